What follows belongs to an exercise in optimizing a design on an open flow for small area, a short achievable clock period and few clock cycles; a production flow would make more cautious choices. RTL that was checked went through simulation tests only; none was proved equivalent to the original. Order is by start time. A run may have started before the one above it ended, and the first run may already hold edits. Not every run is shown, and edits may drop behaviour that the tests do not exercise. Function not checked in runs 3 to 11, 14, 16, 17 and 19 to 21: the RTL went through the layout flow alone. No activity file was given, so power comes from the tool's default toggle rates.

`run.sh`:
```
#!/bin/bash
# synth_recipe.tcl (not shown) runs the flow's synth.tcl, then flattens the netlist and writes it again
# the make line also repeats each setting of config.mk as NAME=value (left out here)
make -C /OpenROAD-flow-scripts/flow DESIGN_CONFIG=/design/flow/config.mk WORK_HOME=/design/flow/orfs CLKGATE_MAP_FILE= SYNTH_SCRIPT=/design/flow/synth_recipe.tcl finish
```
`config.mk`:
```
export PLATFORM = sky130hd
export DESIGN_NAME = deparser_top
export DESIGN_NICKNAME = deparser_top
export VERILOG_FILES = /design/flow/design.v
export SDC_FILE = /design/flow/constraint.sdc
export NUM_CORES = 8
export LEC_CHECK = 0
export CAP_MARGIN = 40
export CORE_MARGIN = 2
export CORE_UTILIZATION = 40
export SLEW_MARGIN = 40
```
`constraint.sdc`:
```
create_clock -name core_clock -period 9.0 [get_ports {clk}]
set_input_delay 1.8000 -clock core_clock [delete_from_list [all_inputs] [get_ports {clk}]]
set_output_delay 1.8000 -clock core_clock [all_outputs]
set_load 0.01 [all_outputs]
```
`design.v`:
```
`default_nettype none
package deparser_pkg;
	typedef logic [8*8-1:0] seg_data_t;
	typedef logic [8-1:0] seg_keep_t;
	typedef logic [16*8-1:0] head_data_t;  
	typedef logic [16-1:0] head_keep_t;
	typedef logic [16/8-1:0] head_last_t;
	typedef logic [385-1:0] phv_t;
	typedef logic [12-1:0] vlan_id_t;
	typedef logic [$clog2(32)-1:0] table_addr_t;
	typedef logic [4*16-1:0] act_entry_t;  
	typedef logic [16-1:0] parse_act_t;
	typedef logic [1:0] field_kind_t;  
	typedef logic [47:0] field_val_t;
	typedef logic [6:0] byte_off_t;
	typedef enum logic [3:0] {IDLE, WAIT_RAM, START, PATCH, FLUSH_SEG0, FLUSH_SEG1,
		FLUSH_BODY, DROP_HEAD, DROP_BODY} depar_state_t;
	typedef enum logic [1:0] {WAIT_HDR, WAIT_ADDR, WAIT_DATA, FLUSH_REST} ctrl_state_t;
	typedef enum logic [1:0] {SEL_SEG0, SEL_SEG1, SEL_BODY} out_sel_t;
endpackage
`default_nettype wire
`timescale 1ns/1ps
`default_nettype none
module act_table_loader
(
	input wire clk,
	input wire aresetn,
	input deparser_pkg::seg_data_t ctrl_data,
	input wire ctrl_valid,
	input wire ctrl_last,
	output logic wr_en,
	output deparser_pkg::table_addr_t wr_addr,
	output deparser_pkg::act_entry_t wr_data
);
	deparser_pkg::ctrl_state_t state;
	deparser_pkg::act_entry_t data_rev;
	always_comb begin
		for (int i = 0; i < 8; i++)
			data_rev[8*i +: 8] = ctrl_data[8*(8-1-i) +: 8];
	end
	always_ff @(posedge clk) begin
		if (!aresetn) begin
			state <= deparser_pkg::WAIT_HDR;
			wr_en <= 1'b0;
		end else begin
			wr_en <= 1'b0;
			if (ctrl_valid) begin
				case (state)
					deparser_pkg::WAIT_HDR: if (!ctrl_last) state <= deparser_pkg::WAIT_ADDR;
					deparser_pkg::WAIT_ADDR: begin
						if (ctrl_data[2:0] == 3'b101 && !ctrl_last)
							state <= deparser_pkg::WAIT_DATA;
						else
							state <= ctrl_last ? deparser_pkg::WAIT_HDR : deparser_pkg::FLUSH_REST;  
					end
					deparser_pkg::WAIT_DATA: begin
						wr_en <= 1'b1;
						state <= ctrl_last ? deparser_pkg::WAIT_HDR : deparser_pkg::FLUSH_REST;
					end
					deparser_pkg::FLUSH_REST: if (ctrl_last) state <= deparser_pkg::WAIT_HDR;
				endcase
			end
		end
	end
	always_ff @(posedge clk) begin
		if (ctrl_valid && state == deparser_pkg::WAIT_ADDR)
			wr_addr <= ctrl_data[8 +: $clog2(32)];
		if (ctrl_valid && state == deparser_pkg::WAIT_DATA)
			wr_data <= data_rev;
	end
endmodule
`default_nettype wire
`timescale 1ns/1ps
`default_nettype none
module act_table_ram
(
	input wire clk,
	input wire wr_en,
	input deparser_pkg::table_addr_t wr_addr,
	input deparser_pkg::act_entry_t wr_data,
	input deparser_pkg::table_addr_t rd_addr,
	output deparser_pkg::act_entry_t rd_data
);
	deparser_pkg::act_entry_t mem [32];
	always_ff @(posedge clk) begin
		if (wr_en)
			mem[wr_addr] <= wr_data;
		rd_data <= mem[rd_addr];
	end
endmodule
`default_nettype wire
`timescale 1ns/1ps
`default_nettype none
module field_extract
(
	input wire clk,
	input wire aresetn,
	input wire extract_en,
	input deparser_pkg::phv_t phv,
	input deparser_pkg::parse_act_t act,
	output deparser_pkg::field_val_t val,
	output deparser_pkg::field_kind_t kind,
	output deparser_pkg::byte_off_t offset
);
	localparam int BASE_4B = 4 * 16;
	localparam int BASE_6B = BASE_4B + 4 * 32;
	logic [1:0] idx;
	deparser_pkg::field_val_t left, ordered;
	assign idx = act[4:3];
	always_comb begin
		left = '0;
		case (act[2:1])
			2'b01: left[47:32] = phv[16*idx +: 16];
			2'b10: left[47:16] = phv[BASE_4B + 32*idx +: 32];
			2'b11: left = phv[BASE_6B + 48*idx +: 48];
			default: left = '0;
		endcase
		for (int j = 0; j < 6; j++)
			ordered[8*j +: 8] = left[8*(5-j) +: 8];
	end
	always_ff @(posedge clk) begin
		if (!aresetn)
			kind <= 2'b00;
		else if (extract_en)
			kind <= act[0] ? act[2:1] : 2'b00;  
	end
	always_ff @(posedge clk) begin
		if (extract_en) begin
			val <= ordered;
			offset <= act[12:6];
		end
	end
endmodule
`default_nettype wire
`timescale 1ns/1ps
`default_nettype none
module head_buffer
(
	input wire clk,
	input wire aresetn,
	input wire head_load,
	input deparser_pkg::head_data_t head_data,
	input deparser_pkg::head_keep_t head_keep,
	input deparser_pkg::head_last_t head_last,
	input wire patch_en,
	input deparser_pkg::field_val_t [4-1:0] val,
	input deparser_pkg::field_kind_t [4-1:0] kind,
	input deparser_pkg::byte_off_t [4-1:0] offset,
	input wire out_load,
	input deparser_pkg::out_sel_t out_sel,
	input deparser_pkg::seg_data_t body_data,
	input deparser_pkg::seg_keep_t body_keep,
	input wire body_last,
	output deparser_pkg::head_last_t stored_last,
	output deparser_pkg::seg_data_t out_data,
	output deparser_pkg::seg_keep_t out_keep,
	output logic out_last
);
	deparser_pkg::head_data_t data_q, patched;
	deparser_pkg::head_keep_t keep_q;
	always_comb begin
		patched = data_q;
		for (int a = 0; a < 4; a++)
			for (int j = 0; j < 6; j++)
				if (j < 2*kind[a] && offset[a] + j < 16)
					patched[8*(offset[a]+j) +: 8] = val[a][8*j +: 8];
	end
	always_ff @(posedge clk) begin
		if (head_load) begin
			data_q <= head_data;
			keep_q <= head_keep;
		end else if (patch_en) begin
			data_q <= patched;
		end
	end
	always_ff @(posedge clk) begin
		if (!aresetn)
			stored_last <= '0;
		else if (head_load)
			stored_last <= head_last;
	end
	always_ff @(posedge clk) begin
		if (out_load) begin
			case (out_sel)
				deparser_pkg::SEL_SEG0: begin
					out_data <= data_q[0 +: 8*8];
					out_keep <= keep_q[0 +: 8];
					out_last <= stored_last[0];
				end
				deparser_pkg::SEL_SEG1: begin
					out_data <= data_q[8*8 +: 8*8];
					out_keep <= keep_q[8 +: 8];
					out_last <= stored_last[1];
				end
				default: begin
					out_data <= body_data;
					out_keep <= body_keep;
					out_last <= body_last;
				end
			endcase
		end
	end
endmodule
`default_nettype wire
`timescale 1ns/1ps
`default_nettype none
module deparse_fsm
(
	input wire clk,
	input wire aresetn,
	input wire phv_empty,
	input wire discard,
	input wire vlan_empty,
	input wire head_empty,
	input deparser_pkg::head_last_t head_last,
	input deparser_pkg::head_last_t stored_last,
	input wire body_empty,
	input wire body_last,
	input wire out_ready,
	output logic phv_rd_en,
	output logic vlan_rd_en,
	output logic head_rd_en,
	output logic body_rd_en,
	output logic extract_en,
	output logic head_load,
	output logic patch_en,
	output logic out_load,
	output deparser_pkg::out_sel_t out_sel,
	output logic out_valid
);
	deparser_pkg::depar_state_t state, state_next;
	always_comb begin
		state_next = state;
		phv_rd_en = 1'b0;
		vlan_rd_en = 1'b0;
		head_rd_en = 1'b0;
		body_rd_en = 1'b0;
		extract_en = 1'b0;
		head_load = 1'b0;
		patch_en = 1'b0;
		out_load = 1'b0;
		out_sel = deparser_pkg::SEL_SEG0;
		case (state)
			deparser_pkg::IDLE: if (!vlan_empty) state_next = deparser_pkg::WAIT_RAM;
			deparser_pkg::WAIT_RAM: state_next = deparser_pkg::START;  
			deparser_pkg::START: begin
				if (!head_empty && !phv_empty) begin
					if (discard) begin
						phv_rd_en = 1'b1;
						state_next = deparser_pkg::DROP_HEAD;
					end else begin
						extract_en = 1'b1;
						head_load = 1'b1;
						state_next = deparser_pkg::PATCH;
					end
				end
			end
			deparser_pkg::PATCH: begin
				patch_en = 1'b1;
				state_next = deparser_pkg::FLUSH_SEG0;
			end
			deparser_pkg::FLUSH_SEG0: begin
				if (out_ready) begin
					out_load = 1'b1;
					phv_rd_en = 1'b1;  
					vlan_rd_en = 1'b1;
					head_rd_en = 1'b1;
					state_next = stored_last[0] ? deparser_pkg::IDLE : deparser_pkg::FLUSH_SEG1;
				end
			end
			deparser_pkg::FLUSH_SEG1: begin
				out_sel = deparser_pkg::SEL_SEG1;
				if (out_ready) begin
					out_load = 1'b1;
					state_next = stored_last[1] ? deparser_pkg::IDLE : deparser_pkg::FLUSH_BODY;
				end
			end
			deparser_pkg::FLUSH_BODY: begin
				out_sel = deparser_pkg::SEL_BODY;
				if (out_ready && !body_empty) begin
					out_load = 1'b1;
					body_rd_en = 1'b1;
					if (body_last) state_next = deparser_pkg::IDLE;
				end
			end
			deparser_pkg::DROP_HEAD: begin
				head_rd_en = 1'b1;
				vlan_rd_en = 1'b1;
				state_next = |head_last ? deparser_pkg::IDLE : deparser_pkg::DROP_BODY;
			end
			deparser_pkg::DROP_BODY: begin
				if (!body_empty) begin
					body_rd_en = 1'b1;
					if (body_last) state_next = deparser_pkg::IDLE;
				end
			end
			default: state_next = deparser_pkg::IDLE;
		endcase
	end
	always_ff @(posedge clk) begin
		if (!aresetn) begin
			state <= deparser_pkg::IDLE;
			out_valid <= 1'b0;
		end else begin
			state <= state_next;
			out_valid <= out_load;  
		end
	end
endmodule
`default_nettype wire
`timescale 1ns/1ps
`default_nettype none
module deparser_top
(
	input wire clk,
	input wire aresetn,
	input deparser_pkg::phv_t phv,
	input wire phv_empty,
	output logic phv_rd_en,
	input deparser_pkg::vlan_id_t vlan_id,
	input wire vlan_empty,
	output logic vlan_rd_en,
	input deparser_pkg::head_data_t head_data,
	input deparser_pkg::head_keep_t head_keep,
	input deparser_pkg::head_last_t head_last,
	input wire head_empty,
	output logic head_rd_en,
	input deparser_pkg::seg_data_t body_data,
	input deparser_pkg::seg_keep_t body_keep,
	input wire body_last,
	input wire body_empty,
	output logic body_rd_en,
	output deparser_pkg::seg_data_t out_data,
	output deparser_pkg::seg_keep_t out_keep,
	output logic out_last,
	output logic out_valid,
	input wire out_ready,
	input deparser_pkg::seg_data_t ctrl_data,
	input wire ctrl_valid,
	input wire ctrl_last
);
	logic wr_en;
	deparser_pkg::table_addr_t wr_addr;
	deparser_pkg::act_entry_t wr_data;
	deparser_pkg::act_entry_t act_entry;
	logic extract_en, head_load, patch_en, out_load;
	deparser_pkg::out_sel_t out_sel;
	deparser_pkg::head_last_t stored_last;
	deparser_pkg::field_val_t [4-1:0] val;
	deparser_pkg::field_kind_t [4-1:0] kind;
	deparser_pkg::byte_off_t [4-1:0] offset;
	act_table_loader u_loader (.clk(clk), .aresetn(aresetn), .ctrl_data(ctrl_data),
		.ctrl_valid(ctrl_valid), .ctrl_last(ctrl_last), .wr_en(wr_en), .wr_addr(wr_addr),
		.wr_data(wr_data));
	act_table_ram u_ram (.clk(clk), .wr_en(wr_en), .wr_addr(wr_addr), .wr_data(wr_data),
		.rd_addr(vlan_id[8:4]), .rd_data(act_entry));
	for (genvar a = 0; a < 4; a++) begin : g_fx
		field_extract u_fx (.clk(clk), .aresetn(aresetn), .extract_en(extract_en), .phv(phv),
			.act(act_entry[16*(4-1-a) +: 16]),
			.val(val[a]), .kind(kind[a]), .offset(offset[a]));
	end
	head_buffer u_head (.clk(clk), .aresetn(aresetn), .head_load(head_load),
		.head_data(head_data), .head_keep(head_keep), .head_last(head_last),
		.patch_en(patch_en), .val(val), .kind(kind), .offset(offset), .out_load(out_load),
		.out_sel(out_sel), .body_data(body_data), .body_keep(body_keep), .body_last(body_last),
		.stored_last(stored_last), .out_data(out_data), .out_keep(out_keep),
		.out_last(out_last));
	deparse_fsm u_fsm (.clk(clk), .aresetn(aresetn), .phv_empty(phv_empty),
		.discard(phv[384]), .vlan_empty(vlan_empty), .head_empty(head_empty),
		.head_last(head_last), .stored_last(stored_last), .body_empty(body_empty),
		.body_last(body_last), .out_ready(out_ready), .phv_rd_en(phv_rd_en),
		.vlan_rd_en(vlan_rd_en), .head_rd_en(head_rd_en), .body_rd_en(body_rd_en),
		.extract_en(extract_en), .head_load(head_load), .patch_en(patch_en),
		.out_load(out_load), .out_sel(out_sel), .out_valid(out_valid));
endmodule
`default_nettype wire
```
==> results of run 1 <==
routing by layer:
layer  vias up  wire length [um]  share of wire [%]
met5         -              2740               0.25
met4       160            129000                 12
met3      5066            178000                 16
met2     16500            428000                 38
met1     77600            377000                 34
li1      55200                 -                  -
layout by cell type (no fill, tap or decap), types with 393 or more instances in the layout:
cell,instances
buf_4,895
mux4_2,1369
clkdlybuf4s50_1,737
nor2_1,828
a21oi_1,498
edfxtp_1,2026
diode_2,468
mux2i_1,393
nand2_1,1108
o21ai_0,614
power groups by stage:
stage                     sequential (mW)  combinational [mW]  clock [mW]
final                                11.2                8.45        9.25
after detailed placement             11.4                7.72           0
after global placement               11.4                7.58           0
after floorplan                      11.2                4.47           0
after CTS                            11.2                7.75        9.26
after global routing                 11.2                8.37        9.63
how the worst max path moves through the flow:
stage	start	end	slack, ns	cells past startpoint
after floorplan	phv_empty	u_head.data_q[34]	1.68	10
after global placement	g_fx[0].u_fx.offset[0]	u_head.data_q[125]	1.09	18
after detailed placement	g_fx[3].u_fx.offset[1]	u_head.data_q[83]	1.79	15
after CTS	g_fx[3].u_fx.offset[1]	u_head.data_q[83]	1.71	15
after global routing	g_fx[3].u_fx.offset[1]	u_head.data_q[19]	1.39	14
final	g_fx[3].u_fx.offset[1]	u_head.data_q[83]	1.11	15
synth_stat cells, types with 46 or more instances:
cell type	instances	share of area [%]
edfxtp_1	2026	40
mux4_2	1369	20
nand2_1	1114	2.8
clkbuf_1	1051	2.6
nor2_1	920	2.3
o21ai_0	659	2.2
a21oi_1	527	1.7
mux2i_1	401	2.7
nand3_1	355	1.2
nor3_1	333	1.1
mux2_2	263	2.0
a221oi_1	253	1.5
nor2b_1	246	1.0
a211oi_1	235	1.2
buf_1	234	0.58
o221ai_1	225	1.3
o22ai_1	175	0.73
o211ai_1	161	0.80
nand4_1	140	0.58
a22oi_1	125	0.62
a31oi_1	120	0.50
nor4_1	117	0.49
inv_1	116	0.29
a221o_1	94	0.62
a22o_1	94	0.55
ha_1	89	0.74
or3_1	88	0.36
xnor2_1	87	0.50
and3_1	85	0.35
and2_1	84	0.35
buf_2	76	0.25
o2111ai_1	76	0.44
dfxtp_1	66	0.88
nand2b_1	66	0.27
a2111oi_0	63	0.37
a222oi_1	54	0.36
o31ai_1	46	0.23
sequential cells by signal (all words and copies together), names as in the netlist, 4 cells and up:
signal and cells:
u_ram.mem 1536, g_fx.u_fx.val 192, u_head.data_q 128, u_head.out_data 64, u_loader.wr_data 48, u_ram.rd_data 48, g_fx.u_fx.offset 28, u_head.keep_q 16
g_fx.u_fx.kind 8, u_head.out_keep 8, u_loader.wr_addr 5, u_fsm.state 4
kinds of logic (layout without fill, tap and decap cells):
family          after synthesis  in the layout
buf+inv                    1509           2336
simple gates               3817           3817
other cells                   0            468
compound gates             3391           3391
fa+ha+maj                    89             89
mux                        2037           2037
xor+xnor                    130            130
flops                      2092           2092
cell type report:
class	count	share of cell area, %
flip-flops and latches	2092	34.7
clock buffers	284	3.30
well taps	4994	3.49
clock inverters	128	0.646
multi-input cells	9464	47.7
repair buffers	1798	9.19
inverters	126	0.268
diodes	468	0.654
worst register-to-register path, delay by kind of cell (launching register included):
| family | cells | cell delay (ns) |
|---|---|---|
| and+or+nand+nor | 8 | 4.19 |
| DFF | 1 | 0.61 |
| buffers and inverters | 1 | 0.19 |
| AOI/OAI and AO/OA | 4 | 1.72 |
| adders and majority gates | 2 | 0.89 |
per-stage QoR:
stage / hold WS (ns) / setup slack, ns / instances
global placement: 0.386 / 1.09 / 18300
finish: 0.402 / 1.11 / 19400
detailed placement: 0.389 / 1.79 / 18400
CTS: 0.402 / 1.71 / 18800
global route: 0.406 / 1.39 / 19100
floorplan: 0.386 / 1.68 / 13100
==> flow_summary.yaml, run 1 <==
global_routing:
  grt_use_met1_pct: 64.1
  gr-total-overflow: 0
  grt_pass1_vias: 136000
  antenna_found_initial: 333
  grt_max_degree: 130
  busiest_layer: "met2"
  grtUsageMet3_pct: 33.1
  grt_usage_pct: 56.8
  grt_util_met2_pct: 73.4
  grt_pass1_wl_mm: 1420
critical_path:
  cp_top_family: "simple AND/OR/NAND/NOR gates"
  cpMaxStageDelayCell: "a211oi_2"
  reg2reg_depth: 15
  crit_chain: "inv_1 -> ha_1 -> and2_1 -> nand2_1 -> nor4_1 -> ha_1 -> nor2b_1 -> a21boi_1 -> o21a_1 -> nand3_1 -> nand3_1 -> a211oi_2 -> nand4_1 -> nand2_1 -> a21oi_1"
  rr_startpoint: "g_fx[3].u_fx.offset[1]"
  path_buf_inv: 1
  start_kind: "register"
  crit_type: "reg2reg"
  path_max_fanout: 15
  slowest_delay_ns: 0.95
  reg2reg_slack_ns: 1.11
  required_ns: 9.67
  endpoint_kind: "register"
  reg2reg_to: "u_head.data_q[83]"
  crit_arrival_ns: 8.56
clock_network:
  cts_buffer_depth: 4
  cts-root-buf: "clkbuf_16"
  cts_setup_buffers: 0
  clkLatencyLatePin_ns: 1.06
  numCtsBuffers: 223
  cts.reportedPaths.clkPinSlew_ns: 0.07
  cts_resized: 0
  cts_tree: "built"
  postCtsHoldBufs: 0
  clock_sinks: 2092
  cts_max_level: 4
worst_hold_path:
  whs_path_depth: 0
  holdCritStartpoint: "u_ram.rd_data[44]"
  hold_path_end: "g_fx[1].u_fx.offset[6]"
  hp-class: "reg2reg"
drt:
  vias: 155000
  wl_per_cell_um: 57.5
  vias_per_cell: 7.98
  drtPass1Iterations: 12
  drc: 0
  drt_iter0_markers: 30600
  wl_mm: 1110
  ant_nets: 0
logic_synthesis:
  synthCells: 13100
  syn_avg_cell_area_sq_um: 11.6
  syn_area_sq_um: 151000
  synth_nets: 13800
  ys_seq_area_share_pct: 41.2
  async_flop_share_pct: 0
  post_synth_xor_area_fraction_pct: 0.829
  ys_ff_latch: 2092
  synth-edff-count: 2026
  yosys.area_share.adder_pct: 0.738
  synth_compound_area_share_pct: 16.0
  yosysWarnings: 5
  synth-simple-area-share_pct: 12.3
  synth_comb_area_leader: "multiplexers"
  synthMuxAreaShare_pct: 25.1
  ys.flop_type: "edfxtp_1"
  ys_types: 116
timing:
  max_slew.worst_pin.slew_ns: 1.27
  timing.slew.headroom_pct: 15.3
  tns_ns: 0
  fmax_mhz: 127
  fin_crit_sh_pct: 87.7
  fin_skew_ns: 0.152
  period_minus_slack_ns: 7.89
  rsz0062_at_grt: "false"
  hold_violations: 0
  setup_violations: 0
  final_max_slew_viol_count: 0
die:
  core_sq_um: 376000
  die_w_um: 618
  die_h_um: 618
  rows: 225
  start_util_pct: 40.2
  fp.dieArea_sq_um: 382000
  io_pins: 767
layout:
  final_nets: 14500
  fin_area_sq_um: 179000
  syn_to_final_growth_pct: 18.6
  nFillCells: 34000
  final_util_pct: 47.7
  multi_input_area_sq_um: 85400
  seq_area_sq_um: 62200
  drive_above_1_share_pct: 25.8
pwr:
  p_sw_share_pct: 33.8
  p_int_mw: 19.2
  leakagePower_nw: 58.1
  ir_drop_uv: 452
  clkPwrFrac_pct: 32.0
  p_sw_mw: 9.78
  p_comb_share_pct: 29.2
  share_seq_of_total_power_pct: 38.8
  finalPower_mw: 28.9
  power_density_nw_per_um2: 162
flow_run:
  maxCapViolations: 0
placed_design:
  finalWeightedCongestion: 1.20
  place_area_sq_um: 170000
  io_buffer_count: 743
  dpl.hpwl_mm: 812
run_status:
  outcome: "finished clean"
Testbench counts, summed over its fixed seeds: cycles 14,270.
==> run 2: changes to the inputs <==
==> design.v (replaced) <==
`default_nettype none
package deparser_pkg;
	typedef logic [8*8-1:0] seg_data_t;
	typedef logic [8-1:0] seg_keep_t;
	typedef logic [16*8-1:0] head_data_t;  
	typedef logic [16-1:0] head_keep_t;
	typedef logic [16/8-1:0] head_last_t;
	typedef logic [385-1:0] phv_t;
	typedef logic [12-1:0] vlan_id_t;
	typedef logic [$clog2(32)-1:0] table_addr_t;
	typedef logic [4*16-1:0] act_entry_t;  
	typedef logic [16-1:0] parse_act_t;
	typedef logic [1:0] field_kind_t;  
	typedef logic [47:0] field_val_t;
	typedef logic [6:0] byte_off_t;
	typedef enum logic [3:0] {IDLE, WAIT_RAM, START, PATCH, FLUSH_SEG0, FLUSH_SEG1,
		FLUSH_BODY, DROP_HEAD, DROP_BODY} depar_state_t;
	typedef enum logic [1:0] {WAIT_HDR, WAIT_ADDR, WAIT_DATA, FLUSH_REST} ctrl_state_t;
	typedef enum logic [1:0] {SEL_SEG0, SEL_SEG1, SEL_BODY} out_sel_t;
endpackage
`default_nettype wire
`timescale 1ns/1ps
`default_nettype none
module act_table_loader
(
	input wire clk,
	input wire aresetn,
	input deparser_pkg::seg_data_t ctrl_data,
	input wire ctrl_valid,
	input wire ctrl_last,
	output logic wr_en,
	output deparser_pkg::table_addr_t wr_addr,
	output logic [31:0] wr_data
);
	deparser_pkg::ctrl_state_t state;
	deparser_pkg::act_entry_t data_rev;
	always_comb begin
		for (int i = 0; i < 8; i++)
			data_rev[8*i +: 8] = ctrl_data[8*(8-1-i) +: 8];
	end
	always_comb begin
		for (int a = 0; a < 4; a++) begin
			wr_data[8*a+6 +: 2] = (data_rev[16*(3-a)] && data_rev[16*(3-a)+10 +: 3] == 3'b000) ?
				data_rev[16*(3-a)+1 +: 2] : 2'b00;
			wr_data[8*a+4 +: 2] = data_rev[16*(3-a)+3 +: 2];
			wr_data[8*a +: 4] = data_rev[16*(3-a)+6 +: 4];
		end
	end
	assign wr_en = ctrl_valid && state == deparser_pkg::WAIT_DATA;
	always_ff @(posedge clk) begin
		if (!aresetn) begin
			state <= deparser_pkg::WAIT_HDR;
		end else begin
			if (ctrl_valid) begin
				case (state)
					deparser_pkg::WAIT_HDR: if (!ctrl_last) state <= deparser_pkg::WAIT_ADDR;
					deparser_pkg::WAIT_ADDR: begin
						if (ctrl_data[2:0] == 3'b101 && !ctrl_last)
							state <= deparser_pkg::WAIT_DATA;
						else
							state <= ctrl_last ? deparser_pkg::WAIT_HDR : deparser_pkg::FLUSH_REST;
					end
					deparser_pkg::WAIT_DATA:
						state <= ctrl_last ? deparser_pkg::WAIT_HDR : deparser_pkg::FLUSH_REST;
					deparser_pkg::FLUSH_REST: if (ctrl_last) state <= deparser_pkg::WAIT_HDR;
				endcase
			end
		end
	end
	always_ff @(posedge clk) begin
		if (ctrl_valid && state == deparser_pkg::WAIT_ADDR)
			wr_addr <= ctrl_data[8 +: $clog2(32)];
	end
endmodule
`default_nettype wire
`timescale 1ns/1ps
`default_nettype none
module act_table_ram
(
	input wire clk,
	input wire wr_en,
	input deparser_pkg::table_addr_t wr_addr,
	input wire [31:0] wr_data,
	input deparser_pkg::table_addr_t rd_addr,
	output logic [31:0] rd_data
);
	logic [31:0] mem [32];
	always_ff @(posedge clk) begin
		if (wr_en)
			mem[wr_addr] <= wr_data;
	end
	assign rd_data = mem[rd_addr];
endmodule
`default_nettype wire
`timescale 1ns/1ps
`default_nettype none
module field_extract
(
	input deparser_pkg::phv_t phv,
	input wire [7:0] act,
	output deparser_pkg::field_val_t val
);
	localparam int BASE_4B = 4 * 16;
	localparam int BASE_6B = BASE_4B + 4 * 32;
	logic [1:0] kind, idx;
	deparser_pkg::field_val_t left;
	assign kind = act[7:6];
	assign idx = act[5:4];
	always_comb begin
		left = '0;
		case (kind)
			2'b01: left[47:32] = phv[16*idx +: 16];
			2'b10: left[47:16] = phv[BASE_4B + 32*idx +: 32];
			default: left = phv[BASE_6B + 48*idx +: 48];
		endcase
		for (int j = 0; j < 6; j++)
			val[8*j +: 8] = left[8*(5-j) +: 8];
	end
endmodule
`default_nettype wire
`timescale 1ns/1ps
`default_nettype none
module head_buffer
(
	input wire seg,
	input wire [31:0] ent,
	input deparser_pkg::field_val_t [4-1:0] val,
	input deparser_pkg::head_data_t head_data,
	output deparser_pkg::seg_data_t seg_data
);
	always_comb begin
		for (int p = 0; p < 8; p++) begin
			seg_data[8*p +: 8] = seg ? head_data[64 + 8*p +: 8] : head_data[8*p +: 8];
			for (int a = 0; a < 4; a++) begin
				for (int j = 0; j < 6; j++) begin
					if (ent[8*a+6 +: 2] != 2'b00 && j < 2*ent[8*a+6 +: 2] &&
							{1'b0, seg, 3'(p)} == {1'b0, ent[8*a +: 4]} + 5'(j))
						seg_data[8*p +: 8] = val[a][8*j +: 8];
				end
			end
		end
	end
endmodule
`default_nettype wire
`timescale 1ns/1ps
`default_nettype none
`default_nettype wire
`timescale 1ns/1ps
`default_nettype none
module deparser_top
(
	input wire clk,
	input wire aresetn,
	input deparser_pkg::phv_t phv,
	input wire phv_empty,
	output logic phv_rd_en,
	input deparser_pkg::vlan_id_t vlan_id,
	input wire vlan_empty,
	output logic vlan_rd_en,
	input deparser_pkg::head_data_t head_data,
	input deparser_pkg::head_keep_t head_keep,
	input deparser_pkg::head_last_t head_last,
	input wire head_empty,
	output logic head_rd_en,
	input deparser_pkg::seg_data_t body_data,
	input deparser_pkg::seg_keep_t body_keep,
	input wire body_last,
	input wire body_empty,
	output logic body_rd_en,
	output deparser_pkg::seg_data_t out_data,
	output deparser_pkg::seg_keep_t out_keep,
	output logic out_last,
	output logic out_valid,
	input wire out_ready,
	input deparser_pkg::seg_data_t ctrl_data,
	input wire ctrl_valid,
	input wire ctrl_last
);
	logic wr_en;
	deparser_pkg::table_addr_t wr_addr;
	logic [31:0] wr_data, lookup;
	act_table_loader u_loader (.clk(clk), .aresetn(aresetn), .ctrl_data(ctrl_data),
		.ctrl_valid(ctrl_valid), .ctrl_last(ctrl_last), .wr_en(wr_en), .wr_addr(wr_addr),
		.wr_data(wr_data));
	act_table_ram u_ram (.clk(clk), .wr_en(wr_en), .wr_addr(wr_addr), .wr_data(wr_data),
		.rd_addr(vlan_id[8:4]), .rd_data(lookup));
	logic [31:0] e0, e1;
	logic ev0, ev1;
	logic enq_e, deq_e;
	assign vlan_rd_en = !vlan_empty && !ev1;
	assign enq_e = vlan_rd_en;
	always_ff @(posedge clk) begin
		if (!aresetn) begin
			ev0 <= 1'b0;
			ev1 <= 1'b0;
		end else begin
			ev0 <= ev1 || (ev0 && !deq_e) || enq_e;
			ev1 <= ev1 ? !deq_e : (ev0 && !deq_e && enq_e);
		end
	end
	always_ff @(posedge clk) begin
		if (ev1 ? deq_e : (!ev0 || deq_e))
			e0 <= ev1 ? e1 : lookup;
		if (!ev1)
			e1 <= lookup;
	end
	logic j0v, j0d, j1v, j1d;
	logic b_pop, b_done, b_fwd, fwd_pending;
	logic j_enq, j_enq_d;
	assign fwd_pending = (j0v && !j0d) || (j1v && !j1d);
	assign b_pop = j0v && !body_empty && (j0d || out_ready);
	assign b_done = b_pop && body_last;
	assign b_fwd = b_pop && !j0d;
	assign body_rd_en = b_pop;
	always_ff @(posedge clk) begin
		if (!aresetn) begin
			j0v <= 1'b0;
			j1v <= 1'b0;
		end else begin
			if (b_done) begin
				j0v <= j1v || j_enq;
				j0d <= j1v ? j1d : j_enq_d;
				j1v <= j1v && j_enq;
				j1d <= j_enq_d;
			end else if (j_enq) begin
				if (j0v) begin
					j1v <= 1'b1;
					j1d <= j_enq_d;
				end else begin
					j0v <= 1'b1;
					j0d <= j_enq_d;
				end
			end
		end
	end
	logic seg_q;
	logic hv, disc, hasbody, last_seg, slot_ok, h_out, h_drop, consume;
	deparser_pkg::field_val_t [4-1:0] val;
	deparser_pkg::seg_data_t patched;
	assign hv = ev0 && !phv_empty && !head_empty;
	assign disc = phv[384];
	assign hasbody = head_last == 2'b00;
	assign last_seg = seg_q || head_last[0];
	assign slot_ok = !hasbody || !j1v;
	assign h_out = hv && !disc && !fwd_pending && out_ready && (!last_seg || slot_ok);
	assign h_drop = hv && disc && slot_ok;
	assign consume = h_drop || (h_out && last_seg);
	assign deq_e = consume;
	assign j_enq = consume && hasbody;
	assign j_enq_d = disc;
	assign phv_rd_en = consume;
	assign head_rd_en = consume;
	always_ff @(posedge clk) begin
		if (!aresetn)
			seg_q <= 1'b0;
		else if (h_out)
			seg_q <= !last_seg;
	end
	for (genvar a = 0; a < 4; a++) begin : g_fx
		field_extract u_fx (.phv(phv), .act(e0[8*a +: 8]), .val(val[a]));
	end
	head_buffer u_head (.seg(seg_q), .ent(e0), .val(val), .head_data(head_data),
		.seg_data(patched));
	logic b_sel;
	assign b_sel = j0v && !j0d;
	always_ff @(posedge clk) begin
		out_data <= b_sel ? body_data : patched;
		out_keep <= b_sel ? body_keep : (seg_q ? head_keep[15:8] : head_keep[7:0]);
		out_last <= b_sel ? body_last : (seg_q ? head_last[1] : head_last[0]);
	end
	always_ff @(posedge clk) begin
		if (!aresetn)
			out_valid <= 1'b0;
		else
			out_valid <= h_out || b_fwd;
	end
endmodule
`default_nettype wire
==> run 2 against run 1 <==
Combinational power grew 74%; largest power group is now combinational cells; critical path type unchanged; global-route usage shrank 8.8 points; first-iteration DRC count shrank 49%; critical endpoint is now out_data[42].
==> flow_summary.yaml, run 2 <==
run_status:
  outcome: "finished clean"
layout:
  reg_top3: "u_ram.mem (1024), out_data (64)"
  final_cell_mix: "1063 x edfxtp_1, 870 x mux4_2, 708 x clkdlybuf4s50_1"
  drive_above_1_share_pct: 23.5
  final_common_cell: "edfxtp_1"
  fin_area_sq_um: 108000
  nFillCells: 20800
  syn_to_final_growth_pct: 17.5
  largest_register_ff_count: 1024
  final_nets: 9163
  finalNonFillerCells: 11600
  top_register: "u_ram.mem"
logic_synthesis:
  yosysMostFrequentCell: "edfxtp_1"
  async_flop_share_pct: 0
  ys.flop_type: "edfxtp_1"
  ys_seq_area_share_pct: 37.3
  ys_types: 135
  syn_area_sq_um: 91700
  synth_commonest_cells: "1063 x edfxtp_1, 870 x mux4_2, 682 x mux2i_1, 660 x nand2_1, 549 x nor2_1"
  synth.area.top_cells: "edfxtp_1 35%, mux4_2 21%, mux2i_1 7.4%, nand2_1 2.7%, dfxtp_1 2.5%"
  syn_avg_cell_area_sq_um: 11.6
  yosysWarnings: 5
  synth.top_cell.area_share_pct: 34.8
  synth-edff-count: 1063
  yosysTopAreaCell: "edfxtp_1"
  synthCells: 7890
  ys_ff_latch: 1176
  synth_nets: 8628
clock_network:
  clkLatencyLatePin_ns: 0.81
  cts_buffer_depth: 3
  cts-root-buf: "clkbuf_16"
  cts_resized: 0
  postCtsHoldBufs: 0
  cts_tree: "built"
  cts.reportedPaths.clkPinSlew_ns: 0.06
  clock_sinks: 1176
  cts_setup_buffers: 0
  numCtsBuffers: 118
  cts_max_level: 3
critical_path:
  required_ns: 9.62
  rr_startpoint: "e0[4]"
  crit_arrival_ns: 7.84
  path_max_fanout: 40
  reg2reg_to: "out_data[42]"
  crit_path_start: "e0[4]"
  start_kind: "register"
  endpoint_kind: "register"
  reg2reg_slack_ns: 1.78
  reg2reg_depth: 14
  crit_type: "reg2reg"
timing:
  tns_ns: 0
  worst_slack_ns: 1.78
  setup_violations: 0
  fmax_mhz: 138
  max_slew.worst_pin.slew_ns: 1.08
  period_minus_slack_ns: 7.22
  timing.slew.headroom_pct: 28.2
  fin_skew_ns: 0.116
  rsz0062_at_grt: "false"
  hold_violations: 0
  fin_crit_sh_pct: 80.2
  final_max_slew_viol_count: 0
global_routing:
  grt_max_degree: 114
  grt_pass1_wl_mm: 758
  antenna_found_initial: 147
  gr-total-overflow: 0
  grt_usage_pct: 48.1
  grt_util_met2_pct: 67.0
  grt_pass1_vias: 81200
  grtUsageMet3_pct: 22.5
  grt_use_met1_pct: 58.0
  busiest_layer: "met2"
die:
  die_w_um: 483
  core_sq_um: 228000
  io_pins: 767
  fp.dieArea_sq_um: 233000
  rows: 175
  start_util_pct: 40.3
  die_h_um: 483
worst_hold_path:
  hp-class: "reg2reg"
  holdCritStartpoint: "e1[3]"
  whs_path_depth: 2
  hold_path_end: "e1[3]"
drt:
  vias: 88900
  vias_per_cell: 7.64
  drt_iter0_markers: 15700
  drc: 0
  drtPass1Iterations: 7
  ant_nets: 0
  wl_mm: 577
  wl_per_cell_um: 49.6
pwr:
  ir_drop_uv: 203
  finalPower_mw: 25.9
  leakagePower_nw: 36.0
  power_density_nw_per_um2: 240
placed_design:
  finalWeightedCongestion: 1.14
  io_buffer_count: 743
  pre_cts_ws_ns: 2.49
  place_area_sq_um: 103000
  placed_cells: 11300
  dpl.hpwl_mm: 424
flow_run:
  maxCapViolations: 0
-- run 2: stage by stage --
step | hold WS (ns) | util, %
after floorplan | 0.427 | -
after global placement | 0.447 | 45.2
after detailed placement | 0.457 | 45.4
after CTS | 0.471 | 47.1
after global routing | 0.494 | 47.3
final | 0.472 | 47.3
-- run 2: cells by family after synthesis --
family,count (synthesis),share of synthesized area [%]
AO/OA/AOI/OAI,2146,16.6
XOR/XNOR,36,0.519
adder cells (fa/ha/maj),49,0.669
buffers and inverters,860,4.98
flip-flops,1176,37.3
multiplexers,1641,29.9
AND/OR/NAND/NOR,1982,10.1
-- run 2: power by group --
part	leakage (nW)	total [mW]	switching, mW	internal [mW]
registers	10.3	6.30	0.138	6.16
clock network	1.88	4.88	2.17	2.71
logic	23.8	14.7	10.2	4.47
-- run 2: layer usage --
layer	share of wire (%)	routed length (um)	vias to the layer above
met4	9.4	54300	82
li1	-	-	33500
met2	40	234000	8176
met3	15	84100	2251
met1	35	204000	44900
met5	0.16	929	-
-- run 2: worst max-delay path by stage --
stage	endpoint	cells after the start
after floorplan	phv_rd_en	8
after global placement	out_data[36]	9
after detailed placement	phv_rd_en	8
after CTS	phv_rd_en	8
after global routing	out_data[42]	14
final	out_data[42]	14
-- run 2: layout make-up --
cell class,instances,area (sq um),area share [%]
well taps,3009,3760,3.49
clock buffers,140,3070,2.85
multi-input cells,5854,54400,50.5
repair buffers,1210,11100,10.3
flip-flops and latches,1176,34200,31.7
clock inverters,80,797,0.740
inverters,65,244,0.226
diodes,101,253,0.235
-- run 2: critical path, stage by stage, from the launching register on --
cell and delay, ns:
edfxtp_1 0.32, buf_4 0.54, inv_1 0.54, ha_4 0.87, buf_4 0.59, nand2_1 0.60, o22ai_2 0.77, o21ai_1 0.17
buf_4 0.26, o211ai_1 0.84, o2111ai_1 0.26, nand2_1 0.22, o31ai_1 0.16, a31oi_1 0.57, o22ai_1 0.20
Testbench counts for the RTL of run 2, summed over its fixed seeds: cycles 7,594.
==> run 3: changes to the inputs <==
--- a/design.v
+++ b/design.v
@@ -99,4 +99,5 @@
 	input deparser_pkg::phv_t phv,
-	input wire [7:0] act,
-	output deparser_pkg::field_val_t val
+	input wire [7:0] act,  
+	output deparser_pkg::head_data_t data,
+	output deparser_pkg::head_keep_t wmask
 );
@@ -105,5 +106,9 @@
 	logic [1:0] kind, idx;
-	deparser_pkg::field_val_t left;
+	logic [3:0] off;
+	logic [47:0] left;
+	deparser_pkg::head_data_t ordered;
+	deparser_pkg::head_keep_t span;
 	assign kind = act[7:6];
 	assign idx = act[5:4];
+	assign off = act[3:0];
 	always_comb begin
@@ -115,5 +120,14 @@
 		endcase
+		ordered = '0;
 		for (int j = 0; j < 6; j++)
-			val[8*j +: 8] = left[8*(5-j) +: 8];
+			ordered[8*j +: 8] = left[8*(5-j) +: 8];
+		case (kind)
+			2'b01: span = 16'h0003;
+			2'b10: span = 16'h000f;
+			2'b11: span = 16'h003f;
+			default: span = 16'h0000;
+		endcase
 	end
+	assign data = ordered << (8*off);
+	assign wmask = span << off;
 endmodule
@@ -125,4 +139,4 @@
 	input wire seg,
-	input wire [31:0] ent,
-	input deparser_pkg::field_val_t [4-1:0] val,
+	input deparser_pkg::head_data_t ov,
+	input deparser_pkg::head_keep_t ov_mask,
 	input deparser_pkg::head_data_t head_data,
@@ -132,10 +146,6 @@
 		for (int p = 0; p < 8; p++) begin
-			seg_data[8*p +: 8] = seg ? head_data[64 + 8*p +: 8] : head_data[8*p +: 8];
-			for (int a = 0; a < 4; a++) begin
-				for (int j = 0; j < 6; j++) begin
-					if (ent[8*a+6 +: 2] != 2'b00 && j < 2*ent[8*a+6 +: 2] &&
-							{1'b0, seg, 3'(p)} == {1'b0, ent[8*a +: 4]} + 5'(j))
-						seg_data[8*p +: 8] = val[a][8*j +: 8];
-				end
-			end
+			if (seg)
+				seg_data[8*p +: 8] = ov_mask[8+p] ? ov[64 + 8*p +: 8] : head_data[64 + 8*p +: 8];
+			else
+				seg_data[8*p +: 8] = ov_mask[p] ? ov[8*p +: 8] : head_data[8*p +: 8];
 		end
@@ -235,8 +245,27 @@
 	end
-	logic seg_q;
-	logic hv, disc, hasbody, last_seg, slot_ok, h_out, h_drop, consume;
-	deparser_pkg::field_val_t [4-1:0] val;
+	deparser_pkg::head_data_t ov0, ov1, pdata;
+	deparser_pkg::head_keep_t om0, om1, pcover;
+	logic full0, full1, drop0, drop1, wp, rp, pe_act;
+	logic [3:0] rem_q, rem, cur;
+	logic [7:0] cur_act;
+	logic pe_go, pe_step, pe_done;
+	always_comb begin
+		for (int a = 0; a < 4; a++)
+			rem[a] = pe_act ? rem_q[a] : (e0[8*a+6 +: 2] != 2'b00);
+		cur = rem & ~(rem - 4'd1);  
+		cur_act = '0;
+		for (int a = 0; a < 4; a++)
+			if (cur[a]) cur_act = e0[8*a +: 8];
+	end
+	field_extract u_fx (.phv(phv), .act(cur_act), .data(pdata), .wmask(pcover));
+	assign pe_go = ev0 && !phv_empty && !(wp ? full1 : full0);
+	assign pe_step = pe_go && !phv[384];
+	assign pe_done = pe_go && (phv[384] || (rem & ~cur) == 4'd0);
+	assign phv_rd_en = pe_done;
+	assign deq_e = pe_done;
+	logic a_full, a_drop, seg_q;
+	logic hasbody, last_seg, slot_ok, h_out, h_drop, consume;
 	deparser_pkg::seg_data_t patched;
-	assign hv = ev0 && !phv_empty && !head_empty;
-	assign disc = phv[384];
+	assign a_full = rp ? full1 : full0;
+	assign a_drop = rp ? drop1 : drop0;
 	assign hasbody = head_last == 2'b00;
@@ -244,21 +273,60 @@
 	assign slot_ok = !hasbody || !j1v;
-	assign h_out = hv && !disc && !fwd_pending && out_ready && (!last_seg || slot_ok);
-	assign h_drop = hv && disc && slot_ok;
+	assign h_out = a_full && !a_drop && !head_empty && !fwd_pending && out_ready &&
+		(!last_seg || slot_ok);
+	assign h_drop = a_full && a_drop && !head_empty && slot_ok;
 	assign consume = h_drop || (h_out && last_seg);
-	assign deq_e = consume;
 	assign j_enq = consume && hasbody;
-	assign j_enq_d = disc;
-	assign phv_rd_en = consume;
+	assign j_enq_d = a_drop;
 	assign head_rd_en = consume;
 	always_ff @(posedge clk) begin
-		if (!aresetn)
+		if (!aresetn) begin
+			pe_act <= 1'b0;
+			full0 <= 1'b0;
+			full1 <= 1'b0;
+			wp <= 1'b0;
+			rp <= 1'b0;
 			seg_q <= 1'b0;
-		else if (h_out)
-			seg_q <= !last_seg;
+		end else begin
+			if (pe_go)
+				pe_act <= !pe_done;
+			if (pe_done)
+				wp <= !wp;
+			if (consume)
+				rp <= !rp;
+			if (pe_done && !wp)
+				full0 <= 1'b1;
+			else if (consume && !rp)
+				full0 <= 1'b0;
+			if (pe_done && wp)
+				full1 <= 1'b1;
+			else if (consume && rp)
+				full1 <= 1'b0;
+			if (h_out)
+				seg_q <= !last_seg;
+		end
 	end
-	for (genvar a = 0; a < 4; a++) begin : g_fx
-		field_extract u_fx (.phv(phv), .act(e0[8*a +: 8]), .val(val[a]));
+	always_ff @(posedge clk) begin
+		if (pe_go)
+			rem_q <= rem & ~cur;
+		if (pe_done && !wp)
+			drop0 <= phv[384];
+		if (pe_done && wp)
+			drop1 <= phv[384];
+		if (pe_step && !wp) begin
+			for (int k = 0; k < 16; k++) begin
+				if (pcover[k])
+					ov0[8*k +: 8] <= pdata[8*k +: 8];
+				om0[k] <= pcover[k] || (pe_act && om0[k]);
+			end
+		end
+		if (pe_step && wp) begin
+			for (int k = 0; k < 16; k++) begin
+				if (pcover[k])
+					ov1[8*k +: 8] <= pdata[8*k +: 8];
+				om1[k] <= pcover[k] || (pe_act && om1[k]);
+			end
+		end
 	end
-	head_buffer u_head (.seg(seg_q), .ent(e0), .val(val), .head_data(head_data),
-		.seg_data(patched));
+	head_buffer u_head (.seg(seg_q), .ov(rp ? ov1 : ov0), .ov_mask(rp ? om1 : om0),
+		.head_data(head_data), .seg_data(patched));
 	logic b_sel;
--- a/config.mk
+++ b/config.mk
@@ -7,5 +7,8 @@
 export LEC_CHECK = 0
-export CAP_MARGIN = 40
+export CAP_MARGIN = 20
 export CORE_MARGIN = 2
 export CORE_UTILIZATION = 40
-export SLEW_MARGIN = 40
+export SETUP_SLACK_MARGIN = 4.5
+export SLEW_MARGIN = 20
+export SYNTH_HIERARCHICAL = 1
+export SYNTH_MINIMUM_KEEP_SIZE = 1000000
==> run 3 against run 2 <==
Highest routed layer unchanged; register-to-register slack better by 2.7 ns; routed wire length is 58% lower; largest cell class is now registers; power is 30% lower; area after synthesis is 29% lower; cell count is 39% lower; still clean; die area is 29% lower; sequential power is 23% higher; hold slack worse by 0.0061 ns; core utilization is 3.5 points higher; synthesized cell count is 49% lower.
==> flow_summary.yaml, run 3 <==
pwr:
  p_int_mw: 12.7
  p_comb_share_pct: 22.6
  leakagePower_nw: 26.4
  p_sw_share_pct: 30.0
  power_density_nw_per_um2: 222
  finalPower_mw: 18.2
  p_sw_mw: 5.46
  ir_drop_uv: 207
  share_seq_of_total_power_pct: 42.7
  clkPwrFrac_pct: 34.7
drt:
  wl_mm: 243
  ant_nets: 0
  drt_iter0_markers: 5756
  drtPass1Iterations: 6
  drc: 0
  vias: 42900
  vias_per_cell: 6.05
  wl_per_cell_um: 34.3
logic_synthesis:
  synth.top_cell.area_share_pct: 62.6
  syn_avg_cell_area_sq_um: 16.3
  synth_commonest_cells: "1356 x edfxtp_1, 384 x mux4_2, 348 x mux2i_1, 274 x nand2_1, 266 x o21ai_0"
  yosysTopAreaCell: "edfxtp_1"
  ys_ff_latch: 1474
  synth.area.top_cells: "edfxtp_1 63%, mux4_2 13%, mux2i_1 5.4%, dfxtp_1 3.6%, o21ai_0 2.0%"
  synth-edff-count: 1356
  syn_area_sq_um: 65000
  async_flop_share_pct: 0
  yosysMostFrequentCell: "edfxtp_1"
  synthCells: 3991
  synth_nets: 4690
  ys.flop_type: "edfxtp_1"
  ys_types: 95
  yosysWarnings: 11
  ys_seq_area_share_pct: 66.2
critical_path:
  start_kind: "input pin"
  crit_type: "in2out"
  path_max_fanout: 2
  rr_startpoint: "pe_act"
  crit_arrival_ns: 2.81
  required_ns: 7.20
  endpoint_kind: "output pin"
  crit_path_start: "phv_empty"
die:
  die_h_um: 407
  io_pins: 767
  fp.dieArea_sq_um: 166000
  rows: 147
  die_w_um: 407
  start_util_pct: 40.4
  core_sq_um: 161000
clock_network:
  cts_tree: "built"
  cts-root-buf: "clkbuf_16"
  numCtsBuffers: 156
  cts_buffer_depth: 3
  clkLatencyLatePin_ns: 0.80
  postCtsHoldBufs: 0
  cts_max_level: 4
  clock_sinks: 1474
  cts.reportedPaths.clkPinSlew_ns: 0.06
timing:
  final_max_slew_viol_count: 0
  hold_violations: 0
  setup_violations: 0
  fin_skew_ns: 0.0572
  fin_crit_sh_pct: 51.2
  timing.slew.headroom_pct: 23.3
  period_minus_slack_ns: 4.61
  rsz0062_at_grt: "true"
  tns_ns: 0
  fmax_mhz: 217
  max_slew.worst_pin.slew_ns: 1.15
global_routing:
  grt_max_degree: 106
  gr-total-overflow: 0
  grt_pass1_vias: 41100
  antenna_found_initial: 36
  grt_pass1_wl_mm: 334
  grt_usage_pct: 28.6
layout:
  final_nets: 5473
  largest_register_ff_count: 1024
  final_util_pct: 50.8
  finalNonFillerCells: 7088
  syn_to_final_growth_pct: 25.7
  final_cell_mix: "1356 x edfxtp_1, 721 x clkdlybuf4s50_1, 384 x mux4_2"
  reg_top3: "u_ram.mem (1024), ov0 (128), ov1 (128)"
  drive_above_1_share_pct: 20.9
  top_register: "u_ram.mem"
  final_common_cell: "edfxtp_1"
worst_hold_path:
  hp-class: "reg2reg"
  holdCritStartpoint: "e1[11]"
placed_design:
  io_buffer_count: 743
  placed_cells: 6695
  dpl.hpwl_mm: 164
  finalWeightedCongestion: 1.01
run_status:
  outcome: "finished clean"
flow_run:
  maxCapViolations: 0
## run 3: cell types whose count changed after synthesis, moves of 90 or more
cell | before | now
o211ai_1 | 151 | 13
nor3_1 | 149 | 19
mux2i_1 | 682 | 348
o22ai_1 | 202 | 27
a221oi_1 | 120 | 4
clkbuf_1 | 424 | 161
nor2_1 | 549 | 155
o221ai_1 | 119 | 29
nand2_1 | 660 | 274
a211oi_1 | 148 | 18
edfxtp_1 | 1063 | 1356
mux4_2 | 870 | 384
a21oi_1 | 343 | 149
## run 3: kinds of logic after synthesis
| logic type | after synthesis | synth area share (%) |
|---|---|---|
| AO/OA/AOI/OAI | 733 | 7.32 |
| XOR/XNOR | 1 | 0.0135 |
| adder cells (fa/ha/maj) | 10 | 0.192 |
| buffers and inverters | 306 | 2.06 |
| flip-flops | 1474 | 66.2 |
| multiplexers | 747 | 19.0 |
| AND/OR/NAND/NOR | 720 | 5.22 |
## run 3: worst paths after layout
check / end / slack, ns / cells past startpoint
max: phv_rd_en / 4.39 / 6
max reg2reg: ov0[47] / 4.43 / 12
min reg2reg: e1[11] / 0.47 / 2
min: e1[11] / 0.47 / 2
## run 3: power by group through the flow
stage	sequential, mW	combinational, mW	clock, mW
floorplan	7.88	1.81	0
global placement	7.91	3.39	0
detailed placement	7.91	3.41	0
CTS	7.76	3.78	6.40
global route	7.77	4.20	6.66
finish	7.76	4.11	6.31
## run 3: metal layers
layer / vias to the layer above / share of wire, % / track usage (%)
met1: 22400 / 42 / 41.0
met5: - / 0.033 / 0
met2: 2330 / 46 / 44.0
li1: 17800 / - / -
met4: 14 / 2.7 / 7.99
met3: 393 / 8.9 / 6.31
## run 3: final cells by class
cell class | instances | area [sq um]
fillers | 13500 | 79200
inverters | 18 | 67.6
well taps | 2160 | 2700
clock buffers | 194 | 4110
flip-flops and latches | 1474 | 43100
clock inverters | 92 | 905
repair buffers | 910 | 8970
multi-input cells | 2214 | 21800
diodes | 26 | 65.1
## run 3: worst max-delay path: stages
cell and delay [ns]:
clkdlybuf4s50_1 0.40, nand3b_1 0.22, inv_2 0.11, o21ai_4 0.06, inv_1 0.07, clkbuf_2 0.14
## run 3: repair_timing
item	in CTS	in global routing
setup buffers	63	14
pin swaps	31	11
endpoints found under the setup margin	418	306
gates cloned	3	1
gates resized for setup	138	70
## run 3: per-stage QoR
stage | worst slack (ns) | cell area [sq um] | hold WS [ns]
floorplan | 4.58 | 65000 | 0.427
global placement | 3.38 | 74900 | 0.447
detailed placement | 3.32 | 75000 | 0.454
CTS | 4.23 | 81200 | 0.469
global route | 4.35 | 81700 | 0.492
finish | 4.39 | 81700 | 0.466
==> run 4: changes to the inputs <==
--- a/config.mk
+++ b/config.mk
@@ -7,5 +7,6 @@
 export LEC_CHECK = 0
+export ABC_CLOCK_PERIOD_IN_PS = 4000
 export CAP_MARGIN = 20
 export CORE_MARGIN = 2
-export CORE_UTILIZATION = 40
+export CORE_UTILIZATION = 55
 export SETUP_SLACK_MARGIN = 4.5
==> run 4 against run 3 <==
Area after synthesis unchanged; fmax increased by 0.88%; count of clock-buffer cells in the layout shrank 14; clock skew is 0.0023 ns higher; largest power group unchanged.
==> flow_summary.yaml, run 4 <==
clock_network:
  clkLatencyLatePin_ns: 0.78
  cts_buffer_depth: 3
  cts_tree: "built"
  cts-root-buf: "clkbuf_16"
  numCtsBuffers: 148
  postCtsHoldBufs: 0
  cts_max_level: 4
  cts.reportedPaths.clkPinSlew_ns: 0.06
  clock_sinks: 1474
timing:
  tns_ns: 0
  max_slew.worst_pin.slew_ns: 1.12
  fmax_mhz: 219
  fin_crit_sh_pct: 50.8
  fin_skew_ns: 0.0595
  period_minus_slack_ns: 4.57
  rsz0062_at_grt: "true"
  timing.slew.headroom_pct: 25.1
  final_max_slew_viol_count: 0
  hold_violations: 0
  setup_violations: 0
layout:
  drive_above_1_share_pct: 21.6
  final_common_cell: "edfxtp_1"
  nFillCells: 7708
  final_nets: 5456
  reg_top3: "u_ram.mem (1024), ov0 (128), ov1 (128)"
  top_register: "u_ram.mem"
  final_cell_mix: "1356 x edfxtp_1, 717 x clkdlybuf4s50_1, 384 x mux4_2"
  largest_register_ff_count: 1024
  syn_to_final_growth_pct: 24.8
  finalNonFillerCells: 6438
logic_synthesis:
  synth_nets: 4690
  syn_avg_cell_area_sq_um: 16.3
  synth-edff-count: 1356
  ys.flop_type: "edfxtp_1"
  yosysMostFrequentCell: "edfxtp_1"
  ys_types: 95
  yosysWarnings: 11
  synthCells: 3991
  yosysTopAreaCell: "edfxtp_1"
  synth.area.top_cells: "edfxtp_1 63%, mux4_2 13%, mux2i_1 5.4%, dfxtp_1 3.6%, o21ai_0 2.0%"
  ys_seq_area_share_pct: 66.2
  ys_ff_latch: 1474
  syn_area_sq_um: 65000
  synth_commonest_cells: "1356 x edfxtp_1, 384 x mux4_2, 348 x mux2i_1, 274 x nand2_1, 266 x o21ai_0"
  async_flop_share_pct: 0
  synth.top_cell.area_share_pct: 62.6
drt:
  drc: 0
  drtPass1Iterations: 8
  wl_per_cell_um: 36.1
  wl_mm: 232
  vias: 43300
  ant_nets: 0
  drt_iter0_markers: 5995
  vias_per_cell: 6.72
critical_path:
  slowest_delay_ns: 0.59
  crit_type: "reg2reg"
  cpMaxStageDelayCell: "or4_1"
  crit_arrival_ns: 5.10
  path_max_fanout: 63
  endpoint_kind: "register"
  start_kind: "register"
  required_ns: 9.52
  crit_chain: "or4_1 -> o32ai_4 -> or3_4 -> clkbuf_8 -> nand3_1 -> a32oi_1 -> a221oi_2 -> o21ai_0 -> o21ai_4 -> buf_12 -> o21ai_1"
placed_design:
  placed_cells: 6070
  dpl.hpwl_mm: 156
  finalWeightedCongestion: 1.03
  io_buffer_count: 743
die:
  fp.dieArea_sq_um: 121000
  die_h_um: 348
  start_util_pct: 55.3
  rows: 126
  die_w_um: 348
  core_sq_um: 118000
  io_pins: 767
pwr:
  ir_drop_uv: 216
  power_density_nw_per_um2: 225
  leakagePower_nw: 26.4
flow_run:
  maxCapViolations: 0
global_routing:
  grt_pass1_wl_mm: 319
  gr-total-overflow: 0
  grt_max_degree: 129
  antenna_found_initial: 34
  grt_pass1_vias: 41400
  grt_usage_pct: 37.8
run_status:
  outcome: "finished clean"
worst_hold_path:
  hp-class: "reg2reg"
## run 4: what timing repair did
| action | in CTS | in global routing |
|---|---|---|
| setup buffers | 38 | 30 |
| cloned | 1 | 3 |
| setup endpoints to repair | 466 | 428 |
| resized for setup | 186 | 85 |
| pin swaps | 32 | 27 |
## run 4: per-stage QoR
stage / cell area (sq um) / util (%) / hold WS [ns] / total power, mW / setup WS [ns]
global route: 81100 / 69.0 / 0.488 / 18.6 / 4.34
detailed placement: 74100 / 63.0 / 0.458 / 11.3 / 2.71
global placement: 74100 / 63.0 / 0.445 / 11.3 / 2.77
CTS: 80400 / 68.3 / 0.471 / 17.9 / 4.40
finish: 81200 / 69.0 / 0.470 / 18.3 / 4.43
floorplan: 65000 / - / 0.427 / 9.69 / 4.58
## run 4: worst max-delay path, delay by kind of cell (launching register included)
kind            cells  cell delay [ns]
compound gates      6             1.96
buf+inv             2             0.63
flops               1             0.48
simple gates        3             1.22
## run 4: worst paths after layout
check / startpoint / endpoint / cells after the start / slack, ns
max: e0[7] / ov1[62] / 11 / 4.43
min: e1[23] / e1[23] / 2 / 0.47
max reg2reg: e0[7] / ov1[62] / 11 / 4.43
min reg2reg: e1[23] / e1[23] / 2 / 0.47
## run 4: area by class of cell
| type | instances | area, sq um | share of cell area [%] |
|---|---|---|---|
| antenna | 29 | 72.6 | 0.0894 |
| clock buffer | 180 | 3910 | 4.81 |
| clock inverter | 86 | 1060 | 1.31 |
| inverter | 18 | 70.1 | 0.0863 |
| multi-input combinational | 2213 | 22100 | 27.3 |
| sequential | 1474 | 43100 | 53.1 |
| tap | 1536 | 1920 | 2.37 |
| timing repair buffer | 902 | 8880 | 10.9 |
## run 4: kinds of logic after synthesis
| group | after synthesis | share of synthesized area (%) |
|---|---|---|
| AO/OA/AOI/OAI | 733 | 7.32 |
| multiplexers | 747 | 19.0 |
| AND/OR/NAND/NOR | 720 | 5.22 |
| XOR/XNOR | 1 | 0.0135 |
| adder cells (fa/ha/maj) | 10 | 0.192 |
| buffers and inverters | 306 | 2.06 |
| flip-flops | 1474 | 66.2 |
## run 4: power by group
part,switching (mW),internal [mW],total [mW],leakage [nW]
sequential,0.0667,7.69,7.76,13.0
combinational,2.76,1.51,4.27,11.0
clock,2.69,3.55,6.23,2.40
total,5.51,12.7,18.3,26.4
## run 4: layer usage
metal | wire length (um) | share of wire [%] | global-route usage [%] | up-vias
li1 | - | - | - | 17700
met1 | 85600 | 37 | 50.6 | 22000
met2 | 111000 | 48 | 60.4 | 2953
met3 | 23400 | 10 | 7.84 | 575
met4 | 12100 | 5.2 | 16.5 | 14
met5 | 101 | 0.043 | 0 | -
==> run 5: changes to the inputs <==
--- a/design.v
+++ b/design.v
@@ -36,2 +36,3 @@
 	deparser_pkg::act_entry_t data_rev;
+	logic [31:0] packed_acts;
 	always_comb begin
@@ -41,10 +42,17 @@
 	always_comb begin
+		logic [7:0] act;
+		int n;
+		packed_acts = '0;
+		n = 0;
 		for (int a = 0; a < 4; a++) begin
-			wr_data[8*a+6 +: 2] = (data_rev[16*(3-a)] && data_rev[16*(3-a)+10 +: 3] == 3'b000) ?
+			act[7:6] = (data_rev[16*(3-a)] && data_rev[16*(3-a)+10 +: 3] == 3'b000) ?
 				data_rev[16*(3-a)+1 +: 2] : 2'b00;
-			wr_data[8*a+4 +: 2] = data_rev[16*(3-a)+3 +: 2];
-			wr_data[8*a +: 4] = data_rev[16*(3-a)+6 +: 4];
+			act[5:4] = data_rev[16*(3-a)+3 +: 2];
+			act[3:0] = data_rev[16*(3-a)+6 +: 4];
+			if (act[7:6] != 2'b00) begin
+				packed_acts[8*n +: 8] = act;
+				n = n + 1;
+			end
 		end
 	end
-	assign wr_en = ctrl_valid && state == deparser_pkg::WAIT_DATA;
 	always_ff @(posedge clk) begin
@@ -52,3 +60,5 @@
 			state <= deparser_pkg::WAIT_HDR;
+			wr_en <= 1'b0;
 		end else begin
+			wr_en <= ctrl_valid && state == deparser_pkg::WAIT_DATA;
 			if (ctrl_valid) begin
@@ -72,2 +82,3 @@
 			wr_addr <= ctrl_data[8 +: $clog2(32)];
+		wr_data <= packed_acts;
 	end
@@ -213,2 +224,4 @@
 			e0 <= ev1 ? e1 : lookup;
+		else if (pe_step)
+			e0 <= {8'h00, e0[31:8]};
 		if (!ev1)
@@ -248,17 +261,8 @@
 	logic full0, full1, drop0, drop1, wp, rp, pe_act;
-	logic [3:0] rem_q, rem, cur;
-	logic [7:0] cur_act;
-	logic pe_go, pe_step, pe_done;
-	always_comb begin
-		for (int a = 0; a < 4; a++)
-			rem[a] = pe_act ? rem_q[a] : (e0[8*a+6 +: 2] != 2'b00);
-		cur = rem & ~(rem - 4'd1);  
-		cur_act = '0;
-		for (int a = 0; a < 4; a++)
-			if (cur[a]) cur_act = e0[8*a +: 8];
-	end
-	field_extract u_fx (.phv(phv), .act(cur_act), .data(pdata), .wmask(pcover));
-	assign pe_go = ev0 && !phv_empty && !(wp ? full1 : full0);
+	logic pe_go, pe_step, pe_done, pe_ok;
+	field_extract u_fx (.phv(phv), .act(e0[7:0]), .data(pdata), .wmask(pcover));
+	assign pe_ok = ev0 && !(wp ? full1 : full0);
+	assign pe_go = pe_ok && !phv_empty;
 	assign pe_step = pe_go && !phv[384];
-	assign pe_done = pe_go && (phv[384] || (rem & ~cur) == 4'd0);
+	assign pe_done = pe_go && (phv[384] || e0[15:14] == 2'b00);
 	assign phv_rd_en = pe_done;
@@ -308,4 +312,2 @@
 	always_ff @(posedge clk) begin
-		if (pe_go)
-			rem_q <= rem & ~cur;
 		if (pe_done && !wp)
--- a/config.mk
+++ b/config.mk
@@ -7,6 +7,5 @@
 export LEC_CHECK = 0
-export ABC_CLOCK_PERIOD_IN_PS = 4000
 export CAP_MARGIN = 20
 export CORE_MARGIN = 2
-export CORE_UTILIZATION = 55
+export CORE_UTILIZATION = 40
 export SETUP_SLACK_MARGIN = 4.5
==> run 5 against run 4 <==
Cell count increased by 5.8%; sequential power about the same; count of clock-buffer cells in the layout increased by 34; power decreased by 8.6%; clock skew increased by 0.021 ns; critical endpoint is now ov0[54]; largest cell class unchanged.
==> flow_summary.yaml, run 5 <==
global_routing:
  grt_pass1_wl_mm: 314
  grt_max_degree: 106
  grt_usage_pct: 27.8
  gr-total-overflow: 0
  antenna_found_initial: 32
  grt_pass1_vias: 38700
die:
  core_sq_um: 160000
  die_h_um: 405
  rows: 147
  io_pins: 767
  start_util_pct: 40.2
  fp.dieArea_sq_um: 164000
  die_w_um: 405
clock_network:
  clkLatencyLatePin_ns: 0.81
  cts_max_level: 4
  postCtsHoldBufs: 0
  numCtsBuffers: 156
  cts.reportedPaths.clkPinSlew_ns: 0.06
  cts_buffer_depth: 3
  cts-root-buf: "clkbuf_16"
  clock_sinks: 1504
  cts_tree: "built"
timing:
  tns_ns: 0
  rsz0062_at_grt: "true"
  hold_violations: 0
  period_minus_slack_ns: 4.52
  final_max_slew_viol_count: 0
  max_slew.worst_pin.slew_ns: 1.17
  fmax_mhz: 221
  timing.slew.headroom_pct: 22.0
  setup_violations: 0
  fin_crit_sh_pct: 50.2
  fin_skew_ns: 0.0804
pwr:
  p_sw_mw: 4.47
  share_seq_of_total_power_pct: 46.6
  p_int_mw: 12.2
  leakagePower_nw: 24.6
  clkPwrFrac_pct: 38.1
  ir_drop_uv: 209
  p_sw_share_pct: 26.8
  finalPower_mw: 16.7
  p_comb_share_pct: 15.3
  power_density_nw_per_um2: 209
logic_synthesis:
  synth.area.top_cells: "edfxtp_1 63%, mux4_2 13%, mux2i_1 6.7%, dfxtp_1 4.7%, o22ai_1 2.0%"
  synth-simple-area-share_pct: 4.40
  synthMuxAreaShare_pct: 19.9
  synth.top_cell.area_share_pct: 63.2
  ys_seq_area_share_pct: 67.9
  synthCells: 3799
  post_synth_xor_area_fraction_pct: 0.0272
  synth_commonest_cells: "1353 x edfxtp_1, 429 x mux2i_1, 361 x mux4_2, 275 x nand2_1, 205 x o22ai_1"
  ys.flop_type: "edfxtp_1"
  yosys.area_share.adder_pct: 0.304
  async_flop_share_pct: 0
  ys_types: 61
  yosysTopAreaCell: "edfxtp_1"
  yosysWarnings: 11
  synth_comb_area_leader: "multiplexers"
  syn_area_sq_um: 64300
  syn_avg_cell_area_sq_um: 16.9
  synth_compound_area_share_pct: 5.44
  synth-edff-count: 1353
  synth_nets: 4503
  yosysMostFrequentCell: "edfxtp_1"
  ys_ff_latch: 1504
layout:
  drive_above_1_share_pct: 18.1
  final_common_cell: "edfxtp_1"
  nFillCells: 13400
  syn_to_final_growth_pct: 24.1
  final_nets: 5280
  largest_register_ff_count: 1024
  final_cell_mix: "1353 x edfxtp_1, 730 x clkdlybuf4s50_1, 427 x mux2i_1"
  multi_input_area_sq_um: 19800
  seq_area_sq_um: 43700
  reg_top3: "u_ram.mem (1024), ov0 (128), ov1 (128)"
  top_register: "u_ram.mem"
drt:
  drtPass1Iterations: 6
  wl_per_cell_um: 34.2
  vias: 40200
  ant_nets: 0
  wl_mm: 233
  drc: 0
  drt_iter0_markers: 5098
  vias_per_cell: 5.91
critical_path:
  required_ns: 9.48
  crit_type: "reg2reg"
  crit_arrival_ns: 5.00
  slowest_delay_ns: 0.85
  path_max_fanout: 85
  cpMaxStageDelayCell: "a211oi_1"
  endpoint_kind: "register"
  start_kind: "register"
  crit_chain: "buf_4 -> buf_12 -> mux2i_1 -> o22ai_1 -> nor3_2 -> a21oi_1 -> a211oi_1 -> nor3_1"
worst_hold_path:
  hp-class: "reg2reg"
flow_run:
  maxCapViolations: 0
placed_design:
  finalWeightedCongestion: 0.954
  io_buffer_count: 743
  dpl.hpwl_mm: 161
run_status:
  outcome: "finished clean"
## run 5: logic make-up (layout without fill, tap and decap cells)
logic type,count (synthesis),count (layout)
xor+xnor,2,2
buf+inv,282,1191
other cells,0,18
mux,823,823
fa+ha+maj,15,15
flops,1504,1504
compound gates,541,541
simple gates,632,632
## run 5: path summary, 6_finish.rpt
| path | start | end | slack (ns) | cells past startpoint |
|---|---|---|---|---|
| worst max-delay path | e0[5] | ov0[54] | 4.48 | 8 |
| worst min-delay path | e1[22] | e1[22] | 0.45 | 2 |
| worst max register to register | e0[5] | ov0[54] | 4.48 | 8 |
| worst min register to register | e1[22] | e1[22] | 0.45 | 2 |
## run 5: cell type report
cell class                 count  area share (%)
inverter                      36           0.169
clock inverter                76            1.04
tap                         2086            3.27
sequential                  1504            54.7
clock buffer                 214            5.32
multi-input combinational   2013            24.9
antenna                       18          0.0564
timing repair buffer         865            10.6
## run 5: what timing repair did
item,4_1_cts,5_1_grt
resized for setup,37,33
endpoints found under the setup margin,32,61
setup buffers,27,7
pin swaps,5,6
## run 5: routing by layer
| layer | routed length [um] | GRT usage, % |
|---|---|---|
| met1 | 95900 | 38.4 |
| met2 | 107000 | 42.8 |
| met3 | 22100 | 7.51 |
| met4 | 7280 | 8.52 |
| met5 | 112 | 1.10 |
## run 5: metrics by stage
step                utilization, %  hold WS (ns)  instances  instance area (sq um)  setup slack (ns)
floorplan                        -         0.425       3799                  64400              4.51
global placement              46.4         0.437       6469                  74200              3.56
detailed placement            46.4         0.445       6469                  74200              3.51
CTS                           49.7         0.454       6786                  79600              4.39
global route                  49.9         0.480       6803                  79800              4.46
finish                        49.9         0.451       6812                  79800              4.48
## run 5: power by group through the flow
stage | logic (mW) | clock network [mW] | registers (mW)
2_1_floorplan | 1.24 | 0 | 7.90
3_3_place_gp | 2.45 | 0 | 7.93
3_5_place_dp | 2.46 | 0 | 7.93
4_1_cts | 2.48 | 6.45 | 7.79
5_1_grt | 2.62 | 6.72 | 7.79
6_report | 2.56 | 6.35 | 7.79
## run 5: critical path, delay by kind of cell (launching register included)
kind | cells | cell delay, ns
buf+inv | 2 | 1.19
mux | 1 | 0.47
compound gates | 3 | 1.36
simple gates | 2 | 0.77
flops | 1 | 0.32
==> run 6: changes to the inputs <==
--- a/config.mk
+++ b/config.mk
@@ -10,3 +10,3 @@
 export CORE_UTILIZATION = 40
-export SETUP_SLACK_MARGIN = 4.5
+export SETUP_SLACK_MARGIN = 5.0
 export SLEW_MARGIN = 20
==> run 6 against run 5 <==
Worst setup slack better by 0.21 ns; register-to-register slack gained 0.47 ns; first-iteration DRC count rose by 10%; clock skew is 0.021 ns lower; power rose by 0.34%; combinational power about the same; sequential share of layout area decreased by 0.16 points; synthesized cell count is the same; cell count fell by 0.21%; flip-flop and latch count is the same.
==> flow_summary.yaml, run 6 <==
logic_synthesis:
  ys.flop_type: "edfxtp_1"
  yosysWarnings: 11
  ys_types: 61
  syn_area_sq_um: 64300
  ys_seq_area_share_pct: 67.9
  synth_nets: 4503
  synth-edff-count: 1353
  synth.top_cell.area_share_pct: 63.2
  synth_commonest_cells: "1353 x edfxtp_1, 429 x mux2i_1, 361 x mux4_2, 275 x nand2_1, 205 x o22ai_1"
  synthCells: 3799
  yosysMostFrequentCell: "edfxtp_1"
  synth.area.top_cells: "edfxtp_1 63%, mux4_2 13%, mux2i_1 6.7%, dfxtp_1 4.7%, o22ai_1 2.0%"
  ys_ff_latch: 1504
  yosysTopAreaCell: "edfxtp_1"
  async_flop_share_pct: 0
  syn_avg_cell_area_sq_um: 16.9
critical_path:
  path_buf_inv: 3
  path_max_fanout: 3
  slowest_delay_ns: 0.23
  crit_arrival_ns: 2.51
  start_kind: "input pin"
  cp_top_family: "simple AND/OR/NAND/NOR gates"
  crit_chain: "buf_8 -> nor3b_4 -> o32ai_4 -> nand2_2 -> inv_2 -> buf_6"
  crit_type: "in2out"
  reg2reg_slack_ns: 4.95
  required_ns: 7.20
  endpoint_kind: "output pin"
  reg2reg_depth: 8
  cpMaxStageDelayCell: "nor3b_4"
  crit_cells: 6
worst_hold_path:
  hp-class: "reg2reg"
  whs_path_depth: 2
drt:
  wl_mm: 233
  vias_per_cell: 5.98
  drc: 0
  drtPass1Iterations: 8
  ant_nets: 0
  vias: 40600
  drt_iter0_markers: 5621
  wl_per_cell_um: 34.2
timing:
  rsz0062_at_grt: "true"
  setup_violations: 0
  worst_slack_ns: 4.69
  timing.slew.headroom_pct: 26.0
  fmax_mhz: 232
  max_slew.worst_pin.slew_ns: 1.11
  final_max_slew_viol_count: 0
  tns_ns: 0
  fin_skew_ns: 0.0589
  period_minus_slack_ns: 4.31
  hold_violations: 0
  fin_crit_sh_pct: 47.8
clock_network:
  cts_buffer_depth: 3
  clock_sinks: 1504
  clkLatencyLatePin_ns: 0.81
  numCtsBuffers: 159
  cts_tree: "built"
  cts_max_level: 4
  cts-root-buf: "clkbuf_16"
  cts.reportedPaths.clkPinSlew_ns: 0.05
  postCtsHoldBufs: 0
pwr:
  leakagePower_nw: 24.7
  ir_drop_uv: 199
  power_density_nw_per_um2: 209
layout:
  top_register: "u_ram.mem"
  syn_to_final_growth_pct: 24.5
  drive_above_1_share_pct: 19.0
  largest_register_ff_count: 1024
  final_nets: 5271
  nFillCells: 13200
  reg_top3: "u_ram.mem (1024), ov0 (128), ov1 (128)"
  seq_area_sq_um: 43700
  final_common_cell: "edfxtp_1"
  final_cell_mix: "1353 x edfxtp_1, 718 x clkdlybuf4s50_1, 419 x mux2i_1"
  multi_input_area_sq_um: 20100
  finalNonFillerCells: 6798
run_status:
  outcome: "finished clean"
global_routing:
  gr-total-overflow: 0
  grtUsageMet3_pct: 7.73
  grt_max_degree: 132
  grt_pass1_vias: 38900
  grt_pass1_wl_mm: 315
  grt_util_met2_pct: 40.9
  grt_usage_pct: 27.8
  antenna_found_initial: 41
  busiest_layer: "met2"
  grt_use_met1_pct: 40.6
die:
  die_w_um: 405
  core_sq_um: 160000
  fp.dieArea_sq_um: 164000
  rows: 147
  start_util_pct: 40.2
  io_pins: 767
  die_h_um: 405
flow_run:
  maxCapViolations: 0
placed_design:
  dpl.hpwl_mm: 159
  finalWeightedCongestion: 0.989
  io_buffer_count: 743
  pre_cts_ws_ns: 3.52
  placed_cells: 6462
[run 6: path summary, 6_finish.rpt]
check	startpoint	end
hold / removal	pe_act	pe_act
setup / recovery	head_last[1]	head_rd_en
setup reg to reg	e0[6]	ov1[34]
hold reg to reg	pe_act	pe_act
[run 6: cells by family after synthesis]
| kind of cell | share of synthesized area [%] |
|---|---|
| AOI/OAI and AO/OA | 5.44 |
| buffers and inverters | 2.04 |
| and+or+nand+nor | 4.40 |
| adders and majority gates | 0.304 |
| muxes | 19.9 |
| DFF | 67.9 |
| xor gates and xnor gates | 0.0272 |
[run 6: layout make-up]
type / count / area share, %
Antenna cell: 11 / 0.0344
Clock buffer: 225 / 5.52
Clock inverter: 70 / 0.852
Inverter: 36 / 0.169
Multi-Input combinational cell: 2013 / 25.1
Sequential cell: 1504 / 54.6
Tap cell: 2086 / 3.26
Timing Repair Buffer: 853 / 10.5
[run 6: tightest hold or removal path, cell delays in order, from the launching register on]
cell	delay [ns]
dfxtp_1	0.31
inv_1	0.05
a21oi_1	0.05
[run 6: timing repair]
item,CTS,global route
resized for setup,103,34
endpoints found under the setup margin,278,90
pin swaps,11,12
setup buffers,19,11
[run 6: metal layers]
metal,share of wire [%],up-vias
met5,0.064,-
met4,2.6,24
met2,44,2256
met1,43,21100
met3,10,352
li1,-,16900
[run 6: metrics by stage]
stage	total power [mW]	utilization, %	area [sq um]	hold WS, ns
2_1_floorplan	9.14	-	64500	0.425
4_1_cts	16.7	49.8	79800	0.447
3_5_place_dp	10.4	46.4	74300	0.439
3_3_place_gp	10.4	46.4	74300	0.435
5_1_grt	17.2	50.0	80000	0.474
6_report	16.8	50.0	80000	0.446
[run 6: power breakdown]
group          switching, mW  internal [mW]
Clock                   2.79           3.58
Sequential            0.0790           7.71
Combinational           1.64          0.945
==> run 7: changes to the inputs <==
--- a/design.v
+++ b/design.v
@@ -111,3 +111,3 @@
 	input wire [7:0] act,  
-	output deparser_pkg::head_data_t data,
+	output deparser_pkg::seg_data_t data,
 	output deparser_pkg::head_keep_t wmask
@@ -119,4 +119,4 @@
 	logic [47:0] left;
-	deparser_pkg::head_data_t ordered;
-	deparser_pkg::head_keep_t span;
+	deparser_pkg::seg_data_t ordered;
+	logic [5:0] span;
 	assign kind = act[7:6];
@@ -135,10 +135,10 @@
 		case (kind)
-			2'b01: span = 16'h0003;
-			2'b10: span = 16'h000f;
-			2'b11: span = 16'h003f;
-			default: span = 16'h0000;
+			2'b01: span = 6'b000011;
+			2'b10: span = 6'b001111;
+			2'b11: span = 6'b111111;
+			default: span = 6'b000000;
 		endcase
 	end
-	assign data = ordered << (8*off);
-	assign wmask = span << off;
+	assign data = ({ordered, ordered} << (8*off[2:0])) >> 64;
+	assign wmask = 16'(span) << off;
 endmodule
@@ -202,2 +202,3 @@
 	logic [31:0] wr_data, lookup;
+	deparser_pkg::table_addr_t rd_addr;
 	act_table_loader u_loader (.clk(clk), .aresetn(aresetn), .ctrl_data(ctrl_data),
@@ -206,4 +207,5 @@
 	act_table_ram u_ram (.clk(clk), .wr_en(wr_en), .wr_addr(wr_addr), .wr_data(wr_data),
-		.rd_addr(vlan_id[8:4]), .rd_data(lookup));
-	logic [31:0] e0, e1;
+		.rd_addr(rd_addr), .rd_data(lookup));
+	logic [31:0] e0;
+	deparser_pkg::table_addr_t i1;  
 	logic ev0, ev1;
@@ -211,2 +213,3 @@
 	assign vlan_rd_en = !vlan_empty && !ev1;
+	assign rd_addr = ev1 ? i1 : vlan_id[8:4];
 	assign enq_e = vlan_rd_en;
@@ -223,3 +226,3 @@
 		if (ev1 ? deq_e : (!ev0 || deq_e))
-			e0 <= ev1 ? e1 : lookup;
+			e0 <= lookup;
 		else if (pe_step)
@@ -227,3 +230,3 @@
 		if (!ev1)
-			e1 <= lookup;
+			i1 <= vlan_id[8:4];
 	end
@@ -258,3 +261,4 @@
 	end
-	deparser_pkg::head_data_t ov0, ov1, pdata;
+	deparser_pkg::head_data_t ov0, ov1;
+	deparser_pkg::seg_data_t pdata;
 	deparser_pkg::head_keep_t om0, om1, pcover;
@@ -270,3 +274,3 @@
 	logic a_full, a_drop, seg_q;
-	logic hasbody, last_seg, slot_ok, h_out, h_drop, consume;
+	logic hasbody, last_seg, h_out, h_drop, consume;
 	deparser_pkg::seg_data_t patched;
@@ -276,7 +280,8 @@
 	assign last_seg = seg_q || head_last[0];
-	assign slot_ok = !hasbody || !j1v;
-	assign h_out = a_full && !a_drop && !head_empty && !fwd_pending && out_ready &&
-		(!last_seg || slot_ok);
-	assign h_drop = a_full && a_drop && !head_empty && slot_ok;
-	assign consume = h_drop || (h_out && last_seg);
+	logic k_drop, k_send;
+	assign k_drop = a_full && a_drop && !j1v;
+	assign k_send = a_full && !a_drop && !j1v && !fwd_pending;
+	assign h_out = !head_empty && out_ready && k_send;
+	assign h_drop = !head_empty && k_drop;
+	assign consume = !head_empty && (k_drop || (out_ready && k_send && last_seg));
 	assign j_enq = consume && hasbody;
@@ -319,3 +324,3 @@
 				if (pcover[k])
-					ov0[8*k +: 8] <= pdata[8*k +: 8];
+					ov0[8*k +: 8] <= pdata[8*(k%8) +: 8];
 				om0[k] <= pcover[k] || (pe_act && om0[k]);
@@ -326,3 +331,3 @@
 				if (pcover[k])
-					ov1[8*k +: 8] <= pdata[8*k +: 8];
+					ov1[8*k +: 8] <= pdata[8*(k%8) +: 8];
 				om1[k] <= pcover[k] || (pe_act && om1[k]);
==> run 7 against run 6 <==
Core utilization grew 0.34 points; cell count increased by 6.5%; register-to-register slack improved by 0.16 ns; hold slack improved by 0.046 ns; clock skew down 0.0051 ns; first-iteration DRC count up 4.4%; die area is 0.69% lower; critical path type unchanged; largest cell class unchanged.
==> flow_summary.yaml, run 7 <==
layout:
  seq_area_sq_um: 43100
  syn_to_final_growth_pct: 24.9
  final_cell_mix: "1353 x edfxtp_1, 701 x clkdlybuf4s50_1, 672 x nand2_1"
  largest_register_ff_count: 1024
  drive_above_1_share_pct: 14.6
  multi_input_area_sq_um: 20000
  final_util_pct: 50.4
  final_nets: 5681
  final_common_cell: "edfxtp_1"
  finalNonFillerCells: 7239
  fin_area_sq_um: 79800
  reg_top3: "u_ram.mem (1024), ov0 (128), ov1 (128)"
  top_register: "u_ram.mem"
  nFillCells: 13300
placed_design:
  pre_cts_ws_ns: 2.94
  placed_cells: 6856
  io_buffer_count: 743
  finalWeightedCongestion: 0.946
  place_area_sq_um: 73900
  dpl.hpwl_mm: 163
drt:
  vias_per_cell: 5.85
  wl_per_cell_um: 33.0
  ant_nets: 0
  drc: 0
  drtPass1Iterations: 7
  drt_iter0_markers: 5869
  vias: 42400
  wl_mm: 239
pwr:
  p_int_mw: 12.4
  clkPwrFrac_pct: 36.6
  leakagePower_nw: 26.0
  power_density_nw_per_um2: 216
  p_sw_mw: 4.79
  finalPower_mw: 17.2
  p_sw_share_pct: 27.9
  ir_drop_uv: 218
  p_comb_share_pct: 18.0
  share_seq_of_total_power_pct: 45.4
die:
  core_sq_um: 158000
  start_util_pct: 40.3
  rows: 146
  fp.dieArea_sq_um: 163000
  io_pins: 767
  die_w_um: 404
  die_h_um: 404
critical_path:
  start_kind: "input pin"
  required_ns: 7.20
  endpoint_kind: "output pin"
  path_max_fanout: 2
  crit_type: "in2out"
  crit_arrival_ns: 2.69
logic_synthesis:
  yosysTopAreaCell: "edfxtp_1"
  synth.area.top_cells: "edfxtp_1 64%, mux4_2 9.2%, mux2i_1 5.6%, nand2_1 4.0%, dfxtp_1 3.9%"
  yosysMostFrequentCell: "edfxtp_1"
  synth-edff-count: 1353
  ys_seq_area_share_pct: 67.5
  synthCells: 4243
  ys_types: 69
  yosysWarnings: 11
  synth_nets: 4947
  ys_ff_latch: 1477
  syn_avg_cell_area_sq_um: 15.0
  syn_area_sq_um: 63800
  synth.top_cell.area_share_pct: 63.6
  ys.flop_type: "edfxtp_1"
  async_flop_share_pct: 0
  synth_commonest_cells: "1353 x edfxtp_1, 674 x nand2_1, 357 x mux2i_1, 261 x mux4_2, 179 x clkbuf_1"
clock_network:
  cts_tree: "built"
  cts-root-buf: "clkbuf_16"
  numCtsBuffers: 158
  cts.reportedPaths.clkPinSlew_ns: 0.06
  cts_max_level: 4
  clkLatencyLatePin_ns: 0.81
  clock_sinks: 1477
  cts_buffer_depth: 3
timing:
  final_max_slew_viol_count: 0
  max_slew.worst_pin.slew_ns: 1.14
  holdWs_ns: 0.492
  tns_ns: 0
  worst_slack_ns: 4.51
  rsz0062_at_grt: "true"
  period_minus_slack_ns: 4.49
  fin_crit_sh_pct: 49.9
  hold_violations: 0
  setup_violations: 0
  fmax_mhz: 223
  timing.slew.headroom_pct: 24.0
  fin_skew_ns: 0.0538
worst_hold_path:
  hp-class: "reg2reg"
global_routing:
  gr-total-overflow: 0
  busiest_layer: "met2"
  grt_use_met1_pct: 39.2
  grt_max_degree: 87
  grt_util_met2_pct: 44.3
  grt_pass1_wl_mm: 323
  grt_usage_pct: 28.6
  grt_pass1_vias: 40200
  grtUsageMet3_pct: 8.11
  antenna_found_initial: 70
run_status:
  outcome: "finished clean"
flow_run:
  maxCapViolations: 0
run 7: cell types whose count changed in the layout (fill, tap and decap cells not counted), moves of 40 or more:
cell,previous run,this run
o22ai_1,201,56
nand3_1,20,117
mux2i_1,419,356
nand2_1,273,672
mux4_2,361,261
diode_2,11,59
a311oi_1,0,40
run 7: cell type report:
cell class / instances / area share [%]
clock buffer: 206 / 5.29
timing repair inverter: 3 / 0.0329
timing repair buffer: 862 / 10.8
clock inverter: 85 / 1.05
sequential: 1477 / 54.1
multi-input combinational: 2442 / 25.1
antenna: 59 / 0.185
tap: 2072 / 3.25
inverter: 33 / 0.227
run 7: path summary, 6_finish.rpt:
kind | startpoint | to | slack (ns) | depth (start not counted)
worst max register to register | e0[5] | ov1[13] | 5.11 | 7
worst min-delay path | j1v | j1v | 0.49 | 2
worst max-delay path | phv[384] | phv_rd_en | 4.51 | 4
worst min register to register | j1v | j1v | 0.49 | 2
run 7: worst max-delay path: stages:
cell	delay, ns
buf_8	0.08
o21ba_4	0.16
nor4b_4	0.43
buf_4	0.22
run 7: logic make-up after synthesis:
kind of cell | share of synthesized area, %
buf+inv | 2.16
fa+ha+maj | 0.306
simple gates | 7.72
mux | 15.1
flops | 67.5
xor+xnor | 0.0274
compound gates | 7.18
run 7: metal layers:
layer,wire length [um],vias up
li1,-,18200
met1,96400,21600
met2,109000,2232
met3,25600,346
met4,7020,42
met5,247,-
run 7: what timing repair did:
item,4_1_cts,5_1_grt
gates resized for setup,120,41
hold buffers,0,0
setup endpoints to repair,465,113
cloned,7,0
pin swaps,10,9
endpoints found under the hold margin,0,0
setup buffers,21,5
run 7: power by group through the flow:
stage | registers (mW) | logic (mW) | clock network (mW)
after floorplan | 7.90 | 1.58 | 0
after global placement | 7.96 | 2.95 | 0
after detailed placement | 7.96 | 2.98 | 0
after CTS | 7.81 | 3.06 | 6.39
after global routing | 7.82 | 3.23 | 6.68
final | 7.81 | 3.10 | 6.30
==> run 8: changes to the inputs <==
--- a/config.mk
+++ b/config.mk
@@ -14 +14,2 @@
 export SYNTH_MINIMUM_KEEP_SIZE = 1000000
+export TNS_END_PERCENT = 100
==> run 8 against run 7 <==
Worst setup slack stayed put; clock power about the same; area after synthesis unchanged; die area is the same; fmax unchanged; count of clock-buffer cells in the layout unchanged; via count is the same; power did not move; first-iteration DRC count is the same; non-clock buffer count unchanged; critical path depth unchanged; sequential power about the same.
==> flow_summary.yaml, run 8 <==
timing:
  max_slew.worst_pin.slew_ns: 1.14
  period_minus_slack_ns: 4.49
  fin_skew_ns: 0.0538
  holdWs_ns: 0.492
  worst_slack_ns: 4.51
  fin_crit_sh_pct: 49.9
  rsz0062_at_grt: "true"
  hold_violations: 0
  setup_violations: 0
  timing.slew.headroom_pct: 24.0
  fmax_mhz: 223
  final_max_slew_viol_count: 0
  tns_ns: 0
logic_synthesis:
  synth-simple-area-share_pct: 7.72
  syn_avg_cell_area_sq_um: 15.0
  yosysTopAreaCell: "edfxtp_1"
  yosysMostFrequentCell: "edfxtp_1"
  synth_nets: 4947
  synth.area.top_cells: "edfxtp_1 64%, mux4_2 9.2%, mux2i_1 5.6%, nand2_1 4.0%, dfxtp_1 3.9%"
  synth_commonest_cells: "1353 x edfxtp_1, 674 x nand2_1, 357 x mux2i_1, 261 x mux4_2, 179 x clkbuf_1"
  synthMuxAreaShare_pct: 15.1
  synthCells: 4243
  ys_types: 69
  ys_seq_area_share_pct: 67.5
  post_synth_xor_area_fraction_pct: 0.0274
  async_flop_share_pct: 0
  ys_ff_latch: 1477
  synth_comb_area_leader: "multiplexers"
  yosysWarnings: 11
  syn_area_sq_um: 63800
  synth-edff-count: 1353
  synth_compound_area_share_pct: 7.18
  yosys.area_share.adder_pct: 0.306
  ys.flop_type: "edfxtp_1"
  synth.top_cell.area_share_pct: 63.6
drt:
  drtPass1Iterations: 7
  drc: 0
  drt_iter0_markers: 5869
  wl_mm: 239
  vias: 42400
  wl_per_cell_um: 33.0
  ant_nets: 0
  vias_per_cell: 5.85
layout:
  final_common_cell: "edfxtp_1"
  multi_input_area_sq_um: 20000
  reg_top3: "u_ram.mem (1024), ov0 (128), ov1 (128)"
  drive_above_1_share_pct: 14.6
  seq_area_sq_um: 43100
  syn_to_final_growth_pct: 24.9
  finalNonFillerCells: 7239
  largest_register_ff_count: 1024
  nFillCells: 13300
  top_register: "u_ram.mem"
  final_util_pct: 50.4
  final_cell_mix: "1353 x edfxtp_1, 701 x clkdlybuf4s50_1, 672 x nand2_1"
  final_nets: 5681
global_routing:
  gr-total-overflow: 0
  antenna_found_initial: 70
  grt_max_degree: 87
  grt_usage_pct: 28.6
  grt_pass1_vias: 40200
  grt_pass1_wl_mm: 323
worst_hold_path:
  holdCritStartpoint: "j1v"
  hp-class: "reg2reg"
  whs_path_depth: 2
die:
  die_h_um: 404
  start_util_pct: 40.3
  rows: 146
  die_w_um: 404
  io_pins: 767
  core_sq_um: 158000
  fp.dieArea_sq_um: 163000
clock_network:
  cts.reportedPaths.clkPinSlew_ns: 0.06
  clkLatencyLatePin_ns: 0.81
  cts-root-buf: "clkbuf_16"
  cts_buffer_depth: 3
  clock_sinks: 1477
  cts_tree: "built"
  postCtsHoldBufs: 0
  numCtsBuffers: 158
  cts_max_level: 4
pwr:
  leakagePower_nw: 26.0
  ir_drop_uv: 218
  power_density_nw_per_um2: 216
critical_path:
  required_ns: 7.20
  crit_arrival_ns: 2.69
  rr_startpoint: "e0[5]"
  start_kind: "input pin"
  reg2reg_to: "ov1[13]"
  endpoint: "phv_rd_en"
  crit_type: "in2out"
  reg2reg_slack_ns: 5.11
  path_buf_inv: 2
  crit_path_start: "phv[384]"
  crit_chain: "buf_8 -> o21ba_4 -> nor4b_4 -> buf_4"
  reg2reg_depth: 7
  cp_top_family: "simple AND/OR/NAND/NOR gates"
  endpoint_kind: "output pin"
  slowest_delay_ns: 0.43
  path_max_fanout: 2
  crit_cells: 4
  cpMaxStageDelayCell: "nor4b_4"
placed_design:
  placed_cells: 6856
  io_buffer_count: 743
  dpl.hpwl_mm: 163
  finalWeightedCongestion: 0.946
  pre_cts_ws_ns: 2.94
flow_run:
  maxCapViolations: 0
run_status:
  outcome: "finished clean"
[run 8: cell counts after synthesis]
No cell type changed its count.
[run 8: per-stage QoR]
step	power (mW)	cell area, sq um
after global routing	17.7	79700
after floorplan	9.48	64000
after global placement	10.9	73900
final	17.2	79800
after CTS	17.3	79500
after detailed placement	10.9	73900
[run 8: power by group]
group	leakage, nW	internal [mW]	switching [mW]	total (mW)
Combinational	11.9	1.15	1.95	3.10
Sequential	11.6	7.72	0.0920	7.81
Clock	2.44	3.55	2.75	6.30
Total	26.0	12.4	4.79	17.2
[run 8: layout make-up]
| cell class | instances | area share [%] |
|---|---|---|
| Tap cell | 2072 | 3.25 |
| Sequential cell | 1477 | 54.1 |
| Clock buffer | 206 | 5.29 |
| Inverter | 33 | 0.227 |
| Antenna cell | 59 | 0.185 |
| Timing Repair Buffer | 862 | 10.8 |
| Timing Repair inverter | 3 | 0.0329 |
| Clock inverter | 85 | 1.05 |
| Multi-Input combinational cell | 2442 | 25.1 |
[run 8: worst min-delay path, stage by stage (launching register included)]
cell and delay [ns]:
dfxtp_1 0.32, o21ai_0 0.07, a21oi_1 0.06
[run 8: kinds of logic (layout without fill, tap and decap cells)]
family,after synthesis,in the layout
multiplexers,632,632
adder cells (fa/ha/maj),15,15
AO/OA/AOI/OAI,655,655
other,0,59
buffers and inverters,324,1189
flip-flops,1477,1477
AND/OR/NAND/NOR,1138,1138
XOR/XNOR,2,2
[run 8: worst min-delay path by stage]
stage / to
after global placement: j1v
final: j1v
after floorplan: j1v
after detailed placement: j1v
after global routing: j1v
after CTS: j1v
[run 8: repair_timing]
item	CTS	global route
hold endpoints to repair	0	0
pin swaps	10	9
gates cloned	7	0
resized for setup	120	41
setup endpoints to repair	465	113
setup buffers	21	5
[run 8: per-layer routing]
metal  track usage, %  wire (um)  vias up
li1                 -          -    18200
met2             44.3     109000     2232
met1             39.2      96400    21600
met5                0        247        -
met3             8.11      25600      346
met4             8.46       7020       42
==> run 9: changes to the inputs <==
--- a/design.v
+++ b/design.v
@@ -208,86 +208,80 @@
 		.rd_addr(rd_addr), .rd_data(lookup));
-	logic [31:0] e0;
-	deparser_pkg::table_addr_t i1;  
-	logic ev0, ev1;
-	logic enq_e, deq_e;
+	logic [31:0] e0, e0_n;
+	deparser_pkg::table_addr_t i1;
+	logic ev0, ev1, ev0_n, ev1_n;
+	logic j0v, j0d, j1v, j1d, j0v_n, j0d_n, j1v_n, j1d_n;
+	deparser_pkg::head_data_t ov0, ov1;
+	deparser_pkg::head_keep_t om0, om1;
+	logic full0, full1, drop0, drop1, wp, rp, pe_act, seg_q;
+	logic full0_n, full1_n, drop0_n, drop1_n, wp_n, rp_n;
+	logic pe_ok;   
+	logic pe_fin;  
+	logic k_drop;  
+	logic k_send;  
+	logic b_drop;  
+	logic b_fwd1;  
+	logic enq_e, deq_e, pe_go, pe_step, pe_done;
+	logic b_pop, b_done, b_fwd, j_enq, j_enq_d;
+	logic hasbody, last_seg, h_out, consume;
+	deparser_pkg::seg_data_t pdata, patched;
+	deparser_pkg::head_keep_t pcover;
 	assign vlan_rd_en = !vlan_empty && !ev1;
-	assign rd_addr = ev1 ? i1 : vlan_id[8:4];
 	assign enq_e = vlan_rd_en;
-	always_ff @(posedge clk) begin
-		if (!aresetn) begin
-			ev0 <= 1'b0;
-			ev1 <= 1'b0;
-		end else begin
-			ev0 <= ev1 || (ev0 && !deq_e) || enq_e;
-			ev1 <= ev1 ? !deq_e : (ev0 && !deq_e && enq_e);
-		end
-	end
-	always_ff @(posedge clk) begin
-		if (ev1 ? deq_e : (!ev0 || deq_e))
-			e0 <= lookup;
-		else if (pe_step)
-			e0 <= {8'h00, e0[31:8]};
-		if (!ev1)
-			i1 <= vlan_id[8:4];
-	end
-	logic j0v, j0d, j1v, j1d;
-	logic b_pop, b_done, b_fwd, fwd_pending;
-	logic j_enq, j_enq_d;
-	assign fwd_pending = (j0v && !j0d) || (j1v && !j1d);
-	assign b_pop = j0v && !body_empty && (j0d || out_ready);
-	assign b_done = b_pop && body_last;
-	assign b_fwd = b_pop && !j0d;
-	assign body_rd_en = b_pop;
-	always_ff @(posedge clk) begin
-		if (!aresetn) begin
-			j0v <= 1'b0;
-			j1v <= 1'b0;
-		end else begin
-			if (b_done) begin
-				j0v <= j1v || j_enq;
-				j0d <= j1v ? j1d : j_enq_d;
-				j1v <= j1v && j_enq;
-				j1d <= j_enq_d;
-			end else if (j_enq) begin
-				if (j0v) begin
-					j1v <= 1'b1;
-					j1d <= j_enq_d;
-				end else begin
-					j0v <= 1'b1;
-					j0d <= j_enq_d;
-				end
-			end
-		end
-	end
-	deparser_pkg::head_data_t ov0, ov1;
-	deparser_pkg::seg_data_t pdata;
-	deparser_pkg::head_keep_t om0, om1, pcover;
-	logic full0, full1, drop0, drop1, wp, rp, pe_act;
-	logic pe_go, pe_step, pe_done, pe_ok;
-	field_extract u_fx (.phv(phv), .act(e0[7:0]), .data(pdata), .wmask(pcover));
-	assign pe_ok = ev0 && !(wp ? full1 : full0);
+	assign phv_rd_en = !phv_empty && (pe_fin || (pe_ok && phv[384]));
+	assign pe_done = phv_rd_en;
+	assign deq_e = pe_done;
 	assign pe_go = pe_ok && !phv_empty;
 	assign pe_step = pe_go && !phv[384];
-	assign pe_done = pe_go && (phv[384] || e0[15:14] == 2'b00);
-	assign phv_rd_en = pe_done;
-	assign deq_e = pe_done;
-	logic a_full, a_drop, seg_q;
-	logic hasbody, last_seg, h_out, h_drop, consume;
-	deparser_pkg::seg_data_t patched;
-	assign a_full = rp ? full1 : full0;
-	assign a_drop = rp ? drop1 : drop0;
 	assign hasbody = head_last == 2'b00;
 	assign last_seg = seg_q || head_last[0];
-	logic k_drop, k_send;
-	assign k_drop = a_full && a_drop && !j1v;
-	assign k_send = a_full && !a_drop && !j1v && !fwd_pending;
 	assign h_out = !head_empty && out_ready && k_send;
-	assign h_drop = !head_empty && k_drop;
 	assign consume = !head_empty && (k_drop || (out_ready && k_send && last_seg));
-	assign j_enq = consume && hasbody;
-	assign j_enq_d = a_drop;
 	assign head_rd_en = consume;
+	assign j_enq = consume && hasbody;
+	assign j_enq_d = !k_send;
+	assign b_pop = !body_empty && (b_drop || (b_fwd1 && out_ready));
+	assign body_rd_en = b_pop;
+	assign b_done = b_pop && body_last;
+	assign b_fwd = b_pop && b_fwd1;
+	assign rd_addr = ev1 ? i1 : vlan_id[8:4];
+	always_comb begin
+		ev0_n = ev1 || (ev0 && !deq_e) || enq_e;
+		ev1_n = ev1 ? !deq_e : (ev0 && !deq_e && enq_e);
+		if (ev1 ? deq_e : (!ev0 || deq_e))
+			e0_n = lookup;
+		else if (pe_step)
+			e0_n = {8'h00, e0[31:8]};
+		else
+			e0_n = e0;
+		j0v_n = j0v;
+		j0d_n = j0d;
+		j1v_n = j1v;
+		j1d_n = j1d;
+		if (b_done) begin
+			j0v_n = j1v || j_enq;
+			j0d_n = j1v ? j1d : j_enq_d;
+			j1v_n = j1v && j_enq;
+			j1d_n = j_enq_d;
+		end else if (j_enq) begin
+			if (j0v) begin
+				j1v_n = 1'b1;
+				j1d_n = j_enq_d;
+			end else begin
+				j0v_n = 1'b1;
+				j0d_n = j_enq_d;
+			end
+		end
+		wp_n = wp ^ pe_done;
+		rp_n = rp ^ consume;
+		full0_n = (pe_done && !wp) || (full0 && !(consume && !rp));
+		full1_n = (pe_done && wp) || (full1 && !(consume && rp));
+		drop0_n = (pe_done && !wp) ? phv[384] : drop0;
+		drop1_n = (pe_done && wp) ? phv[384] : drop1;
+	end
 	always_ff @(posedge clk) begin
 		if (!aresetn) begin
-			pe_act <= 1'b0;
+			ev0 <= 1'b0;
+			ev1 <= 1'b0;
+			j0v <= 1'b0;
+			j1v <= 1'b0;
 			full0 <= 1'b0;
@@ -296,20 +290,30 @@
 			rp <= 1'b0;
+			pe_act <= 1'b0;
 			seg_q <= 1'b0;
+			pe_ok <= 1'b0;
+			pe_fin <= 1'b0;
+			k_drop <= 1'b0;
+			k_send <= 1'b0;
+			b_drop <= 1'b0;
+			b_fwd1 <= 1'b0;
 		end else begin
+			ev0 <= ev0_n;
+			ev1 <= ev1_n;
+			j0v <= j0v_n;
+			j1v <= j1v_n;
+			full0 <= full0_n;
+			full1 <= full1_n;
+			wp <= wp_n;
+			rp <= rp_n;
 			if (pe_go)
 				pe_act <= !pe_done;
-			if (pe_done)
-				wp <= !wp;
-			if (consume)
-				rp <= !rp;
-			if (pe_done && !wp)
-				full0 <= 1'b1;
-			else if (consume && !rp)
-				full0 <= 1'b0;
-			if (pe_done && wp)
-				full1 <= 1'b1;
-			else if (consume && rp)
-				full1 <= 1'b0;
 			if (h_out)
 				seg_q <= !last_seg;
+			pe_ok <= ev0_n && !(wp_n ? full1_n : full0_n);
+			pe_fin <= ev0_n && !(wp_n ? full1_n : full0_n) && e0_n[15:14] == 2'b00;
+			k_drop <= (rp_n ? full1_n && drop1_n : full0_n && drop0_n) && !j1v_n;
+			k_send <= (rp_n ? full1_n && !drop1_n : full0_n && !drop0_n) && !j1v_n &&
+				!(j0v_n && !j0d_n) && !(j1v_n && !j1d_n);
+			b_drop <= j0v_n && j0d_n;
+			b_fwd1 <= j0v_n && !j0d_n;
 		end
@@ -317,6 +321,12 @@
 	always_ff @(posedge clk) begin
-		if (pe_done && !wp)
-			drop0 <= phv[384];
-		if (pe_done && wp)
-			drop1 <= phv[384];
+		e0 <= e0_n;
+		if (!ev1)
+			i1 <= vlan_id[8:4];
+		j0d <= j0d_n;
+		j1d <= j1d_n;
+		drop0 <= drop0_n;
+		drop1 <= drop1_n;
+	end
+	field_extract u_fx (.phv(phv), .act(e0[7:0]), .data(pdata), .wmask(pcover));
+	always_ff @(posedge clk) begin
 		if (pe_step && !wp) begin
@@ -338,8 +348,6 @@
 		.head_data(head_data), .seg_data(patched));
-	logic b_sel;
-	assign b_sel = j0v && !j0d;
 	always_ff @(posedge clk) begin
-		out_data <= b_sel ? body_data : patched;
-		out_keep <= b_sel ? body_keep : (seg_q ? head_keep[15:8] : head_keep[7:0]);
-		out_last <= b_sel ? body_last : (seg_q ? head_last[1] : head_last[0]);
+		out_data <= b_fwd1 ? body_data : patched;
+		out_keep <= b_fwd1 ? body_keep : (seg_q ? head_keep[15:8] : head_keep[7:0]);
+		out_last <= b_fwd1 ? body_last : (seg_q ? head_last[1] : head_last[0]);
 	end
--- a/config.mk
+++ b/config.mk
@@ -14,2 +14 @@
 export SYNTH_MINIMUM_KEEP_SIZE = 1000000
-export TNS_END_PERCENT = 100
==> run 9 against run 8 <==
Fmax up 5.2%; clock skew fell by 0.019 ns; die area grew 1.2%; sequential share of layout area is 0.72 points lower; cell count increased by 6.2%; count of clock-buffer cells in the layout unchanged; non-clock buffer count up 19; power increased by 7.2%; via count grew 3.9%; critical path type unchanged; combinational power rose by 28%; global-route usage up 0.15 points.
==> flow_summary.yaml, run 9 <==
run_status:
  outcome: "finished clean"
timing:
  worst_slack_ns: 4.73
  fin_crit_sh_pct: 47.4
  final_max_slew_viol_count: 0
  fin_skew_ns: 0.0351
  period_minus_slack_ns: 4.27
  rsz0062_at_grt: "true"
  setup_violations: 0
  max_slew.worst_pin.slew_ns: 1.13
  tns_ns: 0
  timing.slew.headroom_pct: 24.5
  holdWs_ns: 0.488
  hold_violations: 0
  fmax_mhz: 234
placed_design:
  io_buffer_count: 743
  finalWeightedCongestion: 0.961
  dpl.hpwl_mm: 159
  pre_cts_ws_ns: 3.45
clock_network:
  cts_tree: "built"
  cts_max_level: 4
  cts-root-buf: "clkbuf_16"
  clkLatencyLatePin_ns: 0.80
  numCtsBuffers: 160
  cts_buffer_depth: 3
  cts.reportedPaths.clkPinSlew_ns: 0.05
  clock_sinks: 1483
die:
  rows: 147
  fp.dieArea_sq_um: 165000
  start_util_pct: 40.3
  io_pins: 767
  die_w_um: 406
  core_sq_um: 161000
  die_h_um: 406
layout:
  drive_above_1_share_pct: 14.0
  nFillCells: 13700
  final_util_pct: 50.4
  largest_register_ff_count: 1024
  final_common_cell: "edfxtp_1"
  final_cell_mix: "1347 x edfxtp_1, 877 x nand2_1, 705 x clkdlybuf4s50_1"
  reg_top3: "u_ram.mem (1024), ov0 (128), ov1 (128)"
  final_nets: 6034
  top_register: "u_ram.mem"
  syn_to_final_growth_pct: 25.3
drt:
  vias_per_cell: 5.73
  drt_iter0_markers: 4690
  drtPass1Iterations: 6
  wl_per_cell_um: 31.5
  drc: 0
  ant_nets: 0
  vias: 44000
  wl_mm: 242
logic_synthesis:
  async_flop_share_pct: 0
  yosysWarnings: 11
  yosysTopAreaCell: "edfxtp_1"
  synth-edff-count: 1347
  ys.flop_type: "edfxtp_1"
  synthCells: 4591
  synth_commonest_cells: "1347 x edfxtp_1, 884 x nand2_1, 405 x mux2i_1, 300 x and3_1, 235 x mux4_2"
  ys_seq_area_share_pct: 66.8
  ys_ff_latch: 1483
  synth_nets: 5299
  ys_types: 68
  syn_avg_cell_area_sq_um: 14.1
  yosysMostFrequentCell: "edfxtp_1"
  synth.area.top_cells: "edfxtp_1 63%, mux4_2 8.2%, mux2i_1 6.3%, nand2_1 5.1%, dfxtp_1 4.2%"
  synth.top_cell.area_share_pct: 62.6
  syn_area_sq_um: 64600
global_routing:
  grt_max_degree: 102
  grt_usage_pct: 28.7
  grt_pass1_vias: 42500
  gr-total-overflow: 0
  grt_pass1_wl_mm: 329
  antenna_found_initial: 60
pwr:
  p_comb_share_pct: 21.5
  share_seq_of_total_power_pct: 43.4
  clkPwrFrac_pct: 35.1
  p_sw_share_pct: 29.3
  p_sw_mw: 5.40
  power_density_nw_per_um2: 228
  finalPower_mw: 18.4
  leakagePower_nw: 27.9
  ir_drop_uv: 195
  p_int_mw: 13.0
critical_path:
  start_kind: "input pin"
  reg2reg_depth: 7
  crit_arrival_ns: 2.47
  required_ns: 7.20
  path_max_fanout: 3
  endpoint_kind: "output pin"
  reg2reg_slack_ns: 5.06
  crit_type: "in2out"
flow_run:
  maxCapViolations: 0
worst_hold_path:
  hp-class: "reg2reg"
  whs_path_depth: 1
==> run 9: area by class of cell <==
class                           count  area (sq um)  share of cell area (%)
Sequential cell                  1483         43200                    53.4
Multi-Input combinational cell   2765         20800                    25.7
Timing Repair Buffer              881          8770                    10.8
Clock buffer                      206          4270                    5.27
Tap cell                         2160          2700                    3.34
Clock inverter                     86           855                    1.06
Inverter                           35           180                   0.223
Antenna cell                       70           175                   0.216
==> run 9: power groups by stage <==
stage | clock network [mW] | registers [mW] | logic (mW)
final | 6.47 | 8.01 | 3.96
after CTS | 6.55 | 8.01 | 3.88
after detailed placement | 0 | 8.15 | 3.79
after global placement | 0 | 8.15 | 3.75
after global routing | 6.82 | 8.02 | 4.11
after floorplan | 0 | 8.09 | 2.08
==> run 9: repair_timing <==
| action | 4_1_cts | 5_1_grt |
|---|---|---|
| pin swaps | 14 | 18 |
| endpoints found under the setup margin | 446 | 206 |
| setup buffers | 46 | 8 |
| cloned | 3 | 2 |
| hold buffers | 0 | 0 |
| resized for setup | 123 | 63 |
==> run 9: worst paths after layout <==
path           startpoint         end
min reg2reg         drop1       drop1
min                 drop1       drop1
max reg2reg         e0[5]     ov1[10]
max          head_last[0]  head_rd_en
==> run 9: stage by stage <==
stage / instances / instance area [sq um]
2_1_floorplan: 4591 / 64700
3_3_place_gp: 7265 / 74600
3_5_place_dp: 7265 / 74600
4_1_cts: 7606 / 80400
5_1_grt: 7673 / 80900
6_report: 7686 / 81000
==> run 9: cell families (layout without fill, tap and decap cells) <==
group	after synthesis	in the layout	synth area share, %
other	0	70	0
flip-flops	1483	1483	66.8
buffers and inverters	345	1208	2.20
AND/OR/NAND/NOR	1502	1504	10.4
adder cells (fa/ha/maj)	20	20	0.395
multiplexers	644	644	14.5
AO/OA/AOI/OAI	597	597	5.65
==> run 9: critical path, cell delays in order <==
cell	delay (ns)
buf_8	0.10
o211a_1	0.22
nor2_1	0.14
nor2_2	0.06
buf_2	0.14
==> run 9: metal layers <==
metal  share of wire [%]  vias to the layer above  GRT usage (%)
met2                  49                     2126           48.0
li1                    -                    19100              -
met3                 7.5                      424           5.16
met4                 7.0                       16           18.6
met1                  36                    22400           34.2
met5               0.047                        -              0
==> run 10: changes to the inputs <==
--- a/config.mk
+++ b/config.mk
@@ -10,2 +10,5 @@
 export CORE_UTILIZATION = 40
+export CTS_BUF_LIST = sky130_fd_sc_hd__clkbuf_16
+export CTS_CLUSTER_DIAMETER = 60
+export CTS_CLUSTER_SIZE = 24
 export SETUP_SLACK_MARGIN = 5.0
==> run 10 against run 9 <==
Still clean; critical path type unchanged; highest routed layer unchanged; count of clock-buffer cells in the layout shrank 94; sequential share of layout area grew 0.61 points; critical path depth is the same.
==> flow_summary.yaml, run 10 <==
critical_path:
  cpMaxStageDelayCell: "o211a_1"
  slowest_delay_ns: 0.22
  start_kind: "input pin"
  path_buf_inv: 2
  crit_cells: 5
  required_ns: 7.20
  rr_startpoint: "e0[5]"
  path_max_fanout: 3
  crit_type: "in2out"
  crit_chain: "buf_8 -> o211a_1 -> nor2_1 -> nor2_2 -> buf_2"
  endpoint_kind: "output pin"
  reg2reg_depth: 7
  reg2reg_to: "ov0[74]"
  crit_arrival_ns: 2.47
  cp_top_family: "buffers and inverters"
  reg2reg_slack_ns: 5.13
placed_design:
  finalWeightedCongestion: 0.961
  pre_cts_ws_ns: 3.45
  dpl.hpwl_mm: 159
  io_buffer_count: 743
worst_hold_path:
  hp-class: "reg2reg"
  holdCritStartpoint: "drop1"
  hold_path_end: "drop1"
  whs_path_depth: 1
logic_synthesis:
  syn_area_sq_um: 64600
  synth_comb_area_leader: "multiplexers"
  synthCells: 4591
  yosysMostFrequentCell: "edfxtp_1"
  synth_commonest_cells: "1347 x edfxtp_1, 884 x nand2_1, 405 x mux2i_1, 300 x and3_1, 235 x mux4_2"
  synth_compound_area_share_pct: 5.65
  ys.flop_type: "edfxtp_1"
  post_synth_xor_area_fraction_pct: 0
  synthMuxAreaShare_pct: 14.5
  yosysTopAreaCell: "edfxtp_1"
  ys_types: 68
  synth.area.top_cells: "edfxtp_1 63%, mux4_2 8.2%, mux2i_1 6.3%, nand2_1 5.1%, dfxtp_1 4.2%"
  yosys.area_share.adder_pct: 0.395
  ys_seq_area_share_pct: 66.8
  synth-simple-area-share_pct: 10.4
  syn_avg_cell_area_sq_um: 14.1
  synth-edff-count: 1347
  synth_nets: 5299
  yosysWarnings: 11
  ys_ff_latch: 1483
  synth.top_cell.area_share_pct: 62.6
  async_flop_share_pct: 0
pwr:
  finalPower_mw: 17.4
  ir_drop_uv: 173
  power_density_nw_per_um2: 218
  leakagePower_nw: 27.3
die:
  rows: 147
  die_h_um: 406
  io_pins: 767
  die_w_um: 406
  fp.dieArea_sq_um: 165000
  core_sq_um: 161000
  start_util_pct: 40.3
timing:
  tns_ns: 0
  final_max_slew_viol_count: 0
  fin_crit_sh_pct: 47.4
  rsz0062_at_grt: "true"
  max_slew.worst_pin.slew_ns: 1.12
  fin_skew_ns: 0.0591
  fmax_mhz: 234
  hold_violations: 0
  period_minus_slack_ns: 4.27
  worst_slack_ns: 4.73
  timing.slew.headroom_pct: 25.3
  setup_violations: 0
drt:
  wl_per_cell_um: 31.7
  vias_per_cell: 5.76
  drc: 0
  wl_mm: 242
  vias: 43900
  ant_nets: 0
  drtPass1Iterations: 5
  drt_iter0_markers: 4364
flow_run:
  maxCapViolations: 0
clock_network:
  cts.reportedPaths.clkPinSlew_ns: 0.08
  numCtsBuffers: 111
  cts_max_level: 3
  clkLatencyLatePin_ns: 0.77
  cts_tree: "built"
  cts_buffer_depth: 3
  clock_sinks: 1483
  cts-root-buf: "clkbuf_16"
global_routing:
  grt_usage_pct: 28.5
  grt_pass1_vias: 41900
  grt_pass1_wl_mm: 326
  gr-total-overflow: 0
  antenna_found_initial: 63
  grt_max_degree: 102
layout:
  largest_register_ff_count: 1024
  final_common_cell: "edfxtp_1"
  drive_above_1_share_pct: 14.2
  final_cell_mix: "1347 x edfxtp_1, 876 x nand2_1, 702 x clkdlybuf4s50_1"
  final_nets: 5987
  nFillCells: 13800
  reg_top3: "u_ram.mem (1024), ov0 (128), ov1 (128)"
  syn_to_final_growth_pct: 23.8
  top_register: "u_ram.mem"
run_status:
  outcome: "finished clean"
run 10: changes by cell type in the layout (fill, tap and decap cells not counted), moves of 19 or more:
cell	previous run	this run
clkbuf_16	165	116
clkbuf_1	40	0
nor2_1	120	91
nor2_2	6	34
clkinv_2	28	8
diode_2	70	89
run 10: layer usage:
layer / GRT usage [%] / vias up / routed length, um
met2: 47.4 / 2136 / 119000
met4: 19.3 / 14 / 17800
met3: 4.44 / 438 / 17700
met5: 0 / - / 98
li1: - / 18900 / -
met1: 34.2 / 22400 / 87100
run 10: power by group:
part / internal [mW] / switching, mW / total, mW
sequential: 7.88 / 0.123 / 8.00
clock: 2.71 / 2.74 / 5.45
combinational: 1.43 / 2.55 / 3.98
run 10: kinds of logic after synthesis:
kind of cell,count (synthesis)
and+or+nand+nor,1502
muxes,644
AOI/OAI and AO/OA,597
DFF,1483
buffers and inverters,345
adders and majority gates,20
run 10: final cells by class:
type	count	area, sq um	area share [%]
inverter	35	184	0.230
sequential	1483	43200	54.0
clock buffer	112	2800	3.50
multi-input combinational	2765	20900	26.1
timing repair buffer	883	8830	11.0
clock inverter	98	1190	1.49
antenna	89	223	0.278
tap	2160	2700	3.38
run 10: metrics by stage:
stage	instance area (sq um)	hold WS, ns	util (%)	std cells
2_1_floorplan	64700	0.455	-	4591
6_report	80000	0.495	49.8	7625
5_1_grt	80000	0.539	49.8	7604
3_3_place_gp	74600	0.471	46.5	7265
3_5_place_dp	74600	0.480	46.5	7265
4_1_cts	79300	0.499	49.4	7521
run 10: how the worst max path moves through the flow:
stage                       start              endpoint  slack [ns]
floorplan           ctrl_data[20]   u_loader.wr_data[0]        4.65
global placement     ctrl_data[2]  u_loader.wr_data[11]        3.48
detailed placement  ctrl_data[18]   u_loader.wr_data[1]        3.45
CTS                     phv_empty               ov0[65]        4.60
global route         head_last[0]            head_rd_en        4.72
finish               head_last[0]            head_rd_en        4.73
run 10: worst register-to-register path: cells and delay by family, from the launching register on:
kind,cells,cell delay [ns]
muxes,2,0.69
buffers and inverters,2,1.02
AOI/OAI and AO/OA,3,1.27
DFF,1,0.52
run 10: what timing repair did:
action	CTS	global route
pin swaps	17	19
setup buffers	43	11
resized for setup	148	83
endpoints found under the setup margin	462	212
cloned	3	4
hold buffers	0	0
==> run 11: changes to the inputs <==
--- a/config.mk
+++ b/config.mk
@@ -10,5 +10,5 @@
 export CORE_UTILIZATION = 40
-export CTS_BUF_LIST = sky130_fd_sc_hd__clkbuf_16
-export CTS_CLUSTER_DIAMETER = 60
-export CTS_CLUSTER_SIZE = 24
+export CTS_BUF_LIST = sky130_fd_sc_hd__clkbuf_8
+export CTS_CLUSTER_DIAMETER = 50
+export CTS_CLUSTER_SIZE = 14
 export SETUP_SLACK_MARGIN = 5.0
==> run 11 against run 10 <==
Critical path depth is the same; routed wire length is 0.55% higher; sequential share of layout area up 0.54 points; sequential power is essentially flat; die area unchanged; critical path type unchanged; largest power group unchanged; flip-flop and latch count stayed put; count of clock-buffer cells in the layout increased by 48; highest routed layer unchanged; hold slack better by 0.0015 ns; synthesized cell count stayed put; area after synthesis did not move; via count rose by 0.71%.
==> flow_summary.yaml, run 11 <==
run_status:
  outcome: "finished clean"
pwr:
  p_sw_mw: 5.25
  p_int_mw: 11.5
  p_sw_share_pct: 31.4
  p_comb_share_pct: 23.5
  leakagePower_nw: 27.1
  ir_drop_uv: 171
  power_density_nw_per_um2: 211
  finalPower_mw: 16.7
  share_seq_of_total_power_pct: 47.9
  clkPwrFrac_pct: 28.6
timing:
  max_slew.worst_pin.slew_ns: 1.15
  timing.slew.headroom_pct: 23.4
  fmax_mhz: 233
  holdWs_ns: 0.496
  rsz0062_at_grt: "true"
  setup_violations: 0
  hold_violations: 0
  final_max_slew_viol_count: 0
  fin_skew_ns: 0.0591
  fin_crit_sh_pct: 47.6
  tns_ns: 0
  period_minus_slack_ns: 4.29
logic_synthesis:
  yosysMostFrequentCell: "edfxtp_1"
  synth.top_cell.area_share_pct: 62.6
  ys.flop_type: "edfxtp_1"
  synthCells: 4591
  ys_ff_latch: 1483
  synth-edff-count: 1347
  yosysTopAreaCell: "edfxtp_1"
  ys_seq_area_share_pct: 66.8
  async_flop_share_pct: 0
  synth.area.top_cells: "edfxtp_1 63%, mux4_2 8.2%, mux2i_1 6.3%, nand2_1 5.1%, dfxtp_1 4.2%"
  ys_types: 68
  synth_commonest_cells: "1347 x edfxtp_1, 884 x nand2_1, 405 x mux2i_1, 300 x and3_1, 235 x mux4_2"
  syn_area_sq_um: 64600
  synth_nets: 5299
  yosysWarnings: 11
  syn_avg_cell_area_sq_um: 14.1
global_routing:
  grt_use_met1_pct: 34.0
  busiest_layer: "met2"
  grt_pass1_vias: 42300
  grt_usage_pct: 28.7
  grtUsageMet3_pct: 5.39
  grt_util_met2_pct: 47.5
  antenna_found_initial: 66
  grt_pass1_wl_mm: 327
  grt_max_degree: 102
  gr-total-overflow: 0
clock_network:
  cts_max_level: 4
  cts_buffer_depth: 3
  clock_sinks: 1483
  cts-root-buf: "clkbuf_8"
  clkLatencyLatePin_ns: 0.94
  cts.reportedPaths.clkPinSlew_ns: 0.09
  cts_tree: "built"
  numCtsBuffers: 154
critical_path:
  path_max_fanout: 3
  start_kind: "input pin"
  path_buf_inv: 2
  slowest_delay_ns: 0.22
  cpMaxStageDelayCell: "o211a_1"
  required_ns: 7.20
  crit_arrival_ns: 2.49
  crit_chain: "buf_8 -> o211a_1 -> nor2_1 -> nor2_2 -> buf_2"
  cp_top_family: "buffers and inverters"
  crit_type: "in2out"
  endpoint_kind: "output pin"
die:
  io_pins: 767
  start_util_pct: 40.3
  die_h_um: 406
  core_sq_um: 161000
  rows: 147
  die_w_um: 406
  fp.dieArea_sq_um: 165000
layout:
  fin_area_sq_um: 79300
  reg_top3: "u_ram.mem (1024), ov0 (128), ov1 (128)"
  final_cell_mix: "1347 x edfxtp_1, 877 x nand2_1, 720 x clkdlybuf4s50_1"
  top_register: "u_ram.mem"
  finalNonFillerCells: 7697
  largest_register_ff_count: 1024
  syn_to_final_growth_pct: 22.6
  final_common_cell: "edfxtp_1"
  drive_above_1_share_pct: 14.5
  final_nets: 6028
drt:
  vias: 44200
  drtPass1Iterations: 6
  drt_iter0_markers: 4526
  wl_mm: 243
  vias_per_cell: 5.74
  drc: 0
  wl_per_cell_um: 31.6
  ant_nets: 0
placed_design:
  io_buffer_count: 743
  dpl.hpwl_mm: 159
  finalWeightedCongestion: 0.961
  placed_cells: 7265
  place_area_sq_um: 74600
flow_run:
  maxCapViolations: 0
worst_hold_path:
  hp-class: "reg2reg"
## run 11: cell counts after synthesis
No cell type changed its count.
## run 11: kinds of logic after synthesis
family | count (synthesis) | synth area share, %
fa+ha+maj | 20 | 0.395
buf+inv | 345 | 2.20
flops | 1483 | 66.8
mux | 644 | 14.5
compound gates | 597 | 5.65
simple gates | 1502 | 10.4
## run 11: worst paths after layout
| path | startpoint | endpoint | slack [ns] | depth (start not counted) |
|---|---|---|---|---|
| setup reg to reg | e0[6] | ov0[62] | 5.07 | 10 |
| hold reg to reg | drop1 | drop1 | 0.50 | 1 |
| setup / recovery | head_last[0] | head_rd_en | 4.71 | 5 |
| hold / removal | drop1 | drop1 | 0.50 | 1 |
## run 11: timing repair
action / 4_1_cts / 5_1_grt
hold buffers: 0 / 0
setup buffers: 35 / 19
endpoints found under the setup margin: 365 / 50
cloned: 3 / 2
resized for setup: 116 / 68
pin swaps: 9 / 18
## run 11: power groups by stage
stage	combinational, mW	sequential [mW]	clock [mW]
finish	3.93	8.00	4.78
global placement	3.75	8.15	0
detailed placement	3.79	8.15	0
CTS	3.86	8.00	4.85
floorplan	2.08	8.09	0
global route	4.09	8.01	5.10
## run 11: layer usage
layer / vias up / wire length, um
li1: 19000 / -
met3: 426 / 18900
met5: - / 89
met2: 2261 / 120000
met4: 14 / 16600
met1: 22500 / 87400
## run 11: cell type report
class                           count  area (sq um)
Antenna cell                       97           243
Inverter                           35           175
Fill cell                       13900         81300
Clock inverter                    116          1170
Tap cell                         2160          2700
Clock buffer                      160          2200
Multi-Input combinational cell   2765         20800
Timing Repair Buffer              880          8740
Timing Repair inverter              1          11.3
Sequential cell                  1483         43200
## run 11: stage by stage
step | utilization [%] | worst slack, ns
2_1_floorplan | - | 4.65
3_3_place_gp | 46.5 | 3.48
3_5_place_dp | 46.5 | 3.45
4_1_cts | 48.9 | 4.76
5_1_grt | 49.3 | 4.71
6_report | 49.4 | 4.71
==> run 12: changes to the inputs <==
--- a/design.v
+++ b/design.v
@@ -215,7 +215,8 @@
 	logic full0, full1, drop0, drop1, wp, rp, pe_act, seg_q;
-	logic full0_n, full1_n, drop0_n, drop1_n, wp_n, rp_n;
+	logic full0_n, full1_n, drop0_n, drop1_n, wp_n, rp_n, seg_n, kd_n, ks_n;
 	logic pe_ok;   
 	logic pe_fin;  
-	logic k_drop;  
 	logic k_send;  
+	logic k_go;    
+	logic k_seg0;  
 	logic b_drop;  
@@ -233,3 +234,3 @@
 	assign pe_go = pe_ok && !phv_empty;
-	assign pe_step = pe_go && !phv[384];
+	assign pe_step = pe_go;
 	assign hasbody = head_last == 2'b00;
@@ -237,3 +238,3 @@
 	assign h_out = !head_empty && out_ready && k_send;
-	assign consume = !head_empty && (k_drop || (out_ready && k_send && last_seg));
+	assign consume = !head_empty && out_ready && (k_go || (k_seg0 && head_last[0]));
 	assign head_rd_en = consume;
@@ -279,2 +280,6 @@
 		drop1_n = (pe_done && wp) ? phv[384] : drop1;
+		seg_n = h_out ? !last_seg : seg_q;
+		kd_n = (rp_n ? full1_n && drop1_n : full0_n && drop0_n) && !j1v_n;
+		ks_n = (rp_n ? full1_n && !drop1_n : full0_n && !drop0_n) && !j1v_n &&
+			!(j0v_n && !j0d_n) && !(j1v_n && !j1d_n);
 	end
@@ -294,4 +299,5 @@
 			pe_fin <= 1'b0;
-			k_drop <= 1'b0;
 			k_send <= 1'b0;
+			k_go <= 1'b0;
+			k_seg0 <= 1'b0;
 			b_drop <= 1'b0;
@@ -309,9 +315,8 @@
 				pe_act <= !pe_done;
-			if (h_out)
-				seg_q <= !last_seg;
+			seg_q <= seg_n;
 			pe_ok <= ev0_n && !(wp_n ? full1_n : full0_n);
 			pe_fin <= ev0_n && !(wp_n ? full1_n : full0_n) && e0_n[15:14] == 2'b00;
-			k_drop <= (rp_n ? full1_n && drop1_n : full0_n && drop0_n) && !j1v_n;
-			k_send <= (rp_n ? full1_n && !drop1_n : full0_n && !drop0_n) && !j1v_n &&
-				!(j0v_n && !j0d_n) && !(j1v_n && !j1d_n);
+			k_send <= ks_n;
+			k_go <= kd_n || (ks_n && seg_n);
+			k_seg0 <= ks_n && !seg_n;
 			b_drop <= j0v_n && j0d_n;
@@ -331,3 +336,3 @@
 	always_ff @(posedge clk) begin
-		if (pe_step && !wp) begin
+		if (pe_ok && !wp) begin
 			for (int k = 0; k < 16; k++) begin
@@ -338,3 +343,3 @@
 		end
-		if (pe_step && wp) begin
+		if (pe_ok && wp) begin
 			for (int k = 0; k < 16; k++) begin
==> flow/run.sh (new file) <==
#!/bin/bash
set -uo pipefail
export BUFFER_PORTS_ARGS="-buffer_cell sky130_fd_sc_hd__buf_1"
export CTS_ARGS="-sink_clustering_enable -repair_clock_nets -dont_use_dummy_load -sink_clustering_size 14 -sink_clustering_max_diameter 50 -buf_list sky130_fd_sc_hd__clkbuf_8"
bash standard.sh > standard.log 2>&1
status=$?
exit $status
==> standard.sh (new file) <==
#!/bin/bash
# synth_recipe.tcl (not shown) runs the flow's synth.tcl, then flattens the netlist and writes it again
# the make line also repeats each setting of config.mk as NAME=value (left out here)
make -C /OpenROAD-flow-scripts/flow DESIGN_CONFIG=/design/flow/config.mk WORK_HOME=/design/flow/orfs CLKGATE_MAP_FILE= SYNTH_SCRIPT=/design/flow/synth_recipe.tcl "${@:-finish}"
removed: run.sh
==> run 12 against run 11 <==
Still clean on timing, DRC and antenna; area after synthesis hardly changed; via count is 3.7% higher; synthesized cell count increased by 8.8%; sequential power rose by 2%; global-route usage fell by 0.89 points; combinational power down 4%; register-to-register slack got worse by 0.02 ns; final area decreased by 8.4%; fmax grew 2.2%; non-clock buffer count shrank 38; die area barely moved; largest cell class unchanged; largest power group unchanged.
==> flow_summary.yaml, run 12 <==
die:
  fp.dieArea_sq_um: 165000
  io_pins: 767
  rows: 147
  start_util_pct: 40.3
  die_h_um: 406
  core_sq_um: 161000
  die_w_um: 406
critical_path:
  path_max_fanout: 104
  required_ns: 9.70
  reg2reg_slack_ns: 5.05
  rr_startpoint: "e0[6]"
  endpoint_kind: "register"
  start_kind: "input pin"
  crit_type: "in2reg"
  crit_arrival_ns: 4.90
  reg2reg_to: "ov0[59]"
  reg2reg_depth: 11
placed_design:
  finalWeightedCongestion: 0.939
  io_buffer_count: 743
  place_area_sq_um: 69900
  dpl.hpwl_mm: 156
drt:
  wl_per_cell_um: 30.3
  wl_mm: 237
  vias_per_cell: 5.85
  drc: 0
  vias: 45800
  drtPass1Iterations: 6
  ant_nets: 0
  drt_iter0_markers: 5887
clock_network:
  cts_buffer_depth: 3
  cts_max_level: 4
  clock_sinks: 1484
  cts-root-buf: "clkbuf_8"
  cts.reportedPaths.clkPinSlew_ns: 0.09
  clkLatencyLatePin_ns: 0.92
  cts_tree: "built"
  numCtsBuffers: 149
  postCtsHoldBufs: 0
pwr:
  share_seq_of_total_power_pct: 52.3
  leakagePower_nw: 23.9
  p_int_mw: 10.6
  p_sw_share_pct: 31.7
  p_comb_share_pct: 24.3
  clkPwrFrac_pct: 23.4
  ir_drop_uv: 141
  power_density_nw_per_um2: 214
  p_sw_mw: 4.93
logic_synthesis:
  ys_types: 61
  syn_area_sq_um: 64700
  ys_seq_area_share_pct: 66.8
  ys.flop_type: "edfxtp_1"
  async_flop_share_pct: 0
  syn_avg_cell_area_sq_um: 12.9
  ys_ff_latch: 1484
  yosysWarnings: 11
  synth-edff-count: 1347
  synth.area.top_cells: "edfxtp_1 63%, nand2_1 6.8%, mux4_2 6.1%, mux2i_1 5.5%, nand3_1 4.3%"
  yosysTopAreaCell: "edfxtp_1"
  yosysMostFrequentCell: "edfxtp_1"
  synth_commonest_cells: "1347 x edfxtp_1, 1179 x nand2_1, 550 x nand3_1, 355 x mux2i_1, 197 x a21oi_1"
  synth.top_cell.area_share_pct: 62.5
  synthCells: 4996
  synth_nets: 5704
timing:
  fin_skew_ns: 0.139
  setup_violations: 0
  fmax_mhz: 238
  timing.slew.headroom_pct: 24.1
  hold_violations: 0
  fin_crit_sh_pct: 46.6
  rsz0062_at_grt: "true"
  holdWs_ns: 0.477
  tns_ns: 0
  final_max_slew_viol_count: 0
  max_slew.worst_pin.slew_ns: 1.13
  period_minus_slack_ns: 4.19
global_routing:
  gr-total-overflow: 0
  grt_usage_pct: 27.8
  grt_pass1_vias: 42200
  grt_max_degree: 132
  antenna_found_initial: 62
  grt_pass1_wl_mm: 321
worst_hold_path:
  hold_path_end: "j1d"
  hp-class: "reg2reg"
  whs_path_depth: 2
  holdCritStartpoint: "j1d"
layout:
  final_nets: 6362
  drive_above_1_share_pct: 9.62
  nFillCells: 14700
  syn_to_final_growth_pct: 12.3
  largest_register_ff_count: 1024
  top_register: "u_ram.mem"
  fin_area_sq_um: 72600
  final_common_cell: "edfxtp_1"
  reg_top3: "u_ram.mem (1024), ov0 (128), ov1 (128)"
  final_cell_mix: "1347 x edfxtp_1, 1176 x nand2_1, 733 x buf_1"
flow_run:
  maxCapViolations: 0
run_status:
  outcome: "finished clean"
-- run 12: changes by cell type after synthesis, moves of 59 or more --
| cell | before | now |
|---|---|---|
| a21oi_1 | 79 | 197 |
| o21ai_0 | 200 | 132 |
| o21ai_1 | 106 | 2 |
| nand2_1 | 884 | 1179 |
| and3_1 | 300 | 26 |
| nand3_1 | 41 | 550 |
| mux4_2 | 235 | 176 |
-- run 12: what timing repair did --
item                                    4_1_cts  5_1_grt
gates cloned                                  5        1
setup buffers                                10        6
endpoints found under the setup margin      302       41
resized for setup                            68       20
pin swaps                                     6        2
-- run 12: kinds of logic after synthesis --
| group | share of synthesized area, % |
|---|---|
| compound gates | 5.04 |
| flops | 66.8 |
| simple gates | 13.6 |
| fa+ha+maj | 0.410 |
| buf+inv | 2.41 |
| mux | 11.7 |
-- run 12: how the worst max path moves through the flow --
stage	from	to	slack (ns)	cells after the start
after global placement	vlan_id[6]	e0[20]	3.32	9
after global routing	out_ready	body_rd_en	4.83	4
final	vlan_id[4]	pe_fin	4.81	10
after floorplan	ctrl_data[20]	u_loader.wr_data[0]	4.65	10
after detailed placement	vlan_id[6]	e0[20]	3.29	9
after CTS	out_ready	body_rd_en	4.85	4
-- run 12: power groups by stage --
| stage | logic, mW | clock network [mW] | registers, mW |
|---|---|---|---|
| floorplan | 2.19 | 0 | 8.18 |
| global placement | 3.55 | 0 | 8.30 |
| detailed placement | 3.59 | 0 | 8.31 |
| CTS | 3.69 | 3.70 | 8.14 |
| global route | 3.97 | 3.95 | 8.16 |
| finish | 3.78 | 3.65 | 8.14 |
-- run 12: per-stage QoR --
step                      util, %  std cells  total power, mW  worst slack (ns)
after floorplan                 -       4996             10.4              4.65
after global placement       43.5       7640             11.9              3.32
after detailed placement     43.5       7640             11.9              3.29
after CTS                    45.1       7804             15.5              4.85
after global routing         45.2       7817             16.1              4.83
final                        45.2       7840             15.6              4.81
-- run 12: per-layer routing --
layer	wire, um	GRT usage, %	vias to the layer above
met5	265	0	-
met4	6120	7.43	40
met3	26700	8.08	366
met2	106000	41.7	2481
met1	97900	39.3	23200
li1	-	-	19800
-- run 12: critical path: stages --
cell and delay, ns:
buf_1 0.26, mux2i_4 0.14, bufinv_16 0.56, buf_8 0.47, mux4_2 0.56, nand2_1 0.08
o2111ai_1 0.15, nor4_1 0.35, a211oi_1 0.18, nor3b_1 0.24
-- run 12: cell type report --
| class | instances | area [sq um] | area share, % |
|---|---|---|---|
| Multi-Input combinational cell | 3140 | 20500 | 28.2 |
| Tap cell | 2160 | 2700 | 3.72 |
| Clock buffer | 149 | 2050 | 2.82 |
| Timing Repair Buffer | 842 | 3890 | 5.36 |
| Inverter | 37 | 184 | 0.253 |
| Sequential cell | 1484 | 43200 | 59.5 |
| Antenna cell | 28 | 70.1 | 0.0965 |
Testbench counts for the RTL of run 12, summed over its fixed seeds: cycles 7,778.
==> run 13: changes to the inputs <==
==> run.sh (new file) <==
#!/bin/bash
# synth_recipe.tcl (not shown) runs the flow's synth.tcl, then flattens the netlist and writes it again
# the make line also repeats each setting of config.mk as NAME=value (left out here)
make -C /OpenROAD-flow-scripts/flow DESIGN_CONFIG=/design/flow/config.mk WORK_HOME=/design/flow/orfs CLKGATE_MAP_FILE= SYNTH_SCRIPT=/design/flow/synth_recipe.tcl finish
removed: flow/run.sh
removed: standard.sh
==> run 13 against run 12 <==
Still clean on timing, DRC and antenna; non-clock buffer count is 19 higher; flip-flop and latch count stayed put; core utilization is 3.7 points higher; cell count is 1.8% higher; critical path type is now in2out; critical endpoint is now vlan_rd_en; largest power group unchanged; highest routed layer unchanged.
==> flow_summary.yaml, run 13 <==
run_status:
  outcome: "finished clean"
clock_network:
  cts-root-buf: "clkbuf_8"
  numCtsBuffers: 147
  clock_sinks: 1484
  cts_tree: "built"
  clkLatencyLatePin_ns: 0.95
  cts_buffer_depth: 3
  cts_max_level: 4
  cts.reportedPaths.clkPinSlew_ns: 0.08
  postCtsHoldBufs: 0
logic_synthesis:
  synth_nets: 5704
  syn_avg_cell_area_sq_um: 12.9
  ys_seq_area_share_pct: 66.8
  ys_ff_latch: 1484
  yosysMostFrequentCell: "edfxtp_1"
  syn_area_sq_um: 64700
  synth.area.top_cells: "edfxtp_1 63%, nand2_1 6.8%, mux4_2 6.1%, mux2i_1 5.5%, nand3_1 4.3%"
  yosysTopAreaCell: "edfxtp_1"
  ys.flop_type: "edfxtp_1"
  async_flop_share_pct: 0
  synth.top_cell.area_share_pct: 62.5
  synth-edff-count: 1347
  synth_commonest_cells: "1347 x edfxtp_1, 1179 x nand2_1, 550 x nand3_1, 355 x mux2i_1, 197 x a21oi_1"
  yosysWarnings: 11
  synthCells: 4996
  ys_types: 61
drt:
  dr.max_layer_used: "met5"
  wl_met3_mm: 29.2
  vias_per_cell: 5.72
  drc: 0
  wl_per_cell_um: 30.3
  wl_mm: 242
  vias: 45700
  ant_nets: 0
  met1Wirelength_mm: 98.2
  drtPass1Iterations: 6
  route.met2.wl_mm: 107
  drt_iter0_markers: 6115
placed_design:
  place_area_sq_um: 74600
  io_buffer_count: 743
  finalWeightedCongestion: 0.938
  dpl.hpwl_mm: 158
pwr:
  p_int_mw: 11.4
  p_sw_mw: 5.29
  leakagePower_nw: 26.8
  share_seq_of_total_power_pct: 48.8
  p_comb_share_pct: 24.3
  clkPwrFrac_pct: 26.9
  power_density_nw_per_um2: 212
  p_sw_share_pct: 31.7
  finalPower_mw: 16.7
  ir_drop_uv: 168
timing:
  fmax_mhz: 240
  tns_ns: 0
  period_minus_slack_ns: 4.17
  fin_crit_sh_pct: 46.4
  max_slew.worst_pin.slew_ns: 1.11
  holdWs_ns: 0.475
  setup_violations: 0
  timing.slew.headroom_pct: 25.5
  hold_violations: 0
  fin_skew_ns: 0.0705
  rsz0062_at_grt: "true"
  final_max_slew_viol_count: 0
critical_path:
  crit_arrival_ns: 2.37
  required_ns: 7.20
  reg2reg_to: "ov0[63]"
  endpoint_kind: "output pin"
  path_max_fanout: 2
  crit_type: "in2out"
  cpMaxStageDelayCell: "nor2_4"
  start_kind: "input pin"
  reg2reg_slack_ns: 5.09
  rr_startpoint: "e0[5]"
  reg2reg_depth: 9
  path_buf_inv: 2
  slowest_delay_ns: 0.30
  cp_top_family: "simple AND/OR/NAND/NOR gates"
  crit_chain: "buf_12 -> nor2_4 -> buf_6"
worst_hold_path:
  holdCritStartpoint: "j1d"
  hp-class: "reg2reg"
  hold_path_end: "j1d"
  whs_path_depth: 2
layout:
  reg_top3: "u_ram.mem (1024), ov0 (128), ov1 (128)"
  final_common_cell: "edfxtp_1"
  top_register: "u_ram.mem"
  fin_area_sq_um: 78600
  drive_above_1_share_pct: 11.3
  final_cell_mix: "1347 x edfxtp_1, 1173 x nand2_1, 719 x clkdlybuf4s50_1"
  final_nets: 6381
  largest_register_ff_count: 1024
  syn_to_final_growth_pct: 21.5
  nFillCells: 14100
  seq_area_sq_um: 43200
  multi_input_area_sq_um: 20600
die:
  rows: 147
  die_w_um: 406
  die_h_um: 406
  io_pins: 767
  start_util_pct: 40.3
  fp.dieArea_sq_um: 165000
  core_sq_um: 161000
global_routing:
  grt_pass1_wl_mm: 325
  grt_max_degree: 139
  antenna_found_initial: 71
  gr-total-overflow: 0
  grt_usage_pct: 28.3
  grt_pass1_vias: 42100
flow_run:
  maxCapViolations: 0
[run 13: through the flow]
stage               util, %  std cells  setup WS (ns)
floorplan                 -       4996           4.65
global placement       46.4       7649           3.15
detailed placement     46.4       7649           3.12
CTS                    48.7       7939           4.78
global route           48.9       7961           4.83
finish                 48.9       7982           4.83
[run 13: how the worst max path moves through the flow]
stage,startpoint,to,slack (ns),cells after the start
after global placement,vlan_id[6],e0[8],3.15,9
after CTS,vlan_empty,vlan_rd_en,4.78,3
after detailed placement,vlan_id[6],e0[8],3.12,9
final,vlan_empty,vlan_rd_en,4.83,3
after floorplan,ctrl_data[20],u_loader.wr_data[0],4.65,10
after global routing,out_ready,body_rd_en,4.83,4
[run 13: power by group through the flow]
stage                     Clock, mW  Combinational, mW  Sequential (mW)
after global placement            0               3.84             8.29
final                          4.49               4.06             8.14
after CTS                      4.55               3.96             8.14
after floorplan                   0               2.19             8.18
after global routing           4.81               4.27             8.15
after detailed placement          0               3.88             8.29
[run 13: area by class of cell]
type	count	area share, %
sequential	1484	55.0
multi-input combinational	3140	26.2
timing repair buffer	861	11.1
tap	2160	3.44
clock buffer	158	2.77
clock inverter	111	1.19
inverter	37	0.236
antenna	29	0.0924
timing repair inverter	2	0.0223
[run 13: cells by family (layout without fill, tap and decap cells)]
logic type               Yosys count  count (layout)  share of synthesized area (%)
flip-flops                      1484            1484                           66.8
AND/OR/NAND/NOR                 2056            2056                           13.6
buffers and inverters            372            1169                           2.41
multiplexers                     535             535                           11.7
other                              0              29                              0
AO/OA/AOI/OAI                    528             528                           5.04
adder cells (fa/ha/maj)           21              21                          0.410
[run 13: what timing repair did]
| action | 4_1_cts | 5_1_grt |
|---|---|---|
| endpoints found under the hold margin | 0 | 0 |
| setup buffers | 14 | 13 |
| pin swaps | 9 | 12 |
| gates cloned | 7 | 1 |
| setup endpoints to repair | 127 | 106 |
| gates resized for setup | 112 | 49 |
[run 13: per-layer routing]
metal,global-route usage (%),vias to the layer above
li1,-,20000
met1,40.0,22800
met2,42.2,2517
met3,8.65,363
met4,8.16,42
met5,0,-
[run 13: worst register-to-register path, cell delays in order (launching register included)]
cell      delay [ns]
edfxtp_1        0.35
buf_6           0.46
buf_8           0.51
mux4_2          0.42
a221oi_1        0.09
nor2_1          0.59
mux2i_1         0.36
nand2_1         0.14
o21ai_0         0.17
o21ai_1         0.56
==> run 14: changes to the inputs <==
--- a/design.v
+++ b/design.v
@@ -36,3 +36,3 @@
 	deparser_pkg::act_entry_t data_rev;
-	logic [31:0] packed_acts;
+	logic [31:0] acts, acts_q;
 	always_comb begin
@@ -42,13 +42,16 @@
 	always_comb begin
-		logic [7:0] act;
+		for (int a = 0; a < 4; a++) begin
+			acts[8*a+6 +: 2] = (data_rev[16*(3-a)] && data_rev[16*(3-a)+10 +: 3] == 3'b000) ?
+				data_rev[16*(3-a)+1 +: 2] : 2'b00;
+			acts[8*a+4 +: 2] = data_rev[16*(3-a)+3 +: 2];
+			acts[8*a +: 4] = data_rev[16*(3-a)+6 +: 4];
+		end
+	end
+	always_comb begin
 		int n;
-		packed_acts = '0;
+		wr_data = '0;
 		n = 0;
 		for (int a = 0; a < 4; a++) begin
-			act[7:6] = (data_rev[16*(3-a)] && data_rev[16*(3-a)+10 +: 3] == 3'b000) ?
-				data_rev[16*(3-a)+1 +: 2] : 2'b00;
-			act[5:4] = data_rev[16*(3-a)+3 +: 2];
-			act[3:0] = data_rev[16*(3-a)+6 +: 4];
-			if (act[7:6] != 2'b00) begin
-				packed_acts[8*n +: 8] = act;
+			if (acts_q[8*a+6 +: 2] != 2'b00) begin
+				wr_data[8*n +: 8] = acts_q[8*a +: 8];
 				n = n + 1;
@@ -82,3 +85,3 @@
 			wr_addr <= ctrl_data[8 +: $clog2(32)];
-		wr_data <= packed_acts;
+		acts_q <= acts;
 	end
@@ -102,3 +105,7 @@
 	end
-	assign rd_data = mem[rd_addr];
+	always_comb begin
+		rd_data = '0;
+		for (int i = 0; i < 32; i++)
+			rd_data = rd_data | ({32{rd_addr == i}} & mem[i]);
+	end
 endmodule
==> flow/run.sh (new file) <==
#!/bin/bash
set -uo pipefail
here=$(pwd)
export BUFFER_PORTS_ARGS="-buffer_cell sky130_fd_sc_hd__buf_1"
export CTS_ARGS="-sink_clustering_enable -repair_clock_nets -dont_use_dummy_load -sink_clustering_size 14 -sink_clustering_max_diameter 50 -buf_list sky130_fd_sc_hd__clkbuf_8"
export IO_CONSTRAINTS="$here/flow/io.tcl"
bash standard.sh > standard.log 2>&1
==> flow/io.tcl (new file) <==
# Keep the FIFO handshake pins and the output handshake next to each other, so the
# paths from an empty flag to its read enable stay short.
set ctl {vlan_empty vlan_rd_en phv_empty phv_rd_en phv[384] head_empty head_rd_en head_last[0] head_last[1] body_empty body_rd_en body_last out_ready out_valid}
set_io_pin_constraint -pin_names $ctl -region right:180-220
==> standard.sh (new file) <==
#!/bin/bash
# synth_recipe.tcl (not shown) runs the flow's synth.tcl, then flattens the netlist and writes it again
# the make line also repeats each setting of config.mk as NAME=value (left out here)
make -C /OpenROAD-flow-scripts/flow DESIGN_CONFIG=/design/flow/config.mk WORK_HOME=/design/flow/orfs CLKGATE_MAP_FILE= SYNTH_SCRIPT=/design/flow/synth_recipe.tcl "${@:-finish}"
removed: run.sh
==> run 14 against run 13 <==
Still clean on timing, DRC and antenna; area after synthesis down 4.0%; non-clock buffer count up 8; critical path depth up 1; cell count down 15%; worst setup slack worse by 0.044 ns; sequential share of layout area up 7.0 points; count of clock-buffer cells in the layout down 14; first-iteration DRC count up 2.4%; fmax down 1.1%; highest routed layer unchanged.
==> flow_summary.yaml, run 14 <==
logic_synthesis:
  synthCells: 3944
  ys.flop_type: "edfxtp_1"
  ys_types: 74
  synth-edff-count: 1347
  synth.top_cell.area_share_pct: 65.2
  syn_avg_cell_area_sq_um: 15.7
  synth_nets: 4652
  yosysMostFrequentCell: "edfxtp_1"
  ys_seq_area_share_pct: 69.6
  ys_ff_latch: 1484
  yosysWarnings: 11
  yosysTopAreaCell: "edfxtp_1"
  synth.area.top_cells: "edfxtp_1 65%, mux4_2 5.8%, mux2i_1 4.8%, dfxtp_1 4.4%, a22oi_1 4.2%"
  syn_area_sq_um: 62100
  synth_commonest_cells: "1347 x edfxtp_1, 348 x a22oi_1, 298 x mux2i_1, 265 x nand2_1, 196 x nor2_1"
  async_flop_share_pct: 0
die:
  rows: 144
  die_h_um: 398
  fp.dieArea_sq_um: 158000
  die_w_um: 398
  io_pins: 767
  core_sq_um: 154000
  start_util_pct: 40.3
critical_path:
  endpoint_kind: "output pin"
  start_kind: "input pin"
  slowest_delay_ns: 0.21
  required_ns: 7.20
  path_max_fanout: 4
  crit_arrival_ns: 2.42
  path_buf_inv: 2
  crit_cells: 4
  crit_type: "in2out"
  crit_chain: "clkbuf_2 -> a21oi_2 -> nor2_2 -> buf_2"
  reg2reg_depth: 7
  cpMaxStageDelayCell: "buf_2"
  cp_top_family: "buffers and inverters"
run_status:
  outcome: "finished clean"
placed_design:
  dpl.hpwl_mm: 156
  io_buffer_count: 743
  finalWeightedCongestion: 0.963
drt:
  ant_nets: 0
  drc: 0
  wl_mm: 243
  vias_per_cell: 6.20
  wl_per_cell_um: 36.0
  drtPass1Iterations: 6
  vias: 41900
  drt_iter0_markers: 6259
timing:
  fin_skew_ns: 0.0944
  rsz0062_at_grt: "true"
  setup_violations: 0
  holdWs_ns: 0.506
  final_max_slew_viol_count: 0
  timing.slew.headroom_pct: 21.1
  hold_violations: 0
  period_minus_slack_ns: 4.22
  max_slew.worst_pin.slew_ns: 1.18
  fin_crit_sh_pct: 46.9
  tns_ns: 0
  fmax_mhz: 237
clock_network:
  cts.reportedPaths.clkPinSlew_ns: 0.07
  cts_buffer_depth: 3
  postCtsHoldBufs: 0
  clkLatencyLatePin_ns: 0.90
  cts-root-buf: "clkbuf_8"
  cts_tree: "built"
  clock_sinks: 1484
  numCtsBuffers: 144
  cts_max_level: 4
pwr:
  clkPwrFrac_pct: 23.8
  p_int_mw: 10.5
  ir_drop_uv: 133
  finalPower_mw: 15.0
  leakagePower_nw: 20.7
  p_sw_mw: 4.56
  share_seq_of_total_power_pct: 54.2
  p_comb_share_pct: 22.0
  p_sw_share_pct: 30.4
  power_density_nw_per_um2: 215
layout:
  final_common_cell: "edfxtp_1"
  nFillCells: 13700
  largest_register_ff_count: 1024
  top_register: "u_ram.mem"
  final_cell_mix: "1347 x edfxtp_1, 734 x buf_1, 348 x a22oi_1"
  drive_above_1_share_pct: 12.9
  reg_top3: "u_ram.mem (1024), ov0 (128), ov1 (128)"
  syn_to_final_growth_pct: 12.2
  final_nets: 5396
global_routing:
  grt_max_degree: 97
  grt_usage_pct: 29.6
  grt_pass1_vias: 38400
  antenna_found_initial: 71
  gr-total-overflow: 0
  grt_pass1_wl_mm: 321
worst_hold_path:
  whs_path_depth: 1
  hp-class: "reg2reg"
flow_run:
  maxCapViolations: 0
==> run 14: cell count changes after synthesis, sizes merged, moves of 49 or more <==
cell / change
a21oi: -53
a221oi: +49
a22o: +53
a22oi: +369
clkbuf: -52
mux2i: -59
nand2: -914
nand3: -471
==> run 14: final cells by class <==
cell class / count / area, sq um / area share [%]
sequential: 1484 / 43200 / 62.0
multi-input combinational: 2160 / 17900 / 25.7
timing repair buffer: 869 / 3850 / 5.52
tap: 2044 / 2560 / 3.67
clock buffer: 144 / 1980 / 2.84
inverter: 29 / 109 / 0.156
antenna: 35 / 87.6 / 0.126
==> run 14: final timing paths <==
kind	from	to	slack, ns
min reg2reg	j1d	j1d	0.51
max	phv[384]	phv_rd_en	4.78
max reg2reg	e0[4]	ov0[121]	5.07
min	j1d	j1d	0.51
==> run 14: worst register-to-register path, stage by stage, from the launching register on <==
cell	delay [ns]
edfxtp_1	0.44
buf_16	0.52
mux4_2	0.70
a221oi_1	0.69
nor2_1	0.30
mux2_2	0.39
a21oi_1	0.21
o21ai_1	0.26
==> run 14: timing repair <==
item / CTS / global route
endpoints found under the hold margin: 0 / 0
pin swaps: 8 / 5
setup endpoints to repair: 509 / 453
resized for setup: 47 / 28
cloned: 1 / 1
setup buffers: 11 / 5
==> run 14: logic make-up after synthesis <==
logic type | Yosys count | share of synthesized area [%]
flops | 1484 | 69.6
fa+ha+maj | 21 | 0.427
mux | 473 | 10.9
buf+inv | 302 | 2.46
simple gates | 760 | 5.90
compound gates | 904 | 10.8
==> run 14: power by group through the flow <==
stage          clock network, mW  logic (mW)  registers, mW
4_1_cts                     3.61        3.24           8.13
3_3_place_gp                   0        3.18           8.28
5_1_grt                     3.85        3.49           8.15
2_1_floorplan                  0        1.94           8.18
6_report                    3.57        3.31           8.14
3_5_place_dp                   0        3.23           8.29
==> run 14: through the flow <==
stage	util, %	setup slack (ns)	cells	area, sq um
5_1_grt	45.2	4.74	6746	69600
3_5_place_dp	43.6	4.04	6568	67200
3_3_place_gp	43.6	4.10	6568	67200
6_report	45.2	4.78	6765	69700
2_1_floorplan	-	4.76	3944	62100
4_1_cts	45.1	4.69	6724	69500
==> run 14: per-layer routing <==
layer	part of all wire (%)	track usage, %	routed length, um	vias to the layer above
li1	-	-	-	17300
met1	40	41.8	98200	21400
met2	45	44.9	110000	2777
met3	12	8.44	29300	417
met4	2.5	7.45	6030	34
met5	0.097	1.85	236	-
==> run 15: changes to the inputs <==
--- a/design.v
+++ b/design.v
@@ -36,3 +36,3 @@
 	deparser_pkg::act_entry_t data_rev;
-	logic [31:0] acts, acts_q;
+	logic [31:0] packed_acts;
 	always_comb begin
@@ -42,16 +42,13 @@
 	always_comb begin
-		for (int a = 0; a < 4; a++) begin
-			acts[8*a+6 +: 2] = (data_rev[16*(3-a)] && data_rev[16*(3-a)+10 +: 3] == 3'b000) ?
-				data_rev[16*(3-a)+1 +: 2] : 2'b00;
-			acts[8*a+4 +: 2] = data_rev[16*(3-a)+3 +: 2];
-			acts[8*a +: 4] = data_rev[16*(3-a)+6 +: 4];
-		end
-	end
-	always_comb begin
+		logic [7:0] act;
 		int n;
-		wr_data = '0;
+		packed_acts = '0;
 		n = 0;
 		for (int a = 0; a < 4; a++) begin
-			if (acts_q[8*a+6 +: 2] != 2'b00) begin
-				wr_data[8*n +: 8] = acts_q[8*a +: 8];
+			act[7:6] = (data_rev[16*(3-a)] && data_rev[16*(3-a)+10 +: 3] == 3'b000) ?
+				data_rev[16*(3-a)+1 +: 2] : 2'b00;
+			act[5:4] = data_rev[16*(3-a)+3 +: 2];
+			act[3:0] = data_rev[16*(3-a)+6 +: 4];
+			if (act[7:6] != 2'b00) begin
+				packed_acts[8*n +: 8] = act;
 				n = n + 1;
@@ -85,3 +82,3 @@
 			wr_addr <= ctrl_data[8 +: $clog2(32)];
-		acts_q <= acts;
+		wr_data <= packed_acts;
 	end
@@ -105,7 +102,3 @@
 	end
-	always_comb begin
-		rd_data = '0;
-		for (int i = 0; i < 32; i++)
-			rd_data = rd_data | ({32{rd_addr == i}} & mem[i]);
-	end
+	assign rd_data = mem[rd_addr];
 endmodule
==> run 15 against run 14 <==
Via count grew 9.1%; register-to-register slack gained 0.02 ns; clock power rose by 4%; cell count up 16%; still clean on timing, DRC and antenna; largest power group unchanged; count of clock-buffer cells in the layout is 10 higher; critical path depth stayed put; worst setup slack improved by 0.066 ns; routed wire length fell by 2.3%; synthesized cell count rose by 27%; critical endpoint is now head_rd_en; critical path type unchanged.
==> flow_summary.yaml, run 15 <==
critical_path:
  crit_arrival_ns: 2.35
  endpoint_kind: "output pin"
  cpMaxStageDelayCell: "nor3b_4"
  slowest_delay_ns: 0.23
  reg2reg_slack_ns: 5.09
  required_ns: 7.20
  crit_type: "in2out"
  reg2reg_to: "ov0[92]"
  path_max_fanout: 2
  rr_startpoint: "e0[5]"
  reg2reg_depth: 9
  start_kind: "input pin"
  crit_chain: "buf_8 -> a21oi_4 -> nor3b_4 -> buf_2"
timing:
  setup_violations: 0
  fin_skew_ns: 0.169
  fin_crit_sh_pct: 46.1
  hold_violations: 0
  period_minus_slack_ns: 4.15
  fmax_mhz: 241
  final_max_slew_viol_count: 0
  max_slew.worst_pin.slew_ns: 1.15
  rsz0062_at_grt: "true"
  timing.slew.headroom_pct: 23.4
  tns_ns: 0
worst_hold_path:
  hold_path_end: "j1d"
  whs_path_depth: 2
  holdCritStartpoint: "j1d"
  hp-class: "reg2reg"
drt:
  wl_mm: 238
  met1Wirelength_mm: 98.3
  dr.max_layer_used: "met5"
  wl_met3_mm: 28.8
  route.met2.wl_mm: 104
  drtPass1Iterations: 6
  drc: 0
  vias_per_cell: 5.80
  ant_nets: 0
  vias: 45700
  drt_iter0_markers: 6446
  wl_per_cell_um: 30.2
die:
  start_util_pct: 40.3
  fp.dieArea_sq_um: 165000
  io_pins: 767
  die_w_um: 406
  die_h_um: 406
  core_sq_um: 161000
  rows: 147
run_status:
  outcome: "finished clean"
pwr:
  power_density_nw_per_um2: 215
  leakagePower_nw: 23.9
  ir_drop_uv: 160
  finalPower_mw: 15.6
clock_network:
  numCtsBuffers: 154
  cts.reportedPaths.clkPinSlew_ns: 0.06
  clock_sinks: 1484
  cts-root-buf: "clkbuf_8"
  cts_buffer_depth: 3
  cts_max_level: 4
  clkLatencyLatePin_ns: 0.95
  cts_tree: "built"
logic_synthesis:
  syn_area_sq_um: 64700
  synth-edff-count: 1347
  async_flop_share_pct: 0
  synth_compound_area_share_pct: 5.04
  syn_avg_cell_area_sq_um: 12.9
  synth_commonest_cells: "1347 x edfxtp_1, 1179 x nand2_1, 550 x nand3_1, 355 x mux2i_1, 197 x a21oi_1"
  synth-simple-area-share_pct: 13.6
  yosysWarnings: 11
  synth.top_cell.area_share_pct: 62.5
  yosysMostFrequentCell: "edfxtp_1"
  synth_nets: 5704
  ys.flop_type: "edfxtp_1"
  synth_comb_area_leader: "simple AND/OR/NAND/NOR gates"
  ys_seq_area_share_pct: 66.8
  synth.area.top_cells: "edfxtp_1 63%, nand2_1 6.8%, mux4_2 6.1%, mux2i_1 5.5%, nand3_1 4.3%"
  ys_types: 61
  yosys.area_share.adder_pct: 0.410
  synthMuxAreaShare_pct: 11.7
  synthCells: 4996
  ys_ff_latch: 1484
  post_synth_xor_area_fraction_pct: 0
  yosysTopAreaCell: "edfxtp_1"
global_routing:
  grt_usage_pct: 27.8
  grt_pass1_wl_mm: 321
  grt_max_degree: 134
  grt_pass1_vias: 41600
  antenna_found_initial: 59
  gr-total-overflow: 0
layout:
  final_nets: 6377
  final_cell_mix: "1347 x edfxtp_1, 1176 x nand2_1, 733 x buf_1"
  syn_to_final_growth_pct: 12.4
  final_common_cell: "edfxtp_1"
  reg_top3: "u_ram.mem (1024), ov0 (128), ov1 (128)"
  largest_register_ff_count: 1024
  nFillCells: 14600
  top_register: "u_ram.mem"
  drive_above_1_share_pct: 9.67
flow_run:
  maxCapViolations: 0
placed_design:
  dpl.hpwl_mm: 154
  io_buffer_count: 743
  finalWeightedCongestion: 0.939
## run 15: metal layers
metal,GRT usage (%),vias up
li1,-,19900
met1,39.6,22900
met2,40.7,2609
met3,8.74,374
met4,7.94,28
met5,1.61,-
## run 15: cells by family (layout without fill, tap and decap cells)
group           count (synthesis)  after routing
buf+inv                       372           1042
fa+ha+maj                      21             21
flops                        1484           1484
compound gates                528            529
simple gates                 2056           2056
mux                           535            535
other cells                     0             53
## run 15: worst max-delay path by stage
stage                             start             endpoint  slack, ns  depth (start not counted)
after global routing       head_last[0]           head_rd_en       4.84                          4
after detailed placement     vlan_id[6]               e0[12]       3.54                          9
after global placement       vlan_id[6]               e0[12]       3.53                          9
after CTS                  head_last[0]           head_rd_en       4.83                          4
final                      head_last[0]           head_rd_en       4.85                          4
after floorplan           ctrl_data[20]  u_loader.wr_data[0]       4.65                         10
## run 15: worst max-delay path, delay by kind of cell
family | cells | cell delay, ns
buf+inv | 2 | 0.27
compound gates | 1 | 0.05
simple gates | 1 | 0.23
## run 15: area by class of cell
cell class              instances  area [sq um]  area share (%)
clock buffers                 154          2120            2.91
inverters                      37           186           0.256
diodes                         53           133           0.182
multi-input cells            3141         20500            28.2
flip-flops and latches       1484         43200            59.4
repair buffers                850          3860            5.30
repair inverters                1          8.76          0.0120
well taps                    2160          2700            3.72
## run 15: power by group
group	total, mW	internal [mW]	switching, mW	leakage, nW
clock network	3.72	1.52	2.20	1.11
logic	3.77	1.21	2.56	11.1
registers	8.13	7.95	0.188	11.7
total	15.6	10.7	4.94	23.9
## run 15: what timing repair did
item | in CTS | in global routing
resized for setup | 59 | 30
setup buffers | 7 | 6
hold buffers | 0 | 0
pin swaps | 7 | 5
cloned | 2 | 2
endpoints found under the setup margin | 172 | 41
## run 15: stage by stage
step	worst slack (ns)	hold slack (ns)	util, %	instance area (sq um)	instances
final	4.85	0.464	45.3	72700	7880
after global routing	4.84	0.499	45.2	72600	7851
after CTS	4.83	0.456	45.1	72400	7818
after detailed placement	3.54	0.444	43.6	69900	7655
after global placement	3.53	0.440	43.6	69900	7655
after floorplan	4.65	0.428	-	64800	4996
Testbench counts for the RTL of run 15, summed over its fixed seeds: cycles 7,778.
==> run 16: changes to the inputs <==
--- a/design.v
+++ b/design.v
@@ -36,3 +36,3 @@
 	deparser_pkg::act_entry_t data_rev;
-	logic [31:0] packed_acts;
+	logic [31:0] acts, acts_q;
 	always_comb begin
@@ -42,13 +42,16 @@
 	always_comb begin
-		logic [7:0] act;
+		for (int a = 0; a < 4; a++) begin
+			acts[8*a+6 +: 2] = (data_rev[16*(3-a)] && data_rev[16*(3-a)+10 +: 3] == 3'b000) ?
+				data_rev[16*(3-a)+1 +: 2] : 2'b00;
+			acts[8*a+4 +: 2] = data_rev[16*(3-a)+3 +: 2];
+			acts[8*a +: 4] = data_rev[16*(3-a)+6 +: 4];
+		end
+	end
+	always_comb begin
 		int n;
-		packed_acts = '0;
+		wr_data = '0;
 		n = 0;
 		for (int a = 0; a < 4; a++) begin
-			act[7:6] = (data_rev[16*(3-a)] && data_rev[16*(3-a)+10 +: 3] == 3'b000) ?
-				data_rev[16*(3-a)+1 +: 2] : 2'b00;
-			act[5:4] = data_rev[16*(3-a)+3 +: 2];
-			act[3:0] = data_rev[16*(3-a)+6 +: 4];
-			if (act[7:6] != 2'b00) begin
-				packed_acts[8*n +: 8] = act;
+			if (acts_q[8*a+6 +: 2] != 2'b00) begin
+				wr_data[8*n +: 8] = acts_q[8*a +: 8];
 				n = n + 1;
@@ -82,3 +85,3 @@
 			wr_addr <= ctrl_data[8 +: $clog2(32)];
-		wr_data <= packed_acts;
+		acts_q <= acts;
 	end
@@ -102,3 +105,7 @@
 	end
-	assign rd_data = mem[rd_addr];
+	always_comb begin
+		rd_data = '0;
+		for (int i = 0; i < 32; i++)
+			rd_data = rd_data | ({32{rd_addr == i}} & mem[i]);
+	end
 endmodule
--- a/config.mk
+++ b/config.mk
@@ -9,3 +9,3 @@
 export CORE_MARGIN = 2
-export CORE_UTILIZATION = 40
+export CORE_UTILIZATION = 60
 export CTS_BUF_LIST = sky130_fd_sc_hd__clkbuf_8
==> run 16 against run 15 <==
Largest cell class unchanged; critical endpoint is now phv_rd_en; clock power is 8.6% lower; largest power group unchanged; still clean on timing, DRC and antenna; final area fell by 5.4%; cell count decreased by 23%.
==> flow_summary.yaml, run 16 <==
layout:
  final_util_pct: 67.3
  final_cell_mix: "1347 x edfxtp_1, 734 x buf_1, 348 x a22oi_1"
  fin_area_sq_um: 68800
  final_common_cell: "edfxtp_1"
  reg_top3: "u_ram.mem (1024), ov0 (128), ov1 (128)"
  final_nets: 5396
  finalNonFillerCells: 6092
  top_register: "u_ram.mem"
  drive_above_1_share_pct: 12.9
  largest_register_ff_count: 1024
  syn_to_final_growth_pct: 10.8
placed_design:
  io_buffer_count: 743
  dpl.hpwl_mm: 155
  placed_cells: 5890
  place_area_sq_um: 66300
  finalWeightedCongestion: 1.08
die:
  die_h_um: 326
  fp.dieArea_sq_um: 106000
  start_util_pct: 60.8
  io_pins: 767
  core_sq_um: 102000
  rows: 117
  die_w_um: 326
logic_synthesis:
  ys.flop_type: "edfxtp_1"
  synth_nets: 4652
  ys_seq_area_share_pct: 69.6
  synth_commonest_cells: "1347 x edfxtp_1, 348 x a22oi_1, 298 x mux2i_1, 265 x nand2_1, 196 x nor2_1"
  yosysWarnings: 11
  synth.area.top_cells: "edfxtp_1 65%, mux4_2 5.8%, mux2i_1 4.8%, dfxtp_1 4.4%, a22oi_1 4.2%"
  synth-edff-count: 1347
  syn_avg_cell_area_sq_um: 15.7
  synth.top_cell.area_share_pct: 65.2
  synthCells: 3944
  yosysMostFrequentCell: "edfxtp_1"
  ys_types: 74
  async_flop_share_pct: 0
  ys_ff_latch: 1484
  yosysTopAreaCell: "edfxtp_1"
  syn_area_sq_um: 62100
pwr:
  p_sw_share_pct: 30.5
  leakagePower_nw: 20.6
  p_int_mw: 10.3
  clkPwrFrac_pct: 22.8
  p_comb_share_pct: 22.4
  power_density_nw_per_um2: 216
  ir_drop_uv: 158
  finalPower_mw: 14.9
  p_sw_mw: 4.54
  share_seq_of_total_power_pct: 54.7
drt:
  vias_per_cell: 7.27
  wl_met3_mm: 35.7
  wl_per_cell_um: 39.0
  route.met2.wl_mm: 105
  drtPass1Iterations: 7
  drc: 0
  ant_nets: 0
  met1Wirelength_mm: 79.1
  vias: 44300
  dr.max_layer_used: "met5"
  drt_iter0_markers: 8601
  wl_mm: 238
critical_path:
  reg2reg_to: "ov1[117]"
  path_max_fanout: 4
  crit_type: "in2out"
  rr_startpoint: "e0[7]"
  endpoint: "phv_rd_en"
  start_kind: "input pin"
  reg2reg_depth: 10
  crit_path_start: "phv[384]"
  reg2reg_slack_ns: 5.01
  required_ns: 7.20
  endpoint_kind: "output pin"
  crit_arrival_ns: 2.41
timing:
  tns_ns: 0
  fin_crit_sh_pct: 46.7
  timing.slew.headroom_pct: 11.9
  period_minus_slack_ns: 4.21
  fin_skew_ns: 0.102
  fmax_mhz: 238
  final_max_slew_viol_count: 0
  max_slew.worst_pin.slew_ns: 1.28
  rsz0062_at_grt: "true"
  setup_violations: 0
  hold_violations: 0
clock_network:
  cts-root-buf: "clkbuf_8"
  cts_buffer_depth: 3
  clkLatencyLatePin_ns: 0.87
  numCtsBuffers: 133
  cts_max_level: 4
  cts_tree: "built"
  cts.reportedPaths.clkPinSlew_ns: 0.09
  postCtsHoldBufs: 0
  clock_sinks: 1484
run_status:
  outcome: "finished clean"
global_routing:
  grt_pass1_vias: 41700
  grt_usage_pct: 43.7
  antenna_found_initial: 60
  gr-total-overflow: 0
  grt_max_degree: 118
  grt_pass1_wl_mm: 320
flow_run:
  maxCapViolations: 0
worst_hold_path:
  hp-class: "reg2reg"
==> run 16: kinds of logic (layout without fill, tap and decap cells) <==
group                      Yosys count  count (layout)  share of synthesized area, %
buffers and inverters              302            1041                          2.46
and+or+nand+nor                    760             760                          5.90
adders and majority gates           21              21                         0.427
other                                0              38                             0
muxes                              473             473                          10.9
AOI/OAI and AO/OA                  904             907                          10.8
DFF                               1484            1484                          69.6
==> run 16: worst min path at each step <==
stage / end / start / depth (start not counted)
final: drop0 / drop0 / 1
after detailed placement: drop0 / drop0 / 1
after floorplan: j1d / j1d / 1
after CTS: drop0 / drop0 / 1
after global placement: j1d / j1d / 1
after global routing: drop0 / drop0 / 1
==> run 16: through the flow <==
step | worst slack [ns] | hold WS, ns
after floorplan | 4.76 | 0.461
after global placement | 3.99 | 0.469
after detailed placement | 3.90 | 0.478
after CTS | 4.66 | 0.499
after global routing | 4.78 | 0.531
final | 4.79 | 0.506
==> run 16: power by group through the flow <==
stage | logic [mW] | registers [mW] | clock network [mW]
4_1_cts | 3.20 | 8.13 | 3.35
3_5_place_dp | 3.17 | 8.29 | 0
5_1_grt | 3.44 | 8.16 | 3.56
3_3_place_gp | 3.11 | 8.28 | 0
6_report | 3.34 | 8.15 | 3.40
2_1_floorplan | 1.94 | 8.18 | 0
==> run 16: layout make-up <==
type,instances,area [sq um]
antenna,38,95.1
clock buffer,133,1830
fill,6577,33400
inverter,29,110
multi-input combinational,2161,17900
sequential,1484,43200
tap,1368,1710
timing repair buffer,879,3880
==> run 16: what timing repair did <==
| item | in CTS | in global routing |
|---|---|---|
| setup buffers | 22 | 5 |
| gates cloned | 1 | 2 |
| gates resized for setup | 40 | 38 |
| pin swaps | 10 | 5 |
| setup endpoints to repair | 656 | 659 |
==> run 16: routing by layer <==
metal  track usage (%)  up-vias
met2              66.6     4594
met5                 0        -
met4              23.8       24
li1                  -    17300
met1              57.0    21300
met3              12.9     1082
==> run 16: critical path, cell delays in order <==
cell and delay (ns):
buf_2 0.18, a21oi_4 0.10, nor2_4 0.16, clkbuf_2 0.16
==> run 17: changes to the inputs <==
--- a/config.mk
+++ b/config.mk
@@ -9,3 +9,3 @@
 export CORE_MARGIN = 2
-export CORE_UTILIZATION = 60
+export CORE_UTILIZATION = 40
 export CTS_BUF_LIST = sky130_fd_sc_hd__clkbuf_8
@@ -13,3 +13,3 @@
 export CTS_CLUSTER_SIZE = 14
-export SETUP_SLACK_MARGIN = 5.0
+export SETUP_SLACK_MARGIN = 4.85
 export SLEW_MARGIN = 20
==> run 17 against run 16 <==
Sequential power hardly changed; largest cell class unchanged; via count is 5.1% lower; count of clock-buffer cells in the layout is 11 higher; area after synthesis stayed put; flip-flop and latch count stayed put; cell count is 11% higher; critical path type unchanged.
==> flow_summary.yaml, run 17 <==
run_status:
  outcome: "finished clean"
layout:
  syn_to_final_growth_pct: 12.0
  largest_register_ff_count: 1024
  final_cell_mix: "1347 x edfxtp_1, 736 x buf_1, 348 x a22oi_1"
  final_nets: 5391
  drive_above_1_share_pct: 12.6
  reg_top3: "u_ram.mem (1024), ov0 (128), ov1 (128)"
  top_register: "u_ram.mem"
  finalNonFillerCells: 6757
  fin_area_sq_um: 69500
  final_common_cell: "edfxtp_1"
clock_network:
  cts_buffer_depth: 3
  postCtsHoldBufs: 0
  cts_tree: "built"
  clock_sinks: 1484
  cts.reportedPaths.clkPinSlew_ns: 0.05
  cts_max_level: 4
  cts-root-buf: "clkbuf_8"
  numCtsBuffers: 144
  clkLatencyLatePin_ns: 0.95
critical_path:
  start_kind: "input pin"
  required_ns: 7.20
  path_max_fanout: 4
  crit_arrival_ns: 2.49
  crit_type: "in2out"
  endpoint_kind: "output pin"
  reg2reg_slack_ns: 4.90
timing:
  fin_skew_ns: 0.112
  fin_crit_sh_pct: 47.7
  period_minus_slack_ns: 4.29
  rsz0062_at_grt: "true"
  final_max_slew_viol_count: 0
  hold_violations: 0
  max_slew.worst_pin.slew_ns: 1.24
  setup_violations: 0
  timing.slew.headroom_pct: 17.4
  fmax_mhz: 233
  tns_ns: 0
  holdWs_ns: 0.497
logic_synthesis:
  yosysTopAreaCell: "edfxtp_1"
  ys_types: 74
  ys_seq_area_share_pct: 69.6
  synth.area.top_cells: "edfxtp_1 65%, mux4_2 5.8%, mux2i_1 4.8%, dfxtp_1 4.4%, a22oi_1 4.2%"
  yosysMostFrequentCell: "edfxtp_1"
  ys.flop_type: "edfxtp_1"
  synthCells: 3944
  synth.top_cell.area_share_pct: 65.2
  synth-edff-count: 1347
  async_flop_share_pct: 0
  yosysWarnings: 11
  synth_nets: 4652
  ys_ff_latch: 1484
  synth_commonest_cells: "1347 x edfxtp_1, 348 x a22oi_1, 298 x mux2i_1, 265 x nand2_1, 196 x nor2_1"
  syn_avg_cell_area_sq_um: 15.7
  syn_area_sq_um: 62100
drt:
  drc: 0
  drtPass1Iterations: 8
  vias: 42000
  wl_per_cell_um: 36.3
  ant_nets: 0
  drt_iter0_markers: 6181
  wl_mm: 245
  vias_per_cell: 6.22
die:
  core_sq_um: 154000
  fp.dieArea_sq_um: 158000
  die_w_um: 398
  start_util_pct: 40.3
  die_h_um: 398
  io_pins: 767
  rows: 144
pwr:
  ir_drop_uv: 162
  leakagePower_nw: 20.6
  power_density_nw_per_um2: 215
  finalPower_mw: 15.0
placed_design:
  finalWeightedCongestion: 0.963
  io_buffer_count: 743
  dpl.hpwl_mm: 159
  placed_cells: 6566
  place_area_sq_um: 67200
global_routing:
  grt_pass1_wl_mm: 324
  grt_max_degree: 97
  grt_usage_pct: 30.0
  grt_pass1_vias: 38100
  antenna_found_initial: 74
  gr-total-overflow: 0
worst_hold_path:
  hp-class: "reg2reg"
flow_run:
  maxCapViolations: 0
run 17: worst max-delay path, stage by stage:
cell and delay, ns:
buf_1 0.19, a21oi_2 0.13, nor2_4 0.17, clkbuf_2 0.21
run 17: worst paths after layout:
path                  from         to  cells after the start
setup / recovery  phv[384]  phv_rd_en                      4
hold / removal      pe_act     pe_act                      2
setup reg to reg     e0[7]    ov1[79]                     10
hold reg to reg     pe_act     pe_act                      2
run 17: layout make-up:
| type | count | area, sq um |
|---|---|---|
| antenna | 32 | 80.1 |
| clock buffer | 144 | 1980 |
| fill | 13600 | 84500 |
| inverter | 29 | 109 |
| multi-input combinational | 2160 | 17900 |
| sequential | 1484 | 43200 |
| tap | 2044 | 2560 |
| timing repair buffer | 864 | 3750 |
run 17: repair_timing:
item                       4_1_cts  5_1_grt
gates cloned                     2        0
pin swaps                        7        3
gates resized for setup         31       15
setup endpoints to repair      478      398
setup buffers                    8        5
run 17: power breakdown:
part	internal [mW]	switching (mW)	leakage, nW	total, mW
Clock	1.42	2.15	1.04	3.57
Sequential	7.96	0.171	11.7	8.13
Combinational	1.07	2.22	7.81	3.28
run 17: metrics by stage:
| stage | worst slack (ns) | util, % |
|---|---|---|
| 2_1_floorplan | 4.76 | - |
| 3_3_place_gp | 3.88 | 43.6 |
| 3_5_place_dp | 3.86 | 43.6 |
| 4_1_cts | 4.47 | 45.0 |
| 5_1_grt | 4.64 | 45.1 |
| 6_report | 4.71 | 45.1 |
run 17: cells by family (layout without fill, tap and decap cells):
| group | count (synthesis) | after routing | share of synthesized area, % |
|---|---|---|---|
| other cells | 0 | 32 | 0 |
| fa+ha+maj | 21 | 21 | 0.427 |
| compound gates | 904 | 906 | 10.8 |
| flops | 1484 | 1484 | 69.6 |
| simple gates | 760 | 760 | 5.90 |
| buf+inv | 302 | 1037 | 2.46 |
| mux | 473 | 473 | 10.9 |
run 17: routing by layer:
metal | wire (um) | global-route usage (%)
met1 | 98300 | 42.9
met2 | 111000 | 45.3
met3 | 30100 | 8.39
met4 | 5400 | 7.24
met5 | 343 | 0
==> run 18: changes to the inputs <==
--- a/design.v
+++ b/design.v
@@ -85,3 +85,4 @@
 			wr_addr <= ctrl_data[8 +: $clog2(32)];
-		acts_q <= acts;
+		if (ctrl_valid && state == deparser_pkg::WAIT_DATA)
+			acts_q <= acts;
 	end
@@ -94,2 +95,3 @@
 	input wire clk,
+	input wire aresetn,
 	input wire wr_en,
@@ -100,11 +102,27 @@
 );
-	logic [31:0] mem [32];
+	logic [31:0] pos0 [32/2];
+	logic [31:0] pos1 [32/2];
+	logic ph, pend, land;
+	deparser_pkg::table_addr_t rd_slot;
+	assign land = (wr_en || pend) && wr_addr[0] == !ph;
 	always_ff @(posedge clk) begin
-		if (wr_en)
-			mem[wr_addr] <= wr_data;
+		ph <= !ph;
+		for (int k = 0; k < 32/2; k++) begin
+			pos1[k] <= pos0[k];
+			pos0[k] <= (land && wr_addr[4:1] == k) ? wr_data : pos1[k];
+		end
 	end
+	always_ff @(posedge clk) begin
+		if (!aresetn)
+			pend <= 1'b0;
+		else
+			pend <= (wr_en || pend) && !land;
+	end
+	assign rd_slot = {rd_addr[4:1], rd_addr[0] ^ ph};
 	always_comb begin
 		rd_data = '0;
-		for (int i = 0; i < 32; i++)
-			rd_data = rd_data | ({32{rd_addr == i}} & mem[i]);
+		for (int k = 0; k < 32/2; k++) begin
+			rd_data = rd_data | ({32{rd_slot == 5'(2*k)}} & pos0[k]);
+			rd_data = rd_data | ({32{rd_slot == 5'(2*k+1)}} & pos1[k]);
+		end
 	end
@@ -213,3 +231,3 @@
 		.wr_data(wr_data));
-	act_table_ram u_ram (.clk(clk), .wr_en(wr_en), .wr_addr(wr_addr), .wr_data(wr_data),
+	act_table_ram u_ram (.clk(clk), .aresetn(aresetn), .wr_en(wr_en), .wr_addr(wr_addr), .wr_data(wr_data),
 		.rd_addr(rd_addr), .rd_data(lookup));
--- a/config.mk
+++ b/config.mk
@@ -13,3 +13,3 @@
 export CTS_CLUSTER_SIZE = 14
-export SETUP_SLACK_MARGIN = 4.85
+export SETUP_SLACK_MARGIN = 5.0
 export SLEW_MARGIN = 20
==> run 18 against run 17 <==
Still clean on timing, DRC and antenna; area after synthesis fell by 7.7%; fmax rose by 4.0%; first-iteration DRC count fell by 3.6%; core utilization barely moved; sequential share of layout area fell by 10 points; combinational power fell by 14%; power fell by 7.6%; count of clock-buffer cells in the layout fell by 3; non-clock buffer count did not move; synthesized cell count rose by 31%; final area fell by 7.8%; flip-flop and latch count rose by 2.
==> flow_summary.yaml, run 18 <==
logic_synthesis:
  synth.area.top_cells: "dfxtp_1 40%, edfxtp_1 19%, mux4_2 6.5%, o21ai_0 5.7%, nand2_1 5.5%"
  synth.top_cell.area_share_pct: 39.5
  syn_avg_cell_area_sq_um: 11.1
  ys.flop_type: "dfxtp_1"
  synth_commonest_cells: "1131 x dfxtp_1, 840 x nand2_1, 657 x o21ai_0, 355 x edfxtp_1, 317 x a22oi_1"
  synth-edff-count: 355
  synth_nets: 5869
  yosysWarnings: 13
  yosysTopAreaCell: "dfxtp_1"
  synthCells: 5161
  ys_ff_latch: 1486
  ys_seq_area_share_pct: 58.1
  ys_types: 84
  syn_area_sq_um: 57300
  async_flop_share_pct: 0
  yosysMostFrequentCell: "dfxtp_1"
drt:
  dr.max_layer_used: "met5"
  met1Wirelength_mm: 99.6
  drt_iter0_markers: 5956
  vias: 45900
  wl_met3_mm: 27.3
  route.met2.wl_mm: 102
  wl_mm: 237
  drtPass1Iterations: 7
  vias_per_cell: 5.99
  ant_nets: 0
  drc: 0
  wl_per_cell_um: 30.9
placed_design:
  io_buffer_count: 743
  finalWeightedCongestion: 0.941
  dpl.hpwl_mm: 152
die:
  io_pins: 767
  die_w_um: 382
  core_sq_um: 142000
  die_h_um: 382
  start_util_pct: 40.4
  fp.dieArea_sq_um: 146000
  rows: 138
timing:
  tns_ns: 0
  fin_skew_ns: 0.164
  fmax_mhz: 242
  holdWs_ns: 0.242
  final_max_slew_viol_count: 0
  max_slew.worst_pin.slew_ns: 1.09
  fin_crit_sh_pct: 45.9
  rsz0062_at_grt: "true"
  setup_violations: 0
  timing.slew.headroom_pct: 27.2
  period_minus_slack_ns: 4.13
  hold_violations: 0
layout:
  final_cell_mix: "1128 x dfxtp_1, 826 x nand2_1, 732 x buf_1"
  final_util_pct: 45.2
  final_nets: 6472
  final_common_cell: "dfxtp_1"
  drive_above_1_share_pct: 10.1
  nFillCells: 13600
  syn_to_final_growth_pct: 12.0
  reg_top3: "u_ram.pos0 (512), u_ram.pos1 (512)"
global_routing:
  gr-total-overflow: 0
  grt_pass1_wl_mm: 324
  grt_pass1_vias: 42700
  antenna_found_initial: 53
  grt_usage_pct: 31.0
  grt_max_degree: 103
clock_network:
  clock_sinks: 1486
  postCtsHoldBufs: 0
  cts_max_level: 4
  clkLatencyLatePin_ns: 0.92
  cts.reportedPaths.clkPinSlew_ns: 0.08
  numCtsBuffers: 141
  cts-root-buf: "clkbuf_8"
  cts_buffer_depth: 3
  cts_tree: "built"
critical_path:
  endpoint_kind: "output pin"
  start_kind: "input pin"
  path_buf_inv: 2
  cp_top_family: "buffers and inverters"
  cpMaxStageDelayCell: "a21o_1"
  crit_chain: "buf_8 -> a21o_1 -> and2_4 -> buf_6"
  slowest_delay_ns: 0.16
  required_ns: 7.20
  path_max_fanout: 3
  crit_arrival_ns: 2.33
  crit_type: "in2out"
pwr:
  ir_drop_uv: 129
  power_density_nw_per_um2: 216
  leakagePower_nw: 22.8
worst_hold_path:
  hp-class: "reg2reg"
run_status:
  outcome: "finished clean"
flow_run:
  maxCapViolations: 0
run 18: cell types whose count changed after synthesis, sizes merged, moves of 50 or more:
| cell | before | now |
|---|---|---|
| dfxtp | 137 | 1131 |
| edfxtp | 1347 | 355 |
| nand2 | 265 | 840 |
| o21ai | 138 | 658 |
| clkbuf | 129 | 278 |
| a22oi | 381 | 317 |
| and3 | 14 | 66 |
| nor2 | 196 | 146 |
run 18: routing by layer:
metal | GRT usage (%) | vias up
met5 | 0 | -
met4 | 8.38 | 34
met3 | 8.29 | 473
met2 | 46.7 | 2603
met1 | 43.9 | 22800
li1 | - | 20100
run 18: report_power, final:
part | leakage (nW) | internal, mW | switching, mW
Sequential | 12.4 | 7.27 | 0.179
Combinational | 9.39 | 0.904 | 1.92
Clock | 1.01 | 1.40 | 2.17
Total | 22.8 | 9.57 | 4.27
run 18: path summary, 6_finish.rpt:
check	from	endpoint	slack, ns	cells after the start
setup reg to reg	e0[5]	ov0[34]	5.12	8
hold reg to reg	u_ram.pos0[1][31]	u_ram.pos1[1][31]	0.24	0
hold / removal	u_ram.pos0[1][31]	u_ram.pos1[1][31]	0.24	0
setup / recovery	out_ready	body_rd_en	4.87	4
run 18: timing repair:
action | CTS | global route
hold endpoints to repair | 0 | 0
pin swaps | 10 | 3
setup buffers | 13 | 3
gates resized for setup | 62 | 39
gates cloned | 2 | 2
setup endpoints to repair | 326 | 454
run 18: worst reg2reg max path: stages, from the launching register on:
cell,delay (ns)
edfxtp_1,0.31
buf_4,0.56
buf_6,0.50
mux4_2,0.47
a221oi_1,0.75
nor3_1,0.20
mux2_2,0.33
nand2_1,0.06
o21ai_0,0.39
run 18: area by class of cell:
| class | count | area, sq um | area share [%] |
|---|---|---|---|
| flip-flops and latches | 1486 | 33300 | 51.9 |
| well taps | 1890 | 2360 | 3.69 |
| multi-input cells | 3231 | 22500 | 35.0 |
| diodes | 15 | 37.5 | 0.0585 |
| clock buffers | 141 | 1940 | 3.03 |
| inverters | 40 | 153 | 0.238 |
| repair buffers | 864 | 3860 | 6.02 |
run 18: through the flow:
stage	worst slack [ns]	instance area [sq um]	power (mW)	std cells
global placement	3.35	61600	10.3	7490
finish	4.87	64100	13.8	7667
CTS	4.87	63900	13.8	7647
floorplan	5.02	57300	9.05	5161
detailed placement	3.26	61600	10.3	7491
global route	4.87	64100	14.3	7658
run 18: cells by family after synthesis:
kind of cell | share of synthesized area, %
muxes | 12.2
DFF | 58.1
buffers and inverters | 3.40
and+or+nand+nor | 9.91
AOI/OAI and AO/OA | 15.9
xor gates and xnor gates | 0.0153
adders and majority gates | 0.463
Testbench counts for the RTL of run 18, summed over its fixed seeds: cycles 7,778.
==> run 19: changes to the inputs <==
--- a/design.v
+++ b/design.v
@@ -234,4 +234,4 @@
 	logic [31:0] e0, e0_n;
-	deparser_pkg::table_addr_t i1;
-	logic ev0, ev1, ev0_n, ev1_n;
+	deparser_pkg::table_addr_t iq0, iq1;
+	logic iv0, iv1, ev0, ev0_n, e_load;
 	logic j0v, j0d, j1v, j1d, j0v_n, j0d_n, j1v_n, j1d_n;
@@ -253,3 +253,3 @@
 	deparser_pkg::head_keep_t pcover;
-	assign vlan_rd_en = !vlan_empty && !ev1;
+	assign vlan_rd_en = !vlan_empty && !iv1;
 	assign enq_e = vlan_rd_en;
@@ -271,7 +271,7 @@
 	assign b_fwd = b_pop && b_fwd1;
-	assign rd_addr = ev1 ? i1 : vlan_id[8:4];
+	assign rd_addr = iq0;
+	assign e_load = iv0 && (!ev0 || deq_e);
 	always_comb begin
-		ev0_n = ev1 || (ev0 && !deq_e) || enq_e;
-		ev1_n = ev1 ? !deq_e : (ev0 && !deq_e && enq_e);
-		if (ev1 ? deq_e : (!ev0 || deq_e))
+		ev0_n = e_load || (ev0 && !deq_e);
+		if (e_load)
 			e0_n = lookup;
@@ -313,3 +313,4 @@
 			ev0 <= 1'b0;
-			ev1 <= 1'b0;
+			iv0 <= 1'b0;
+			iv1 <= 1'b0;
 			j0v <= 1'b0;
@@ -331,3 +332,4 @@
 			ev0 <= ev0_n;
-			ev1 <= ev1_n;
+			iv0 <= iv1 || (iv0 && !e_load) || enq_e;
+			iv1 <= iv1 ? !e_load : (iv0 && !e_load && enq_e);
 			j0v <= j0v_n;
@@ -352,4 +354,6 @@
 		e0 <= e0_n;
-		if (!ev1)
-			i1 <= vlan_id[8:4];
+		if (iv1 ? e_load : (!iv0 || e_load))
+			iq0 <= iv1 ? iq1 : vlan_id[8:4];
+		if (!iv1)
+			iq1 <= vlan_id[8:4];
 		j0d <= j0d_n;
==> run 19 against run 18 <==
First-iteration DRC count is 1.1% higher; via count down 2.0%; cell count down 0.89%; count of clock-buffer cells in the layout is 1 higher; clock skew down 0.039 ns.
==> flow_summary.yaml, run 19 <==
clock_network:
  cts_tree: "built"
  postCtsHoldBufs: 0
  cts-root-buf: "clkbuf_8"
  cts.reportedPaths.clkPinSlew_ns: 0.08
  cts_buffer_depth: 3
  clock_sinks: 1492
  clkLatencyLatePin_ns: 0.89
  numCtsBuffers: 142
  cts_max_level: 4
critical_path:
  slowest_delay_ns: 0.16
  endpoint_kind: "output pin"
  reg2reg_depth: 8
  path_buf_inv: 2
  start_kind: "input pin"
  crit_chain: "buf_8 -> a21o_1 -> nor2b_4 -> buf_6"
  reg2reg_slack_ns: 5.00
  cpMaxStageDelayCell: "a21o_1"
  rr_startpoint: "u_ram.ph"
  crit_path_start: "phv[384]"
  endpoint: "phv_rd_en"
  crit_arrival_ns: 2.34
  reg2reg_to: "pe_fin"
  required_ns: 7.20
  crit_type: "in2out"
  crit_cells: 4
  cp_top_family: "buffers and inverters"
  path_max_fanout: 2
logic_synthesis:
  synth-simple-area-share_pct: 9.67
  synth_nets: 5796
  synth_compound_area_share_pct: 14.9
  ys_seq_area_share_pct: 58.7
  yosysTopAreaCell: "dfxtp_1"
  yosys.area_share.adder_pct: 0.447
  syn_area_sq_um: 57100
  syn_avg_cell_area_sq_um: 11.2
  synth.top_cell.area_share_pct: 39.7
  synth.area.top_cells: "dfxtp_1 40%, edfxtp_1 19%, mux2i_1 6.2%, mux4_2 6.2%, nand2_1 5.5%"
  synth_comb_area_leader: "compound AO/OA/AOI/OAI gates"
  post_synth_xor_area_fraction_pct: 0.0460
  ys.flop_type: "dfxtp_1"
  yosysMostFrequentCell: "dfxtp_1"
  synth-edff-count: 360
  ys_types: 78
  synth_commonest_cells: "1132 x dfxtp_1, 837 x nand2_1, 621 x o21ai_0, 360 x edfxtp_1, 356 x mux2i_1"
  async_flop_share_pct: 0
  synthMuxAreaShare_pct: 12.9
  ys_ff_latch: 1492
  yosysWarnings: 13
  synthCells: 5088
layout:
  multi_input_area_sq_um: 21900
  syn_to_final_growth_pct: 11.6
  final_cell_mix: "1129 x dfxtp_1, 829 x nand2_1, 735 x buf_1"
  reg_top3: "u_ram.pos0 (512), u_ram.pos1 (512)"
  final_nets: 6394
  final_util_pct: 45.0
  final_common_cell: "dfxtp_1"
  seq_area_sq_um: 33500
  drive_above_1_share_pct: 9.24
  nFillCells: 13400
  fin_area_sq_um: 63700
drt:
  drt_iter0_markers: 6021
  drc: 0
  wl_mm: 247
  vias_per_cell: 5.93
  wl_per_cell_um: 32.5
  drtPass1Iterations: 7
  ant_nets: 0
  vias: 45000
pwr:
  leakagePower_nw: 22.4
  ir_drop_uv: 114
  finalPower_mw: 12.3
  power_density_nw_per_um2: 192
timing:
  hold_violations: 0
  max_slew.worst_pin.slew_ns: 1.10
  timing.slew.headroom_pct: 26.5
  fmax_mhz: 241
  period_minus_slack_ns: 4.14
  fin_crit_sh_pct: 46.0
  tns_ns: 0
  fin_skew_ns: 0.125
  setup_violations: 0
  final_max_slew_viol_count: 0
  worst_slack_ns: 4.86
  rsz0062_at_grt: "true"
worst_hold_path:
  hp-class: "reg2reg"
die:
  rows: 138
  die_w_um: 382
  io_pins: 767
  die_h_um: 382
  fp.dieArea_sq_um: 146000
  start_util_pct: 40.3
  core_sq_um: 142000
flow_run:
  maxCapViolations: 0
global_routing:
  grt_pass1_vias: 42000
  grt_pass1_wl_mm: 333
  antenna_found_initial: 99
  grt_max_degree: 97
  grt_usage_pct: 32.7
  gr-total-overflow: 0
placed_design:
  dpl.hpwl_mm: 168
  io_buffer_count: 743
  pre_cts_ws_ns: 4.21
  place_area_sq_um: 61400
  finalWeightedCongestion: 0.963
run_status:
  outcome: "finished clean"
==> run 19: cell count changes in the layout (fill, tap and decap cells not counted), moves of 34 or more <==
cell	delta
o21ai_0	-35
mux2i_1	+49
a22o_1	-56
and3_1	-41
o21ai_1	+34
nand4_1	+37
==> run 19: report_power, final <==
part	internal [mW]	switching, mW	total (mW)
Combinational	0.497	1.06	1.55
Sequential	7.07	0.0972	7.16
Clock	1.40	2.13	3.54
==> run 19: routing by layer <==
metal  track usage (%)  up-vias  wire length, um
met2              49.1     2405           108000
li1                  -    19800                -
met4              9.68       44             7110
met1              46.5    22400           108000
met5                 0        -              281
met3              8.00      421            23700
==> run 19: final cells by class <==
type,count,area share [%]
sequential,1492,52.6
inverter,27,0.165
tap,1890,3.71
antenna,25,0.0982
timing repair buffer,862,5.95
clock buffer,142,3.07
multi-input combinational,3161,34.4
==> run 19: how the worst min path moves through the flow <==
stage                       startpoint                 end  slack [ns]  cells after the start
floorplan           u_ram.pos0[15][14]  u_ram.pos1[15][14]        0.32                      0
global placement    u_ram.pos0[12][15]  u_ram.pos1[12][15]        0.33                      0
detailed placement   u_ram.pos0[9][15]   u_ram.pos1[9][15]        0.33                      0
CTS                 u_ram.pos0[13][13]  u_ram.pos1[13][13]        0.29                      0
global route        u_ram.pos0[13][13]  u_ram.pos1[13][13]        0.30                      0
finish              u_ram.pos0[13][13]  u_ram.pos1[13][13]        0.30                      0
==> run 19: repair_timing <==
| action | CTS | global route |
|---|---|---|
| gates cloned | 0 | 1 |
| resized for setup | 35 | 14 |
| endpoints found under the setup margin | 48 | 174 |
| setup buffers | 6 | 4 |
| pin swaps | 5 | 3 |
==> run 19: per-stage QoR <==
| step | hold WS, ns | instances |
|---|---|---|
| finish | 0.299 | 7599 |
| CTS | 0.287 | 7568 |
| floorplan | 0.323 | 5088 |
| global route | 0.298 | 7584 |
| global placement | 0.332 | 7419 |
| detailed placement | 0.330 | 7420 |
==> run 19: cells by family (layout without fill, tap and decap cells) <==
| family | count (synthesis) | in the layout |
|---|---|---|
| muxes | 532 | 532 |
| DFF | 1492 | 1492 |
| AOI/OAI and AO/OA | 1347 | 1347 |
| other | 0 | 25 |
| and+or+nand+nor | 1259 | 1259 |
| buffers and inverters | 435 | 1031 |
| xor gates and xnor gates | 3 | 3 |
| adders and majority gates | 20 | 20 |
==> run 20: changes to the inputs <==
--- a/design.v
+++ b/design.v
@@ -248,2 +248,3 @@
 	logic b_fwd1;  
+	logic o_nfin, o_nok, o_ngo, o_nseg0, o_nbd, o_nbf, o_niv1;
 	logic enq_e, deq_e, pe_go, pe_step, pe_done;
@@ -253,6 +254,6 @@
 	deparser_pkg::head_keep_t pcover;
-	assign vlan_rd_en = !vlan_empty && !iv1;
-	assign enq_e = vlan_rd_en;
-	assign phv_rd_en = !phv_empty && (pe_fin || (pe_ok && phv[384]));
-	assign pe_done = phv_rd_en;
+	assign vlan_rd_en = !vlan_empty && o_niv1;
+	assign enq_e = !vlan_empty && !iv1;
+	assign phv_rd_en = !phv_empty && (!o_nfin || (!o_nok && phv[384]));
+	assign pe_done = !phv_empty && (pe_fin || (pe_ok && phv[384]));
 	assign deq_e = pe_done;
@@ -264,3 +265,3 @@
 	assign consume = !head_empty && out_ready && (k_go || (k_seg0 && head_last[0]));
-	assign head_rd_en = consume;
+	assign head_rd_en = !head_empty && out_ready && (!o_ngo || (!o_nseg0 && head_last[0]));
 	assign j_enq = consume && hasbody;
@@ -268,3 +269,3 @@
 	assign b_pop = !body_empty && (b_drop || (b_fwd1 && out_ready));
-	assign body_rd_en = b_pop;
+	assign body_rd_en = !body_empty && (!o_nbd || (!o_nbf && out_ready));
 	assign b_done = b_pop && body_last;
@@ -330,2 +331,9 @@
 			b_fwd1 <= 1'b0;
+			o_nfin <= 1'b1;
+			o_nok <= 1'b1;
+			o_ngo <= 1'b1;
+			o_nseg0 <= 1'b1;
+			o_nbd <= 1'b1;
+			o_nbf <= 1'b1;
+			o_niv1 <= 1'b1;
 		end else begin
@@ -350,2 +358,9 @@
 			b_fwd1 <= j0v_n && !j0d_n;
+			o_nfin <= !(ev0_n && !(wp_n ? full1_n : full0_n) && e0_n[15:14] == 2'b00);
+			o_nok <= !(ev0_n && !(wp_n ? full1_n : full0_n));
+			o_ngo <= !(kd_n || (ks_n && seg_n));
+			o_nseg0 <= !(ks_n && !seg_n);
+			o_nbd <= !(j0v_n && j0d_n);
+			o_nbf <= !(j0v_n && !j0d_n);
+			o_niv1 <= !(iv1 ? !e_load : (iv0 && !e_load && enq_e));
 		end
==> run 20 against run 19 <==
First-iteration DRC count shrank 9.7%; routed wire length decreased by 6.8%; global-route usage decreased by 2.4 points; count of clock-buffer cells in the layout down 3; still clean on timing, DRC and antenna; critical path type unchanged; largest cell class unchanged; sequential power is essentially flat; clock skew rose by 0.015 ns; sequential share of layout area decreased by 0.17 points.
==> flow_summary.yaml, run 20 <==
clock_network:
  cts_tree: "built"
  numCtsBuffers: 139
  cts_max_level: 4
  clock_sinks: 1499
  clkLatencyLatePin_ns: 0.89
  cts_buffer_depth: 3
  cts-root-buf: "clkbuf_8"
  cts.reportedPaths.clkPinSlew_ns: 0.09
  postCtsHoldBufs: 0
die:
  fp.dieArea_sq_um: 147000
  io_pins: 767
  rows: 138
  die_h_um: 383
  die_w_um: 383
  start_util_pct: 40.4
  core_sq_um: 142000
global_routing:
  antenna_found_initial: 39
  grt_pass1_vias: 41900
  gr-total-overflow: 0
  grt_max_degree: 97
  grt_pass1_wl_mm: 318
  grt_usage_pct: 30.2
logic_synthesis:
  ys_types: 79
  synth-edff-count: 360
  ys.flop_type: "dfxtp_1"
  syn_area_sq_um: 57400
  synthCells: 5160
  synth.area.top_cells: "dfxtp_1 40%, edfxtp_1 19%, mux2i_1 6.6%, mux4_2 6.3%, nand2_1 6.0%"
  synth_commonest_cells: "1139 x dfxtp_1, 910 x nand2_1, 628 x o21ai_0, 380 x mux2i_1, 360 x edfxtp_1"
  yosysWarnings: 13
  async_flop_share_pct: 0
  synth.top_cell.area_share_pct: 39.7
  syn_avg_cell_area_sq_um: 11.1
  yosysMostFrequentCell: "dfxtp_1"
  yosysTopAreaCell: "dfxtp_1"
  ys_seq_area_share_pct: 58.6
  synth_nets: 5868
  ys_ff_latch: 1499
layout:
  seq_area_sq_um: 33600
  fin_area_sq_um: 64200
  final_nets: 6460
  final_common_cell: "dfxtp_1"
  reg_top3: "u_ram.pos0 (512), u_ram.pos1 (512)"
  nFillCells: 13500
  drive_above_1_share_pct: 9.27
  multi_input_area_sq_um: 22300
  final_cell_mix: "1136 x dfxtp_1, 900 x nand2_1, 734 x buf_1"
  syn_to_final_growth_pct: 11.8
run_status:
  outcome: "finished clean"
critical_path:
  crit_chain: "buf_6 -> nand2b_1 -> a21oi_2 -> buf_4"
  crit_type: "in2out"
  required_ns: 7.20
  cpMaxStageDelayCell: "a21oi_2"
  path_max_fanout: 4
  start_kind: "input pin"
  endpoint_kind: "output pin"
  crit_arrival_ns: 2.32
  rr_startpoint: "e0[4]"
  cp_top_family: "buffers and inverters"
  slowest_delay_ns: 0.19
  crit_path_start: "phv[384]"
  path_buf_inv: 2
drt:
  vias: 45400
  dr.max_layer_used: "met5"
  drc: 0
  wl_mm: 231
  vias_per_cell: 5.93
  ant_nets: 0
  drt_iter0_markers: 5434
  wl_met3_mm: 24.6
  route.met2.wl_mm: 99.1
  met1Wirelength_mm: 101
  drtPass1Iterations: 6
  wl_per_cell_um: 30.1
placed_design:
  finalWeightedCongestion: 0.947
  place_area_sq_um: 62000
  dpl.hpwl_mm: 154
  io_buffer_count: 743
  pre_cts_ws_ns: 3.93
timing:
  tns_ns: 0
  fin_crit_sh_pct: 45.8
  final_max_slew_viol_count: 0
  timing.slew.headroom_pct: 13.3
  worst_slack_ns: 4.88
  max_slew.worst_pin.slew_ns: 1.30
  setup_violations: 0
  fin_skew_ns: 0.140
  hold_violations: 0
  rsz0062_at_grt: "true"
  fmax_mhz: 242
  period_minus_slack_ns: 4.12
worst_hold_path:
  holdCritStartpoint: "u_ram.pos0[1][12]"
  hp-class: "reg2reg"
pwr:
  power_density_nw_per_um2: 189
  ir_drop_uv: 135
  leakagePower_nw: 22.3
flow_run:
  maxCapViolations: 0
[run 20: changes by cell type in the layout (fill, tap and decap cells not counted), moves of 15 or more]
cell      change
a21oi_1      +27
a222oi_1     +15
o21ai_1      -40
mux2_2       +20
nand4_1      -27
mux2i_1      +24
nand2_1      +71
o211ai_1     +20
a22oi_1      -36
and2_2       -15
nor3_2       +18
[run 20: final cells by class]
class	instances	share of cell area (%)
diodes	25	0.0975
repair buffers	852	5.81
multi-input cells	3227	34.8
flip-flops and latches	1499	52.4
clock buffers	139	2.98
inverters	33	0.193
well taps	1890	3.69
[run 20: final timing paths]
| kind | end | slack (ns) | cells past startpoint |
|---|---|---|---|
| setup / recovery | phv_rd_en | 4.88 | 4 |
| setup reg to reg | ov1[56] | 5.11 | 7 |
| hold / removal | u_ram.pos1[1][12] | 0.22 | 0 |
| hold reg to reg | u_ram.pos1[1][12] | 0.22 | 0 |
[run 20: cells by family (layout without fill, tap and decap cells)]
group,count (synthesis),after routing,share of synthesized area (%)
AOI/OAI and AO/OA,1339,1339,14.7
xor gates and xnor gates,3,3,0.0589
adders and majority gates,20,20,0.445
buffers and inverters,434,1024,3.08
DFF,1499,1499,58.6
muxes,576,576,13.6
other,0,25,0
and+or+nand+nor,1289,1289,9.51
[run 20: report_power, final]
part           total, mW  switching [mW]  internal [mW]
Clock               3.53            2.15           1.38
Sequential          7.13          0.0787           7.05
Combinational       1.43           0.962          0.471
Total               12.1            3.19           8.90
[run 20: through the flow]
stage	hold WS (ns)	utilization [%]	cells	power [mW]
after floorplan	0.323	-	5160	8.00
after CTS	0.226	45.1	7640	12.1
final	0.222	45.2	7665	12.1
after global routing	0.232	45.2	7642	12.5
after detailed placement	0.334	43.7	7497	8.67
after global placement	0.329	43.7	7496	8.65
[run 20: per-layer routing]
metal	up-vias	track usage, %
met4	20	6.76
met2	2396	44.7
met1	22700	44.3
li1	20000	-
met5	-	0
met3	359	7.73
[run 20: repair_timing]
| action | CTS | global route |
|---|---|---|
| pin swaps | 3 | 1 |
| resized for setup | 26 | 18 |
| setup buffers | 4 | 0 |
| endpoints found under the setup margin | 292 | 280 |
[run 20: worst reg2reg max path: cells and delay by family, from the launching register on]
family          cells  cell delay [ns]
mux                 2             0.98
flops               1             0.47
simple gates        1             0.28
buf+inv             1             0.62
compound gates      3             1.28
==> run 21: changes to the inputs <==
--- a/design.v
+++ b/design.v
@@ -37,2 +37,3 @@
 	logic [31:0] acts, acts_q;
+	deparser_pkg::table_addr_t addr_q;
 	always_comb begin
@@ -84,3 +85,5 @@
 		if (ctrl_valid && state == deparser_pkg::WAIT_ADDR)
-			wr_addr <= ctrl_data[8 +: $clog2(32)];
+			addr_q <= ctrl_data[8 +: $clog2(32)];
+		if (ctrl_valid && state == deparser_pkg::WAIT_DATA)
+			wr_addr <= addr_q;
 		if (ctrl_valid && state == deparser_pkg::WAIT_DATA)
@@ -102,13 +105,33 @@
 );
-	logic [31:0] pos0 [32/2];
-	logic [31:0] pos1 [32/2];
-	logic ph, pend, land;
-	deparser_pkg::table_addr_t rd_slot;
-	assign land = (wr_en || pend) && wr_addr[0] == !ph;
+	localparam int RINGS = 10;
+	logic [31:0] ring [RINGS][3];
+	logic [31:0] pair [2];
+	logic [1:0] c;
+	logic ph, pend, busy;
+	logic [RINGS-1:0] land_r;
+	logic land_p;
+	logic [32-1:0] wsel, rsel;
+	always_comb begin
+		for (int i = 0; i < 32; i++) begin
+			wsel[i] = wr_addr == i;
+			rsel[i] = rd_addr == i;
+		end
+	end
+	assign busy = wr_en || pend;
+	always_comb begin
+		for (int r = 0; r < RINGS; r++)
+			land_r[r] = busy && ((wsel[3*r] && c == 2'd0) || (wsel[3*r+1] && c == 2'd1) ||
+				(wsel[3*r+2] && c == 2'd2));
+	end
+	assign land_p = busy && ((wsel[30] && ph) || (wsel[31] && !ph));
 	always_ff @(posedge clk) begin
+		c <= (c == 2'd2 || c == 2'd3) ? 2'd0 : c + 2'd1;
 		ph <= !ph;
-		for (int k = 0; k < 32/2; k++) begin
-			pos1[k] <= pos0[k];
-			pos0[k] <= (land && wr_addr[4:1] == k) ? wr_data : pos1[k];
+		for (int r = 0; r < RINGS; r++) begin
+			ring[r][0] <= ring[r][1];
+			ring[r][1] <= ring[r][2];
+			ring[r][2] <= land_r[r] ? wr_data : ring[r][0];
 		end
+		pair[1] <= pair[0];
+		pair[0] <= land_p ? wr_data : pair[1];
 	end
@@ -118,11 +141,15 @@
 		else
-			pend <= (wr_en || pend) && !land;
+			pend <= busy && !(|land_r || land_p);
 	end
-	assign rd_slot = {rd_addr[4:1], rd_addr[0] ^ ph};
 	always_comb begin
 		rd_data = '0;
-		for (int k = 0; k < 32/2; k++) begin
-			rd_data = rd_data | ({32{rd_slot == 5'(2*k)}} & pos0[k]);
-			rd_data = rd_data | ({32{rd_slot == 5'(2*k+1)}} & pos1[k]);
+		for (int r = 0; r < RINGS; r++) begin
+			for (int p = 0; p < 3; p++) begin
+				rd_data = rd_data | ({32{(c == 2'd0 && rsel[3*r + p]) ||
+					(c == 2'd1 && rsel[3*r + (p+1)%3]) ||
+					(c == 2'd2 && rsel[3*r + (p+2)%3])}} & ring[r][p]);
+			end
 		end
+		rd_data = rd_data | ({32{rsel[30] && !ph || rsel[31] && ph}} & pair[0]);
+		rd_data = rd_data | ({32{rsel[30] && ph || rsel[31] && !ph}} & pair[1]);
 	end
==> run 21 against run 20 <==
Largest power group unchanged; power decreased by 0.62%; critical path type unchanged; core utilization increased by 0.12 points; critical path depth stayed put.
==> flow_summary.yaml, run 21 <==
critical_path:
  endpoint_kind: "output pin"
  rr_startpoint: "e0[6]"
  crit_path_start: "phv[384]"
  crit_arrival_ns: 2.41
  start_kind: "input pin"
  required_ns: 7.20
  reg2reg_depth: 8
  crit_type: "in2out"
  path_max_fanout: 4
timing:
  hold_violations: 0
  timing.slew.headroom_pct: 26.3
  fmax_mhz: 238
  rsz0062_at_grt: "true"
  fin_crit_sh_pct: 46.8
  tns_ns: 0
  fin_skew_ns: 0.103
  setup_violations: 0
  final_max_slew_viol_count: 0
  max_slew.worst_pin.slew_ns: 1.09
  period_minus_slack_ns: 4.21
drt:
  vias: 43600
  vias_per_cell: 5.94
  ant_nets: 0
  wl_per_cell_um: 30.0
  wl_mm: 220
  drtPass1Iterations: 7
  drt_iter0_markers: 5653
  drc: 0
die:
  die_h_um: 378
  rows: 137
  io_pins: 767
  core_sq_um: 139000
  die_w_um: 378
  fp.dieArea_sq_um: 143000
  start_util_pct: 40.2
flow_run:
  maxCapViolations: 0
logic_synthesis:
  yosysMostFrequentCell: "dfxtp_1"
  synth-edff-count: 365
  ys.flop_type: "dfxtp_1"
  ys_types: 79
  synth_nets: 5551
  synth_commonest_cells: "1141 x dfxtp_1, 709 x nand2_1, 483 x o21ai_0, 365 x edfxtp_1, 301 x mux2i_1"
  synth.area.top_cells: "dfxtp_1 41%, edfxtp_1 20%, mux4_2 6.4%, mux2i_1 5.4%, nand2_1 4.7%"
  ys_ff_latch: 1506
  syn_area_sq_um: 56100
  async_flop_share_pct: 0
  syn_avg_cell_area_sq_um: 11.6
  ys_seq_area_share_pct: 60.3
  synthCells: 4839
  yosysWarnings: 13
  yosysTopAreaCell: "dfxtp_1"
  synth.top_cell.area_share_pct: 40.7
layout:
  largest_register_ff_count: 960
  fin_area_sq_um: 63200
  reg_top3: "u_ram.ring (960), ov0 (128), ov1 (128)"
  final_cell_mix: "1138 x dfxtp_1, 734 x buf_1, 706 x nand2_1"
  top_register: "u_ram.ring"
  syn_to_final_growth_pct: 12.6
  drive_above_1_share_pct: 10.0
  final_common_cell: "dfxtp_1"
  final_nets: 6158
placed_design:
  io_buffer_count: 743
  place_area_sq_um: 60800
  dpl.hpwl_mm: 147
  finalWeightedCongestion: 0.931
pwr:
  finalPower_mw: 12.0
  leakagePower_nw: 21.8
  ir_drop_uv: 143
  power_density_nw_per_um2: 190
clock_network:
  postCtsHoldBufs: 0
  clock_sinks: 1506
  cts_max_level: 4
  clkLatencyLatePin_ns: 0.87
  cts-root-buf: "clkbuf_8"
  numCtsBuffers: 140
  cts.reportedPaths.clkPinSlew_ns: 0.08
  cts_buffer_depth: 3
  cts_tree: "built"
global_routing:
  grt_pass1_wl_mm: 303
  grt_max_degree: 97
  gr-total-overflow: 0
  antenna_found_initial: 70
  grt_usage_pct: 29.6
  grt_pass1_vias: 41000
run_status:
  outcome: "finished clean"
worst_hold_path:
  whs_path_depth: 0
  hp-class: "reg2reg"
  holdCritStartpoint: "u_ram.ring[26][13]"
## run 21: kinds of logic (layout without fill, tap and decap cells)
logic type               Yosys count  after routing  synth area share [%]
other                              0             27                     0
AND/OR/NAND/NOR                 1197           1197                  9.42
AO/OA/AOI/OAI                   1189           1189                  14.1
adder cells (fa/ha/maj)           24             24                 0.544
buffers and inverters            429           1034                  3.12
XOR/XNOR                           2              2                0.0312
multiplexers                     492            492                  12.5
flip-flops                      1506           1506                  60.3
## run 21: worst max-delay path, cell delays in order
cell and delay [ns]:
clkbuf_2 0.13, nand2b_1 0.08, a21oi_2 0.20, buf_2 0.19
## run 21: final cells by class
cell class	count	area (sq um)
sequential	1506	33800
timing repair buffer	853	3750
multi-input combinational	2904	21100
tap	1876	2350
inverter	41	154
antenna	27	67.6
fill	13100	76200
clock buffer	140	1930
## run 21: where the power goes
part,internal [mW],switching [mW]
Sequential,7.08,0.0693
Combinational,0.459,0.881
Clock,1.39,2.14
## run 21: metal layers
metal  wire length (um)  track usage [%]  vias up
met5                727             1.17        -
met4               6480             9.16       82
met3              27800             11.4      461
met2              93200             42.8     2460
met1              92000             40.7    21500
li1                   -                -    19100
## run 21: what timing repair did
item | in CTS | in global routing
pin swaps | 2 | 2
resized for setup | 41 | 32
setup buffers | 4 | 3
endpoints found under the setup margin | 115 | 277
gates cloned | 0 | 1
## run 21: path summary, 6_finish.rpt
kind,endpoint,slack (ns)
worst max-delay path,phv_rd_en,4.79
worst min-delay path,u_ram.ring[25][13],0.30
worst max register to register,ov0[32],5.05
worst min register to register,u_ram.ring[25][13],0.30
## run 21: stage by stage
step / hold slack [ns] / std cells / utilization [%] / setup WS (ns)
finish: 0.300 / 7347 / 45.3 / 4.79
global placement: 0.332 / 7170 / 43.6 / 4.37
global route: 0.295 / 7336 / 45.3 / 4.76
CTS: 0.297 / 7316 / 45.1 / 4.64
floorplan: 0.326 / 4839 / - / 5.03
detailed placement: 0.335 / 7172 / 43.6 / 4.39
==> run 22: changes to the inputs <==
--- a/design.v
+++ b/design.v
@@ -103,3 +103,4 @@
 	input deparser_pkg::table_addr_t rd_addr,
-	output logic [31:0] rd_data
+	output logic [31:0] rd_data,
+	output logic rd_hit
 );
@@ -145,11 +146,8 @@
 		rd_data = '0;
-		for (int r = 0; r < RINGS; r++) begin
-			for (int p = 0; p < 3; p++) begin
-				rd_data = rd_data | ({32{(c == 2'd0 && rsel[3*r + p]) ||
-					(c == 2'd1 && rsel[3*r + (p+1)%3]) ||
-					(c == 2'd2 && rsel[3*r + (p+2)%3])}} & ring[r][p]);
-			end
-		end
-		rd_data = rd_data | ({32{rsel[30] && !ph || rsel[31] && ph}} & pair[0]);
-		rd_data = rd_data | ({32{rsel[30] && ph || rsel[31] && !ph}} & pair[1]);
+		for (int r = 0; r < RINGS; r++)
+			rd_data = rd_data | ({32{rsel[3*r] || rsel[3*r+1] || rsel[3*r+2]}} & ring[r][0]);
+		rd_data = rd_data | ({32{rsel[30] || rsel[31]}} & pair[0]);
+		rd_hit = (rsel[30] && !ph) || (rsel[31] && ph);
+		for (int i = 0; i < 3*RINGS; i++)
+			rd_hit = rd_hit || (rsel[i] && c == 2'(i % 3));
 	end
@@ -254,2 +252,3 @@
 	logic [31:0] wr_data, lookup;
+	logic rd_hit;
 	deparser_pkg::table_addr_t rd_addr;
@@ -259,6 +258,7 @@
 	act_table_ram u_ram (.clk(clk), .aresetn(aresetn), .wr_en(wr_en), .wr_addr(wr_addr), .wr_data(wr_data),
-		.rd_addr(rd_addr), .rd_data(lookup));
-	logic [31:0] e0, e0_n;
+		.rd_addr(rd_addr), .rd_data(lookup), .rd_hit(rd_hit));
+	logic [31:0] e0, e0_n, e1;
 	deparser_pkg::table_addr_t iq0, iq1;
-	logic iv0, iv1, ev0, ev0_n, e_load;
+	logic iv0, iv1, ev0, ev0_n, e_load, ev1, lk_on, lk_done;
+	logic [1:0] lk;
 	logic j0v, j0d, j1v, j1d, j0v_n, j0d_n, j1v_n, j1d_n;
@@ -300,3 +300,5 @@
 	assign rd_addr = iq0;
-	assign e_load = iv0 && (!ev0 || deq_e);
+	assign lk_on = iv0 && (!ev1 || e_load);
+	assign lk_done = lk_on && lk == 2'd2;
+	assign e_load = ev1 && (!ev0 || deq_e);
 	always_comb begin
@@ -304,3 +306,3 @@
 		if (e_load)
-			e0_n = lookup;
+			e0_n = e1;
 		else if (pe_step)
@@ -341,2 +343,4 @@
 			ev0 <= 1'b0;
+			ev1 <= 1'b0;
+			lk <= 2'd0;
 			iv0 <= 1'b0;
@@ -367,4 +371,6 @@
 			ev0 <= ev0_n;
-			iv0 <= iv1 || (iv0 && !e_load) || enq_e;
-			iv1 <= iv1 ? !e_load : (iv0 && !e_load && enq_e);
+			ev1 <= lk_done || (ev1 && !e_load);
+			lk <= lk_done ? 2'd0 : lk + 2'(lk_on);
+			iv0 <= iv1 || (iv0 && !lk_done) || enq_e;
+			iv1 <= iv1 ? !lk_done : (iv0 && !lk_done && enq_e);
 			j0v <= j0v_n;
@@ -391,3 +397,3 @@
 			o_nbf <= !(j0v_n && !j0d_n);
-			o_niv1 <= !(iv1 ? !e_load : (iv0 && !e_load && enq_e));
+			o_niv1 <= !(iv1 ? !lk_done : (iv0 && !lk_done && enq_e));
 		end
@@ -396,4 +402,6 @@
 		e0 <= e0_n;
-		if (iv1 ? e_load : (!iv0 || e_load))
+		if (iv1 ? lk_done : (!iv0 || lk_done))
 			iq0 <= iv1 ? iq1 : vlan_id[8:4];
+		if (lk_on && rd_hit)
+			e1 <= lookup;
 		if (!iv1)
==> run 22 against run 21 <==
Still clean on timing, DRC and antenna; final area fell by 3.7%; area after synthesis fell by 3.4%; fmax rose by 2.3%; critical path type unchanged.
==> flow_summary.yaml, run 22 <==
layout:
  final_nets: 5769
  finalNonFillerCells: 6860
  final_common_cell: "dfxtp_1"
  syn_to_final_growth_pct: 12.2
  largest_register_ff_count: 960
  reg_top3: "u_ram.ring (960), ov0 (128), ov1 (128)"
  final_cell_mix: "1141 x dfxtp_1, 732 x buf_1, 628 x nand2_1"
  final_util_pct: 45.1
  drive_above_1_share_pct: 8.73
  top_register: "u_ram.ring"
  fin_area_sq_um: 60800
drt:
  vias: 37600
  drtPass1Iterations: 8
  drc: 0
  drt_iter0_markers: 4013
  vias_per_cell: 5.48
  wl_per_cell_um: 27.1
  ant_nets: 0
  wl_mm: 186
critical_path:
  required_ns: 7.20
  rr_startpoint: "e0[6]"
  reg2reg_depth: 9
  endpoint_kind: "output pin"
  crit_type: "in2out"
  path_max_fanout: 3
  reg2reg_slack_ns: 5.03
  start_kind: "input pin"
  reg2reg_to: "ov0[2]"
  crit_arrival_ns: 2.31
die:
  core_sq_um: 135000
  die_w_um: 372
  start_util_pct: 40.2
  die_h_um: 372
  io_pins: 767
  rows: 135
  fp.dieArea_sq_um: 138000
logic_synthesis:
  ys.flop_type: "dfxtp_1"
  synth.area.top_cells: "dfxtp_1 42%, edfxtp_1 22%, mux2i_1 8.4%, nand2_1 4.4%, o21ai_0 4.0%"
  yosysWarnings: 13
  ys_types: 90
  yosysMostFrequentCell: "dfxtp_1"
  async_flop_share_pct: 0
  syn_avg_cell_area_sq_um: 12.2
  syn_area_sq_um: 54200
  synth.top_cell.area_share_pct: 42.3
  synthCells: 4428
  ys_seq_area_share_pct: 64.3
  synth_nets: 5141
  synth_commonest_cells: "1144 x dfxtp_1, 630 x nand2_1, 456 x mux2i_1, 431 x o21ai_0, 397 x edfxtp_1"
  ys_ff_latch: 1541
  yosysTopAreaCell: "dfxtp_1"
  synth-edff-count: 397
worst_hold_path:
  hp-class: "reg2reg"
  holdCritStartpoint: "u_ram.ring[8][15]"
  whs_path_depth: 0
  hold_path_end: "u_ram.ring[7][15]"
timing:
  tns_ns: 0
  timing.slew.headroom_pct: 23.3
  rsz0062_at_grt: "true"
  fin_crit_sh_pct: 45.7
  period_minus_slack_ns: 4.11
  hold_violations: 0
  fmax_mhz: 243
  fin_skew_ns: 0.0984
  final_max_slew_viol_count: 0
  setup_violations: 0
  max_slew.worst_pin.slew_ns: 1.12
clock_network:
  numCtsBuffers: 146
  cts.reportedPaths.clkPinSlew_ns: 0.09
  cts_tree: "built"
  cts-root-buf: "clkbuf_8"
  cts_buffer_depth: 3
  clock_sinks: 1541
  cts_max_level: 4
  postCtsHoldBufs: 0
  clkLatencyLatePin_ns: 0.87
global_routing:
  gr-total-overflow: 0
  grt_pass1_vias: 35000
  grt_max_degree: 132
  grt_pass1_wl_mm: 254
  grt_usage_pct: 25.8
  antenna_found_initial: 48
pwr:
  ir_drop_uv: 142
  finalPower_mw: 11.4
  leakagePower_nw: 22.1
  power_density_nw_per_um2: 187
placed_design:
  place_area_sq_um: 58300
  dpl.hpwl_mm: 131
  io_buffer_count: 743
  placed_cells: 6678
  finalWeightedCongestion: 0.943
run_status:
  outcome: "finished clean"
flow_run:
  maxCapViolations: 0
==> run 22: how the worst max path moves through the flow <==
| stage | from | to | slack (ns) | cells past startpoint |
|---|---|---|---|---|
| 3_5_place_dp | phv[384] | e0[0] | 3.98 | 5 |
| 2_1_floorplan | head_empty | head_rd_en | 5.06 | 2 |
| 3_3_place_gp | phv[384] | e0[0] | 4.04 | 5 |
| 4_1_cts | head_last[0] | head_rd_en | 4.74 | 4 |
| 6_report | head_empty | head_rd_en | 4.89 | 4 |
| 5_1_grt | head_empty | head_rd_en | 4.87 | 4 |
==> run 22: what timing repair did <==
item | CTS | global route
gates resized for setup | 43 | 32
pin swaps | 2 | 6
endpoints found under the setup margin | 189 | 280
setup buffers | 1 | 7
==> run 22: where the power goes <==
group          internal [mW]  leakage (nW)  total [mW]  switching, mW
clock network           1.44          1.05        3.57           2.13
logic                  0.215          8.16       0.644          0.429
registers               7.13          12.9        7.18         0.0442
==> run 22: through the flow <==
stage                     hold WS [ns]  setup WS [ns]
after floorplan                  0.310           5.06
after global placement           0.310           4.04
after detailed placement         0.312           3.98
after CTS                        0.273           4.74
after global routing             0.280           4.87
final                            0.283           4.89
==> run 22: cell type report <==
class / instances / area (sq um)
antenna: 25 / 62.6
clock buffer: 146 / 2010
fill: 12600 / 74100
inverter: 34 / 129
multi-input combinational: 2526 / 18100
sequential: 1541 / 34800
tap: 1781 / 2230
timing repair buffer: 807 / 3450
==> run 22: cells by family after synthesis <==
kind of cell / synth area share (%)
mux: 12.6
fa+ha+maj: 0.586
compound gates: 11.3
buf+inv: 3.07
xor+xnor: 0.129
flops: 64.3
simple gates: 8.07
==> run 22: worst max-delay path, stage by stage <==
cell and delay [ns]:
buf_6 0.09, nand2b_4 0.14, a21oi_4 0.15, buf_6 0.13
==> run 22: per-layer routing <==
| layer | up-vias | routed length (um) | track usage [%] |
|---|---|---|---|
| met5 | - | 293 | 0.909 |
| met4 | 24 | 6330 | 9.19 |
| met3 | 308 | 17300 | 6.90 |
| met2 | 1717 | 81000 | 38.7 |
| met1 | 18400 | 80800 | 35.8 |
| li1 | 17200 | - | - |
Testbench counts for the RTL of run 22, summed over its fixed seeds: cycles 7,869.
==> run 23: changes to the inputs <==
==> flow/run.sh (replaced) <==
#!/bin/bash
set -uo pipefail
here=$(pwd)
export BUFFER_PORTS_ARGS="-buffer_cell sky130_fd_sc_hd__buf_1"
export CTS_ARGS="-sink_clustering_enable -repair_clock_nets -dont_use_dummy_load -sink_clustering_size 20 -sink_clustering_max_diameter 60 -buf_list sky130_fd_sc_hd__clkbuf_8"
export IO_CONSTRAINTS="$here/flow/io.tcl"
bash standard.sh > standard.log 2>&1
==> run 23 against run 22 <==
First-iteration DRC count grew 3.0%; combinational power hardly changed; hold slack worse by 0.038 ns; highest routed layer unchanged; global-route usage decreased by 0.13 points; flip-flop and latch count is the same; cell count fell by 0.50%; non-clock buffer count increased by 1; count of clock-buffer cells in the layout down 37.
==> flow_summary.yaml, run 23 <==
critical_path:
  crit_arrival_ns: 2.34
  slowest_delay_ns: 0.19
  required_ns: 7.20
  cp_top_family: "buffers and inverters"
  crit_type: "in2out"
  crit_top_cell: "buf_6"
  endpoint_kind: "output pin"
  start_kind: "input pin"
  crit_chain: "buf_6 -> nand2b_1 -> a21oi_4 -> buf_6"
  cpMaxStageDelayCell: "a21oi_4"
  path_buf_inv: 2
  path_max_fanout: 8
clock_network:
  clock_sinks: 1541
  numCtsBuffers: 109
  cts_buffer_depth: 3
  postCtsHoldBufs: 0
  cts-root-buf: "clkbuf_8"
  cts.reportedPaths.clkPinSlew_ns: 0.11
  cts_tree: "built"
  clkLatencyLatePin_ns: 0.83
  cts_max_level: 3
logic_synthesis:
  synthCells: 4428
  ys_types: 90
  synth-edff-count: 397
  syn_avg_cell_area_sq_um: 12.2
  ys_seq_area_share_pct: 64.3
  yosysTopAreaCell: "dfxtp_1"
  synth.top_cell.area_share_pct: 42.3
  synth_nets: 5141
  synth.area.top_cells: "dfxtp_1 42%, edfxtp_1 22%, mux2i_1 8.4%, nand2_1 4.4%, o21ai_0 4.0%"
  async_flop_share_pct: 0
  synth_commonest_cells: "1144 x dfxtp_1, 630 x nand2_1, 456 x mux2i_1, 431 x o21ai_0, 397 x edfxtp_1"
  ys.flop_type: "dfxtp_1"
  ys_ff_latch: 1541
  yosysMostFrequentCell: "dfxtp_1"
  syn_area_sq_um: 54200
  yosysWarnings: 13
timing:
  final_max_slew_viol_count: 0
  rsz0062_at_grt: "true"
  period_minus_slack_ns: 4.14
  fin_crit_sh_pct: 46.0
  fin_skew_ns: 0.115
  timing.slew.headroom_pct: 23.0
  tns_ns: 0
  fmax_mhz: 242
  max_slew.worst_pin.slew_ns: 1.16
  hold_violations: 0
  setup_violations: 0
pwr:
  power_density_nw_per_um2: 181
  leakagePower_nw: 21.9
  ir_drop_uv: 106
  finalPower_mw: 10.9
drt:
  wl_per_cell_um: 27.2
  drt_iter0_markers: 4133
  vias_per_cell: 5.48
  drc: 0
  wl_mm: 185
  ant_nets: 0
  vias: 37400
  drtPass1Iterations: 7
global_routing:
  grt_pass1_vias: 34700
  grt_usage_pct: 25.7
  grt_pass1_wl_mm: 253
  gr-total-overflow: 0
  grt_max_degree: 132
  antenna_found_initial: 49
placed_design:
  io_buffer_count: 743
  placed_cells: 6678
  dpl.hpwl_mm: 131
  finalWeightedCongestion: 0.943
worst_hold_path:
  hp-class: "reg2reg"
layout:
  syn_to_final_growth_pct: 11.4
  nFillCells: 12600
  largest_register_ff_count: 960
  finalNonFillerCells: 6826
  final_nets: 5733
  top_register: "u_ram.ring"
  final_cell_mix: "1141 x dfxtp_1, 732 x buf_1, 627 x nand2_1"
  reg_top3: "u_ram.ring (960), ov0 (128), ov1 (128)"
  drive_above_1_share_pct: 8.07
  final_util_pct: 44.7
  final_common_cell: "dfxtp_1"
die:
  start_util_pct: 40.2
  fp.dieArea_sq_um: 138000
  die_w_um: 372
  rows: 135
  core_sq_um: 135000
  io_pins: 767
  die_h_um: 372
flow_run:
  maxCapViolations: 0
run_status:
  outcome: "finished clean"
run 23: cell counts after synthesis:
No cell type changed its count.
run 23: cell families after synthesis:
family          Yosys count  synth area share (%)
buf+inv                 361                  3.07
compound gates          954                  11.3
xor+xnor                  8                 0.129
fa+ha+maj                25                 0.586
flops                  1541                  64.3
mux                     563                  12.6
simple gates            976                  8.07
run 23: final cells by class:
class	count	area (sq um)	area share, %
flip-flops and latches	1541	34800	57.7
multi-input cells	2526	18100	30.0
repair buffers	808	3480	5.77
well taps	1781	2230	3.69
clock buffers	109	1500	2.49
inverters	34	129	0.214
diodes	27	67.6	0.112
run 23: through the flow:
stage,setup WS [ns],hold WS (ns),cell area [sq um]
after floorplan,5.06,0.310,54200
after detailed placement,3.98,0.312,58300
after global placement,4.04,0.310,58300
after global routing,4.87,0.255,60300
after CTS,4.74,0.247,59900
final,4.86,0.245,60400
run 23: path summary, 6_finish.rpt:
path                     start                 to  slack, ns  cells past startpoint
max               head_last[0]         head_rd_en       4.86                      4
min          u_ram.ring[1][31]  u_ram.ring[0][31]       0.24                      0
max reg2reg              e0[5]            ov0[66]       5.03                      7
min reg2reg  u_ram.ring[1][31]  u_ram.ring[0][31]       0.24                      0
run 23: metal layers:
layer / global-route usage (%) / up-vias / routed length, um
li1: - / 17100 / -
met1: 35.8 / 18300 / 81100
met2: 38.3 / 1647 / 80500
met3: 6.76 / 304 / 16500
met4: 9.44 / 16 / 6990
met5: 0.909 / - / 252
run 23: repair_timing:
action / CTS / global route
pin swaps: 2 / 6
resized for setup: 42 / 34
gates cloned: 0 / 0
setup buffers: 1 / 8
endpoints found under the hold margin: 0 / 0
setup endpoints to repair: 191 / 292
run 23: where the power goes:
part	switching, mW	total (mW)	internal [mW]
clock network	2.04	3.12	1.08
registers	0.0442	7.18	7.13
logic	0.428	0.645	0.217
==> run 24: changes to the inputs <==
==> flow/run.sh (replaced) <==
#!/bin/bash
set -uo pipefail
here=$(pwd)
export BUFFER_PORTS_ARGS="-buffer_cell sky130_fd_sc_hd__buf_1"
export CTS_ARGS="-sink_clustering_enable -repair_clock_nets -dont_use_dummy_load -sink_clustering_size 28 -sink_clustering_max_diameter 70 -buf_list sky130_fd_sc_hd__clkbuf_16"
export IO_CONSTRAINTS="$here/flow/io.tcl"
bash standard.sh > standard.log 2>&1
==> run 24 against run 23 <==
Combinational power decreased by 1%; clock power increased by 23%; core utilization increased by 0.39 points; cell count decreased by 0.40%; synthesized cell count unchanged; die area unchanged; critical path type unchanged; clock skew decreased by 0.046 ns; sequential power about the same; fmax decreased by 0.35%; still clean on timing, DRC and antenna; first-iteration DRC count decreased by 4.0%; largest cell class unchanged; power increased by 6.7%.
==> flow_summary.yaml, run 24 <==
run_status:
  outcome: "finished clean"
pwr:
  power_density_nw_per_um2: 192
  ir_drop_uv: 139
  leakagePower_nw: 22.1
  finalPower_mw: 11.7
timing:
  fmax_mhz: 241
  timing.slew.headroom_pct: 22.3
  fin_crit_sh_pct: 46.1
  tns_ns: 0
  period_minus_slack_ns: 4.15
  rsz0062_at_grt: "true"
  hold_violations: 0
  max_slew.worst_pin.slew_ns: 1.13
  setup_violations: 0
  final_max_slew_viol_count: 0
  fin_skew_ns: 0.0688
layout:
  top_register: "u_ram.ring"
  final_cell_mix: "1141 x dfxtp_1, 732 x buf_1, 627 x nand2_1"
  reg_top3: "u_ram.ring (960), ov0 (128), ov1 (128)"
  drive_above_1_share_pct: 7.49
  finalNonFillerCells: 6799
  largest_register_ff_count: 960
  final_common_cell: "dfxtp_1"
  syn_to_final_growth_pct: 12.3
  final_nets: 5706
global_routing:
  grt_usage_pct: 25.7
  gr-total-overflow: 0
  grt_max_degree: 132
  antenna_found_initial: 45
  grt_pass1_vias: 34600
  grt_pass1_wl_mm: 253
worst_hold_path:
  holdCritStartpoint: "u_ram.ring[26][2]"
  whs_path_depth: 0
  hp-class: "reg2reg"
  hold_path_end: "u_ram.ring[25][2]"
critical_path:
  crit_arrival_ns: 2.35
  endpoint_kind: "output pin"
  required_ns: 7.20
  reg2reg_slack_ns: 5.00
  crit_type: "in2out"
  reg2reg_depth: 9
  path_max_fanout: 8
  start_kind: "input pin"
  reg2reg_to: "u_ram.ring[11][10]"
  rr_startpoint: "u_loader.acts_q[7]"
logic_synthesis:
  synth_commonest_cells: "1144 x dfxtp_1, 630 x nand2_1, 456 x mux2i_1, 431 x o21ai_0, 397 x edfxtp_1"
  syn_avg_cell_area_sq_um: 12.2
  synth-edff-count: 397
  ys.flop_type: "dfxtp_1"
  synth.area.top_cells: "dfxtp_1 42%, edfxtp_1 22%, mux2i_1 8.4%, nand2_1 4.4%, o21ai_0 4.0%"
  syn_area_sq_um: 54200
  synthCells: 4428
  ys_types: 90
  async_flop_share_pct: 0
  synth.top_cell.area_share_pct: 42.3
  synth_nets: 5141
  yosysWarnings: 13
  yosysMostFrequentCell: "dfxtp_1"
  ys_ff_latch: 1541
  yosysTopAreaCell: "dfxtp_1"
  ys_seq_area_share_pct: 64.3
flow_run:
  maxCapViolations: 0
clock_network:
  clkLatencyLatePin_ns: 0.72
  cts-root-buf: "clkbuf_16"
  cts.reportedPaths.clkPinSlew_ns: 0.10
  cts_buffer_depth: 3
  cts_tree: "built"
  numCtsBuffers: 88
  clock_sinks: 1541
  cts_max_level: 3
placed_design:
  io_buffer_count: 743
  dpl.hpwl_mm: 131
  placed_cells: 6678
  finalWeightedCongestion: 0.943
drt:
  vias: 37400
  drt_iter0_markers: 3967
  drtPass1Iterations: 6
  ant_nets: 0
  drc: 0
  wl_per_cell_um: 27.2
  wl_mm: 185
  vias_per_cell: 5.50
die:
  core_sq_um: 135000
  die_h_um: 372
  fp.dieArea_sq_um: 138000
  die_w_um: 372
  start_util_pct: 40.2
  io_pins: 767
  rows: 135
[run 24: cell counts after synthesis]
Identical to the previous run, type by type.
[run 24: worst max-delay path, cell delays in order]
cell and delay (ns):
buf_6 0.12, nand2b_1 0.10, a21oi_4 0.20, buf_6 0.13
[run 24: stage by stage]
step                cell area (sq um)  setup slack [ns]  utilization [%]  hold slack [ns]
floorplan                       54200              5.06                -            0.310
global placement                58300              4.04             43.2            0.310
detailed placement              58300              3.98             43.2            0.312
CTS                             60600              4.74             44.9            0.285
global route                    60800              4.79             45.1            0.293
finish                          60900              4.85             45.1            0.288
[run 24: repair_timing]
item                                    in CTS  in global routing
endpoints found under the setup margin     172                319
gates resized for setup                     44                 21
hold buffers                                 0                  0
setup buffers                                1                  3
pin swaps                                    2                  3
[run 24: power breakdown]
part           switching (mW)  total (mW)  internal, mW
Sequential             0.0439        7.18          7.13
Clock                    2.12        3.85          1.73
Combinational           0.426       0.638         0.212
[run 24: layout make-up]
class,instances,area [sq um]
Multi-Input combinational cell,2526,18000
Timing Repair Buffer,802,3390
Sequential cell,1541,34800
Antenna cell,27,67.6
Clock buffer,88,2200
Fill cell,12600,74100
Tap cell,1781,2230
Inverter,34,129
[run 24: worst max-delay path by stage]
stage,from,to,cells after the start
floorplan,head_empty,head_rd_en,2
global placement,phv[384],e0[0],5
detailed placement,phv[384],e0[0],5
CTS,head_last[0],head_rd_en,4
global route,u_loader.acts_q[7],u_ram.ring[29][16],12
finish,head_last[0],head_rd_en,4
[run 24: cell families after synthesis]
kind of cell	Yosys count	share of synthesized area, %
fa+ha+maj	25	0.586
compound gates	954	11.3
simple gates	976	8.07
flops	1541	64.3
xor+xnor	8	0.129
buf+inv	361	3.07
mux	563	12.6
[run 24: layer usage]
metal	global-route usage (%)	wire (um)
met1	35.9	80500
met2	38.6	79800
met3	6.68	17200
met4	8.67	7040
met5	0.909	273
==> run 25: changes to the inputs <==
--- a/design.v
+++ b/design.v
@@ -261,3 +261,3 @@
 	deparser_pkg::table_addr_t iq0, iq1;
-	logic iv0, iv1, ev0, ev0_n, e_load, ev1, lk_on, lk_done;
+	logic iv0, iv1, ev0, ev0_n, e_load, e_load1, ev1, lk_on, lk_done;
 	logic [1:0] lk;
@@ -300,5 +300,6 @@
 	assign rd_addr = iq0;
-	assign lk_on = iv0 && (!ev1 || e_load);
+	assign e_load1 = ev1 && (!ev0 || deq_e);
+	assign lk_on = iv0 && (!ev1 || e_load1);
 	assign lk_done = lk_on && lk == 2'd2;
-	assign e_load = ev1 && (!ev0 || deq_e);
+	assign e_load = e_load1 || (!ev1 && lk_done && (!ev0 || deq_e));
 	always_comb begin
@@ -306,3 +307,3 @@
 		if (e_load)
-			e0_n = e1;
+			e0_n = (!ev1 && rd_hit) ? lookup : e1;
 		else if (pe_step)
@@ -371,3 +372,3 @@
 			ev0 <= ev0_n;
-			ev1 <= lk_done || (ev1 && !e_load);
+			ev1 <= ev1 ? (lk_done || !e_load) : (lk_done && !e_load);
 			lk <= lk_done ? 2'd0 : lk + 2'(lk_on);
==> flow/run.sh (replaced) <==
#!/bin/bash
set -uo pipefail
here=$(pwd)
export BUFFER_PORTS_ARGS="-buffer_cell sky130_fd_sc_hd__buf_1"
export CTS_ARGS="-sink_clustering_enable -repair_clock_nets -dont_use_dummy_load -sink_clustering_size 14 -sink_clustering_max_diameter 50 -buf_list sky130_fd_sc_hd__clkbuf_8"
export IO_CONSTRAINTS="$here/flow/io.tcl"
bash standard.sh > standard.log 2>&1
==> run 25 against run 24 <==
Still clean on timing, DRC and antenna; synthesized cell count down 2.6%; flip-flop and latch count unchanged; fmax up 1.4%; first-iteration DRC count down 9.8%; routed wire length up 0.60%; critical endpoint unchanged; highest routed layer unchanged.
==> flow_summary.yaml, run 25 <==
timing:
  max_slew.worst_pin.slew_ns: 0.995
  fin_crit_sh_pct: 45.5
  fin_skew_ns: 0.0913
  holdWs_ns: 0.271
  worst_slack_ns: 4.91
  final_max_slew_viol_count: 0
  hold_violations: 0
  period_minus_slack_ns: 4.09
  timing.slew.headroom_pct: 31.8
  tns_ns: 0
  rsz0062_at_grt: "true"
  fmax_mhz: 244
  setup_violations: 0
logic_synthesis:
  async_flop_share_pct: 0
  ys_types: 81
  post_synth_xor_area_fraction_pct: 0.0815
  syn_area_sq_um: 53700
  synth.area.top_cells: "dfxtp_1 43%, edfxtp_1 22%, mux2i_1 7.1%, mux4_2 6.4%, o21ai_0 4.4%"
  synth-simple-area-share_pct: 7.48
  yosysWarnings: 13
  ys_seq_area_share_pct: 64.8
  ys_ff_latch: 1541
  synth_nets: 5027
  syn_avg_cell_area_sq_um: 12.5
  synth_commonest_cells: "1144 x dfxtp_1, 575 x nand2_1, 468 x o21ai_0, 397 x edfxtp_1, 382 x mux2i_1"
  ys.flop_type: "dfxtp_1"
  synth_compound_area_share_pct: 10.2
  yosysTopAreaCell: "dfxtp_1"
  synth-edff-count: 397
  yosysMostFrequentCell: "dfxtp_1"
  synthCells: 4314
  synth_comb_area_leader: "multiplexers"
  yosys.area_share.adder_pct: 0.610
  synthMuxAreaShare_pct: 14.1
  synth.top_cell.area_share_pct: 42.6
placed_design:
  io_buffer_count: 743
  finalWeightedCongestion: 0.928
  pre_cts_ws_ns: 4.12
  dpl.hpwl_mm: 134
layout:
  drive_above_1_share_pct: 9.58
  final_common_cell: "dfxtp_1"
  largest_register_ff_count: 960
  final_cell_mix: "1141 x dfxtp_1, 733 x buf_1, 573 x nand2_1"
  reg_top3: "u_ram.ring (960), ov0 (128), ov1 (128)"
  top_register: "u_ram.ring"
  final_util_pct: 45.4
  nFillCells: 12400
  final_nets: 5661
  syn_to_final_growth_pct: 12.8
pwr:
  clkPwrFrac_pct: 31.2
  p_sw_share_pct: 23.4
  power_density_nw_per_um2: 190
  share_seq_of_total_power_pct: 62.3
  leakagePower_nw: 21.6
  p_int_mw: 8.84
  p_sw_mw: 2.70
  p_comb_share_pct: 6.6
  finalPower_mw: 11.5
  ir_drop_uv: 156
clock_network:
  cts_max_level: 4
  cts-root-buf: "clkbuf_8"
  cts.reportedPaths.clkPinSlew_ns: 0.09
  numCtsBuffers: 146
  clock_sinks: 1541
  cts_tree: "built"
  cts_buffer_depth: 3
  clkLatencyLatePin_ns: 0.86
drt:
  drtPass1Iterations: 6
  drc: 0
  vias: 36600
  vias_per_cell: 5.43
  wl_per_cell_um: 27.6
  drt_iter0_markers: 3577
  ant_nets: 0
  wl_mm: 186
global_routing:
  grt_max_degree: 95
  grt_pass1_wl_mm: 254
  antenna_found_initial: 54
  gr-total-overflow: 0
  grt_pass1_vias: 34800
  grt_usage_pct: 26.2
critical_path:
  endpoint_kind: "output pin"
  rr_startpoint: "e0[5]"
  reg2reg_to: "ov1[114]"
  slowest_delay_ns: 0.14
  cpMaxStageDelayCell: "nand2b_4"
  crit_chain: "buf_6 -> nand2b_4 -> a21oi_2 -> buf_6"
  crit_path_start: "head_empty"
  required_ns: 7.20
  start_kind: "input pin"
  crit_arrival_ns: 2.29
  crit_type: "in2out"
  reg2reg_slack_ns: 4.96
  path_max_fanout: 2
  crit_top_cell: "buf_6"
  reg2reg_depth: 7
  endpoint: "head_rd_en"
die:
  core_sq_um: 133000
  io_pins: 767
  die_w_um: 370
  die_h_um: 370
  start_util_pct: 40.3
  rows: 134
  fp.dieArea_sq_um: 137000
flow_run:
  maxCapViolations: 0
worst_hold_path:
  hp-class: "reg2reg"
run_status:
  outcome: "finished clean"
## run 25: cell count changes after synthesis, moves of 17 or more
cell / change
a21o_1: -17
a21oi_1: +43
a22oi_1: +37
buf_1: +22
buf_2: -51
buf_6: -17
clkbuf_1: +67
mux2i_1: -74
mux4_2: +60
nand2_1: -55
nand4_1: +24
o21ai_0: +37
o22ai_1: -75
## run 25: worst max-delay path: cells and delay by family
kind	cells	cell delay (ns)
compound gates	1	0.12
buf+inv	2	0.24
simple gates	1	0.14
## run 25: routing by layer
| metal | routed length (um) | vias to the layer above | GRT usage, % |
|---|---|---|---|
| met5 | 312 | - | 0.874 |
| met4 | 7390 | 26 | 10.9 |
| met3 | 16900 | 323 | 7.12 |
| met2 | 79600 | 1541 | 38.4 |
| met1 | 81800 | 17900 | 36.4 |
| li1 | - | 16800 | - |
## run 25: power by group through the flow
stage	Combinational (mW)	Clock, mW	Sequential [mW]
floorplan	0.333	0	7.32
global placement	0.723	0	7.34
detailed placement	0.729	0	7.35
CTS	0.741	3.67	7.19
global route	0.791	3.91	7.19
finish	0.757	3.60	7.19
## run 25: what timing repair did
| item | 4_1_cts | 5_1_grt |
|---|---|---|
| resized for setup | 49 | 23 |
| gates cloned | 0 | 0 |
| setup endpoints to repair | 302 | 316 |
| hold buffers | 0 | 0 |
| endpoints found under the hold margin | 0 | 0 |
| pin swaps | 3 | 7 |
| setup buffers | 4 | 6 |
## run 25: kinds of logic after synthesis
| kind of cell | after synthesis |
|---|---|
| flip-flops | 1541 |
| AND/OR/NAND/NOR | 912 |
| AO/OA/AOI/OAI | 893 |
| multiplexers | 565 |
| buffers and inverters | 372 |
| adder cells (fa/ha/maj) | 26 |
| XOR/XNOR | 5 |
## run 25: stage by stage
step | cell area (sq um) | instances
floorplan | 53700 | 4314
global placement | 58100 | 6557
detailed placement | 58100 | 6557
CTS | 60300 | 6707
global route | 60600 | 6730
finish | 60600 | 6738
## run 25: area by class of cell
cell class	instances	area, sq um	area share (%)
flip-flops and latches	1541	34800	57.5
repair buffers	810	3440	5.67
multi-input cells	2401	17800	29.5
diodes	24	60.1	0.0991
inverters	48	180	0.297
clock buffers	146	2010	3.32
well taps	1768	2210	3.65
## run 25: how the worst min path moves through the flow
stage                         endpoint  cells past startpoint  slack, ns               start
floorplan             u_ram.ring[0][0]                      0       0.31    u_ram.ring[1][0]
CTS                 u_ram.ring[16][14]                      0       0.26  u_ram.ring[17][14]
detailed placement    u_ram.ring[0][1]                      0       0.31    u_ram.ring[1][1]
finish              u_ram.ring[16][14]                      0       0.27  u_ram.ring[17][14]
global route        u_ram.ring[16][14]                      0       0.26  u_ram.ring[17][14]
global placement     u_ram.ring[3][15]                      0       0.31   u_ram.ring[4][15]
Testbench counts for the RTL of run 25, summed over its fixed seeds: cycles 7,832.
==> run 26: changes to the inputs <==
--- a/flow/run.sh
+++ b/flow/run.sh
@@ -5,2 +5,3 @@
 export CTS_ARGS="-sink_clustering_enable -repair_clock_nets -dont_use_dummy_load -sink_clustering_size 14 -sink_clustering_max_diameter 50 -buf_list sky130_fd_sc_hd__clkbuf_8"
+export SETUP_SLACK_MARGIN=5.3
 export IO_CONSTRAINTS="$here/flow/io.tcl"
--- a/config.mk
+++ b/config.mk
@@ -13,3 +13,2 @@
 export CTS_CLUSTER_SIZE = 14
-export SETUP_SLACK_MARGIN = 5.0
 export SLEW_MARGIN = 20
==> run 26 against run 25 <==
Still clean; count of clock-buffer cells in the layout up 1; die area unchanged; cell count up 0.28%; sequential power about the same; clock power about the same; synthesized cell count unchanged; register-to-register slack better by 0.39 ns; non-clock buffer count up 16; clock skew up 0.047 ns; core utilization up 0.24 points; critical endpoint is now body_rd_en; largest cell class unchanged; highest routed layer unchanged.
==> flow_summary.yaml, run 26 <==
run_status:
  outcome: "finished clean"
timing:
  setup_violations: 0
  rsz0062_at_grt: "true"
  fin_skew_ns: 0.138
  fin_crit_sh_pct: 45.6
  period_minus_slack_ns: 4.10
  timing.slew.headroom_pct: 28.0
  hold_violations: 0
  tns_ns: 0
  final_max_slew_viol_count: 0
  fmax_mhz: 244
  max_slew.worst_pin.slew_ns: 1.07
layout:
  final_common_cell: "dfxtp_1"
  top_register: "u_ram.ring"
  finalNonFillerCells: 6757
  nFillCells: 12300
  reg_top3: "u_ram.ring (960), ov0 (128), ov1 (128)"
  syn_to_final_growth_pct: 13.4
  drive_above_1_share_pct: 10.2
  largest_register_ff_count: 960
  final_util_pct: 45.6
  final_cell_mix: "1141 x dfxtp_1, 731 x buf_1, 571 x nand2_1"
  final_nets: 5678
  fin_area_sq_um: 60900
global_routing:
  gr-total-overflow: 0
  antenna_found_initial: 44
  grt_pass1_wl_mm: 257
  grt_pass1_vias: 34800
  grt_max_degree: 76
  grt_usage_pct: 26.6
logic_synthesis:
  ys_seq_area_share_pct: 64.8
  synth_commonest_cells: "1144 x dfxtp_1, 575 x nand2_1, 468 x o21ai_0, 397 x edfxtp_1, 382 x mux2i_1"
  yosysWarnings: 13
  synthMuxAreaShare_pct: 14.1
  async_flop_share_pct: 0
  synth_comb_area_leader: "multiplexers"
  yosysMostFrequentCell: "dfxtp_1"
  synth-simple-area-share_pct: 7.48
  ys_types: 81
  synth.area.top_cells: "dfxtp_1 43%, edfxtp_1 22%, mux2i_1 7.1%, mux4_2 6.4%, o21ai_0 4.4%"
  ys_ff_latch: 1541
  synth-edff-count: 397
  synth_compound_area_share_pct: 10.2
  yosysTopAreaCell: "dfxtp_1"
  ys.flop_type: "dfxtp_1"
  syn_area_sq_um: 53700
  yosys.area_share.adder_pct: 0.610
  post_synth_xor_area_fraction_pct: 0.0815
  synth.top_cell.area_share_pct: 42.6
  synth_nets: 5027
  syn_avg_cell_area_sq_um: 12.5
  synthCells: 4314
drt:
  wl_per_cell_um: 28.0
  drc: 0
  dr.max_layer_used: "met5"
  vias: 37000
  ant_nets: 0
  wl_mm: 189
  drtPass1Iterations: 6
  route.met2.wl_mm: 81.3
  met1Wirelength_mm: 83.3
  wl_met3_mm: 17.2
  vias_per_cell: 5.47
  drt_iter0_markers: 3639
pwr:
  power_density_nw_per_um2: 190
  ir_drop_uv: 172
  leakagePower_nw: 21.8
  finalPower_mw: 11.6
critical_path:
  crit_arrival_ns: 2.30
  slowest_delay_ns: 0.21
  path_max_fanout: 3
  endpoint_kind: "output pin"
  required_ns: 7.20
  crit_chain: "buf_8 -> nand2b_4 -> a21oi_4 -> buf_6"
  start_kind: "input pin"
  cpMaxStageDelayCell: "a21oi_4"
  crit_type: "in2out"
  reg2reg_depth: 8
clock_network:
  cts.reportedPaths.clkPinSlew_ns: 0.09
  clock_sinks: 1541
  postCtsHoldBufs: 0
  clkLatencyLatePin_ns: 0.90
  cts_max_level: 4
  cts_buffer_depth: 3
  numCtsBuffers: 147
  cts-root-buf: "clkbuf_8"
  cts_tree: "built"
die:
  fp.dieArea_sq_um: 137000
  start_util_pct: 40.3
  die_w_um: 370
  die_h_um: 370
  core_sq_um: 133000
  io_pins: 767
  rows: 134
worst_hold_path:
  whs_path_depth: 0
  hp-class: "reg2reg"
placed_design:
  io_buffer_count: 743
  dpl.hpwl_mm: 135
  place_area_sq_um: 58100
  placed_cells: 6554
  finalWeightedCongestion: 0.948
flow_run:
  maxCapViolations: 0
[run 26: cells by family after synthesis]
family | Yosys count
xor+xnor | 5
simple gates | 912
flops | 1541
mux | 565
compound gates | 893
fa+ha+maj | 26
buf+inv | 372
[run 26: metal layers]
layer  track usage (%)  vias to the layer above
met1              37.2                    18100
met2              39.4                     1697
met3              7.12                      337
met4              10.3                       14
li1                  -                    16800
met5             0.944                        -
[run 26: final cells by class]
cell class | count | area, sq um | area share, %
well taps | 1768 | 2210 | 3.63
inverters | 48 | 180 | 0.296
clock buffers | 147 | 2020 | 3.32
repair buffers | 826 | 3640 | 5.97
diodes | 26 | 65.1 | 0.107
flip-flops and latches | 1541 | 34800 | 57.2
multi-input cells | 2401 | 18000 | 29.5
[run 26: per-stage QoR]
| step | worst slack (ns) | hold slack, ns |
|---|---|---|
| floorplan | 5.14 | 0.310 |
| global placement | 4.26 | 0.310 |
| detailed placement | 4.32 | 0.312 |
| CTS | 4.89 | 0.270 |
| global route | 4.90 | 0.273 |
| finish | 4.90 | 0.267 |
[run 26: worst max-delay path: cells and delay by family]
| kind | cells | cell delay, ns |
|---|---|---|
| compound gates | 1 | 0.21 |
| simple gates | 1 | 0.05 |
| buf+inv | 2 | 0.23 |
[run 26: power by group]
group	switching [mW]	total (mW)	internal, mW
clock network	2.16	3.61	1.45
registers	0.0402	7.18	7.14
logic	0.519	0.781	0.262
total	2.71	11.6	8.86
[run 26: what timing repair did]
action,4_1_cts,5_1_grt
gates resized for setup,71,38
pin swaps,8,6
setup buffers,16,14
cloned,0,0
endpoints found under the setup margin,522,352
[run 26: path summary, 6_finish.rpt]
| kind | start | endpoint | slack, ns |
|---|---|---|---|
| worst max-delay path | out_ready | body_rd_en | 4.90 |
| worst min-delay path | u_ram.ring[11][10] | u_ram.ring[10][10] | 0.27 |
| worst max register to register | e0[4] | ov1[125] | 5.35 |
| worst min register to register | u_ram.ring[11][10] | u_ram.ring[10][10] | 0.27 |
==> run 27: changes to the inputs <==
--- a/flow/run.sh
+++ b/flow/run.sh
@@ -5,3 +5,2 @@
 export CTS_ARGS="-sink_clustering_enable -repair_clock_nets -dont_use_dummy_load -sink_clustering_size 14 -sink_clustering_max_diameter 50 -buf_list sky130_fd_sc_hd__clkbuf_8"
-export SETUP_SLACK_MARGIN=5.3
 export IO_CONSTRAINTS="$here/flow/io.tcl"
--- a/config.mk
+++ b/config.mk
@@ -13,2 +13,4 @@
 export CTS_CLUSTER_SIZE = 14
+export PLACE_DENSITY = 0.75
+export SETUP_SLACK_MARGIN = 5.0
 export SLEW_MARGIN = 20
==> run 27 against run 26 <==
Sequential share of layout area up 0.48 points; final area fell by 0.83%; clock skew is 0.020 ns lower; critical path depth did not move; routed wire length is 2.8% higher; die area unchanged.
==> flow_summary.yaml, run 27 <==
clock_network:
  numCtsBuffers: 138
  postCtsHoldBufs: 0
  clock_sinks: 1541
  cts_buffer_depth: 3
  clkLatencyLatePin_ns: 0.89
  cts_tree: "built"
  cts.reportedPaths.clkPinSlew_ns: 0.09
  cts-root-buf: "clkbuf_8"
  cts_max_level: 4
die:
  io_pins: 767
  die_w_um: 370
  die_h_um: 370
  rows: 134
  fp.dieArea_sq_um: 137000
  core_sq_um: 133000
  start_util_pct: 40.3
timing:
  rsz0062_at_grt: "true"
  fin_skew_ns: 0.118
  setup_violations: 0
  max_slew.worst_pin.slew_ns: 1.11
  fin_crit_sh_pct: 45.7
  tns_ns: 0
  timing.slew.headroom_pct: 23.6
  fmax_mhz: 243
  period_minus_slack_ns: 4.11
  hold_violations: 0
  final_max_slew_viol_count: 0
global_routing:
  antenna_found_initial: 87
  grt_usage_pct: 27.5
  grt_pass1_wl_mm: 264
  grt_pass1_vias: 35600
  grt_max_degree: 99
  gr-total-overflow: 0
run_status:
  outcome: "finished clean"
critical_path:
  path_max_fanout: 2
  required_ns: 7.20
  cpMaxStageDelayCell: "nand2b_4"
  reg2reg_slack_ns: 4.98
  slowest_delay_ns: 0.15
  reg2reg_to: "ov1[112]"
  crit_arrival_ns: 2.31
  crit_type: "in2out"
  crit_chain: "buf_6 -> nand2b_4 -> a21oi_4 -> buf_6"
  reg2reg_depth: 6
  rr_startpoint: "e0[5]"
  endpoint_kind: "output pin"
  start_kind: "input pin"
  crit_top_cell: "buf_6"
drt:
  ant_nets: 0
  wl_mm: 194
  drt_iter0_markers: 4514
  vias_per_cell: 5.58
  drtPass1Iterations: 6
  wl_per_cell_um: 28.8
  drc: 0
  vias: 37600
pwr:
  clkPwrFrac_pct: 30.4
  share_seq_of_total_power_pct: 63.0
  p_sw_mw: 2.65
  finalPower_mw: 11.4
  ir_drop_uv: 144
  p_comb_share_pct: 6.6
  power_density_nw_per_um2: 189
  leakagePower_nw: 21.5
  p_int_mw: 8.76
  p_sw_share_pct: 23.2
logic_synthesis:
  synthCells: 4314
  synth.area.top_cells: "dfxtp_1 43%, edfxtp_1 22%, mux2i_1 7.1%, mux4_2 6.4%, o21ai_0 4.4%"
  synth_commonest_cells: "1144 x dfxtp_1, 575 x nand2_1, 468 x o21ai_0, 397 x edfxtp_1, 382 x mux2i_1"
  synth-edff-count: 397
  yosysWarnings: 13
  ys_seq_area_share_pct: 64.8
  synth_nets: 5027
  ys_types: 81
  syn_avg_cell_area_sq_um: 12.5
  ys_ff_latch: 1541
  synth.top_cell.area_share_pct: 42.6
  yosysTopAreaCell: "dfxtp_1"
  ys.flop_type: "dfxtp_1"
  async_flop_share_pct: 0
  syn_area_sq_um: 53700
  yosysMostFrequentCell: "dfxtp_1"
worst_hold_path:
  hold_path_end: "u_ram.ring[21][6]"
  hp-class: "reg2reg"
  holdCritStartpoint: "u_ram.ring[22][6]"
  whs_path_depth: 0
layout:
  final_cell_mix: "1141 x dfxtp_1, 732 x buf_1, 573 x nand2_1"
  largest_register_ff_count: 960
  drive_above_1_share_pct: 9.19
  final_nets: 5645
  final_common_cell: "dfxtp_1"
  finalNonFillerCells: 6744
  syn_to_final_growth_pct: 12.4
  reg_top3: "u_ram.ring (960), ov0 (128), ov1 (128)"
  fin_area_sq_um: 60400
  top_register: "u_ram.ring"
placed_design:
  placed_cells: 6550
  place_area_sq_um: 58100
  finalWeightedCongestion: 0.926
  dpl.hpwl_mm: 144
  io_buffer_count: 743
flow_run:
  maxCapViolations: 0
-- run 27: cell counts after synthesis --
No cell type changed its count.
-- run 27: layout make-up --
class / instances / area, sq um
Fill cell: 12100 / 73100
Multi-Input combinational cell: 2401 / 17800
Timing Repair Buffer: 802 / 3350
Tap cell: 1768 / 2210
Clock buffer: 138 / 1900
Antenna cell: 46 / 115
Inverter: 48 / 180
Sequential cell: 1541 / 34800
-- run 27: power by group through the flow --
stage	Combinational (mW)	Clock, mW	Sequential (mW)
2_1_floorplan	0.333	0	7.32
3_3_place_gp	0.723	0	7.34
3_5_place_dp	0.734	0	7.35
4_1_cts	0.741	3.54	7.19
5_1_grt	0.786	3.78	7.19
6_report	0.752	3.47	7.19
-- run 27: how the worst max path moves through the flow --
| stage | startpoint | endpoint | slack, ns |
|---|---|---|---|
| floorplan | head_empty | head_rd_en | 5.06 |
| global placement | phv[366] | ov1[118] | 4.25 |
| detailed placement | phv[366] | ov1[118] | 4.21 |
| CTS | phv[384] | phv_rd_en | 4.81 |
| global route | u_loader.acts_q[6] | u_ram.ring[8][14] | 4.79 |
| finish | head_empty | head_rd_en | 4.89 |
-- run 27: cell families (layout without fill, tap and decap cells) --
kind of cell	after synthesis	in the layout	synth area share [%]
other	0	46	0
multiplexers	565	565	14.1
AND/OR/NAND/NOR	912	912	7.48
flip-flops	1541	1541	64.8
buffers and inverters	372	988	2.67
AO/OA/AOI/OAI	893	893	10.2
XOR/XNOR	5	5	0.0815
adder cells (fa/ha/maj)	26	26	0.610
-- run 27: metrics by stage --
stage                     hold WS (ns)  setup WS [ns]  util [%]
after CTS                        0.292           4.81      45.0
after global routing             0.298           4.79      45.2
after floorplan                  0.310           5.06         -
after detailed placement         0.312           4.21      43.5
final                            0.283           4.89      45.3
after global placement           0.310           4.25      43.5
-- run 27: repair_timing --
| item | 4_1_cts | 5_1_grt |
|---|---|---|
| pin swaps | 1 | 8 |
| setup buffers | 1 | 9 |
| resized for setup | 37 | 22 |
| endpoints found under the setup margin | 121 | 151 |
-- run 27: worst max-delay path: cells and delay by family --
family	cells	cell delay [ns]
AOI/OAI and AO/OA	1	0.13
and+or+nand+nor	1	0.15
buffers and inverters	2	0.23
-- run 27: routing by layer --
metal / track usage (%) / vias up / wire length (um)
met3: 7.82 / 444 / 19100
met5: 0 / - / 202
met1: 36.4 / 18200 / 80300
li1: - / 16800 / -
met2: 40.9 / 2144 / 83500
met4: 14.7 / 34 / 11400
==> run 28: changes to the inputs <==
--- a/config.mk
+++ b/config.mk
@@ -13,3 +13,3 @@
 export CTS_CLUSTER_SIZE = 14
-export PLACE_DENSITY = 0.75
+export PLACE_DENSITY = 0.45
 export SETUP_SLACK_MARGIN = 5.0
==> run 28 against run 27 <==
Still clean; synthesized cell count is the same; area after synthesis is the same; cell count grew 0.12%; register-to-register slack gained 0.06 ns; first-iteration DRC count shrank 35%; non-clock buffer count grew 7; critical path depth is the same; clock power grew 8.6%; combinational power shrank 1%; critical path type unchanged; largest cell class unchanged.
==> flow_summary.yaml, run 28 <==
timing:
  max_slew.worst_pin.slew_ns: 1.14
  rsz0062_at_grt: "true"
  final_max_slew_viol_count: 0
  fin_skew_ns: 0.111
  timing.slew.headroom_pct: 23.5
  worst_slack_ns: 4.82
  setup_violations: 0
  tns_ns: 0
  fin_crit_sh_pct: 46.4
  fmax_mhz: 239
  hold_violations: 0
  period_minus_slack_ns: 4.18
pwr:
  ir_drop_uv: 141
  leakagePower_nw: 21.7
  power_density_nw_per_um2: 192
global_routing:
  grt_pass1_wl_mm: 262
  antenna_found_initial: 44
  grt_usage_pct: 27.1
  grt_max_degree: 97
  gr-total-overflow: 0
  grt_pass1_vias: 34700
logic_synthesis:
  synth.top_cell.area_share_pct: 42.6
  syn_avg_cell_area_sq_um: 12.5
  synth_commonest_cells: "1144 x dfxtp_1, 575 x nand2_1, 468 x o21ai_0, 397 x edfxtp_1, 382 x mux2i_1"
  synthCells: 4314
  synth_nets: 5027
  synth.area.top_cells: "dfxtp_1 43%, edfxtp_1 22%, mux2i_1 7.1%, mux4_2 6.4%, o21ai_0 4.4%"
  ys_ff_latch: 1541
  ys_types: 81
  ys.flop_type: "dfxtp_1"
  async_flop_share_pct: 0
  yosysMostFrequentCell: "dfxtp_1"
  ys_seq_area_share_pct: 64.8
  syn_area_sq_um: 53700
  synth-edff-count: 397
  yosysTopAreaCell: "dfxtp_1"
  yosysWarnings: 13
drt:
  vias_per_cell: 5.34
  drtPass1Iterations: 6
  vias: 36000
  ant_nets: 0
  drc: 0
  drt_iter0_markers: 2912
  wl_per_cell_um: 28.2
  wl_mm: 190
critical_path:
  path_max_fanout: 2
  reg2reg_depth: 7
  required_ns: 7.20
  endpoint_kind: "output pin"
  start_kind: "input pin"
  reg2reg_slack_ns: 5.04
  crit_arrival_ns: 2.38
  reg2reg_to: "ov1[12]"
  rr_startpoint: "e0[5]"
  crit_type: "in2out"
layout:
  nFillCells: 12600
  reg_top3: "u_ram.ring (960), ov0 (128), ov1 (128)"
  syn_to_final_growth_pct: 13.1
  final_cell_mix: "1141 x dfxtp_1, 732 x buf_1, 572 x nand2_1"
  seq_area_sq_um: 34800
  drive_above_1_share_pct: 9.91
  fin_area_sq_um: 60800
  finalNonFillerCells: 6752
  largest_register_ff_count: 960
  final_nets: 5671
  final_common_cell: "dfxtp_1"
  top_register: "u_ram.ring"
  multi_input_area_sq_um: 17900
  final_util_pct: 45.5
worst_hold_path:
  whs_path_depth: 0
  hp-class: "reg2reg"
  hold_path_end: "u_ram.ring[9][23]"
  holdCritStartpoint: "u_ram.ring[10][23]"
placed_design:
  finalWeightedCongestion: 0.906
  place_area_sq_um: 58200
  pre_cts_ws_ns: 4.00
  dpl.hpwl_mm: 135
  placed_cells: 6558
  io_buffer_count: 743
die:
  fp.dieArea_sq_um: 137000
  io_pins: 767
  die_h_um: 370
  core_sq_um: 133000
  rows: 134
  die_w_um: 370
  start_util_pct: 40.3
clock_network:
  cts_buffer_depth: 3
  numCtsBuffers: 157
  cts-root-buf: "clkbuf_8"
  cts.reportedPaths.clkPinSlew_ns: 0.08
  clkLatencyLatePin_ns: 0.88
  cts_max_level: 4
  clock_sinks: 1541
  postCtsHoldBufs: 0
  cts_tree: "built"
flow_run:
  maxCapViolations: 0
run_status:
  outcome: "finished clean"
[run 28: cell families after synthesis]
family,after synthesis,synth area share (%)
xor+xnor,5,0.0815
compound gates,893,10.2
simple gates,912,7.48
flops,1541,64.8
fa+ha+maj,26,0.610
buf+inv,372,2.67
mux,565,14.1
[run 28: timing repair]
action | 4_1_cts | 5_1_grt
setup buffers | 2 | 5
pin swaps | 2 | 5
gates resized for setup | 51 | 18
endpoints found under the setup margin | 223 | 167
[run 28: cell type report]
class,count,area share [%]
tap,1768,3.64
multi-input combinational,2401,29.4
antenna,28,0.115
inverter,48,0.296
sequential,1541,57.3
timing repair buffer,809,5.70
clock buffer,157,3.56
[run 28: metrics by stage]
step / hold slack (ns) / power, mW
after floorplan: 0.310 / 7.66
after global placement: 0.309 / 8.07
after detailed placement: 0.312 / 8.07
after CTS: 0.243 / 11.8
after global routing: 0.264 / 12.1
final: 0.263 / 11.7
[run 28: metal layers]
| layer | vias up | track usage (%) | wire, um |
|---|---|---|---|
| li1 | 16800 | - | - |
| met1 | 17700 | 37.0 | 84300 |
| met2 | 1241 | 43.0 | 87000 |
| met3 | 292 | 6.38 | 13800 |
| met4 | 22 | 7.61 | 4870 |
| met5 | - | 0 | 300 |
[run 28: power breakdown]
group	internal (mW)	switching, mW	total [mW]	leakage, nW
Combinational	0.252	0.489	0.741	7.65
Clock	1.55	2.22	3.77	1.13
Sequential	7.15	0.0450	7.19	12.9
Total	8.95	2.75	11.7	21.7
[run 28: worst max-delay path, cell delays in order]
cell and delay, ns:
buf_6 0.09, nand2b_4 0.14, a21oi_4 0.20, buf_6 0.14
[run 28: worst max-delay path by stage]
stage,start,endpoint,cells after the start
2_1_floorplan,head_empty,head_rd_en,2
3_3_place_gp,phv[364],ov0[52],7
3_5_place_dp,phv[364],ov0[52],7
4_1_cts,head_empty,head_rd_en,4
5_1_grt,head_empty,head_rd_en,4
6_report,head_empty,head_rd_en,4
==> run 29: changes to the inputs <==
--- a/config.mk
+++ b/config.mk
@@ -7,3 +7,3 @@
 export LEC_CHECK = 0
-export CAP_MARGIN = 20
+export CAP_MARGIN = 0
 export CORE_MARGIN = 2
@@ -13,5 +13,4 @@
 export CTS_CLUSTER_SIZE = 14
-export PLACE_DENSITY = 0.45
 export SETUP_SLACK_MARGIN = 5.0
-export SLEW_MARGIN = 20
+export SLEW_MARGIN = 0
 export SYNTH_HIERARCHICAL = 1
==> run 29 against run 28 <==
Sequential power is essentially flat; area after synthesis is the same; core utilization is 0.17 points lower; cell count down 0.33%; fmax rose by 2.3%; non-clock buffer count up 1; power is 1.3% lower; via count rose by 1.9%; hold slack worse by 0.0021 ns; critical endpoint unchanged; highest routed layer unchanged.
==> flow_summary.yaml, run 29 <==
placed_design:
  io_buffer_count: 743
  finalWeightedCongestion: 0.928
  place_area_sq_um: 58100
  placed_cells: 6557
  dpl.hpwl_mm: 134
  pre_cts_ws_ns: 4.12
timing:
  hold_violations: 0
  final_max_slew_viol_count: 0
  max_slew.worst_pin.slew_ns: 1.00
  rsz0062_at_grt: "true"
  period_minus_slack_ns: 4.08
  holdWs_ns: 0.261
  fmax_mhz: 245
  worst_slack_ns: 4.92
  fin_crit_sh_pct: 45.4
  timing.slew.headroom_pct: 31.1
  tns_ns: 0
  setup_violations: 0
  fin_skew_ns: 0.0927
critical_path:
  path_max_fanout: 2
  crit_path_start: "head_empty"
  crit_arrival_ns: 2.28
  required_ns: 7.20
  start_kind: "input pin"
  crit_type: "in2out"
  rr_startpoint: "u_loader.acts_q[7]"
  endpoint_kind: "output pin"
logic_synthesis:
  syn_avg_cell_area_sq_um: 12.5
  synth_nets: 5027
  async_flop_share_pct: 0
  ys_ff_latch: 1541
  synth_commonest_cells: "1144 x dfxtp_1, 575 x nand2_1, 468 x o21ai_0, 397 x edfxtp_1, 382 x mux2i_1"
  ys.flop_type: "dfxtp_1"
  synthMuxAreaShare_pct: 14.1
  synth.area.top_cells: "dfxtp_1 43%, edfxtp_1 22%, mux2i_1 7.1%, mux4_2 6.4%, o21ai_0 4.4%"
  synth_comb_area_leader: "multiplexers"
  post_synth_xor_area_fraction_pct: 0.0815
  yosysTopAreaCell: "dfxtp_1"
  ys_types: 81
  ys_seq_area_share_pct: 64.8
  synth-edff-count: 397
  yosysWarnings: 13
  synthCells: 4314
  syn_area_sq_um: 53700
  synth.top_cell.area_share_pct: 42.6
  yosys.area_share.adder_pct: 0.610
  yosysMostFrequentCell: "dfxtp_1"
  synth-simple-area-share_pct: 7.48
  synth_compound_area_share_pct: 10.2
flow_run:
  maxCapViolations: 0
clock_network:
  cts.reportedPaths.clkPinSlew_ns: 0.09
  cts_max_level: 4
  cts_tree: "built"
  postCtsHoldBufs: 0
  clock_sinks: 1541
  clkLatencyLatePin_ns: 0.88
  cts-root-buf: "clkbuf_8"
  numCtsBuffers: 146
  cts_buffer_depth: 3
drt:
  ant_nets: 0
  vias_per_cell: 5.46
  wl_mm: 186
  drt_iter0_markers: 3882
  wl_per_cell_um: 27.7
  vias: 36700
  drtPass1Iterations: 8
  drc: 0
global_routing:
  grt_usage_pct: 26.3
  antenna_found_initial: 50
  gr-total-overflow: 0
  grt_pass1_vias: 34800
  grt_pass1_wl_mm: 255
  grt_max_degree: 95
layout:
  finalNonFillerCells: 6730
  reg_top3: "u_ram.ring (960), ov0 (128), ov1 (128)"
  final_nets: 5662
  top_register: "u_ram.ring"
  largest_register_ff_count: 960
  final_cell_mix: "1141 x dfxtp_1, 733 x buf_1, 573 x nand2_1"
  fin_area_sq_um: 60600
  nFillCells: 12300
  final_util_pct: 45.4
  syn_to_final_growth_pct: 12.7
  drive_above_1_share_pct: 9.66
  final_common_cell: "dfxtp_1"
die:
  core_sq_um: 133000
  start_util_pct: 40.3
  rows: 134
  fp.dieArea_sq_um: 137000
  die_w_um: 370
  die_h_um: 370
  io_pins: 767
worst_hold_path:
  holdCritStartpoint: "u_ram.ring[28][8]"
  hp-class: "reg2reg"
pwr:
  finalPower_mw: 11.5
  leakagePower_nw: 21.6
  power_density_nw_per_um2: 191
  ir_drop_uv: 151
run_status:
  outcome: "finished clean"
## run 29: cell counts after synthesis
No cell type changed its count.
## run 29: worst max-delay path, stage by stage
cell and delay [ns]:
buf_6 0.09, nand2b_4 0.13, a21oi_2 0.12, buf_6 0.14
## run 29: final cells by class
class | instances | area [sq um] | area share, %
Tap cell | 1768 | 2210 | 3.65
Sequential cell | 1541 | 34800 | 57.5
Multi-Input combinational cell | 2402 | 17900 | 29.5
Inverter | 48 | 184 | 0.304
Antenna cell | 15 | 37.5 | 0.0620
Timing Repair Buffer | 810 | 3420 | 5.65
Clock buffer | 146 | 2010 | 3.32
## run 29: path summary, 6_finish.rpt
path         slack, ns  cells after the start            endpoint
max               4.92                      4          head_rd_en
min               0.26                      0   u_ram.ring[27][8]
max reg2reg       5.07                      9  u_ram.ring[17][14]
min reg2reg       0.26                      0   u_ram.ring[27][8]
## run 29: per-layer routing
layer	wire [um]	vias up	part of all wire, %	track usage (%)
li1	-	16700	-	-
met1	82600	17900	44	37.3
met2	80200	1712	43	38.9
met3	16300	330	8.7	6.19
met4	7110	28	3.8	9.72
met5	177	-	0.095	0
## run 29: cell families (layout without fill, tap and decap cells)
group	count (synthesis)	in the layout
adders and majority gates	26	26
and+or+nand+nor	912	912
muxes	565	565
DFF	1541	1541
AOI/OAI and AO/OA	893	894
buffers and inverters	372	1004
other	0	15
xor gates and xnor gates	5	5
## run 29: timing repair
item,in CTS,in global routing
pin swaps,3,5
setup buffers,4,7
endpoints found under the setup margin,301,289
gates cloned,0,1
resized for setup,49,27
## run 29: report_power, final
| part | internal (mW) | switching (mW) |
|---|---|---|
| clock network | 1.44 | 2.16 |
| logic | 0.252 | 0.506 |
| registers | 7.14 | 0.0425 |
==> run 30: changes to the inputs <==
--- a/design.v
+++ b/design.v
@@ -11,10 +11,3 @@
 	typedef logic [4*16-1:0] act_entry_t;  
-	typedef logic [16-1:0] parse_act_t;
-	typedef logic [1:0] field_kind_t;  
-	typedef logic [47:0] field_val_t;
-	typedef logic [6:0] byte_off_t;
-	typedef enum logic [3:0] {IDLE, WAIT_RAM, START, PATCH, FLUSH_SEG0, FLUSH_SEG1,
-		FLUSH_BODY, DROP_HEAD, DROP_BODY} depar_state_t;
 	typedef enum logic [1:0] {WAIT_HDR, WAIT_ADDR, WAIT_DATA, FLUSH_REST} ctrl_state_t;
-	typedef enum logic [1:0] {SEL_SEG0, SEL_SEG1, SEL_BODY} out_sel_t;
 endpackage
@@ -257,4 +250,4 @@
 		.wr_data(wr_data));
-	act_table_ram u_ram (.clk(clk), .aresetn(aresetn), .wr_en(wr_en), .wr_addr(wr_addr), .wr_data(wr_data),
-		.rd_addr(rd_addr), .rd_data(lookup), .rd_hit(rd_hit));
+	act_table_ram u_ram (.clk(clk), .aresetn(aresetn), .wr_en(wr_en), .wr_addr(wr_addr),
+		.wr_data(wr_data), .rd_addr(rd_addr), .rd_data(lookup), .rd_hit(rd_hit));
 	logic [31:0] e0, e0_n, e1;
@@ -275,3 +268,2 @@
 	logic b_fwd1;  
-	logic o_nfin, o_nok, o_ngo, o_nseg0, o_nbd, o_nbf, o_niv1;
 	logic enq_e, deq_e, pe_go, pe_step, pe_done;
@@ -281,6 +273,6 @@
 	deparser_pkg::head_keep_t pcover;
-	assign vlan_rd_en = !vlan_empty && o_niv1;
-	assign enq_e = !vlan_empty && !iv1;
-	assign phv_rd_en = !phv_empty && (!o_nfin || (!o_nok && phv[384]));
-	assign pe_done = !phv_empty && (pe_fin || (pe_ok && phv[384]));
+	assign vlan_rd_en = !vlan_empty && !iv1;
+	assign enq_e = vlan_rd_en;
+	assign phv_rd_en = !phv_empty && (pe_fin || (pe_ok && phv[384]));
+	assign pe_done = phv_rd_en;
 	assign deq_e = pe_done;
@@ -292,3 +284,3 @@
 	assign consume = !head_empty && out_ready && (k_go || (k_seg0 && head_last[0]));
-	assign head_rd_en = !head_empty && out_ready && (!o_ngo || (!o_nseg0 && head_last[0]));
+	assign head_rd_en = consume;
 	assign j_enq = consume && hasbody;
@@ -296,3 +288,3 @@
 	assign b_pop = !body_empty && (b_drop || (b_fwd1 && out_ready));
-	assign body_rd_en = !body_empty && (!o_nbd || (!o_nbf && out_ready));
+	assign body_rd_en = b_pop;
 	assign b_done = b_pop && body_last;
@@ -363,9 +355,2 @@
 			b_fwd1 <= 1'b0;
-			o_nfin <= 1'b1;
-			o_nok <= 1'b1;
-			o_ngo <= 1'b1;
-			o_nseg0 <= 1'b1;
-			o_nbd <= 1'b1;
-			o_nbf <= 1'b1;
-			o_niv1 <= 1'b1;
 		end else begin
@@ -392,9 +377,2 @@
 			b_fwd1 <= j0v_n && !j0d_n;
-			o_nfin <= !(ev0_n && !(wp_n ? full1_n : full0_n) && e0_n[15:14] == 2'b00);
-			o_nok <= !(ev0_n && !(wp_n ? full1_n : full0_n));
-			o_ngo <= !(kd_n || (ks_n && seg_n));
-			o_nseg0 <= !(ks_n && !seg_n);
-			o_nbd <= !(j0v_n && j0d_n);
-			o_nbf <= !(j0v_n && !j0d_n);
-			o_niv1 <= !(iv1 ? !lk_done : (iv0 && !lk_done && enq_e));
 		end
--- a/config.mk
+++ b/config.mk
@@ -7,3 +7,3 @@
 export LEC_CHECK = 0
-export CAP_MARGIN = 0
+export CAP_MARGIN = 20
 export CORE_MARGIN = 2
@@ -14,3 +14,3 @@
 export SETUP_SLACK_MARGIN = 5.0
-export SLEW_MARGIN = 0
+export SLEW_MARGIN = 20
 export SYNTH_HIERARCHICAL = 1
==> run 30 against run 29 <==
Combinational power about the same; still clean; highest routed layer unchanged; sequential power about the same; critical path depth stayed put; flip-flop and latch count is 7 lower; largest power group unchanged; critical endpoint unchanged; register-to-register slack got worse by 0.07 ns; via count decreased by 0.77%; core utilization shrank 0.19 points; non-clock buffer count decreased by 7.
==> flow_summary.yaml, run 30 <==
run_status:
  outcome: "finished clean"
worst_hold_path:
  hp-class: "reg2reg"
  hold_path_end: "u_ram.ring[4][15]"
  whs_path_depth: 0
  holdCritStartpoint: "u_ram.ring[5][15]"
clock_network:
  clock_sinks: 1534
  cts_buffer_depth: 3
  clkLatencyLatePin_ns: 0.88
  numCtsBuffers: 144
  cts_max_level: 4
  cts_tree: "built"
  cts.reportedPaths.clkPinSlew_ns: 0.08
  cts-root-buf: "clkbuf_8"
  postCtsHoldBufs: 0
pwr:
  leakagePower_nw: 21.7
  ir_drop_uv: 144
  power_density_nw_per_um2: 191
logic_synthesis:
  yosysMostFrequentCell: "dfxtp_1"
  yosysWarnings: 13
  synth.top_cell.area_share_pct: 42.4
  ys.flop_type: "dfxtp_1"
  syn_area_sq_um: 53700
  synth-edff-count: 397
  async_flop_share_pct: 0
  synth_nets: 5023
  yosysTopAreaCell: "dfxtp_1"
  syn_avg_cell_area_sq_um: 12.4
  ys_types: 80
  synth_commonest_cells: "1137 x dfxtp_1, 562 x nand2_1, 475 x o21ai_0, 397 x edfxtp_1, 363 x mux2i_1"
  synth.area.top_cells: "dfxtp_1 42%, edfxtp_1 22%, mux2i_1 6.8%, mux4_2 6.7%, o21ai_0 4.4%"
  ys_ff_latch: 1534
  synthCells: 4310
  ys_seq_area_share_pct: 64.6
die:
  io_pins: 767
  rows: 134
  fp.dieArea_sq_um: 137000
  die_w_um: 370
  start_util_pct: 40.3
  core_sq_um: 133000
  die_h_um: 370
drt:
  vias: 36400
  drtPass1Iterations: 6
  wl_mm: 185
  ant_nets: 0
  drt_iter0_markers: 3602
  wl_per_cell_um: 27.5
  vias_per_cell: 5.42
  drc: 0
global_routing:
  grt_usage_pct: 26.3
  gr-total-overflow: 0
  antenna_found_initial: 68
  grt_max_degree: 97
  grt_pass1_wl_mm: 254
  grt_pass1_vias: 34300
layout:
  final_cell_mix: "1134 x dfxtp_1, 733 x buf_1, 559 x nand2_1"
  finalNonFillerCells: 6721
  largest_register_ff_count: 960
  syn_to_final_growth_pct: 12.3
  drive_above_1_share_pct: 9.41
  multi_input_area_sq_um: 17800
  nFillCells: 12400
  final_nets: 5648
  seq_area_sq_um: 34700
  final_common_cell: "dfxtp_1"
  reg_top3: "u_ram.ring (960), ov0 (128), ov1 (128)"
  final_util_pct: 45.2
  top_register: "u_ram.ring"
flow_run:
  maxCapViolations: 0
critical_path:
  start_kind: "input pin"
  required_ns: 7.20
  path_buf_inv: 2
  crit_type: "in2out"
  cp_top_family: "simple AND/OR/NAND/NOR gates"
  reg2reg_to: "ov0[114]"
  slowest_delay_ns: 0.14
  cpMaxStageDelayCell: "nand2b_4"
  crit_arrival_ns: 2.31
  rr_startpoint: "e0[5]"
  reg2reg_depth: 9
  crit_chain: "buf_6 -> nand2b_4 -> nor2_4 -> buf_6"
  crit_top_cell: "buf_6"
  path_max_fanout: 2
  reg2reg_slack_ns: 5.00
  endpoint_kind: "output pin"
timing:
  fin_skew_ns: 0.116
  hold_violations: 0
  holdWs_ns: 0.251
  max_slew.worst_pin.slew_ns: 1.09
  final_max_slew_viol_count: 0
  fmax_mhz: 244
  period_minus_slack_ns: 4.11
  setup_violations: 0
  timing.slew.headroom_pct: 27.5
  rsz0062_at_grt: "true"
  tns_ns: 0
  fin_crit_sh_pct: 45.6
placed_design:
  dpl.hpwl_mm: 130
  placed_cells: 6548
  io_buffer_count: 743
  finalWeightedCongestion: 0.921
## run 30: kinds of logic (layout without fill, tap and decap cells)
family | count (synthesis) | in the layout | synth area share [%]
other cells | 0 | 20 | 0
compound gates | 903 | 903 | 10.3
fa+ha+maj | 26 | 26 | 0.611
buf+inv | 373 | 996 | 2.89
mux | 541 | 541 | 13.9
xor+xnor | 6 | 6 | 0.0979
simple gates | 927 | 927 | 7.57
flops | 1534 | 1534 | 64.6
## run 30: layout make-up
cell class,instances,area share (%)
Sequential cell,1534,57.6
Multi-Input combinational cell,2403,29.5
Timing Repair Buffer,803,5.55
Tap cell,1768,3.67
Clock buffer,144,3.29
Inverter,49,0.307
Antenna cell,20,0.0831
## run 30: routing by layer
| layer | up-vias | GRT usage (%) | wire length [um] |
|---|---|---|---|
| li1 | 16700 | - | - |
| met1 | 17800 | 37.5 | 83500 |
| met2 | 1589 | 38.7 | 79300 |
| met3 | 301 | 7.69 | 17200 |
| met4 | 48 | 7.32 | 4310 |
| met5 | - | 0 | 288 |
## run 30: where the power goes
group,internal [mW],switching (mW)
Combinational,0.260,0.500
Clock,1.42,2.12
Sequential,7.13,0.0515
## run 30: how the worst max path moves through the flow
stage,startpoint,endpoint,cells past startpoint
after global routing,u_loader.acts_q[23],u_ram.ring[14][17],11
after global placement,phv[100],ov0[52],6
after floorplan,head_empty,head_rd_en,2
after CTS,phv[384],phv_rd_en,4
final,head_empty,head_rd_en,4
after detailed placement,phv[105],ov1[113],6
## run 30: through the flow
step	area [sq um]	total power [mW]	worst slack, ns
floorplan	53700	7.67	5.01
global placement	57900	8.07	4.21
detailed placement	57900	8.07	4.20
CTS	60100	11.6	4.80
global route	60200	11.9	4.83
finish	60200	11.5	4.89
## run 30: repair_timing
action,CTS,global route
pin swaps,8,4
gates resized for setup,43,23
setup buffers,7,1
endpoints found under the setup margin,113,191
hold endpoints to repair,0,0
## run 30: worst reg2reg max path, stage by stage (launching register included)
cell      delay (ns)
edfxtp_1        0.38
buf_4           0.34
buf_4           0.76
mux4_2          0.43
a221oi_1        0.08
nor2_1          0.31
nor2_1          0.07
a21oi_1         0.29
mux2i_1         0.18
mux2i_1         0.79
Testbench counts for the RTL of run 30, summed over its fixed seeds: cycles 7,832.
==> run 31: changes to the inputs <==
--- a/config.mk
+++ b/config.mk
@@ -13,2 +13,3 @@
 export CTS_CLUSTER_SIZE = 14
+export GPL_TIMING_DRIVEN = 0
 export SETUP_SLACK_MARGIN = 5.0
==> run 31 against run 30 <==
Still clean on timing, DRC and antenna; clock skew is 0.012 ns higher; hold slack got worse by 0.0051 ns; worst setup slack improved by 0.049 ns.
==> flow_summary.yaml, run 31 <==
clock_network:
  clock_sinks: 1534
  cts-root-buf: "clkbuf_8"
  cts_buffer_depth: 3
  cts_tree: "built"
  postCtsHoldBufs: 0
  cts.reportedPaths.clkPinSlew_ns: 0.08
  cts_max_level: 4
  numCtsBuffers: 148
  clkLatencyLatePin_ns: 0.92
logic_synthesis:
  synth_nets: 5023
  synth_commonest_cells: "1137 x dfxtp_1, 562 x nand2_1, 475 x o21ai_0, 397 x edfxtp_1, 363 x mux2i_1"
  ys_seq_area_share_pct: 64.6
  synthCells: 4310
  ys.flop_type: "dfxtp_1"
  synth-edff-count: 397
  synth.top_cell.area_share_pct: 42.4
  async_flop_share_pct: 0
  syn_avg_cell_area_sq_um: 12.4
  synth.area.top_cells: "dfxtp_1 42%, edfxtp_1 22%, mux2i_1 6.8%, mux4_2 6.7%, o21ai_0 4.4%"
  ys_types: 80
  yosysWarnings: 13
  yosysTopAreaCell: "dfxtp_1"
  yosysMostFrequentCell: "dfxtp_1"
  ys_ff_latch: 1534
  syn_area_sq_um: 53700
drt:
  ant_nets: 0
  vias: 38800
  drc: 0
  drt_iter0_markers: 4090
  vias_per_cell: 5.52
  drtPass1Iterations: 6
  wl_mm: 204
  wl_per_cell_um: 29.0
placed_design:
  finalWeightedCongestion: 0.956
  place_area_sq_um: 58700
  io_buffer_count: 743
  dpl.hpwl_mm: 160
layout:
  final_common_cell: "dfxtp_1"
  syn_to_final_growth_pct: 14.6
  final_cell_mix: "1137 x dfxtp_1, 759 x buf_1, 560 x nand2_1"
  final_nets: 5940
  drive_above_1_share_pct: 9.76
  fin_area_sq_um: 61500
  nFillCells: 12400
  final_util_pct: 46.1
  reg_top3: "u_ram.ring (960), ov0 (128), ov1 (128)"
  top_register: "u_ram.ring"
  largest_register_ff_count: 960
timing:
  fmax_mhz: 246
  period_minus_slack_ns: 4.06
  rsz0062_at_grt: "true"
  tns_ns: 0
  hold_violations: 0
  setup_violations: 0
  final_max_slew_viol_count: 0
  fin_crit_sh_pct: 45.1
  fin_skew_ns: 0.128
  max_slew.worst_pin.slew_ns: 1.12
  timing.slew.headroom_pct: 25.6
run_status:
  outcome: "finished clean"
global_routing:
  grt_pass1_wl_mm: 278
  gr-total-overflow: 0
  grt_usage_pct: 28.9
  grt_max_degree: 31
  grt_pass1_vias: 36800
  antenna_found_initial: 63
die:
  rows: 134
  io_pins: 767
  core_sq_um: 133000
  die_w_um: 370
  die_h_um: 370
  start_util_pct: 40.3
  fp.dieArea_sq_um: 137000
critical_path:
  required_ns: 7.20
  crit_type: "in2out"
  endpoint_kind: "output pin"
  crit_arrival_ns: 2.26
  path_max_fanout: 2
  start_kind: "input pin"
pwr:
  ir_drop_uv: 148
  leakagePower_nw: 22.3
  power_density_nw_per_um2: 189
flow_run:
  maxCapViolations: 0
worst_hold_path:
  hp-class: "reg2reg"
[run 31: cell count changes in the layout (fill, tap and decap cells not counted), sizes merged]
cell / change
diode: +11
clkbuf: +248
clkinvlp: +1
inv: -1
buf: +44
[run 31: critical path, stage by stage]
cell and delay, ns:
buf_8 0.11, a21oi_4 0.14, nor2_4 0.07, buf_6 0.14
[run 31: area by class of cell]
| type | count | area [sq um] | share of cell area [%] |
|---|---|---|---|
| antenna | 31 | 77.6 | 0.126 |
| buffer | 324 | 1510 | 2.46 |
| clock buffer | 148 | 2040 | 3.31 |
| inverter | 49 | 188 | 0.305 |
| multi-input combinational | 2403 | 17700 | 28.8 |
| sequential | 1534 | 34700 | 56.4 |
| tap | 1768 | 2210 | 3.60 |
| timing repair buffer | 767 | 3090 | 5.02 |
[run 31: stage by stage]
stage               power [mW]  worst slack, ns  std cells  hold slack, ns
floorplan                 7.67             5.01       4310           0.310
global placement          8.09             3.98       6821           0.309
detailed placement        8.10             3.93       6823           0.312
CTS                       11.7             4.94       6986           0.249
global route              12.0             4.92       7005           0.261
finish                    11.6             4.94       7024           0.246
[run 31: cells by family after synthesis]
family | after synthesis | share of synthesized area [%]
flip-flops | 1534 | 64.6
multiplexers | 541 | 13.9
adder cells (fa/ha/maj) | 26 | 0.611
AND/OR/NAND/NOR | 927 | 7.57
buffers and inverters | 373 | 2.89
AO/OA/AOI/OAI | 903 | 10.3
XOR/XNOR | 6 | 0.0979
[run 31: final timing paths]
path	start	endpoint	slack [ns]	cells after the start
max	phv[384]	phv_rd_en	4.94	4
min	u_ram.ring[20][15]	u_ram.ring[19][15]	0.25	0
max reg2reg	e0[7]	ov0[114]	5.07	8
min reg2reg	u_ram.ring[20][15]	u_ram.ring[19][15]	0.25	0
[run 31: report_power, final]
part	internal (mW)	switching (mW)	leakage, nW	total, mW
sequential	7.13	0.0250	12.8	7.15
combinational	0.278	0.547	8.36	0.825
clock	1.46	2.16	1.06	3.62
total	8.87	2.73	22.3	11.6
[run 31: per-layer routing]
layer  share of wire (%)  track usage (%)  vias to the layer above
li1                    -                -                    17300
met1                  44             40.5                    19300
met2                  44             43.4                     1774
met3                 9.2             8.30                      341
met4                 3.0             8.64                       44
met5                0.14                0                        -
[run 31: timing repair]
action,CTS,global route
pin swaps,14,5
gates cloned,0,0
setup endpoints to repair,335,292
resized for setup,110,56
setup buffers,15,7
==> run 32: changes to the inputs <==
--- a/config.mk
+++ b/config.mk
@@ -13,3 +13,3 @@
 export CTS_CLUSTER_SIZE = 14
-export GPL_TIMING_DRIVEN = 0
+export GPL_ROUTABILITY_DRIVEN = 0
 export SETUP_SLACK_MARGIN = 5.0
==> run 32 against run 31 <==
Still clean; critical path depth unchanged; fmax down 0.38%; combinational power down 7.2%; via count down 5.7%; largest cell class unchanged; highest routed layer unchanged.
==> flow_summary.yaml, run 32 <==
run_status:
  outcome: "finished clean"
timing:
  period_minus_slack_ns: 4.07
  max_slew.worst_pin.slew_ns: 1.05
  final_max_slew_viol_count: 0
  tns_ns: 0
  rsz0062_at_grt: "true"
  setup_violations: 0
  hold_violations: 0
  timing.slew.headroom_pct: 28.3
  holdWs_ns: 0.259
  fin_skew_ns: 0.106
  fmax_mhz: 246
  fin_crit_sh_pct: 45.3
logic_synthesis:
  yosysTopAreaCell: "dfxtp_1"
  ys_seq_area_share_pct: 64.6
  synth_nets: 5023
  async_flop_share_pct: 0
  syn_avg_cell_area_sq_um: 12.4
  synth-edff-count: 397
  yosysWarnings: 13
  yosysMostFrequentCell: "dfxtp_1"
  syn_area_sq_um: 53700
  ys.flop_type: "dfxtp_1"
  ys_ff_latch: 1534
  synth.area.top_cells: "dfxtp_1 42%, edfxtp_1 22%, mux2i_1 6.8%, mux4_2 6.7%, o21ai_0 4.4%"
  synth.top_cell.area_share_pct: 42.4
  synth_commonest_cells: "1137 x dfxtp_1, 562 x nand2_1, 475 x o21ai_0, 397 x edfxtp_1, 363 x mux2i_1"
  synthCells: 4310
  ys_types: 80
pwr:
  power_density_nw_per_um2: 191
  p_comb_share_pct: 6.7
  clkPwrFrac_pct: 30.9
  p_int_mw: 8.81
  leakagePower_nw: 21.7
  p_sw_share_pct: 23.3
  finalPower_mw: 11.5
  share_seq_of_total_power_pct: 62.5
  p_sw_mw: 2.68
  ir_drop_uv: 151
critical_path:
  crit_chain: "buf_6 -> nand2b_4 -> nor2_4 -> buf_6"
  required_ns: 7.20
  cpMaxStageDelayCell: "nand2b_4"
  cp_top_family: "simple AND/OR/NAND/NOR gates"
  crit_type: "in2out"
  slowest_delay_ns: 0.14
  endpoint_kind: "output pin"
  path_buf_inv: 2
  crit_top_cell: "buf_6"
  path_max_fanout: 2
  start_kind: "input pin"
  crit_arrival_ns: 2.27
global_routing:
  grt_max_degree: 97
  gr-total-overflow: 0
  antenna_found_initial: 54
  grt_pass1_wl_mm: 249
  grt_pass1_vias: 34100
  grt_usage_pct: 25.7
layout:
  largest_register_ff_count: 960
  final_cell_mix: "1134 x dfxtp_1, 734 x buf_1, 559 x nand2_1"
  top_register: "u_ram.ring"
  syn_to_final_growth_pct: 12.4
  reg_top3: "u_ram.ring (960), ov0 (128), ov1 (128)"
  drive_above_1_share_pct: 9.69
  seq_area_sq_um: 34700
  nFillCells: 12400
  multi_input_area_sq_um: 17800
  finalNonFillerCells: 6729
  final_util_pct: 45.2
  final_common_cell: "dfxtp_1"
  final_nets: 5649
worst_hold_path:
  hp-class: "reg2reg"
placed_design:
  placed_cells: 6545
  dpl.hpwl_mm: 125
  io_buffer_count: 743
drt:
  drtPass1Iterations: 6
  drc: 0
  drt_iter0_markers: 3449
  wl_mm: 181
  ant_nets: 0
  wl_per_cell_um: 26.9
  vias: 36600
  vias_per_cell: 5.44
clock_network:
  cts_max_level: 4
  clock_sinks: 1534
  cts-root-buf: "clkbuf_8"
  cts_buffer_depth: 3
  clkLatencyLatePin_ns: 0.89
  cts.reportedPaths.clkPinSlew_ns: 0.09
  cts_tree: "built"
  numCtsBuffers: 144
die:
  start_util_pct: 40.3
  rows: 134
  core_sq_um: 133000
  die_w_um: 370
  io_pins: 767
  die_h_um: 370
  fp.dieArea_sq_um: 137000
flow_run:
  maxCapViolations: 0
-- run 32: cell counts after synthesis --
No cell type changed its count.
-- run 32: layout make-up --
type	count	area share, %
Antenna cell	27	0.112
Sequential cell	1534	57.5
Timing Repair Buffer	804	5.52
Multi-Input combinational cell	2403	29.6
Inverter	49	0.317
Clock buffer	144	3.29
Tap cell	1768	3.67
-- run 32: metrics by stage --
| stage | setup WS [ns] | instance area [sq um] |
|---|---|---|
| floorplan | 5.01 | 53700 |
| global placement | 4.19 | 57800 |
| detailed placement | 4.14 | 57800 |
| CTS | 4.71 | 60000 |
| global route | 4.91 | 60300 |
| finish | 4.93 | 60300 |
-- run 32: path summary, 6_finish.rpt --
path / from / endpoint / slack (ns) / depth (start not counted)
setup / recovery: head_empty / head_rd_en / 4.93 / 4
hold / removal: u_ram.ring[14][30] / u_ram.ring[13][30] / 0.26 / 0
setup reg to reg: e0[6] / ov1[124] / 5.10 / 9
hold reg to reg: u_ram.ring[14][30] / u_ram.ring[13][30] / 0.26 / 0
-- run 32: power by group through the flow --
stage          combinational [mW]  clock, mW  sequential (mW)
6_report                    0.766       3.55             7.18
5_1_grt                     0.803       3.89             7.19
4_1_cts                     0.746       3.64             7.18
3_5_place_dp                0.737          0             7.33
3_3_place_gp                0.730          0             7.33
2_1_floorplan               0.363          0             7.31
-- run 32: logic make-up after synthesis --
logic type               Yosys count  share of synthesized area (%)
AND/OR/NAND/NOR                  927                           7.57
XOR/XNOR                           6                         0.0979
multiplexers                     541                           13.9
AO/OA/AOI/OAI                    903                           10.3
adder cells (fa/ha/maj)           26                          0.611
buffers and inverters            373                           2.89
flip-flops                      1534                           64.6
-- run 32: what timing repair did --
| action | CTS | global route |
|---|---|---|
| setup buffers | 8 | 5 |
| resized for setup | 37 | 42 |
| pin swaps | 7 | 3 |
| hold buffers | 0 | 0 |
| endpoints found under the setup margin | 159 | 345 |
-- run 32: layer usage --
layer  routed length [um]  vias up  track usage (%)
met5                  544        -             2.45
met4                 4650       44             7.35
met3                20000      343             9.43
met2                77100     1693             37.6
met1                79000    17800             35.4
li1                     -    16700                -
==> run 33: changes to the inputs <==
--- a/config.mk
+++ b/config.mk
@@ -14,2 +14,3 @@
 export GPL_ROUTABILITY_DRIVEN = 0
+export GPL_TIMING_DRIVEN = 0
 export SETUP_SLACK_MARGIN = 5.0
==> run 33 against run 32 <==
Core utilization grew 0.95 points; count of clock-buffer cells in the layout grew 2; register-to-register slack is essentially flat; sequential share of layout area shrank 1.2 points; fmax grew 0.38%; critical endpoint is now phv_rd_en.
==> flow_summary.yaml, run 33 <==
timing:
  period_minus_slack_ns: 4.06
  setup_violations: 0
  fin_skew_ns: 0.140
  tns_ns: 0
  rsz0062_at_grt: "true"
  timing.slew.headroom_pct: 21.2
  hold_violations: 0
  fmax_mhz: 246
  max_slew.worst_pin.slew_ns: 1.18
  worst_slack_ns: 4.94
  fin_crit_sh_pct: 45.1
  final_max_slew_viol_count: 0
clock_network:
  clock_sinks: 1534
  numCtsBuffers: 146
  cts-root-buf: "clkbuf_8"
  cts_buffer_depth: 3
  postCtsHoldBufs: 0
  cts_tree: "built"
  cts_max_level: 4
  cts.reportedPaths.clkPinSlew_ns: 0.09
  clkLatencyLatePin_ns: 0.90
drt:
  drtPass1Iterations: 8
  drc: 0
  vias_per_cell: 5.54
  vias: 39000
  ant_nets: 0
  wl_per_cell_um: 28.3
  wl_mm: 199
  drt_iter0_markers: 4595
layout:
  final_common_cell: "dfxtp_1"
  drive_above_1_share_pct: 9.84
  final_nets: 5939
  final_cell_mix: "1137 x dfxtp_1, 758 x buf_1, 560 x nand2_1"
  seq_area_sq_um: 34700
  largest_register_ff_count: 960
  finalNonFillerCells: 7047
  syn_to_final_growth_pct: 14.7
  top_register: "u_ram.ring"
  multi_input_area_sq_um: 17700
  final_util_pct: 46.2
  reg_top3: "u_ram.ring (960), ov0 (128), ov1 (128)"
  nFillCells: 12300
pwr:
  leakagePower_nw: 22.2
  power_density_nw_per_um2: 188
  ir_drop_uv: 143
logic_synthesis:
  synth_nets: 5023
  ys_seq_area_share_pct: 64.6
  ys_ff_latch: 1534
  syn_avg_cell_area_sq_um: 12.4
  synthCells: 4310
  synth.top_cell.area_share_pct: 42.4
  yosysTopAreaCell: "dfxtp_1"
  async_flop_share_pct: 0
  syn_area_sq_um: 53700
  ys.flop_type: "dfxtp_1"
  yosysMostFrequentCell: "dfxtp_1"
  yosysWarnings: 13
  ys_types: 80
  synth-edff-count: 397
  synth.area.top_cells: "dfxtp_1 42%, edfxtp_1 22%, mux2i_1 6.8%, mux4_2 6.7%, o21ai_0 4.4%"
  synth_commonest_cells: "1137 x dfxtp_1, 562 x nand2_1, 475 x o21ai_0, 397 x edfxtp_1, 363 x mux2i_1"
critical_path:
  required_ns: 7.20
  crit_type: "in2out"
  path_max_fanout: 4
  crit_arrival_ns: 2.26
  start_kind: "input pin"
  endpoint_kind: "output pin"
  reg2reg_slack_ns: 5.09
run_status:
  outcome: "finished clean"
die:
  fp.dieArea_sq_um: 137000
  die_w_um: 370
  die_h_um: 370
  rows: 134
  io_pins: 767
  core_sq_um: 133000
  start_util_pct: 40.3
placed_design:
  io_buffer_count: 743
  placed_cells: 6823
  dpl.hpwl_mm: 155
  pre_cts_ws_ns: 3.96
global_routing:
  gr-total-overflow: 0
  grt_pass1_vias: 36800
  grt_pass1_wl_mm: 272
  antenna_found_initial: 57
  grt_max_degree: 31
  grt_usage_pct: 28.2
flow_run:
  maxCapViolations: 0
worst_hold_path:
  hp-class: "reg2reg"
[run 33: changes by cell type in the layout (fill, tap and decap cells not counted), moves of 7 or more]
cell      previous run  this run
buf_4               58        32
clkbuf_1             0       216
buf_1              734       758
diode_2             27        55
mux2i_2              2        10
buf_2                2        39
clkbuf_2             0        12
mux2i_1            361       353
o21ai_1             27        34
buf_6                7        15
[run 33: stage by stage]
step | hold slack [ns] | area, sq um | total power, mW
2_1_floorplan | 0.310 | 53700 | 7.67
3_3_place_gp | 0.310 | 58700 | 8.08
3_5_place_dp | 0.312 | 58700 | 8.09
4_1_cts | 0.283 | 61300 | 11.6
5_1_grt | 0.291 | 61500 | 11.9
6_report | 0.279 | 61600 | 11.6
[run 33: cell type report]
class | instances | area share, %
flip-flops and latches | 1534 | 56.3
multi-input cells | 2403 | 28.8
repair buffers | 768 | 5.03
well taps | 1768 | 3.59
clock buffers | 146 | 3.26
plain buffers | 324 | 2.47
inverters | 49 | 0.299
diodes | 55 | 0.224
[run 33: worst max-delay path: stages]
cell    delay (ns)
buf_2         0.14
nor2_4        0.16
buf_6         0.14
[run 33: repair_timing]
item | CTS | global route
setup endpoints to repair | 294 | 365
pin swaps | 14 | 9
gates resized for setup | 124 | 58
setup buffers | 16 | 4
gates cloned | 0 | 1
[run 33: logic make-up after synthesis]
group | count (synthesis) | share of synthesized area, %
simple gates | 927 | 7.57
mux | 541 | 13.9
flops | 1534 | 64.6
xor+xnor | 6 | 0.0979
fa+ha+maj | 26 | 0.611
buf+inv | 373 | 2.89
compound gates | 903 | 10.3
[run 33: path summary, 6_finish.rpt]
| path | from | endpoint | depth (start not counted) |
|---|---|---|---|
| setup / recovery | phv_empty | phv_rd_en | 3 |
| hold / removal | u_ram.ring[25][14] | u_ram.ring[24][14] | 0 |
| setup reg to reg | e0[6] | ov0[122] | 10 |
| hold reg to reg | u_ram.ring[25][14] | u_ram.ring[24][14] | 0 |
[run 33: report_power, final]
part	switching, mW	internal, mW	leakage [nW]
clock	2.16	1.44	1.05
combinational	0.551	0.279	8.35
sequential	0.0259	7.13	12.8
total	2.73	8.85	22.2
[run 33: per-layer routing]
| layer | track usage [%] | vias up | routed length [um] |
|---|---|---|---|
| met3 | 10.1 | 447 | 22100 |
| met2 | 41.6 | 2064 | 85400 |
| met1 | 38.2 | 19100 | 85000 |
| li1 | - | 17300 | - |
| met5 | 3.88 | - | 327 |
| met4 | 8.90 | 30 | 6400 |
==> run 34: changes to the inputs <==
--- a/config.mk
+++ b/config.mk
@@ -9,3 +9,3 @@
 export CORE_MARGIN = 2
-export CORE_UTILIZATION = 40
+export CORE_UTILIZATION = 50
 export CTS_BUF_LIST = sky130_fd_sc_hd__clkbuf_8
@@ -14,3 +14,2 @@
 export GPL_ROUTABILITY_DRIVEN = 0
-export GPL_TIMING_DRIVEN = 0
 export SETUP_SLACK_MARGIN = 5.0
==> run 34 against run 33 <==
Still clean on timing, DRC and antenna; worst setup slack got worse by 0.092 ns; sequential share of layout area rose by 1.5 points; via count fell by 4.4%; non-clock buffer count fell by 288; fmax fell by 2.2%; register-to-register slack got worse by 0.03 ns; clock skew fell by 0.059 ns; critical endpoint is now head_rd_en; largest cell class unchanged.
==> flow_summary.yaml, run 34 <==
run_status:
  outcome: "finished clean"
drt:
  vias: 37300
  wl_mm: 182
  drtPass1Iterations: 7
  vias_per_cell: 5.82
  drc: 0
  wl_per_cell_um: 28.4
  drt_iter0_markers: 4011
  ant_nets: 0
pwr:
  p_sw_share_pct: 23.4
  ir_drop_uv: 139
  leakagePower_nw: 21.7
  p_comb_share_pct: 6.7
  p_sw_mw: 2.69
  power_density_nw_per_um2: 192
  share_seq_of_total_power_pct: 62.3
  clkPwrFrac_pct: 31.0
  p_int_mw: 8.82
die:
  io_pins: 767
  core_sq_um: 107000
  die_w_um: 332
  start_util_pct: 50.3
  rows: 120
  fp.dieArea_sq_um: 110000
  die_h_um: 332
critical_path:
  crit_arrival_ns: 2.35
  reg2reg_to: "ov1[53]"
  required_ns: 7.20
  path_max_fanout: 2
  endpoint_kind: "output pin"
  start_kind: "input pin"
  rr_startpoint: "e0[6]"
  reg2reg_slack_ns: 5.06
  crit_type: "in2out"
  reg2reg_depth: 9
logic_synthesis:
  ys_seq_area_share_pct: 64.6
  synth_compound_area_share_pct: 10.3
  yosysTopAreaCell: "dfxtp_1"
  synth_commonest_cells: "1137 x dfxtp_1, 562 x nand2_1, 475 x o21ai_0, 397 x edfxtp_1, 363 x mux2i_1"
  async_flop_share_pct: 0
  synth.top_cell.area_share_pct: 42.4
  ys_ff_latch: 1534
  post_synth_xor_area_fraction_pct: 0.0980
  synth-edff-count: 397
  syn_avg_cell_area_sq_um: 12.4
  ys.flop_type: "dfxtp_1"
  synth.area.top_cells: "dfxtp_1 42%, edfxtp_1 22%, mux2i_1 6.8%, mux4_2 6.7%, o21ai_0 4.4%"
  yosys.area_share.adder_pct: 0.611
  ys_types: 80
  synth-simple-area-share_pct: 7.57
  syn_area_sq_um: 53700
  synth_comb_area_leader: "multiplexers"
  yosysMostFrequentCell: "dfxtp_1"
  synthMuxAreaShare_pct: 13.9
  synthCells: 4310
  synth_nets: 5023
  yosysWarnings: 13
clock_network:
  numCtsBuffers: 145
  cts.reportedPaths.clkPinSlew_ns: 0.09
  cts_buffer_depth: 3
  cts-root-buf: "clkbuf_8"
  clkLatencyLatePin_ns: 0.88
  cts_max_level: 4
  clock_sinks: 1534
  cts_tree: "built"
timing:
  rsz0062_at_grt: "true"
  fmax_mhz: 241
  period_minus_slack_ns: 4.15
  hold_violations: 0
  tns_ns: 0
  fin_skew_ns: 0.0802
  timing.slew.headroom_pct: 25.3
  final_max_slew_viol_count: 0
  setup_violations: 0
  max_slew.worst_pin.slew_ns: 1.12
  worst_slack_ns: 4.85
  fin_crit_sh_pct: 46.1
global_routing:
  grt_pass1_vias: 35000
  antenna_found_initial: 63
  grt_use_met1_pct: 42.7
  grt_usage_pct: 32.3
  grt_util_met2_pct: 48.7
  grt_max_degree: 84
  gr-total-overflow: 0
  grtUsageMet3_pct: 10.3
  busiest_layer: "met2"
  grt_pass1_wl_mm: 253
layout:
  final_nets: 5650
  largest_register_ff_count: 960
  drive_above_1_share_pct: 9.58
  final_cell_mix: "1134 x dfxtp_1, 734 x buf_1, 559 x nand2_1"
  final_common_cell: "dfxtp_1"
  syn_to_final_growth_pct: 11.7
  reg_top3: "u_ram.ring (960), ov0 (128), ov1 (128)"
  top_register: "u_ram.ring"
placed_design:
  dpl.hpwl_mm: 129
  pre_cts_ws_ns: 4.43
  io_buffer_count: 743
worst_hold_path:
  hold_path_end: "u_ram.ring[15][27]"
  whs_path_depth: 0
  hp-class: "reg2reg"
  holdCritStartpoint: "u_ram.ring[16][27]"
flow_run:
  maxCapViolations: 0
==> run 34: how the worst max path moves through the flow <==
stage          cells after the start          to  slack, ns  startpoint
2_1_floorplan                      2  head_rd_en       5.01  head_empty
3_5_place_dp                       4   phv_rd_en       4.43    phv[384]
6_report                           4  head_rd_en       4.85  head_empty
4_1_cts                            4   phv_rd_en       4.87    phv[384]
3_3_place_gp                       4   phv_rd_en       4.45    phv[384]
5_1_grt                            4  head_rd_en       4.85  head_empty
==> run 34: layout make-up <==
cell class,count,area [sq um]
flip-flops and latches,1534,34700
multi-input cells,2403,17800
clock buffers,145,2000
diodes,68,170
repair buffers,804,3380
well taps,1403,1760
fillers,9329,46800
inverters,49,184
==> run 34: worst max-delay path: stages <==
cell	delay, ns
buf_6	0.09
nand2b_4	0.14
nor2_4	0.18
buf_6	0.13
==> run 34: kinds of logic (layout without fill, tap and decap cells) <==
family,Yosys count,after routing
buf+inv,373,998
simple gates,927,927
xor+xnor,6,6
fa+ha+maj,26,26
mux,541,541
compound gates,903,903
other cells,0,68
flops,1534,1534
==> run 34: layer usage <==
| metal | up-vias | wire length [um] |
|---|---|---|
| met4 | 24 | 7210 |
| met5 | - | 604 |
| met2 | 1893 | 80300 |
| li1 | 16800 | - |
| met3 | 370 | 18900 |
| met1 | 18300 | 74800 |
==> run 34: stage by stage <==
| step | util [%] | instance area, sq um | cells | hold WS (ns) | power [mW] |
|---|---|---|---|---|---|
| after floorplan | - | 53700 | 4310 | 0.310 | 7.67 |
| after global placement | 53.8 | 57400 | 6183 | 0.310 | 8.06 |
| after detailed placement | 53.8 | 57400 | 6185 | 0.312 | 8.08 |
| after CTS | 55.8 | 59600 | 6335 | 0.291 | 11.6 |
| after global routing | 56.1 | 59900 | 6384 | 0.293 | 11.9 |
| final | 56.1 | 59900 | 6406 | 0.280 | 11.5 |
==> run 34: repair_timing <==
action                                 4_1_cts  5_1_grt
setup endpoints to repair                   72      288
hold buffers                                 0        0
resized for setup                           38       34
pin swaps                                    5        3
setup buffers                                5        3
endpoints found under the hold margin        0        0
==> run 34: power groups by stage <==
stage                     clock (mW)  sequential, mW  combinational (mW)
after global routing            3.87            7.19               0.798
after detailed placement           0            7.34               0.737
after global placement             0            7.34               0.727
after floorplan                    0            7.31               0.363
final                           3.57            7.18               0.770
after CTS                       3.64            7.18               0.746
==> run 35: changes to the inputs <==
--- a/config.mk
+++ b/config.mk
@@ -9,3 +9,3 @@
 export CORE_MARGIN = 2
-export CORE_UTILIZATION = 50
+export CORE_UTILIZATION = 40
 export CTS_BUF_LIST = sky130_fd_sc_hd__clkbuf_8
@@ -14,2 +14,3 @@
 export GPL_ROUTABILITY_DRIVEN = 0
+export PLACE_DENSITY = 0.7
 export SETUP_SLACK_MARGIN = 5.0
==> run 35 against run 34 <==
Sequential share of layout area shrank 0.39 points; register-to-register slack gained 0.05 ns; power shrank 0.33%; cell count grew 5.4%; count of clock-buffer cells in the layout shrank 4; still clean on timing, DRC and antenna; flip-flop and latch count is the same; hold slack lost 0.010 ns; area after synthesis is the same; core utilization shrank 11 points.
==> flow_summary.yaml, run 35 <==
critical_path:
  cpMaxStageDelayCell: "nand2b_4"
  start_kind: "input pin"
  slowest_delay_ns: 0.15
  crit_path_start: "head_empty"
  path_max_fanout: 2
  crit_cells: 4
  crit_type: "in2out"
  required_ns: 7.20
  crit_arrival_ns: 2.30
  reg2reg_slack_ns: 5.11
  crit_chain: "buf_6 -> nand2b_4 -> nor2_4 -> buf_6"
  cp_top_family: "simple AND/OR/NAND/NOR gates"
  reg2reg_depth: 9
  path_buf_inv: 2
  endpoint_kind: "output pin"
  rr_startpoint: "e0[7]"
  endpoint: "head_rd_en"
  reg2reg_to: "ov0[124]"
  crit_top_cell: "buf_6"
logic_synthesis:
  synth-edff-count: 397
  syn_area_sq_um: 53700
  yosysTopAreaCell: "dfxtp_1"
  ys_types: 80
  synth.top_cell.area_share_pct: 42.4
  synthCells: 4310
  async_flop_share_pct: 0
  ys.flop_type: "dfxtp_1"
  synth_commonest_cells: "1137 x dfxtp_1, 562 x nand2_1, 475 x o21ai_0, 397 x edfxtp_1, 363 x mux2i_1"
  ys_seq_area_share_pct: 64.6
  ys_ff_latch: 1534
  synth_nets: 5023
  synth.area.top_cells: "dfxtp_1 42%, edfxtp_1 22%, mux2i_1 6.8%, mux4_2 6.7%, o21ai_0 4.4%"
  yosysMostFrequentCell: "dfxtp_1"
  yosysWarnings: 13
  syn_avg_cell_area_sq_um: 12.4
global_routing:
  antenna_found_initial: 89
  grt_max_degree: 97
  grt_pass1_vias: 34700
  gr-total-overflow: 0
  grt_pass1_wl_mm: 258
  grt_usage_pct: 26.9
clock_network:
  cts.reportedPaths.clkPinSlew_ns: 0.08
  numCtsBuffers: 141
  cts_buffer_depth: 3
  cts-root-buf: "clkbuf_8"
  cts_tree: "built"
  clock_sinks: 1534
  clkLatencyLatePin_ns: 0.91
  cts_max_level: 4
drt:
  drt_iter0_markers: 4792
  wl_per_cell_um: 28.3
  vias_per_cell: 5.55
  drtPass1Iterations: 7
  ant_nets: 0
  drc: 0
  vias: 37500
  wl_mm: 191
pwr:
  leakagePower_nw: 21.7
  p_sw_mw: 2.70
  p_sw_share_pct: 23.5
  clkPwrFrac_pct: 30.5
  finalPower_mw: 11.5
  ir_drop_uv: 138
  p_comb_share_pct: 6.9
  share_seq_of_total_power_pct: 62.5
  power_density_nw_per_um2: 190
  p_int_mw: 8.78
placed_design:
  dpl.hpwl_mm: 138
  placed_cells: 6543
  io_buffer_count: 743
  pre_cts_ws_ns: 4.42
  place_area_sq_um: 57800
die:
  die_h_um: 370
  start_util_pct: 40.3
  io_pins: 767
  rows: 134
  core_sq_um: 133000
  die_w_um: 370
  fp.dieArea_sq_um: 137000
layout:
  finalNonFillerCells: 6753
  fin_area_sq_um: 60300
  final_util_pct: 45.3
  reg_top3: "u_ram.ring (960), ov0 (128), ov1 (128)"
  nFillCells: 12100
  final_nets: 5645
  final_cell_mix: "1134 x dfxtp_1, 733 x buf_1, 559 x nand2_1"
  drive_above_1_share_pct: 9.51
  final_common_cell: "dfxtp_1"
  syn_to_final_growth_pct: 12.5
  largest_register_ff_count: 960
  top_register: "u_ram.ring"
worst_hold_path:
  hp-class: "reg2reg"
run_status:
  outcome: "finished clean"
timing:
  setup_violations: 0
  hold_violations: 0
  period_minus_slack_ns: 4.10
  fin_skew_ns: 0.112
  tns_ns: 0
  rsz0062_at_grt: "true"
  timing.slew.headroom_pct: 28.2
  fmax_mhz: 244
  worst_slack_ns: 4.90
  fin_crit_sh_pct: 45.6
  max_slew.worst_pin.slew_ns: 1.07
  holdWs_ns: 0.270
  final_max_slew_viol_count: 0
flow_run:
  maxCapViolations: 0
[run 35: cell families after synthesis]
group | share of synthesized area, %
XOR/XNOR | 0.0979
AND/OR/NAND/NOR | 7.57
buffers and inverters | 2.89
flip-flops | 64.6
multiplexers | 13.9
adder cells (fa/ha/maj) | 0.611
AO/OA/AOI/OAI | 10.3
[run 35: timing repair]
action | in CTS | in global routing
resized for setup | 40 | 31
hold buffers | 0 | 0
setup endpoints to repair | 197 | 252
setup buffers | 8 | 3
pin swaps | 7 | 3
hold endpoints to repair | 0 | 0
gates cloned | 0 | 1
[run 35: per-layer routing]
metal | track usage, % | up-vias | wire length (um)
li1 | - | 16800 | -
met1 | 37.1 | 18200 | 81700
met2 | 38.9 | 2070 | 81400
met3 | 7.24 | 456 | 17900
met4 | 13.3 | 32 | 9880
met5 | 0 | - | 198
[run 35: power groups by stage]
| stage | Sequential (mW) | Combinational [mW] | Clock [mW] |
|---|---|---|---|
| finish | 7.18 | 0.795 | 3.50 |
| global route | 7.19 | 0.825 | 3.81 |
| CTS | 7.18 | 0.774 | 3.56 |
| detailed placement | 7.34 | 0.764 | 0 |
| global placement | 7.33 | 0.753 | 0 |
| floorplan | 7.31 | 0.363 | 0 |
[run 35: worst min path at each step]
| stage | startpoint | end | slack, ns | depth (start not counted) |
|---|---|---|---|---|
| floorplan | u_ram.ring[1][0] | u_ram.ring[0][0] | 0.31 | 0 |
| finish | u_ram.ring[7][13] | u_ram.ring[6][13] | 0.27 | 0 |
| global route | u_ram.ring[20][13] | u_ram.ring[19][13] | 0.29 | 0 |
| detailed placement | u_ram.ring[1][31] | u_ram.ring[0][31] | 0.31 | 0 |
| CTS | u_ram.ring[29][18] | u_ram.ring[28][18] | 0.28 | 0 |
| global placement | u_ram.ring[2][3] | u_ram.ring[1][3] | 0.31 | 0 |
[run 35: cell type report]
| type | instances | area, sq um | area share (%) |
|---|---|---|---|
| inverters | 49 | 188 | 0.311 |
| flip-flops and latches | 1534 | 34700 | 57.5 |
| repair buffers | 803 | 3400 | 5.63 |
| diodes | 55 | 138 | 0.228 |
| multi-input cells | 2403 | 17800 | 29.5 |
| clock buffers | 141 | 1940 | 3.22 |
| well taps | 1768 | 2210 | 3.67 |

-- static timing again, ports no longer ideal --
In the flow no input, the clock included, has a driving cell. The finished layouts below were timed again as built, in two steps.
Step 1: set_driving_cell puts a clkbuf_16 on clk and a buf_2 on each other input, an assumption about the parent block.
Step 2 adds t to the input delays and takes it off the output delays; t is the mean of the earliest and latest rising clock arrival at the registers after step 1. Input paths then give back, and output paths get back, about the clock's delay inside the block.
a / b / c = ideal / step 1 / step 2; a / b = the first two.
| run | shift t [ns] | setup slack, ns | worst hold slack (ns) | worst setup path at the end |
|---|---|---|---|---|
| run 1 | 1.091 | 1.108 / 1.108 / 1.108 | 0.402 / 0.402 / 0.402 | register to register |
| run 2 | 0.852 | 1.778 / 1.778 / 1.778 | 0.472 / 0.472 / 0.472 | register to register |
| run 3 | 0.859 | 4.388 / 4.295 / 3.831 | 0.466 / 0.466 / 0.466 | input to register |
| run 4 | 0.825 | 4.428 / 4.428 / 3.795 | 0.470 / 0.470 / 0.470 | input to register |
| run 5 | 0.851 | 4.481 / 4.481 / 3.681 | 0.451 / 0.451 / 0.451 | input to register |
| run 6 | 0.860 | 4.694 / 4.645 / 4.051 | 0.446 / 0.446 / 0.446 | input to register |
| run 7 | 0.859 | 4.510 / 4.392 / 4.108 | 0.492 / 0.492 / 0.492 | input to register |
| run 8 | 0.859 | 4.510 / 4.392 / 4.108 | 0.492 / 0.492 / 0.492 | input to register |
| run 9 | 0.856 | 4.733 / 4.675 / 4.048 | 0.488 / 0.488 / 0.488 | input to register |
| run 10 | 0.827 | 4.732 / 4.674 / 4.125 | 0.495 / 0.495 / 0.495 | input to register |
| run 11 | 0.984 | 4.712 / 4.651 / 3.867 | 0.496 / 0.496 / 0.496 | input to register |
| run 12 | 0.933 | 4.807 / 4.733 / 3.927 | 0.477 / 0.477 / 0.477 | input to register |
| run 13 | 0.988 | 4.826 / 4.721 / 3.911 | 0.475 / 0.475 / 0.475 | input to register |
| run 14 | 0.939 | 4.781 / 4.686 / 4.198 | 0.506 / 0.506 / 0.506 | input to register |
| run 15 | 0.928 | 4.847 / 4.795 / 3.994 | 0.464 / 0.464 / 0.464 | input to register |
| run 16 | 0.871 | 4.794 / 4.767 / 4.173 | 0.506 / 0.506 / 0.506 | input to register |
| run 17 | 0.962 | 4.707 / 4.607 / 3.958 | 0.497 / 0.497 / 0.497 | input to register |
| run 18 | 0.920 | 4.872 / 4.811 / 4.068 | 0.242 / 0.242 / 0.242 | input to register |
| run 19 | 0.918 | 4.857 / 4.783 / 4.304 | 0.299 / 0.299 / 0.299 | input to register |
| run 20 | 0.890 | 4.875 / 4.771 / 4.089 | 0.222 / 0.222 / 0.222 | input to register |
| run 21 | 0.910 | 4.792 / 4.709 / 4.344 | 0.300 / 0.300 / 0.300 | input to register |
| run 22 | 0.879 | 4.888 / 4.783 / 4.379 | 0.283 / 0.283 / 0.283 | input to register |
| run 23 | 0.847 | 4.862 / 4.761 / 4.377 | 0.245 / 0.245 / 0.245 | input to register |
| run 24 | 0.744 | 4.847 / 4.752 / 4.457 | 0.288 / 0.288 / 0.288 | input to register |
| run 25 | 0.900 | 4.907 / 4.786 / 4.303 | 0.271 / 0.271 / 0.271 | input to register |
| run 26 | 0.900 | 4.897 / 4.776 / 4.309 | 0.267 / 0.267 / 0.267 | input to register |
| run 27 | 0.906 | 4.886 / 4.797 / 4.116 | 0.283 / 0.283 / 0.283 | input to register |
| run 28 | 0.898 | 4.823 / 4.719 / 4.033 | 0.263 / 0.263 / 0.263 | input to register |
| run 29 | 0.904 | 4.917 / 4.783 / 4.338 | 0.261 / 0.261 / 0.261 | input to register |
| run 30 | 0.900 | 4.894 / 4.849 / 4.146 | 0.251 / 0.251 / 0.251 | input to register |
| run 31 | 0.940 | 4.943 / 4.830 / 4.140 | 0.246 / 0.246 / 0.246 | input to register |
| run 32 | 0.904 | 4.927 / 4.823 / 4.157 | 0.259 / 0.259 / 0.259 | input to register |
| run 33 | 0.912 | 4.942 / 4.839 / 4.307 | 0.279 / 0.279 / 0.279 | input to register |
| run 34 | 0.907 | 4.851 / 4.759 / 4.228 | 0.280 / 0.280 / 0.280 | input to register |
| run 35 | 0.918 | 4.896 / 4.819 / 4.148 | 0.270 / 0.270 / 0.270 | input to register |
After both steps every run listed still meets setup and hold. For run 13, which loses most, drivers alone change the setup slack by -0.105 ns; drivers and shift together by -0.915 ns.
